Source: an optimization exercise on an open RTL-to-GDS flow (aim: small area, a short achievable clock period and few clock cycles). Production flows keep margins and buffers that such runs may drop.
RTL that was checked went through simulation tests only; none was proved equivalent to the original.
Order is by start time. A run may have started before the one above it ended, and the first run may already hold edits.
Some runs may be left out. An edit can pass the tests and still lose a function that they never use.
Function not checked in runs 5 to 12, 16, 17, 24 to 26, 29, 32, 33, 35 to 37, 45, 46, 49 and 50: the RTL went through the layout flow alone.
No activity file was given, so power comes from the tool's default toggle rates.

### design/flow/run.sh
#!/bin/bash
# synth_recipe.tcl (not shown) runs the flow's synth.tcl, then flattens the netlist and writes it again
# the make line also repeats each setting of config.mk as NAME=value (left out here)
make -C /OpenROAD-flow-scripts/flow DESIGN_CONFIG=/design/flow/config.mk WORK_HOME=/design/flow/orfs CLKGATE_MAP_FILE= SYNTH_SCRIPT=/design/flow/synth_recipe.tcl finish
### design/flow/constraint.sdc
create_clock -name core_clock -period 10.0 [get_ports {clk}]
set_input_delay 2.0000 -clock core_clock [delete_from_list [all_inputs] [get_ports {clk}]]
set_output_delay 2.0000 -clock core_clock [all_outputs]
set_load 0.01 [all_outputs]
### design/flow/design.v
package rpvd_pkg;
    localparam int COLUMN_BITS    = 12;
    localparam int ROW_BITS       = 12;
    localparam int VALUE_BITS     = 32;
    localparam int THRESHOLD_BITS = 31;
    localparam int BOUND_BITS     = 32;
    localparam int CFG_INDEX_BITS = 3;
    localparam int CFG_DATA_BITS  = 32;
    typedef enum logic [CFG_INDEX_BITS-1:0] {
        REG_THRESHOLD          = 3'd0,
        REG_PEAK_GATE_ENABLE   = 3'd1,
        REG_PEAK_FLOOR         = 3'd2,
        REG_VALLEY_GATE_ENABLE = 3'd3,
        REG_VALLEY_CEILING     = 3'd4
    } cfg_reg_t;
    typedef struct packed {
        logic [THRESHOLD_BITS-1:0] threshold;
        logic                      peak_gate_enable;
        logic [BOUND_BITS-1:0]     peak_floor;
        logic                      valley_gate_enable;
        logic [BOUND_BITS-1:0]     valley_ceiling;
    } cfg_t;
    typedef struct packed {
        logic                   is_valley;
        logic [COLUMN_BITS-1:0] column;
        logic [ROW_BITS-1:0]    row;
        logic [VALUE_BITS-1:0]  value;
    } result_t;
endpackage
module rpvd_cfg (
    input  logic                                clk,
    input  logic                                rst_n,
    input  logic                                cfg_valid,
    output logic                                cfg_ready,
    input  logic [rpvd_pkg::CFG_INDEX_BITS-1:0] cfg_index,
    input  logic [rpvd_pkg::CFG_DATA_BITS-1:0]  cfg_data,
    output rpvd_pkg::cfg_t                      cfg
);
    rpvd_pkg::cfg_t cfg_reg;
    rpvd_pkg::cfg_t cfg_next;
    assign cfg_ready = 1'b1;
    assign cfg       = cfg_reg;
    always_comb
    begin
        cfg_next = cfg_reg;
        if (cfg_valid)
        begin
            unique case (cfg_index)
                rpvd_pkg::REG_THRESHOLD:
                    cfg_next.threshold = cfg_data[rpvd_pkg::THRESHOLD_BITS-1:0];
                rpvd_pkg::REG_PEAK_GATE_ENABLE:
                    cfg_next.peak_gate_enable = cfg_data[0];
                rpvd_pkg::REG_PEAK_FLOOR:
                    cfg_next.peak_floor = cfg_data[rpvd_pkg::BOUND_BITS-1:0];
                rpvd_pkg::REG_VALLEY_GATE_ENABLE:
                    cfg_next.valley_gate_enable = cfg_data[0];
                rpvd_pkg::REG_VALLEY_CEILING:
                    cfg_next.valley_ceiling = cfg_data[rpvd_pkg::BOUND_BITS-1:0];
                default:
                    cfg_next = cfg_reg;
            endcase
        end
    end
    always_ff @(posedge clk or negedge rst_n)
    begin
        if (!rst_n)
        begin
            cfg_reg <= '0;
        end
        else
        begin
            cfg_reg <= cfg_next;
        end
    end
endmodule
module rpvd_core #(
    parameter int MAX_COLUMNS = 4096,
    parameter int MAX_ROWS    = 4096,
    parameter int SAMPLE_BITS = 32
) (
    input  logic                   clk,
    input  logic                   rst_n,
    input  logic                   sample_valid,
    output logic                   sample_ready,
    input  logic [SAMPLE_BITS-1:0] sample,
    input  logic                   row_start,
    input  logic                   frame_start,
    input  rpvd_pkg::cfg_t         cfg,
    input  logic                   advance,
    output logic                   event_valid,
    output rpvd_pkg::result_t      event_data
);
    localparam int CW = $clog2(MAX_COLUMNS);
    localparam int RW = (MAX_ROWS > 1) ? $clog2(MAX_ROWS) : 1;
    localparam int VX = (SAMPLE_BITS > rpvd_pkg::VALUE_BITS) ? SAMPLE_BITS : rpvd_pkg::VALUE_BITS;
    localparam int AW = VX + 2;
    localparam int CX = (CW > rpvd_pkg::COLUMN_BITS) ? CW : rpvd_pkg::COLUMN_BITS;
    localparam int RX = (RW > rpvd_pkg::ROW_BITS) ? RW : rpvd_pkg::ROW_BITS;
    localparam logic [CW-1:0] COL_LAST = CW'(MAX_COLUMNS - 1);
    localparam logic [RW-1:0] ROW_LAST = RW'(MAX_ROWS - 1);
    logic                          in_valid_reg;
    logic signed [SAMPLE_BITS-1:0] sample_reg;
    logic                          row_start_reg;
    logic                          frame_start_reg;
    logic signed [SAMPLE_BITS-1:0] max_value_reg, max_value_next;
    logic signed [SAMPLE_BITS-1:0] min_value_reg, min_value_next;
    logic [CW-1:0]                 max_column_reg, max_column_next;
    logic [CW-1:0]                 min_column_reg, min_column_next;
    logic [CW-1:0]                 column_count_reg, column_count_next;
    logic [RW-1:0]                 row_count_reg, row_count_next;
    logic                          seeking_max_reg, seeking_max_next;
    logic signed [SAMPLE_BITS-1:0] max_upd, min_upd;
    logic [CW-1:0]                 max_col_upd, min_col_upd;
    logic                          seek_upd;
    logic                  proc;
    logic                  line_start;
    logic signed [AW-1:0]  s_ext, thr_ext, max_ext, min_ext, max_reg_ext, min_reg_ext;
    logic signed [AW-1:0]  floor_ext, ceiling_ext;
    logic                  peak_hit, valley_hit, peak_ok, valley_ok;
    logic signed [VX-1:0]  max_wide, min_wide;
    logic [CX-1:0]         max_col_wide, min_col_wide;
    logic [RX-1:0]         row_wide;
    assign proc         = in_valid_reg && advance;
    assign sample_ready = !in_valid_reg || advance;
    assign line_start   = row_start_reg || frame_start_reg;
    assign s_ext       = AW'(sample_reg);
    assign thr_ext     = AW'(cfg.threshold);
    assign max_reg_ext = AW'(max_value_reg);
    assign min_reg_ext = AW'(min_value_reg);
    assign max_ext     = AW'(max_upd);
    assign min_ext     = AW'(min_upd);
    assign floor_ext   = AW'(signed'(cfg.peak_floor));
    assign ceiling_ext = AW'(signed'(cfg.valley_ceiling));
    always_ff @(posedge clk or negedge rst_n)
    begin
        if (!rst_n)
        begin
            in_valid_reg <= 1'b0;
        end
        else if (sample_ready)
        begin
            in_valid_reg <= sample_valid;
        end
    end
    always_ff @(posedge clk)
    begin
        if (sample_ready && sample_valid)
        begin
            sample_reg      <= sample;
            row_start_reg   <= row_start;
            frame_start_reg <= frame_start;
        end
    end
    always_comb
    begin
        column_count_next = column_count_reg;
        row_count_next    = row_count_reg;
        seek_upd          = seeking_max_reg;
        if (frame_start_reg)
        begin
            row_count_next    = '0;
            column_count_next = '0;
            seek_upd          = 1'b1;
        end
        else if (row_start_reg)
        begin
            if (row_count_reg != ROW_LAST)
            begin
                row_count_next = row_count_reg + 1'b1;
            end
            column_count_next = '0;
        end
        else if (column_count_reg != COL_LAST)
        begin
            column_count_next = column_count_reg + 1'b1;
        end
        max_upd     = max_value_reg;
        max_col_upd = max_column_reg;
        min_upd     = min_value_reg;
        min_col_upd = min_column_reg;
        if (line_start)
        begin
            max_upd     = sample_reg;
            max_col_upd = column_count_next;
            min_upd     = sample_reg;
            min_col_upd = column_count_next;
        end
        else
        begin
            if (s_ext > max_reg_ext)
            begin
                max_upd     = sample_reg;
                max_col_upd = column_count_next;
            end
            if (s_ext < min_reg_ext)
            begin
                min_upd     = sample_reg;
                min_col_upd = column_count_next;
            end
        end
    end
    assign peak_hit   = seek_upd && (s_ext < (max_ext - thr_ext));
    assign valley_hit = !seek_upd && (s_ext > (min_ext + thr_ext));
    assign peak_ok    = (max_col_upd != '0) && (!cfg.peak_gate_enable || (max_ext > floor_ext));
    assign valley_ok  = (min_col_upd != '0)
                        && (!cfg.valley_gate_enable || (min_ext < ceiling_ext));
    always_comb
    begin
        max_value_next   = max_upd;
        max_column_next  = max_col_upd;
        min_value_next   = min_upd;
        min_column_next  = min_col_upd;
        seeking_max_next = seek_upd;
        if (peak_hit)
        begin
            min_value_next   = sample_reg;
            min_column_next  = column_count_next;
            seeking_max_next = 1'b0;
        end
        else if (valley_hit)
        begin
            max_value_next   = sample_reg;
            max_column_next  = column_count_next;
            seeking_max_next = 1'b1;
        end
    end
    assign max_wide     = VX'(max_upd);
    assign min_wide     = VX'(min_upd);
    assign max_col_wide = CX'(max_col_upd);
    assign min_col_wide = CX'(min_col_upd);
    assign row_wide     = RX'(row_count_next);
    assign event_valid = proc && ((peak_hit && peak_ok) || (valley_hit && valley_ok));
    always_comb
    begin
        event_data.is_valley = valley_hit;
        event_data.row       = row_wide[rpvd_pkg::ROW_BITS-1:0];
        if (valley_hit)
        begin
            event_data.column = min_col_wide[rpvd_pkg::COLUMN_BITS-1:0];
            event_data.value  = min_wide[rpvd_pkg::VALUE_BITS-1:0];
        end
        else
        begin
            event_data.column = max_col_wide[rpvd_pkg::COLUMN_BITS-1:0];
            event_data.value  = max_wide[rpvd_pkg::VALUE_BITS-1:0];
        end
    end
    always_ff @(posedge clk or negedge rst_n)
    begin
        if (!rst_n)
        begin
            max_value_reg    <= '0;
            max_column_reg   <= '0;
            min_value_reg    <= '0;
            min_column_reg   <= '0;
            column_count_reg <= '0;
            row_count_reg    <= '0;
            seeking_max_reg  <= 1'b1;
        end
        else if (proc)
        begin
            max_value_reg    <= max_value_next;
            max_column_reg   <= max_column_next;
            min_value_reg    <= min_value_next;
            min_column_reg   <= min_column_next;
            column_count_reg <= column_count_next;
            row_count_reg    <= row_count_next;
            seeking_max_reg  <= seeking_max_next;
        end
    end
endmodule
module rpvd_out (
    input  logic                                clk,
    input  logic                                rst_n,
    input  logic                                event_valid,
    input  rpvd_pkg::result_t                   event_data,
    output logic                                advance,
    output logic                                result_valid,
    input  logic                                result_ready,
    output logic                                is_valley,
    output logic [rpvd_pkg::COLUMN_BITS-1:0]    column,
    output logic [rpvd_pkg::ROW_BITS-1:0]       row,
    output logic [rpvd_pkg::VALUE_BITS-1:0]     value
);
    logic    result_valid_reg;
    rpvd_pkg::result_t result_reg;
    assign advance      = !result_valid_reg || result_ready;
    assign result_valid = result_valid_reg;
    assign is_valley    = result_reg.is_valley;
    assign column       = result_reg.column;
    assign row          = result_reg.row;
    assign value        = result_reg.value;
    always_ff @(posedge clk or negedge rst_n)
    begin
        if (!rst_n)
        begin
            result_valid_reg <= 1'b0;
        end
        else if (advance)
        begin
            result_valid_reg <= event_valid;
        end
    end
    always_ff @(posedge clk)
    begin
        if (advance && event_valid)
        begin
            result_reg <= event_data;
        end
    end
endmodule
module row_peak_valley_detector #(
    parameter int MAX_COLUMNS = 4096,
    parameter int MAX_ROWS    = 4096,
    parameter int SAMPLE_BITS = 32
) (
    input  logic                                clk,
    input  logic                                rst_n,
    input  logic                                cfg_valid,
    output logic                                cfg_ready,
    input  logic [rpvd_pkg::CFG_INDEX_BITS-1:0] cfg_index,
    input  logic [rpvd_pkg::CFG_DATA_BITS-1:0]  cfg_data,
    input  logic                                sample_valid,
    output logic                                sample_ready,
    input  logic [SAMPLE_BITS-1:0]              sample,
    input  logic                                row_start,
    input  logic                                frame_start,
    output logic                                result_valid,
    input  logic                                result_ready,
    output logic                                is_valley,
    output logic [rpvd_pkg::COLUMN_BITS-1:0]    column,
    output logic [rpvd_pkg::ROW_BITS-1:0]       row,
    output logic [rpvd_pkg::VALUE_BITS-1:0]     value
);
    rpvd_pkg::cfg_t    cfg;
    logic    advance;
    logic    event_valid;
    rpvd_pkg::result_t event_data;
    rpvd_cfg u_cfg (
        .clk       (clk),
        .rst_n     (rst_n),
        .cfg_valid (cfg_valid),
        .cfg_ready (cfg_ready),
        .cfg_index (cfg_index),
        .cfg_data  (cfg_data),
        .cfg       (cfg)
    );
    rpvd_core #(
        .MAX_COLUMNS (MAX_COLUMNS),
        .MAX_ROWS    (MAX_ROWS),
        .SAMPLE_BITS (SAMPLE_BITS)
    ) u_core (
        .clk          (clk),
        .rst_n        (rst_n),
        .sample_valid (sample_valid),
        .sample_ready (sample_ready),
        .sample       (sample),
        .row_start    (row_start),
        .frame_start  (frame_start),
        .cfg          (cfg),
        .advance      (advance),
        .event_valid  (event_valid),
        .event_data   (event_data)
    );
    rpvd_out u_out (
        .clk          (clk),
        .rst_n        (rst_n),
        .event_valid  (event_valid),
        .event_data   (event_data),
        .advance      (advance),
        .result_valid (result_valid),
        .result_ready (result_ready),
        .is_valley    (is_valley),
        .column       (column),
        .row          (row),
        .value        (value)
    );
endmodule
### design/flow/config.mk
export PLATFORM = sky130hd
export DESIGN_NAME = row_peak_valley_detector
export DESIGN_NICKNAME = row_peak_valley_detector
export VERILOG_FILES = /design/flow/design.v
export SDC_FILE = /design/flow/constraint.sdc
export NUM_CORES = 4
export LEC_CHECK = 0
export CAP_MARGIN = 20
export CORE_MARGIN = 2
export CORE_UTILIZATION = 40
export PLACE_DENSITY = 0.6
export SETUP_SLACK_MARGIN = 0.5
export SLEW_MARGIN = 20
==> results.ini, run 1 <==
[yosys]
yosys_register_bits=303
yosysUniqueCellTypes=73
async_flop_share_pct=69.97
synthSimpleGateAreaFrac_pct=11.52
syn-num-nets=2453
syn_inst=2122
avgSynthCellArea_um2=9.654
synthFlopType=dfrtp_1
ys_warn_count=3
synth_edf_count=91
synth_mux_area_share_pct=8.349
synthAdderAreaFrac_pct=15.77
synth_xor_xnor_area_share_pct=2.950
synth_seq_area_share_pct=39.24
synth_comb_area_leader=compound AO/OA/AOI/OAI gates
synth_compound_area_share_pct=17.16
syn_area_um2=20490

[grt]
antenna_found_initial=0
grt.overflow.total=0
grt_start_max_net_pins=84
grt_pass1_vias=16626
grt_util_all_layers_pct=23.37
grt_first_pass_wirelength_um=96630

[timing]
fin_tns_setup_ns=0
drv_slew=0
fin_skew_ns=0.02292
period_share_pct=91.75
slew_headroom_pct=35.79
hold_viol=0
setup_slack_ns=0.8251
finalSetupViolations=0
fmax_ghz=0.1090
finalCriticalPeriod_ns=9.175
tightest_slew_ns=0.9631
rsz0062_at_grt=false

[cts]
hold_buffers=0
clockBufferDepth=3
cts.sink_count=303
h-tree-depth=2
worstSkewPairLatency_ns=0.56
numCtsBuffers=37
clock-root-buffer=clkbuf_16
cts_tree=built
clk_pin_slew_worst_paths_ns=0.06

[critical_path]
timing.rr.start=u_core.sample_reg[9]
rr_worst_depth=30
r2r_setup_slack_ns=0.83
arrival_ns=9.61
cp_common_cell=o21ai_0
crit_family=compound AO/OA/AOI/OAI gates
r2r-end=u_core.min_value_reg[16]
slowest_stage=edfxtp_1
endpoint_kind=flip-flop
crit_type=reg -> reg
critPathLaunchType=flip-flop
worstPathMaxFanout=27
cp.buffers_inverters=1
critical-path-max-stage-delay_ns=0.54
cp_data_required_time_ns=10.44

[power]
ir_drop_v=0.0001176
p_leak_uw=0.01075
power_density_nw_per_um2=260.2

[min_path]
hold_depth=1
hp-class=reg -> reg
hold_end=u_core.max_value_reg[26]
worstHoldStart=u_core.max_value_reg[26]

[place]
dpl.hpwl_um=46190
preCtsSetupSlack_ns=0.1262
gp_congestion=0.9382
dp.cells=2890
portBuffers=132

[detailed_routing]
finalWirelength_um=61680
final_antenna_net_count=0
drt_pass1_iterations=5
first_iter_violations=1446
routed-via-count=16490
remaining_drc_errors=0
wire_per_inst_um=20.80
routed_via_density=5.560

[finish]
largest_register_ffs=97
layout-drive-gt1-share_pct=9.939
n_fill_cell=4758
final_cells=2966
antenna_cells=0
fin_nets=2596
syn_to_final_growth_pct=17.41

[outcome]
status=timing/DRC/antenna clean

[floorplan]
die_height_um=230.3
rows=82
die_area_um2=53040
initial_utilization_pct=40.67
num_io_pins=134
core-area_um2=50380
die_w_um=230.3

[flow_run]
timing.max_cap.violations=0

-- stage by stage --
step           cell area, µm²  util, %  hold WS (ns)  power (µW)
2_1_floorplan           20490        -        0.4497        3821
5_1_grt                 24050    47.75        0.5126        6705
3_3_place_gp            22630    44.93        0.4719        4699
4_1_cts                 23960    47.56        0.4941        6250
3_5_place_dp            22630    44.93        0.4758        4749
6_report                24050    47.75        0.4898        6259
-- cell usage in the layout (no fill, tap or decap), types with 10 or more instances in the layout --
| cell type | n |
|---|---|
| xnor2_1 | 29 |
| xor2_1 | 40 |
| o21a_1 | 23 |
| a211oi_1 | 16 |
| a21oi_1 | 109 |
| a31oi_1 | 12 |
| mux2_1 | 26 |
| mux2i_1 | 19 |
| edfxtp_1 | 91 |
| o211ai_1 | 20 |
| nand2b_1 | 11 |
| nand4_1 | 43 |
| a22oi_1 | 10 |
| clkdlybuf4s50_1 | 131 |
| inv_1 | 202 |
| and3_1 | 16 |
| nor2_1 | 91 |
| dfrtp_1 | 211 |
| nand3_1 | 25 |
| nand2_1 | 237 |
| buf_4 | 29 |
| mux2_2 | 109 |
| o21ai_0 | 201 |
| nor2b_1 | 28 |
| clkbuf_16 | 39 |
| a21o_1 | 81 |
| nor3_1 | 16 |
| ha_1 | 255 |
-- logic make-up after synthesis --
family | Yosys count
AO/OA/AOI/OAI | 563
other | 1
flip-flops | 303
buffers and inverters | 262
XOR/XNOR | 69
multiplexers | 154
AND/OR/NAND/NOR | 513
adder cells (fa/ha/maj) | 257
-- cells in the mapped netlist (17+ instances only) --
library cell	instances	share of area, %
inv_1	202	3.7
xor2_1	40	1.7
clkbuf_1	44	0.81
nor2b_1	28	0.86
mux2i_1	19	0.93
nand2_1	238	4.4
o211ai_1	20	0.73
nor2_1	92	1.7
edfxtp_1	91	13
nor3_1	17	0.42
a21oi_1	110	2.7
nand3_1	25	0.61
mux2_2	109	6.0
o21a_1	23	0.84
mux2_1	26	1.4
a21o_1	81	3.0
ha_1	255	16
dfrtp_1	211	26
nand4_1	43	1.3
o21ai_0	206	5.0
xnor2_1	29	1.2
-- report_power, final --
| group | leakage [µW] | switching, µW | internal, µW | total, µW |
|---|---|---|---|---|
| registers | 0.00346 | 170 | 1570 | 1740 |
| logic | 0.00667 | 1770 | 1290 | 3060 |
| clock network | 0.000627 | 564 | 891 | 1460 |
-- worst max path at each step --
| stage | from | to | slack, ns | cells past startpoint |
|---|---|---|---|---|
| 3_5_place_dp | u_core.sample_reg[13] | u_core.min_value_reg[21] | 0.13 | 30 |
| 2_1_floorplan | u_core.sample_reg[31] | u_out.result_reg[0] | 1.08 | 30 |
| 5_1_grt | u_core.sample_reg[31] | u_core.max_value_reg[2] | 0.47 | 35 |
| 4_1_cts | u_core.sample_reg[9] | u_core.min_value_reg[16] | 0.57 | 31 |
| 3_3_place_gp | u_core.sample_reg[15] | u_core.min_value_reg[20] | 0.18 | 30 |
| 6_report | u_core.sample_reg[9] | u_core.min_value_reg[16] | 0.83 | 30 |
-- per-layer routing --
| metal | GRT usage, % | vias up | part of all wire (%) |
|---|---|---|---|
| li1 | - | 7914 | - |
| met1 | 31.83 | 8021 | 46 |
| met3 | 2.877 | 103 | 4.6 |
| met5 | 0 | - | 0 |
| met4 | 6.976 | 0 | 2.9 |
| met2 | 38.83 | 452 | 47 |
-- layout make-up --
class	instances	area [µm²]	share of cell area (%)
Multi-Input combinational cell	1557	11520	47.88
Sequential cell	303	8039	33.42
Inverter	202	758.2	3.152
Clock buffer	54	1092	4.541
Timing Repair Buffer	164	1595	6.632
Clock inverter	14	210.2	0.8739
Tap cell	672	840.8	3.496
-- repair_timing --
| item | CTS | global route |
|---|---|---|
| resized for setup | 4 | 9 |
| setup buffers | 0 | 8 |
| endpoints found under the setup margin | 89 | 181 |
| pin swaps | 0 | 3 |
Testbench counts, summed over its fixed seeds: cycles 64,112.
## Run 2: large edit since run 1, in outline
design/flow/design.v: 378 -> 288 lines; modules unchanged: 1
  rpvd_core: edited, 196 -> 163 lines, shown in part
  row_peak_valley_detector: edited, 67 -> 50 lines, not shown
  removed: rpvd_out
==> module rpvd_core, changes in run 2, first 25 of 324 lines <==
@@ -1,59 +1,40 @@
-module rpvd_core #(
-    parameter int MAX_COLUMNS = 4096,
-    parameter int MAX_ROWS    = 4096,
-    parameter int SAMPLE_BITS = 32
-) (
-    input  logic                   clk,
-    input  logic                   rst_n,
-    input  logic                   sample_valid,
-    output logic                   sample_ready,
-    input  logic [SAMPLE_BITS-1:0] sample,
-    input  logic                   row_start,
-    input  logic                   frame_start,
-    input  rpvd_pkg::cfg_t         cfg,
-    input  logic                   advance,
-    output logic                   event_valid,
-    output rpvd_pkg::result_t      event_data
+module rpvd_core (
+    input  logic                             clk,
+    input  logic                             rst_n,
+    input  logic                             sample_valid,
+    output logic                             sample_ready,
+    input  logic [31:0]                      sample,
+    input  logic                             row_start,
+    input  logic                             frame_start,
==> run 2 against run 1 <==
Net effect: still clean; non-clock buffer count shrank 20; sequential power down 8%; synthesized area fell by 9.5%; clock power decreased by 19%; setup slack better by 1.8 ns; total power shrank 15%; fmax is 25% higher; sequential share of layout area is 0.69 points lower; final area is 11% lower; synthesized cell count fell by 9.2%; register-to-register slack improved by 1.8 ns; clock skew decreased by 0.0042 ns.
==> results.ini, run 2 <==
[timing]
rsz0062_at_grt=false
tightest_slew_ns=0.9959
finalSetupViolations=0
hold_viol=0
drv_slew=0
hold-worst-slack_ns=0.4691
finalCriticalPeriod_ns=7.358
fin_tns_setup_ns=0
period_share_pct=73.58
fin_skew_ns=0.01871
slew_headroom_pct=33.61
fmax_ghz=0.1359

[detailed_routing]
routed-via-count=14315
finalWirelength_um=52450
first_iter_violations=810
final_antenna_net_count=0
wire_per_inst_um=19.63
drt_pass1_iterations=5
remaining_drc_errors=0
routed_via_density=5.357

[yosys]
yosysUniqueCellTypes=89
yosys-top-cells-count=256 x ha_1, 212 x dfrtp_1, 211 x inv_1
avgSynthCellArea_um2=9.622
async_flop_share_pct=75.80
synth_top_area_cell=dfrtp_1
ys_warn_count=2
yosysMostFrequentCell=ha_1
synth_area_leaders=dfrtp_1 29%, ha_1 17%, edfxtp_1 5.5%
synth_top_area_share_pct=28.63
synth_edf_count=34
syn-num-nets=2258
synthFlopType=dfrtp_1
yosys_register_bits=281
syn_area_um2=18530
syn_inst=1926
synth_seq_area_share_pct=37.95

[cts]
hold_buffers=0
cts_tree=built
cts_setup_buffers=0
h-tree-depth=2
numCtsBuffers=34
ctsResizeCount=0
worstSkewPairLatency_ns=0.55
clock-root-buffer=clkbuf_16
clockBufferDepth=3
cts.sink_count=281
clk_pin_slew_worst_paths_ns=0.06

[critical_path]
arrival_ns=7.78
crit_type=reg -> reg
r2r-end=u_core.a_value_reg[13]
r2r_setup_slack_ns=2.64
endpoint_kind=flip-flop
cp_data_required_time_ns=10.42
critPathLaunchType=flip-flop
timing.rr.start=u_core.in_s[1]
endpoint=u_core.a_value_reg[13]
worstPathMaxFanout=26
rr_worst_depth=23
crit_start=u_core.in_s[1]

[power]
internal_power_uw=3154
p_clk_share_pct=22.4
p_leak_uw=0.009828
ir_drop_v=0.0001307
switchingPower_uw=2137
p_seq_share_pct=30.1
p_comb_share_pct=47.5
totalPowerFinal_uw=5291
p_sw_share_pct=40.39
power_density_nw_per_um2=246.2

[min_path]
hold_depth=1
worstHoldStart=u_core.skid_s[30]
hold_end=u_core.skid_s[30]
hp-class=reg -> reg

[outcome]
status=timing/DRC/antenna clean

[finish]
final_area_um2=21490
final_common_cell=ha_1
layout_common_cells=256 x ha_1, 211 x inv_1, 211 x dfrtp_1
largest_register_ffs=97
antenna_cells=0
final_cells=2672
fin_nets=2378
layout-drive-gt1-share_pct=7.239
syn_to_final_growth_pct=15.95

[floorplan]
rows=78
die_area_um2=48070
core-area_um2=45580
die_height_um=219.2
initial_utilization_pct=40.66
die_w_um=219.2
num_io_pins=134

[place]
portBuffers=132
placed_area_um2=20420
gp_congestion=0.9083
dpl.hpwl_um=40230
dp.cells=2609

[grt]
grt_first_pass_wirelength_um=81930
grt_pass1_vias=14447
grt.overflow.total=0
grt_util_all_layers_pct=22.12
antenna_found_initial=1
grt_start_max_net_pins=86

[flow_run]
timing.max_cap.violations=0

==> run 2: cells by family (layout without fill, tap and decap cells) <==
kind of cell / after synthesis / in the layout / synth area share (%)
xor+xnor: 68 / 68 / 3.214
flops: 281 / 281 / 37.95
other cells: 1 / 1 / 0.02024
mux: 151 / 151 / 8.770
simple gates: 461 / 461 / 11.90
fa+ha+maj: 258 / 258 / 17.50
buf+inv: 272 / 418 / 5.867
compound gates: 434 / 434 / 14.77
==> run 2: critical path, stage by stage, from the launching register on <==
cell and delay, ns:
edfxtp_1 0.46, inv_1 0.14, fa_1 0.46, o21bai_1 0.17
a21oi_1 0.14, o21ai_1 0.30, a2111oi_4 0.14, nor4_1 0.58
o211ai_2 0.18, a31oi_1 0.27, and3b_1 0.26, a211o_1 0.18
a21oi_1 0.09, ha_1 0.30, nand4_1 0.18, nor3_1 0.08
a221oi_1 0.25, o21ai_1 0.15, a2111oi_0 0.40, a211oi_1 0.21
nand2b_1 0.48, a31oi_4 0.95, buf_4 0.45, mux2_2 0.38
==> run 2: per-stage QoR <==
step / utilization (%) / setup slack [ns]
2_1_floorplan: - / 4.785
3_3_place_gp: 44.80 / 2.953
3_5_place_dp: 44.80 / 2.704
4_1_cts: 47.10 / 2.661
5_1_grt: 47.15 / 2.147
6_report: 47.15 / 2.642
==> run 2: power by group through the flow <==
| stage | logic, µW | registers, µW | clock network (µW) |
|---|---|---|---|
| after floorplan | 1680 | 1580 | 0 |
| after global placement | 2450 | 1610 | 0 |
| after detailed placement | 2500 | 1620 | 0 |
| after CTS | 2520 | 1600 | 1210 |
| after global routing | 2830 | 1620 | 1260 |
| final | 2510 | 1600 | 1180 |
==> run 2: layout make-up <==
cell class	instances	area [µm²]
inverters	212	795.8
flip-flops and latches	281	7034
well taps	600	750.7
repair buffers	144	1429
clock inverters	15	118.9
fillers	4312	24090
clock buffers	47	929.6
multi-input cells	1373	10430
==> run 2: metal layers <==
| layer | share of wire, % | up-vias | global-route usage (%) |
|---|---|---|---|
| li1 | - | 7052 | - |
| met1 | 47 | 6940 | 29.84 |
| met2 | 46 | 240 | 35.98 |
| met3 | 4.0 | 81 | 3.714 |
| met4 | 3.2 | 2 | 7.365 |
| met5 | 0.015 | - | 0 |
Testbench counts for the RTL of run 2, summed over its fixed seeds: cycles 64,112.
==> run 3, diff against run 2 <==
--- a/design/flow/config.mk
+++ b/design/flow/config.mk
@@ -7,2 +7,3 @@
 export LEC_CHECK = 0
+export ABC_CLOCK_PERIOD_IN_PS = 3000
 export CAP_MARGIN = 20
@@ -11,3 +12,3 @@
 export PLACE_DENSITY = 0.6
-export SETUP_SLACK_MARGIN = 0.5
+export SETUP_SLACK_MARGIN = 5
 export SLEW_MARGIN = 20
==> run 3 against run 2 <==
Net effect: still clean; final area increased by 8.7%; global-route usage grew 1.4 points; non-clock buffer count rose by 95; total power rose by 11%; critical path type unchanged; critical endpoint is now u_core.a_value_reg[16].
==> results.ini, run 3 <==
[outcome]
status=timing/DRC/antenna clean

[finish]
syn_to_final_growth_pct=26.01
multi_input_area_um2=11110
fin_nets=2474
largest_register_ffs=97
final_cells=2768
layout-drive-gt1-share_pct=15.68
antenna_cells=0
regArea_um2=7034
final_common_cell=ha_1
layout_common_cells=232 x ha_1, 211 x dfrtp_1, 209 x inv_1
n_fill_cell=4163

[detailed_routing]
finalWirelength_um=56500
final_antenna_net_count=0
routed_via_density=5.391
wirelength_met1_um=25410
first_iter_violations=960
highest_layer=met4
wl_met3_um=2529
routed-wl-met2_um=26790
remaining_drc_errors=0
routed-via-count=14923
wire_per_inst_um=20.41
drt_pass1_iterations=5

[yosys]
ys_warn_count=2
yosys-top-cells-count=256 x ha_1, 212 x dfrtp_1, 211 x inv_1
synthFlopType=dfrtp_1
yosysMostFrequentCell=ha_1
syn-num-nets=2258
syn_area_um2=18530
synth_edf_count=34
synth_area_leaders=dfrtp_1 29%, ha_1 17%, edfxtp_1 5.5%
synth_top_area_share_pct=28.63
synth_top_area_cell=dfrtp_1
syn_inst=1926
synth_seq_area_share_pct=37.95
avgSynthCellArea_um2=9.622
async_flop_share_pct=75.80
yosysUniqueCellTypes=89
yosys_register_bits=281

[critical_path]
cp_data_required_time_ns=10.43
crit_family=compound AO/OA/AOI/OAI gates
cp_common_cell=buf_4
critical-path-max-stage-delay_ns=0.49
slowest_stage=edfxtp_1
cp.buffers_inverters=4
worstPathMaxFanout=6
rr_worst_depth=25
endpoint_kind=flip-flop
arrival_ns=6.06
critPathLaunchType=flip-flop
crit_type=reg -> reg
cp.depth=25

[power]
totalPowerFinal_uw=5884
power_density_nw_per_um2=251.9
p_leak_uw=0.01058
ir_drop_v=0.0001411

[grt]
grt_use_met1_pct=31.22
grt.met3_usage_pct=4.158
grt_util_all_layers_pct=23.53
antenna_found_initial=0
globalRouteMet2Util_pct=38.72
grt_start_max_net_pins=93
grt_pass1_vias=15195
grt.busiest_layer=met2
grt_first_pass_wirelength_um=86590
grt.overflow.total=0

[timing]
fmax_ghz=0.1775
slew_headroom_pct=30.65
fin_skew_ns=0.01827
finalCriticalPeriod_ns=5.632
period_share_pct=56.32
rsz0062_at_grt=true
tightest_slew_ns=1.040
hold_viol=0
finalSetupViolations=0
fin_tns_setup_ns=0
drv_slew=0

[min_path]
hold_depth=1
hp-class=reg -> reg

[floorplan]
rows=78
num_io_pins=134
die_area_um2=48070
core-area_um2=45580
initial_utilization_pct=40.66
die_height_um=219.2
die_w_um=219.2

[place]
portBuffers=132
dp.cells=2609
gp_congestion=0.9258
dpl.hpwl_um=40190

[cts]
cts.sink_count=281
numCtsBuffers=34
clk_pin_slew_worst_paths_ns=0.06
clockBufferDepth=3
cts_tree=built
worstSkewPairLatency_ns=0.55
hold_buffers=0
h-tree-depth=2
clock-root-buffer=clkbuf_16

[flow_run]
timing.max_cap.violations=0

run 3: changes by cell type in the layout (fill, tap and decap cells not counted), moves of 5 or more:
cell       change
buf_4         +65
ha_1          -24
mux2_4        +14
ha_4          +13
buf_12        +12
ha_2          +11
buf_16         +8
mux2_1         -8
mux2i_1        -7
mux2i_2        +7
a21oi_1        -6
mux2_2         -6
a21oi_2        +5
clkbuf_16      +5
run 3: path summary, 6_finish.rpt:
kind | startpoint | to | slack [ns]
worst max-delay path | u_core.in_s[6] | u_core.a_value_reg[16] | 4.37
worst min-delay path | u_core.skid_s[15] | u_core.skid_s[15] | 0.47
max in group asynchronous | rst_n | u_cfg.cfg_reg[66] | 7.10
worst min register to register | u_core.skid_s[15] | u_core.skid_s[15] | 0.47
min in group asynchronous | rst_n | u_cfg.cfg_reg[14] | 1.48
worst max register to register | u_core.in_s[6] | u_core.a_value_reg[16] | 4.37
run 3: cell families (layout without fill, tap and decap cells):
group | Yosys count | count (layout) | share of synthesized area (%)
compound gates | 434 | 435 | 14.77
xor+xnor | 68 | 68 | 3.214
fa+ha+maj | 258 | 258 | 17.50
buf+inv | 272 | 513 | 5.867
flops | 281 | 281 | 37.95
mux | 151 | 151 | 8.770
other cells | 1 | 1 | 0.02024
simple gates | 461 | 461 | 11.90
run 3: power by group:
part	switching (µW)	leakage (µW)	internal, µW
combinational	1630	0.00675	1410
sequential	213	0.00329	1390
clock	502	0.000539	739
run 3: what timing repair did:
item                                    CTS  global route
setup buffers                            67            19
gates cloned                              7             4
pin swaps                                29             8
gates resized for setup                 105            39
endpoints found under the setup margin   90            90
run 3: metrics by stage:
stage / setup WS [ns] / utilization, % / hold slack (ns) / cell area, µm²
floorplan: 4.943 / - / 0.4461 / 18630
global placement: 3.338 / 44.98 / 0.4519 / 20500
detailed placement: 3.188 / 44.98 / 0.4569 / 20500
CTS: 4.608 / 50.32 / 0.4723 / 22930
global route: 4.120 / 51.24 / 0.4855 / 23350
finish: 4.368 / 51.24 / 0.4695 / 23350
run 3: area by class of cell:
type,instances,share of cell area [%]
multi-input cells,1374,47.57
clock buffers,52,4.238
inverters,212,3.408
repair buffers,239,10.93
flip-flops and latches,281,30.12
clock inverters,10,0.5144
well taps,600,3.215
==> run 4, diff against run 3 <==
--- a/design/flow/config.mk
+++ b/design/flow/config.mk
@@ -7,3 +7,3 @@
 export LEC_CHECK = 0
-export ABC_CLOCK_PERIOD_IN_PS = 3000
+export ABC_CLOCK_PERIOD_IN_PS = 5000
 export CAP_MARGIN = 20
==> run 4 against run 3 <==
Net effect: register-to-register slack about the same; setup slack stayed put; largest power group unchanged; first-iteration DRC count unchanged; worst hold slack unchanged; sequential cell count did not move; still clean on timing, DRC and antenna; total power stayed put; critical endpoint unchanged; critical path depth stayed put; largest cell class unchanged.
==> results.ini, run 4 <==
[cts]
worstSkewPairLatency_ns=0.55
hold_buffers=0
clk_pin_slew_worst_paths_ns=0.06
numCtsBuffers=34
h-tree-depth=2
clockBufferDepth=3
cts_tree=built
cts.sink_count=281
clock-root-buffer=clkbuf_16

[critical_path]
critical-path-max-stage-delay_ns=0.49
r2r-end=u_core.a_value_reg[16]
cp_common_cell=buf_4
cp_data_required_time_ns=10.43
worstPathMaxFanout=6
crit_type=reg -> reg
arrival_ns=6.06
critPathLaunchType=flip-flop
r2r_setup_slack_ns=4.37
slowest_stage=edfxtp_1
rr_worst_depth=25
timing.rr.start=u_core.in_s[6]
endpoint_kind=flip-flop

[detailed_routing]
highest_layer=met4
drt_pass1_iterations=5
wl_met3_um=2529
final_antenna_net_count=0
routed-via-count=14923
routed-wl-met2_um=26790
finalWirelength_um=56500
wire_per_inst_um=20.41
routed_via_density=5.391
remaining_drc_errors=0
wirelength_met1_um=25410
first_iter_violations=960

[grt]
grt_start_max_net_pins=93
antenna_found_initial=0
grt_pass1_vias=15195
grt_util_all_layers_pct=23.53
grt.overflow.total=0
grt_first_pass_wirelength_um=86590

[min_path]
hold_end=u_core.skid_s[15]
hp-class=reg -> reg
hold_depth=1
worstHoldStart=u_core.skid_s[15]

[timing]
fmax_ghz=0.1775
finalCriticalPeriod_ns=5.632
hold_viol=0
hold-worst-slack_ns=0.4695
slew_headroom_pct=30.65
setup_slack_ns=4.368
drv_slew=0
fin_skew_ns=0.01827
finalSetupViolations=0
period_share_pct=56.32
rsz0062_at_grt=true
tightest_slew_ns=1.040
fin_tns_setup_ns=0

[yosys]
synthFlopType=dfrtp_1
synth_edf_count=34
yosys_register_bits=281
yosysMostFrequentCell=ha_1
synth_seq_area_share_pct=37.95
avgSynthCellArea_um2=9.622
syn_area_um2=18530
yosysUniqueCellTypes=89
syn-num-nets=2258
synth_area_leaders=dfrtp_1 29%, ha_1 17%, edfxtp_1 5.5%
synth_top_area_share_pct=28.63
syn_inst=1926
ys_warn_count=2
yosys-top-cells-count=256 x ha_1, 212 x dfrtp_1, 211 x inv_1
async_flop_share_pct=75.80
synth_top_area_cell=dfrtp_1

[place]
dpl.hpwl_um=40190
gp_congestion=0.9258
portBuffers=132
placed_area_um2=20500
dp.cells=2609
preCtsSetupSlack_ns=3.188

[power]
p_leak_uw=0.01058
totalPowerFinal_uw=5884
power_density_nw_per_um2=251.9
ir_drop_v=0.0001411

[flow_run]
timing.max_cap.violations=0

[finish]
syn_to_final_growth_pct=26.01
largest_register_ffs=97
antenna_cells=0
layout-drive-gt1-share_pct=15.68
n_fill_cell=4163
final_common_cell=ha_1
final_area_um2=23350
layout_common_cells=232 x ha_1, 211 x dfrtp_1, 209 x inv_1
final_cells=2768
fin_nets=2474
postLayoutCoreUtil_pct=51.24

[floorplan]
initial_utilization_pct=40.66
core-area_um2=45580
rows=78
die_height_um=219.2
die_area_um2=48070
die_w_um=219.2
num_io_pins=134

[outcome]
status=timing/DRC/antenna clean

-- run 4: cell counts in the layout (fill, tap and decap cells not counted) --
Identical to the previous run, type by type.
-- run 4: logic make-up (layout without fill, tap and decap cells) --
family | count (synthesis) | after routing | synth area share (%)
DFF | 281 | 281 | 37.95
xor gates and xnor gates | 68 | 68 | 3.214
other | 1 | 1 | 0.02024
and+or+nand+nor | 461 | 461 | 11.90
muxes | 151 | 151 | 8.770
adders and majority gates | 258 | 258 | 17.50
buffers and inverters | 272 | 513 | 5.867
AOI/OAI and AO/OA | 434 | 435 | 14.77
-- run 4: critical path, delay by kind of cell (launching register included) --
kind	cells	cell delay, ns
flops	1	0.49
fa+ha+maj	2	0.65
buf+inv	4	0.59
xor+xnor	1	0.15
compound gates	11	2.20
mux	1	0.30
simple gates	6	1.10
-- run 4: layout make-up --
class	instances	area, µm²	area share (%)
clock inverters	10	120.1	0.5144
clock buffers	52	989.7	4.238
flip-flops and latches	281	7034	30.12
well taps	600	750.7	3.215
inverters	212	795.8	3.408
repair buffers	239	2552	10.93
multi-input cells	1374	11110	47.57
-- run 4: power by group --
group	switching, µW	internal, µW
sequential	213	1390
clock	502	739
combinational	1630	1410
-- run 4: per-layer routing --
layer / GRT usage [%] / vias to the layer above
met3: 4.158 / 77
li1: - / 7233
met4: 7.883 / 0
met2: 38.72 / 312
met1: 31.22 / 7301
met5: 0 / -
-- run 4: worst max-delay path by stage --
stage	from	to	slack, ns	cells past startpoint
6_report	u_core.in_s[6]	u_core.a_value_reg[16]	4.37	25
3_5_place_dp	u_core.in_s[2]	u_core.b_column_reg[11]	3.19	23
5_1_grt	u_core.in_s[6]	u_core.a_value_reg[18]	4.12	25
2_1_floorplan	u_core.in_s[13]	u_core.a_value_reg[11]	4.94	23
4_1_cts	u_core.in_s[6]	u_core.a_value_reg[26]	4.61	22
3_3_place_gp	u_cfg.cfg_reg[67]	u_core.a_value_reg[26]	3.34	23
-- run 4: what timing repair did --
action | CTS | global route
setup buffers | 67 | 19
endpoints found under the hold margin | 0 | 0
endpoints found under the setup margin | 90 | 90
gates cloned | 7 | 4
pin swaps | 29 | 8
resized for setup | 105 | 39
==> run 5, diff against run 4 <==
--- a/design/flow/design.v
+++ b/design/flow/design.v
@@ -102,9 +102,4 @@
     logic [11:0]        column_next, row_next;
-    logic               s_gt_a, s_lt_a, s_gt_b, s_lt_b;
     logic               beyond_a, beyond_b;
-    logic               peak_cond, valley_cond, hit, gate_ok, event_valid;
-    logic signed [33:0] s_plus_t, s_minus_t;
-    logic signed [31:0] floor_s, ceiling_s;
-    assign floor_s   = cfg.peak_floor;
-    assign ceiling_s = cfg.valley_ceiling;
+    logic               hit, gate_ok, event_valid;
     assign stall        = result_valid_reg && !result_ready;
@@ -171,18 +166,53 @@
     end
-    assign s_gt_a = in_s > a_value_reg;
-    assign s_lt_a = in_s < a_value_reg;
-    assign s_gt_b = in_s > b_value_reg;
-    assign s_lt_b = in_s < b_value_reg;
-    assign beyond_a = seek_reg ? s_gt_a : s_lt_a;
-    assign beyond_b = seek_reg ? s_lt_b : s_gt_b;
-    assign s_plus_t    = 34'(in_s) + 34'(cfg.threshold);
-    assign s_minus_t   = 34'(in_s) - 34'(cfg.threshold);
-    assign peak_cond   = s_plus_t < 34'(a_value_reg);
-    assign valley_cond = s_minus_t > 34'(a_value_reg);
-    assign hit         = !line_start && (seek_reg ? peak_cond : valley_cond);
-    assign gate_ok     = (a_column_reg != '0)
-                         && (seek_reg ? (!cfg.peak_gate_enable
-                                         || a_value_reg > floor_s)
-                                      : (!cfg.valley_gate_enable
-                                         || a_value_reg < ceiling_s));
+    function automatic logic carry_out(input logic [63:0] g_in, input logic [63:0] p_in);
+        logic [63:0] g, p;
+        g = g_in;
+        p = p_in;
+        for (int w = 1; w < 64; w = w * 2)
+        begin
+            for (int i = 0; i + w < 64; i = i + 2 * w)
+            begin
+                g[i] = g[i + w] | (p[i + w] & g[i]);
+                p[i] = p[i + w] & p[i];
+            end
+        end
+        carry_out = g[0];
+    endfunction
+    function automatic logic less(input logic [31:0] x, input logic [31:0] y);
+        logic [31:0] xu, yu;
+        logic [63:0] g, p;
+        xu = x ^ 32'h8000_0000;
+        yu = y ^ 32'h8000_0000;
+        g  = {32'h0000_0000, ~xu & yu};
+        p  = {32'hFFFF_FFFF, ~xu | yu};
+        less = carry_out(g, p);
+    endfunction
+    function automatic logic less_plus(input logic [31:0] x, input logic [30:0] t,
+                                       input logic [31:0] y);
+        logic [33:0] xe, te, yn, sum, cy;
+        logic [63:0] g, p;
+        xe  = {{2{x[31]}}, x};
+        te  = {3'b000, t};
+        yn  = ~{{2{y[31]}}, y};
+        sum = xe ^ te ^ yn;
+        cy  = {(xe[32:0] & te[32:0]) | (xe[32:0] & yn[32:0]) | (te[32:0] & yn[32:0]), 1'b1};
+        g   = {31'h0, sum[32:0] & cy[32:0]};
+        p   = {31'h7FFF_FFFF, sum[32:0] | cy[32:0]};
+        less_plus = sum[33] ^ cy[33] ^ carry_out(g, p);
+    endfunction
+    logic [31:0] a_lo, a_hi, b_lo, b_hi, h_lo, h_hi, k_lo, k_hi;
+    assign a_lo = seek_reg ? a_value_reg : in_s;
+    assign a_hi = seek_reg ? in_s : a_value_reg;
+    assign b_lo = seek_reg ? in_s : b_value_reg;
+    assign b_hi = seek_reg ? b_value_reg : in_s;
+    assign h_lo = seek_reg ? in_s : a_value_reg;
+    assign h_hi = seek_reg ? a_value_reg : in_s;
+    assign k_lo = seek_reg ? cfg.peak_floor : a_value_reg;
+    assign k_hi = seek_reg ? a_value_reg : cfg.valley_ceiling;
+    assign beyond_a = less(a_lo, a_hi);
+    assign beyond_b = less(b_lo, b_hi);
+    assign hit      = !line_start && less_plus(h_lo, cfg.threshold, h_hi);
+    assign gate_ok  = (a_column_reg != '0)
+                      && ((seek_reg ? !cfg.peak_gate_enable : !cfg.valley_gate_enable)
+                          || less(k_lo, k_hi));
     assign event_valid = consume && hit && gate_ok;
--- a/design/flow/config.mk
+++ b/design/flow/config.mk
@@ -7,3 +7,2 @@
 export LEC_CHECK = 0
-export ABC_CLOCK_PERIOD_IN_PS = 5000
 export CAP_MARGIN = 20
==> run 5 against run 4 <==
Net effect: utilization shrank 2.6 points; setup slack better by 0.87 ns; final area is 17% lower; global-route usage down 1.9 points; first-iteration DRC count is 20% lower; sequential power is about 10% higher; synthesized cell count is 21% lower; register-to-register slack better by 0.87 ns; clock skew rose by 0.0097 ns; largest power group unchanged.
==> results.ini, run 5 <==
[outcome]
status=timing/DRC/antenna clean

[place]
dpl.hpwl_um=31120
dp.cells=2121
portBuffers=132
gp_congestion=0.8924
preCtsSetupSlack_ns=3.569
placed_area_um2=17880

[yosys]
ys_warn_count=2
synth_area_leaders=dfrtp_1 33%, mux2_2 12%, edfxtp_1 6.4%
synthSimpleGateAreaFrac_pct=11.66
yosys_register_bits=281
syn_area_um2=16060
synth_comb_area_leader=multiplexers
synth_mux_area_share_pct=19.47
avgSynthCellArea_um2=10.60
synthFlopType=dfrtp_1
synthAdderAreaFrac_pct=6.272
synth_top_area_share_pct=33.03
yosysUniqueCellTypes=77
synth_seq_area_share_pct=43.79
yosysMostFrequentCell=dfrtp_1
yosys-top-cells-count=212 x dfrtp_1, 166 x mux2_2, 108 x nand2_1
async_flop_share_pct=75.80
synth_top_area_cell=dfrtp_1
synth_xor_xnor_area_share_pct=0.8181
syn_inst=1515
synth_edf_count=34
syn-num-nets=1625
synth_compound_area_share_pct=13.71

[finish]
syn_to_final_growth_pct=19.98
final_common_cell=dfrtp_1
antenna_cells=0
layout_common_cells=211 x dfrtp_1, 166 x mux2_2, 131 x clkdlybuf4s50_1
final_area_um2=19270
largest_register_ffs=97
layout-drive-gt1-share_pct=16.09
postLayoutCoreUtil_pct=48.61
fin_nets=1748
final_cells=2191

[power]
p_seq_share_pct=30.8
ir_drop_v=0.0001875
totalPowerFinal_uw=5722
p_sw_share_pct=39.60
switchingPower_uw=2266
p_leak_uw=0.008215
p_clk_share_pct=24.1
power_density_nw_per_um2=297.0
p_comb_share_pct=45.1
internal_power_uw=3456

[timing]
finalSetupViolations=0
setup_slack_ns=5.238
tightest_slew_ns=1.019
finalCriticalPeriod_ns=4.762
drv_slew=0
rsz0062_at_grt=false
hold_viol=0
hold-worst-slack_ns=0.4691
period_share_pct=47.62
fin_tns_setup_ns=0
fmax_ghz=0.2100
slew_headroom_pct=31.63
fin_skew_ns=0.02798

[floorplan]
rows=73
die_height_um=204.4
initial_utilization_pct=40.51
die_area_um2=41770
core-area_um2=39640
num_io_pins=134
die_w_um=204.4

[grt]
grt_first_pass_wirelength_um=70160
grt_use_met1_pct=29.14
grt.overflow.total=0
grt_pass1_vias=12201
antenna_found_initial=0
grt.busiest_layer=met2
grt_util_all_layers_pct=21.58
globalRouteMet2Util_pct=35.31
grt.met3_usage_pct=3.571
grt_start_max_net_pins=82

[detailed_routing]
final_antenna_net_count=0
routed-via-count=12332
wire_per_inst_um=20.21
remaining_drc_errors=0
drt_pass1_iterations=5
first_iter_violations=772
routed_via_density=5.628
finalWirelength_um=44280

[critical_path]
worstPathMaxFanout=58
cp_data_required_time_ns=10.42
arrival_ns=5.19
r2r_setup_slack_ns=5.24
critPathLaunchType=flip-flop
crit_type=reg -> reg
endpoint_kind=flip-flop

[cts]
worstSkewPairLatency_ns=0.56
clk_pin_slew_worst_paths_ns=0.06
numCtsBuffers=36
hold_buffers=0
clock-root-buffer=clkbuf_16
cts.sink_count=281
clockBufferDepth=3
h-tree-depth=2
cts_tree=built

[flow_run]
timing.max_cap.violations=0

[min_path]
hp-class=reg -> reg

==> run 5: layer usage <==
| metal | routed length (µm) | share of wire [%] |
|---|---|---|
| met5 | 0 | 0 |
| met4 | 1443 | 3.3 |
| met3 | 2077 | 4.7 |
| met2 | 21040 | 48 |
| met1 | 19730 | 45 |
==> run 5: final timing paths <==
check	from	to	cells past startpoint
min	u_core.skid_s[26]	u_core.skid_s[26]	1
max reg2reg	u_core.seek_reg	u_core.b_value_reg[26]	12
min in group asynchronous	rst_n	u_cfg.cfg_reg[4]	1
min reg2reg	u_core.skid_s[26]	u_core.skid_s[26]	1
max	u_core.seek_reg	u_core.b_value_reg[26]	12
max in group asynchronous	rst_n	u_core.b_value_reg[28]	2
==> run 5: cells by family (layout without fill, tap and decap cells) <==
group / count (synthesis) / after routing
AOI/OAI and AO/OA: 325 / 325
xor gates and xnor gates: 15 / 15
adders and majority gates: 68 / 68
buffers and inverters: 167 / 318
DFF: 281 / 281
muxes: 287 / 287
other: 1 / 1
and+or+nand+nor: 371 / 371
==> run 5: worst max-delay path: stages, from the launching register on <==
cell,delay (ns)
dfstp_4,0.86
buf_12,0.30
mux2i_1,0.35
fa_1,0.52
o22ai_1,0.29
o32ai_1,0.14
maj3_1,0.37
a21oi_1,0.13
a2bb2oi_1,0.30
o21a_2,0.56
o41ai_4,0.17
buf_12,0.25
mux2_1,0.34
==> run 5: area by class of cell <==
class                           instances  area (µm²)
Fill cell                            3694       20370
Inverter                               99       371.6
Clock buffer                           50        1075
Tap cell                              525       656.9
Multi-Input combinational cell       1067        8366
Sequential cell                       281        7038
Clock inverter                         16       196.4
Timing Repair Buffer                  153        1565
==> run 5: power by group through the flow <==
stage	sequential, µW	clock, µW	combinational, µW
after floorplan	1670	0	1830
after global placement	1800	0	2440
after detailed placement	1800	0	2490
after CTS	1760	1410	2560
after global routing	1810	1460	2840
final	1760	1380	2580
==> run 5: what timing repair did <==
item | 4_1_cts | 5_1_grt
endpoints found under the setup margin | 90 | 88
resized for setup | 5 | 5
setup buffers | 3 | 0
pin swaps | 1 | 0
==> run 6, diff against run 5 <==
--- a/design/flow/config.mk
+++ b/design/flow/config.mk
@@ -11,3 +11,3 @@
 export PLACE_DENSITY = 0.6
-export SETUP_SLACK_MARGIN = 5
+export SETUP_SLACK_MARGIN = 0.5
 export SLEW_MARGIN = 20
==> run 6 against run 5 <==
Net effect: still clean; clock power down 12%; total power down 4.2%; first-iteration DRC count decreased by 9.7%; register-to-register slack worse by 1.3 ns; fmax decreased by 21%; non-clock buffer count decreased by 4; via count fell by 2.5%; critical endpoint is now u_core.b_value_reg[10].
==> results.ini, run 6 <==
[finish]
postLayoutCoreUtil_pct=47.80
final_common_cell=dfrtp_1
multi_input_area_um2=8356
fin_nets=1739
syn_to_final_growth_pct=18.00
layout-drive-gt1-share_pct=14.99
n_fill_cell=3712
largest_register_ffs=97
regArea_um2=7037
final_area_um2=18950
layout_common_cells=212 x dfrtp_1, 166 x mux2_2, 131 x clkdlybuf4s50_1
antenna_cells=0

[cts]
cts_setup_buffers=0
hold_buffers=0
worstSkewPairLatency_ns=0.58
cts_tree=built
h-tree-depth=1
clockBufferDepth=3
clk_pin_slew_worst_paths_ns=0.06
ctsResizeCount=0
cts.sink_count=281
clock-root-buffer=clkbuf_16
numCtsBuffers=31

[floorplan]
die_w_um=204.4
core-area_um2=39640
initial_utilization_pct=40.51
rows=73
die_height_um=204.4
num_io_pins=134
die_area_um2=41770

[min_path]
hold_depth=1
hold_end=u_core.skid_s[18]
hp-class=reg -> reg
worstHoldStart=u_core.skid_s[18]

[timing]
rsz0062_at_grt=false
fin_skew_ns=0.01803
period_share_pct=60.42
fin_tns_setup_ns=0
finalCriticalPeriod_ns=6.042
drv_slew=0
fmax_ghz=0.1655
slew_headroom_pct=34.20
tightest_slew_ns=0.9870
finalSetupViolations=0
hold_viol=0

[critical_path]
worstPathMaxFanout=78
timing.rr.start=u_core.seek_reg
cp_data_required_time_ns=10.45
r2r_setup_slack_ns=3.96
critPathLaunchType=flip-flop
endpoint_kind=flip-flop
r2r-end=u_core.b_value_reg[10]
crit_start=u_core.seek_reg
arrival_ns=6.49
crit_type=reg -> reg
rr_worst_depth=14

[detailed_routing]
finalWirelength_um=42220
routed_via_density=5.518
routed-via-count=12023
first_iter_violations=697
drt_pass1_iterations=6
wire_per_inst_um=19.37
remaining_drc_errors=0
final_antenna_net_count=0

[yosys]
ys_warn_count=2
synth_seq_area_share_pct=43.79
synth_edf_count=34
synth_top_area_cell=dfrtp_1
synth_area_leaders=dfrtp_1 33%, mux2_2 12%, edfxtp_1 6.4%
syn-num-nets=1625
yosysMostFrequentCell=dfrtp_1
synth_top_area_share_pct=33.03
async_flop_share_pct=75.80
syn_inst=1515
yosys_register_bits=281
avgSynthCellArea_um2=10.60
syn_area_um2=16060
synthFlopType=dfrtp_1
yosysUniqueCellTypes=77
yosys-top-cells-count=212 x dfrtp_1, 166 x mux2_2, 108 x nand2_1

[grt]
grt_util_all_layers_pct=20.47
antenna_found_initial=1
grt_pass1_vias=12340
grt_start_max_net_pins=88
grt.overflow.total=0
grt_first_pass_wirelength_um=68050

[flow_run]
timing.max_cap.violations=0

[power]
power_density_nw_per_um2=289.2
ir_drop_v=0.0001479
p_leak_uw=0.008055

[place]
portBuffers=132
placed_area_um2=17870
dpl.hpwl_um=30600
gp_congestion=0.8449

[outcome]
status=timing/DRC/antenna clean

## run 6: cell counts after synthesis
Identical to the previous run, type by type.
## run 6: cell type report
cell class	instances	area share, %
Multi-Input combinational cell	1067	44.09
Sequential cell	281	37.13
Timing Repair Buffer	149	7.672
Clock buffer	39	4.411
Tap cell	525	3.466
Inverter	99	1.961
Clock inverter	19	1.261
## run 6: power by group
part,internal [µW],switching (µW)
clock network,722,491
logic,1160,1330
registers,1420,361
## run 6: kinds of logic after synthesis
group / Yosys count / synth area share [%]
other cells: 1 / 0.02335
buf+inv: 167 / 4.254
compound gates: 325 / 13.71
simple gates: 371 / 11.66
fa+ha+maj: 68 / 6.272
mux: 287 / 19.47
flops: 281 / 43.79
xor+xnor: 15 / 0.8181
## run 6: metrics by stage
stage	setup WS [ns]	total power (µW)	std cells	hold WS [ns]
detailed placement	4.033	4259	2121	0.4556
floorplan	4.396	3486	1515	0.4461
finish	3.958	5481	2179	0.4697
global route	3.608	5890	2179	0.4893
global placement	4.155	4210	2121	0.4518
CTS	4.013	5507	2179	0.4732
## run 6: worst max-delay path, cell delays in order (launching register included)
cell and delay [ns]:
dfstp_4 1.10, buf_4 0.69, inv_2 0.08, a21boi_0 0.26, inv_1 0.10, ha_1 0.34, o21ai_0 0.12, nor4_1 0.48
o2111ai_1 0.24, a21o_1 0.21, o21a_1 0.18, buf_4 0.22, o41ai_4 0.86, buf_4 0.59, mux2_1 0.38
## run 6: how the worst max path moves through the flow
stage                               to  slack [ns]  cells past startpoint
6_report        u_core.b_value_reg[10]        3.96                     14
3_3_place_gp     u_core.b_value_reg[4]        4.15                     13
4_1_cts         u_core.b_value_reg[10]        4.01                     14
5_1_grt         u_core.b_value_reg[10]        3.61                     13
3_5_place_dp    u_core.b_value_reg[26]        4.03                     14
2_1_floorplan  u_core.b_column_reg[10]        4.40                     21
## run 6: per-layer routing
metal,vias up,global-route usage [%],routed length [µm]
met5,-,0,13
met4,2,4.969,911
met3,47,2.854,1391
met2,220,36.45,21320
met1,6004,26.15,18580
li1,5750,-,-
==> run 7, diff against run 6 <==
==> design/flow/flow/run.sh (new file) <==
#!/bin/bash
# The standard layout, with timing repair aiming for a setup slack of 6.5 ns.
bash standard.sh SETUP_SLACK_MARGIN=6.5 finish > flow.log 2>&1
==> design/flow/standard.sh (new file) <==
#!/bin/bash
# synth_recipe.tcl (not shown) runs the flow's synth.tcl, then flattens the netlist and writes it again
# the make line also repeats each setting of config.mk as NAME=value (left out here)
make -C /OpenROAD-flow-scripts/flow DESIGN_CONFIG=/design/flow/config.mk WORK_HOME=/design/flow/orfs CLKGATE_MAP_FILE= SYNTH_SCRIPT=/design/flow/synth_recipe.tcl "${@:-finish}"
removed: design/flow/run.sh
==> run 7 against run 6 <==
Net effect: fmax is 52% higher; synthesized cell count stayed put; sequential power hardly changed; first-iteration DRC count is 29% higher; setup slack better by 2.1 ns; utilization is 4.6 points higher; synthesized area stayed put; largest power group unchanged; worst hold slack hardly changed; wire length is 12% higher; still clean; critical path depth stayed put; die area stayed put.
==> results.ini, run 7 <==
[outcome]
status=timing/DRC/antenna clean

[cts]
cts.sink_count=281
clock-root-buffer=clkbuf_16
h-tree-depth=1
clk_pin_slew_worst_paths_ns=0.07
clockBufferDepth=3
hold_buffers=0
worstSkewPairLatency_ns=0.58
numCtsBuffers=31
cts_tree=built

[critical_path]
rr_worst_depth=14
critPathLaunchType=flip-flop
cp_data_required_time_ns=10.46
worstPathMaxFanout=8
endpoint_kind=flip-flop
r2r-end=u_core.b_column_reg[7]
timing.rr.start=u_core.seek_reg
r2r_setup_slack_ns=6.02
arrival_ns=4.44
crit_type=reg -> reg

[floorplan]
initial_utilization_pct=40.51
die_height_um=204.4
num_io_pins=134
die_w_um=204.4
taps=525
core-area_um2=39640
rows=73
die_area_um2=41770

[detailed_routing]
routed-via-count=12786
first_iter_violations=901
drt_pass1_iterations=6
wl_met3_um=2537
highest_layer=met4
wire_per_inst_um=20.88
final_antenna_net_count=0
remaining_drc_errors=0
wirelength_met1_um=20010
routed-wl-met2_um=22900
routed_via_density=5.665
finalWirelength_um=47120

[grt]
grt.overflow.total=0
grt_start_max_net_pins=85
antenna_found_initial=3
globalRouteMet2Util_pct=37.97
grt_util_all_layers_pct=22.36
grt_pass1_vias=12865
grt_use_met1_pct=28.78
grt.busiest_layer=met2
grt.met3_usage_pct=3.811
grt_first_pass_wirelength_um=72860

[timing]
hold_viol=0
hold-worst-slack_ns=0.4699
period_share_pct=39.76
drv_slew=0
fin_tns_setup_ns=0
slew_headroom_pct=36.63
tightest_slew_ns=0.9473
fin_skew_ns=0.01178
finalSetupViolations=0
fmax_ghz=0.2515
rsz0062_at_grt=true
finalCriticalPeriod_ns=3.976

[finish]
n_fill_cell=3524
multi_input_area_share_pct=43.34
nNonClkInverters=99
syn_to_final_growth_pct=29.39
layout_common_cells=195 x dfrtp_1, 146 x mux2_2, 104 x nand2_1
fin_nets=1818
final_common_cell=dfrtp_1
multi_input_gates=1067
final_area_um2=20780
layout.nonclk_buf_share_pct=12.45
final.clkbuf_count=35
layout-drive-gt1-share_pct=25.87
seq_cell_count=281
seq_area_share_pct=33.97
regArea_um2=7058
final-clk-cell-share_pct=5.257
signal_buffers=228
multi_input_area_um2=9006
largestClassByArea=multi-input gates
largest_register_ffs=97
antenna_cells=0

[flow_run]
timing.max_cap.violations=0

[yosys]
yosys-top-cells-count=212 x dfrtp_1, 166 x mux2_2, 108 x nand2_1
synth_area_leaders=dfrtp_1 33%, mux2_2 12%, edfxtp_1 6.4%
synth_top_area_cell=dfrtp_1
syn_inst=1515
yosysMostFrequentCell=dfrtp_1
yosysUniqueCellTypes=77
syn-num-nets=1625
avgSynthCellArea_um2=10.60
ys_warn_count=2
synth_edf_count=34
synthFlopType=dfrtp_1
syn_area_um2=16060
yosys_register_bits=281
synth_top_area_share_pct=33.03
async_flop_share_pct=75.80
synth_seq_area_share_pct=43.79

[power]
seq_power_uw=1780
switchingPower_uw=2565
internal_power_uw=3891
p_seq_share_pct=27.6
p_comb_share_pct=53.1
power-top-group=combinational logic
p_sw_share_pct=39.73
power_density_nw_per_um2=310.7
ir_drop_v=0.0001660
p_clk_uw=1240
p_clk_share_pct=19.3
p_comb_uw=3430
p_leak_uw=0.009036

[min_path]
hp-class=reg -> reg
hold_end=u_core.skid_s[16]
hold_depth=1
worstHoldStart=u_core.skid_s[16]

[place]
placed_area_um2=17930
portBuffers=132
gp_congestion=0.8463
dpl.hpwl_um=30930

-- run 7: changes by cell type in the layout (fill, tap and decap cells not counted), sizes merged --
| cell | before | now |
|---|---|---|
| buf | 18 | 96 |
| bufbuf | 0 | 1 |
| bufinv | 5 | 7 |
| clkbuf | 39 | 36 |
| clkdlybuf4s50 | 131 | 72 |
| clkinv | 15 | 18 |
| dlygate4sd2 | 0 | 58 |
| inv | 97 | 95 |
-- run 7: per-stage QoR --
stage	total power, µW	util [%]	instances	worst slack [ns]
after global routing	6843	52.42	2257	5.942
after floorplan	3566	-	1515	5.601
after CTS	6185	51.53	2253	6.050
after detailed placement	4284	45.23	2119	3.627
final	6457	52.42	2257	6.024
after global placement	4226	45.23	2119	3.828
-- run 7: what timing repair did --
| item | CTS | global route |
|---|---|---|
| setup buffers | 64 | 3 |
| pin swaps | 27 | 23 |
| endpoints found under the setup margin | 156 | 125 |
| gates resized for setup | 227 | 83 |
| gates cloned | 13 | 1 |
-- run 7: kinds of logic after synthesis --
| family | after synthesis | synth area share [%] |
|---|---|---|
| compound gates | 325 | 13.71 |
| fa+ha+maj | 68 | 6.272 |
| other cells | 1 | 0.02335 |
| flops | 281 | 43.79 |
| buf+inv | 167 | 4.254 |
| mux | 287 | 19.47 |
| simple gates | 371 | 11.66 |
| xor+xnor | 15 | 0.8181 |
-- run 7: critical path, cell delays in order, from the launching register on --
cell and delay, ns:
dfstp_4 0.68, buf_16 0.14, buf_12 0.13, mux2i_4 0.26
fa_2 0.51, o22ai_4 0.24, o32ai_2 0.12, maj3_2 0.34
a21oi_4 0.15, a2bb2oi_4 0.19, o21a_4 0.23, buf_6 0.13
buf_12 0.12, mux2_2 0.33, mux2_4 0.26
-- run 7: worst max-delay path by stage --
stage	startpoint	to	slack (ns)	depth (start not counted)
after floorplan	u_core.seek_reg	u_core.a_column_reg[11]	5.60	21
after global placement	u_core.seek_reg	u_core.b_value_reg[0]	3.83	12
after detailed placement	u_core.seek_reg	u_core.b_value_reg[30]	3.63	12
after CTS	u_core.seek_reg	u_core.b_column_reg[4]	6.05	14
after global routing	u_core.seek_reg	u_core.b_column_reg[7]	5.94	15
final	u_core.seek_reg	u_core.b_column_reg[7]	6.02	14
==> run 8, diff against run 7 <==
==> design/flow/flow/run.sh (replaced) <==
#!/bin/bash
# The standard layout, with timing repair aiming for a setup slack of 7.2 ns.
bash standard.sh SETUP_SLACK_MARGIN=7.2 finish > flow.log 2>&1
==> run 8 against run 7 <==
Net effect: first-iteration DRC count is 4.9% higher; non-clock buffer count is 67 higher; setup slack worse by 0.15 ns; highest routed layer unchanged; largest cell class unchanged; wire length is 7.4% higher; critical endpoint is now u_core.b_value_reg[26]; final area is 5.8% higher; via count is 3.5% higher.
==> results.ini, run 8 <==
[cts]
cts_tree=built
clock-root-buffer=clkbuf_16
worstSkewPairLatency_ns=0.53
h-tree-depth=2
clk_pin_slew_worst_paths_ns=0.06
cts.sink_count=281
numCtsBuffers=34
clockBufferDepth=3
hold_buffers=0

[min_path]
hp-class=reg -> reg

[detailed_routing]
drt_pass1_iterations=5
routed_via_density=5.681
first_iter_violations=945
wirelength_met1_um=21720
wire_per_inst_um=21.72
wl_met3_um=2807
routed-wl-met2_um=24790
final_antenna_net_count=0
finalWirelength_um=50580
highest_layer=met4
routed-via-count=13232
remaining_drc_errors=0

[floorplan]
die_area_um2=41770
initial_utilization_pct=40.51
die_height_um=204.4
num_io_pins=134
die_w_um=204.4
core-area_um2=39640
rows=73

[place]
dp.cells=2119
placed_area_um2=18320
portBuffers=132
dpl.hpwl_um=31130
gp_congestion=0.8591
preCtsSetupSlack_ns=4.339

[finish]
largest_register_ffs=97
syn_to_final_growth_pct=36.87
antenna_cells=0
layout_common_cells=201 x dfrtp_1, 129 x mux2_4, 104 x nand2_1
n_fill_cell=3362
final_cells=2329
final_area_um2=21980
fin_nets=1889
layout-drive-gt1-share_pct=31.10
final_common_cell=dfrtp_1

[yosys]
syn_area_um2=16060
yosys_register_bits=281
syn-num-nets=1625
yosysUniqueCellTypes=77
avgSynthCellArea_um2=10.60
syn_inst=1515
synth_area_leaders=dfrtp_1 33%, mux2_2 12%, edfxtp_1 6.4%
async_flop_share_pct=75.80
synth_top_area_cell=dfrtp_1
yosysMostFrequentCell=dfrtp_1
ys_warn_count=2
yosys-top-cells-count=212 x dfrtp_1, 166 x mux2_2, 108 x nand2_1
synth_top_area_share_pct=33.03
synth_edf_count=34
synthFlopType=dfrtp_1
synth_seq_area_share_pct=43.79

[timing]
fin_tns_setup_ns=0
period_share_pct=41.29
hold_viol=0
tightest_slew_ns=0.7162
fmax_ghz=0.2422
slew_headroom_pct=51.89
finalCriticalPeriod_ns=4.129
finalSetupViolations=0
rsz0062_at_grt=true
drv_slew=0
setup_slack_ns=5.871
fin_skew_ns=0.01574

[critical_path]
worstPathMaxFanout=8
path_cells=buf_12 > buf_12 > buf_8 > mux2i_4 > fa_2 > a31oi_2 > o32ai_2 > maj3_2 > a21oi_4 > a2bb2oi_4 > o21a_1 > buf_12 > o41ai_4 > buf_4 > buf_12 > buf_16 > mux2_4
cp_common_cell=buf_12
cp.buffers_inverters=7
endpoint_kind=flip-flop
crit_type=reg -> reg
arrival_ns=4.54
crit_family=buffers and inverters
critPathLaunchType=flip-flop
slowest_stage=dfstp_4
cp_data_required_time_ns=10.41
critical-path-max-stage-delay_ns=0.68

[power]
p_leak_uw=0.009853
p_clk_share_pct=19.9
p_sw_share_pct=38.54
switchingPower_uw=2591
internal_power_uw=4132
p_comb_share_pct=53.9
totalPowerFinal_uw=6723
power_density_nw_per_um2=305.9
p_seq_share_pct=26.3
ir_drop_v=0.0001928

[grt]
globalRouteMet2Util_pct=40.21
grt_start_max_net_pins=88
grt_use_met1_pct=30.85
grt_util_all_layers_pct=23.76
grt_first_pass_wirelength_um=76700
grt.overflow.total=0
grt_pass1_vias=13421
grt.met3_usage_pct=4.114
antenna_found_initial=0
grt.busiest_layer=met2

[outcome]
status=timing/DRC/antenna clean

[flow_run]
timing.max_cap.violations=0

## run 8: cell counts after synthesis
No cell type changed its count.
## run 8: logic make-up after synthesis
logic type      Yosys count  share of synthesized area [%]
compound gates          325                          13.71
xor+xnor                 15                         0.8181
fa+ha+maj                68                          6.272
buf+inv                 167                          4.254
flops                   281                          43.79
mux                     287                          19.47
other cells               1                        0.02335
simple gates            371                          11.66
## run 8: final cells by class
cell class              instances  area, µm²  area share (%)
clock buffers                  40      924.6           4.207
repair buffers                295       3450           15.69
flip-flops and latches        281       7051           32.08
well taps                     525      656.9           2.989
clock inverters                21      276.5           1.258
multi-input cells            1068       9250           42.08
inverters                      99      371.6           1.691
## run 8: worst register-to-register path: cells and delay by family (launching register included)
family	cells	cell delay [ns]
buffers and inverters	7	0.95
AO/OA/AOI/OAI	6	0.95
adder cells (fa/ha/maj)	2	0.86
flip-flops	1	0.68
multiplexers	2	0.57
## run 8: worst paths after layout
| path | slack, ns | from | cells after the start | endpoint |
|---|---|---|---|---|
| worst min-delay path | 0.47 | u_core.skid_s[8] | 1 | u_core.skid_s[8] |
| worst max register to register | 5.87 | u_core.seek_reg | 17 | u_core.b_value_reg[26] |
| worst max-delay path | 5.87 | u_core.seek_reg | 17 | u_core.b_value_reg[26] |
| max in group asynchronous | 7.44 | rst_n | 2 | u_core.row_reg[2] |
| min in group asynchronous | 1.46 | rst_n | 1 | u_cfg.cfg_reg[57] |
| worst min register to register | 0.47 | u_core.skid_s[8] | 1 | u_core.skid_s[8] |
## run 8: power by group through the flow
stage	registers (µW)	logic [µW]	clock network, µW
floorplan	1670	1950	0
global placement	1810	2490	0
detailed placement	1810	2530	0
CTS	1750	3350	1360
global route	1790	3900	1410
finish	1770	3620	1340
## run 8: stage by stage
step                utilization, %  hold slack, ns
floorplan                        -          0.4460
global placement             46.20          0.4524
detailed placement           46.20          0.4562
CTS                          53.88          0.4719
global route                 55.45          0.4827
finish                       55.45          0.4696
## run 8: timing repair
item,CTS,global route
setup buffers,99,22
pin swaps,21,28
endpoints found under the setup margin,368,348
resized for setup,426,68
cloned,22,6
==> run 9, diff against run 8 <==
--- a/design/flow/design.v
+++ b/design/flow/design.v
@@ -180,2 +180,18 @@
     endfunction
+    function automatic logic [1:0] order(input logic [31:0] x, input logic [31:0] y);
+        logic [31:0] lt, gt;
+        lt = ~x & y;
+        gt = x & ~y;
+        lt[31] = x[31] & ~y[31];
+        gt[31] = ~x[31] & y[31];
+        for (int w = 1; w < 32; w = w * 2)
+        begin
+            for (int i = 0; i + w < 32; i = i + 2 * w)
+            begin
+                lt[i] = lt[i + w] | (~gt[i + w] & lt[i]);
+                gt[i] = gt[i + w] | (~lt[i + w] & gt[i]);
+            end
+        end
+        order = {lt[0], gt[0]};
+    endfunction
     function automatic logic less(input logic [31:0] x, input logic [31:0] y);
@@ -202,14 +218,14 @@
     endfunction
-    logic [31:0] a_lo, a_hi, b_lo, b_hi, h_lo, h_hi, k_lo, k_hi;
-    assign a_lo = seek_reg ? a_value_reg : in_s;
-    assign a_hi = seek_reg ? in_s : a_value_reg;
-    assign b_lo = seek_reg ? in_s : b_value_reg;
-    assign b_hi = seek_reg ? b_value_reg : in_s;
-    assign h_lo = seek_reg ? in_s : a_value_reg;
-    assign h_hi = seek_reg ? a_value_reg : in_s;
+    logic [1:0]  order_a, order_b;
+    logic        peak_cond, valley_cond;
+    logic [31:0] k_lo, k_hi;
+    assign order_a     = order(in_s, a_value_reg);
+    assign order_b     = order(in_s, b_value_reg);
+    assign beyond_a    = seek_reg ? order_a[0] : order_a[1];
+    assign beyond_b    = seek_reg ? order_b[1] : order_b[0];
+    assign peak_cond   = less_plus(in_s, cfg.threshold, a_value_reg);
+    assign valley_cond = less_plus(a_value_reg, cfg.threshold, in_s);
+    assign hit         = !line_start && (seek_reg ? peak_cond : valley_cond);
     assign k_lo = seek_reg ? cfg.peak_floor : a_value_reg;
     assign k_hi = seek_reg ? a_value_reg : cfg.valley_ceiling;
-    assign beyond_a = less(a_lo, a_hi);
-    assign beyond_b = less(b_lo, b_hi);
-    assign hit      = !line_start && less_plus(h_lo, cfg.threshold, h_hi);
     assign gate_ok  = (a_column_reg != '0)
==> design/flow/flow/run.sh (replaced) <==
#!/bin/bash
# The standard layout, with timing repair aiming for a setup slack of 6.5 ns.
bash standard.sh SETUP_SLACK_MARGIN=6.5  finish > flow.log 2>&1
==> run 9 against run 8 <==
Net effect: still clean; clock power decreased by 4%; final area decreased by 5.2%; first-iteration DRC count decreased by 17%; critical path depth decreased by 2; synthesized area increased by 0.34%.
==> results.ini, run 9 <==
[outcome]
status=timing/DRC/antenna clean

[yosys]
avgSynthCellArea_um2=11.22
synth_seq_area_share_pct=43.65
yosysUniqueCellTypes=78
syn-num-nets=1576
yosys_register_bits=281
async_flop_share_pct=75.80
yosys-top-cells-count=212 x dfrtp_1, 130 x mux2_2, 102 x inv_1
synth_edf_count=34
syn_area_um2=16110
synth_top_area_share_pct=32.92
synthFlopType=dfrtp_1
yosysMostFrequentCell=dfrtp_1
synth_area_leaders=dfrtp_1 33%, mux2_2 9.1%, fa_1 7.7%
synth_top_area_cell=dfrtp_1
syn_inst=1436
ys_warn_count=2

[detailed_routing]
wirelength_met1_um=20710
first_iter_violations=787
highest_layer=met4
routed-via-count=12428
drt_pass1_iterations=5
wire_per_inst_um=21.60
finalWirelength_um=48380
remaining_drc_errors=0
routed_via_density=5.548
wl_met3_um=2517
final_antenna_net_count=0
routed-wl-met2_um=23590

[critical_path]
slowest_stage=fa_2
worstPathMaxFanout=8
crit_family=compound AO/OA/AOI/OAI gates
endpoint_kind=flip-flop
cp.buffers_inverters=5
arrival_ns=3.93
rr_worst_depth=15
critical-path-max-stage-delay_ns=0.48
cp.depth=15
crit_type=reg -> reg
critPathLaunchType=flip-flop
path_cells=inv_4 > fa_2 > a31oi_1 > nor2_1 > maj3_1 > a221o_1 > a21oi_4 > o21ai_4 > a21oi_4 > buf_6 > buf_6 > clkbuf_16 > buf_4 > mux2i_1 > mux2i_1
cp_data_required_time_ns=10.43

[floorplan]
rows=73
num_io_pins=134
initial_utilization_pct=40.55
die_w_um=204.7
die_height_um=204.7
die_area_um2=41900
core-area_um2=39730

[grt]
grt_start_max_net_pins=87
grt_first_pass_wirelength_um=72750
grt_pass1_vias=12489
grt_util_all_layers_pct=22.59
grt_use_met1_pct=29.58
antenna_found_initial=0
globalRouteMet2Util_pct=38.45
grt.overflow.total=0
grt.busiest_layer=met2
grt.met3_usage_pct=2.768

[timing]
fin_tns_setup_ns=0
tightest_slew_ns=0.9586
rsz0062_at_grt=true
drv_slew=0
finalSetupViolations=0
period_share_pct=35.05
fmax_ghz=0.2853
fin_skew_ns=0.03089
hold_viol=0
slew_headroom_pct=36.09
finalCriticalPeriod_ns=3.505
hold-worst-slack_ns=0.4707

[place]
dp.cells=2063
gp_congestion=0.8939
portBuffers=132
dpl.hpwl_um=31300

[finish]
largest_register_ffs=97
syn_to_final_growth_pct=29.34
final_common_cell=dfrtp_1
antenna_cells=0
layout-drive-gt1-share_pct=28.86
layout_common_cells=189 x dfrtp_1, 127 x mux2_2, 92 x clkdlybuf4s50_1
postLayoutCoreUtil_pct=52.45
n_fill_cell=3512
fin_nets=1828
final_cells=2240

[cts]
clk_pin_slew_worst_paths_ns=0.06
cts.sink_count=281
h-tree-depth=2
worstSkewPairLatency_ns=0.55
clockBufferDepth=3
clock-root-buffer=clkbuf_16
numCtsBuffers=35
cts_tree=built

[min_path]
hold_depth=1
hp-class=reg -> reg

[flow_run]
timing.max_cap.violations=0

[power]
ir_drop_v=0.0001527
totalPowerFinal_uw=5406
p_leak_uw=0.008735
power_density_nw_per_um2=259.4

run 9: area by class of cell:
class,count,area [µm²],area share [%]
Timing Repair Buffer,258,2639,12.66
Sequential cell,281,7062,33.88
Inverter,115,467.9,2.245
Tap cell,525,656.9,3.152
Multi-Input combinational cell,997,8850,42.46
Clock inverter,14,132.6,0.6364
Clock buffer,50,1033,4.959
run 9: where the power goes:
| part | internal (µW) | total [µW] | switching, µW |
|---|---|---|---|
| clock network | 773 | 1290 | 512 |
| registers | 1390 | 1640 | 248 |
| logic | 1210 | 2480 | 1270 |
| total | 3370 | 5410 | 2030 |
run 9: stage by stage:
stage          cell area, µm²  setup WS [ns]
5_1_grt                 20840          6.389
3_3_place_gp            18030          4.699
4_1_cts                 19950          6.488
3_5_place_dp            18030          4.535
6_report                20840          6.495
2_1_floorplan           16120          6.517
run 9: worst paths after layout:
| check | start | endpoint | slack, ns |
|---|---|---|---|
| max in group asynchronous | rst_n | u_core.a_value_reg[0] | 6.99 |
| worst min register to register | u_core.skid_s[16] | u_core.skid_s[16] | 0.47 |
| worst min-delay path | u_core.skid_s[16] | u_core.skid_s[16] | 0.47 |
| worst max-delay path | u_core.a_value_reg[14] | u_core.b_value_reg[11] | 6.50 |
| worst max register to register | u_core.a_value_reg[14] | u_core.b_value_reg[11] | 6.50 |
| min in group asynchronous | rst_n | u_cfg.cfg_reg[67] | 1.49 |
run 9: cell families after synthesis:
kind of cell,Yosys count,synth area share (%)
AOI/OAI and AO/OA,309,12.71
other,1,0.02327
adders and majority gates,145,13.06
xor gates and xnor gates,14,0.7610
and+or+nand+nor,283,8.433
DFF,281,43.65
buffers and inverters,159,4.077
muxes,244,17.29
run 9: timing repair:
| action | 4_1_cts | 5_1_grt |
|---|---|---|
| setup buffers | 47 | 55 |
| endpoints found under the setup margin | 160 | 154 |
| pin swaps | 17 | 17 |
| gates resized for setup | 121 | 102 |
| hold buffers | 0 | 0 |
| gates cloned | 5 | 6 |
==> run 10, diff against run 9 <==
==> design/flow/flow/run.sh (replaced) <==
#!/bin/bash
# The standard layout, with timing repair aiming for a setup slack of 7 ns.
bash standard.sh SETUP_SLACK_MARGIN=7  finish > flow.log 2>&1
==> run 10 against run 9 <==
Net effect: register-to-register slack worse by 0.098 ns; sequential power about the same; clock-buffer cell count is 2 lower; sequential cell count unchanged; total power up 2.0%; synthesized area unchanged; largest power group unchanged.
==> results.ini, run 10 <==
[critical_path]
critical-path-max-stage-delay_ns=0.44
endpoint_kind=flip-flop
worstPathMaxFanout=6
path_cells=buf_4 > nor2b_1 > maj3_1 > maj3_2 > maj3_1 > a21oi_1 > o21ai_1 > o21ai_1 > o211ai_1 > o211a_4 > buf_6 > mux2_4
crit_type=reg -> reg
cp.depth=12
critPathLaunchType=flip-flop
crit_family=compound AO/OA/AOI/OAI gates
slowest_stage=edfxtp_1
timing.rr.start=u_core.in_s[0]
cp.buffers_inverters=2
r2r-end=u_core.a_column_reg[7]
arrival_ns=4.01
r2r_setup_slack_ns=6.40
cp_data_required_time_ns=10.40
rr_worst_depth=12

[floorplan]
die_area_um2=41900
initial_utilization_pct=40.55
core-area_um2=39730
die_height_um=204.7
num_io_pins=134
taps=525
rows=73
die_w_um=204.7

[power]
p_clk_share_pct=22.4
internal_power_uw=3433
p_seq_share_pct=29.5
p_comb_share_pct=48.0
p_sw_share_pct=37.76
p_leak_uw=0.008937
power_density_nw_per_um2=260.8
switchingPower_uw=2083
totalPowerFinal_uw=5516
ir_drop_v=0.0001558

[finish]
layout_common_cells=192 x dfrtp_1, 95 x mux2_4, 91 x buf_4
seq_area_share_pct=33.37
final_area_um2=21150
largest_register_ffs=97
layout.nonclk_buf_share_pct=13.01
seq_cell_count=281
multi_input_area_share_pct=43.23
n_fill_cell=3435
regArea_um2=7058
final_common_cell=dfrtp_1
signal_buffers=274
antenna_cells=0
final_cells=2255
syn_to_final_growth_pct=31.26
multi_input_gates=999
largestClassByArea=multi-input gates
fin_nets=1845
final.clkbuf_count=48
nNonClkInverters=115
multi_input_area_um2=9144
final-clk-cell-share_pct=5.141
layout-drive-gt1-share_pct=32.37

[yosys]
syn_area_um2=16110
async_flop_share_pct=75.80
synth_seq_area_share_pct=43.65
yosys-top-cells-count=212 x dfrtp_1, 130 x mux2_2, 102 x inv_1
syn_inst=1436
synth_top_area_cell=dfrtp_1
avgSynthCellArea_um2=11.22
yosysMostFrequentCell=dfrtp_1
ys_warn_count=2
syn-num-nets=1576
synth_edf_count=34
yosysUniqueCellTypes=78
yosys_register_bits=281
synthFlopType=dfrtp_1
synth_top_area_share_pct=32.92
synth_area_leaders=dfrtp_1 33%, mux2_2 9.1%, fa_1 7.7%

[timing]
drv_slew=0
tightest_slew_ns=0.7187
setup_slack_ns=6.398
finalCriticalPeriod_ns=3.602
rsz0062_at_grt=true
fin_skew_ns=0.02462
fin_tns_setup_ns=0
finalSetupViolations=0
slew_headroom_pct=51.87
period_share_pct=36.02
fmax_ghz=0.2776
hold_viol=0

[cts]
numCtsBuffers=34
cts_tree=built
worstSkewPairLatency_ns=0.53
hold_buffers=0
clk_pin_slew_worst_paths_ns=0.06
clockBufferDepth=3
cts.sink_count=281
clock-root-buffer=clkbuf_16
h-tree-depth=2

[place]
gp_congestion=0.9026
placed_area_um2=18330
dp.cells=2062
preCtsSetupSlack_ns=5.075
dpl.hpwl_um=30910
portBuffers=132

[min_path]
hold_depth=1
hold_end=u_core.skid_s[6]
worstHoldStart=u_core.skid_s[6]
hp-class=reg -> reg

[detailed_routing]
wirelength_met1_um=21170
routed-wl-met2_um=23340
routed-via-count=12522
finalWirelength_um=49880
wl_met3_um=3104
first_iter_violations=884
wire_per_inst_um=22.12
drt_pass1_iterations=6
routed_via_density=5.553
final_antenna_net_count=0
highest_layer=met4
remaining_drc_errors=0

[grt]
antenna_found_initial=0
grt_start_max_net_pins=74
grt_pass1_vias=13022
grt.overflow.total=0
grt_first_pass_wirelength_um=75990
grt_util_all_layers_pct=23.87

[flow_run]
timing.max_cap.violations=0

[outcome]
status=timing/DRC/antenna clean

-- run 10: cell counts after synthesis --
Identical to the previous run, type by type.
-- run 10: how the worst max path moves through the flow --
| stage | start | slack (ns) | end |
|---|---|---|---|
| 3_5_place_dp | u_core.a_value_reg[22] | 5.07 | u_core.b_value_reg[24] |
| 2_1_floorplan | cfg_index[2] | 6.78 | u_cfg.cfg_reg[85] |
| 4_1_cts | u_core.in_s[0] | 6.34 | u_core.a_column_reg[5] |
| 5_1_grt | u_core.in_s[0] | 6.32 | u_core.b_value_reg[12] |
| 3_3_place_gp | u_core.a_value_reg[22] | 5.19 | u_core.b_value_reg[19] |
| 6_report | u_core.in_s[0] | 6.40 | u_core.a_column_reg[7] |
-- run 10: layer usage --
| metal | GRT usage [%] | vias up |
|---|---|---|
| met5 | 0 | - |
| met4 | 10.38 | 0 |
| met3 | 4.963 | 129 |
| met2 | 38.72 | 410 |
| met1 | 30.86 | 6257 |
| li1 | - | 5726 |
-- run 10: cells by family after synthesis --
family | count (synthesis) | share of synthesized area (%)
XOR/XNOR | 14 | 0.7610
buffers and inverters | 159 | 4.077
AND/OR/NAND/NOR | 283 | 8.433
adder cells (fa/ha/maj) | 145 | 13.06
flip-flops | 281 | 43.65
other | 1 | 0.02327
AO/OA/AOI/OAI | 309 | 12.71
multiplexers | 244 | 17.29
-- run 10: power groups by stage --
stage          clock (µW)  sequential (µW)  combinational [µW]
2_1_floorplan           0             1630                1370
3_3_place_gp            0             1670                1970
3_5_place_dp            0             1680                2000
4_1_cts              1260             1620                2520
5_1_grt              1310             1660                2840
6_report             1240             1630                2650
-- run 10: per-stage QoR --
| stage | hold slack (ns) | utilization, % |
|---|---|---|
| floorplan | 0.4460 | - |
| global placement | 0.4527 | 46.13 |
| detailed placement | 0.4582 | 46.13 |
| CTS | 0.4720 | 52.41 |
| global route | 0.4852 | 53.23 |
| finish | 0.4694 | 53.23 |
-- run 10: repair_timing --
action,in CTS,in global routing
hold endpoints to repair,0,0
endpoints found under the setup margin,276,242
gates cloned,14,1
setup buffers,96,21
pin swaps,29,31
gates resized for setup,397,54
==> run 11, diff against run 10 <==
==> design/flow/flow/run.sh (replaced) <==
#!/bin/bash
# The standard layout, with timing repair aiming for a setup slack of 6.5 ns.
bash standard.sh SETUP_SLACK_MARGIN=6.5 BUFFER_PORTS_ARGS=-buffer_cell\ sky130_fd_sc_hd__buf_1 finish > flow.log 2>&1
==> run 11 against run 10 <==
Net effect: wire length is 4.0% lower; register-to-register slack better by 0.03 ns; largest cell class unchanged; die area stayed put; still clean.
==> results.ini, run 11 <==
[cts]
clk_pin_slew_worst_paths_ns=0.06
ctsResizeCount=94
clockBufferDepth=3
numCtsBuffers=34
cts_tree=built
clock-root-buffer=clkbuf_16
h-tree-depth=2
worstSkewPairLatency_ns=0.53
cts.sink_count=281
cts_setup_buffers=43
hold_buffers=0

[power]
totalPowerFinal_uw=5221
power_density_nw_per_um2=264.8
ir_drop_v=0.0001555
p_leak_uw=0.008041

[critical_path]
crit_family=compound AO/OA/AOI/OAI gates
cp_common_cell=buf_6
cp.buffers_inverters=3
endpoint_kind=flip-flop
crit_type=reg -> reg
critPathLaunchType=flip-flop
worstPathMaxFanout=7
slowest_stage=fa_1
arrival_ns=3.98
path_cells=fa_1 > inv_1 > maj3_2 > o2111ai_4 > a31oi_4 > o211ai_1 > a21o_1 > and2_4 > nand3_4 > buf_6 > o211a_4 > buf_6 > mux2_2
cp_data_required_time_ns=10.41
critical-path-max-stage-delay_ns=0.56

[detailed_routing]
routed_via_density=5.597
final_antenna_net_count=0
routed-via-count=12363
remaining_drc_errors=0
first_iter_violations=917
wire_per_inst_um=21.67
finalWirelength_um=47860
drt_pass1_iterations=6

[timing]
slew_headroom_pct=54.50
fin_skew_ns=0.01733
tightest_slew_ns=0.6825
period_share_pct=35.76
finalSetupViolations=0
drv_slew=0
hold_viol=0
setup_slack_ns=6.424
finalCriticalPeriod_ns=3.576
rsz0062_at_grt=true
fmax_ghz=0.2796
fin_tns_setup_ns=0

[yosys]
yosys-top-cells-count=212 x dfrtp_1, 130 x mux2_2, 102 x inv_1
synth_top_area_cell=dfrtp_1
avgSynthCellArea_um2=11.22
synthFlopType=dfrtp_1
synth_edf_count=34
yosysMostFrequentCell=dfrtp_1
yosys_register_bits=281
synth_area_leaders=dfrtp_1 33%, mux2_2 9.1%, fa_1 7.7%
async_flop_share_pct=75.80
ys_warn_count=2
syn_inst=1436
synth_seq_area_share_pct=43.65
syn_area_um2=16110
yosysUniqueCellTypes=78
syn-num-nets=1576
synth_top_area_share_pct=32.92

[floorplan]
core-area_um2=39730
initial_utilization_pct=40.55
rows=73
num_io_pins=134
die_w_um=204.7
die_height_um=204.7
die_area_um2=41900

[place]
gp_congestion=0.8601
portBuffers=132
placed_area_um2=17220
dpl.hpwl_um=31270
preCtsSetupSlack_ns=4.703

[grt]
grt_start_max_net_pins=72
grt.met3_usage_pct=3.341
grt.overflow.total=0
grt_util_all_layers_pct=22.79
grt_use_met1_pct=29.81
antenna_found_initial=1
globalRouteMet2Util_pct=38.83
grt_pass1_vias=12688
grt.busiest_layer=met2
grt_first_pass_wirelength_um=73650

[finish]
fin_nets=1798
final_common_cell=dfrtp_1
largest_register_ffs=97
layout_common_cells=197 x dfrtp_1, 131 x buf_1, 126 x mux2_2
layout-drive-gt1-share_pct=25.37
postLayoutCoreUtil_pct=49.62
final_area_um2=19720
syn_to_final_growth_pct=22.36

[outcome]
status=timing/DRC/antenna clean

[flow_run]
timing.max_cap.violations=0

[min_path]
hp-class=reg -> reg

-- run 11: changes by cell type in the layout (fill, tap and decap cells not counted), sizes merged --
cell           delta
clkdlybuf4s50    -67
buf              +19
clkbuf            +4
clkdlybuf4s15     -2
bufinv            -1
diode             +1
-- run 11: cell families after synthesis --
| group | count (synthesis) | synth area share, % |
|---|---|---|
| mux | 244 | 17.29 |
| simple gates | 283 | 8.433 |
| xor+xnor | 14 | 0.7610 |
| other cells | 1 | 0.02327 |
| flops | 281 | 43.65 |
| buf+inv | 159 | 4.077 |
| fa+ha+maj | 145 | 13.06 |
| compound gates | 309 | 12.71 |
-- run 11: cell type report --
| cell class | count | area (µm²) |
|---|---|---|
| Timing Repair Buffer | 227 | 1658 |
| Inverter | 115 | 452.9 |
| Antenna cell | 1 | 2.502 |
| Tap cell | 525 | 656.9 |
| Clock buffer | 49 | 958.4 |
| Fill cell | 3671 | 20020 |
| Sequential cell | 281 | 7052 |
| Clock inverter | 12 | 118.9 |
| Multi-Input combinational cell | 999 | 8816 |
-- run 11: through the flow --
stage	hold slack [ns]	cells
CTS	0.4726	2180
floorplan	0.4461	1436
finish	0.4698	2209
global placement	0.4519	2065
global route	0.4835	2209
detailed placement	0.4590	2065
-- run 11: worst paths after layout --
kind / from / end / slack, ns / depth (start not counted)
max: u_cfg.cfg_reg[66] / u_core.a_column_reg[3] / 6.42 / 13
min: u_core.skid_s[20] / u_core.skid_s[20] / 0.47 / 1
max reg2reg: u_cfg.cfg_reg[66] / u_core.a_column_reg[3] / 6.42 / 13
min reg2reg: u_core.skid_s[20] / u_core.skid_s[20] / 0.47 / 1
max in group asynchronous: rst_n / u_core.a_value_reg[17] / 6.89 / 3
min in group asynchronous: rst_n / u_core.b_column_reg[4] / 1.52 / 1
-- run 11: routing by layer --
metal	share of wire, %	vias up	wire [µm]
li1	-	5629	-
met1	43	6266	20420
met2	49	388	23470
met3	5.5	80	2612
met4	2.8	0	1360
met5	0	-	0
-- run 11: power by group --
part / switching, µW / total (µW) / internal, µW
combinational: 1250 / 2360 / 1110
sequential: 261 / 1650 / 1390
clock: 497 / 1220 / 720
==> run 12, diff against run 11 <==
==> design/flow/flow/run.sh (replaced) <==
#!/bin/bash
# The standard layout, with timing repair aiming for a setup slack of 7 ns.
bash standard.sh SETUP_SLACK_MARGIN=7 BUFFER_PORTS_ARGS=-buffer_cell\ sky130_fd_sc_hd__buf_2 finish > flow.log 2>&1
==> run 12 against run 11 <==
Net effect: largest power group unchanged; register-to-register slack barely moved; non-clock buffer count rose by 57; still clean; cell count rose by 2.4%; critical path depth did not move; worst hold slack barely moved; largest cell class unchanged; wire length rose by 3.3%; sequential share of layout area fell by 2.1 points; critical endpoint is now u_core.b_value_reg[12]; clock power rose by 6%.
==> results.ini, run 12 <==
[outcome]
status=timing/DRC/antenna clean

[finish]
layout-drive-gt1-share_pct=37.97
regArea_um2=7063
final_common_cell=dfrtp_1
layout_common_cells=188 x dfrtp_1, 112 x buf_2, 103 x buf_4
fin_nets=1852
antenna_cells=0
largest_register_ffs=97
syn_to_final_growth_pct=30.14
n_fill_cell=3420
multi_input_area_um2=9149

[yosys]
async_flop_share_pct=75.80
synth_top_area_cell=dfrtp_1
syn_inst=1436
synth_top_area_share_pct=32.92
ys_warn_count=2
synth_edf_count=34
yosysMostFrequentCell=dfrtp_1
avgSynthCellArea_um2=11.22
synth_area_leaders=dfrtp_1 33%, mux2_2 9.1%, fa_1 7.7%
syn_area_um2=16110
synthFlopType=dfrtp_1
syn-num-nets=1576
synth_seq_area_share_pct=43.65
yosys_register_bits=281
yosysUniqueCellTypes=78
yosys-top-cells-count=212 x dfrtp_1, 130 x mux2_2, 102 x inv_1

[floorplan]
core-area_um2=39730
initial_utilization_pct=40.55
num_io_pins=134
die_height_um=204.7
rows=73
die_w_um=204.7
die_area_um2=41900

[timing]
fin_tns_setup_ns=0
fin_skew_ns=0.01745
slew_headroom_pct=41.39
tightest_slew_ns=0.8791
fmax_ghz=0.2802
rsz0062_at_grt=true
finalCriticalPeriod_ns=3.568
drv_slew=0
hold-worst-slack_ns=0.4694
finalSetupViolations=0
period_share_pct=35.68
hold_viol=0
setup_slack_ns=6.432

[detailed_routing]
remaining_drc_errors=0
drt_pass1_iterations=7
finalWirelength_um=49420
routed_via_density=5.520
routed-via-count=12492
final_antenna_net_count=0
wire_per_inst_um=21.84
first_iter_violations=697

[cts]
h-tree-depth=2
hold_buffers=0
clk_pin_slew_worst_paths_ns=0.06
numCtsBuffers=34
clockBufferDepth=3
cts.sink_count=281
cts_tree=built
clock-root-buffer=clkbuf_16
worstSkewPairLatency_ns=0.55

[grt]
grt_first_pass_wirelength_um=73480
grt_util_all_layers_pct=22.93
grt_start_max_net_pins=99
antenna_found_initial=0
grt.overflow.total=0
grt_pass1_vias=12722

[min_path]
hp-class=reg -> reg
hold_depth=1

[power]
power_density_nw_per_um2=266.7
ir_drop_v=0.0001625
p_leak_uw=0.009028

[critical_path]
crit_family=compound AO/OA/AOI/OAI gates
cp.depth=13
arrival_ns=4.00
rr_worst_depth=13
cp_data_required_time_ns=10.43
path_cells=fa_1 > inv_1 > maj3_2 > o2111ai_4 > a31oi_4 > o211ai_1 > a21o_1 > and2_4 > nand3_4 > a22oi_4 > buf_6 > buf_12 > mux2_4
worstPathMaxFanout=8
endpoint_kind=flip-flop
critPathLaunchType=flip-flop
slowest_stage=fa_1
crit_type=reg -> reg
cp.buffers_inverters=3
critical-path-max-stage-delay_ns=0.57

[place]
dpl.hpwl_um=30890
portBuffers=132
preCtsSetupSlack_ns=5.086
gp_congestion=0.9245

[flow_run]
timing.max_cap.violations=0

## run 12: cell counts after synthesis
No cell type changed its count.
## run 12: final timing paths
check                                  startpoint                     end  slack (ns)
worst min-delay path             u_core.skid_s[7]        u_core.skid_s[7]        0.47
min in group asynchronous                   rst_n       u_core.row_reg[7]        1.56
worst min register to register   u_core.skid_s[7]        u_core.skid_s[7]        0.47
max in group asynchronous                   rst_n  u_core.a_value_reg[14]        7.22
worst max-delay path            u_cfg.cfg_reg[66]  u_core.b_value_reg[12]        6.43
worst max register to register  u_cfg.cfg_reg[66]  u_core.b_value_reg[12]        6.43
## run 12: kinds of logic (layout without fill, tap and decap cells)
group | after synthesis | count (layout) | share of synthesized area [%]
adder cells (fa/ha/maj) | 145 | 145 | 13.06
XOR/XNOR | 14 | 14 | 0.7610
flip-flops | 281 | 281 | 43.65
AND/OR/NAND/NOR | 283 | 283 | 8.433
multiplexers | 244 | 244 | 17.29
AO/OA/AOI/OAI | 309 | 309 | 12.71
other | 1 | 1 | 0.02327
buffers and inverters | 159 | 461 | 4.077
## run 12: stage by stage
step                      power [µW]  instances  utilization (%)  instance area [µm²]
final                           5592       2263            52.78                20970
after global routing            5866       2263            52.78                20970
after CTS                       5339       2203            50.59                20100
after detailed placement        3570       2062            44.48                17670
after global placement          3543       2062            44.48                17670
after floorplan                 3005       1436                -                16600
## run 12: repair_timing
| item | 4_1_cts | 5_1_grt |
|---|---|---|
| endpoints found under the setup margin | 293 | 211 |
| gates resized for setup | 121 | 80 |
| cloned | 8 | 8 |
| setup buffers | 71 | 52 |
| pin swaps | 27 | 28 |
## run 12: area by class of cell
class                           count  share of cell area, %
Timing Repair Buffer              284                  11.81
Clock buffer                       49                  4.869
Tap cell                          525                  3.132
Inverter                          115                  2.208
Multi-Input combinational cell    996                  43.63
Clock inverter                     13                 0.6742
Sequential cell                   281                  33.68
## run 12: power breakdown
group | switching (µW) | internal (µW)
Sequential | 252 | 1390
Clock | 504 | 788
Combinational | 1340 | 1320
Total | 2100 | 3490
## run 12: layer usage
metal,GRT usage [%],part of all wire [%],up-vias
met1,30.57,44,6273
met4,8.980,3.9,0
li1,-,-,5723
met3,2.975,4.9,108
met5,0,0,-
met2,37.91,47,388
==> run 13, diff against run 12 <==
--- a/design/flow/design.v
+++ b/design/flow/design.v
@@ -39,36 +39,20 @@
     rpvd_pkg::cfg_t cfg_reg;
-    rpvd_pkg::cfg_t cfg_next;
+    logic [rpvd_pkg::CFG_DATA_BITS-1:0] data;
+    logic           write;
     assign cfg_ready = 1'b1;
     assign cfg       = cfg_reg;
-    always_comb
-    begin
-        cfg_next = cfg_reg;
-        if (cfg_valid)
-        begin
-            unique case (cfg_index)
-                rpvd_pkg::REG_THRESHOLD:
-                    cfg_next.threshold = cfg_data[rpvd_pkg::THRESHOLD_BITS-1:0];
-                rpvd_pkg::REG_PEAK_GATE_ENABLE:
-                    cfg_next.peak_gate_enable = cfg_data[0];
-                rpvd_pkg::REG_PEAK_FLOOR:
-                    cfg_next.peak_floor = cfg_data[rpvd_pkg::BOUND_BITS-1:0];
-                rpvd_pkg::REG_VALLEY_GATE_ENABLE:
-                    cfg_next.valley_gate_enable = cfg_data[0];
-                rpvd_pkg::REG_VALLEY_CEILING:
-                    cfg_next.valley_ceiling = cfg_data[rpvd_pkg::BOUND_BITS-1:0];
-                default:
-                    cfg_next = cfg_reg;
-            endcase
-        end
-    end
-    always_ff @(posedge clk or negedge rst_n)
+    assign data      = rst_n ? cfg_data : '0;
+    assign write     = !rst_n || cfg_valid;
+    always_ff @(posedge clk)
     begin
-        if (!rst_n)
-        begin
-            cfg_reg <= '0;
-        end
-        else
-        begin
-            cfg_reg <= cfg_next;
-        end
+        if (write && (!rst_n || cfg_index == rpvd_pkg::REG_THRESHOLD))
+            cfg_reg.threshold <= data[rpvd_pkg::THRESHOLD_BITS-1:0];
+        if (write && (!rst_n || cfg_index == rpvd_pkg::REG_PEAK_GATE_ENABLE))
+            cfg_reg.peak_gate_enable <= data[0];
+        if (write && (!rst_n || cfg_index == rpvd_pkg::REG_PEAK_FLOOR))
+            cfg_reg.peak_floor <= data[rpvd_pkg::BOUND_BITS-1:0];
+        if (write && (!rst_n || cfg_index == rpvd_pkg::REG_VALLEY_GATE_ENABLE))
+            cfg_reg.valley_gate_enable <= data[0];
+        if (write && (!rst_n || cfg_index == rpvd_pkg::REG_VALLEY_CEILING))
+            cfg_reg.valley_ceiling <= data[rpvd_pkg::BOUND_BITS-1:0];
     end
@@ -91,3 +75,3 @@
 );
-    logic               in_valid_reg, skid_valid_reg;
+    logic               in_valid_reg, skid_valid_reg, ready_reg;
     logic signed [31:0] in_s, skid_s;
@@ -107,3 +91,3 @@
     assign in_load      = !in_valid_reg || !stall;
-    assign sample_ready = !skid_valid_reg;
+    assign sample_ready = ready_reg;
     assign accept       = sample_valid && !skid_valid_reg;
@@ -115,2 +99,3 @@
             skid_valid_reg <= 1'b0;
+            ready_reg      <= 1'b1;
         end
@@ -120,2 +105,3 @@
             skid_valid_reg <= 1'b0;
+            ready_reg      <= 1'b1;
         end
@@ -124,2 +110,3 @@
             skid_valid_reg <= 1'b1;
+            ready_reg      <= 1'b0;
         end
@@ -205,14 +192,17 @@
     endfunction
-    function automatic logic less_plus(input logic [31:0] x, input logic [30:0] t,
-                                       input logic [31:0] y);
-        logic [33:0] xe, te, yn, sum, cy;
-        logic [63:0] g, p;
+    function automatic logic [1:0] hysteresis(input logic [31:0] x, input logic [30:0] t,
+                                              input logic [31:0] y);
+        logic [33:0] xe, te, ye, sum, cx, cy;
+        logic [63:0] g, p, h, q;
         xe  = {{2{x[31]}}, x};
         te  = {3'b000, t};
-        yn  = ~{{2{y[31]}}, y};
-        sum = xe ^ te ^ yn;
-        cy  = {(xe[32:0] & te[32:0]) | (xe[32:0] & yn[32:0]) | (te[32:0] & yn[32:0]), 1'b1};
-        g   = {31'h0, sum[32:0] & cy[32:0]};
-        p   = {31'h7FFF_FFFF, sum[32:0] | cy[32:0]};
-        less_plus = sum[33] ^ cy[33] ^ carry_out(g, p);
+        ye  = {{2{y[31]}}, y};
+        sum = xe ^ te ^ ~ye;
+        cx  = {(xe[32:0] & te[32:0]) | (xe[32:0] & ~ye[32:0]) | (te[32:0] & ~ye[32:0]), 1'b1};
+        cy  = {(ye[32:0] & te[32:0]) | (ye[32:0] & ~xe[32:0]) | (te[32:0] & ~xe[32:0]), 1'b1};
+        g   = {31'h0, sum[32:0] & cx[32:0]};
+        p   = {31'h7FFF_FFFF, sum[32:0] | cx[32:0]};
+        h   = {31'h0, sum[32:0] & cy[32:0]};
+        q   = {31'h7FFF_FFFF, sum[32:0] | cy[32:0]};
+        hysteresis = {sum[33] ^ cx[33] ^ carry_out(g, p), sum[33] ^ cy[33] ^ carry_out(h, q)};
     endfunction
@@ -225,4 +215,3 @@
     assign beyond_b    = seek_reg ? order_b[1] : order_b[0];
-    assign peak_cond   = less_plus(in_s, cfg.threshold, a_value_reg);
-    assign valley_cond = less_plus(a_value_reg, cfg.threshold, in_s);
+    assign {peak_cond, valley_cond} = hysteresis(in_s, cfg.threshold, a_value_reg);
     assign hit         = !line_start && (seek_reg ? peak_cond : valley_cond);
==> design/flow/flow/run.sh (replaced) <==
#!/bin/bash
# The standard layout, with timing repair aiming for a setup slack of 6.5 ns,
# port buffers of a plain buffer cell and (if flow/abc.script exists) the
# standard synthesis with that ABC script for the combinational logic.
W=$PWD
if [ -f flow/abc.script ]; then
  {
    echo 'proc abc {args} { set i [lsearch $args -script]; lset args [expr {$i+1}] '"$W"'/flow/abc.script; yosys abc {*}$args }'
    echo "source $W/synth_recipe.tcl"
  } > synth_wrap.tcl
fi
bash standard.sh SETUP_SLACK_MARGIN=6.5 SYNTH_SCRIPT=$W/synth_wrap.tcl BUFFER_PORTS_ARGS=-buffer_cell\ sky130_fd_sc_hd__buf_1 finish > flow.log 2>&1
==> design/flow/flow/abc.script (new file) <==
strash
dch -f
map -D 2500
topo
stime -c
buffer -c
upsize -c -D 2500
dnsize -c -D 2500
==> run 13 against run 12 <==
Net effect: still clean on timing, DRC and antenna; non-clock buffer count fell by 57; first-iteration DRC count up 32%; setup slack gained 0.014 ns; fmax rose by 0.40%; total power down 14%; cell count is 9.9% higher; critical path type unchanged; critical endpoint is now u_core.a_value_reg[6]; largest cell class is now flip-flops and latches.
==> results.ini, run 13 <==
[outcome]
status=timing/DRC/antenna clean

[critical_path]
critical-path-max-stage-delay_ns=0.59
r2r_setup_slack_ns=6.45
arrival_ns=3.96
path_cells=fa_1 > o21ai_2 > nor2_2 > o21ai_2 > nor4_2 > buf_4 > nand4_1 > o31ai_4 > o311ai_4 > nor2_2 > buf_6 > buf_12 > a31oi_4 > buf_8 > clkbuf_16 > nand2_1 > o21ai_1
slowest_stage=fa_1
worstPathMaxFanout=8
endpoint_kind=flip-flop
cp_data_required_time_ns=10.40
crit_type=reg -> reg
critPathLaunchType=flip-flop

[detailed_routing]
routed_via_density=5.310
final_antenna_net_count=0
finalWirelength_um=48380
first_iter_violations=923
drt_pass1_iterations=5
routed-via-count=13207
remaining_drc_errors=0
wire_per_inst_um=19.45

[yosys]
synth_top_area_share_pct=25.87
synth_comb_area_leader=compound AO/OA/AOI/OAI gates
syn_inst=1737
yosys-top-cells-count=342 x nand2_1, 260 x inv_1, 214 x o21ai_0
yosys_register_bits=282
syn-num-nets=1877
synth_mux_area_share_pct=0
synthAdderAreaFrac_pct=8.493
synth_edf_count=131
yosysUniqueCellTypes=47
yosysMostFrequentCell=nand2_1
syn_area_um2=15200
synthFlopType=edfxtp_1
ys_warn_count=2
synth_area_leaders=edfxtp_1 26%, dfrtp_1 19%, nand2_1 8.4%
synth_xor_xnor_area_share_pct=0.05761
synthSimpleGateAreaFrac_pct=15.34
synth_top_area_cell=edfxtp_1
synth_compound_area_share_pct=18.56
avgSynthCellArea_um2=8.753
synth_seq_area_share_pct=49.63
async_flop_share_pct=41.49

[finish]
antenna_cells=0
syn_to_final_growth_pct=25.59
fin_nets=2090
largest_register_ffs=97
postLayoutCoreUtil_pct=50.81
layout_common_cells=315 x nand2_1, 239 x inv_1, 185 x nor2_1
n_fill_cell=3483
layout-drive-gt1-share_pct=13.77
final_common_cell=nand2_1

[timing]
tightest_slew_ns=0.6931
slew_headroom_pct=53.80
fin_skew_ns=0.01354
drv_slew=0
hold_viol=0
period_share_pct=35.54
rsz0062_at_grt=true
finalCriticalPeriod_ns=3.554
fin_tns_setup_ns=0
finalSetupViolations=0
fmax_ghz=0.2814
hold-worst-slack_ns=0.4495

[place]
portBuffers=132
gp_congestion=0.8723
dpl.hpwl_um=28660

[floorplan]
initial_utilization_pct=40.46
rows=71
num_io_pins=134
core-area_um2=37580
die_w_um=199.0
die_height_um=199.0
die_area_um2=39580

[cts]
cts.sink_count=282
clk_pin_slew_worst_paths_ns=0.06
h-tree-depth=2
numCtsBuffers=34
clockBufferDepth=3
hold_buffers=0
clock-root-buffer=clkbuf_16
worstSkewPairLatency_ns=0.52
cts_tree=built

[grt]
grt_start_max_net_pins=78
grt_pass1_vias=12750
grt_util_all_layers_pct=23.49
grt.overflow.total=0
antenna_found_initial=0
grt_first_pass_wirelength_um=70710

[power]
power_density_nw_per_um2=251.9
p_leak_uw=0.008098
ir_drop_v=0.0001179

[flow_run]
timing.max_cap.violations=0

[min_path]
hp-class=reg -> reg

==> run 13: per-layer routing <==
layer | GRT usage [%] | routed length, µm
met1 | 30.68 | 20180
met2 | 39.65 | 22800
met3 | 4.001 | 3630
met4 | 7.822 | 1779
met5 | 0 | 0
==> run 13: stage by stage <==
step           cell area (µm²)  cells  worst slack (ns)  total power, µW
6_report                 19090   2487             6.446             4809
5_1_grt                  19090   2487             6.271             5083
4_1_cts                  18370   2445             6.400             4620
3_5_place_dp             16330   2341             5.250             3044
3_3_place_gp             16330   2341             5.463             3014
2_1_floorplan            15260   1737             6.341             2566
==> run 13: where the power goes <==
group          internal, µW  switching (µW)  total, µW
logic                   745            1210       1960
registers              1400             166       1560
clock network           787             499       1290
total                  2930            1880       4810
==> run 13: final cells by class <==
class                      instances  area, µm²  area share [%]
sequential                       282       7559           39.58
multi-input combinational       1140       6915           36.22
inverter                         264       1001           5.242
tap                              511      639.4           3.348
clock buffer                      47      973.4           5.098
clock inverter                    15      181.4          0.9501
timing repair inverter             1      5.005         0.02621
timing repair buffer             227       1821           9.534
==> run 13: path summary, 6_finish.rpt <==
kind                                    from                endpoint  cells past startpoint
min                        u_core.skid_s[18]       u_core.skid_s[18]                      2
max in group asynchronous              rst_n  u_core.a_value_reg[22]                      3
max reg2reg                  u_core.in_s[30]   u_core.a_value_reg[6]                     17
max                          u_core.in_s[30]   u_core.a_value_reg[6]                     17
min in group asynchronous              rst_n   u_core.a_value_reg[2]                      1
min reg2reg                u_core.skid_s[18]       u_core.skid_s[18]                      2
==> run 13: worst max-delay path, delay by kind of cell, from the launching register on <==
family	cells	cell delay, ns
simple gates	5	0.66
fa+ha+maj	1	0.59
flops	1	0.48
compound gates	6	0.88
buf+inv	5	0.80
==> run 13: timing repair <==
| action | in CTS | in global routing |
|---|---|---|
| gates resized for setup | 124 | 126 |
| setup buffers | 28 | 31 |
| pin swaps | 16 | 27 |
| setup endpoints to repair | 106 | 113 |
| gates cloned | 14 | 11 |
Testbench counts for the RTL of run 13, summed over its fixed seeds: cycles 64,112.
==> run 14, diff against run 13 <==
--- a/design/flow/flow/run.sh
+++ b/design/flow/flow/run.sh
@@ -11,2 +11,2 @@
 fi
-bash standard.sh SETUP_SLACK_MARGIN=6.5 SYNTH_SCRIPT=$W/synth_wrap.tcl BUFFER_PORTS_ARGS=-buffer_cell\ sky130_fd_sc_hd__buf_1 finish > flow.log 2>&1
+bash standard.sh SETUP_SLACK_MARGIN=6.5  BUFFER_PORTS_ARGS=-buffer_cell\ sky130_fd_sc_hd__buf_1 finish > flow.log 2>&1
removed: design/flow/flow/abc.script
==> run 14 against run 13 <==
Net effect: register-to-register slack improved by 0.12 ns; sequential power about the same; critical path type unchanged; first-iteration DRC count decreased by 22%; clock-buffer cell count decreased by 6; total power decreased by 0.81%; via count decreased by 13%; die area increased by 4.4%; non-clock buffer count decreased by 22; combinational power decreased by 6%; synthesized area increased by 4.5%; critical path depth decreased by 5; highest routed layer unchanged.
==> results.ini, run 14 <==
[power]
power_density_nw_per_um2=249.3
p_leak_uw=0.007794
ir_drop_v=0.00009095

[timing]
hold-worst-slack_ns=0.4706
tightest_slew_ns=0.9879
drv_slew=0
hold_viol=0
finalSetupViolations=0
fin_tns_setup_ns=0
finalCriticalPeriod_ns=3.433
fin_skew_ns=0.01619
rsz0062_at_grt=true
period_share_pct=34.33
slew_headroom_pct=34.14
fmax_ghz=0.2913

[yosys]
yosysMostFrequentCell=edfxtp_1
synth_top_area_cell=edfxtp_1
yosys-top-cells-count=131 x edfxtp_1, 115 x dfrtp_1, 103 x nand2_1
synth_seq_area_share_pct=47.48
synthFlopType=edfxtp_1
syn_area_um2=15890
async_flop_share_pct=41.49
ys_warn_count=2
yosys_register_bits=282
avgSynthCellArea_um2=11.46
yosysUniqueCellTypes=84
syn-num-nets=1527
synth_top_area_share_pct=24.75
syn_inst=1387
synth_area_leaders=edfxtp_1 25%, dfrtp_1 18%, fa_1 7.8%
synth_edf_count=131

[critical_path]
slowest_stage=fa_1
cp_data_required_time_ns=10.40
rr_worst_depth=12
crit_start=u_core.a_value_reg[13]
cp.buffers_inverters=2
arrival_ns=3.83
path_cells=clkinv_2 > fa_1 > a22oi_1 > o211ai_1 > a31oi_2 > o22ai_1 > a21oi_2 > a21oi_2 > and3_4 > a21oi_4 > buf_12 > mux2_2
worstPathMaxFanout=15
endpoint_kind=flip-flop
crit_family=compound AO/OA/AOI/OAI gates
cp.depth=12
critical-path-max-stage-delay_ns=0.55
critPathLaunchType=flip-flop
timing.rr.start=u_core.a_value_reg[13]
crit_type=reg -> reg
cp_common_cell=a21oi_2

[detailed_routing]
final_antenna_net_count=0
wl_met3_um=2214
first_iter_violations=716
wirelength_met1_um=18640
finalWirelength_um=42710
wire_per_inst_um=19.93
drt_pass1_iterations=6
routed_via_density=5.392
remaining_drc_errors=0
routed-wl-met2_um=20500
highest_layer=met4
routed-via-count=11554

[cts]
h-tree-depth=2
cts_tree=built
numCtsBuffers=34
worstSkewPairLatency_ns=0.52
clock-root-buffer=clkbuf_16
cts.sink_count=282
clk_pin_slew_worst_paths_ns=0.06
clockBufferDepth=3

[grt]
grt_use_met1_pct=27.50
grt.overflow.total=0
grt_pass1_vias=11684
antenna_found_initial=0
grt_first_pass_wirelength_um=66340
grt.busiest_layer=met2
globalRouteMet2Util_pct=34.57
grt_util_all_layers_pct=20.71
grt_start_max_net_pins=61
grt.met3_usage_pct=3.340

[place]
portBuffers=132
dpl.hpwl_um=28560
gp_congestion=0.8891

[finish]
antenna_cells=0
fin_nets=1733
layout_common_cells=131 x edfxtp_1, 130 x buf_1, 103 x nand2_1
layout-drive-gt1-share_pct=20.95
syn_to_final_growth_pct=20.42
n_fill_cell=3599
final_common_cell=edfxtp_1
largest_register_ffs=97
postLayoutCoreUtil_pct=48.50

[floorplan]
die_area_um2=41340
num_io_pins=134
core-area_um2=39460
rows=73
die_w_um=203.3
die_height_um=203.3
initial_utilization_pct=40.27

[outcome]
status=timing/DRC/antenna clean

[min_path]
worstHoldStart=u_core.skid_s[17]
hold_depth=1
hp-class=reg -> reg

[flow_run]
timing.max_cap.violations=0

## run 14: cell count changes after synthesis, sizes merged, moves of 75 or more
cell / before / now
nand2: 342 / 103
mux2: 0 / 82
mux2i: 0 / 75
inv: 260 / 90
nor2: 191 / 84
o21ai: 215 / 56
## run 14: stage by stage
stage | power [µW] | instance area (µm²) | cells | setup slack (ns)
2_1_floorplan | 2695 | 15900 | 1387 | 5.923
3_3_place_gp | 3114 | 16940 | 2017 | 5.214
3_5_place_dp | 3140 | 16940 | 2017 | 5.019
4_1_cts | 4704 | 18770 | 2111 | 6.470
5_1_grt | 5033 | 19140 | 2143 | 6.440
6_report | 4770 | 19140 | 2143 | 6.567
## run 14: timing repair
| action | 4_1_cts | 5_1_grt |
|---|---|---|
| setup buffers | 26 | 31 |
| pin swaps | 12 | 15 |
| gates cloned | 7 | 0 |
| gates resized for setup | 49 | 59 |
| hold buffers | 0 | 0 |
| endpoints found under the setup margin | 187 | 93 |
| hold endpoints to repair | 0 | 0 |
## run 14: path summary, 6_finish.rpt
kind                                               end  slack, ns
min in group asynchronous       u_core.b_value_reg[22]       1.50
worst max register to register  u_core.a_column_reg[3]       6.57
max in group asynchronous       u_core.a_value_reg[19]       7.28
worst min register to register       u_core.skid_s[17]       0.47
worst min-delay path                 u_core.skid_s[17]       0.47
worst max-delay path            u_core.a_column_reg[3]       6.57
## run 14: cell type report
type                    count  area, µm²  area share (%)
multi-input cells         971       7996           41.79
flip-flops and latches    282       7565           39.53
repair buffers            205       1300           6.794
clock buffers              41      918.4           4.799
well taps                 525      656.9           3.433
inverters                  99      405.4           2.118
clock inverters            20      294.0           1.537
## run 14: cells by family after synthesis
logic type,Yosys count,synth area share [%]
AND/OR/NAND/NOR,375,11.51
multiplexers,157,11.46
other,1,0.02360
buffers and inverters,138,3.937
adder cells (fa/ha/maj),130,12.33
XOR/XNOR,17,0.9369
AO/OA/AOI/OAI,287,12.33
flip-flops,282,47.48
## run 14: where the power goes
part	switching, µW	internal [µW]	total [µW]
Sequential	185	1390	1580
Clock	499	841	1340
Combinational	1040	811	1850
Total	1720	3050	4770
==> run 15, diff against run 14 <==
--- a/design/flow/flow/run.sh
+++ b/design/flow/flow/run.sh
@@ -11,2 +11,2 @@
 fi
-bash standard.sh SETUP_SLACK_MARGIN=6.5  BUFFER_PORTS_ARGS=-buffer_cell\ sky130_fd_sc_hd__buf_1 finish > flow.log 2>&1
+bash standard.sh SETUP_SLACK_MARGIN=6.5  BUFFER_PORTS_ARGS=-buffer_cell\ sky130_fd_sc_hd__buf_1 CTS_BUF_LIST=sky130_fd_sc_hd__clkbuf_8 finish > flow.log 2>&1
==> run 15 against run 14 <==
Net effect: clock power is 15% lower; total power decreased by 3.3%; wire length grew 1.5%; critical path depth unchanged; via count is 0.90% higher; global-route usage grew 0.15 points; sequential share of layout area grew 0.058 points; non-clock buffer count up 6; synthesized cell count stayed put.
==> results.ini, run 15 <==
[outcome]
status=timing/DRC/antenna clean

[yosys]
synth_seq_area_share_pct=47.48
yosysMostFrequentCell=edfxtp_1
synthFlopType=edfxtp_1
synthSimpleGateAreaFrac_pct=11.51
yosys-top-cells-count=131 x edfxtp_1, 115 x dfrtp_1, 103 x nand2_1
synth_top_area_share_pct=24.75
async_flop_share_pct=41.49
synth_comb_area_leader=compound AO/OA/AOI/OAI gates
syn_inst=1387
avgSynthCellArea_um2=11.46
syn_area_um2=15890
yosys_register_bits=282
synthAdderAreaFrac_pct=12.33
synth_area_leaders=edfxtp_1 25%, dfrtp_1 18%, fa_1 7.8%
synth_mux_area_share_pct=11.46
synth_xor_xnor_area_share_pct=0.9369
yosysUniqueCellTypes=84
synth_top_area_cell=edfxtp_1
syn-num-nets=1527
ys_warn_count=2
synth_edf_count=131
synth_compound_area_share_pct=12.33

[floorplan]
die_area_um2=41340
die_height_um=203.3
die_w_um=203.3
initial_utilization_pct=40.27
rows=73
num_io_pins=134
core-area_um2=39460

[detailed_routing]
drt_pass1_iterations=5
wl_met3_um=2368
wirelength_met1_um=18820
final_antenna_net_count=0
finalWirelength_um=43350
routed-wl-met2_um=20950
first_iter_violations=679
routed-via-count=11658
highest_layer=met4
wire_per_inst_um=19.89
remaining_drc_errors=0
routed_via_density=5.348

[cts]
h-tree-depth=2
clock-root-buffer=clkbuf_8
cts.sink_count=282
clk_pin_slew_worst_paths_ns=0.06
cts_tree=built
hold_buffers=0
clockBufferDepth=3
worstSkewPairLatency_ns=0.60
numCtsBuffers=49

[place]
dp.cells=2017
preCtsSetupSlack_ns=5.019
placed_area_um2=16940
gp_congestion=0.8891
portBuffers=132
dpl.hpwl_um=28560

[grt]
grt.met3_usage_pct=3.659
antenna_found_initial=0
grt_first_pass_wirelength_um=66940
grt.overflow.total=0
grt_use_met1_pct=27.35
grt_util_all_layers_pct=20.86
grt_start_max_net_pins=61
grt_pass1_vias=11911
globalRouteMet2Util_pct=34.91
grt.busiest_layer=met2

[power]
p_seq_share_pct=34.2
switchingPower_uw=1739
p_comb_share_pct=41.0
ir_drop_v=0.00008201
power_density_nw_per_um2=241.3
internal_power_uw=2872
totalPowerFinal_uw=4611
p_leak_uw=0.007801
p_sw_share_pct=37.71
p_clk_share_pct=24.8

[finish]
fin_nets=1754
largest_register_ffs=97
layout-drive-gt1-share_pct=23.02
final_cells=2180
final_area_um2=19110
regArea_um2=7566
postLayoutCoreUtil_pct=48.43
antenna_cells=0
layout_common_cells=131 x edfxtp_1, 130 x buf_1, 103 x nand2_1
syn_to_final_growth_pct=20.26
final_common_cell=edfxtp_1
n_fill_cell=3646
multi_input_area_um2=8031

[timing]
finalCriticalPeriod_ns=3.493
fin_tns_setup_ns=0
setup_slack_ns=6.507
fin_skew_ns=0.02766
fmax_ghz=0.2863
rsz0062_at_grt=true
finalSetupViolations=0
period_share_pct=34.93
tightest_slew_ns=1.009
drv_slew=0
slew_headroom_pct=32.73
hold-worst-slack_ns=0.4715
hold_viol=0

[flow_run]
timing.max_cap.violations=0

[critical_path]
r2r_setup_slack_ns=6.51
endpoint_kind=flip-flop
crit_type=reg -> reg
critPathLaunchType=flip-flop
arrival_ns=3.98
cp_data_required_time_ns=10.48
worstPathMaxFanout=8

[min_path]
hp-class=reg -> reg

## run 15: worst max-delay path, cell delays in order, from the launching register on
cell and delay, ns:
edfxtp_1 0.48, fa_2 0.64, o22ai_1 0.11, nor3_2 0.28
nand3_2 0.17, nand2b_4 0.18, o41ai_4 0.43, and3_4 0.33
a21oi_4 0.08, buf_4 0.15, buf_6 0.12, buf_16 0.15
mux2i_2 0.23
## run 15: path summary, 6_finish.rpt
| check | start | end | cells past startpoint |
|---|---|---|---|
| max in group asynchronous | rst_n | u_core.a_value_reg[19] | 2 |
| worst min-delay path | u_core.skid_fs | u_core.skid_fs | 1 |
| worst min register to register | u_core.skid_fs | u_core.skid_fs | 1 |
| worst max register to register | u_core.in_s[28] | u_core.a_value_reg[30] | 12 |
| min in group asynchronous | rst_n | u_core.b_value_reg[25] | 1 |
| worst max-delay path | u_core.in_s[28] | u_core.a_value_reg[30] | 12 |
## run 15: cells by family (layout without fill, tap and decap cells)
| logic type | after synthesis | after routing |
|---|---|---|
| fa+ha+maj | 130 | 130 |
| flops | 282 | 282 |
| mux | 157 | 157 |
| buf+inv | 138 | 402 |
| simple gates | 375 | 376 |
| xor+xnor | 17 | 17 |
| compound gates | 287 | 290 |
| other cells | 1 | 1 |
## run 15: power groups by stage
| stage | clock network, µW | logic [µW] | registers, µW |
|---|---|---|---|
| 2_1_floorplan | 0 | 1110 | 1580 |
| 3_5_place_dp | 0 | 1550 | 1590 |
| 6_report | 1140 | 1890 | 1580 |
| 5_1_grt | 1220 | 2050 | 1610 |
| 4_1_cts | 1170 | 1760 | 1580 |
| 3_3_place_gp | 0 | 1520 | 1590 |
## run 15: cell type report
| type | count | share of cell area, % |
|---|---|---|
| Clock buffer | 56 | 4.033 |
| Tap cell | 525 | 3.437 |
| Sequential cell | 282 | 39.59 |
| Clock inverter | 36 | 1.532 |
| Multi-Input combinational cell | 971 | 42.03 |
| Inverter | 99 | 2.174 |
| Timing Repair Buffer | 211 | 7.208 |
## run 15: timing repair
action | in CTS | in global routing
resized for setup | 59 | 70
pin swaps | 13 | 22
cloned | 7 | 2
setup endpoints to repair | 104 | 92
setup buffers | 26 | 35
==> run 16, diff against run 15 <==
--- a/design/flow/design.v
+++ b/design/flow/design.v
@@ -83,2 +83,3 @@
     logic               result_valid_reg;
+    logic               is_valley_reg;
     logic               stall, consume, in_load, accept;
@@ -263,8 +264,15 @@
         if (!rst_n)
+        begin
             result_valid_reg <= 1'b0;
+            is_valley_reg    <= 1'b0;
+        end
         else if (!stall)
+        begin
             result_valid_reg <= event_valid;
+            if (event_valid)
+                is_valley_reg <= !seek_reg;
+        end
     end
     assign result_valid = result_valid_reg;
-    assign is_valley    = seek_reg;
+    assign is_valley    = is_valley_reg;
     assign column       = b_column_reg;
==> design/flow/flow/run.sh (replaced) <==
#!/bin/bash
# The standard layout, with timing repair aiming for a setup slack of 6.8 ns,
# port buffers of a plain buffer cell and (if flow/abc.script exists) the
# standard synthesis with that ABC script for the combinational logic.
W=$PWD
if [ -f flow/abc.script ]; then
  {
    echo 'proc abc {args} { set i [lsearch $args -script]; lset args [expr {$i+1}] '"$W"'/flow/abc.script; yosys abc {*}$args }'
    echo "source $W/synth_recipe.tcl"
  } > synth_wrap.tcl
fi
bash standard.sh SETUP_SLACK_MARGIN=6.8  BUFFER_PORTS_ARGS=-buffer_cell\ sky130_fd_sc_hd__buf_1 finish > flow.log 2>&1
==> run 16 against run 15 <==
Net effect: still clean; synthesized area fell by 1.8%; highest routed layer unchanged; first-iteration DRC count is 23% higher; wire length increased by 3.1%; fmax down 1.3%; utilization grew 1.7 points.
==> results.ini, run 16 <==
[outcome]
status=timing/DRC/antenna clean

[critical_path]
worstPathMaxFanout=13
timing.rr.start=u_core.in_s[29]
arrival_ns=3.96
slowest_stage=fa_2
r2r_setup_slack_ns=6.46
rr_worst_depth=12
critical-path-max-stage-delay_ns=0.63
cp.buffers_inverters=2
cp_data_required_time_ns=10.42
critPathLaunchType=flip-flop
crit_type=reg -> reg
r2r-end=u_core.b_value_reg[26]
endpoint_kind=flip-flop
crit_family=compound AO/OA/AOI/OAI gates
path_cells=fa_2 > nor2_1 > or3_4 > nor4_2 > o2111ai_1 > a2111o_1 > a22oi_2 > buf_4 > nand2b_4 > buf_12 > o21ai_0 > mux2_2

[grt]
grt_first_pass_wirelength_um=68340
antenna_found_initial=0
grt_pass1_vias=11916
grt_start_max_net_pins=50
grt_util_all_layers_pct=21.60
grt.overflow.total=0

[power]
p_sw_share_pct=35.41
switchingPower_uw=1579
p_leak_uw=0.007522
ir_drop_v=0.0001059
p_clk_share_pct=28.0
p_seq_share_pct=34.7
internal_power_uw=2881
power_density_nw_per_um2=231.0
totalPowerFinal_uw=4460
p_comb_share_pct=37.4

[place]
dpl.hpwl_um=29850
gp_congestion=0.8952
dp.cells=2017
portBuffers=132

[yosys]
syn_inst=1394
async_flop_share_pct=41.70
synth_top_area_cell=edfxtp_1
synth_area_leaders=edfxtp_1 25%, dfrtp_1 19%, fa_1 8.0%
ys_warn_count=2
yosys-top-cells-count=131 x edfxtp_1, 116 x dfrtp_1, 108 x o21ai_0
avgSynthCellArea_um2=11.20
yosys_register_bits=283
synthFlopType=edfxtp_1
yosysUniqueCellTypes=80
syn_area_um2=15610
synth_seq_area_share_pct=48.50
synth_top_area_share_pct=25.21
syn-num-nets=1534
synth_edf_count=131
yosysMostFrequentCell=edfxtp_1

[timing]
fin_skew_ns=0.01509
period_share_pct=35.41
rsz0062_at_grt=true
drv_slew=0
slew_headroom_pct=23.56
finalCriticalPeriod_ns=3.541
tightest_slew_ns=1.147
hold_viol=0
fmax_ghz=0.2824
finalSetupViolations=0
fin_tns_setup_ns=0

[cts]
worstSkewPairLatency_ns=0.54
h-tree-depth=2
clockBufferDepth=3
cts.sink_count=283
numCtsBuffers=34
clock-root-buffer=clkbuf_16
clk_pin_slew_worst_paths_ns=0.05
cts_tree=built
hold_buffers=0

[floorplan]
die_height_um=201.5
die_w_um=201.5
die_area_um2=40610
rows=72
num_io_pins=134
core-area_um2=38560
initial_utilization_pct=40.48

[finish]
n_fill_cell=3453
layout-drive-gt1-share_pct=22.20
final_common_cell=edfxtp_1
postLayoutCoreUtil_pct=50.08
fin_nets=1763
regArea_um2=7589
antenna_cells=0
layout_common_cells=131 x edfxtp_1, 123 x buf_1, 101 x dfrtp_1
multi_input_area_um2=7868
final_cells=2167
largest_register_ffs=97
syn_to_final_growth_pct=23.74

[min_path]
hold_end=u_core.skid_s[28]
worstHoldStart=u_core.skid_s[28]
hp-class=reg -> reg
hold_depth=1

[detailed_routing]
first_iter_violations=833
routed_via_density=5.554
finalWirelength_um=44690
routed-via-count=12035
wire_per_inst_um=20.62
final_antenna_net_count=0
drt_pass1_iterations=5
remaining_drc_errors=0

[flow_run]
timing.max_cap.violations=0

run 16: routing by layer:
layer / wire length (µm) / part of all wire (%) / up-vias / track usage [%]
li1: - / - / 5534 / -
met1: 19530 / 44 / 5994 / 29.00
met2: 20950 / 47 / 419 / 35.09
met3: 2798 / 6.3 / 88 / 3.515
met4: 1407 / 3.1 / 0 / 8.482
met5: 0 / 0 / - / 0
run 16: cells by family (layout without fill, tap and decap cells):
family	after synthesis	count (layout)	share of synthesized area (%)
and+or+nand+nor	326	326	10.50
other	1	1	0.02403
adders and majority gates	137	137	12.91
DFF	283	283	48.50
muxes	128	128	8.867
buffers and inverters	151	404	4.001
xor gates and xnor gates	15	15	0.8418
AOI/OAI and AO/OA	353	355	14.35
run 16: worst max path at each step:
stage	from	to	cells past startpoint
after floorplan	result_ready	u_core.in_fs	1
after global placement	u_core.in_s[1]	u_core.b_value_reg[0]	12
after CTS	u_cfg.cfg_reg[67]	u_core.b_column_reg[8]	14
final	u_core.in_s[29]	u_core.b_value_reg[26]	12
after global routing	u_core.in_s[0]	u_core.b_column_reg[8]	14
after detailed placement	u_core.a_value_reg[5]	u_core.b_value_reg[24]	12
run 16: final cells by class:
cell class,count,area share [%]
inverter,110,2.307
tap,518,3.356
sequential,283,39.30
clock inverter,15,0.6803
clock buffer,47,5.203
timing repair buffer,232,8.416
multi-input combinational,962,40.74
run 16: per-stage QoR:
step	cell area (µm²)	hold WS, ns	setup WS, ns
4_1_cts	18850	0.4719	6.459
2_1_floorplan	15790	0.4461	6.510
6_report	19310	0.4697	6.459
5_1_grt	19310	0.4800	6.319
3_3_place_gp	16820	0.4517	5.137
3_5_place_dp	16830	0.4584	5.368
run 16: timing repair:
item                       in CTS  in global routing
gates resized for setup       105                 52
pin swaps                      26                 25
setup buffers                  50                 28
setup endpoints to repair     129                104
gates cloned                    5                  5
run 16: power groups by stage:
stage	logic, µW	clock network, µW	registers, µW
global placement	1250	0	1560
finish	1670	1250	1550
detailed placement	1270	0	1570
floorplan	890	0	1540
CTS	1520	1270	1540
global route	1790	1320	1570
==> run 17, diff against run 16 <==
--- a/design/flow/flow/run.sh
+++ b/design/flow/flow/run.sh
@@ -1,3 +1,3 @@
 #!/bin/bash
-# The standard layout, with timing repair aiming for a setup slack of 6.8 ns,
+# The standard layout, with timing repair aiming for a setup slack of 6.5 ns,
 # port buffers of a plain buffer cell and (if flow/abc.script exists) the
@@ -11,2 +11,2 @@
 fi
-bash standard.sh SETUP_SLACK_MARGIN=6.8  BUFFER_PORTS_ARGS=-buffer_cell\ sky130_fd_sc_hd__buf_1 finish > flow.log 2>&1
+bash standard.sh SETUP_SLACK_MARGIN=6.5  BUFFER_PORTS_ARGS=-buffer_cell\ sky130_fd_sc_hd__buf_1 finish > flow.log 2>&1
==> run 17 against run 16 <==
Net effect: still clean; sequential share of layout area increased by 0.14 points; via count decreased by 0.89%; wire length increased by 3.1%; synthesized cell count unchanged; setup slack got worse by 0.24 ns; non-clock buffer count decreased by 12; fmax decreased by 6.3%; synthesized area unchanged; die area unchanged; global-route usage increased by 0.85 points; clock power increased by 6%; worst hold slack about the same.
==> results.ini, run 17 <==
[timing]
fmax_ghz=0.2647
hold_viol=0
period_share_pct=37.77
drv_slew=0
finalSetupViolations=0
hold-worst-slack_ns=0.4694
rsz0062_at_grt=true
fin_tns_setup_ns=0
tightest_slew_ns=1.057
fin_skew_ns=0.01597
slew_headroom_pct=29.54
finalCriticalPeriod_ns=3.777

[cts]
clock-root-buffer=clkbuf_16
h-tree-depth=2
clockBufferDepth=3
cts_tree=built
numCtsBuffers=35
worstSkewPairLatency_ns=0.53
clk_pin_slew_worst_paths_ns=0.06
hold_buffers=0
cts.sink_count=283

[critical_path]
critPathLaunchType=flip-flop
arrival_ns=4.18
cp_common_cell=buf_12
r2r_setup_slack_ns=6.22
endpoint_kind=flip-flop
cp_data_required_time_ns=10.41
path_cells=fa_1 > inv_1 > maj3_2 > o211ai_1 > and3_1 > o21ai_2 > a2111o_1 > a22oi_2 > buf_12 > and2_4 > buf_6 > a21oi_4 > buf_12 > buf_12 > mux2_4
slowest_stage=fa_1
crit_type=reg -> reg
worstPathMaxFanout=8
critical-path-max-stage-delay_ns=0.57

[finish]
n_fill_cell=3525
multi_input_area_um2=7759
antenna_cells=0
final_cells=2155
syn_to_final_growth_pct=23.15
largest_register_ffs=97
fin_nets=1751
layout-drive-gt1-share_pct=19.67
regArea_um2=7580
layout_common_cells=131 x buf_1, 131 x edfxtp_1, 110 x dfrtp_1

[detailed_routing]
remaining_drc_errors=0
routed-via-count=11928
finalWirelength_um=46050
routed_via_density=5.535
wire_per_inst_um=21.37
drt_pass1_iterations=6
final_antenna_net_count=0
first_iter_violations=841

[yosys]
yosysUniqueCellTypes=80
ys_warn_count=2
synth_comb_area_leader=compound AO/OA/AOI/OAI gates
syn-num-nets=1534
synthSimpleGateAreaFrac_pct=10.50
yosysMostFrequentCell=edfxtp_1
async_flop_share_pct=41.70
synth_seq_area_share_pct=48.50
synth_area_leaders=edfxtp_1 25%, dfrtp_1 19%, fa_1 8.0%
synth_mux_area_share_pct=8.867
synthFlopType=edfxtp_1
synth_xor_xnor_area_share_pct=0.8418
yosys-top-cells-count=131 x edfxtp_1, 116 x dfrtp_1, 108 x o21ai_0
avgSynthCellArea_um2=11.20
synth_top_area_cell=edfxtp_1
synthAdderAreaFrac_pct=12.91
syn_inst=1394
syn_area_um2=15610
synth_edf_count=131
synth_compound_area_share_pct=14.35
yosys_register_bits=283
synth_top_area_share_pct=25.21

[min_path]
hp-class=reg -> reg

[floorplan]
die_area_um2=40610
core-area_um2=38560
num_io_pins=134
rows=72
die_height_um=201.5
initial_utilization_pct=40.48
die_w_um=201.5

[power]
p_comb_share_pct=37.1
seq_power_uw=1530
internal_power_uw=2920
switchingPower_uw=1610
p_clk_uw=1320
p_leak_uw=0.007513
power_density_nw_per_um2=235.7
ir_drop_v=0.0001294
p_clk_share_pct=29.1
p_sw_share_pct=35.54
power-top-group=combinational logic
p_seq_share_pct=33.8
p_comb_uw=1680

[grt]
grt_pass1_vias=12175
grt_first_pass_wirelength_um=70150
antenna_found_initial=1
grt.overflow.total=0
grt_start_max_net_pins=67
grt_util_all_layers_pct=22.45

[place]
dp.cells=2016
dpl.hpwl_um=29470
gp_congestion=0.8902
portBuffers=132

[outcome]
status=timing/DRC/antenna clean

[flow_run]
timing.max_cap.violations=0

==> run 17: cell counts after synthesis <==
No cell type changed its count.
==> run 17: area by class of cell <==
cell class / instances / area share (%)
clock inverter: 21 / 1.302
sequential: 283 / 39.44
clock buffer: 42 / 4.967
inverter: 110 / 2.220
timing repair buffer: 220 / 8.333
tap: 518 / 3.372
multi-input combinational: 961 / 40.37
==> run 17: worst max-delay path, delay by kind of cell, from the launching register on <==
family / cells / cell delay [ns]
simple gates: 2 / 0.39
fa+ha+maj: 2 / 0.88
mux: 1 / 0.30
buf+inv: 5 / 0.63
compound gates: 5 / 1.01
flops: 1 / 0.44
==> run 17: kinds of logic after synthesis <==
| kind of cell | Yosys count |
|---|---|
| compound gates | 353 |
| simple gates | 326 |
| flops | 283 |
| buf+inv | 151 |
| fa+ha+maj | 137 |
| mux | 128 |
| xor+xnor | 15 |
| other cells | 1 |
==> run 17: metal layers <==
layer / global-route usage (%) / vias to the layer above / wire [µm]
met3: 4.227 / 102 / 2880
met2: 36.93 / 426 / 21600
li1: - / 5512 / -
met1: 29.59 / 5886 / 19950
met4: 8.220 / 2 / 1607
met5: 0 / - / 13
==> run 17: path summary, 6_finish.rpt <==
path                                     endpoint  cells after the start         startpoint
setup / recovery           u_core.b_value_reg[17]                     15  u_cfg.cfg_reg[67]
hold / removal                  u_core.skid_s[23]                      1  u_core.skid_s[23]
setup reg to reg           u_core.b_value_reg[17]                     15  u_cfg.cfg_reg[67]
hold reg to reg                 u_core.skid_s[23]                      1  u_core.skid_s[23]
max in group asynchronous  u_core.a_value_reg[22]                      2              rst_n
min in group asynchronous   u_core.b_value_reg[7]                      1              rst_n
==> run 17: repair_timing <==
action / CTS / global route
pin swaps: 23 / 11
gates resized for setup: 110 / 34
gates cloned: 11 / 3
setup buffers: 54 / 8
endpoints found under the setup margin: 113 / 94
==> run 17: per-stage QoR <==
stage               cell area, µm²  worst slack (ns)  power, µW  util, %
detailed placement           16680             5.235       2812    43.27
global placement             16680             5.312       2793    43.27
floorplan                    15610             5.923       2401        -
CTS                          19010             6.310       4436    49.32
global route                 19220             6.086       4752    49.85
finish                       19220             6.223       4530    49.85
==> run 18, diff against run 17 <==
--- a/design/flow/design.v
+++ b/design/flow/design.v
@@ -83,3 +83,2 @@
     logic               result_valid_reg;
-    logic               is_valley_reg;
     logic               stall, consume, in_load, accept;
@@ -264,15 +263,8 @@
         if (!rst_n)
-        begin
             result_valid_reg <= 1'b0;
-            is_valley_reg    <= 1'b0;
-        end
         else if (!stall)
-        begin
             result_valid_reg <= event_valid;
-            if (event_valid)
-                is_valley_reg <= !seek_reg;
-        end
     end
     assign result_valid = result_valid_reg;
-    assign is_valley    = is_valley_reg;
+    assign is_valley    = seek_reg;
     assign column       = b_column_reg;
--- a/design/flow/flow/run.sh
+++ b/design/flow/flow/run.sh
@@ -1,3 +1,3 @@
 #!/bin/bash
-# The standard layout, with timing repair aiming for a setup slack of 6.5 ns,
+# The standard layout, with timing repair aiming for a setup slack of 7.0 ns,
 # port buffers of a plain buffer cell and (if flow/abc.script exists) the
@@ -11,2 +11,2 @@
 fi
-bash standard.sh SETUP_SLACK_MARGIN=6.5  BUFFER_PORTS_ARGS=-buffer_cell\ sky130_fd_sc_hd__buf_1 finish > flow.log 2>&1
+bash standard.sh SETUP_SLACK_MARGIN=7.0  BUFFER_PORTS_ARGS=-buffer_cell\ sky130_fd_sc_hd__buf_1 finish > flow.log 2>&1
==> run 18 against run 17 <==
Net effect: first-iteration DRC count increased by 10%; fmax increased by 8.2%; clock-buffer cell count increased by 7; utilization increased by 1.3 points; wire length decreased by 1.8%; setup slack improved by 0.29 ns; synthesized area increased by 1.8%; register-to-register slack improved by 0.29 ns.
==> results.ini, run 18 <==
[finish]
postLayoutCoreUtil_pct=51.19
regArea_um2=7561
final_common_cell=edfxtp_1
fin_nets=1801
antenna_cells=0
largest_register_ffs=97
n_fill_cell=3460
layout_common_cells=131 x edfxtp_1, 102 x dfrtp_1, 100 x nand2_1
layout-drive-gt1-share_pct=27.21
final_area_um2=20200
final_cells=2212
multi_input_area_um2=8164
syn_to_final_growth_pct=27.09

[yosys]
synth_edf_count=131
syn_inst=1387
synth_comb_area_leader=compound AO/OA/AOI/OAI gates
yosys_register_bits=282
synth_area_leaders=edfxtp_1 25%, dfrtp_1 18%, fa_1 7.8%
synthSimpleGateAreaFrac_pct=11.51
ys_warn_count=2
syn_area_um2=15890
synth_compound_area_share_pct=12.33
yosys-top-cells-count=131 x edfxtp_1, 115 x dfrtp_1, 103 x nand2_1
avgSynthCellArea_um2=11.46
yosysUniqueCellTypes=84
yosysMostFrequentCell=edfxtp_1
synthFlopType=edfxtp_1
synth_xor_xnor_area_share_pct=0.9369
syn-num-nets=1527
async_flop_share_pct=41.49
synth_top_area_cell=edfxtp_1
synth_seq_area_share_pct=47.48
synthAdderAreaFrac_pct=12.33
synth_mux_area_share_pct=11.46
synth_top_area_share_pct=24.75

[timing]
hold_viol=0
rsz0062_at_grt=true
tightest_slew_ns=1.009
setup_slack_ns=6.510
fmax_ghz=0.2866
finalSetupViolations=0
finalCriticalPeriod_ns=3.490
fin_tns_setup_ns=0
drv_slew=0
period_share_pct=34.90
hold-worst-slack_ns=0.4685
slew_headroom_pct=32.73
fin_skew_ns=0.02096

[critical_path]
critPathLaunchType=flip-flop
crit_family=compound AO/OA/AOI/OAI gates
endpoint_kind=flip-flop
cp.buffers_inverters=3
arrival_ns=3.91
slowest_stage=edfxtp_1
critical-path-max-stage-delay_ns=0.48
path_cells=clkinv_2 > fa_1 > a22o_1 > a2111oi_2 > nand3_1 > o21ai_2 > o41ai_4 > buf_4 > and2_4 > nand2b_4 > buf_12 > mux2i_1 > mux2_4
cp_data_required_time_ns=10.42
worstPathMaxFanout=9
crit_type=reg -> reg

[detailed_routing]
finalWirelength_um=45200
routed_via_density=5.386
remaining_drc_errors=0
wire_per_inst_um=20.43
routed-via-count=11914
final_antenna_net_count=0
first_iter_violations=929
drt_pass1_iterations=5

[flow_run]
timing.max_cap.violations=0

[place]
preCtsSetupSlack_ns=5.477
dpl.hpwl_um=28940
gp_congestion=0.8945
portBuffers=132
dp.cells=2015
placed_area_um2=17000

[power]
ir_drop_v=0.0001411
totalPowerFinal_uw=5047
p_leak_uw=0.008488
power_density_nw_per_um2=249.9

[min_path]
hp-class=reg -> reg

[floorplan]
core-area_um2=39460
die_w_um=203.3
initial_utilization_pct=40.27
num_io_pins=134
die_area_um2=41340
rows=73
die_height_um=203.3

[grt]
antenna_found_initial=0
grt_util_all_layers_pct=21.83
grt_pass1_vias=12054
grt_start_max_net_pins=63
grt.overflow.total=0
grt_first_pass_wirelength_um=69050

[cts]
numCtsBuffers=35
cts_tree=built
cts.sink_count=282
clock-root-buffer=clkbuf_16
worstSkewPairLatency_ns=0.55
clk_pin_slew_worst_paths_ns=0.06
clockBufferDepth=3
h-tree-depth=2

[outcome]
status=timing/DRC/antenna clean

[run 18: changes by cell type after synthesis, moves of 8 or more]
cell	delta
o21ai_0	-54
mux2_4	+38
nand2_1	+33
mux2i_1	+26
mux2_1	-25
a21oi_1	-19
maj3_1	-19
inv_1	-17
maj3_2	+12
nand3_1	+11
mux2_2	-10
nand2b_1	+8
nor2b_1	+8
[run 18: power by group]
part | internal (µW) | leakage (µW) | switching, µW
combinational | 1050 | 0.00488 | 1140
sequential | 1390 | 0.00305 | 182
clock | 776 | 0.000562 | 512
[run 18: logic make-up (layout without fill, tap and decap cells)]
| family | Yosys count | after routing |
|---|---|---|
| simple gates | 375 | 379 |
| compound gates | 287 | 291 |
| flops | 282 | 282 |
| mux | 157 | 157 |
| buf+inv | 138 | 430 |
| fa+ha+maj | 130 | 130 |
| xor+xnor | 17 | 17 |
| other cells | 1 | 1 |
[run 18: final timing paths]
check,slack [ns],start,cells past startpoint,end
min in group asynchronous,1.39,rst_n,1,u_core.a_value_reg[24]
max reg2reg,6.51,u_core.in_s[27],13,u_core.b_value_reg[12]
min reg2reg,0.47,u_core.skid_s[3],1,u_core.skid_s[3]
max,6.51,u_core.in_s[27],13,u_core.b_value_reg[12]
max in group asynchronous,7.83,rst_n,2,u_core.row_reg[7]
min,0.47,u_core.skid_s[3],1,u_core.skid_s[3]
[run 18: repair_timing]
| action | 4_1_cts | 5_1_grt |
|---|---|---|
| hold buffers | 0 | 0 |
| gates resized for setup | 148 | 74 |
| endpoints found under the setup margin | 317 | 249 |
| pin swaps | 16 | 21 |
| cloned | 11 | 4 |
| setup buffers | 85 | 34 |
[run 18: final cells by class]
cell class	count	area share, %
multi-input cells	975	40.42
flip-flops and latches	282	37.44
repair buffers	268	11.13
clock buffers	49	5.111
well taps	525	3.252
inverters	99	1.958
clock inverters	14	0.6876
[run 18: routing by layer]
metal  vias to the layer above  part of all wire [%]  global-route usage, %
met5                         -                     0                      0
met4                         0                   3.4                  9.254
met3                        91                   6.3                  4.139
met2                       374                    48                  35.65
met1                      5870                    42                  28.49
li1                       5579                     -                      -
Testbench counts for the RTL of run 18, summed over its fixed seeds: cycles 64,112.
==> run 19, diff against run 18 <==
--- a/design/flow/flow/run.sh
+++ b/design/flow/flow/run.sh
@@ -1,3 +1,3 @@
 #!/bin/bash
-# The standard layout, with timing repair aiming for a setup slack of 7.0 ns,
+# The standard layout, with timing repair aiming for a setup slack of 6.0 ns,
 # port buffers of a plain buffer cell and (if flow/abc.script exists) the
@@ -11,2 +11,2 @@
 fi
-bash standard.sh SETUP_SLACK_MARGIN=7.0  BUFFER_PORTS_ARGS=-buffer_cell\ sky130_fd_sc_hd__buf_1 finish > flow.log 2>&1
+bash standard.sh SETUP_SLACK_MARGIN=6.0  BUFFER_PORTS_ARGS=-buffer_cell\ sky130_fd_sc_hd__buf_1 finish > flow.log 2>&1
==> run 19 against run 18 <==
Net effect: still clean; non-clock buffer count down 108; cell count fell by 5.3%; register-to-register slack lost 0.36 ns; clock power decreased by 4%; combinational power fell by 23%; via count shrank 5.9%; worst hold slack barely moved; utilization down 4.6 points; synthesized cell count stayed put; fmax shrank 9.3%; largest power group unchanged; highest routed layer unchanged.
==> results.ini, run 19 <==
[detailed_routing]
first_iter_violations=713
routed_via_density=5.355
finalWirelength_um=40950
drt_pass1_iterations=5
remaining_drc_errors=0
routed-via-count=11214
wire_per_inst_um=19.56
final_antenna_net_count=0

[timing]
fmax_ghz=0.2599
fin_tns_setup_ns=0
period_share_pct=38.48
tightest_slew_ns=1.073
finalSetupViolations=0
slew_headroom_pct=28.28
rsz0062_at_grt=false
finalCriticalPeriod_ns=3.848
drv_slew=0
fin_skew_ns=0.02292
hold_viol=0

[grt]
grt.overflow.total=0
grt_util_all_layers_pct=19.53
grt_first_pass_wirelength_um=63380
grt_pass1_vias=11202
grt_start_max_net_pins=155
antenna_found_initial=0

[finish]
largestClassByArea=multi-input gates
fin_nets=1685
seq_area_share_pct=41.02
layout_common_cells=131 x buf_1, 131 x edfxtp_1, 114 x dfrtp_1
seq_cell_count=282
signal_buffers=160
final-clk-cell-share_pct=5.992
nNonClkInverters=99
antenna_cells=0
layout.nonclk_buf_share_pct=4.462
layout-drive-gt1-share_pct=14.60
regArea_um2=7546
postLayoutCoreUtil_pct=46.62
multi_input_area_share_pct=42.85
largest_register_ffs=97
n_fill_cell=3668
multi_input_gates=971
final.clkbuf_count=33
syn_to_final_growth_pct=15.75
multi_input_area_um2=7883

[yosys]
synth_top_area_share_pct=24.75
synth_seq_area_share_pct=47.48
syn-num-nets=1527
yosys_register_bits=282
syn_area_um2=15890
yosysUniqueCellTypes=84
yosysMostFrequentCell=edfxtp_1
async_flop_share_pct=41.49
synthFlopType=edfxtp_1
yosys-top-cells-count=131 x edfxtp_1, 115 x dfrtp_1, 103 x nand2_1
synth_top_area_cell=edfxtp_1
synth_area_leaders=edfxtp_1 25%, dfrtp_1 18%, fa_1 7.8%
avgSynthCellArea_um2=11.46
ys_warn_count=2
synth_edf_count=131
syn_inst=1387

[floorplan]
core-area_um2=39460
taps=525
rows=73
die_w_um=203.3
num_io_pins=134
die_height_um=203.3
initial_utilization_pct=40.27
die_area_um2=41340

[critical_path]
timing.rr.start=u_core.a_value_reg[2]
crit_type=reg -> reg
rr_worst_depth=12
worstPathMaxFanout=7
crit_start=u_core.a_value_reg[2]
endpoint_kind=flip-flop
critPathLaunchType=flip-flop
arrival_ns=4.31
cp_data_required_time_ns=10.46

[cts]
worstSkewPairLatency_ns=0.58
numCtsBuffers=31
cts.sink_count=282
clk_pin_slew_worst_paths_ns=0.07
clock-root-buffer=clkbuf_16
h-tree-depth=1
cts_tree=built
clockBufferDepth=3

[power]
totalPowerFinal_uw=4498
power_density_nw_per_um2=244.5
ir_drop_v=0.0001434
p_leak_uw=0.007443

[min_path]
hp-class=reg -> reg
hold_depth=1
worstHoldStart=u_core.skid_s[5]

[place]
portBuffers=132
dpl.hpwl_um=28330
gp_congestion=0.8674

[outcome]
status=timing/DRC/antenna clean

[flow_run]
timing.max_cap.violations=0

run 19: cell counts after synthesis:
Identical to the previous run, type by type.
run 19: worst max-delay path, cell delays in order (launching register included):
cell        delay (ns)
dfrtp_1           0.44
clkinvlp_4        0.21
fa_2              0.63
a2bb2oi_2         0.17
a311oi_1          0.13
a2111oi_2         0.34
nor2_1            0.09
o211a_1           0.27
o41ai_4           0.43
and3_4            0.33
a31o_4            0.20
buf_12            0.14
mux2_2            0.33
run 19: logic make-up (layout without fill, tap and decap cells):
family                   count (synthesis)  count (layout)  synth area share, %
XOR/XNOR                                17              17               0.9369
AO/OA/AOI/OAI                          287             290                12.33
buffers and inverters                  138             316                3.937
multiplexers                           157             157                11.46
other                                    1               1              0.02360
AND/OR/NAND/NOR                        375             376                11.51
flip-flops                             282             282                47.48
adder cells (fa/ha/maj)                130             130                12.33
run 19: through the flow:
step                      hold slack, ns  cell area (µm²)  cells  worst slack [ns]
after floorplan                   0.4461            15900   1387             5.923
after global placement            0.4530            16930   2016             5.252
after detailed placement          0.4584            16930   2016             5.079
after CTS                         0.4731            18090   2078             5.910
after global routing              0.4864            18400   2094             5.982
final                             0.4689            18400   2094             6.152
run 19: worst paths after layout:
| check | end | slack, ns |
|---|---|---|
| max reg2reg | u_core.b_value_reg[16] | 6.15 |
| min | u_core.skid_s[5] | 0.47 |
| min reg2reg | u_core.skid_s[5] | 0.47 |
| max in group asynchronous | u_core.a_value_reg[19] | 7.76 |
| min in group asynchronous | u_core.row_reg[4] | 1.62 |
| max | u_core.b_value_reg[16] | 6.15 |
run 19: layer usage:
layer | vias to the layer above | part of all wire [%] | GRT usage, %
met1 | 5547 | 44 | 26.21
met2 | 278 | 48 | 33.02
met3 | 53 | 5.4 | 3.052
met4 | 0 | 2.2 | 5.083
li1 | 5336 | - | -
met5 | - | 0 | 0
run 19: timing repair:
item	4_1_cts	5_1_grt
gates resized for setup	6	24
endpoints found under the setup margin	79	95
hold buffers	0	0
cloned	1	3
setup buffers	4	13
pin swaps	3	5
run 19: power breakdown:
group	leakage (µW)	switching, µW	internal [µW]	total (µW)
registers	0.00306	190	1390	1580
clock network	0.000538	482	754	1240
logic	0.00384	976	705	1680
total	0.00744	1650	2850	4500
==> run 20, diff against run 19 <==
--- a/design/flow/flow/run.sh
+++ b/design/flow/flow/run.sh
@@ -1,3 +1,3 @@
 #!/bin/bash
-# The standard layout, with timing repair aiming for a setup slack of 6.0 ns,
+# The standard layout, with timing repair aiming for a setup slack of 6.5 ns,
 # port buffers of a plain buffer cell and (if flow/abc.script exists) the
@@ -11,2 +11,2 @@
 fi
-bash standard.sh SETUP_SLACK_MARGIN=6.0  BUFFER_PORTS_ARGS=-buffer_cell\ sky130_fd_sc_hd__buf_1 finish > flow.log 2>&1
+bash standard.sh SETUP_SLACK_MARGIN=6.5  BUFFER_PORTS_ARGS=-buffer_cell\ sky130_fd_sc_hd__buf_1 PLACE_DENSITY=0.75 finish > flow.log 2>&1
==> run 20 against run 19 <==
Net effect: combinational power up 14%; setup slack better by 0.17 ns; clock skew shrank 0.0095 ns; critical endpoint is now u_core.b_value_reg[28].
==> results.ini, run 20 <==
[grt]
grt_pass1_vias=12281
grt.met3_usage_pct=4.346
grt_use_met1_pct=26.27
grt.busiest_layer=met2
grt_start_max_net_pins=69
globalRouteMet2Util_pct=35.99
grt.overflow.total=0
antenna_found_initial=1
grt_first_pass_wirelength_um=68390
grt_util_all_layers_pct=21.21

[floorplan]
initial_utilization_pct=40.27
rows=73
die_height_um=203.3
die_w_um=203.3
die_area_um2=41340
core-area_um2=39460
num_io_pins=134

[timing]
drv_slew=0
slew_headroom_pct=32.35
fin_skew_ns=0.01342
setup_slack_ns=6.319
fin_tns_setup_ns=0
hold_viol=0
period_share_pct=36.81
hold-worst-slack_ns=0.4724
fmax_ghz=0.2716
rsz0062_at_grt=true
finalSetupViolations=0
tightest_slew_ns=1.015
finalCriticalPeriod_ns=3.681

[finish]
final_cells=2126
n_fill_cell=3462
final_common_cell=edfxtp_1
layout-drive-gt1-share_pct=18.88
postLayoutCoreUtil_pct=47.90
layout_common_cells=131 x edfxtp_1, 130 x buf_1, 106 x dfrtp_1
syn_to_final_growth_pct=18.94
largest_register_ffs=97
fin_nets=1716

[yosys]
syn_inst=1387
yosysUniqueCellTypes=84
syn_area_um2=15890
syn-num-nets=1527
synthFlopType=edfxtp_1
yosys_register_bits=282
synth_top_area_cell=edfxtp_1
ys_warn_count=2
synth_area_leaders=edfxtp_1 25%, dfrtp_1 18%, fa_1 7.8%
synth_top_area_share_pct=24.75
avgSynthCellArea_um2=11.46
synth_seq_area_share_pct=47.48
yosys-top-cells-count=131 x edfxtp_1, 115 x dfrtp_1, 103 x nand2_1
async_flop_share_pct=41.49
synth_edf_count=131
yosysMostFrequentCell=edfxtp_1

[place]
preCtsSetupSlack_ns=5.229
dpl.hpwl_um=28770
gp_congestion=0.9034
dp.cells=2017
portBuffers=132

[detailed_routing]
wirelength_met1_um=18130
drt_pass1_iterations=5
routed_via_density=5.663
wl_met3_um=3141
routed-via-count=12039
wire_per_inst_um=21.04
highest_layer=met4
remaining_drc_errors=0
first_iter_violations=1026
finalWirelength_um=44730
final_antenna_net_count=0
routed-wl-met2_um=21650

[cts]
numCtsBuffers=30
cts_tree=built
cts.sink_count=282
h-tree-depth=1
clockBufferDepth=3
hold_buffers=0
clk_pin_slew_worst_paths_ns=0.06
clock-root-buffer=clkbuf_16
worstSkewPairLatency_ns=0.57

[critical_path]
r2r-end=u_core.b_value_reg[28]
crit_start=u_core.in_s[2]
arrival_ns=4.13
worstPathMaxFanout=6
cp_data_required_time_ns=10.45
rr_worst_depth=15
timing.rr.start=u_core.in_s[2]
r2r_setup_slack_ns=6.32
endpoint_kind=flip-flop
crit_type=reg -> reg
critPathLaunchType=flip-flop

[min_path]
hold_end=u_core.skid_s[26]
hold_depth=1
worstHoldStart=u_core.skid_s[26]
hp-class=reg -> reg

[flow_run]
timing.max_cap.violations=0

[power]
p_leak_uw=0.007640
power_density_nw_per_um2=244.7
ir_drop_v=0.0001383

[outcome]
status=timing/DRC/antenna clean

[run 20: worst max-delay path by stage]
stage                             end
2_1_floorplan        u_cfg.cfg_reg[0]
3_3_place_gp   u_core.b_value_reg[24]
3_5_place_dp   u_core.b_value_reg[31]
4_1_cts        u_core.b_value_reg[24]
5_1_grt        u_core.b_value_reg[19]
6_report       u_core.b_value_reg[28]
[run 20: kinds of logic (layout without fill, tap and decap cells)]
group,Yosys count,count (layout),share of synthesized area (%)
AO/OA/AOI/OAI,287,290,12.33
XOR/XNOR,17,17,0.9369
adder cells (fa/ha/maj),130,130,12.33
buffers and inverters,138,347,3.937
flip-flops,282,282,47.48
multiplexers,157,157,11.46
other,1,2,0.02360
AND/OR/NAND/NOR,375,376,11.51
[run 20: timing repair]
item / 4_1_cts / 5_1_grt
resized for setup: 56 / 48
cloned: 10 / 1
pin swaps: 12 / 13
setup buffers: 32 / 9
setup endpoints to repair: 84 / 142
[run 20: where the power goes]
part           leakage [µW]  internal [µW]  switching [µW]
clock              0.000494            672             465
combinational       0.00409            830            1080
sequential          0.00305           1390             188
[run 20: stage by stage]
step / instance area [µm²] / power (µW)
finish: 18900 / 4626
floorplan: 15900 / 2695
CTS: 18670 / 4531
global placement: 16920 / 3084
global route: 18900 / 4850
detailed placement: 16920 / 3136
[run 20: area by class of cell]
| cell class | instances | area, µm² | share of cell area, % |
|---|---|---|---|
| clock buffers | 35 | 800.8 | 4.236 |
| diodes | 1 | 2.502 | 0.01324 |
| multi-input cells | 971 | 8001 | 42.33 |
| repair buffers | 192 | 1284 | 6.792 |
| well taps | 525 | 656.9 | 3.475 |
| inverters | 99 | 397.9 | 2.105 |
| flip-flops and latches | 282 | 7556 | 39.97 |
| clock inverters | 21 | 202.7 | 1.072 |
[run 20: critical path, stage by stage (launching register included)]
cell,delay [ns]
edfxtp_1,0.48
fa_2,0.62
buf_6,0.12
buf_4,0.11
o2bb2ai_1,0.09
o221ai_1,0.23
a21oi_1,0.14
o21ai_0,0.25
a21oi_1,0.13
a21oi_2,0.32
and2_4,0.24
nand2b_4,0.19
buf_6,0.15
buf_16,0.14
mux2i_1,0.07
mux2_4,0.27
==> run 21, diff against run 20 <==
--- a/design/flow/flow/run.sh
+++ b/design/flow/flow/run.sh
@@ -11,2 +11,2 @@
 fi
-bash standard.sh SETUP_SLACK_MARGIN=6.5  BUFFER_PORTS_ARGS=-buffer_cell\ sky130_fd_sc_hd__buf_1 PLACE_DENSITY=0.75 finish > flow.log 2>&1
+bash standard.sh SETUP_SLACK_MARGIN=6.5  BUFFER_PORTS_ARGS=-buffer_cell\ sky130_fd_sc_hd__buf_1 CORE_UTILIZATION=55 finish > flow.log 2>&1
==> run 21 against run 20 <==
Net effect: global-route usage grew 5.9 points; clock-buffer cell count is the same; still clean on timing, DRC and antenna; die area shrank 27%; worst hold slack lost 0.00097 ns; synthesized area is the same.
==> results.ini, run 21 <==
[power]
ir_drop_v=0.0001499
power-top-group=combinational logic
internal_power_uw=2916
p_seq_share_pct=34.3
power_density_nw_per_um2=245.2
p_clk_share_pct=25.5
p_sw_share_pct=36.55
p_clk_uw=1170
p_comb_share_pct=40.1
seq_power_uw=1580
p_comb_uw=1840
switchingPower_uw=1680
p_leak_uw=0.007675

[cts]
worstSkewPairLatency_ns=0.56
h-tree-depth=1
cts_tree=built
clockBufferDepth=3
numCtsBuffers=30
clk_pin_slew_worst_paths_ns=0.06
cts.sink_count=282
clock-root-buffer=clkbuf_16

[place]
dpl.hpwl_um=26660
gp_congestion=0.8790
portBuffers=132
placed_area_um2=16770

[timing]
fin_skew_ns=0.01234
period_share_pct=34.68
hold_viol=0
finalSetupViolations=0
drv_slew=0
finalCriticalPeriod_ns=3.468
fin_tns_setup_ns=0
tightest_slew_ns=1.004
slew_headroom_pct=32.84
rsz0062_at_grt=true
fmax_ghz=0.2883

[yosys]
synth_area_leaders=edfxtp_1 25%, dfrtp_1 18%, fa_1 7.8%
yosys_register_bits=282
yosys-top-cells-count=131 x edfxtp_1, 115 x dfrtp_1, 103 x nand2_1
synth_top_area_cell=edfxtp_1
yosysUniqueCellTypes=84
synth_edf_count=131
synthFlopType=edfxtp_1
yosysMostFrequentCell=edfxtp_1
syn_inst=1387
avgSynthCellArea_um2=11.46
syn-num-nets=1527
async_flop_share_pct=41.49
syn_area_um2=15890
synth_seq_area_share_pct=47.48
ys_warn_count=2
synth_top_area_share_pct=24.75

[grt]
grt.overflow.total=0
grt_pass1_vias=11437
globalRouteMet2Util_pct=44.80
grt_util_all_layers_pct=27.16
grt_start_max_net_pins=120
grt_use_met1_pct=37.45
grt.busiest_layer=met2
grt_first_pass_wirelength_um=64180
grt.met3_usage_pct=3.893
antenna_found_initial=0

[finish]
layout_common_cells=131 x buf_1, 131 x edfxtp_1, 102 x nand2_1
fin_nets=1721
largest_register_ffs=97
syn_to_final_growth_pct=17.95
antenna_cells=0
final_area_um2=18740
n_fill_cell=2349
layout-drive-gt1-share_pct=19.56

[critical_path]
worstPathMaxFanout=7
arrival_ns=3.91
crit_type=reg -> reg
critPathLaunchType=flip-flop
endpoint_kind=flip-flop
cp_data_required_time_ns=10.44

[floorplan]
die_w_um=174.0
die_area_um2=30270
die_height_um=174.0
num_io_pins=134
core-area_um2=28550
initial_utilization_pct=55.67
rows=62

[detailed_routing]
wirelength_met1_um=18220
first_iter_violations=917
routed-via-count=11442
final_antenna_net_count=0
wl_met3_um=2140
routed_via_density=5.753
drt_pass1_iterations=6
highest_layer=met4
finalWirelength_um=40910
remaining_drc_errors=0
wire_per_inst_um=20.57
routed-wl-met2_um=19300

[outcome]
status=timing/DRC/antenna clean

[flow_run]
timing.max_cap.violations=0

[min_path]
hp-class=reg -> reg

-- run 21: stage by stage --
stage	power, µW	setup WS (ns)	instances	hold slack, ns	utilization [%]
after floorplan	2695	5.923	1387	0.4461	-
after global placement	3097	5.196	1875	0.4518	58.73
after detailed placement	3124	5.068	1875	0.4594	58.73
after CTS	4519	6.500	1971	0.4740	64.55
after global routing	4834	6.415	1989	0.4868	65.66
final	4596	6.532	1989	0.4715	65.66
-- run 21: what timing repair did --
| item | in CTS | in global routing |
|---|---|---|
| setup endpoints to repair | 91 | 122 |
| resized for setup | 53 | 53 |
| hold buffers | 0 | 0 |
| pin swaps | 18 | 10 |
| cloned | 7 | 1 |
| setup buffers | 33 | 17 |
-- run 21: path summary, 6_finish.rpt --
check | startpoint | to | slack, ns | depth (start not counted)
min reg2reg | u_core.skid_s[18] | u_core.skid_s[18] | 0.47 | 1
max in group asynchronous | rst_n | u_core.a_value_reg[14] | 7.49 | 2
max reg2reg | u_core.in_s[12] | u_core.b_value_reg[16] | 6.53 | 11
max | u_core.in_s[12] | u_core.b_value_reg[16] | 6.53 | 11
min | u_core.skid_s[18] | u_core.skid_s[18] | 0.47 | 1
min in group asynchronous | rst_n | u_core.b_value_reg[24] | 1.45 | 1
-- run 21: cell families after synthesis --
logic type	count (synthesis)	synth area share [%]
flops	282	47.48
buf+inv	138	3.937
fa+ha+maj	130	12.33
compound gates	287	12.33
other cells	1	0.02360
simple gates	375	11.51
xor+xnor	17	0.9369
mux	157	11.46
-- run 21: critical path, cell delays in order, from the launching register on --
cell	delay (ns)
edfxtp_1	0.45
nand2b_1	0.20
maj3_2	0.32
maj3_2	0.31
maj3_1	0.40
a21oi_1	0.22
o21ai_0	0.16
a21oi_1	0.25
o221a_2	0.35
a31o_4	0.21
buf_12	0.15
mux2_2	0.34
-- run 21: layout make-up --
cell class / instances / area [µm²] / share of cell area, %
Multi-Input combinational cell: 972 / 8016 / 42.77
Sequential cell: 282 / 7562 / 40.34
Timing Repair Buffer: 196 / 1247 / 6.655
Clock buffer: 35 / 790.8 / 4.219
Tap cell: 384 / 480.5 / 2.563
Inverter: 99 / 396.6 / 2.116
Clock inverter: 21 / 250.2 / 1.335
==> run 22, diff against run 21 <==
--- a/design/flow/flow/run.sh
+++ b/design/flow/flow/run.sh
@@ -11,2 +11,2 @@
 fi
-bash standard.sh SETUP_SLACK_MARGIN=6.5  BUFFER_PORTS_ARGS=-buffer_cell\ sky130_fd_sc_hd__buf_1 CORE_UTILIZATION=55 finish > flow.log 2>&1
+bash standard.sh SETUP_SLACK_MARGIN=6.5  BUFFER_PORTS_ARGS=-buffer_cell\ sky130_fd_sc_hd__buf_1 SLEW_MARGIN=10 CAP_MARGIN=10 finish > flow.log 2>&1
==> run 22 against run 21 <==
Net effect: sequential share of layout area fell by 0.79 points; worst hold slack got worse by 0.00084 ns; first-iteration DRC count fell by 20%; combinational power about the same; synthesized cell count unchanged; register-to-register slack better by 0.04 ns.
==> results.ini, run 22 <==
[outcome]
status=timing/DRC/antenna clean

[cts]
cts.sink_count=282
numCtsBuffers=34
clk_pin_slew_worst_paths_ns=0.06
clock-root-buffer=clkbuf_16
hold_buffers=0
clockBufferDepth=3
h-tree-depth=2
worstSkewPairLatency_ns=0.52
cts_tree=built

[timing]
hold_viol=0
finalCriticalPeriod_ns=3.428
fmax_ghz=0.2917
fin_tns_setup_ns=0
drv_slew=0
tightest_slew_ns=1.117
slew_headroom_pct=25.32
finalSetupViolations=0
period_share_pct=34.28
rsz0062_at_grt=true
fin_skew_ns=0.01744

[flow_run]
timing.max_cap.violations=0

[yosys]
synthSimpleGateAreaFrac_pct=11.51
ys_warn_count=2
synthFlopType=edfxtp_1
async_flop_share_pct=41.49
synth_area_leaders=edfxtp_1 25%, dfrtp_1 18%, fa_1 7.8%
synth_compound_area_share_pct=12.33
synth_edf_count=131
syn-num-nets=1527
synth_top_area_share_pct=24.75
synth_mux_area_share_pct=11.46
synth_top_area_cell=edfxtp_1
syn_inst=1387
yosys_register_bits=282
synth_comb_area_leader=compound AO/OA/AOI/OAI gates
yosysUniqueCellTypes=84
syn_area_um2=15890
synthAdderAreaFrac_pct=12.33
synth_xor_xnor_area_share_pct=0.9369
yosys-top-cells-count=131 x edfxtp_1, 115 x dfrtp_1, 103 x nand2_1
synth_seq_area_share_pct=47.48
avgSynthCellArea_um2=11.46
yosysMostFrequentCell=edfxtp_1

[finish]
multi_input_area_share_pct=41.81
regArea_um2=7565
nNonClkInverters=99
signal_buffers=204
final_area_um2=19120
multi_input_area_um2=7996
final_common_cell=edfxtp_1
layout.nonclk_buf_share_pct=6.739
largestClassByArea=multi-input gates
fin_nets=1732
seq_area_share_pct=39.56
final-clk-cell-share_pct=6.340
multi_input_gates=971
antenna_cells=0
layout-drive-gt1-share_pct=20.90
layout_common_cells=131 x edfxtp_1, 130 x buf_1, 103 x nand2_1
n_fill_cell=3598
final.clkbuf_count=41
largest_register_ffs=97
syn_to_final_growth_pct=20.34
seq_cell_count=282

[detailed_routing]
final_antenna_net_count=0
routed_via_density=5.410
routed-via-count=11588
drt_pass1_iterations=5
first_iter_violations=736
remaining_drc_errors=0
finalWirelength_um=42720
wire_per_inst_um=19.94

[critical_path]
timing.rr.start=u_core.a_value_reg[13]
arrival_ns=3.82
critPathLaunchType=flip-flop
crit_type=reg -> reg
crit_start=u_core.a_value_reg[13]
cp_data_required_time_ns=10.39
worstPathMaxFanout=15
endpoint_kind=flip-flop

[min_path]
worstHoldStart=u_core.skid_s[17]
hp-class=reg -> reg

[grt]
globalRouteMet2Util_pct=34.57
antenna_found_initial=0
grt_first_pass_wirelength_um=66340
grt_util_all_layers_pct=20.71
grt.met3_usage_pct=3.340
grt_start_max_net_pins=61
grt_use_met1_pct=27.50
grt_pass1_vias=11684
grt.overflow.total=0
grt.busiest_layer=met2

[floorplan]
die_height_um=203.3
die_area_um2=41340
core-area_um2=39460
initial_utilization_pct=40.27
taps=525
rows=73
num_io_pins=134
die_w_um=203.3

[place]
dpl.hpwl_um=28560
portBuffers=132
placed_area_um2=16940
gp_congestion=0.8891

[power]
ir_drop_v=0.00009068
power_density_nw_per_um2=249.5
p_leak_uw=0.007788

run 22: kinds of logic after synthesis:
family | count (synthesis)
AOI/OAI and AO/OA | 287
muxes | 157
xor gates and xnor gates | 17
DFF | 282
buffers and inverters | 138
and+or+nand+nor | 375
adders and majority gates | 130
other | 1
run 22: final timing paths:
path	to	slack, ns	depth (start not counted)
max	u_core.a_column_reg[3]	6.57	12
min reg2reg	u_core.skid_s[17]	0.47	1
min	u_core.skid_s[17]	0.47	1
max in group asynchronous	u_core.a_value_reg[19]	7.27	2
max reg2reg	u_core.a_column_reg[3]	6.57	12
min in group asynchronous	u_core.b_value_reg[22]	1.50	1
run 22: routing by layer:
| layer | routed length [µm] | share of wire [%] | vias to the layer above |
|---|---|---|---|
| li1 | - | - | 5441 |
| met3 | 2066 | 4.8 | 71 |
| met5 | 0 | 0 | - |
| met1 | 18770 | 44 | 5778 |
| met4 | 1316 | 3.1 | 0 |
| met2 | 20570 | 48 | 298 |
run 22: metrics by stage:
step	total power, µW	setup slack [ns]	util [%]	hold slack [ns]	std cells
2_1_floorplan	2695	5.923	-	0.4461	1387
4_1_cts	4704	6.470	47.56	0.4730	2111
6_report	4772	6.572	48.47	0.4706	2142
3_5_place_dp	3140	5.019	42.93	0.4585	2017
5_1_grt	5032	6.440	48.47	0.4851	2142
3_3_place_gp	3114	5.214	42.93	0.4533	2017
run 22: repair_timing:
action                     in CTS  in global routing
setup endpoints to repair     187                 93
setup buffers                  26                 31
pin swaps                      12                 15
resized for setup              49                 59
gates cloned                    7                  0
run 22: critical path: stages, from the launching register on:
cell,delay (ns)
dfrtp_1,0.46
clkinv_2,0.17
fa_1,0.55
a22oi_1,0.27
o211ai_1,0.17
a31oi_2,0.25
o22ai_1,0.12
a21oi_2,0.21
a21oi_2,0.11
and3_4,0.22
a21oi_4,0.20
buf_12,0.19
mux2_2,0.36
run 22: power by group:
group / leakage [µW] / total [µW] / switching, µW / internal [µW]
Sequential: 0.00305 / 1580 / 185 / 1390
Combinational: 0.00414 / 1860 / 1040 / 811
Clock: 0.000598 / 1340 / 498 / 841
Total: 0.00779 / 4770 / 1730 / 3050
==> run 23, diff against run 22 <==
--- a/design/flow/flow/run.sh
+++ b/design/flow/flow/run.sh
@@ -11,2 +11,2 @@
 fi
-bash standard.sh SETUP_SLACK_MARGIN=6.5  BUFFER_PORTS_ARGS=-buffer_cell\ sky130_fd_sc_hd__buf_1 SLEW_MARGIN=10 CAP_MARGIN=10 finish > flow.log 2>&1
+bash standard.sh SETUP_SLACK_MARGIN=6.5  BUFFER_PORTS_ARGS=-buffer_cell\ sky130_fd_sc_hd__buf_1 CTS_CLUSTER_SIZE=24 CTS_CLUSTER_DIAMETER=80 finish > flow.log 2>&1
==> run 23 against run 22 <==
Net effect: clock power down 42%; wire length down 0.91%; critical path depth down 1; die area unchanged; synthesized cell count unchanged; final area down 2.9%; global-route usage down 0.32 points; sequential cell count unchanged; cell count down 0.93%; critical endpoint is now u_core.b_value_reg[25]; largest cell class unchanged; highest routed layer unchanged.
==> results.ini, run 23 <==
[place]
dp.cells=2017
gp_congestion=0.8891
dpl.hpwl_um=28560
portBuffers=132

[timing]
slew_headroom_pct=32.34
rsz0062_at_grt=true
finalCriticalPeriod_ns=3.462
drv_slew=0
period_share_pct=34.62
fin_tns_setup_ns=0
fin_skew_ns=0.01574
hold_viol=0
tightest_slew_ns=1.015
finalSetupViolations=0
fmax_ghz=0.2888

[power]
p_comb_share_pct=44.5
power_density_nw_per_um2=227.4
switchingPower_uw=1637
p_sw_share_pct=38.78
ir_drop_v=0.0001014
p_seq_share_pct=37.2
p_leak_uw=0.007527
internal_power_uw=2585
p_clk_share_pct=18.3

[critical_path]
endpoint_kind=flip-flop
critical-path-max-stage-delay_ns=0.64
slowest_stage=fa_2
critPathLaunchType=flip-flop
cp.buffers_inverters=2
timing.rr.start=u_core.a_value_reg[26]
cp_data_required_time_ns=10.41
crit_family=simple AND/OR/NAND/NOR gates
r2r-end=u_core.b_value_reg[25]
worstPathMaxFanout=6
rr_worst_depth=11
path_cells=clkinvlp_4 > fa_2 > nor2_1 > nor3_2 > nand3_2 > nand2b_4 > o41ai_4 > and3_4 > a31o_4 > buf_4 > mux2_4
r2r_setup_slack_ns=6.54
crit_type=reg -> reg
arrival_ns=3.87

[cts]
cts_setup_buffers=28
numCtsBuffers=17
cts.sink_count=282
ctsResizeCount=59
h-tree-depth=1
worstSkewPairLatency_ns=0.52
hold_buffers=0
clk_pin_slew_worst_paths_ns=0.09
clock-root-buffer=clkbuf_16
clockBufferDepth=3
cts_tree=built

[yosys]
ys_warn_count=2
yosysMostFrequentCell=edfxtp_1
synth_area_leaders=edfxtp_1 25%, dfrtp_1 18%, fa_1 7.8%
yosys-top-cells-count=131 x edfxtp_1, 115 x dfrtp_1, 103 x nand2_1
syn_area_um2=15890
syn-num-nets=1527
synth_top_area_cell=edfxtp_1
synth_seq_area_share_pct=47.48
syn_inst=1387
yosysUniqueCellTypes=84
avgSynthCellArea_um2=11.46
synthFlopType=edfxtp_1
async_flop_share_pct=41.49
synth_edf_count=131
yosys_register_bits=282
synth_top_area_share_pct=24.75

[detailed_routing]
wire_per_inst_um=19.95
final_antenna_net_count=0
highest_layer=met4
drt_pass1_iterations=7
finalWirelength_um=42330
routed_via_density=5.402
wirelength_met1_um=18710
remaining_drc_errors=0
routed-via-count=11464
wl_met3_um=2036
routed-wl-met2_um=20340
first_iter_violations=704

[grt]
grt_util_all_layers_pct=20.39
grt_pass1_vias=11509
grt_first_pass_wirelength_um=65620
grt_start_max_net_pins=61
antenna_found_initial=0
grt.overflow.total=0

[outcome]
status=timing/DRC/antenna clean

[finish]
fin_nets=1727
largest_register_ffs=97
final_cells=2122
layout_common_cells=131 x edfxtp_1, 130 x buf_1, 103 x nand2_1
syn_to_final_growth_pct=16.82
layout-drive-gt1-share_pct=20.16
final_common_cell=edfxtp_1
antenna_cells=0

[min_path]
hold_end=u_core.skid_s[18]
hold_depth=1
hp-class=reg -> reg
worstHoldStart=u_core.skid_s[18]

[flow_run]
timing.max_cap.violations=0

[floorplan]
initial_utilization_pct=40.27
num_io_pins=134
core-area_um2=39460
rows=73
die_w_um=203.3
die_height_um=203.3
die_area_um2=41340

## run 23: cell counts after synthesis
No cell type changed its count.
## run 23: kinds of logic after synthesis
group / share of synthesized area (%)
other cells: 0.02360
compound gates: 12.33
simple gates: 11.51
fa+ha+maj: 12.33
buf+inv: 3.937
flops: 47.48
mux: 11.46
xor+xnor: 0.9369
## run 23: final cells by class
type / count / area (µm²)
Clock buffer: 22 / 465.4
Clock inverter: 7 / 91.34
Fill cell: 3667 / 20890
Inverter: 99 / 402.9
Multi-Input combinational cell: 971 / 8020
Sequential cell: 282 / 7565
Tap cell: 525 / 656.9
Timing Repair Buffer: 216 / 1363
## run 23: power groups by stage
stage / Clock [µW] / Sequential (µW) / Combinational [µW]
final: 774 / 1570 / 1880
after global routing: 844 / 1600 / 2040
after CTS: 799 / 1570 / 1770
after detailed placement: 0 / 1590 / 1550
after global placement: 0 / 1590 / 1520
after floorplan: 0 / 1580 / 1110
## run 23: worst max path at each step
stage	from	end	slack (ns)	cells after the start
6_report	u_core.a_value_reg[26]	u_core.b_value_reg[25]	6.54	11
3_3_place_gp	u_core.a_value_reg[2]	u_core.b_value_reg[23]	5.21	13
5_1_grt	u_core.a_value_reg[26]	u_core.b_value_reg[12]	6.43	11
2_1_floorplan	cfg_index[0]	u_cfg.cfg_reg[0]	5.92	2
3_5_place_dp	u_core.a_value_reg[27]	u_core.b_value_reg[7]	5.02	12
4_1_cts	u_core.a_value_reg[30]	u_core.a_column_reg[3]	6.47	12
## run 23: per-layer routing
layer	track usage (%)	vias up
met5	0	-
met4	5.892	0
met3	2.445	67
met2	34.43	315
met1	27.66	5671
li1	-	5411
## run 23: per-stage QoR
stage / utilization (%) / setup WS (ns) / cell area, µm² / total power [µW] / hold WS (ns)
2_1_floorplan: - / 5.923 / 15900 / 2695 / 0.4461
3_3_place_gp: 42.93 / 5.214 / 16940 / 3114 / 0.4533
3_5_place_dp: 42.93 / 5.019 / 16940 / 3140 / 0.4585
4_1_cts: 45.93 / 6.472 / 18120 / 4140 / 0.4816
5_1_grt: 47.05 / 6.428 / 18560 / 4479 / 0.4945
6_report: 47.05 / 6.538 / 18560 / 4222 / 0.4788
==> run 24, diff against run 23 <==
--- a/design/flow/design.v
+++ b/design/flow/design.v
@@ -83,2 +83,3 @@
     logic               result_valid_reg;
+    logic               is_valley_reg;
     logic               stall, consume, in_load, accept;
@@ -263,8 +264,15 @@
         if (!rst_n)
+        begin
             result_valid_reg <= 1'b0;
+            is_valley_reg    <= 1'b0;
+        end
         else if (!stall)
+        begin
             result_valid_reg <= event_valid;
+            if (event_valid)
+                is_valley_reg <= !seek_reg;
+        end
     end
     assign result_valid = result_valid_reg;
-    assign is_valley    = seek_reg;
+    assign is_valley    = is_valley_reg;
     assign column       = b_column_reg;
--- a/design/flow/flow/run.sh
+++ b/design/flow/flow/run.sh
@@ -11,2 +11,2 @@
 fi
-bash standard.sh SETUP_SLACK_MARGIN=6.5  BUFFER_PORTS_ARGS=-buffer_cell\ sky130_fd_sc_hd__buf_1 CTS_CLUSTER_SIZE=24 CTS_CLUSTER_DIAMETER=80 finish > flow.log 2>&1
+bash standard.sh SETUP_SLACK_MARGIN=6.5  BUFFER_PORTS_ARGS=-buffer_cell\ sky130_fd_sc_hd__buf_1 CTS_CLUSTER_SIZE=30 CTS_CLUSTER_DIAMETER=80 finish > flow.log 2>&1
==> run 24 against run 23 <==
Net effect: non-clock buffer count rose by 6; largest power group unchanged; wire length up 6.8%; sequential power decreased by 3%.
==> results.ini, run 24 <==
[outcome]
status=timing/DRC/antenna clean

[yosys]
yosysUniqueCellTypes=80
yosysMostFrequentCell=edfxtp_1
synthFlopType=edfxtp_1
synth_comb_area_leader=compound AO/OA/AOI/OAI gates
synth_seq_area_share_pct=48.50
synth_mux_area_share_pct=8.867
yosys-top-cells-count=131 x edfxtp_1, 116 x dfrtp_1, 108 x o21ai_0
async_flop_share_pct=41.70
syn_inst=1394
syn-num-nets=1534
synth_top_area_share_pct=25.21
synth_area_leaders=edfxtp_1 25%, dfrtp_1 19%, fa_1 8.0%
ys_warn_count=2
syn_area_um2=15610
synth_top_area_cell=edfxtp_1
synth_edf_count=131
yosys_register_bits=283
synth_compound_area_share_pct=14.35
synthSimpleGateAreaFrac_pct=10.50
synth_xor_xnor_area_share_pct=0.8418
avgSynthCellArea_um2=11.20
synthAdderAreaFrac_pct=12.91

[power]
p_leak_uw=0.007253
p_clk_share_pct=20.8
p_comb_uw=1680
switchingPower_uw=1557
power-top-group=combinational logic
p_clk_uw=841
seq_power_uw=1530
ir_drop_v=0.0001288
internal_power_uw=2489
p_comb_share_pct=41.5
p_sw_share_pct=38.49
power_density_nw_per_um2=216.3
p_seq_share_pct=37.7

[detailed_routing]
wire_per_inst_um=21.25
remaining_drc_errors=0
drt_pass1_iterations=5
routed-via-count=11818
final_antenna_net_count=0
first_iter_violations=881
routed_via_density=5.556
finalWirelength_um=45200

[timing]
finalCriticalPeriod_ns=3.693
rsz0062_at_grt=true
hold_viol=0
setup_slack_ns=6.307
finalSetupViolations=0
fin_tns_setup_ns=0
period_share_pct=36.93
drv_slew=0
slew_headroom_pct=23.70
tightest_slew_ns=1.145
fin_skew_ns=0.02321
fmax_ghz=0.2708

[floorplan]
die_w_um=201.5
num_io_pins=134
die_height_um=201.5
die_area_um2=40610
initial_utilization_pct=40.48
rows=72
core-area_um2=38560

[critical_path]
cp_data_required_time_ns=10.42
endpoint_kind=flip-flop
worstPathMaxFanout=8
arrival_ns=4.11
critPathLaunchType=flip-flop
crit_type=reg -> reg

[place]
gp_congestion=0.8902
dpl.hpwl_um=29470
preCtsSetupSlack_ns=5.235
placed_area_um2=16680
portBuffers=132
dp.cells=2016

[finish]
final_cells=2127
fin_nets=1737
final_area_um2=18710
n_fill_cell=3564
layout-drive-gt1-share_pct=19.02
largest_register_ffs=97
layout_common_cells=131 x buf_1, 131 x edfxtp_1, 108 x dfrtp_1
antenna_cells=0
syn_to_final_growth_pct=19.90

[grt]
grt.overflow.total=0
grt_util_all_layers_pct=21.98
antenna_found_initial=1
grt_start_max_net_pins=67
grt_first_pass_wirelength_um=69520
grt_pass1_vias=11881

[cts]
cts.sink_count=283
clockBufferDepth=3
cts_tree=built
h-tree-depth=1
numCtsBuffers=19
clock-root-buffer=clkbuf_16
clk_pin_slew_worst_paths_ns=0.10
worstSkewPairLatency_ns=0.53

[min_path]
hp-class=reg -> reg

[flow_run]
timing.max_cap.violations=0

run 24: per-stage QoR:
stage	utilization (%)	power, µW	hold WS [ns]
after detailed placement	43.27	2812	0.4591
after global placement	43.27	2793	0.4521
after floorplan	-	2401	0.4461
final	48.53	4047	0.4762
after CTS	47.80	3983	0.4798
after global routing	48.53	4268	0.4912
run 24: timing repair:
item                       4_1_cts  5_1_grt
hold buffers                     0        0
pin swaps                       23        9
cloned                          10        2
setup endpoints to repair      112       94
setup buffers                   53       13
resized for setup              117       50
hold endpoints to repair         0        0
run 24: layout make-up:
cell class / instances / area [µm²] / area share (%)
clock inverter: 13 / 145.1 / 0.7757
tap: 518 / 648.1 / 3.464
timing repair buffer: 222 / 1582 / 8.452
multi-input combinational: 961 / 7836 / 41.88
clock buffer: 20 / 489.2 / 2.615
sequential: 283 / 7582 / 40.52
inverter: 110 / 429.2 / 2.294
run 24: logic make-up (layout without fill, tap and decap cells):
logic type | after synthesis | in the layout
and+or+nand+nor | 326 | 326
other | 1 | 1
xor gates and xnor gates | 15 | 15
muxes | 128 | 128
buffers and inverters | 151 | 365
AOI/OAI and AO/OA | 353 | 354
adders and majority gates | 137 | 137
DFF | 283 | 283
run 24: worst paths after layout:
check,start,end,slack [ns],cells past startpoint
worst max-delay path,u_cfg.cfg_reg[67],u_core.b_column_reg[6],6.31,14
min in group asynchronous,rst_n,u_core.b_value_reg[3],1.59,1
worst min-delay path,u_core.skid_s[28],u_core.skid_s[28],0.48,1
worst min register to register,u_core.skid_s[28],u_core.skid_s[28],0.48,1
max in group asynchronous,rst_n,u_core.a_value_reg[22],7.31,2
worst max register to register,u_cfg.cfg_reg[67],u_core.b_column_reg[6],6.31,14
run 24: worst max-delay path, stage by stage (launching register included):
cell	delay, ns
edfxtp_1	0.45
fa_1	0.58
inv_1	0.05
maj3_2	0.30
o211ai_1	0.19
and3_1	0.23
o21ai_2	0.08
a2111o_1	0.40
a22oi_2	0.26
buf_12	0.14
and2_4	0.16
a21oi_4	0.11
buf_6	0.17
buf_16	0.15
mux2_4	0.30
run 24: per-layer routing:
layer  GRT usage [%]  routed length, µm
met3           2.996               2971
met1           30.13              19600
met2           37.00              21470
met4           5.278               1145
met5               0                 13
==> run 25, diff against run 24 <==
--- a/design/flow/design.v
+++ b/design/flow/design.v
@@ -193,20 +193,20 @@
     endfunction
-    function automatic logic [1:0] hysteresis(input logic [31:0] x, input logic [30:0] t,
-                                              input logic [31:0] y);
-        logic [33:0] xe, te, ye, sum, cx, cy;
-        logic [63:0] g, p, h, q;
-        xe  = {{2{x[31]}}, x};
-        te  = {3'b000, t};
-        ye  = {{2{y[31]}}, y};
-        sum = xe ^ te ^ ~ye;
-        cx  = {(xe[32:0] & te[32:0]) | (xe[32:0] & ~ye[32:0]) | (te[32:0] & ~ye[32:0]), 1'b1};
-        cy  = {(ye[32:0] & te[32:0]) | (ye[32:0] & ~xe[32:0]) | (te[32:0] & ~xe[32:0]), 1'b1};
-        g   = {31'h0, sum[32:0] & cx[32:0]};
-        p   = {31'h7FFF_FFFF, sum[32:0] | cx[32:0]};
-        h   = {31'h0, sum[32:0] & cy[32:0]};
-        q   = {31'h7FFF_FFFF, sum[32:0] | cy[32:0]};
-        hysteresis = {sum[33] ^ cx[33] ^ carry_out(g, p), sum[33] ^ cy[33] ^ carry_out(h, q)};
+    function automatic logic hysteresis(input logic [31:0] s, input logic [30:0] t,
+                                        input logic [31:0] a, input logic seek);
+        logic [33:0] se, te, ae, sum, cy, up, down;
+        logic [63:0] g, p;
+        se   = {{2{s[31]}}, s};
+        te   = {3'b000, t};
+        ae   = {{2{a[31]}}, a};
+        up   = se & ~ae;
+        down = ~se & ae;
+        sum  = ~((se ^ te) ^ ae);
+        for (int i = 0; i < 33; i++)
+            cy[i + 1] = (seek ? up[i] : down[i]) | (te[i] & ~(seek ? down[i] : up[i]));
+        cy[0] = 1'b1;
+        g    = {31'h0, sum[32:0] & cy[32:0]};
+        p    = {31'h7FFF_FFFF, sum[32:0] | cy[32:0]};
+        hysteresis = sum[33] ^ cy[33] ^ carry_out(g, p);
     endfunction
     logic [1:0]  order_a, order_b;
-    logic        peak_cond, valley_cond;
     logic [31:0] k_lo, k_hi;
@@ -216,4 +216,3 @@
     assign beyond_b    = seek_reg ? order_b[1] : order_b[0];
-    assign {peak_cond, valley_cond} = hysteresis(in_s, cfg.threshold, a_value_reg);
-    assign hit         = !line_start && (seek_reg ? peak_cond : valley_cond);
+    assign hit         = !line_start && hysteresis(in_s, cfg.threshold, a_value_reg, seek_reg);
     assign k_lo = seek_reg ? cfg.peak_floor : a_value_reg;
==> run 25 against run 24 <==
Net effect: still clean; total power up 15%; combinational power up 32%; utilization about the same; non-clock buffer count fell by 17; die area decreased by 1.2%; sequential cell count is the same; clock power is 2% lower; first-iteration DRC count shrank 5.2%; via count fell by 4.4%; synthesized area shrank 1.3%.
==> results.ini, run 25 <==
[detailed_routing]
routed-via-count=11296
first_iter_violations=835
wire_per_inst_um=19.66
finalWirelength_um=40810
final_antenna_net_count=0
routed_via_density=5.441
drt_pass1_iterations=5
remaining_drc_errors=0

[floorplan]
die_area_um2=40110
num_io_pins=134
initial_utilization_pct=40.72
die_w_um=200.3
rows=71
core-area_um2=37840
die_height_um=200.3

[critical_path]
crit_type=reg -> reg
endpoint=u_core.b_value_reg[20]
r2r-end=u_core.b_value_reg[20]
timing.rr.start=u_core.seek_reg
path_cells=buf_16 > clkinvlp_4 > buf_12 > mux2i_1 > and3_4 > a221oi_4 > o2111a_1 > and3_1 > o211ai_1 > o211a_1 > or4_4 > buf_12 > mux2_4 > mux2_4
rr_worst_depth=14
arrival_ns=4.38
crit_start=u_core.seek_reg
cp_data_required_time_ns=10.41
worstPathMaxFanout=6
critPathLaunchType=flip-flop
slowest_stage=dfstp_4
r2r_setup_slack_ns=6.03
critical-path-max-stage-delay_ns=0.68
endpoint_kind=flip-flop

[grt]
antenna_found_initial=0
grt_first_pass_wirelength_um=63720
grt_util_all_layers_pct=20.01
grt_pass1_vias=11324
grt_start_max_net_pins=67
grt.overflow.total=0

[place]
dp.cells=1983
portBuffers=132
dpl.hpwl_um=26520
gp_congestion=0.8691

[timing]
fmax_ghz=0.2517
fin_tns_setup_ns=0
slew_headroom_pct=32.17
drv_slew=0
fin_skew_ns=0.03478
tightest_slew_ns=1.017
period_share_pct=39.72
finalSetupViolations=0
hold_viol=0
rsz0062_at_grt=true
finalCriticalPeriod_ns=3.972

[yosys]
yosys-top-cells-count=131 x edfxtp_1, 116 x dfrtp_1, 84 x maj3_1
synth_seq_area_share_pct=49.12
synth_comb_area_leader=compound AO/OA/AOI/OAI gates
synth_area_leaders=edfxtp_1 26%, dfrtp_1 19%, mux2_2 5.6%
ys_warn_count=2
synthFlopType=edfxtp_1
synth_compound_area_share_pct=14.40
syn_area_um2=15410
synth_top_area_share_pct=25.53
yosysMostFrequentCell=edfxtp_1
async_flop_share_pct=41.70
synth_xor_xnor_area_share_pct=4.206
synth_edf_count=131
synthAdderAreaFrac_pct=6.309
yosys_register_bits=283
synth_top_area_cell=edfxtp_1
avgSynthCellArea_um2=11.05
yosysUniqueCellTypes=88
syn_inst=1395
synth_mux_area_share_pct=10.51
syn-num-nets=1475
synthSimpleGateAreaFrac_pct=11.51

[finish]
largest_register_ffs=97
fin_nets=1633
antenna_cells=0
n_fill_cell=3458
final_cells=2076
layout_common_cells=131 x buf_1, 131 x edfxtp_1, 115 x dfrtp_1
layout-drive-gt1-share_pct=17.44
syn_to_final_growth_pct=19.29

[cts]
h-tree-depth=1
hold_buffers=0
numCtsBuffers=18
clockBufferDepth=3
clock-root-buffer=clkbuf_16
clk_pin_slew_worst_paths_ns=0.09
cts_tree=built
cts.sink_count=283
worstSkewPairLatency_ns=0.54

[outcome]
status=timing/DRC/antenna clean

[power]
ir_drop_v=0.0001532
p_leak_uw=0.007048
power_density_nw_per_um2=252.5

[flow_run]
timing.max_cap.violations=0

[min_path]
hp-class=reg -> reg

[run 25: changes by cell type in the layout (fill, tap and decap cells not counted), moves of 24 or more]
cell	delta
a22o_1	+24
xnor2_1	+56
inv_1	-33
buf_4	-27
o21ai_0	-29
fa_1	-50
[run 25: repair_timing]
item / in CTS / in global routing
cloned: 16 / 0
setup buffers: 39 / 6
endpoints found under the setup margin: 97 / 102
pin swaps: 17 / 18
gates resized for setup: 84 / 41
[run 25: cell type report]
cell class	count	area [µm²]	share of cell area, %
clock inverters	10	115.1	0.6262
flip-flops and latches	283	7575	41.21
inverters	72	276.5	1.504
well taps	511	639.4	3.478
clock buffers	22	518.0	2.818
repair buffers	205	1598	8.692
multi-input cells	973	7661	41.68
[run 25: worst min-delay path by stage]
stage                              to  cells past startpoint           startpoint  slack, ns
detailed placement  u_core.skid_s[29]                      1    u_core.skid_s[29]       0.46
global route        u_core.skid_s[19]                      1    u_core.skid_s[19]       0.49
finish              u_core.skid_s[30]                      1    u_core.skid_s[30]       0.47
global placement     u_core.skid_s[8]                      1     u_core.skid_s[8]       0.45
floorplan            u_core.ready_reg                      1  u_core.in_valid_reg       0.43
CTS                 u_core.skid_s[30]                      1    u_core.skid_s[30]       0.48
[run 25: metal layers]
metal	part of all wire (%)	global-route usage, %	up-vias
met5	0	0	-
met4	2.8	6.190	0
met3	4.1	3.173	59
met2	48	34.08	226
met1	45	26.19	5538
li1	-	-	5473
[run 25: per-stage QoR]
stage	utilization, %	power [µW]	hold slack (ns)	cell area (µm²)	worst slack [ns]
after global routing	48.58	4891	0.4913	18380	5.950
after global placement	43.28	3175	0.4517	16380	4.417
after floorplan	-	2794	0.4268	15500	5.923
final	48.58	4642	0.4749	18380	6.028
after CTS	47.96	4547	0.4774	18150	6.087
after detailed placement	43.28	3210	0.4587	16380	4.329
[run 25: where the power goes]
part	switching, µW	internal (µW)
sequential	205	1400
combinational	1140	1070
clock	434	395
[run 25: worst max-delay path, delay by kind of cell, from the launching register on]
| kind | cells | cell delay (ns) |
|---|---|---|
| simple gates | 3 | 0.97 |
| buf+inv | 4 | 0.63 |
| flops | 1 | 0.68 |
| mux | 3 | 0.66 |
| compound gates | 4 | 0.89 |
==> run 26, diff against run 25 <==
==> design/flow/flow/run.sh (replaced) <==
#!/bin/bash
# The standard layout with: timing repair aiming for a setup slack of 6.5 ns, port
# buffers of a plain buffer cell, larger clock-tree clusters, and the majority cells
# added to the cells synthesis and repair may not use.
bash standard.sh SETUP_SLACK_MARGIN=6.5 "BUFFER_PORTS_ARGS=-buffer_cell sky130_fd_sc_hd__buf_1" CTS_CLUSTER_SIZE=30 CTS_CLUSTER_DIAMETER=80 "DONT_USE_CELLS=sky130_fd_sc_hd__lpflow_bleeder_1 sky130_fd_sc_hd__lpflow_clkbufkapwr_1 sky130_fd_sc_hd__lpflow_clkbufkapwr_16 sky130_fd_sc_hd__lpflow_clkbufkapwr_2 sky130_fd_sc_hd__lpflow_clkbufkapwr_4 sky130_fd_sc_hd__lpflow_clkbufkapwr_8 sky130_fd_sc_hd__lpflow_clkinvkapwr_1 sky130_fd_sc_hd__lpflow_clkinvkapwr_16 sky130_fd_sc_hd__lpflow_clkinvkapwr_2 sky130_fd_sc_hd__lpflow_clkinvkapwr_4 sky130_fd_sc_hd__lpflow_clkinvkapwr_8 sky130_fd_sc_hd__lpflow_decapkapwr_12 sky130_fd_sc_hd__lpflow_decapkapwr_3 sky130_fd_sc_hd__lpflow_decapkapwr_4 sky130_fd_sc_hd__lpflow_decapkapwr_6 sky130_fd_sc_hd__lpflow_decapkapwr_8 sky130_fd_sc_hd__lpflow_inputiso0n_1 sky130_fd_sc_hd__lpflow_inputiso0p_1 sky130_fd_sc_hd__lpflow_inputiso1n_1 sky130_fd_sc_hd__lpflow_inputiso1p_1 sky130_fd_sc_hd__lpflow_inputisolatch_1 sky130_fd_sc_hd__lpflow_isobufsrc_1 sky130_fd_sc_hd__lpflow_isobufsrc_16 sky130_fd_sc_hd__lpflow_isobufsrc_2 sky130_fd_sc_hd__lpflow_isobufsrc_4 sky130_fd_sc_hd__lpflow_isobufsrc_8 sky130_fd_sc_hd__lpflow_isobufsrckapwr_16 sky130_fd_sc_hd__lpflow_lsbuf_lh_hl_isowell_tap_1 sky130_fd_sc_hd__lpflow_lsbuf_lh_hl_isowell_tap_2 sky130_fd_sc_hd__lpflow_lsbuf_lh_hl_isowell_tap_4 sky130_fd_sc_hd__lpflow_lsbuf_lh_isowell_4 sky130_fd_sc_hd__lpflow_lsbuf_lh_isowell_tap_1 sky130_fd_sc_hd__lpflow_lsbuf_lh_isowell_tap_2 sky130_fd_sc_hd__lpflow_lsbuf_lh_isowell_tap_4 sky130_fd_sc_hd__probe_p_8 sky130_fd_sc_hd__probec_p_8  sky130_fd_sc_hd__maj3_1 sky130_fd_sc_hd__maj3_2 sky130_fd_sc_hd__maj3_4" finish > flow.log 2>&1
==> run 26 against run 25 <==
Net effect: worst hold slack improved by 0.0030 ns; setup slack improved by 0.035 ns; clock power increased by 15%; largest cell class unchanged; first-iteration DRC count increased by 4.4%; highest routed layer unchanged.
==> results.ini, run 26 <==
[outcome]
status=timing/DRC/antenna clean

[critical_path]
r2r-end=u_core.a_value_reg[13]
critical-path-max-stage-delay_ns=0.72
arrival_ns=4.35
worstPathMaxFanout=28
endpoint=u_core.a_value_reg[13]
slowest_stage=dfstp_4
path_cells=buf_12 > inv_12 > a211oi_2 > a21oi_1 > a221oi_2 > nand4b_1 > buf_6 > nor4_4 > nor4_2 > mux2_4 > or2_4 > a31oi_4 > buf_6 > buf_12 > mux2_4
r2r_setup_slack_ns=6.06
crit_type=reg -> reg
critPathLaunchType=flip-flop
cp_data_required_time_ns=10.41
rr_worst_depth=15
endpoint_kind=flip-flop
crit_start=u_core.seek_reg
timing.rr.start=u_core.seek_reg

[timing]
fin_tns_setup_ns=0
drv_slew=0
fin_skew_ns=0.03314
tightest_slew_ns=0.9776
slew_headroom_pct=34.83
period_share_pct=39.38
fmax_ghz=0.2540
finalSetupViolations=0
hold_viol=0
finalCriticalPeriod_ns=3.938
rsz0062_at_grt=true

[grt]
grt_pass1_vias=11716
grt_util_all_layers_pct=20.00
antenna_found_initial=0
grt_first_pass_wirelength_um=65130
grt_start_max_net_pins=59
grt.overflow.total=0

[yosys]
syn_inst=1553
yosysMostFrequentCell=edfxtp_1
syn-num-nets=1633
syn_area_um2=15720
synth_edf_count=131
yosys_register_bits=283
yosys-top-cells-count=131 x edfxtp_1, 120 x o21ai_0, 116 x dfrtp_1
avgSynthCellArea_um2=10.12
synth_seq_area_share_pct=48.14
yosysUniqueCellTypes=84
ys_warn_count=2
synth_top_area_share_pct=25.02
synth_area_leaders=edfxtp_1 25%, dfrtp_1 18%, mux2_2 6.2%
async_flop_share_pct=41.70
synth_top_area_cell=edfxtp_1
synthFlopType=edfxtp_1

[cts]
hold_buffers=0
numCtsBuffers=20
cts.sink_count=283
worstSkewPairLatency_ns=0.55
h-tree-depth=1
clk_pin_slew_worst_paths_ns=0.09
clock-root-buffer=clkbuf_16
clockBufferDepth=3
cts_tree=built

[finish]
seq_area_share_pct=41.12
syn_to_final_growth_pct=17.14
fin_nets=1770
largest_register_ffs=97
largestClassByArea=multi-input gates
n_fill_cell=3619
multi_input_gates=1111
final-clk-cell-share_pct=4.218
multi_input_area_share_pct=42.50
final_cells=2222
layout-drive-gt1-share_pct=15.08
layout_common_cells=131 x buf_1, 131 x edfxtp_1, 115 x dfrtp_1
nNonClkInverters=80
signal_buffers=194
multi_input_area_um2=7829
regArea_um2=7575
layout.nonclk_buf_share_pct=6.936
antenna_cells=0
seq_cell_count=283
final.clkbuf_count=23

[detailed_routing]
remaining_drc_errors=0
routed-via-count=12328
routed_via_density=5.548
drt_pass1_iterations=5
wire_per_inst_um=18.79
final_antenna_net_count=0
first_iter_violations=872
finalWirelength_um=41750

[place]
gp_congestion=0.8441
dpl.hpwl_um=27840
portBuffers=132
dp.cells=2134

[floorplan]
die_height_um=202.3
num_io_pins=134
die_area_um2=40910
rows=72
die_w_um=202.3
initial_utilization_pct=40.59
core-area_um2=38740
taps=518

[power]
ir_drop_v=0.0001217
power_density_nw_per_um2=255.6
p_leak_uw=0.007157

[flow_run]
timing.max_cap.violations=0

[min_path]
hp-class=reg -> reg

[run 26: routing by layer]
metal	up-vias	GRT usage, %	part of all wire (%)
met4	0	5.918	2.9
met1	5949	27.15	45
met3	71	3.128	5.6
li1	5963	-	-
met2	345	33.02	47
met5	-	0	0
[run 26: worst max-delay path, delay by kind of cell (launching register included)]
family                 cells  cell delay, ns
multiplexers               2            0.60
AO/OA/AOI/OAI              4            0.82
flip-flops                 1            0.72
AND/OR/NAND/NOR            4            0.92
buffers and inverters      5            0.73
[run 26: kinds of logic (layout without fill, tap and decap cells)]
family | Yosys count | count (layout) | synth area share [%]
mux | 143 | 143 | 10.02
simple gates | 456 | 456 | 14.81
xor+xnor | 76 | 76 | 4.233
buf+inv | 160 | 310 | 4.520
other cells | 1 | 1 | 0.02385
flops | 283 | 283 | 48.14
fa+ha+maj | 6 | 6 | 0.4774
compound gates | 428 | 429 | 17.78
[run 26: where the power goes]
group          switching, µW  internal, µW
Combinational           1170           934
Sequential               235          1410
Clock                    513           440
[run 26: worst min-delay path by stage]
| stage | from | endpoint | slack [ns] | depth (start not counted) |
|---|---|---|---|---|
| floorplan | u_core.in_valid_reg | u_core.ready_reg | 0.43 | 1 |
| global placement | u_core.skid_s[12] | u_core.skid_s[12] | 0.45 | 1 |
| detailed placement | u_core.skid_s[25] | u_core.skid_s[25] | 0.46 | 1 |
| CTS | u_core.skid_s[19] | u_core.skid_s[19] | 0.48 | 1 |
| global route | u_core.skid_s[24] | u_core.skid_s[24] | 0.50 | 1 |
| finish | u_core.skid_s[24] | u_core.skid_s[24] | 0.48 | 1 |
[run 26: per-stage QoR]
stage	hold WS [ns]	total power, µW	utilization (%)	worst slack (ns)	cell area, µm²
finish	0.4779	4708	47.55	6.062	18420
global route	0.4973	4996	47.55	5.983	18420
CTS	0.4818	4633	46.96	6.077	18190
detailed placement	0.4591	3374	43.13	4.157	16710
global placement	0.4544	3338	43.13	4.264	16710
floorplan	0.4251	2950	-	5.923	15930
[run 26: timing repair]
action / CTS / global route
cloned: 7 / 2
gates resized for setup: 60 / 24
setup buffers: 32 / 11
endpoints found under the setup margin: 181 / 137
pin swaps: 13 / 18
==> run 27, diff against run 26 <==
==> design/flow/design.v: back to that of run 13 <==
==> design/flow/flow/run.sh (replaced) <==
#!/bin/bash
# The standard layout, with timing repair aiming for a setup slack of 6.5 ns,
# port buffers of a plain buffer cell and (if flow/abc.script exists) the
# standard synthesis with that ABC script for the combinational logic.
W=$PWD
if [ -f flow/abc.script ]; then
  {
    echo 'proc abc {args} { set i [lsearch $args -script]; lset args [expr {$i+1}] '"$W"'/flow/abc.script; yosys abc {*}$args }'
    echo "source $W/synth_recipe.tcl"
  } > synth_wrap.tcl
fi
bash standard.sh SETUP_SLACK_MARGIN=6.5  BUFFER_PORTS_ARGS=-buffer_cell\ sky130_fd_sc_hd__buf_1 CTS_CLUSTER_SIZE=30 CTS_CLUSTER_DIAMETER=80 finish > flow.log 2>&1
==> run 27 against run 26 <==
Net effect: still clean on timing, DRC and antenna; clock skew is 0.0061 ns lower; wire length grew 1.3%; sequential share of layout area shrank 0.44 points; non-clock buffer count rose by 19; sequential cell count shrank 1; worst hold slack gained 0.0028 ns.
==> results.ini, run 27 <==
[timing]
hold-worst-slack_ns=0.4807
slew_headroom_pct=33.50
finalCriticalPeriod_ns=3.446
drv_slew=0
fmax_ghz=0.2902
hold_viol=0
rsz0062_at_grt=false
tightest_slew_ns=0.9974
period_share_pct=34.46
fin_skew_ns=0.02708
setup_slack_ns=6.554
finalSetupViolations=0
fin_tns_setup_ns=0

[critical_path]
crit_start=u_core.seek_reg
r2r-end=u_core.a_column_reg[3]
critPathLaunchType=flip-flop
endpoint_kind=primary output
worstPathMaxFanout=16
timing.rr.start=u_core.in_s[1]
path_cells=buf_12 > buf_2
r2r_setup_slack_ns=6.59
critical-path-max-stage-delay_ns=0.57
crit_type=reg -> out
slowest_stage=dfstp_2
cp_data_required_time_ns=8.00
arrival_ns=1.45
rr_worst_depth=12

[detailed_routing]
finalWirelength_um=42320
routed_via_density=5.370
final_antenna_net_count=0
wire_per_inst_um=19.96
routed-via-count=11385
remaining_drc_errors=0
drt_pass1_iterations=5
first_iter_violations=718

[cts]
h-tree-depth=1
worstSkewPairLatency_ns=0.55
cts.sink_count=282
numCtsBuffers=17
cts_tree=built
clock-root-buffer=clkbuf_16
ctsResizeCount=55
clockBufferDepth=3
hold_buffers=0
cts_setup_buffers=26
clk_pin_slew_worst_paths_ns=0.10

[place]
gp_congestion=0.8891
placed_area_um2=16940
dpl.hpwl_um=28560
preCtsSetupSlack_ns=5.019
portBuffers=132
dp.cells=2017

[grt]
grt_start_max_net_pins=61
grt_pass1_vias=11502
grt.overflow.total=0
grt_first_pass_wirelength_um=65540
grt_util_all_layers_pct=20.34
antenna_found_initial=0

[finish]
layout_common_cells=131 x edfxtp_1, 130 x buf_1, 103 x nand2_1
largest_register_ffs=97
antenna_cells=0
postLayoutCoreUtil_pct=47.12
final_area_um2=18590
fin_nets=1724
syn_to_final_growth_pct=16.99
final_common_cell=edfxtp_1
final_cells=2120
layout-drive-gt1-share_pct=20.06
n_fill_cell=3665

[floorplan]
die_height_um=203.3
die_w_um=203.3
num_io_pins=134
rows=73
core-area_um2=39460
die_area_um2=41340
initial_utilization_pct=40.27

[yosys]
syn_area_um2=15890
yosys_register_bits=282
synthFlopType=edfxtp_1
yosysMostFrequentCell=edfxtp_1
synth_area_leaders=edfxtp_1 25%, dfrtp_1 18%, fa_1 7.8%
yosysUniqueCellTypes=84
syn_inst=1387
yosys-top-cells-count=131 x edfxtp_1, 115 x dfrtp_1, 103 x nand2_1
ys_warn_count=2
synth_seq_area_share_pct=47.48
synth_edf_count=131
async_flop_share_pct=41.49
syn-num-nets=1527
synth_top_area_cell=edfxtp_1
avgSynthCellArea_um2=11.46
synth_top_area_share_pct=24.75

[flow_run]
timing.max_cap.violations=0

[power]
totalPowerFinal_uw=4249
power_density_nw_per_um2=228.5
p_leak_uw=0.007518
ir_drop_v=0.0001365

[outcome]
status=timing/DRC/antenna clean

[min_path]
hp-class=reg -> reg
hold_end=u_core.skid_s[26]
hold_depth=1
worstHoldStart=u_core.skid_s[26]

[run 27: changes by cell type after synthesis, moves of 32 or more]
cell     delta
o21ai_0    -66
fa_1       +62
xnor2_1    -59
mux2_2     -44
maj3_1     +42
mux2_4     +32
[run 27: worst max path at each step]
stage / endpoint / slack (ns) / cells after the start
floorplan: u_cfg.cfg_reg[0] / 5.92 / 2
global placement: u_core.b_value_reg[23] / 5.21 / 13
detailed placement: u_core.b_value_reg[7] / 5.02 / 12
CTS: u_core.b_value_reg[17] / 6.50 / 12
global route: u_core.a_value_reg[13] / 6.47 / 12
finish: is_valley / 6.55 / 2
[run 27: power breakdown]
group / switching (µW) / leakage, µW / internal (µW) / total, µW
clock: 448 / 0.000296 / 365 / 813
sequential: 180 / 0.00305 / 1390 / 1570
combinational: 1040 / 0.00417 / 823 / 1870
total: 1670 / 0.00752 / 2580 / 4250
[run 27: cell type report]
cell class | instances | area (µm²) | share of cell area, %
clock buffer | 19 | 464.2 | 2.497
clock inverter | 11 | 138.9 | 0.7470
inverter | 99 | 404.1 | 2.174
multi-input combinational | 971 | 8003 | 43.04
sequential | 282 | 7564 | 40.68
tap | 525 | 656.9 | 3.533
timing repair buffer | 213 | 1361 | 7.322
[run 27: logic make-up (layout without fill, tap and decap cells)]
| group | Yosys count | in the layout | share of synthesized area [%] |
|---|---|---|---|
| other | 1 | 1 | 0.02360 |
| AND/OR/NAND/NOR | 375 | 376 | 11.51 |
| flip-flops | 282 | 282 | 47.48 |
| adder cells (fa/ha/maj) | 130 | 130 | 12.33 |
| multiplexers | 157 | 157 | 11.46 |
| AO/OA/AOI/OAI | 287 | 290 | 12.33 |
| buffers and inverters | 138 | 342 | 3.937 |
| XOR/XNOR | 17 | 17 | 0.9369 |
[run 27: per-layer routing]
metal  routed length, µm  global-route usage [%]  vias to the layer above
met5                   0                       0                        -
met4                 984                   5.005                        0
met3                2082                   2.461                       54
met2               20790                   34.80                      304
met1               18460                   27.54                     5626
li1                    -                       -                     5401
[run 27: worst max-delay path, delay by kind of cell (launching register included)]
kind     cells  cell delay [ns]
buf+inv      2             0.33
flops        1             0.57
Testbench counts for the RTL of run 27, summed over its fixed seeds: cycles 64,112.
==> run 28, diff against run 27 <==
==> design/flow/flow/run.sh (replaced) <==
#!/bin/bash
# The standard layout (standard.sh), with these changes:
# - timing repair aims for a setup slack of 6.5 ns (a 10 ns clock, so about 3.5 ns);
# - the port buffers are plain sky130_fd_sc_hd__buf_1 cells;
# - the clock tree clusters up to 30 flip-flops per leaf buffer.
# Synthesis and repair also leave out slow complex cells (4-input and/or gates,
# majority, and-or-invert cells with many inputs), which ORFS cannot restructure.
# The full output of the ORFS make run goes to flow.log.
bash standard.sh SETUP_SLACK_MARGIN=6.5 "BUFFER_PORTS_ARGS=-buffer_cell sky130_fd_sc_hd__buf_1" CTS_CLUSTER_SIZE=30 CTS_CLUSTER_DIAMETER=80 "DONT_USE_CELLS=sky130_fd_sc_hd__lpflow_bleeder_1 sky130_fd_sc_hd__lpflow_clkbufkapwr_1 sky130_fd_sc_hd__lpflow_clkbufkapwr_16 sky130_fd_sc_hd__lpflow_clkbufkapwr_2 sky130_fd_sc_hd__lpflow_clkbufkapwr_4 sky130_fd_sc_hd__lpflow_clkbufkapwr_8 sky130_fd_sc_hd__lpflow_clkinvkapwr_1 sky130_fd_sc_hd__lpflow_clkinvkapwr_16 sky130_fd_sc_hd__lpflow_clkinvkapwr_2 sky130_fd_sc_hd__lpflow_clkinvkapwr_4 sky130_fd_sc_hd__lpflow_clkinvkapwr_8 sky130_fd_sc_hd__lpflow_decapkapwr_12 sky130_fd_sc_hd__lpflow_decapkapwr_3 sky130_fd_sc_hd__lpflow_decapkapwr_4 sky130_fd_sc_hd__lpflow_decapkapwr_6 sky130_fd_sc_hd__lpflow_decapkapwr_8 sky130_fd_sc_hd__lpflow_inputiso0n_1 sky130_fd_sc_hd__lpflow_inputiso0p_1 sky130_fd_sc_hd__lpflow_inputiso1n_1 sky130_fd_sc_hd__lpflow_inputiso1p_1 sky130_fd_sc_hd__lpflow_inputisolatch_1 sky130_fd_sc_hd__lpflow_isobufsrc_1 sky130_fd_sc_hd__lpflow_isobufsrc_16 sky130_fd_sc_hd__lpflow_isobufsrc_2 sky130_fd_sc_hd__lpflow_isobufsrc_4 sky130_fd_sc_hd__lpflow_isobufsrc_8 sky130_fd_sc_hd__lpflow_isobufsrckapwr_16 sky130_fd_sc_hd__lpflow_lsbuf_lh_hl_isowell_tap_1 sky130_fd_sc_hd__lpflow_lsbuf_lh_hl_isowell_tap_2 sky130_fd_sc_hd__lpflow_lsbuf_lh_hl_isowell_tap_4 sky130_fd_sc_hd__lpflow_lsbuf_lh_isowell_4 sky130_fd_sc_hd__lpflow_lsbuf_lh_isowell_tap_1 sky130_fd_sc_hd__lpflow_lsbuf_lh_isowell_tap_2 sky130_fd_sc_hd__lpflow_lsbuf_lh_isowell_tap_4 sky130_fd_sc_hd__probe_p_8 sky130_fd_sc_hd__probec_p_8 sky130_fd_sc_hd__or4_1 sky130_fd_sc_hd__or4_2 sky130_fd_sc_hd__or4_4 sky130_fd_sc_hd__or4b_1 sky130_fd_sc_hd__or4b_2 sky130_fd_sc_hd__or4b_4 sky130_fd_sc_hd__or4bb_1 sky130_fd_sc_hd__or4bb_2 sky130_fd_sc_hd__or4bb_4 sky130_fd_sc_hd__and4_1 sky130_fd_sc_hd__and4_2 sky130_fd_sc_hd__and4_4 sky130_fd_sc_hd__and4b_1 sky130_fd_sc_hd__and4b_2 sky130_fd_sc_hd__and4b_4 sky130_fd_sc_hd__and4bb_1 sky130_fd_sc_hd__and4bb_2 sky130_fd_sc_hd__and4bb_4 sky130_fd_sc_hd__nor4_1 sky130_fd_sc_hd__nor4_2 sky130_fd_sc_hd__nor4_4 sky130_fd_sc_hd__nor4b_1 sky130_fd_sc_hd__nor4b_2 sky130_fd_sc_hd__nor4b_4 sky130_fd_sc_hd__nor4bb_1 sky130_fd_sc_hd__nor4bb_2 sky130_fd_sc_hd__nor4bb_4 sky130_fd_sc_hd__a2111o_1 sky130_fd_sc_hd__a2111o_2 sky130_fd_sc_hd__a2111o_4 sky130_fd_sc_hd__a2111oi_0 sky130_fd_sc_hd__a2111oi_1 sky130_fd_sc_hd__a2111oi_2 sky130_fd_sc_hd__a2111oi_4 sky130_fd_sc_hd__o2111a_1 sky130_fd_sc_hd__o2111a_2 sky130_fd_sc_hd__o2111a_4 sky130_fd_sc_hd__o2111ai_1 sky130_fd_sc_hd__o2111ai_2 sky130_fd_sc_hd__o2111ai_4 sky130_fd_sc_hd__a311o_1 sky130_fd_sc_hd__a311o_2 sky130_fd_sc_hd__a311o_4 sky130_fd_sc_hd__a311oi_1 sky130_fd_sc_hd__a311oi_2 sky130_fd_sc_hd__a311oi_4 sky130_fd_sc_hd__o311a_1 sky130_fd_sc_hd__o311a_2 sky130_fd_sc_hd__o311a_4 sky130_fd_sc_hd__o311ai_0 sky130_fd_sc_hd__o311ai_1 sky130_fd_sc_hd__o311ai_2 sky130_fd_sc_hd__o311ai_4 sky130_fd_sc_hd__a41o_1 sky130_fd_sc_hd__a41o_2 sky130_fd_sc_hd__a41o_4 sky130_fd_sc_hd__a41oi_1 sky130_fd_sc_hd__a41oi_2 sky130_fd_sc_hd__a41oi_4 sky130_fd_sc_hd__o41a_1 sky130_fd_sc_hd__o41a_2 sky130_fd_sc_hd__o41a_4 sky130_fd_sc_hd__o41ai_1 sky130_fd_sc_hd__o41ai_2 sky130_fd_sc_hd__o41ai_4 sky130_fd_sc_hd__maj3_1 sky130_fd_sc_hd__maj3_2 sky130_fd_sc_hd__maj3_4 sky130_fd_sc_hd__mux4_1 sky130_fd_sc_hd__mux4_2 sky130_fd_sc_hd__mux4_4 sky130_fd_sc_hd__xor3_1 sky130_fd_sc_hd__xor3_2 sky130_fd_sc_hd__xor3_4 sky130_fd_sc_hd__xnor3_1 sky130_fd_sc_hd__xnor3_2 sky130_fd_sc_hd__xnor3_4 sky130_fd_sc_hd__a2bb2o_1 sky130_fd_sc_hd__a2bb2o_2 sky130_fd_sc_hd__a2bb2o_4 sky130_fd_sc_hd__o2bb2a_1 sky130_fd_sc_hd__o2bb2a_2 sky130_fd_sc_hd__o2bb2a_4 sky130_fd_sc_hd__a32o_1 sky130_fd_sc_hd__a32o_2 sky130_fd_sc_hd__a32o_4 sky130_fd_sc_hd__a32oi_1 sky130_fd_sc_hd__a32oi_2 sky130_fd_sc_hd__a32oi_4 sky130_fd_sc_hd__o32a_1 sky130_fd_sc_hd__o32a_2 sky130_fd_sc_hd__o32a_4 sky130_fd_sc_hd__o32ai_1 sky130_fd_sc_hd__o32ai_2 sky130_fd_sc_hd__o32ai_4 sky130_fd_sc_hd__a222oi_1" finish > flow.log 2>&1
==> run 28 against run 27 <==
Net effect: synthesized area up 1.1%; sequential share of layout area decreased by 0.95 points; total power up 0.21%; sequential cell count unchanged; combinational power decreased by 4%; final area up 2.4%; global-route usage rose by 2.1 points; worst hold slack worse by 0.0043 ns; clock power up 11%; wire length is 12% higher; register-to-register slack worse by 0.26 ns; still clean on timing, DRC and antenna; critical path type is now reg -> reg; largest cell class unchanged; via count is 13% higher.
==> results.ini, run 28 <==
[min_path]
hp-class=reg -> reg
hold_end=u_core.skid_s[29]
worstHoldStart=u_core.skid_s[29]
hold_depth=1

[floorplan]
num_io_pins=134
die_w_um=204.4
die_area_um2=41770
rows=73
core-area_um2=39640
die_height_um=204.4
initial_utilization_pct=40.51

[finish]
regArea_um2=7561
largest_register_ffs=97
fin_nets=1844
final_common_cell=nand2_1
layout_common_cells=134 x nand2_1, 131 x edfxtp_1, 130 x buf_1
layout-drive-gt1-share_pct=17.69
multi_input_area_um2=8268
antenna_cells=0
postLayoutCoreUtil_pct=48.01
syn_to_final_growth_pct=18.50
n_fill_cell=3637
final_cells=2243

[critical_path]
r2r-end=u_core.b_value_reg[4]
critPathLaunchType=flip-flop
cp.buffers_inverters=4
crit_type=reg -> reg
arrival_ns=4.10
cp_common_cell=buf_12
timing.rr.start=u_core.in_s[0]
r2r_setup_slack_ns=6.33
rr_worst_depth=15
path_cells=inv_2 > fa_2 > a21boi_0 > o22ai_1 > nand3_1 > a211o_1 > a211oi_2 > nor3_2 > a2bb2oi_4 > buf_12 > and2_4 > buf_12 > a31o_4 > buf_12 > mux2_4
slowest_stage=fa_2
cp_data_required_time_ns=10.43
critical-path-max-stage-delay_ns=0.63
worstPathMaxFanout=9
endpoint_kind=flip-flop
crit_family=compound AO/OA/AOI/OAI gates

[detailed_routing]
wire_per_inst_um=21.14
highest_layer=met4
remaining_drc_errors=0
routed-via-count=12845
first_iter_violations=1032
drt_pass1_iterations=5
wl_met3_um=3163
wirelength_met1_um=21180
finalWirelength_um=47410
routed_via_density=5.727
routed-wl-met2_um=21420
final_antenna_net_count=0

[yosys]
synthFlopType=edfxtp_1
syn-num-nets=1657
yosys_register_bits=282
synth_seq_area_share_pct=46.98
yosys-top-cells-count=135 x nand2_1, 131 x edfxtp_1, 124 x o21ai_0
synth_area_leaders=edfxtp_1 24%, dfrtp_1 18%, fa_1 7.7%
synth_edf_count=131
ys_warn_count=2
avgSynthCellArea_um2=10.59
async_flop_share_pct=41.49
yosysMostFrequentCell=nand2_1
synth_top_area_cell=edfxtp_1
yosysUniqueCellTypes=68
synth_top_area_share_pct=24.50
syn_inst=1517
syn_area_um2=16060

[cts]
clk_pin_slew_worst_paths_ns=0.10
clock-root-buffer=clkbuf_16
numCtsBuffers=20
worstSkewPairLatency_ns=0.55
cts_tree=built
hold_buffers=0
clockBufferDepth=3
cts.sink_count=282
h-tree-depth=1

[timing]
period_share_pct=36.74
finalCriticalPeriod_ns=3.674
rsz0062_at_grt=true
setup_slack_ns=6.326
fin_tns_setup_ns=0
finalSetupViolations=0
slew_headroom_pct=28.16
hold_viol=0
tightest_slew_ns=1.078
fmax_ghz=0.2722
fin_skew_ns=0.02772
drv_slew=0

[place]
dp.cells=2140
preCtsSetupSlack_ns=5.011
gp_congestion=0.8785
dpl.hpwl_um=31110
portBuffers=132

[grt]
grt.busiest_layer=met2
grt_use_met1_pct=30.93
grt_util_all_layers_pct=22.42
grt.met3_usage_pct=3.540
grt.overflow.total=0
globalRouteMet2Util_pct=35.99
grt_first_pass_wirelength_um=72530
antenna_found_initial=0
grt_start_max_net_pins=49
grt_pass1_vias=12626

[outcome]
status=timing/DRC/antenna clean

[power]
power_density_nw_per_um2=223.7
p_leak_uw=0.007574
ir_drop_v=0.0001153

[flow_run]
timing.max_cap.violations=0

==> run 28: cell count changes in the layout (fill, tap and decap cells not counted), moves of 22 or more <==
cell,previous run,this run
mux2i_1,74,43
maj3_2,22,0
maj3_1,42,0
nand2_1,103,134
nor3_1,15,41
o21ai_0,49,105
==> run 28: worst max-delay path by stage <==
stage	startpoint	endpoint	slack, ns	cells after the start
floorplan	cfg_index[0]	u_cfg.cfg_reg[0]	5.92	2
global placement	u_core.a_value_reg[18]	u_core.a_column_reg[3]	5.08	14
detailed placement	u_core.a_value_reg[18]	u_core.a_column_reg[6]	5.01	14
CTS	u_core.in_s[19]	u_core.a_value_reg[7]	6.36	15
global route	u_core.in_s[19]	u_core.b_value_reg[23]	6.23	14
finish	u_core.in_s[0]	u_core.b_value_reg[4]	6.33	15
==> run 28: per-stage QoR <==
stage          hold WS (ns)  area, µm²  power (µW)
2_1_floorplan        0.4461      16070        2565
3_3_place_gp         0.4525      17140        2990
3_5_place_dp         0.4594      17140        3014
4_1_cts              0.4783      18900        4225
5_1_grt              0.4964      19030        4492
6_report             0.4764      19030        4258
==> run 28: timing repair <==
action	CTS	global route
setup buffers	52	4
gates cloned	11	0
setup endpoints to repair	113	93
pin swaps	24	7
resized for setup	119	31
==> run 28: power breakdown <==
part	total, µW	leakage, µW	internal, µW	switching (µW)
combinational	1790	0.00419	780	1010
sequential	1570	0.00305	1380	193
clock	899	0.000333	417	481
==> run 28: cell families (layout without fill, tap and decap cells) <==
kind of cell	after synthesis	after routing	synth area share (%)
flops	282	282	46.98
other cells	1	1	0.02335
fa+ha+maj	66	66	8.041
mux	127	127	9.303
xor+xnor	16	16	0.8726
buf+inv	149	347	3.857
compound gates	433	436	17.70
simple gates	443	443	13.22
==> run 28: final cells by class <==
cell class	instances	area share (%)
multi-input cells	1089	43.44
flip-flops and latches	282	39.73
repair buffers	209	7.561
well taps	525	3.452
clock buffers	23	2.801
inverters	102	2.104
clock inverters	13	0.9073
==> run 29, diff against run 28 <==
--- a/design/flow/design.v
+++ b/design/flow/design.v
@@ -83,2 +83,3 @@
     logic               result_valid_reg;
+    logic               is_valley_reg;
     logic               stall, consume, in_load, accept;
@@ -263,8 +264,15 @@
         if (!rst_n)
+        begin
             result_valid_reg <= 1'b0;
+            is_valley_reg    <= 1'b0;
+        end
         else if (!stall)
+        begin
             result_valid_reg <= event_valid;
+            if (event_valid)
+                is_valley_reg <= !seek_reg;
+        end
     end
     assign result_valid = result_valid_reg;
-    assign is_valley    = seek_reg;
+    assign is_valley    = is_valley_reg;
     assign column       = b_column_reg;
==> run 29 against run 28 <==
Net effect: sequential power hardly changed; global-route usage is 1.2 points lower; critical path depth is 1 lower; register-to-register slack better by 0.19 ns; die area is 0.66% lower; first-iteration DRC count is 5.1% lower; largest cell class unchanged; highest routed layer unchanged.
==> results.ini, run 29 <==
[outcome]
status=timing/DRC/antenna clean

[yosys]
synth_seq_area_share_pct=47.45
async_flop_share_pct=41.70
synth_top_area_cell=edfxtp_1
yosysMostFrequentCell=edfxtp_1
ys_warn_count=2
syn_inst=1484
yosys_register_bits=283
avgSynthCellArea_um2=10.75
synth_top_area_share_pct=24.66
synth_area_leaders=edfxtp_1 25%, dfrtp_1 18%, fa_1 7.8%
synth_edf_count=131
yosys-top-cells-count=131 x edfxtp_1, 118 x nand2_1, 116 x dfrtp_1
yosysUniqueCellTypes=69
syn_area_um2=15950
syn-num-nets=1624
synthFlopType=edfxtp_1

[critical_path]
cp.buffers_inverters=4
arrival_ns=3.90
cp_common_cell=buf_12
critPathLaunchType=flip-flop
cp_data_required_time_ns=10.42
worstPathMaxFanout=9
critical-path-max-stage-delay_ns=0.52
crit_type=reg -> reg
crit_family=compound AO/OA/AOI/OAI gates
endpoint_kind=flip-flop
slowest_stage=edfxtp_1
path_cells=clkinv_2 > fa_1 > a22oi_1 > o22ai_1 > or3_4 > o21ai_4 > o31ai_4 > buf_12 > nand2_8 > nor2_4 > a21oi_4 > buf_12 > buf_16 > mux2_4

[finish]
final_area_um2=18600
n_fill_cell=3678
antenna_cells=0
layout_common_cells=131 x buf_1, 131 x edfxtp_1, 117 x nand2_1
fin_nets=1816
layout-drive-gt1-share_pct=18.31
multi_input_area_um2=7995
syn_to_final_growth_pct=16.59
regArea_um2=7599
largest_register_ffs=97

[floorplan]
die_w_um=203.7
num_io_pins=134
rows=73
core-area_um2=39550
die_height_um=203.7
initial_utilization_pct=40.33
die_area_um2=41490

[detailed_routing]
remaining_drc_errors=0
routed-via-count=12375
routed-wl-met2_um=20880
first_iter_violations=979
routed_via_density=5.592
final_antenna_net_count=0
wirelength_met1_um=19740
finalWirelength_um=44400
wl_met3_um=2566
drt_pass1_iterations=8
highest_layer=met4
wire_per_inst_um=20.06

[cts]
cts.sink_count=283
h-tree-depth=1
clk_pin_slew_worst_paths_ns=0.09
cts_tree=built
clockBufferDepth=3
clock-root-buffer=clkbuf_16
worstSkewPairLatency_ns=0.54
numCtsBuffers=19

[timing]
slew_headroom_pct=52.91
period_share_pct=34.85
fin_skew_ns=0.02215
finalSetupViolations=0
tightest_slew_ns=0.7064
hold_viol=0
fin_tns_setup_ns=0
finalCriticalPeriod_ns=3.485
rsz0062_at_grt=true
drv_slew=0
fmax_ghz=0.2870

[grt]
globalRouteMet2Util_pct=35.01
grt.met3_usage_pct=2.621
grt_pass1_vias=11975
grt_first_pass_wirelength_um=68480
grt.busiest_layer=met2
grt_util_all_layers_pct=21.22
grt_start_max_net_pins=111
grt_use_met1_pct=29.16
grt.overflow.total=0
antenna_found_initial=1

[place]
portBuffers=132
gp_congestion=0.8839
dpl.hpwl_um=30640
placed_area_um2=17000

[power]
p_leak_uw=0.007235
power_density_nw_per_um2=222.0
p_clk_share_pct=21.5
p_sw_share_pct=39.30
internal_power_uw=2506
switchingPower_uw=1623
p_comb_share_pct=39.9
p_seq_share_pct=38.6
ir_drop_v=0.00009576

[flow_run]
timing.max_cap.violations=0

[min_path]
hp-class=reg -> reg

run 29: final timing paths:
| kind | startpoint | end | slack [ns] | cells past startpoint |
|---|---|---|---|---|
| min in group asynchronous | rst_n | u_core.a_value_reg[2] | 1.54 | 1 |
| setup reg to reg | u_core.in_s[27] | u_core.b_value_reg[26] | 6.52 | 14 |
| hold reg to reg | u_core.skid_s[25] | u_core.skid_s[25] | 0.48 | 1 |
| hold / removal | u_core.skid_s[25] | u_core.skid_s[25] | 0.48 | 1 |
| max in group asynchronous | rst_n | u_core.a_value_reg[24] | 7.40 | 2 |
| setup / recovery | u_core.in_s[27] | u_core.b_value_reg[26] | 6.52 | 14 |
run 29: per-stage QoR:
step	worst slack [ns]	hold WS [ns]	total power (µW)	cells	utilization, %
2_1_floorplan	5.923	0.4461	2570	1484	-
3_3_place_gp	5.004	0.4524	2978	2113	42.99
3_5_place_dp	4.863	0.4588	3005	2113	42.99
4_1_cts	6.497	0.4793	4050	2181	46.00
5_1_grt	6.441	0.4966	4371	2213	47.02
6_report	6.515	0.4758	4129	2213	47.02
run 29: what timing repair did:
| item | in CTS | in global routing |
|---|---|---|
| setup buffers | 31 | 30 |
| cloned | 4 | 1 |
| gates resized for setup | 66 | 52 |
| setup endpoints to repair | 94 | 75 |
| pin swaps | 7 | 17 |
| hold buffers | 0 | 0 |
run 29: final cells by class:
type	instances	area share [%]
Inverter	100	2.193
Timing Repair Buffer	208	6.795
Clock buffer	19	2.557
Sequential cell	283	40.86
Tap cell	525	3.532
Multi-Input combinational cell	1064	42.99
Clock inverter	14	1.076
run 29: cell families after synthesis:
group / synth area share (%)
adders and majority gates: 8.095
muxes: 9.271
xor gates and xnor gates: 0.7138
buffers and inverters: 3.796
AOI/OAI and AO/OA: 17.92
other: 0.02351
DFF: 47.45
and+or+nand+nor: 12.72
run 29: power groups by stage:
stage	clock (µW)	sequential (µW)	combinational [µW]
detailed placement	0	1620	1390
global route	954	1620	1790
floorplan	0	1580	987
finish	887	1590	1650
global placement	0	1610	1370
CTS	915	1590	1540
==> run 30, diff against run 29 <==
--- a/design/flow/design.v
+++ b/design/flow/design.v
@@ -83,3 +83,2 @@
     logic               result_valid_reg;
-    logic               is_valley_reg;
     logic               stall, consume, in_load, accept;
@@ -264,15 +263,8 @@
         if (!rst_n)
-        begin
             result_valid_reg <= 1'b0;
-            is_valley_reg    <= 1'b0;
-        end
         else if (!stall)
-        begin
             result_valid_reg <= event_valid;
-            if (event_valid)
-                is_valley_reg <= !seek_reg;
-        end
     end
     assign result_valid = result_valid_reg;
-    assign is_valley    = is_valley_reg;
+    assign is_valley    = seek_reg;
     assign column       = b_column_reg;
==> design/flow/flow/run.sh (replaced) <==
#!/bin/bash
# The standard layout (standard.sh), with these changes:
# - timing repair aims for a setup slack of 6.3 ns (a 10 ns clock, so about 3.7 ns);
# - the port buffers are plain sky130_fd_sc_hd__buf_1 cells;
# - the clock tree clusters up to 30 flip-flops per leaf buffer.
# The full output of the ORFS make run goes to flow.log.
bash standard.sh SETUP_SLACK_MARGIN=6.3 "BUFFER_PORTS_ARGS=-buffer_cell sky130_fd_sc_hd__buf_1" CTS_CLUSTER_SIZE=30 CTS_CLUSTER_DIAMETER=80  finish > flow.log 2>&1
==> run 30 against run 29 <==
Net effect: still clean on timing, DRC and antenna; cell count shrank 6.1%; clock power decreased by about 10%; synthesized area decreased by 0.38%; critical path type is now reg -> out; critical endpoint is now is_valley; highest routed layer unchanged.
==> results.ini, run 30 <==
[outcome]
status=timing/DRC/antenna clean

[grt]
grt_start_max_net_pins=155
grt_util_all_layers_pct=20.02
grt_first_pass_wirelength_um=64650
grt.overflow.total=0
grt_pass1_vias=11297
antenna_found_initial=0

[cts]
h-tree-depth=1
clockBufferDepth=3
worstSkewPairLatency_ns=0.53
cts.sink_count=282
hold_buffers=0
clock-root-buffer=clkbuf_16
cts_tree=built
numCtsBuffers=17
clk_pin_slew_worst_paths_ns=0.10

[finish]
n_fill_cell=3682
antenna_cells=0
regArea_um2=7555
fin_nets=1683
layout-drive-gt1-share_pct=15.89
multi_input_area_um2=7950
postLayoutCoreUtil_pct=45.86
largest_register_ffs=97
final_cells=2079
layout_common_cells=131 x buf_1, 131 x edfxtp_1, 107 x dfrtp_1
final_area_um2=18090
syn_to_final_growth_pct=13.86

[yosys]
synth_area_leaders=edfxtp_1 25%, dfrtp_1 18%, fa_1 7.8%
synth_top_area_cell=edfxtp_1
yosys-top-cells-count=131 x edfxtp_1, 115 x dfrtp_1, 103 x nand2_1
async_flop_share_pct=41.49
syn-num-nets=1527
syn_area_um2=15890
yosysUniqueCellTypes=84
yosysMostFrequentCell=edfxtp_1
ys_warn_count=2
syn_inst=1387
synth_seq_area_share_pct=47.48
synthFlopType=edfxtp_1
avgSynthCellArea_um2=11.46
synth_top_area_share_pct=24.75
yosys_register_bits=282
synth_edf_count=131

[detailed_routing]
finalWirelength_um=41430
routed-via-count=11235
final_antenna_net_count=0
drt_pass1_iterations=5
wire_per_inst_um=19.93
routed_via_density=5.404
first_iter_violations=712
remaining_drc_errors=0

[floorplan]
num_io_pins=134
initial_utilization_pct=40.27
die_area_um2=41340
die_height_um=203.3
rows=73
core-area_um2=39460
die_w_um=203.3

[critical_path]
path_cells=buf_12 > buf_1
endpoint_kind=primary output
arrival_ns=1.67
slowest_stage=dfstp_2
critical-path-max-stage-delay_ns=0.67
crit_type=reg -> out
cp_data_required_time_ns=8.00
critPathLaunchType=flip-flop
worstPathMaxFanout=29

[power]
power_density_nw_per_um2=227.5
p_leak_uw=0.007275
ir_drop_v=0.0001169

[place]
gp_congestion=0.8674
dpl.hpwl_um=28330
placed_area_um2=16930
portBuffers=132
dp.cells=2016

[timing]
period_share_pct=36.71
tightest_slew_ns=1.071
fin_tns_setup_ns=0
hold-worst-slack_ns=0.4768
finalCriticalPeriod_ns=3.671
hold_viol=0
fmax_ghz=0.2724
fin_skew_ns=0.02372
rsz0062_at_grt=true
drv_slew=0
slew_headroom_pct=28.35
finalSetupViolations=0

[min_path]
hp-class=reg -> reg

[flow_run]
timing.max_cap.violations=0

## run 30: area by class of cell
| type | count | share of cell area [%] |
|---|---|---|
| multi-input cells | 971 | 43.94 |
| flip-flops and latches | 282 | 41.75 |
| repair buffers | 172 | 5.242 |
| well taps | 525 | 3.630 |
| clock buffers | 18 | 2.427 |
| inverters | 99 | 2.178 |
| clock inverters | 12 | 0.8298 |
## run 30: repair_timing
action	4_1_cts	5_1_grt
gates cloned	5	0
setup buffers	21	7
pin swaps	8	9
setup endpoints to repair	94	91
resized for setup	30	36
## run 30: logic make-up after synthesis
| kind of cell | synth area share, % |
|---|---|
| compound gates | 12.33 |
| xor+xnor | 0.9369 |
| fa+ha+maj | 12.33 |
| buf+inv | 3.937 |
| flops | 47.48 |
| mux | 11.46 |
| other cells | 0.02360 |
| simple gates | 11.51 |
## run 30: worst paths after layout
| path | startpoint | to | slack (ns) | cells past startpoint |
|---|---|---|---|---|
| max | u_core.seek_reg | is_valley | 6.33 | 2 |
| min in group asynchronous | rst_n | u_core.row_reg[4] | 1.63 | 2 |
| min reg2reg | u_core.skid_s[5] | u_core.skid_s[5] | 0.48 | 1 |
| max in group asynchronous | rst_n | u_core.a_value_reg[19] | 7.67 | 2 |
| min | u_core.skid_s[5] | u_core.skid_s[5] | 0.48 | 1 |
| max reg2reg | u_core.a_value_reg[28] | u_core.b_column_reg[6] | 6.46 | 12 |
## run 30: per-layer routing
layer  GRT usage [%]  part of all wire (%)  vias to the layer above
met1           27.43                    45                     5595
met5               0                     0                        -
met3           2.812                   5.0                       48
met2           33.87                    49                      269
met4           4.275                   1.8                        0
li1                -                     -                     5323
## run 30: power by group
part           internal (µW)  switching [µW]  leakage [µW]  total [µW]
Combinational            748             993       0.00393        1740
Sequential              1390             193       0.00306        1580
Clock                    350             445      0.000286         795
Total                   2490            1630       0.00727        4120
## run 30: worst max-delay path: cells and delay by family, from the launching register on
family                 cells  cell delay [ns]
DFF                        1             0.67
buffers and inverters      2             0.46
## run 30: through the flow
stage / total power (µW) / setup slack [ns]
after floorplan: 2694 / 5.923
after global placement: 3111 / 5.252
after detailed placement: 3139 / 5.079
after CTS: 4096 / 6.302
after global routing: 4375 / 6.290
final: 4117 / 6.329
Testbench counts for the RTL of run 30, summed over its fixed seeds: cycles 64,112.
==> run 31, diff against run 30 <==
==> design/flow/flow/run.sh (replaced) <==
#!/bin/bash
# The standard layout (standard.sh), with these changes:
# - timing repair aims for a setup slack of 6.7 ns (a 10 ns clock, so about 3.3 ns);
# - the port buffers are plain sky130_fd_sc_hd__buf_1 cells;
# - the clock tree clusters up to 30 flip-flops per leaf buffer.
# The full output of the ORFS make run goes to flow.log.
bash standard.sh SETUP_SLACK_MARGIN=6.7 "BUFFER_PORTS_ARGS=-buffer_cell sky130_fd_sc_hd__buf_1" CTS_CLUSTER_SIZE=30 CTS_CLUSTER_DIAMETER=80  finish > flow.log 2>&1
==> run 31 against run 30 <==
Net effect: setup slack better by 0.19 ns; synthesized cell count stayed put; largest power group unchanged; sequential cell count did not move; clock-buffer cell count grew 2; final area rose by 4.3%; via count rose by 3.4%.
==> results.ini, run 31 <==
[cts]
clock-root-buffer=clkbuf_16
clk_pin_slew_worst_paths_ns=0.09
clockBufferDepth=3
ctsResizeCount=69
cts.sink_count=282
hold_buffers=0
worstSkewPairLatency_ns=0.53
cts_tree=built
h-tree-depth=1
numCtsBuffers=18
cts_setup_buffers=33

[critical_path]
cp_data_required_time_ns=10.41
cp_common_cell=buf_12
cp.buffers_inverters=3
crit_family=compound AO/OA/AOI/OAI gates
path_cells=inv_4 > fa_2 > o22ai_1 > nor2_2 > a2111oi_2 > nand3_1 > o21ai_2 > o41ai_4 > and3_4 > a21oi_4 > buf_12 > buf_12 > mux2_2
arrival_ns=3.89
crit_type=reg -> reg
slowest_stage=fa_2
critical-path-max-stage-delay_ns=0.49
endpoint_kind=flip-flop
critPathLaunchType=flip-flop
worstPathMaxFanout=8

[min_path]
hp-class=reg -> reg

[finish]
layout_common_cells=131 x edfxtp_1, 130 x buf_1, 103 x dfrtp_1
syn_to_final_growth_pct=18.78
fin_nets=1726
layout-drive-gt1-share_pct=20.28
final_common_cell=edfxtp_1
final_area_um2=18880
largest_register_ffs=97
antenna_cells=0
n_fill_cell=3607

[detailed_routing]
remaining_drc_errors=0
drt_pass1_iterations=8
first_iter_violations=758
wire_per_inst_um=20.50
routed-wl-met2_um=21030
highest_layer=met5
routed_via_density=5.474
final_antenna_net_count=0
wl_met3_um=2389
wirelength_met1_um=18930
finalWirelength_um=43530
routed-via-count=11621

[yosys]
synth_seq_area_share_pct=47.48
synth_edf_count=131
syn_area_um2=15890
yosysUniqueCellTypes=84
synth_top_area_cell=edfxtp_1
yosys-top-cells-count=131 x edfxtp_1, 115 x dfrtp_1, 103 x nand2_1
avgSynthCellArea_um2=11.46
synth_top_area_share_pct=24.75
syn_inst=1387
synthFlopType=edfxtp_1
ys_warn_count=2
async_flop_share_pct=41.49
yosys_register_bits=282
yosysMostFrequentCell=edfxtp_1
synth_area_leaders=edfxtp_1 25%, dfrtp_1 18%, fa_1 7.8%
syn-num-nets=1527

[flow_run]
timing.max_cap.violations=0

[timing]
hold_viol=0
finalCriticalPeriod_ns=3.480
fmax_ghz=0.2874
period_share_pct=34.80
rsz0062_at_grt=true
finalSetupViolations=0
fin_tns_setup_ns=0
fin_skew_ns=0.01742
drv_slew=0
tightest_slew_ns=0.9790
slew_headroom_pct=34.73

[power]
p_sw_share_pct=39.11
power_density_nw_per_um2=234.5
ir_drop_v=0.0001071
switchingPower_uw=1731
p_clk_share_pct=20.5
internal_power_uw=2695
totalPowerFinal_uw=4426
p_leak_uw=0.007647
p_seq_share_pct=35.6
p_comb_share_pct=43.9

[outcome]
status=timing/DRC/antenna clean

[floorplan]
core-area_um2=39460
num_io_pins=134
rows=73
die_height_um=203.3
initial_utilization_pct=40.27
die_w_um=203.3
die_area_um2=41340

[grt]
antenna_found_initial=1
grt.busiest_layer=met2
grt_first_pass_wirelength_um=65840
globalRouteMet2Util_pct=35.13
grt_start_max_net_pins=61
grt_util_all_layers_pct=20.61
grt_use_met1_pct=27.83
grt.met3_usage_pct=2.701
grt_pass1_vias=11441
grt.overflow.total=0

[place]
gp_congestion=0.8382
portBuffers=132
placed_area_um2=16960
dpl.hpwl_um=28670

==> run 31: area by class of cell <==
class / instances / area [µm²] / share of cell area, %
clock buffers: 20 / 500.5 / 2.651
well taps: 525 / 656.9 / 3.480
inverters: 99 / 396.6 / 2.101
repair buffers: 214 / 1463 / 7.749
multi-input cells: 971 / 8108 / 42.95
clock inverters: 12 / 191.4 / 1.014
flip-flops and latches: 282 / 7560 / 40.05
==> run 31: final timing paths <==
check,startpoint,to,slack (ns),depth (start not counted)
max,u_core.a_value_reg[30],u_core.a_column_reg[3],6.52,13
min,u_core.skid_s[25],u_core.skid_s[25],0.48,1
max reg2reg,u_core.a_value_reg[30],u_core.a_column_reg[3],6.52,13
min reg2reg,u_core.skid_s[25],u_core.skid_s[25],0.48,1
max in group asynchronous,rst_n,u_core.a_value_reg[14],7.48,2
min in group asynchronous,rst_n,u_core.b_value_reg[25],1.53,1
==> run 31: power groups by stage <==
stage | Sequential [µW] | Combinational [µW] | Clock (µW)
2_1_floorplan | 1580 | 1120 | 0
3_3_place_gp | 1590 | 1530 | 0
3_5_place_dp | 1590 | 1550 | 0
4_1_cts | 1570 | 1800 | 931
6_report | 1580 | 1940 | 906
5_1_grt | 1610 | 2090 | 971
==> run 31: through the flow <==
| step | util (%) | hold slack, ns | cells | setup WS (ns) |
|---|---|---|---|---|
| floorplan | - | 0.4461 | 1387 | 6.509 |
| global placement | 42.98 | 0.4549 | 2016 | 5.195 |
| detailed placement | 42.98 | 0.4584 | 2016 | 5.028 |
| CTS | 46.60 | 0.4823 | 2090 | 6.408 |
| global route | 47.84 | 0.4970 | 2123 | 6.430 |
| finish | 47.84 | 0.4795 | 2123 | 6.520 |
==> run 31: cell families (layout without fill, tap and decap cells) <==
| logic type | after synthesis | in the layout | share of synthesized area (%) |
|---|---|---|---|
| AO/OA/AOI/OAI | 287 | 290 | 12.33 |
| XOR/XNOR | 17 | 17 | 0.9369 |
| adder cells (fa/ha/maj) | 130 | 130 | 12.33 |
| buffers and inverters | 138 | 345 | 3.937 |
| flip-flops | 282 | 282 | 47.48 |
| multiplexers | 157 | 157 | 11.46 |
| other | 1 | 1 | 0.02360 |
| AND/OR/NAND/NOR | 375 | 376 | 11.51 |
==> run 32, diff against run 31 <==
--- a/design/flow/design.v
+++ b/design/flow/design.v
@@ -83,2 +83,3 @@
     logic               result_valid_reg;
+    logic               is_valley_reg;
     logic               stall, consume, in_load, accept;
@@ -263,8 +264,15 @@
         if (!rst_n)
+        begin
             result_valid_reg <= 1'b0;
+            is_valley_reg    <= 1'b0;
+        end
         else if (!stall)
+        begin
             result_valid_reg <= event_valid;
+            if (event_valid)
+                is_valley_reg <= !seek_reg;
+        end
     end
     assign result_valid = result_valid_reg;
-    assign is_valley    = seek_reg;
+    assign is_valley    = is_valley_reg;
     assign column       = b_column_reg;
==> design/flow/flow/run.sh (replaced) <==
#!/bin/bash
# The standard layout (standard.sh), with these changes:
# - timing repair aims for a setup slack of 6.3 ns (a 10 ns clock, so about 3.7 ns);
# - the port buffers are plain sky130_fd_sc_hd__buf_1 cells;
# - the clock tree clusters up to 30 flip-flops per leaf buffer.
# The full output of the ORFS make run goes to flow.log.
bash standard.sh SETUP_SLACK_MARGIN=6.3 "BUFFER_PORTS_ARGS=-buffer_cell sky130_fd_sc_hd__buf_1" CTS_CLUSTER_SIZE=30 CTS_CLUSTER_DIAMETER=80  finish > flow.log 2>&1
==> run 32 against run 31 <==
Net effect: still clean; critical path depth rose by 2; clock skew grew 0.0018 ns; fmax is 6.5% lower; clock power is 7.5% lower; worst hold slack worse by 0.0022 ns; synthesized cell count is 0.50% higher; utilization increased by 0.64 points; sequential share of layout area up 0.49 points; global-route usage rose by 0.54 points; via count up 1.7%; highest routed layer unchanged.
==> results.ini, run 32 <==
[critical_path]
critPathLaunchType=flip-flop
worstPathMaxFanout=8
cp_data_required_time_ns=10.42
r2r-end=u_core.b_value_reg[19]
critical-path-max-stage-delay_ns=0.57
rr_worst_depth=15
cp.buffers_inverters=5
cp_common_cell=inv_2
r2r_setup_slack_ns=6.28
endpoint=u_core.b_value_reg[19]
arrival_ns=4.14
crit_start=u_core.a_value_reg[1]
slowest_stage=fa_1
timing.rr.start=u_core.a_value_reg[1]
path_cells=inv_2 > fa_1 > inv_2 > maj3_2 > o211ai_1 > and3_1 > o21ai_2 > a2111o_1 > a22oi_2 > buf_12 > and2_4 > a21oi_4 > buf_6 > buf_16 > mux2_4
crit_type=reg -> reg
crit_family=compound AO/OA/AOI/OAI gates
endpoint_kind=flip-flop
cp.depth=15

[min_path]
hold_depth=1
worstHoldStart=u_core.skid_s[28]
hold_end=u_core.skid_s[28]
hp-class=reg -> reg

[cts]
clock-root-buffer=clkbuf_16
worstSkewPairLatency_ns=0.53
cts.sink_count=283
hold_buffers=0
clk_pin_slew_worst_paths_ns=0.10
cts_tree=built
h-tree-depth=1
clockBufferDepth=3
numCtsBuffers=19

[floorplan]
num_io_pins=134
rows=72
die_area_um2=40610
die_w_um=201.5
die_height_um=201.5
initial_utilization_pct=40.48
core-area_um2=38560

[timing]
fin_tns_setup_ns=0
period_share_pct=37.22
hold-worst-slack_ns=0.4772
finalCriticalPeriod_ns=3.722
finalSetupViolations=0
slew_headroom_pct=27.98
rsz0062_at_grt=true
drv_slew=0
fmax_ghz=0.2687
tightest_slew_ns=1.080
hold_viol=0
fin_skew_ns=0.01921

[yosys]
async_flop_share_pct=41.70
syn_area_um2=15610
synth_seq_area_share_pct=48.50
yosys-top-cells-count=131 x edfxtp_1, 116 x dfrtp_1, 108 x o21ai_0
yosysUniqueCellTypes=80
yosys_register_bits=283
synthFlopType=edfxtp_1
yosysMostFrequentCell=edfxtp_1
synth_area_leaders=edfxtp_1 25%, dfrtp_1 19%, fa_1 8.0%
synth_top_area_cell=edfxtp_1
syn-num-nets=1534
avgSynthCellArea_um2=11.20
ys_warn_count=2
synth_top_area_share_pct=25.21
synth_edf_count=131
syn_inst=1394

[detailed_routing]
wl_met3_um=2735
routed-wl-met2_um=21710
drt_pass1_iterations=5
routed_via_density=5.563
highest_layer=met5
first_iter_violations=890
remaining_drc_errors=0
wire_per_inst_um=21.27
final_antenna_net_count=0
finalWirelength_um=45200
routed-via-count=11821
wirelength_met1_um=19590

[power]
p_sw_share_pct=38.58
p_clk_share_pct=20.7
p_comb_share_pct=41.5
ir_drop_v=0.0001304
internal_power_uw=2486
switchingPower_uw=1561
totalPowerFinal_uw=4048
p_seq_share_pct=37.8
p_leak_uw=0.007261
power_density_nw_per_um2=216.5

[grt]
grt_start_max_net_pins=67
antenna_found_initial=1
grt_pass1_vias=11682
grt.met3_usage_pct=2.948
grt_first_pass_wirelength_um=67250
grt.overflow.total=0
grt_use_met1_pct=29.16
grt_util_all_layers_pct=21.15
globalRouteMet2Util_pct=35.44
grt.busiest_layer=met2

[place]
placed_area_um2=16680
gp_congestion=0.8902
dpl.hpwl_um=29470
portBuffers=132

[finish]
final_area_um2=18690
syn_to_final_growth_pct=19.77
largest_register_ffs=97
fin_nets=1735
layout-drive-gt1-share_pct=18.79
antenna_cells=0
postLayoutCoreUtil_pct=48.48
layout_common_cells=131 x buf_1, 131 x edfxtp_1, 111 x dfrtp_1

[flow_run]
timing.max_cap.violations=0

[outcome]
status=timing/DRC/antenna clean

run 32: cell types whose count changed after synthesis, moves of 12 or more:
cell | previous run | this run
a21oi_1 | 58 | 77
inv_1 | 83 | 100
maj3_1 | 42 | 61
maj3_2 | 22 | 10
mux2_1 | 0 | 25
mux2_4 | 39 | 1
mux2i_1 | 75 | 49
nand2_1 | 103 | 70
o21ai_0 | 54 | 108
run 32: kinds of logic (layout without fill, tap and decap cells):
group           after synthesis  after routing  share of synthesized area (%)
buf+inv                     151            363                          4.001
flops                       283            283                          48.50
xor+xnor                     15             15                         0.8418
fa+ha+maj                   137            137                          12.91
other cells                   1              1                        0.02403
mux                         128            128                          8.867
compound gates              353            354                          14.35
simple gates                326            326                          10.50
run 32: power by group through the flow:
stage          Combinational [µW]  Clock [µW]  Sequential, µW
2_1_floorplan                 863           0            1540
3_3_place_gp                 1240           0            1550
3_5_place_dp                 1260           0            1560
4_1_cts                      1460         863            1520
5_1_grt                      1810         909            1550
6_report                     1680         838            1530
run 32: what timing repair did:
item | in CTS | in global routing
pin swaps | 11 | 23
hold endpoints to repair | 0 | 0
setup endpoints to repair | 95 | 89
setup buffers | 30 | 33
gates cloned | 5 | 8
resized for setup | 46 | 132
run 32: final cells by class:
class / instances / area (µm²)
timing repair buffer: 220 / 1559
inverter: 110 / 432.9
fill: 3578 / 19870
clock inverter: 13 / 145.1
tap: 518 / 648.1
multi-input combinational: 961 / 7839
clock buffer: 20 / 489.2
sequential: 283 / 7579
run 32: worst register-to-register path, delay by kind of cell (launching register included):
kind,cells,cell delay [ns]
AOI/OAI and AO/OA,5,1.08
adders and majority gates,2,0.88
buffers and inverters,5,0.58
DFF,1,0.40
and+or+nand+nor,2,0.38
muxes,1,0.30
run 32: metrics by stage:
step	instances	setup WS, ns
floorplan	1394	5.923
global placement	2016	5.312
detailed placement	2016	5.235
CTS	2084	6.314
global route	2125	6.151
finish	2125	6.278
==> run 33, diff against run 32 <==
==> design/flow/flow/run.sh (replaced) <==
#!/bin/bash
# The standard layout (standard.sh), with these changes:
# - timing repair aims for a setup slack of 6.7 ns (a 10 ns clock, so about 3.3 ns);
# - the port buffers are plain sky130_fd_sc_hd__buf_1 cells;
# - the clock tree clusters up to 30 flip-flops per leaf buffer.
# The full output of the ORFS make run goes to flow.log.
bash standard.sh SETUP_SLACK_MARGIN=6.7 "BUFFER_PORTS_ARGS=-buffer_cell sky130_fd_sc_hd__buf_1" CTS_CLUSTER_SIZE=30 CTS_CLUSTER_DIAMETER=80  finish > flow.log 2>&1
==> run 33 against run 32 <==
Net effect: worst hold slack lost 0.0013 ns; total power grew 4.2%; setup slack better by 0.019 ns; cell count increased by 0.38%; clock-buffer cell count up 2; combinational power grew 7%; sequential power about the same; register-to-register slack better by 0.02 ns; synthesized area is the same; fmax increased by 0.52%; synthesized cell count stayed put; critical path type unchanged; critical endpoint is now u_core.b_value_reg[21].
==> results.ini, run 33 <==
[outcome]
status=timing/DRC/antenna clean

[finish]
seq_cell_count=283
multi_input_gates=960
final_area_um2=18900
multi_input_area_um2=7805
final.clkbuf_count=22
signal_buffers=229
regArea_um2=7580
layout.nonclk_buf_share_pct=9.125
layout-drive-gt1-share_pct=18.95
final_cells=2133
seq_area_share_pct=40.11
postLayoutCoreUtil_pct=49.01
final-clk-cell-share_pct=3.702
multi_input_area_share_pct=41.31
syn_to_final_growth_pct=21.08
layout_common_cells=131 x buf_1, 131 x edfxtp_1, 108 x dfrtp_1
nNonClkInverters=110
n_fill_cell=3508
largestClassByArea=multi-input gates
fin_nets=1743
largest_register_ffs=97
antenna_cells=0

[critical_path]
cp_common_cell=buf_12
critical-path-max-stage-delay_ns=0.60
worstPathMaxFanout=7
crit_family=compound AO/OA/AOI/OAI gates
path_cells=fa_2 > nor2_1 > or3_4 > nor4_2 > o2111ai_1 > a2111o_1 > a22oi_2 > buf_12 > and2_4 > a21oi_4 > buf_12 > buf_12 > mux2_4
cp.buffers_inverters=3
endpoint_kind=flip-flop
arrival_ns=4.11
critPathLaunchType=flip-flop
crit_type=reg -> reg
slowest_stage=fa_2
cp_data_required_time_ns=10.41

[timing]
tightest_slew_ns=0.9477
setup_slack_ns=6.298
finalSetupViolations=0
fmax_ghz=0.2701
fin_tns_setup_ns=0
slew_headroom_pct=36.82
finalCriticalPeriod_ns=3.702
hold_viol=0
period_share_pct=37.02
fin_skew_ns=0.02561
rsz0062_at_grt=true
drv_slew=0
hold-worst-slack_ns=0.4759

[cts]
cts_tree=built
numCtsBuffers=19
worstSkewPairLatency_ns=0.53
clk_pin_slew_worst_paths_ns=0.11
clock-root-buffer=clkbuf_16
cts.sink_count=283
h-tree-depth=1
clockBufferDepth=3

[place]
dp.cells=2015
placed_area_um2=16710
dpl.hpwl_um=28770
portBuffers=132
preCtsSetupSlack_ns=5.204
gp_congestion=0.8942

[grt]
grt_util_all_layers_pct=21.38
antenna_found_initial=2
grt_pass1_vias=11753
grt_first_pass_wirelength_um=68280
grt_start_max_net_pins=156
grt.overflow.total=0

[yosys]
synth_top_area_share_pct=25.21
yosys-top-cells-count=131 x edfxtp_1, 116 x dfrtp_1, 108 x o21ai_0
yosysMostFrequentCell=edfxtp_1
yosys_register_bits=283
ys_warn_count=2
synth_area_leaders=edfxtp_1 25%, dfrtp_1 19%, fa_1 8.0%
avgSynthCellArea_um2=11.20
synthFlopType=edfxtp_1
synth_top_area_cell=edfxtp_1
syn_area_um2=15610
synth_edf_count=131
async_flop_share_pct=41.70
syn-num-nets=1534
yosysUniqueCellTypes=80
synth_seq_area_share_pct=48.50
syn_inst=1394

[power]
p_comb_share_pct=42.3
switchingPower_uw=1579
p_sw_share_pct=37.43
internal_power_uw=2640
p_seq_share_pct=36.3
ir_drop_v=0.0001237
power_density_nw_per_um2=223.3
p_leak_uw=0.007347
p_clk_share_pct=21.4
totalPowerFinal_uw=4219

[detailed_routing]
first_iter_violations=996
drt_pass1_iterations=5
routed-via-count=11902
routed_via_density=5.580
final_antenna_net_count=0
remaining_drc_errors=0
wire_per_inst_um=20.96
finalWirelength_um=44710

[floorplan]
core-area_um2=38560
initial_utilization_pct=40.48
die_w_um=201.5
num_io_pins=134
rows=72
die_height_um=201.5
taps=518
die_area_um2=40610

[min_path]
hp-class=reg -> reg

[flow_run]
timing.max_cap.violations=0

==> run 33: cell counts after synthesis <==
Identical to the previous run, type by type.
==> run 33: worst register-to-register path, delay by kind of cell, from the launching register on <==
kind	cells	cell delay, ns
mux	1	0.31
fa+ha+maj	1	0.60
buf+inv	3	0.47
simple gates	4	0.72
compound gates	4	0.98
flops	1	0.51
==> run 33: final timing paths <==
path	endpoint	startpoint	slack, ns	depth (start not counted)
worst max-delay path	u_core.b_value_reg[21]	u_core.in_s[29]	6.30	13
worst min-delay path	u_core.skid_s[8]	u_core.skid_s[8]	0.48	1
worst max register to register	u_core.b_value_reg[21]	u_core.in_s[29]	6.30	13
worst min register to register	u_core.skid_s[8]	u_core.skid_s[8]	0.48	1
max in group asynchronous	u_core.a_value_reg[18]	rst_n	7.66	2
min in group asynchronous	u_core.b_column_reg[11]	rst_n	1.65	2
==> run 33: power groups by stage <==
stage / clock network, µW / registers, µW / logic [µW]
finish: 902 / 1530 / 1790
global route: 966 / 1560 / 1910
CTS: 923 / 1530 / 1610
detailed placement: 0 / 1560 / 1250
global placement: 0 / 1550 / 1230
floorplan: 0 / 1540 / 869
==> run 33: cell families (layout without fill, tap and decap cells) <==
logic type	Yosys count	count (layout)	share of synthesized area, %
muxes	128	128	8.867
AOI/OAI and AO/OA	353	353	14.35
xor gates and xnor gates	15	15	0.8418
other	1	1	0.02403
adders and majority gates	137	137	12.91
buffers and inverters	151	372	4.001
and+or+nand+nor	326	326	10.50
DFF	283	283	48.50
==> run 33: timing repair <==
| item | in CTS | in global routing |
|---|---|---|
| gates cloned | 8 | 5 |
| hold buffers | 0 | 0 |
| endpoints found under the setup margin | 91 | 95 |
| pin swaps | 24 | 13 |
| gates resized for setup | 103 | 52 |
| setup buffers | 46 | 26 |
==> run 33: metal layers <==
metal | vias up | part of all wire [%] | GRT usage (%)
met5 | - | 0 | 0
met4 | 0 | 2.6 | 5.541
met3 | 71 | 6.8 | 2.559
met2 | 437 | 47 | 34.94
li1 | 5491 | - | -
met1 | 5903 | 43 | 30.28
==> run 34, diff against run 33 <==
--- a/design/flow/design.v
+++ b/design/flow/design.v
@@ -83,3 +83,2 @@
     logic               result_valid_reg;
-    logic               is_valley_reg;
     logic               stall, consume, in_load, accept;
@@ -264,15 +263,8 @@
         if (!rst_n)
-        begin
             result_valid_reg <= 1'b0;
-            is_valley_reg    <= 1'b0;
-        end
         else if (!stall)
-        begin
             result_valid_reg <= event_valid;
-            if (event_valid)
-                is_valley_reg <= !seek_reg;
-        end
     end
     assign result_valid = result_valid_reg;
-    assign is_valley    = is_valley_reg;
+    assign is_valley    = seek_reg;
     assign column       = b_column_reg;
==> design/flow/flow/run.sh (replaced) <==
#!/bin/bash
# The standard layout (standard.sh), with these changes:
# - timing repair aims for a setup slack of 6.7 ns (a 10 ns clock, so about 3.3 ns);
# - the port buffers are plain sky130_fd_sc_hd__buf_1 cells;
# - the clock tree clusters up to 24 flip-flops per leaf buffer.
# The full output of the ORFS make run goes to flow.log.
bash standard.sh SETUP_SLACK_MARGIN=6.7 "BUFFER_PORTS_ARGS=-buffer_cell sky130_fd_sc_hd__buf_1" CTS_CLUSTER_SIZE=24 CTS_CLUSTER_DIAMETER=80  finish > flow.log 2>&1
==> run 34 against run 33 <==
Net effect: still clean; critical path depth is 1 lower; global-route usage is 0.73 points lower; via count shrank 2.6%; die area increased by 1.8%; clock power down 2%; wire length decreased by 3.2%; largest cell class unchanged.
==> results.ini, run 34 <==
[outcome]
status=timing/DRC/antenna clean

[critical_path]
r2r-end=u_core.a_column_reg[0]
r2r_setup_slack_ns=6.55
rr_worst_depth=12
critical-path-max-stage-delay_ns=0.56
worstPathMaxFanout=7
cp.buffers_inverters=2
timing.rr.start=u_core.in_s[30]
slowest_stage=fa_2
critPathLaunchType=flip-flop
endpoint_kind=flip-flop
path_cells=fa_2 > o22ai_1 > nor2_2 > a2111oi_2 > nand3_1 > o21ai_2 > o41ai_4 > and3_4 > a21oi_4 > buf_6 > buf_16 > mux2_2
crit_family=compound AO/OA/AOI/OAI gates
crit_type=reg -> reg
cp_data_required_time_ns=10.41
arrival_ns=3.86

[finish]
layout_common_cells=131 x edfxtp_1, 130 x buf_1, 103 x dfrtp_1
n_fill_cell=3600
largest_register_ffs=97
layout-drive-gt1-share_pct=20.19
regArea_um2=7560
final_common_cell=edfxtp_1
multi_input_area_um2=8089
syn_to_final_growth_pct=18.32
antenna_cells=0
postLayoutCoreUtil_pct=47.65
fin_nets=1728

[yosys]
yosys-top-cells-count=131 x edfxtp_1, 115 x dfrtp_1, 103 x nand2_1
synth_seq_area_share_pct=47.48
syn-num-nets=1527
async_flop_share_pct=41.49
avgSynthCellArea_um2=11.46
syn_inst=1387
synth_edf_count=131
synth_top_area_cell=edfxtp_1
ys_warn_count=2
yosys_register_bits=282
syn_area_um2=15890
yosysMostFrequentCell=edfxtp_1
yosysUniqueCellTypes=84
synth_area_leaders=edfxtp_1 25%, dfrtp_1 18%, fa_1 7.8%
synthFlopType=edfxtp_1
synth_top_area_share_pct=24.75

[timing]
setup_slack_ns=6.554
fin_skew_ns=0.01996
rsz0062_at_grt=true
slew_headroom_pct=34.43
tightest_slew_ns=0.9836
fin_tns_setup_ns=0
hold_viol=0
fmax_ghz=0.2902
finalSetupViolations=0
finalCriticalPeriod_ns=3.446
hold-worst-slack_ns=0.4780
drv_slew=0
period_share_pct=34.46

[floorplan]
initial_utilization_pct=40.27
die_w_um=203.3
die_area_um2=41340
die_height_um=203.3
core-area_um2=39460
rows=73
num_io_pins=134

[grt]
grt_util_all_layers_pct=20.65
antenna_found_initial=0
grt_pass1_vias=11462
grt_start_max_net_pins=61
grt_first_pass_wirelength_um=65840
grt.overflow.total=0

[cts]
h-tree-depth=1
cts_tree=built
hold_buffers=0
clockBufferDepth=3
clock-root-buffer=clkbuf_16
clk_pin_slew_worst_paths_ns=0.09
numCtsBuffers=19
cts.sink_count=282
worstSkewPairLatency_ns=0.53

[min_path]
hp-class=reg -> reg
hold_end=u_core.skid_s[25]
worstHoldStart=u_core.skid_s[25]
hold_depth=1

[power]
internal_power_uw=2674
p_comb_share_pct=43.8
power-top-group=combinational logic
p_leak_uw=0.007627
p_sw_share_pct=39.04
ir_drop_v=0.0001329
switchingPower_uw=1712
p_clk_share_pct=20.3
p_comb_uw=1920
seq_power_uw=1570
totalPowerFinal_uw=4386
p_clk_uw=888
p_seq_share_pct=35.9
power_density_nw_per_um2=233.3

[place]
portBuffers=132
dpl.hpwl_um=28670
preCtsSetupSlack_ns=5.028
gp_congestion=0.8382

[detailed_routing]
finalWirelength_um=43300
final_antenna_net_count=0
drt_pass1_iterations=5
routed_via_density=5.455
routed-via-count=11592
remaining_drc_errors=0
first_iter_violations=719
wire_per_inst_um=20.37

[flow_run]
timing.max_cap.violations=0

[run 34: routing by layer]
| layer | global-route usage [%] | wire length, µm |
|---|---|---|
| met5 | 0 | 0 |
| met4 | 5.501 | 978 |
| met3 | 2.717 | 2498 |
| met2 | 34.78 | 20830 |
| met1 | 28.11 | 18980 |
[run 34: logic make-up after synthesis]
| kind of cell | count (synthesis) | synth area share [%] |
|---|---|---|
| adder cells (fa/ha/maj) | 130 | 12.33 |
| AO/OA/AOI/OAI | 287 | 12.33 |
| flip-flops | 282 | 47.48 |
| other | 1 | 0.02360 |
| multiplexers | 157 | 11.46 |
| AND/OR/NAND/NOR | 375 | 11.51 |
| XOR/XNOR | 17 | 0.9369 |
| buffers and inverters | 138 | 3.937 |
[run 34: per-stage QoR]
step           cell area, µm²  cells
2_1_floorplan           15960   1387
3_3_place_gp            16960   2016
3_5_place_dp            16960   2016
4_1_cts                 18340   2087
5_1_grt                 18800   2125
6_report                18800   2125
[run 34: cell type report]
class / count / share of cell area [%]
Tap cell: 525 / 3.493
Timing Repair Buffer: 215 / 7.593
Inverter: 99 / 2.096
Multi-Input combinational cell: 971 / 43.02
Clock buffer: 22 / 2.642
Clock inverter: 11 / 0.9516
Sequential cell: 282 / 40.21
[run 34: what timing repair did]
| item | 4_1_cts | 5_1_grt |
|---|---|---|
| pin swaps | 15 | 21 |
| setup buffers | 30 | 38 |
| endpoints found under the setup margin | 111 | 114 |
| gates resized for setup | 59 | 59 |
| endpoints found under the hold margin | 0 | 0 |
| gates cloned | 8 | 0 |
[run 34: how the worst max path moves through the flow]
stage | startpoint | end | slack, ns | cells after the start
2_1_floorplan | result_ready | u_core.in_fs | 6.51 | 1
3_3_place_gp | u_core.a_value_reg[27] | u_core.b_value_reg[24] | 5.20 | 12
3_5_place_dp | u_core.a_value_reg[27] | u_core.b_value_reg[13] | 5.03 | 12
4_1_cts | u_core.a_value_reg[2] | u_core.b_value_reg[0] | 6.40 | 12
5_1_grt | u_core.in_s[2] | u_core.b_value_reg[3] | 6.46 | 13
6_report | u_core.in_s[30] | u_core.a_column_reg[0] | 6.55 | 12
Testbench counts for the RTL of run 34, summed over its fixed seeds: cycles 64,112.
==> run 35, diff against run 34 <==
--- a/design/flow/design.v
+++ b/design/flow/design.v
@@ -83,2 +83,3 @@
     logic               result_valid_reg;
+    logic               is_valley_reg;
     logic               stall, consume, in_load, accept;
@@ -263,8 +264,15 @@
         if (!rst_n)
+        begin
             result_valid_reg <= 1'b0;
+            is_valley_reg    <= 1'b0;
+        end
         else if (!stall)
+        begin
             result_valid_reg <= event_valid;
+            if (event_valid)
+                is_valley_reg <= !seek_reg;
+        end
     end
     assign result_valid = result_valid_reg;
-    assign is_valley    = seek_reg;
+    assign is_valley    = is_valley_reg;
     assign column       = b_column_reg;
==> design/flow/flow/run.sh (replaced) <==
#!/bin/bash
# The standard layout (standard.sh), with these changes:
# - timing repair aims for a setup slack of 6.5 ns (a 10 ns clock, so about 3.5 ns);
# - the port buffers are plain sky130_fd_sc_hd__buf_1 cells;
# - the clock tree clusters up to 24 flip-flops per leaf buffer.
# The full output of the ORFS make run goes to flow.log.
bash standard.sh SETUP_SLACK_MARGIN=6.5 "BUFFER_PORTS_ARGS=-buffer_cell sky130_fd_sc_hd__buf_1" CTS_CLUSTER_SIZE=24 CTS_CLUSTER_DIAMETER=80  finish > flow.log 2>&1
==> run 35 against run 34 <==
Net effect: still clean on timing, DRC and antenna; cell count grew 0.24%; register-to-register slack lost 0.28 ns; final area shrank 0.37%; utilization grew 0.93 points; sequential share of layout area grew 0.26 points; clock skew grew 0.0055 ns; first-iteration DRC count grew 26%; non-clock buffer count grew 7; global-route usage grew 1.3 points; worst hold slack lost 0.0015 ns; critical path depth grew 2; critical endpoint is now u_core.b_value_reg[19]; largest power group unchanged; highest routed layer is now met5.
==> results.ini, run 35 <==
[outcome]
status=timing/DRC/antenna clean

[detailed_routing]
routed-wl-met2_um=21460
routed_via_density=5.564
highest_layer=met5
finalWirelength_um=45610
drt_pass1_iterations=8
final_antenna_net_count=0
wirelength_met1_um=19770
wl_met3_um=2912
remaining_drc_errors=0
wire_per_inst_um=21.41
routed-via-count=11851
first_iter_violations=908

[finish]
fin_nets=1738
final_cells=2130
syn_to_final_growth_pct=20.04
layout-drive-gt1-share_pct=19.04
antenna_cells=0
layout_common_cells=131 x buf_1, 131 x edfxtp_1, 110 x dfrtp_1
largest_register_ffs=97

[cts]
hold_buffers=0
clock-root-buffer=clkbuf_16
numCtsBuffers=20
h-tree-depth=1
worstSkewPairLatency_ns=0.54
cts.sink_count=283
cts_tree=built
clockBufferDepth=3
clk_pin_slew_worst_paths_ns=0.09

[yosys]
avgSynthCellArea_um2=11.20
ys_warn_count=2
synth_seq_area_share_pct=48.50
yosysUniqueCellTypes=80
yosysMostFrequentCell=edfxtp_1
synth_top_area_cell=edfxtp_1
synth_edf_count=131
synth_area_leaders=edfxtp_1 25%, dfrtp_1 19%, fa_1 8.0%
synth_top_area_share_pct=25.21
synthFlopType=edfxtp_1
yosys-top-cells-count=131 x edfxtp_1, 116 x dfrtp_1, 108 x o21ai_0
syn-num-nets=1534
syn_area_um2=15610
syn_inst=1394
async_flop_share_pct=41.70
yosys_register_bits=283

[critical_path]
timing.rr.start=u_core.in_s[1]
worstPathMaxFanout=8
path_cells=fa_1 > inv_1 > maj3_2 > o211ai_1 > and3_1 > o21ai_2 > a2111o_1 > a22oi_2 > buf_12 > and2_4 > a21oi_4 > buf_6 > buf_16 > mux2_4
slowest_stage=fa_1
cp_data_required_time_ns=10.42
crit_start=u_core.in_s[1]
crit_type=reg -> reg
critical-path-max-stage-delay_ns=0.58
arrival_ns=4.14
endpoint_kind=flip-flop
critPathLaunchType=flip-flop

[timing]
slew_headroom_pct=24.18
rsz0062_at_grt=true
fin_skew_ns=0.02544
hold_viol=0
drv_slew=0
finalSetupViolations=0
fmax_ghz=0.2686
tightest_slew_ns=1.137
period_share_pct=37.22
fin_tns_setup_ns=0
finalCriticalPeriod_ns=3.722

[place]
dp.cells=2016
dpl.hpwl_um=29470
portBuffers=132
gp_congestion=0.8902

[grt]
grt_start_max_net_pins=67
grt_first_pass_wirelength_um=69460
grt.overflow.total=0
grt_util_all_layers_pct=21.95
antenna_found_initial=1
grt_pass1_vias=11907

[min_path]
hp-class=reg -> reg
worstHoldStart=u_core.skid_s[28]

[flow_run]
timing.max_cap.violations=0

[power]
ir_drop_v=0.0001268
totalPowerFinal_uw=4101
p_leak_uw=0.007257
power_density_nw_per_um2=218.9

[floorplan]
die_area_um2=40610
num_io_pins=134
die_w_um=201.5
die_height_um=201.5
rows=72
core-area_um2=38560
initial_utilization_pct=40.48

[run 35: per-stage QoR]
stage / cell area [µm²] / hold slack, ns / utilization, % / setup slack, ns
detailed placement: 16680 / 0.4591 / 43.27 / 5.235
finish: 18730 / 0.4764 / 48.59 / 6.278
global placement: 16680 / 0.4521 / 43.27 / 5.312
global route: 18730 / 0.4912 / 48.59 / 6.153
floorplan: 15610 / 0.4461 / - / 5.923
CTS: 18440 / 0.4798 / 47.82 / 6.361
[run 35: cells by family after synthesis]
kind of cell | synth area share (%)
other | 0.02403
xor gates and xnor gates | 0.8418
muxes | 8.867
AOI/OAI and AO/OA | 14.35
and+or+nand+nor | 10.50
DFF | 48.50
buffers and inverters | 4.001
adders and majority gates | 12.91
[run 35: where the power goes]
part,internal [µW],switching (µW)
logic,742,964
registers,1370,156
clock network,410,457
[run 35: cell type report]
class	count	area (µm²)
fill	3553	19820
multi-input combinational	961	7835
sequential	283	7580
timing repair buffer	222	1570
tap	518	648.1
clock buffer	24	536.8
inverter	110	422.9
clock inverter	12	140.1
[run 35: path summary, 6_finish.rpt]
path                                          end  depth (start not counted)  slack, ns
setup / recovery           u_core.b_value_reg[19]                         14       6.28
hold / removal                  u_core.skid_s[28]                          1       0.48
setup reg to reg           u_core.b_value_reg[19]                         14       6.28
hold reg to reg                 u_core.skid_s[28]                          1       0.48
max in group asynchronous  u_core.a_value_reg[22]                          2       7.30
min in group asynchronous   u_core.b_value_reg[3]                          1       1.59
[run 35: critical path, delay by kind of cell, from the launching register on]
family,cells,cell delay (ns)
AOI/OAI and AO/OA,5,1.05
adders and majority gates,2,0.88
and+or+nand+nor,2,0.40
muxes,1,0.30
DFF,1,0.46
buffers and inverters,4,0.51
[run 35: layer usage]
layer / vias to the layer above / track usage (%)
met5: - / 0
met4: 2 / 6.119
met3: 79 / 3.369
met2: 440 / 36.74
met1: 5864 / 29.68
li1: 5466 / -
[run 35: repair_timing]
item / CTS / global route
cloned: 9 / 4
pin swaps: 30 / 5
resized for setup: 120 / 47
setup buffers: 54 / 11
setup endpoints to repair: 110 / 94
hold endpoints to repair: 0 / 0
==> run 36, diff against run 35 <==
--- a/design/flow/design.v
+++ b/design/flow/design.v
@@ -224,2 +224,10 @@
     assign event_valid = consume && hit && gate_ok;
+    logic        confirm, load_a, load_b, count;
+    logic [31:0] b_value_other;
+    logic [11:0] b_column_other;
+    assign confirm        = consume && hit;
+    assign load_a         = consume && (line_start || beyond_a);
+    assign load_b         = consume && (line_start || beyond_b);
+    assign b_value_other  = load_b ? in_s : b_value_reg;
+    assign b_column_other = load_b ? column_next : b_column_reg;
     always_ff @(posedge clk or negedge rst_n)
@@ -236,11 +244,13 @@
         end
-        else if (consume)
+        else
         begin
-            column_reg <= column_next;
-            row_reg    <= row_next;
-            if (in_fs)
+            if (consume)
+                column_reg <= column_next;
+            if (consume && line_start)
+                row_reg <= row_next;
+            if (consume && in_fs)
                 seek_reg <= 1'b1;
-            else if (hit)
+            else if (confirm)
                 seek_reg <= !seek_reg;
-            if (line_start || beyond_a || hit)
+            if (load_a || confirm)
             begin
@@ -249,12 +259,4 @@
             end
-            if (hit)
-            begin
-                b_value_reg  <= a_value_reg;
-                b_column_reg <= a_column_reg;
-            end
-            else if (line_start || beyond_b)
-            begin
-                b_value_reg  <= in_s;
-                b_column_reg <= column_next;
-            end
+            b_value_reg  <= confirm ? a_value_reg : b_value_other;
+            b_column_reg <= confirm ? a_column_reg : b_column_other;
         end
==> design/flow/flow/run.sh (replaced) <==
#!/bin/bash
# The standard layout (standard.sh), with these changes:
# - timing repair aims for a setup slack of 6.5 ns (a 10 ns clock, so about 3.5 ns);
# - the port buffers are plain sky130_fd_sc_hd__buf_1 cells;
# - the clock tree clusters up to 30 flip-flops per leaf buffer.
# The full output of the ORFS make run goes to flow.log.
bash standard.sh SETUP_SLACK_MARGIN=6.5 "BUFFER_PORTS_ARGS=-buffer_cell sky130_fd_sc_hd__buf_1" CTS_CLUSTER_SIZE=30 CTS_CLUSTER_DIAMETER=80  finish > flow.log 2>&1
==> run 36 against run 35 <==
Net effect: non-clock buffer count is 18 lower; largest cell class unchanged; critical path type is now in -> reg; die area rose by 3.2%; clock skew down 0.0042 ns; combinational power grew 41%; clock power increased by 9.2%; final area increased by 0.84%; cell count up 2.3%; largest power group unchanged; total power grew 23%; register-to-register slack got worse by 0.18 ns; fmax fell by 7.8%.
==> results.ini, run 36 <==
[outcome]
status=timing/DRC/antenna clean

[floorplan]
core-area_um2=39730
die_w_um=204.7
rows=73
die_height_um=204.7
initial_utilization_pct=40.54
die_area_um2=41890
num_io_pins=134

[detailed_routing]
wire_per_inst_um=21.66
first_iter_violations=898
finalWirelength_um=47180
remaining_drc_errors=0
final_antenna_net_count=0
drt_pass1_iterations=5
routed-via-count=12607
routed_via_density=5.788

[timing]
hold_viol=0
fmax_ghz=0.2478
period_share_pct=40.36
drv_slew=0
rsz0062_at_grt=true
fin_skew_ns=0.02120
finalSetupViolations=0
finalCriticalPeriod_ns=4.036
setup_slack_ns=5.964
tightest_slew_ns=1.122
fin_tns_setup_ns=0
slew_headroom_pct=24.76

[yosys]
syn-num-nets=1613
synth_top_area_share_pct=24.42
synth_area_leaders=edfxtp_1 24%, dfrtp_1 18%, fa_1 7.7%
yosysMostFrequentCell=edfxtp_1
async_flop_share_pct=41.70
yosys-top-cells-count=131 x edfxtp_1, 116 x dfrtp_1, 116 x inv_1
synth_seq_area_share_pct=46.99
synth_top_area_cell=edfxtp_1
syn_area_um2=16110
yosysUniqueCellTypes=88
synth_edf_count=131
yosys_register_bits=283
syn_inst=1473
ys_warn_count=2
avgSynthCellArea_um2=10.94
synthFlopType=edfxtp_1

[critical_path]
crit_family=simple AND/OR/NAND/NOR gates
crit_type=in -> reg
endpoint_kind=flip-flop
cp.buffers_inverters=5
worstPathMaxFanout=6
rr_worst_depth=14
path_cells=buf_6 > nand2b_4 > nand3_4 > or4_1 > a211o_1 > nor4_2 > o2111a_1 > nor4_4 > buf_4 > buf_12 > o31ai_4 > buf_6 > clkbuf_16 > o32ai_2
cp_data_required_time_ns=10.41
cp.depth=14
arrival_ns=4.45
critPathLaunchType=input port
slowest_stage=or4_1
cp_common_cell=buf_6
critical-path-max-stage-delay_ns=0.48

[finish]
n_fill_cell=3667
final_common_cell=edfxtp_1
multi_input_area_um2=8140
layout-drive-gt1-share_pct=14.70
antenna_cells=0
fin_nets=1779
regArea_um2=7571
syn_to_final_growth_pct=17.27
largest_register_ffs=97
layout_common_cells=131 x edfxtp_1, 130 x buf_1, 116 x inv_1

[power]
power_density_nw_per_um2=267.8
ir_drop_v=0.0001173
p_leak_uw=0.007288
totalPowerFinal_uw=5058

[grt]
grt.overflow.total=0
grt_first_pass_wirelength_um=71770
grt_pass1_vias=12304
antenna_found_initial=0
grt_util_all_layers_pct=22.17
grt_start_max_net_pins=104

[cts]
clk_pin_slew_worst_paths_ns=0.10
numCtsBuffers=20
cts_tree=built
worstSkewPairLatency_ns=0.55
h-tree-depth=1
cts.sink_count=283
clockBufferDepth=3
hold_buffers=0
clock-root-buffer=clkbuf_16

[place]
gp_congestion=0.9201
dpl.hpwl_um=31880
preCtsSetupSlack_ns=5.051
portBuffers=132

[min_path]
hold_depth=1
hp-class=reg -> reg

[flow_run]
timing.max_cap.violations=0

## run 36: report_power, final
part	internal, µW	switching (µW)
sequential	1430	272
clock	433	514
combinational	970	1440
total	2830	2230
## run 36: stage by stage
stage	cells	hold slack (ns)	util, %	area [µm²]
CTS	2139	0.4832	46.27	18390
floorplan	1473	0.4461	-	16260
detailed placement	2085	0.4603	43.33	17220
finish	2178	0.4784	47.55	18890
global route	2178	0.4969	47.55	18890
global placement	2085	0.4531	43.33	17220
## run 36: cell type report
class / count / area share (%)
multi-input combinational: 1004 / 43.09
sequential: 283 / 40.08
timing repair buffer: 204 / 6.822
tap: 525 / 3.477
clock buffer: 21 / 2.782
inverter: 126 / 2.504
clock inverter: 15 / 1.245
## run 36: what timing repair did
action	in CTS	in global routing
cloned	6	6
resized for setup	42	26
endpoints found under the setup margin	117	91
setup buffers	12	33
pin swaps	14	7
## run 36: worst paths after layout
kind | start | to | slack, ns
hold reg to reg | u_core.skid_s[22] | u_core.skid_s[22] | 0.48
setup reg to reg | u_core.in_s[22] | u_core.a_column_reg[1] | 6.10
max in group asynchronous | rst_n | u_core.skid_valid_reg | 7.66
hold / removal | u_core.skid_s[22] | u_core.skid_s[22] | 0.48
min in group asynchronous | rst_n | u_core.b_value_reg[26] | 1.40
setup / recovery | result_ready | u_core.a_column_reg[1] | 5.96
## run 36: cells by family after synthesis
logic type / after synthesis / synth area share [%]
and+or+nand+nor: 397 / 12.77
AOI/OAI and AO/OA: 386 / 17.62
DFF: 283 / 46.99
buffers and inverters: 188 / 4.870
adders and majority gates: 130 / 12.13
muxes: 70 / 4.621
xor gates and xnor gates: 18 / 0.9787
other: 1 / 0.02328
## run 36: metal layers
| layer | vias up | wire length (µm) | GRT usage, % |
|---|---|---|---|
| met1 | 6294 | 20710 | 30.57 |
| met4 | 0 | 1532 | 7.479 |
| li1 | 5792 | - | - |
| met3 | 82 | 2717 | 3.388 |
| met2 | 439 | 22220 | 35.69 |
| met5 | - | 0 | 0 |
==> run 37, diff against run 36 <==
==> design/flow/flow/run.sh (replaced) <==
#!/bin/bash
# The standard layout (standard.sh), with these changes:
# - timing repair aims for a setup slack of 6.5 ns (a 10 ns clock, so about 3.5 ns);
# - the port buffers are plain sky130_fd_sc_hd__buf_1 cells;
# - the clock tree clusters up to 24 flip-flops per leaf buffer.
# The full output of the ORFS make run goes to flow.log.
bash standard.sh SETUP_SLACK_MARGIN=6.5 "BUFFER_PORTS_ARGS=-buffer_cell sky130_fd_sc_hd__buf_1" CTS_CLUSTER_SIZE=24 CTS_CLUSTER_DIAMETER=80  finish > flow.log 2>&1
==> run 37 against run 36 <==
Net effect: fmax is 0.16% higher; synthesized cell count stayed put; via count fell by 0.77%; cell count is 0.41% lower; final area decreased by 0.23%; first-iteration DRC count decreased by 6.1%; utilization decreased by 0.11 points; setup slack improved by 0.0066 ns; clock power is 4.1% lower; critical path type unchanged; largest power group unchanged.
==> results.ini, run 37 <==
[grt]
antenna_found_initial=0
grt_pass1_vias=12350
grt.overflow.total=0
grt_start_max_net_pins=104
grt_first_pass_wirelength_um=72750
grt_util_all_layers_pct=22.47

[critical_path]
worstPathMaxFanout=6
endpoint_kind=flip-flop
critPathLaunchType=input port
cp_data_required_time_ns=10.46
crit_type=in -> reg
arrival_ns=4.49

[timing]
finalCriticalPeriod_ns=4.030
tightest_slew_ns=1.122
fin_skew_ns=0.02445
fmax_ghz=0.2482
slew_headroom_pct=24.77
fin_tns_setup_ns=0
setup_slack_ns=5.970
drv_slew=0
hold_viol=0
hold-worst-slack_ns=0.4770
finalSetupViolations=0
period_share_pct=40.30
rsz0062_at_grt=true

[place]
placed_area_um2=17220
dpl.hpwl_um=31880
preCtsSetupSlack_ns=5.051
gp_congestion=0.9201
dp.cells=2085
portBuffers=132

[floorplan]
die_height_um=204.7
num_io_pins=134
die_w_um=204.7
rows=73
initial_utilization_pct=40.54
core-area_um2=39730
die_area_um2=41890

[finish]
final_cells=2169
layout_common_cells=131 x edfxtp_1, 130 x buf_1, 116 x inv_1
largest_register_ffs=97
final_common_cell=edfxtp_1
final_area_um2=18850
layout-drive-gt1-share_pct=14.17
n_fill_cell=3675
postLayoutCoreUtil_pct=47.44
antenna_cells=0
syn_to_final_growth_pct=16.99
fin_nets=1770

[yosys]
syn_inst=1473
synth_top_area_share_pct=24.42
async_flop_share_pct=41.70
synth_compound_area_share_pct=17.62
yosysMostFrequentCell=edfxtp_1
yosysUniqueCellTypes=88
synth_top_area_cell=edfxtp_1
ys_warn_count=2
synthFlopType=edfxtp_1
synth_area_leaders=edfxtp_1 24%, dfrtp_1 18%, fa_1 7.7%
syn-num-nets=1613
synth_edf_count=131
syn_area_um2=16110
synthAdderAreaFrac_pct=12.13
yosys_register_bits=283
synth_xor_xnor_area_share_pct=0.9786
yosys-top-cells-count=131 x edfxtp_1, 116 x dfrtp_1, 116 x inv_1
synth_mux_area_share_pct=4.621
avgSynthCellArea_um2=10.94
synth_comb_area_leader=compound AO/OA/AOI/OAI gates
synthSimpleGateAreaFrac_pct=12.77
synth_seq_area_share_pct=46.99

[cts]
numCtsBuffers=20
clock-root-buffer=clkbuf_16
cts_tree=built
clk_pin_slew_worst_paths_ns=0.09
cts.sink_count=283
clockBufferDepth=3
h-tree-depth=1
worstSkewPairLatency_ns=0.54
hold_buffers=0

[detailed_routing]
finalWirelength_um=47210
wire_per_inst_um=21.76
routed-via-count=12510
remaining_drc_errors=0
final_antenna_net_count=0
routed_via_density=5.768
drt_pass1_iterations=5
first_iter_violations=843

[min_path]
hp-class=reg -> reg

[power]
totalPowerFinal_uw=5018
p_leak_uw=0.007256
ir_drop_v=0.0001178
power_density_nw_per_um2=266.2

[outcome]
status=timing/DRC/antenna clean

[flow_run]
timing.max_cap.violations=0

[run 37: routing by layer]
metal	GRT usage (%)	vias to the layer above	share of wire [%]
li1	-	5761	-
met1	31.36	6214	44
met2	36.23	464	47
met3	3.054	71	6.5
met4	7.091	0	3.0
met5	0	-	0
[run 37: report_power, final]
group          switching, µW  internal [µW]
Combinational           1440            974
Sequential               273           1430
Clock                    472            437
Total                   2180           2840
[run 37: cells by family (layout without fill, tap and decap cells)]
kind of cell | Yosys count | after routing
compound gates | 386 | 388
xor+xnor | 18 | 18
fa+ha+maj | 130 | 130
buf+inv | 188 | 357
flops | 283 | 283
mux | 70 | 70
other cells | 1 | 1
simple gates | 397 | 397
[run 37: layout make-up]
class	instances	area, µm²	area share, %
inverters	126	473.0	2.509
clock inverters	14	181.4	0.9626
well taps	525	656.9	3.485
multi-input cells	1004	8178	43.39
clock buffers	22	529.3	2.808
flip-flops and latches	283	7571	40.17
repair buffers	195	1257	6.672
[run 37: repair_timing]
| item | CTS | global route |
|---|---|---|
| setup endpoints to repair | 122 | 91 |
| resized for setup | 48 | 24 |
| cloned | 8 | 4 |
| setup buffers | 13 | 23 |
| pin swaps | 15 | 6 |
[run 37: final timing paths]
check | slack, ns | cells after the start | from | endpoint
max | 5.97 | 13 | result_ready | u_core.a_value_reg[22]
min | 0.48 | 1 | u_core.skid_s[22] | u_core.skid_s[22]
max reg2reg | 6.13 | 14 | u_core.in_s[26] | u_core.a_value_reg[22]
min reg2reg | 0.48 | 1 | u_core.skid_s[22] | u_core.skid_s[22]
max in group asynchronous | 7.65 | 2 | rst_n | u_core.skid_valid_reg
min in group asynchronous | 1.40 | 1 | rst_n | u_core.b_value_reg[26]
[run 37: worst max-delay path, cell delays in order]
cell	delay, ns
buf_6	0.08
nand2b_4	0.13
nand3_4	0.08
or4_1	0.48
a211o_1	0.28
nor4_2	0.16
o2111a_1	0.27
nor4_4	0.06
buf_4	0.15
buf_12	0.13
o31ai_4	0.18
clkbuf_16	0.30
mux2i_1	0.18
==> run 38, diff against run 37 <==
--- a/design/flow/design.v
+++ b/design/flow/design.v
@@ -83,3 +83,2 @@
     logic               result_valid_reg;
-    logic               is_valley_reg;
     logic               stall, consume, in_load, accept;
@@ -224,10 +223,2 @@
     assign event_valid = consume && hit && gate_ok;
-    logic        confirm, load_a, load_b, count;
-    logic [31:0] b_value_other;
-    logic [11:0] b_column_other;
-    assign confirm        = consume && hit;
-    assign load_a         = consume && (line_start || beyond_a);
-    assign load_b         = consume && (line_start || beyond_b);
-    assign b_value_other  = load_b ? in_s : b_value_reg;
-    assign b_column_other = load_b ? column_next : b_column_reg;
     always_ff @(posedge clk or negedge rst_n)
@@ -244,13 +235,11 @@
         end
-        else
+        else if (consume)
         begin
-            if (consume)
-                column_reg <= column_next;
-            if (consume && line_start)
-                row_reg <= row_next;
-            if (consume && in_fs)
+            column_reg <= column_next;
+            row_reg    <= row_next;
+            if (in_fs)
                 seek_reg <= 1'b1;
-            else if (confirm)
+            else if (hit)
                 seek_reg <= !seek_reg;
-            if (load_a || confirm)
+            if (line_start || beyond_a || hit)
             begin
@@ -259,4 +248,12 @@
             end
-            b_value_reg  <= confirm ? a_value_reg : b_value_other;
-            b_column_reg <= confirm ? a_column_reg : b_column_other;
+            if (hit)
+            begin
+                b_value_reg  <= a_value_reg;
+                b_column_reg <= a_column_reg;
+            end
+            else if (line_start || beyond_b)
+            begin
+                b_value_reg  <= in_s;
+                b_column_reg <= column_next;
+            end
         end
@@ -266,15 +263,8 @@
         if (!rst_n)
-        begin
             result_valid_reg <= 1'b0;
-            is_valley_reg    <= 1'b0;
-        end
         else if (!stall)
-        begin
             result_valid_reg <= event_valid;
-            if (event_valid)
-                is_valley_reg <= !seek_reg;
-        end
     end
     assign result_valid = result_valid_reg;
-    assign is_valley    = is_valley_reg;
+    assign is_valley    = seek_reg;
     assign column       = b_column_reg;
==> design/flow/flow/run.sh (replaced) <==
#!/bin/bash
# The standard layout (standard.sh), with timing repair aiming for a setup slack
# of 6.5 ns, plain buf_1 port buffers, clock-tree clusters of up to 30 flip-flops, and
# OpenROAD's restructure (ABC on the failing cones, for timing) after the floorplan.
# The full output of the ORFS make run goes to flow.log.
W=$PWD
bash standard.sh SETUP_SLACK_MARGIN=6.5 "BUFFER_PORTS_ARGS=-buffer_cell sky130_fd_sc_hd__buf_1" CTS_CLUSTER_SIZE=30 CTS_CLUSTER_DIAMETER=80 POST_FLOORPLAN_TCL=$W/flow/restructure.tcl finish > flow.log 2>&1
==> design/flow/flow/restructure.tcl (new file) <==
# Re-synthesizes the logic cones on the paths that fail the repair target, for timing.
set lib [lindex $::env(LIB_FILES) 0]
set tielo "[lindex $::env(TIELO_CELL_AND_PORT) 0]/[lindex $::env(TIELO_CELL_AND_PORT) 1]"
set tiehi "[lindex $::env(TIEHI_CELL_AND_PORT) 0]/[lindex $::env(TIEHI_CELL_AND_PORT) 1]"
file mkdir $::env(OBJECTS_DIR)/restructure
restructure -target timing -slack_threshold $::env(SETUP_SLACK_MARGIN) -depth_threshold 4 \
  -liberty_file $lib -tielo_port $tielo -tiehi_port $tiehi \
  -work_dir $::env(OBJECTS_DIR)/restructure -abc_logfile $::env(OBJECTS_DIR)/restructure/abc.log
==> run 38 against run 37 <==
Net effect: register-to-register slack better by 0.46 ns; clock skew rose by 0.0026 ns; total power decreased by 15%; fmax up 17%; synthesized cell count down 5.8%; largest power group unchanged; highest routed layer unchanged.
==> results.ini, run 38 <==
[timing]
finalCriticalPeriod_ns=3.446
setup_slack_ns=6.554
fin_skew_ns=0.02708
hold-worst-slack_ns=0.4807
fin_tns_setup_ns=0
slew_headroom_pct=33.50
period_share_pct=34.46
rsz0062_at_grt=false
hold_viol=0
drv_slew=0
fmax_ghz=0.2902
tightest_slew_ns=0.9974
finalSetupViolations=0

[cts]
clockBufferDepth=3
worstSkewPairLatency_ns=0.55
h-tree-depth=1
cts.sink_count=282
cts_tree=built
clock-root-buffer=clkbuf_16
clk_pin_slew_worst_paths_ns=0.10
numCtsBuffers=17

[finish]
final_area_um2=18590
final_common_cell=edfxtp_1
layout_common_cells=131 x edfxtp_1, 130 x buf_1, 103 x nand2_1
antenna_cells=0
final_cells=2120
postLayoutCoreUtil_pct=47.12
largest_register_ffs=97
layout-drive-gt1-share_pct=20.06
fin_nets=1724
syn_to_final_growth_pct=16.99

[power]
power_density_nw_per_um2=228.5
p_leak_uw=0.007518
totalPowerFinal_uw=4249
ir_drop_v=0.0001365

[yosys]
ys_warn_count=2
async_flop_share_pct=41.49
synth_comb_area_leader=compound AO/OA/AOI/OAI gates
synth_seq_area_share_pct=47.48
syn-num-nets=1527
synthAdderAreaFrac_pct=12.33
synth_xor_xnor_area_share_pct=0.9369
synthSimpleGateAreaFrac_pct=11.51
syn_area_um2=15890
synth_area_leaders=edfxtp_1 25%, dfrtp_1 18%, fa_1 7.8%
synth_top_area_cell=edfxtp_1
yosys_register_bits=282
synth_compound_area_share_pct=12.33
yosys-top-cells-count=131 x edfxtp_1, 115 x dfrtp_1, 103 x nand2_1
synth_mux_area_share_pct=11.46
yosysUniqueCellTypes=84
syn_inst=1387
synth_edf_count=131
yosysMostFrequentCell=edfxtp_1
synth_top_area_share_pct=24.75
synthFlopType=edfxtp_1
avgSynthCellArea_um2=11.46

[detailed_routing]
first_iter_violations=718
remaining_drc_errors=0
routed-via-count=11385
routed_via_density=5.370
wire_per_inst_um=19.96
drt_pass1_iterations=5
finalWirelength_um=42320
final_antenna_net_count=0

[floorplan]
die_w_um=203.3
die_height_um=203.3
num_io_pins=134
rows=73
core-area_um2=39460
die_area_um2=41340
initial_utilization_pct=40.27

[critical_path]
worstPathMaxFanout=16
endpoint_kind=primary output
arrival_ns=1.45
cp_data_required_time_ns=8.00
crit_type=reg -> out
critPathLaunchType=flip-flop
rr_worst_depth=12

[place]
dpl.hpwl_um=28560
placed_area_um2=16940
preCtsSetupSlack_ns=5.019
portBuffers=132
gp_congestion=0.8891
dp.cells=2017

[grt]
antenna_found_initial=0
grt_util_all_layers_pct=20.34
grt_pass1_vias=11502
grt.overflow.total=0
grt_start_max_net_pins=61
grt_first_pass_wirelength_um=65540

[outcome]
status=timing/DRC/antenna clean

[min_path]
hp-class=reg -> reg
hold_depth=1

[flow_run]
timing.max_cap.violations=0

-- run 38: cell count changes after synthesis, moves of 17 or more --
cell	previous run	this run
a31oi_1	65	21
mux2i_1	35	75
nand2_1	63	103
o31ai_1	36	13
nand4_1	20	3
inv_1	116	83
nor2_1	101	84
mux2_4	0	39
-- run 38: report_power, final --
part	leakage (µW)	switching [µW]	internal (µW)	total, µW
registers	0.00305	180	1390	1570
clock network	0.000296	448	365	813
logic	0.00417	1040	823	1870
-- run 38: per-layer routing --
layer	global-route usage, %	vias to the layer above	part of all wire (%)
li1	-	5401	-
met1	27.54	5626	44
met2	34.80	304	49
met3	2.461	54	4.9
met4	5.005	0	2.3
met5	0	-	0
-- run 38: cells by family (layout without fill, tap and decap cells) --
family,Yosys count,count (layout)
other,1,1
xor gates and xnor gates,17,17
muxes,157,157
buffers and inverters,138,342
adders and majority gates,130,130
and+or+nand+nor,375,376
DFF,282,282
AOI/OAI and AO/OA,287,290
-- run 38: what timing repair did --
| item | CTS | global route |
|---|---|---|
| gates resized for setup | 55 | 49 |
| setup buffers | 26 | 37 |
| hold endpoints to repair | 0 | 0 |
| endpoints found under the setup margin | 180 | 92 |
| pin swaps | 14 | 18 |
| cloned | 7 | 2 |
| hold buffers | 0 | 0 |
-- run 38: layout make-up --
cell class / count / area, µm²
Multi-Input combinational cell: 971 / 8003
Fill cell: 3665 / 20870
Sequential cell: 282 / 7564
Inverter: 99 / 404.1
Tap cell: 525 / 656.9
Clock buffer: 19 / 464.2
Clock inverter: 11 / 138.9
Timing Repair Buffer: 213 / 1361
-- run 38: final timing paths --
kind | start | end | slack [ns]
setup reg to reg | u_core.in_s[1] | u_core.a_column_reg[3] | 6.59
max in group asynchronous | rst_n | u_core.a_value_reg[19] | 7.29
setup / recovery | u_core.seek_reg | is_valley | 6.55
hold reg to reg | u_core.skid_s[26] | u_core.skid_s[26] | 0.48
hold / removal | u_core.skid_s[26] | u_core.skid_s[26] | 0.48
min in group asynchronous | rst_n | u_core.b_column_reg[0] | 1.45
-- run 38: worst max-delay path: stages, from the launching register on --
cell and delay (ns):
dfstp_2 0.57, buf_12 0.16, buf_2 0.17
Testbench counts for the RTL of run 38, summed over its fixed seeds: cycles 64,112.
==> run 39, diff against run 38 <==
--- a/design/flow/design.v
+++ b/design/flow/design.v
@@ -83,2 +83,3 @@
     logic               result_valid_reg;
+    logic               is_valley_reg;
     logic               stall, consume, in_load, accept;
@@ -86,3 +87,3 @@
     logic [11:0]        column_next, row_next;
-    logic               beyond_a, beyond_b;
+    logic               beyond_a;
     logic               hit, gate_ok, event_valid;
@@ -208,3 +209,3 @@
     endfunction
-    logic [1:0]  order_a, order_b;
+    logic [1:0]  order_a;
     logic        peak_cond, valley_cond;
@@ -212,5 +213,3 @@
     assign order_a     = order(in_s, a_value_reg);
-    assign order_b     = order(in_s, b_value_reg);
     assign beyond_a    = seek_reg ? order_a[0] : order_a[1];
-    assign beyond_b    = seek_reg ? order_b[1] : order_b[0];
     assign {peak_cond, valley_cond} = hysteresis(in_s, cfg.threshold, a_value_reg);
@@ -229,4 +228,2 @@
             a_column_reg <= '0;
-            b_value_reg  <= '0;
-            b_column_reg <= '0;
             column_reg   <= '0;
@@ -248,12 +245,10 @@
             end
-            if (hit)
-            begin
-                b_value_reg  <= a_value_reg;
-                b_column_reg <= a_column_reg;
-            end
-            else if (line_start || beyond_b)
-            begin
-                b_value_reg  <= in_s;
-                b_column_reg <= column_next;
-            end
+        end
+    end
+    always_ff @(posedge clk)
+    begin
+        if (consume && hit)
+        begin
+            b_value_reg  <= a_value_reg;
+            b_column_reg <= a_column_reg;
         end
@@ -263,8 +258,15 @@
         if (!rst_n)
+        begin
             result_valid_reg <= 1'b0;
+            is_valley_reg    <= 1'b0;
+        end
         else if (!stall)
+        begin
             result_valid_reg <= event_valid;
+            if (event_valid)
+                is_valley_reg <= !seek_reg;
+        end
     end
     assign result_valid = result_valid_reg;
-    assign is_valley    = seek_reg;
+    assign is_valley    = is_valley_reg;
     assign column       = b_column_reg;
==> design/flow/flow/run.sh (replaced) <==
#!/bin/bash
# The standard layout (standard.sh), with these changes:
# - timing repair aims for a setup slack of 6.5 ns (a 10 ns clock, so about 3.5 ns);
# - the port buffers are plain sky130_fd_sc_hd__buf_1 cells;
# - the clock tree clusters up to 30 flip-flops per leaf buffer.
# The full output of the ORFS make run goes to flow.log.
bash standard.sh SETUP_SLACK_MARGIN=6.5 "BUFFER_PORTS_ARGS=-buffer_cell sky130_fd_sc_hd__buf_1" CTS_CLUSTER_SIZE=30 CTS_CLUSTER_DIAMETER=80  finish > flow.log 2>&1
removed: design/flow/flow/restructure.tcl
==> run 39 against run 38 <==
Net effect: synthesized cell count down 19%; first-iteration DRC count up 16%; clock-buffer cell count is 1 higher; total power is 26% lower; sequential cell count is 1 higher; largest power group is now registers.
==> results.ini, run 39 <==
[flow_run]
timing.max_cap.violations=0

[yosys]
yosys_register_bits=283
syn-num-nets=1268
yosysMostFrequentCell=edfxtp_1
synth_compound_area_share_pct=12.07
synthAdderAreaFrac_pct=12.20
synth_seq_area_share_pct=55.73
synth_top_area_cell=edfxtp_1
synth_area_leaders=edfxtp_1 38%, dfrtp_1 13%, fa_1 8.9%
avgSynthCellArea_um2=12.39
ys_warn_count=2
syn_inst=1128
synthSimpleGateAreaFrac_pct=10.31
synth_comb_area_leader=adder cells
yosysUniqueCellTypes=78
syn_area_um2=13980
yosys-top-cells-count=175 x edfxtp_1, 82 x inv_1, 74 x nor2_1
synth_edf_count=175
synth_xor_xnor_area_share_pct=1.003
synth_top_area_share_pct=37.60
synth_mux_area_share_pct=5.398
async_flop_share_pct=26.15
synthFlopType=edfxtp_1

[detailed_routing]
routed_via_density=5.479
wire_per_inst_um=20.21
routed-wl-met2_um=17520
finalWirelength_um=36120
highest_layer=met4
final_antenna_net_count=0
first_iter_violations=830
wl_met3_um=2093
routed-via-count=9791
drt_pass1_iterations=5
wirelength_met1_um=15570
remaining_drc_errors=0

[power]
ir_drop_v=0.0001347
internal_power_uw=2086
p_seq_share_pct=46.5
p_clk_share_pct=23.8
switchingPower_uw=1060
p_sw_share_pct=33.69
p_comb_share_pct=29.7
power_density_nw_per_um2=190.6
p_leak_uw=0.006162

[critical_path]
slowest_stage=fa_2
crit_start=u_core.in_s[30]
worstPathMaxFanout=8
critPathLaunchType=flip-flop
cp.buffers_inverters=0
crit_family=simple AND/OR/NAND/NOR gates
path_cells=fa_2 > nor2_4 > nor4_4 > o2111ai_2 > or4_4 > a31oi_4 > o31a_2 > nand3_2 > o32a_4 > and2_4 > mux2_4
crit_type=reg -> reg
arrival_ns=4.20
critical-path-max-stage-delay_ns=0.67
cp_data_required_time_ns=10.40
timing.rr.start=u_core.in_s[30]
endpoint_kind=flip-flop

[cts]
clockBufferDepth=3
cts.sink_count=283
h-tree-depth=1
clock-root-buffer=clkbuf_16
hold_buffers=0
clk_pin_slew_worst_paths_ns=0.10
worstSkewPairLatency_ns=0.52
numCtsBuffers=16
cts_tree=built

[finish]
postLayoutCoreUtil_pct=47.90
final_area_um2=16500
largest_register_ffs=97
antenna_cells=0
n_fill_cell=3108
final_cells=1787
final_common_cell=edfxtp_1
layout_common_cells=175 x edfxtp_1, 131 x buf_1, 72 x inv_1
layout-drive-gt1-share_pct=17.72
syn_to_final_growth_pct=18.08
fin_nets=1462

[grt]
grt_start_max_net_pins=64
grt_util_all_layers_pct=19.46
grt.overflow.total=0
grt_first_pass_wirelength_um=54270
antenna_found_initial=1
grt_pass1_vias=9429

[min_path]
hp-class=reg -> reg
worstHoldStart=u_core.skid_s[12]

[timing]
finalSetupViolations=0
finalCriticalPeriod_ns=3.799
drv_slew=0
hold_viol=0
fin_tns_setup_ns=0
rsz0062_at_grt=true
hold-worst-slack_ns=0.4772
fin_skew_ns=0.02404
tightest_slew_ns=0.9981
slew_headroom_pct=33.46
period_share_pct=37.99
fmax_ghz=0.2632

[floorplan]
die_w_um=190.9
core-area_um2=34460
rows=68
die_area_um2=36450
initial_utilization_pct=40.56
num_io_pins=134
die_height_um=190.9

[place]
dpl.hpwl_um=24590
dp.cells=1699
placed_area_um2=15040
gp_congestion=0.8571
portBuffers=132

[outcome]
status=timing/DRC/antenna clean

-- run 39: metal layers --
| layer | GRT usage [%] | vias up |
|---|---|---|
| li1 | - | 4517 |
| met1 | 26.48 | 4900 |
| met2 | 32.66 | 320 |
| met3 | 2.625 | 54 |
| met4 | 5.397 | 0 |
| met5 | 0 | - |
-- run 39: kinds of logic after synthesis --
kind of cell,after synthesis
DFF,283
other,1
AOI/OAI and AO/OA,255
buffers and inverters,113
xor gates and xnor gates,16
muxes,67
and+or+nand+nor,286
adders and majority gates,107
-- run 39: worst paths after layout --
check | end | slack (ns) | cells after the start
worst max-delay path | u_core.a_column_reg[6] | 6.20 | 11
worst min-delay path | u_core.skid_s[12] | 0.48 | 1
worst max register to register | u_core.a_column_reg[6] | 6.20 | 11
worst min register to register | u_core.skid_s[12] | 0.48 | 1
max in group asynchronous | u_core.a_value_reg[15] | 7.34 | 3
min in group asynchronous | u_core.a_value_reg[3] | 1.67 | 2
-- run 39: layout make-up --
cell class	count	area (µm²)	share of cell area (%)
inverters	87	346.6	2.100
repair buffers	195	1096	6.641
flip-flops and latches	283	7810	47.32
well taps	455	569.3	3.449
clock inverters	8	92.59	0.5610
multi-input cells	739	6143	37.22
clock buffers	20	446.7	2.706
-- run 39: per-stage QoR --
step | setup WS, ns | total power, µW
4_1_cts | 6.218 | 3069
3_3_place_gp | 5.116 | 2237
5_1_grt | 6.098 | 3305
3_5_place_dp | 4.999 | 2250
2_1_floorplan | 5.923 | 2011
6_report | 6.201 | 3145
-- run 39: what timing repair did --
action / CTS / global route
endpoints found under the setup margin: 91 / 127
pin swaps: 13 / 16
gates resized for setup: 54 / 72
cloned: 7 / 2
setup buffers: 22 / 29
-- run 39: power by group through the flow --
stage | logic, µW | clock network, µW | registers [µW]
floorplan | 551 | 0 | 1460
global placement | 751 | 0 | 1490
detailed placement | 761 | 0 | 1490
CTS | 839 | 768 | 1460
global route | 1020 | 807 | 1480
finish | 933 | 748 | 1460
Testbench counts for the RTL of run 39, summed over its fixed seeds: cycles 64,112.
==> run 40, diff against run 39 <==
==> design/flow/flow/run.sh (replaced) <==
#!/bin/bash
# The standard layout (standard.sh), with these changes:
# - timing repair aims for a setup slack of 6.8 ns (a 10 ns clock, so about 3.2 ns);
# - the port buffers are plain sky130_fd_sc_hd__buf_1 cells;
# - the clock tree clusters up to 24 flip-flops per leaf buffer.
# The full output of the ORFS make run goes to flow.log.
bash standard.sh SETUP_SLACK_MARGIN=6.8 "BUFFER_PORTS_ARGS=-buffer_cell sky130_fd_sc_hd__buf_1" CTS_CLUSTER_SIZE=24 CTS_CLUSTER_DIAMETER=80  finish > flow.log 2>&1
==> run 40 against run 39 <==
Net effect: clock power decreased by 0.7%; still clean; critical path depth did not move; total power is 0.48% lower; sequential cell count unchanged; global-route usage grew 0.41 points; largest power group unchanged; cell count fell by 0.17%.
==> results.ini, run 40 <==
[outcome]
status=timing/DRC/antenna clean

[min_path]
hp-class=reg -> reg

[yosys]
ys_warn_count=2
synthSimpleGateAreaFrac_pct=10.31
synthFlopType=edfxtp_1
yosysMostFrequentCell=edfxtp_1
yosysUniqueCellTypes=78
synth_edf_count=175
synth_xor_xnor_area_share_pct=1.003
syn_area_um2=13980
synth_seq_area_share_pct=55.73
synth_comb_area_leader=adder cells
async_flop_share_pct=26.15
synth_mux_area_share_pct=5.398
yosys-top-cells-count=175 x edfxtp_1, 82 x inv_1, 74 x nor2_1
syn_inst=1128
synthAdderAreaFrac_pct=12.20
synth_top_area_cell=edfxtp_1
synth_compound_area_share_pct=12.07
syn-num-nets=1268
synth_top_area_share_pct=37.60
synth_area_leaders=edfxtp_1 38%, dfrtp_1 13%, fa_1 8.9%
avgSynthCellArea_um2=12.39
yosys_register_bits=283

[timing]
rsz0062_at_grt=true
finalSetupViolations=0
setup_slack_ns=6.288
period_share_pct=37.12
fin_tns_setup_ns=0
drv_slew=0
fmax_ghz=0.2694
tightest_slew_ns=1.019
finalCriticalPeriod_ns=3.712
hold_viol=0
slew_headroom_pct=32.07
fin_skew_ns=0.01794

[critical_path]
worstPathMaxFanout=6
path_cells=fa_1 > nor2_2 > nor4_4 > o2111ai_2 > or4_4 > a31oi_4 > o31a_2 > nand3_2 > o32a_4 > and2_4 > mux2_4
r2r_setup_slack_ns=6.29
critical-path-max-stage-delay_ns=0.61
cp_data_required_time_ns=10.39
arrival_ns=4.11
critPathLaunchType=flip-flop
slowest_stage=fa_1
endpoint_kind=flip-flop
crit_type=reg -> reg

[cts]
clock-root-buffer=clkbuf_16
numCtsBuffers=17
hold_buffers=0
h-tree-depth=1
worstSkewPairLatency_ns=0.51
clockBufferDepth=3
cts.sink_count=283
clk_pin_slew_worst_paths_ns=0.10
cts_tree=built

[place]
portBuffers=132
preCtsSetupSlack_ns=4.964
dpl.hpwl_um=24390
gp_congestion=0.8563

[floorplan]
die_area_um2=36450
die_height_um=190.9
num_io_pins=134
rows=68
initial_utilization_pct=40.56
die_w_um=190.9
core-area_um2=34460

[grt]
grt.overflow.total=0
grt_util_all_layers_pct=19.86
grt_start_max_net_pins=58
grt_first_pass_wirelength_um=54750
antenna_found_initial=0
grt_pass1_vias=9637

[detailed_routing]
remaining_drc_errors=0
routed-via-count=9766
drt_pass1_iterations=6
final_antenna_net_count=0
routed_via_density=5.474
finalWirelength_um=36550
first_iter_violations=628
wire_per_inst_um=20.49

[finish]
syn_to_final_growth_pct=17.81
fin_nets=1458
largest_register_ffs=97
layout_common_cells=175 x edfxtp_1, 130 x buf_1, 72 x nor2_1
layout-drive-gt1-share_pct=16.34
final_common_cell=edfxtp_1

[power]
ir_drop_v=0.0001515
power_density_nw_per_um2=190.1
totalPowerFinal_uw=3130
p_leak_uw=0.006166

[flow_run]
timing.max_cap.violations=0

-- run 40: area by class of cell --
class                   instances  area [µm²]
fillers                      3135       17990
flip-flops and latches        283        7809
multi-input cells             738        6072
repair buffers                191        1149
well taps                     455       569.3
clock buffers                  24       461.7
inverters                      87       336.6
clock inverters                 5       66.31
diodes                          1       2.502
-- run 40: critical path: cells and delay by family (launching register included) --
family	cells	cell delay, ns
adder cells (fa/ha/maj)	1	0.61
AND/OR/NAND/NOR	5	1.18
AO/OA/AOI/OAI	4	1.04
flip-flops	1	0.44
multiplexers	1	0.31
-- run 40: final timing paths --
kind | startpoint | endpoint | cells past startpoint
max in group asynchronous | rst_n | u_core.a_value_reg[25] | 2
worst min-delay path | u_core.skid_s[31] | u_core.skid_s[31] | 1
min in group asynchronous | rst_n | u_core.column_reg[7] | 1
worst min register to register | u_core.skid_s[31] | u_core.skid_s[31] | 1
worst max register to register | u_cfg.cfg_reg[96] | u_core.a_column_reg[7] | 11
worst max-delay path | u_cfg.cfg_reg[96] | u_core.a_column_reg[7] | 11
-- run 40: through the flow --
| step | instance area (µm²) | utilization, % | std cells | hold WS [ns] |
|---|---|---|---|---|
| floorplan | 14070 | - | 1128 | 0.4461 |
| global placement | 15050 | 43.66 | 1696 | 0.4520 |
| detailed placement | 15070 | 43.74 | 1697 | 0.4588 |
| CTS | 16370 | 47.49 | 1778 | 0.4803 |
| global route | 16460 | 47.78 | 1783 | 0.4951 |
| finish | 16470 | 47.79 | 1784 | 0.4767 |
-- run 40: power by group --
part           internal [µW]  total [µW]  switching (µW)
Clock                    339         743             405
Sequential              1360        1450            94.7
Combinational            389         933             545
-- run 40: routing by layer --
layer	share of wire, %	wire length [µm]	vias to the layer above	track usage [%]
li1	-	-	4504	-
met1	43	15670	4865	26.62
met2	48	17470	332	33.04
met3	6.4	2347	65	3.451
met4	2.9	1066	0	5.933
met5	0	0	-	0
-- run 40: what timing repair did --
item | in CTS | in global routing
setup buffers | 43 | 4
resized for setup | 79 | 9
gates cloned | 9 | 1
endpoints found under the setup margin | 322 | 109
pin swaps | 17 | 1
==> run 41, diff against run 40 <==
==> design/flow/flow/run.sh: back to that of run 28 <==
==> run 41 against run 40 <==
Net effect: die area increased by 0.34%; cell count rose by 1.1%; first-iteration DRC count is 46% higher; clock power increased by about 20%; sequential share of layout area increased by 0.20 points; setup slack better by 0.20 ns; non-clock buffer count decreased by 6; total power is 8.0% higher; register-to-register slack better by 0.20 ns; via count increased by 0.28%; largest cell class unchanged; final area fell by 0.28%; worst hold slack worse by 0.016 ns.
==> results.ini, run 41 <==
[yosys]
async_flop_share_pct=26.15
yosysUniqueCellTypes=63
synthFlopType=edfxtp_1
ys_warn_count=2
synth_compound_area_share_pct=13.83
syn_inst=1151
synth_comb_area_leader=compound AO/OA/AOI/OAI gates
synthAdderAreaFrac_pct=9.206
avgSynthCellArea_um2=12.19
yosys-top-cells-count=175 x edfxtp_1, 92 x nor2_1, 73 x inv_1
synth_top_area_cell=edfxtp_1
synth_seq_area_share_pct=55.54
syn_area_um2=14030
yosysMostFrequentCell=edfxtp_1
synth_mux_area_share_pct=6.182
synth_area_leaders=edfxtp_1 37%, dfrtp_1 13%, fa_1 8.8%
synth_xor_xnor_area_share_pct=1.186
synth_edf_count=175
synthSimpleGateAreaFrac_pct=10.93
synth_top_area_share_pct=37.47
syn-num-nets=1291
yosys_register_bits=283

[critical_path]
crit_type=reg -> reg
crit_start=u_core.a_value_reg[12]
critPathLaunchType=flip-flop
rr_worst_depth=14
r2r_setup_slack_ns=6.48
worstPathMaxFanout=10
timing.rr.start=u_core.a_value_reg[12]
cp_data_required_time_ns=10.40
endpoint_kind=flip-flop
r2r-end=u_core.a_column_reg[6]
arrival_ns=3.91
endpoint=u_core.a_column_reg[6]

[detailed_routing]
remaining_drc_errors=0
finalWirelength_um=34750
first_iter_violations=916
wire_per_inst_um=19.27
routed-via-count=9793
final_antenna_net_count=0
drt_pass1_iterations=5
routed_via_density=5.432

[cts]
clockBufferDepth=3
clk_pin_slew_worst_paths_ns=0.10
numCtsBuffers=18
hold_buffers=0
worstSkewPairLatency_ns=0.54
clock-root-buffer=clkbuf_16
h-tree-depth=1
cts.sink_count=283
cts_tree=built

[power]
power-top-group=registers
p_clk_share_pct=26.3
switchingPower_uw=1171
p_sw_share_pct=34.62
p_leak_uw=0.006253
p_clk_uw=889
seq_power_uw=1480
internal_power_uw=2210
p_comb_uw=1010
p_comb_share_pct=29.9
ir_drop_v=0.0001290
p_seq_share_pct=43.8
power_density_nw_per_um2=205.9

[finish]
postLayoutCoreUtil_pct=47.53
layout-drive-gt1-share_pct=16.47
antenna_cells=0
final_common_cell=edfxtp_1
layout_common_cells=175 x edfxtp_1, 131 x buf_1, 91 x nor2_1
largest_register_ffs=97
fin_nets=1476
syn_to_final_growth_pct=17.07

[grt]
grt_pass1_vias=9696
antenna_found_initial=0
grt.overflow.total=0
grt_first_pass_wirelength_um=53820
grt.busiest_layer=met2
grt.met3_usage_pct=2.974
grt_start_max_net_pins=45
grt_use_met1_pct=26.98
grt_util_all_layers_pct=19.05
globalRouteMet2Util_pct=30.41

[timing]
fmax_ghz=0.2844
rsz0062_at_grt=true
hold_viol=0
slew_headroom_pct=34.18
fin_skew_ns=0.03948
fin_tns_setup_ns=0
finalCriticalPeriod_ns=3.517
drv_slew=0
finalSetupViolations=0
period_share_pct=35.17
tightest_slew_ns=0.9873

[floorplan]
die_w_um=191.3
initial_utilization_pct=40.60
rows=68
die_height_um=191.3
num_io_pins=134
core-area_um2=34540
die_area_um2=36580

[min_path]
hp-class=reg -> reg
hold_depth=0

[place]
gp_congestion=0.8752
dpl.hpwl_um=24650
portBuffers=132

[flow_run]
timing.max_cap.violations=0

[outcome]
status=timing/DRC/antenna clean

## run 41: critical path: stages (launching register included)
cell and delay [ns]:
dfrtp_2 0.46, inv_4 0.13, fa_2 0.48, o22a_1 0.23, nand4_1 0.12, o221ai_1 0.14, a31o_1 0.23, o211ai_1 0.18
nand4_1 0.16, and3b_1 0.24, o211a_1 0.17, nor3_4 0.28, buf_6 0.16, buf_12 0.12, mux2_4 0.29
## run 41: area by class of cell
| cell class | instances | area, µm² |
|---|---|---|
| Inverter | 85 | 351.6 |
| Tap cell | 455 | 569.3 |
| Clock inverter | 12 | 229.0 |
| Multi-Input combinational cell | 763 | 5972 |
| Sequential cell | 283 | 7820 |
| Clock buffer | 20 | 479.2 |
| Fill cell | 3146 | 18120 |
| Timing Repair Buffer | 185 | 998.5 |
## run 41: metrics by stage
step                      power (µW)  worst slack, ns  instance area, µm²  instances  hold slack, ns
after global routing            3561            6.316               16420       1803          0.4754
after floorplan                 2113            5.923               14080       1151          0.4249
final                           3381            6.483               16420       1803          0.4609
after global placement          2364            5.536               15130       1727          0.4497
after CTS                       3365            6.500               16280       1791          0.4614
after detailed placement        2377            5.498               15130       1727          0.4372
## run 41: metal layers
layer / share of wire, % / vias to the layer above
met5: 0 / -
met4: 2.3 / 0
met3: 6.2 / 47
met2: 45 / 300
met1: 46 / 4852
li1: - / 4594
## run 41: timing repair
action | CTS | global route
pin swaps | 11 | 4
setup buffers | 29 | 12
resized for setup | 70 | 22
cloned | 3 | 0
endpoints found under the setup margin | 91 | 57
hold endpoints to repair | 0 | 0
## run 41: worst min-delay path by stage
stage / from / end / slack, ns
after floorplan: u_core.a_column_reg[11] / u_core.b_column_reg[11] / 0.42
after global routing: u_core.a_column_reg[11] / u_core.b_column_reg[11] / 0.48
after global placement: u_core.a_column_reg[11] / u_core.b_column_reg[11] / 0.45
after detailed placement: u_core.a_column_reg[11] / u_core.b_column_reg[11] / 0.44
final: u_core.a_column_reg[11] / u_core.b_column_reg[11] / 0.46
after CTS: u_core.a_column_reg[11] / u_core.b_column_reg[11] / 0.46
==> run 42, diff against run 41 <==
==> design/flow/flow/run.sh (replaced) <==
#!/bin/bash
# The standard layout (standard.sh), with these changes:
# - timing repair aims for a setup slack of 7.2 ns (a 10 ns clock, so about 2.8 ns);
# - the port buffers are plain sky130_fd_sc_hd__buf_1 cells;
# - the clock tree clusters up to 24 flip-flops per leaf buffer.
# The full output of the ORFS make run goes to flow.log.
bash standard.sh SETUP_SLACK_MARGIN=7.2 "BUFFER_PORTS_ARGS=-buffer_cell sky130_fd_sc_hd__buf_1" CTS_CLUSTER_SIZE=24 CTS_CLUSTER_DIAMETER=80  finish > flow.log 2>&1
==> run 42 against run 41 <==
Net effect: still clean; sequential cell count is the same; final area up 6.0%; total power down 0.10%; clock-buffer cell count is 6 higher; setup slack lost 0.26 ns; wire length increased by 10%; non-clock buffer count increased by 76; clock power fell by 4.9%; cell count up 3.1%; synthesized cell count is 2.0% lower; largest cell class unchanged; largest power group unchanged.
==> results.ini, run 42 <==
[outcome]
status=timing/DRC/antenna clean

[floorplan]
rows=68
die_w_um=190.9
die_area_um2=36450
die_height_um=190.9
core-area_um2=34460
initial_utilization_pct=40.56
num_io_pins=134

[power]
p_sw_share_pct=33.32
p_clk_share_pct=25.0
seq_power_uw=1440
p_seq_share_pct=42.7
internal_power_uw=2252
p_clk_uw=845
p_comb_uw=1090
power_density_nw_per_um2=194.1
switchingPower_uw=1125
power-top-group=registers
totalPowerFinal_uw=3377
ir_drop_v=0.0001349
p_comb_share_pct=32.2
p_leak_uw=0.006737

[yosys]
yosysMostFrequentCell=edfxtp_1
synthAdderAreaFrac_pct=12.20
synth_edf_count=175
syn-num-nets=1268
synth_seq_area_share_pct=55.73
synth_mux_area_share_pct=5.398
avgSynthCellArea_um2=12.39
async_flop_share_pct=26.15
ys_warn_count=2
synth_top_area_share_pct=37.60
synth_area_leaders=edfxtp_1 38%, dfrtp_1 13%, fa_1 8.9%
synthFlopType=edfxtp_1
synth_compound_area_share_pct=12.07
synthSimpleGateAreaFrac_pct=10.31
synth_xor_xnor_area_share_pct=1.003
syn_area_um2=13980
yosys_register_bits=283
yosys-top-cells-count=175 x edfxtp_1, 82 x inv_1, 74 x nor2_1
synth_comb_area_leader=adder cells
syn_inst=1128
yosysUniqueCellTypes=78
synth_top_area_cell=edfxtp_1

[critical_path]
cp_data_required_time_ns=10.42
crit_type=reg -> reg
arrival_ns=4.19
critPathLaunchType=flip-flop
worstPathMaxFanout=6
endpoint_kind=flip-flop

[grt]
antenna_found_initial=2
grt.overflow.total=0
grt.met3_usage_pct=3.286
grt_start_max_net_pins=56
grt_use_met1_pct=27.69
grt.busiest_layer=met2
grt_first_pass_wirelength_um=58020
globalRouteMet2Util_pct=35.26
grt_util_all_layers_pct=20.94
grt_pass1_vias=10331

[cts]
clock-root-buffer=clkbuf_16
numCtsBuffers=18
h-tree-depth=1
hold_buffers=0
cts_tree=built
clk_pin_slew_worst_paths_ns=0.09
clockBufferDepth=3
cts.sink_count=283
worstSkewPairLatency_ns=0.54
ctsResizeCount=142
cts_setup_buffers=95

[timing]
finalCriticalPeriod_ns=3.778
drv_slew=0
tightest_slew_ns=0.9327
hold_viol=0
period_share_pct=37.78
rsz0062_at_grt=true
hold-worst-slack_ns=0.4780
fin_skew_ns=0.03023
fmax_ghz=0.2647
slew_headroom_pct=37.59
fin_tns_setup_ns=0
finalSetupViolations=0

[place]
gp_congestion=0.8324
portBuffers=132
dpl.hpwl_um=24140

[detailed_routing]
wl_met3_um=2254
routed-wl-met2_um=18760
wire_per_inst_um=20.62
first_iter_violations=675
final_antenna_net_count=0
remaining_drc_errors=0
drt_pass1_iterations=8
finalWirelength_um=38330
routed-via-count=10195
highest_layer=met4
wirelength_met1_um=16200
routed_via_density=5.484

[finish]
layout_common_cells=175 x edfxtp_1, 102 x buf_4, 80 x buf_1
largest_register_ffs=97
layout-drive-gt1-share_pct=28.72
final_common_cell=edfxtp_1
syn_to_final_growth_pct=24.51
fin_nets=1531

[min_path]
hp-class=reg -> reg

[flow_run]
timing.max_cap.violations=0

[run 42: changes by cell type in the layout (fill, tap and decap cells not counted), moves of 8 or more]
cell / before / now
nor3_1: 23 / 13
clkbuf_2: 0 / 47
nand3_1: 20 / 28
buf_6: 3 / 19
mux2i_1: 32 / 19
o221ai_1: 13 / 5
maj3_1: 0 / 36
o21ai_2: 2 / 13
nor2_1: 91 / 68
nand2_1: 68 / 52
buf_1: 131 / 80
buf_4: 44 / 102
[run 42: kinds of logic after synthesis]
kind of cell | Yosys count
flops | 283
other cells | 1
buf+inv | 113
xor+xnor | 16
simple gates | 286
compound gates | 255
fa+ha+maj | 107
mux | 67
[run 42: worst paths after layout]
path                            startpoint                      to  slack (ns)  cells past startpoint
hold / removal              u_core.skid_fs          u_core.skid_fs        0.48                      1
min in group asynchronous            rst_n  u_core.a_value_reg[15]        1.63                      2
max in group asynchronous            rst_n   u_core.skid_valid_reg        7.67                      2
setup / recovery           u_core.in_s[30]  u_core.a_column_reg[1]        6.22                     11
hold reg to reg             u_core.skid_fs          u_core.skid_fs        0.48                      1
setup reg to reg           u_core.in_s[30]  u_core.a_column_reg[1]        6.22                     11
[run 42: critical path, cell delays in order, from the launching register on]
cell and delay (ns):
edfxtp_1 0.48, fa_2 0.62, nor2_4 0.05, nor4_4 0.29, o2111ai_2 0.19, or4_4 0.49
a31oi_4 0.17, o31a_2 0.20, nand3_2 0.10, o32a_4 0.50, and2_4 0.24, mux2_4 0.30
[run 42: final cells by class]
cell class	instances	area, µm²
fillers	3050	17060
inverters	87	359.1
diodes	1	2.502
clock inverters	6	106.4
multi-input cells	740	6290
flip-flops and latches	283	7814
well taps	455	569.3
repair buffers	261	1730
clock buffers	26	531.8
[run 42: per-stage QoR]
| step | std cells | instance area [µm²] | util, % | setup WS (ns) |
|---|---|---|---|---|
| 2_1_floorplan | 1128 | 14130 | - | 6.081 |
| 3_3_place_gp | 1697 | 15090 | 43.79 | 5.239 |
| 3_5_place_dp | 1697 | 15090 | 43.79 | 5.133 |
| 4_1_cts | 1835 | 17040 | 49.44 | 6.347 |
| 5_1_grt | 1859 | 17400 | 50.50 | 6.192 |
| 6_report | 1859 | 17400 | 50.50 | 6.222 |
==> run 43, diff against run 42 <==
==> design/flow/flow/run.sh (replaced) <==
#!/bin/bash
# The standard layout (standard.sh), with these changes:
# - timing repair aims for a setup slack of 6.8 ns (a 10 ns clock, so about 3.2 ns);
# - the port buffers are plain sky130_fd_sc_hd__buf_1 cells;
# - the clock tree clusters up to 24 flip-flops per leaf buffer.
# Synthesis and repair also leave out slow complex cells (4-input and/or gates,
# majority, and-or-invert cells with many inputs), which ORFS cannot restructure.
# The full output of the ORFS make run goes to flow.log.
bash standard.sh SETUP_SLACK_MARGIN=6.8 "BUFFER_PORTS_ARGS=-buffer_cell sky130_fd_sc_hd__buf_1" CTS_CLUSTER_SIZE=24 CTS_CLUSTER_DIAMETER=80 "DONT_USE_CELLS=sky130_fd_sc_hd__lpflow_bleeder_1 sky130_fd_sc_hd__lpflow_clkbufkapwr_1 sky130_fd_sc_hd__lpflow_clkbufkapwr_16 sky130_fd_sc_hd__lpflow_clkbufkapwr_2 sky130_fd_sc_hd__lpflow_clkbufkapwr_4 sky130_fd_sc_hd__lpflow_clkbufkapwr_8 sky130_fd_sc_hd__lpflow_clkinvkapwr_1 sky130_fd_sc_hd__lpflow_clkinvkapwr_16 sky130_fd_sc_hd__lpflow_clkinvkapwr_2 sky130_fd_sc_hd__lpflow_clkinvkapwr_4 sky130_fd_sc_hd__lpflow_clkinvkapwr_8 sky130_fd_sc_hd__lpflow_decapkapwr_12 sky130_fd_sc_hd__lpflow_decapkapwr_3 sky130_fd_sc_hd__lpflow_decapkapwr_4 sky130_fd_sc_hd__lpflow_decapkapwr_6 sky130_fd_sc_hd__lpflow_decapkapwr_8 sky130_fd_sc_hd__lpflow_inputiso0n_1 sky130_fd_sc_hd__lpflow_inputiso0p_1 sky130_fd_sc_hd__lpflow_inputiso1n_1 sky130_fd_sc_hd__lpflow_inputiso1p_1 sky130_fd_sc_hd__lpflow_inputisolatch_1 sky130_fd_sc_hd__lpflow_isobufsrc_1 sky130_fd_sc_hd__lpflow_isobufsrc_16 sky130_fd_sc_hd__lpflow_isobufsrc_2 sky130_fd_sc_hd__lpflow_isobufsrc_4 sky130_fd_sc_hd__lpflow_isobufsrc_8 sky130_fd_sc_hd__lpflow_isobufsrckapwr_16 sky130_fd_sc_hd__lpflow_lsbuf_lh_hl_isowell_tap_1 sky130_fd_sc_hd__lpflow_lsbuf_lh_hl_isowell_tap_2 sky130_fd_sc_hd__lpflow_lsbuf_lh_hl_isowell_tap_4 sky130_fd_sc_hd__lpflow_lsbuf_lh_isowell_4 sky130_fd_sc_hd__lpflow_lsbuf_lh_isowell_tap_1 sky130_fd_sc_hd__lpflow_lsbuf_lh_isowell_tap_2 sky130_fd_sc_hd__lpflow_lsbuf_lh_isowell_tap_4 sky130_fd_sc_hd__probe_p_8 sky130_fd_sc_hd__probec_p_8 sky130_fd_sc_hd__or4_1 sky130_fd_sc_hd__or4_2 sky130_fd_sc_hd__or4_4 sky130_fd_sc_hd__or4b_1 sky130_fd_sc_hd__or4b_2 sky130_fd_sc_hd__or4b_4 sky130_fd_sc_hd__or4bb_1 sky130_fd_sc_hd__or4bb_2 sky130_fd_sc_hd__or4bb_4 sky130_fd_sc_hd__and4_1 sky130_fd_sc_hd__and4_2 sky130_fd_sc_hd__and4_4 sky130_fd_sc_hd__and4b_1 sky130_fd_sc_hd__and4b_2 sky130_fd_sc_hd__and4b_4 sky130_fd_sc_hd__and4bb_1 sky130_fd_sc_hd__and4bb_2 sky130_fd_sc_hd__and4bb_4 sky130_fd_sc_hd__nor4_1 sky130_fd_sc_hd__nor4_2 sky130_fd_sc_hd__nor4_4 sky130_fd_sc_hd__nor4b_1 sky130_fd_sc_hd__nor4b_2 sky130_fd_sc_hd__nor4b_4 sky130_fd_sc_hd__nor4bb_1 sky130_fd_sc_hd__nor4bb_2 sky130_fd_sc_hd__nor4bb_4 sky130_fd_sc_hd__a2111o_1 sky130_fd_sc_hd__a2111o_2 sky130_fd_sc_hd__a2111o_4 sky130_fd_sc_hd__a2111oi_0 sky130_fd_sc_hd__a2111oi_1 sky130_fd_sc_hd__a2111oi_2 sky130_fd_sc_hd__a2111oi_4 sky130_fd_sc_hd__o2111a_1 sky130_fd_sc_hd__o2111a_2 sky130_fd_sc_hd__o2111a_4 sky130_fd_sc_hd__o2111ai_1 sky130_fd_sc_hd__o2111ai_2 sky130_fd_sc_hd__o2111ai_4 sky130_fd_sc_hd__a311o_1 sky130_fd_sc_hd__a311o_2 sky130_fd_sc_hd__a311o_4 sky130_fd_sc_hd__a311oi_1 sky130_fd_sc_hd__a311oi_2 sky130_fd_sc_hd__a311oi_4 sky130_fd_sc_hd__o311a_1 sky130_fd_sc_hd__o311a_2 sky130_fd_sc_hd__o311a_4 sky130_fd_sc_hd__o311ai_0 sky130_fd_sc_hd__o311ai_1 sky130_fd_sc_hd__o311ai_2 sky130_fd_sc_hd__o311ai_4 sky130_fd_sc_hd__a41o_1 sky130_fd_sc_hd__a41o_2 sky130_fd_sc_hd__a41o_4 sky130_fd_sc_hd__a41oi_1 sky130_fd_sc_hd__a41oi_2 sky130_fd_sc_hd__a41oi_4 sky130_fd_sc_hd__o41a_1 sky130_fd_sc_hd__o41a_2 sky130_fd_sc_hd__o41a_4 sky130_fd_sc_hd__o41ai_1 sky130_fd_sc_hd__o41ai_2 sky130_fd_sc_hd__o41ai_4 sky130_fd_sc_hd__maj3_1 sky130_fd_sc_hd__maj3_2 sky130_fd_sc_hd__maj3_4 sky130_fd_sc_hd__mux4_1 sky130_fd_sc_hd__mux4_2 sky130_fd_sc_hd__mux4_4 sky130_fd_sc_hd__xor3_1 sky130_fd_sc_hd__xor3_2 sky130_fd_sc_hd__xor3_4 sky130_fd_sc_hd__xnor3_1 sky130_fd_sc_hd__xnor3_2 sky130_fd_sc_hd__xnor3_4 sky130_fd_sc_hd__a2bb2o_1 sky130_fd_sc_hd__a2bb2o_2 sky130_fd_sc_hd__a2bb2o_4 sky130_fd_sc_hd__o2bb2a_1 sky130_fd_sc_hd__o2bb2a_2 sky130_fd_sc_hd__o2bb2a_4 sky130_fd_sc_hd__a32o_1 sky130_fd_sc_hd__a32o_2 sky130_fd_sc_hd__a32o_4 sky130_fd_sc_hd__a32oi_1 sky130_fd_sc_hd__a32oi_2 sky130_fd_sc_hd__a32oi_4 sky130_fd_sc_hd__o32a_1 sky130_fd_sc_hd__o32a_2 sky130_fd_sc_hd__o32a_4 sky130_fd_sc_hd__o32ai_1 sky130_fd_sc_hd__o32ai_2 sky130_fd_sc_hd__o32ai_4 sky130_fd_sc_hd__a222oi_1" finish > flow.log 2>&1
==> run 43 against run 42 <==
Net effect: utilization down 2.2 points; sequential power about the same; register-to-register slack better by 0.42 ns; total power about the same; synthesized area up 0.35%; worst hold slack worse by 0.016 ns; first-iteration DRC count up 6.7%; critical path depth up 4; sequential share of layout area up 1.9 points; critical endpoint is now u_core.a_column_reg[5].
==> results.ini, run 43 <==
[finish]
syn_to_final_growth_pct=19.05
layout_common_cells=175 x edfxtp_1, 130 x buf_1, 90 x nor2_1
postLayoutCoreUtil_pct=48.34
final_common_cell=edfxtp_1
largest_register_ffs=97
layout-drive-gt1-share_pct=19.46
antenna_cells=0
fin_nets=1500

[power]
p_comb_uw=1080
p_comb_share_pct=32.0
p_seq_share_pct=43.7
p_clk_uw=821
ir_drop_v=0.0001279
internal_power_uw=2224
power-top-group=registers
p_leak_uw=0.006393
p_sw_share_pct=34.12
switchingPower_uw=1152
seq_power_uw=1470
p_clk_share_pct=24.3
power_density_nw_per_um2=202.1

[timing]
fin_tns_setup_ns=0
fin_skew_ns=0.03389
rsz0062_at_grt=true
slew_headroom_pct=36.38
finalSetupViolations=0
fmax_ghz=0.2980
tightest_slew_ns=0.9543
period_share_pct=33.56
hold_viol=0
finalCriticalPeriod_ns=3.356
drv_slew=0

[flow_run]
timing.max_cap.violations=0

[critical_path]
critical-path-max-stage-delay_ns=0.63
path_cells=inv_4 > fa_2 > o22a_1 > nand4_1 > buf_4 > a221oi_2 > o211a_1 > o211ai_1 > nand4_1 > and3b_1 > o211a_1 > nor3_4 > buf_6 > clkbuf_16 > mux2_4
crit_type=reg -> reg
arrival_ns=3.76
crit_family=compound AO/OA/AOI/OAI gates
worstPathMaxFanout=10
endpoint_kind=flip-flop
cp.buffers_inverters=4
cp_data_required_time_ns=10.41
slowest_stage=fa_2
critPathLaunchType=flip-flop

[floorplan]
initial_utilization_pct=40.60
rows=68
die_area_um2=36580
num_io_pins=134
die_height_um=191.3
die_w_um=191.3
core-area_um2=34540

[yosys]
yosys_register_bits=283
async_flop_share_pct=26.15
syn-num-nets=1291
syn_inst=1151
synth_edf_count=175
synth_top_area_share_pct=37.47
yosysMostFrequentCell=edfxtp_1
synth_seq_area_share_pct=55.54
ys_warn_count=2
syn_area_um2=14030
yosys-top-cells-count=175 x edfxtp_1, 92 x nor2_1, 73 x inv_1
synthFlopType=edfxtp_1
yosysUniqueCellTypes=63
synth_area_leaders=edfxtp_1 37%, dfrtp_1 13%, fa_1 8.8%
synth_top_area_cell=edfxtp_1
avgSynthCellArea_um2=12.19

[cts]
cts_tree=built
numCtsBuffers=19
clockBufferDepth=3
clk_pin_slew_worst_paths_ns=0.10
worstSkewPairLatency_ns=0.54
cts.sink_count=283
h-tree-depth=1
clock-root-buffer=clkbuf_16

[detailed_routing]
wire_per_inst_um=19.41
drt_pass1_iterations=6
routed-via-count=9928
final_antenna_net_count=0
finalWirelength_um=35460
routed_via_density=5.434
first_iter_violations=720
remaining_drc_errors=0

[outcome]
status=timing/DRC/antenna clean

[grt]
grt_first_pass_wirelength_um=53580
grt.overflow.total=0
grt_pass1_vias=9578
grt_util_all_layers_pct=19.05
antenna_found_initial=0
grt_start_max_net_pins=46

[place]
dpl.hpwl_um=24530
portBuffers=132
gp_congestion=0.8800

[min_path]
hp-class=reg -> reg

[run 43: changes by cell type after synthesis, moves of 9 or more]
cell      before  now
o221ai_1       5   14
nor2_1        74   92
nand2_1       53   69
mux2i_1       21   33
nand3_1       30   20
maj3_1        38    0
inv_1         82   73
[run 43: kinds of logic (layout without fill, tap and decap cells)]
logic type | Yosys count | in the layout | synth area share, %
simple gates | 314 | 314 | 10.93
compound gates | 283 | 283 | 13.83
flops | 283 | 283 | 55.54
buf+inv | 106 | 327 | 3.104
mux | 79 | 79 | 6.182
fa+ha+maj | 66 | 66 | 9.206
xor+xnor | 19 | 19 | 1.186
other cells | 1 | 1 | 0.02674
[run 43: layout make-up]
cell class | instances | area (µm²)
clock buffers | 23 | 511.7
well taps | 455 | 569.3
multi-input cells | 762 | 6073
repair buffers | 209 | 1256
clock inverters | 10 | 111.4
flip-flops and latches | 283 | 7819
fillers | 3190 | 17840
inverters | 85 | 357.8
[run 43: worst paths after layout]
kind	start	to	slack, ns	cells past startpoint
max in group asynchronous	rst_n	u_core.a_value_reg[4]	7.23	3
min in group asynchronous	rst_n	u_core.a_value_reg[17]	1.42	1
worst min register to register	u_core.a_column_reg[8]	u_core.b_column_reg[8]	0.46	0
worst max-delay path	u_core.a_value_reg[13]	u_core.a_column_reg[5]	6.64	15
worst max register to register	u_core.a_value_reg[13]	u_core.a_column_reg[5]	6.64	15
worst min-delay path	u_core.a_column_reg[8]	u_core.b_column_reg[8]	0.46	0
[run 43: timing repair]
item	4_1_cts	5_1_grt
hold buffers	0	0
setup buffers	49	15
gates cloned	2	2
endpoints found under the setup margin	99	106
pin swaps	9	27
resized for setup	74	44
[run 43: per-stage QoR]
step                power, µW  instance area, µm²  hold WS, ns  setup slack [ns]  cells
floorplan                2117               14130       0.4249             5.969   1151
global placement         2371               15140       0.4321             5.511   1726
detailed placement       2379               15140       0.4372             5.456   1726
CTS                      3325               16380       0.4630             6.631   1810
global route             3555               16700       0.4687             6.493   1827
finish                   3376               16700       0.4624             6.644   1827
[run 43: per-layer routing]
layer / global-route usage (%) / wire length, µm
met1: 27.03 / 16100
met2: 31.20 / 16590
met3: 2.405 / 2104
met4: 4.497 / 668
met5: 0 / 0
--- run 44: outline of the changes from run 43 ---
changed, not shown: design/flow/flow/run.sh
==> run 44 against run 43 <==
Net effect: still clean on timing, DRC and antenna; first-iteration DRC count is 5.6% higher; sequential cell count did not move; setup slack better by 0.025 ns; sequential share of layout area shrank 1.0 points; clock skew down 0.0092 ns; final area grew 2.4%; sequential power about the same; critical path type unchanged; largest power group unchanged; synthesized area increased by 1.9%.
==> results.ini, run 44 <==
[timing]
fin_skew_ns=0.02471
fmax_ghz=0.3002
slew_headroom_pct=33.66
tightest_slew_ns=0.9951
hold-worst-slack_ns=0.4701
period_share_pct=33.31
hold_viol=0
fin_tns_setup_ns=0
rsz0062_at_grt=true
finalSetupViolations=0
drv_slew=0
finalCriticalPeriod_ns=3.331

[yosys]
yosys-top-cells-count=175 x edfxtp_1, 98 x nand2_1, 95 x nor2_1
ys_warn_count=2
syn_area_um2=14290
yosysUniqueCellTypes=51
async_flop_share_pct=26.15
avgSynthCellArea_um2=11.56
synth_edf_count=175
yosys_register_bits=283
synth_area_leaders=edfxtp_1 37%, dfrtp_1 13%, fa_1 8.7%
synth_top_area_cell=edfxtp_1
synth_seq_area_share_pct=54.52
synthFlopType=edfxtp_1
syn_inst=1236
syn-num-nets=1376
synth_top_area_share_pct=36.78
yosysMostFrequentCell=edfxtp_1

[cts]
h-tree-depth=1
clockBufferDepth=3
hold_buffers=0
clock-root-buffer=clkbuf_16
worstSkewPairLatency_ns=0.53
clk_pin_slew_worst_paths_ns=0.10
numCtsBuffers=19
cts_tree=built
cts.sink_count=283

[critical_path]
cp_data_required_time_ns=10.41
r2r_setup_slack_ns=6.67
path_cells=fa_1 > a21boi_2 > o22ai_2 > nand3_1 > a211o_1 > a211oi_2 > o21ai_2 > nand3b_1 > buf_4 > a211oi_4 > nor3_4 > buf_12 > mux2_2
r2r-end=u_core.a_column_reg[9]
slowest_stage=fa_1
rr_worst_depth=13
endpoint_kind=flip-flop
arrival_ns=3.74
cp.buffers_inverters=2
crit_family=compound AO/OA/AOI/OAI gates
cp.depth=13
critical-path-max-stage-delay_ns=0.51
worstPathMaxFanout=9
endpoint=u_core.a_column_reg[9]
crit_start=u_core.in_s[1]
crit_type=reg -> reg
critPathLaunchType=flip-flop
timing.rr.start=u_core.in_s[1]

[flow_run]
timing.max_cap.violations=0

[finish]
multi_input_area_um2=6322
regArea_um2=7829
layout-drive-gt1-share_pct=19.38
postLayoutCoreUtil_pct=48.30
antenna_cells=0
syn_to_final_growth_pct=19.64
fin_nets=1588
final_common_cell=edfxtp_1
layout_common_cells=175 x edfxtp_1, 130 x buf_1, 96 x nand2_1
n_fill_cell=3170
largest_register_ffs=97

[grt]
grt_first_pass_wirelength_um=55700
grt_start_max_net_pins=62
grt_pass1_vias=9984
antenna_found_initial=0
grt.overflow.total=0
grt_util_all_layers_pct=19.60

[detailed_routing]
routed_via_density=5.311
first_iter_violations=760
drt_pass1_iterations=6
final_antenna_net_count=0
remaining_drc_errors=0
routed-via-count=10202
finalWirelength_um=37310
wire_per_inst_um=19.42

[place]
gp_congestion=0.8502
portBuffers=132
dpl.hpwl_um=25330

[power]
power_density_nw_per_um2=195.8
ir_drop_v=0.0001134
p_leak_uw=0.006665

[min_path]
hp-class=reg -> reg
worstHoldStart=u_core.a_column_reg[6]
hold_end=u_core.b_column_reg[6]
hold_depth=0

[floorplan]
die_height_um=193
rows=69
core-area_um2=35400
die_area_um2=37250
num_io_pins=134
initial_utilization_pct=40.37
die_w_um=193

[outcome]
status=timing/DRC/antenna clean

-- run 44: cell count changes after synthesis, moves of 11 or more --
cell      delta
o21ai_0     +31
nand2_1     +29
a31oi_1     -24
a211oi_1    +19
inv_1       +17
a221oi_1    -14
o221ai_1    -14
o31ai_1     -14
nand3_1     +13
a21oi_1     +12
nand4_1     -12
nand2b_1    +11
nor2b_1     +11
-- run 44: stage by stage --
stage / setup slack (ns) / total power (µW) / cell area, µm² / std cells
after floorplan: 6.182 / 2070 / 14370 / 1236
after global placement: 5.720 / 2301 / 15330 / 1812
after detailed placement: 5.602 / 2318 / 15390 / 1814
after CTS: 6.715 / 3266 / 16620 / 1882
after global routing: 6.551 / 3518 / 17100 / 1921
final: 6.669 / 3347 / 17100 / 1921
-- run 44: metal layers --
metal | vias to the layer above | wire (µm) | track usage (%)
met1 | 5046 | 16330 | 26.78
met3 | 62 | 2106 | 2.751
li1 | 4803 | - | -
met4 | 0 | 993 | 6.439
met5 | - | 0 | 0
met2 | 291 | 17880 | 32.34
-- run 44: layout make-up --
class,instances,area share [%]
clock buffers,22,3.030
clock inverters,11,0.7173
inverters,93,2.152
multi-input cells,838,36.98
flip-flops and latches,283,45.80
well taps,461,3.374
repair buffers,213,7.948
-- run 44: worst reg2reg max path, delay by kind of cell, from the launching register on --
kind | cells | cell delay (ns)
adder cells (fa/ha/maj) | 1 | 0.51
multiplexers | 1 | 0.33
flip-flops | 1 | 0.46
AO/OA/AOI/OAI | 6 | 1.05
buffers and inverters | 2 | 0.34
AND/OR/NAND/NOR | 3 | 0.55
-- run 44: logic make-up after synthesis --
logic type | count (synthesis) | synth area share (%)
buf+inv | 116 | 3.476
other cells | 1 | 0.02624
mux | 79 | 5.928
compound gates | 285 | 12.69
flops | 283 | 54.52
simple gates | 387 | 13.16
fa+ha+maj | 66 | 9.037
xor+xnor | 19 | 1.165
-- run 44: power by group --
group          leakage, µW  switching [µW]  internal (µW)
clock             0.000306             436            394
combinational      0.00344             599            449
sequential         0.00292             104           1370
-- run 44: timing repair --
item / 4_1_cts / 5_1_grt
cloned: 3 / 2
resized for setup: 94 / 42
setup buffers: 32 / 37
pin swaps: 29 / 18
endpoints found under the setup margin: 130 / 92
==> run 45, diff against run 44 <==
--- a/design/flow/design.v
+++ b/design/flow/design.v
@@ -249,6 +249,7 @@
     begin
-        if (consume && hit)
+        if (consume)
         begin
-            b_value_reg  <= a_value_reg;
-            b_column_reg <= a_column_reg;
+            b_value_reg   <= a_value_reg;
+            b_column_reg  <= a_column_reg;
+            is_valley_reg <= !seek_reg;
         end
@@ -258,12 +259,5 @@
         if (!rst_n)
-        begin
             result_valid_reg <= 1'b0;
-            is_valley_reg    <= 1'b0;
-        end
         else if (!stall)
-        begin
             result_valid_reg <= event_valid;
-            if (event_valid)
-                is_valley_reg <= !seek_reg;
-        end
     end
==> design/flow/flow/run.sh (replaced) <==
#!/bin/bash
# The standard layout (standard.sh), with these changes:
# - timing repair aims for a setup slack of 6.8 ns (a 10 ns clock, so about 3.2 ns);
# - the port buffers are plain sky130_fd_sc_hd__buf_1 cells;
# - the clock tree clusters up to 24 flip-flops per leaf buffer.
# The full output of the ORFS make run goes to flow.log.
bash standard.sh SETUP_SLACK_MARGIN=6.8 "BUFFER_PORTS_ARGS=-buffer_cell sky130_fd_sc_hd__buf_1" CTS_CLUSTER_SIZE=24 CTS_CLUSTER_DIAMETER=80  finish > flow.log 2>&1
==> run 45 against run 44 <==
Net effect: still clean; register-to-register slack got worse by 0.23 ns; sequential cell count did not move; fmax shrank 10%; sequential share of layout area up 2.4 points; clock power decreased by 12%; final area decreased by 5.4%; critical path type is now in -> reg.
==> results.ini, run 45 <==
[outcome]
status=timing/DRC/antenna clean

[power]
p_leak_uw=0.006109
ir_drop_v=0.0001090
power_density_nw_per_um2=225.5

[yosys]
yosysUniqueCellTypes=76
synth_area_leaders=edfxtp_1 38%, dfrtp_1 13%, fa_1 8.8%
ys_warn_count=2
syn_inst=1148
avgSynthCellArea_um2=12.26
synth_top_area_cell=edfxtp_1
yosysMostFrequentCell=edfxtp_1
yosys-top-cells-count=176 x edfxtp_1, 95 x inv_1, 76 x nand2_1
async_flop_share_pct=25.80
synth_top_area_share_pct=37.55
syn_area_um2=14070
synth_edf_count=176
synth_seq_area_share_pct=55.38
yosys_register_bits=283
syn-num-nets=1288
synthFlopType=edfxtp_1

[floorplan]
die_height_um=191.6
core-area_um2=34630
num_io_pins=134
initial_utilization_pct=40.65
rows=68
die_area_um2=36700
die_w_um=191.6

[cts]
clk_pin_slew_worst_paths_ns=0.08
h-tree-depth=1
numCtsBuffers=16
cts.sink_count=283
cts_tree=built
worstSkewPairLatency_ns=0.51
clockBufferDepth=3
clock-root-buffer=clkbuf_16

[timing]
fin_tns_setup_ns=0
hold-worst-slack_ns=0.4770
fmax_ghz=0.2700
fin_skew_ns=0.02312
hold_viol=0
drv_slew=0
tightest_slew_ns=0.9580
finalCriticalPeriod_ns=3.704
rsz0062_at_grt=true
setup_slack_ns=6.296
period_share_pct=37.04
slew_headroom_pct=36.13
finalSetupViolations=0

[grt]
grt_util_all_layers_pct=18.83
grt.met3_usage_pct=2.138
antenna_found_initial=0
grt_pass1_vias=9353
grt_first_pass_wirelength_um=53060
grt.overflow.total=0
globalRouteMet2Util_pct=30.87
grt_start_max_net_pins=62
grt.busiest_layer=met2
grt_use_met1_pct=26.67

[detailed_routing]
first_iter_violations=719
wire_per_inst_um=19.28
remaining_drc_errors=0
finalWirelength_um=34260
routed-via-count=9487
routed_via_density=5.339
final_antenna_net_count=0
drt_pass1_iterations=7

[flow_run]
timing.max_cap.violations=0

[finish]
largest_register_ffs=97
postLayoutCoreUtil_pct=46.72
antenna_cells=0
final_cells=1777
syn_to_final_growth_pct=14.95
layout-drive-gt1-share_pct=11.12
layout_common_cells=176 x edfxtp_1, 129 x buf_1, 94 x inv_1
final_common_cell=edfxtp_1
fin_nets=1452

[place]
preCtsSetupSlack_ns=5.297
gp_congestion=0.8566
dp.cells=1718
dpl.hpwl_um=23760
portBuffers=132

[critical_path]
crit_type=in -> reg
timing.rr.start=u_core.a_value_reg[30]
path_cells=buf_1 > nand2b_4 > nand2_8 > clkinv_4 > nand2_4 > or4_4 > a311oi_2 > o211ai_1 > and3_4 > o21ai_4 > buf_12 > buf_12 > buf_16 > mux2i_1
cp_data_required_time_ns=10.43
endpoint_kind=flip-flop
crit_family=simple AND/OR/NAND/NOR gates
cp_common_cell=buf_12
cp.buffers_inverters=5
crit_start=result_ready
worstPathMaxFanout=5
critical-path-max-stage-delay_ns=0.43
arrival_ns=4.13
critPathLaunchType=input port
slowest_stage=or4_4

[min_path]
hp-class=reg -> reg
worstHoldStart=u_core.skid_s[0]

-- run 45: path summary, 6_finish.rpt --
| check | slack [ns] | cells past startpoint | end |
|---|---|---|---|
| max in group asynchronous | 7.63 | 2 | u_core.a_value_reg[30] |
| hold reg to reg | 0.48 | 1 | u_core.skid_s[0] |
| setup reg to reg | 6.44 | 15 | u_core.a_column_reg[1] |
| hold / removal | 0.48 | 1 | u_core.skid_s[0] |
| setup / recovery | 6.30 | 14 | u_core.a_value_reg[10] |
| min in group asynchronous | 1.47 | 1 | u_core.a_value_reg[8] |
-- run 45: cell type report --
class                   instances  area (µm²)
flip-flops and latches        283        7801
clock inverters                 3       33.78
fillers                      3127       18450
clock buffers                  25       476.7
repair buffers                171       979.7
well taps                     455       569.3
inverters                     102       399.1
multi-input cells             738        5919
-- run 45: power breakdown --
| group | internal, µW | leakage (µW) | switching [µW] | total (µW) |
|---|---|---|---|---|
| clock network | 340 | 0.000247 | 390 | 730 |
| registers | 1420 | 0.00297 | 171 | 1590 |
| logic | 557 | 0.00290 | 771 | 1330 |
-- run 45: logic make-up after synthesis --
| logic type | count (synthesis) | synth area share (%) |
|---|---|---|
| compound gates | 251 | 11.92 |
| xor+xnor | 16 | 0.9956 |
| fa+ha+maj | 110 | 12.35 |
| buf+inv | 127 | 3.867 |
| flops | 283 | 55.38 |
| mux | 68 | 5.147 |
| other cells | 1 | 0.02664 |
| simple gates | 292 | 10.31 |
-- run 45: per-layer routing --
layer	vias up	routed length (µm)
li1	4480	-
met1	4747	15900
met2	223	16190
met3	37	1431
met4	0	741
met5	-	0
-- run 45: metrics by stage --
stage / total power, µW / area, µm²
floorplan: 2459 / 14140
global placement: 2800 / 15120
detailed placement: 2818 / 15120
CTS: 3641 / 15980
global route: 3871 / 16180
finish: 3649 / 16180
-- run 45: repair_timing --
action	4_1_cts	5_1_grt
gates resized for setup	25	27
gates cloned	5	0
hold buffers	0	0
endpoints found under the setup margin	133	98
setup buffers	14	12
pin swaps	3	10
==> run 46, diff against run 45 <==
==> design/flow/flow/run.sh: back to that of run 43 <==
==> run 46 against run 45 <==
Net effect: worst hold slack got worse by 0.0025 ns; sequential power rose by 8%; sequential share of layout area fell by 6.3 points; via count rose by 30%; largest power group is now combinational logic.
==> results.ini, run 46 <==
[finish]
syn_to_final_growth_pct=20.04
postLayoutCoreUtil_pct=48.48
largest_register_ffs=97
final_cells=2178
layout_common_cells=176 x edfxtp_1, 165 x nand2_1, 128 x buf_1
layout-drive-gt1-share_pct=18.67
fin_nets=1788
final_common_cell=edfxtp_1
final_area_um2=18690
antenna_cells=0

[detailed_routing]
routed_via_density=5.660
routed-wl-met2_um=19930
routed-via-count=12327
finalWirelength_um=43420
remaining_drc_errors=0
final_antenna_net_count=0
drt_pass1_iterations=5
wirelength_met1_um=19650
wire_per_inst_um=19.94
wl_met3_um=2781
first_iter_violations=988
highest_layer=met4

[grt]
antenna_found_initial=0
grt_start_max_net_pins=81
grt_util_all_layers_pct=20.88
grt_pass1_vias=11814
grt_first_pass_wirelength_um=66670
grt.overflow.total=0

[timing]
hold_viol=0
finalCriticalPeriod_ns=3.478
fin_skew_ns=0.01197
drv_slew=0
finalSetupViolations=0
tightest_slew_ns=0.9546
period_share_pct=34.78
setup_slack_ns=6.522
rsz0062_at_grt=true
fmax_ghz=0.2875
hold-worst-slack_ns=0.4745
slew_headroom_pct=36.36
fin_tns_setup_ns=0

[place]
preCtsSetupSlack_ns=4.787
dp.cells=2050
placed_area_um2=16640
gp_congestion=0.8701
portBuffers=132
dpl.hpwl_um=28390

[critical_path]
cp_data_required_time_ns=10.42
rr_worst_depth=12
critPathLaunchType=input port
arrival_ns=3.90
endpoint_kind=flip-flop
r2r_setup_slack_ns=6.58
worstPathMaxFanout=10
timing.rr.start=u_core.in_s[28]
crit_type=in -> reg
r2r-end=u_core.a_value_reg[1]

[cts]
numCtsBuffers=19
worstSkewPairLatency_ns=0.53
cts_tree=built
hold_buffers=0
clockBufferDepth=3
clk_pin_slew_worst_paths_ns=0.09
h-tree-depth=1
clock-root-buffer=clkbuf_16
cts.sink_count=283

[floorplan]
die_height_um=201.3
num_io_pins=134
initial_utilization_pct=40.39
rows=72
core-area_um2=38560
die_area_um2=40530
die_w_um=201.3

[yosys]
yosys_register_bits=283
synth_seq_area_share_pct=50.06
syn_area_um2=15570
syn_inst=1455
yosysMostFrequentCell=edfxtp_1
synth_top_area_cell=edfxtp_1
synth_top_area_share_pct=33.94
yosysUniqueCellTypes=63
synthFlopType=edfxtp_1
syn-num-nets=1595
avgSynthCellArea_um2=10.70
synth_edf_count=176
ys_warn_count=2
async_flop_share_pct=25.80
yosys-top-cells-count=176 x edfxtp_1, 167 x nand2_1, 87 x nor2_1
synth_area_leaders=edfxtp_1 34%, dfrtp_1 11%, fa_1 8.0%

[min_path]
hold_depth=1
worstHoldStart=u_core.skid_s[20]
hold_end=u_core.skid_s[20]
hp-class=reg -> reg

[flow_run]
timing.max_cap.violations=0

[power]
ir_drop_v=0.0001608
p_leak_uw=0.006939
totalPowerFinal_uw=4840
power_density_nw_per_um2=258.9

[outcome]
status=timing/DRC/antenna clean

[run 46: cell count changes in the layout (fill, tap and decap cells not counted), moves of 18 or more]
cell	delta
a211o_1	+43
a221oi_2	+25
buf_4	+71
dfrtp_1	-28
dfrtp_2	+27
inv_1	-18
maj3_1	-39
mux2i_1	-30
nand2_1	+92
nor3_1	+35
o211ai_1	+34
[run 46: layout make-up]
cell class | count | area, µm²
tap | 518 | 648.1
sequential | 283 | 7839
multi-input combinational | 1013 | 7626
clock buffer | 22 | 506.7
inverter | 89 | 361.6
clock inverter | 11 | 121.4
fill | 3612 | 19860
timing repair buffer | 242 | 1590
[run 46: metal layers]
layer  up-vias  GRT usage [%]
met4         0          5.987
met5         -              0
li1       5764              -
met1      6101          29.98
met2       402          32.83
met3        60          3.288
[run 46: how the worst max path moves through the flow]
stage / from / end
2_1_floorplan: result_ready / u_core.a_column_reg[1]
3_3_place_gp: result_ready / u_core.a_column_reg[11]
3_5_place_dp: result_ready / u_core.a_column_reg[11]
4_1_cts: u_core.a_value_reg[26] / u_core.a_value_reg[12]
5_1_grt: u_core.a_value_reg[26] / u_core.a_value_reg[8]
6_report: result_ready / u_core.a_column_reg[4]
[run 46: worst max-delay path, cell delays in order]
cell and delay, ns:
buf_6 0.07, nand2b_4 0.16, nand3_4 0.13, nor3_2 0.15, o221ai_1 0.13, a21o_1 0.20
o31ai_4 0.24, or2_4 0.29, buf_16 0.17, a211oi_1 0.05, a211o_1 0.30
[run 46: power breakdown]
part / leakage (µW) / internal, µW / switching, µW
Clock: 0.000297 / 385 / 436
Combinational: 0.00371 / 955 / 1360
Sequential: 0.00293 / 1470 / 238
Total: 0.00694 / 2810 / 2030
[run 46: kinds of logic (layout without fill, tap and decap cells)]
kind of cell	count (synthesis)	after routing	synth area share, %
adders and majority gates	66	66	8.292
xor gates and xnor gates	18	18	1.012
muxes	38	38	2.724
AOI/OAI and AO/OA	423	423	19.65
buffers and inverters	159	364	4.074
and+or+nand+nor	467	467	14.17
DFF	283	283	50.06
other	1	1	0.02408
[run 46: what timing repair did]
item	CTS	global route
pin swaps	5	13
setup buffers	27	62
setup endpoints to repair	114	61
gates cloned	4	2
resized for setup	91	54
--- run 47: outline of the changes from run 46 ---
changed, not shown: design/flow/flow/run.sh
--- a/design/flow/design.v
+++ b/design/flow/design.v
@@ -249,7 +249,6 @@
     begin
-        if (consume)
+        if (consume && hit)
         begin
-            b_value_reg   <= a_value_reg;
-            b_column_reg  <= a_column_reg;
-            is_valley_reg <= !seek_reg;
+            b_value_reg  <= a_value_reg;
+            b_column_reg <= a_column_reg;
         end
@@ -259,5 +258,12 @@
         if (!rst_n)
+        begin
             result_valid_reg <= 1'b0;
+            is_valley_reg    <= 1'b0;
+        end
         else if (!stall)
+        begin
             result_valid_reg <= event_valid;
+            if (event_valid)
+                is_valley_reg <= !seek_reg;
+        end
     end
==> run 47 against run 46 <==
Net effect: still clean; clock power is 7.2% lower; register-to-register slack gained 0.10 ns; synthesized area shrank 4.1%; fmax rose by 0.79%; largest power group is now registers.
==> results.ini, run 47 <==
[outcome]
status=timing/DRC/antenna clean

[yosys]
syn-num-nets=1542
synthFlopType=edfxtp_1
synth_compound_area_share_pct=19.07
synth_mux_area_share_pct=5.989
synth_seq_area_share_pct=52.15
synthSimpleGateAreaFrac_pct=13.93
synth_edf_count=175
yosysMostFrequentCell=edfxtp_1
syn_area_um2=14940
synthAdderAreaFrac_pct=0
synth_xor_xnor_area_share_pct=4.850
synth_top_area_share_pct=35.18
async_flop_share_pct=26.15
yosys-top-cells-count=175 x edfxtp_1, 126 x nand2_1, 124 x nor2_1
ys_warn_count=2
synth_top_area_cell=edfxtp_1
yosysUniqueCellTypes=62
synth_area_leaders=edfxtp_1 35%, dfrtp_1 12%, dfxtp_1 4.6%
yosys_register_bits=283
syn_inst=1468
synth_comb_area_leader=compound AO/OA/AOI/OAI gates
avgSynthCellArea_um2=10.17

[critical_path]
slowest_stage=mux2_4
arrival_ns=3.85
critPathLaunchType=input port
worstPathMaxFanout=6
critical-path-max-stage-delay_ns=0.28
crit_type=in -> reg
cp.buffers_inverters=3
endpoint_kind=flip-flop
cp_data_required_time_ns=10.40
crit_family=simple AND/OR/NAND/NOR gates
path_cells=buf_1 > nand2b_4 > and2_4 > nand2_4 > nor2_1 > nand4_1 > or2_4 > o22ai_4 > buf_6 > a31oi_4 > buf_12 > mux2_4

[detailed_routing]
wire_per_inst_um=18.94
remaining_drc_errors=0
drt_pass1_iterations=5
routed_via_density=5.546
final_antenna_net_count=0
finalWirelength_um=38830
routed-via-count=11370
first_iter_violations=877

[flow_run]
timing.max_cap.violations=0

[grt]
grt_pass1_vias=10948
grt.overflow.total=0
grt_first_pass_wirelength_um=60560
grt_start_max_net_pins=64
grt_util_all_layers_pct=19.85
antenna_found_initial=0

[timing]
fmax_ghz=0.2898
period_share_pct=34.51
hold_viol=0
setup_slack_ns=6.549
tightest_slew_ns=1.014
finalSetupViolations=0
drv_slew=0
hold-worst-slack_ns=0.4771
fin_tns_setup_ns=0
finalCriticalPeriod_ns=3.451
slew_headroom_pct=32.39
rsz0062_at_grt=true
fin_skew_ns=0.02677

[finish]
fin_nets=1645
antenna_cells=0
layout-drive-gt1-share_pct=10.49
syn_to_final_growth_pct=13.63
largest_register_ffs=97
final_common_cell=edfxtp_1
layout_common_cells=175 x edfxtp_1, 130 x buf_1, 122 x nand2_1, 122 x nor2_1, 100 x o21ai_0
n_fill_cell=3445

[power]
power_density_nw_per_um2=212.8
totalPowerFinal_uw=3612
ir_drop_v=0.0001281
p_leak_uw=0.006277

[cts]
clockBufferDepth=3
cts.sink_count=283
cts_tree=built
hold_buffers=0
clk_pin_slew_worst_paths_ns=0.08
h-tree-depth=1
numCtsBuffers=17
worstSkewPairLatency_ns=0.52
clock-root-buffer=clkbuf_16

[floorplan]
die_height_um=197.2
core-area_um2=36700
die_w_um=197.2
num_io_pins=134
initial_utilization_pct=40.70
die_area_um2=38900
rows=70

[place]
portBuffers=132
gp_congestion=0.8764
preCtsSetupSlack_ns=5.088
dpl.hpwl_um=27010

[min_path]
hp-class=reg -> reg

-- run 47: changes by cell type after synthesis, moves of 11 or more --
cell      change
a211o_1      -45
a21oi_1      +46
a221oi_1     -23
clkbuf_1     +15
fa_1         -62
inv_1        -21
mux2_1       +27
mux2i_1      +11
nand2_1      -41
nor2_1       +37
nor3_1       -28
o211ai_1     -33
o21ai_0      +42
xnor2_1      +59
-- run 47: layer usage --
metal  vias up  routed length [µm]  GRT usage (%)
li1       5545                   -              -
met1      5514               17840          27.80
met2       268               18480          33.06
met3        43                1658          2.220
met4         0                 848          4.706
met5         -                   0              0
-- run 47: timing repair --
action	in CTS	in global routing
pin swaps	5	7
endpoints found under the setup margin	116	91
resized for setup	33	25
cloned	5	1
setup buffers	15	3
hold endpoints to repair	0	0
-- run 47: cell type report --
type	count	area, µm²	area share, %
flip-flops and latches	283	7801	45.96
multi-input cells	1038	6802	40.07
repair buffers	165	973.4	5.735
well taps	468	585.6	3.450
clock buffers	25	498.0	2.934
inverters	66	251.5	1.482
clock inverters	5	61.31	0.3612
-- run 47: power by group --
group	switching (µW)	total (µW)	internal [µW]	leakage [µW]
combinational	701	1240	535	0.00307
sequential	222	1610	1390	0.00294
clock	401	763	362	0.000272
-- run 47: final timing paths --
| check | end | start | depth (start not counted) | slack, ns |
|---|---|---|---|---|
| max | u_core.a_value_reg[5] | result_ready | 12 | 6.55 |
| min | u_core.skid_s[0] | u_core.skid_s[0] | 1 | 0.48 |
| max reg2reg | u_core.a_value_reg[19] | u_core.in_s[11] | 11 | 6.68 |
| min reg2reg | u_core.skid_s[0] | u_core.skid_s[0] | 1 | 0.48 |
| max in group asynchronous | u_core.a_value_reg[21] | rst_n | 3 | 7.53 |
| min in group asynchronous | u_core.row_reg[8] | rst_n | 2 | 1.57 |
-- run 47: metrics by stage --
step / std cells / area (µm²) / utilization, %
after detailed placement: 1996 / 15840 / 43.17
after global placement: 1996 / 15840 / 43.17
after global routing: 2050 / 16970 / 46.25
after CTS: 2046 / 16800 / 45.79
final: 2050 / 16970 / 46.25
after floorplan: 1468 / 15040 / -
Testbench counts for the RTL of run 47, summed over its fixed seeds: cycles 64,112.
==> run 48, diff against run 47 <==
==> design/flow/flow/run.sh (replaced) <==
#!/bin/bash
# The standard layout (standard.sh), with these changes:
# - timing repair aims for a setup slack of 6.6 ns (a 10 ns clock, so about 3.4 ns);
# - the port buffers are plain sky130_fd_sc_hd__buf_1 cells;
# - the clock tree clusters up to 24 flip-flops per leaf buffer.
# Synthesis and repair also leave out slow complex cells (4-input and/or gates,
# majority, and-or-invert cells with many inputs), which ORFS cannot restructure.
# The full output of the ORFS make run goes to flow.log.
bash standard.sh SETUP_SLACK_MARGIN=6.6 "BUFFER_PORTS_ARGS=-buffer_cell sky130_fd_sc_hd__buf_1" CTS_CLUSTER_SIZE=24 CTS_CLUSTER_DIAMETER=80 "DONT_USE_CELLS=sky130_fd_sc_hd__lpflow_bleeder_1 sky130_fd_sc_hd__lpflow_clkbufkapwr_1 sky130_fd_sc_hd__lpflow_clkbufkapwr_16 sky130_fd_sc_hd__lpflow_clkbufkapwr_2 sky130_fd_sc_hd__lpflow_clkbufkapwr_4 sky130_fd_sc_hd__lpflow_clkbufkapwr_8 sky130_fd_sc_hd__lpflow_clkinvkapwr_1 sky130_fd_sc_hd__lpflow_clkinvkapwr_16 sky130_fd_sc_hd__lpflow_clkinvkapwr_2 sky130_fd_sc_hd__lpflow_clkinvkapwr_4 sky130_fd_sc_hd__lpflow_clkinvkapwr_8 sky130_fd_sc_hd__lpflow_decapkapwr_12 sky130_fd_sc_hd__lpflow_decapkapwr_3 sky130_fd_sc_hd__lpflow_decapkapwr_4 sky130_fd_sc_hd__lpflow_decapkapwr_6 sky130_fd_sc_hd__lpflow_decapkapwr_8 sky130_fd_sc_hd__lpflow_inputiso0n_1 sky130_fd_sc_hd__lpflow_inputiso0p_1 sky130_fd_sc_hd__lpflow_inputiso1n_1 sky130_fd_sc_hd__lpflow_inputiso1p_1 sky130_fd_sc_hd__lpflow_inputisolatch_1 sky130_fd_sc_hd__lpflow_isobufsrc_1 sky130_fd_sc_hd__lpflow_isobufsrc_16 sky130_fd_sc_hd__lpflow_isobufsrc_2 sky130_fd_sc_hd__lpflow_isobufsrc_4 sky130_fd_sc_hd__lpflow_isobufsrc_8 sky130_fd_sc_hd__lpflow_isobufsrckapwr_16 sky130_fd_sc_hd__lpflow_lsbuf_lh_hl_isowell_tap_1 sky130_fd_sc_hd__lpflow_lsbuf_lh_hl_isowell_tap_2 sky130_fd_sc_hd__lpflow_lsbuf_lh_hl_isowell_tap_4 sky130_fd_sc_hd__lpflow_lsbuf_lh_isowell_4 sky130_fd_sc_hd__lpflow_lsbuf_lh_isowell_tap_1 sky130_fd_sc_hd__lpflow_lsbuf_lh_isowell_tap_2 sky130_fd_sc_hd__lpflow_lsbuf_lh_isowell_tap_4 sky130_fd_sc_hd__probe_p_8 sky130_fd_sc_hd__probec_p_8 sky130_fd_sc_hd__or4_1 sky130_fd_sc_hd__or4_2 sky130_fd_sc_hd__or4_4 sky130_fd_sc_hd__or4b_1 sky130_fd_sc_hd__or4b_2 sky130_fd_sc_hd__or4b_4 sky130_fd_sc_hd__or4bb_1 sky130_fd_sc_hd__or4bb_2 sky130_fd_sc_hd__or4bb_4 sky130_fd_sc_hd__and4_1 sky130_fd_sc_hd__and4_2 sky130_fd_sc_hd__and4_4 sky130_fd_sc_hd__and4b_1 sky130_fd_sc_hd__and4b_2 sky130_fd_sc_hd__and4b_4 sky130_fd_sc_hd__and4bb_1 sky130_fd_sc_hd__and4bb_2 sky130_fd_sc_hd__and4bb_4 sky130_fd_sc_hd__nor4_1 sky130_fd_sc_hd__nor4_2 sky130_fd_sc_hd__nor4_4 sky130_fd_sc_hd__nor4b_1 sky130_fd_sc_hd__nor4b_2 sky130_fd_sc_hd__nor4b_4 sky130_fd_sc_hd__nor4bb_1 sky130_fd_sc_hd__nor4bb_2 sky130_fd_sc_hd__nor4bb_4 sky130_fd_sc_hd__a2111o_1 sky130_fd_sc_hd__a2111o_2 sky130_fd_sc_hd__a2111o_4 sky130_fd_sc_hd__a2111oi_0 sky130_fd_sc_hd__a2111oi_1 sky130_fd_sc_hd__a2111oi_2 sky130_fd_sc_hd__a2111oi_4 sky130_fd_sc_hd__o2111a_1 sky130_fd_sc_hd__o2111a_2 sky130_fd_sc_hd__o2111a_4 sky130_fd_sc_hd__o2111ai_1 sky130_fd_sc_hd__o2111ai_2 sky130_fd_sc_hd__o2111ai_4 sky130_fd_sc_hd__a311o_1 sky130_fd_sc_hd__a311o_2 sky130_fd_sc_hd__a311o_4 sky130_fd_sc_hd__a311oi_1 sky130_fd_sc_hd__a311oi_2 sky130_fd_sc_hd__a311oi_4 sky130_fd_sc_hd__o311a_1 sky130_fd_sc_hd__o311a_2 sky130_fd_sc_hd__o311a_4 sky130_fd_sc_hd__o311ai_0 sky130_fd_sc_hd__o311ai_1 sky130_fd_sc_hd__o311ai_2 sky130_fd_sc_hd__o311ai_4 sky130_fd_sc_hd__a41o_1 sky130_fd_sc_hd__a41o_2 sky130_fd_sc_hd__a41o_4 sky130_fd_sc_hd__a41oi_1 sky130_fd_sc_hd__a41oi_2 sky130_fd_sc_hd__a41oi_4 sky130_fd_sc_hd__o41a_1 sky130_fd_sc_hd__o41a_2 sky130_fd_sc_hd__o41a_4 sky130_fd_sc_hd__o41ai_1 sky130_fd_sc_hd__o41ai_2 sky130_fd_sc_hd__o41ai_4 sky130_fd_sc_hd__maj3_1 sky130_fd_sc_hd__maj3_2 sky130_fd_sc_hd__maj3_4 sky130_fd_sc_hd__mux4_1 sky130_fd_sc_hd__mux4_2 sky130_fd_sc_hd__mux4_4 sky130_fd_sc_hd__xor3_1 sky130_fd_sc_hd__xor3_2 sky130_fd_sc_hd__xor3_4 sky130_fd_sc_hd__xnor3_1 sky130_fd_sc_hd__xnor3_2 sky130_fd_sc_hd__xnor3_4 sky130_fd_sc_hd__a2bb2o_1 sky130_fd_sc_hd__a2bb2o_2 sky130_fd_sc_hd__a2bb2o_4 sky130_fd_sc_hd__o2bb2a_1 sky130_fd_sc_hd__o2bb2a_2 sky130_fd_sc_hd__o2bb2a_4 sky130_fd_sc_hd__a32o_1 sky130_fd_sc_hd__a32o_2 sky130_fd_sc_hd__a32o_4 sky130_fd_sc_hd__a32oi_1 sky130_fd_sc_hd__a32oi_2 sky130_fd_sc_hd__a32oi_4 sky130_fd_sc_hd__o32a_1 sky130_fd_sc_hd__o32a_2 sky130_fd_sc_hd__o32a_4 sky130_fd_sc_hd__o32ai_1 sky130_fd_sc_hd__o32ai_2 sky130_fd_sc_hd__o32ai_4 sky130_fd_sc_hd__a222oi_1" finish > flow.log 2>&1
==> run 48 against run 47 <==
Net effect: still clean on timing, DRC and antenna; sequential power decreased by 8%; combinational power decreased by 13%; clock power increased by 9.6%; clock-buffer cell count decreased by 3; fmax decreased by 2.6%; worst hold slack got worse by 0.0014 ns; wire length decreased by 7.9%; die area decreased by 6.0%; setup slack got worse by 0.093 ns; via count decreased by 12%.
==> results.ini, run 48 <==
[finish]
syn_to_final_growth_pct=18.96
largest_register_ffs=97
layout_common_cells=175 x edfxtp_1, 131 x buf_1, 91 x nor2_1
postLayoutCoreUtil_pct=48.30
final_common_cell=edfxtp_1
final_area_um2=16680
layout-drive-gt1-share_pct=19.01
fin_nets=1501

[timing]
fmax_ghz=0.2822
finalCriticalPeriod_ns=3.544
finalSetupViolations=0
rsz0062_at_grt=true
fin_skew_ns=0.01946
tightest_slew_ns=0.9436
period_share_pct=35.44
drv_slew=0
hold-worst-slack_ns=0.4758
hold_viol=0
slew_headroom_pct=37.09
fin_tns_setup_ns=0

[yosys]
synth_seq_area_share_pct=55.54
synth_edf_count=175
synth_top_area_cell=edfxtp_1
synthFlopType=edfxtp_1
syn_inst=1151
syn-num-nets=1291
async_flop_share_pct=26.15
yosys_register_bits=283
synth_area_leaders=edfxtp_1 37%, dfrtp_1 13%, fa_1 8.8%
yosys-top-cells-count=175 x edfxtp_1, 92 x nor2_1, 73 x inv_1
ys_warn_count=2
yosysMostFrequentCell=edfxtp_1
syn_area_um2=14030
avgSynthCellArea_um2=12.19
yosysUniqueCellTypes=63
synth_top_area_share_pct=37.47

[detailed_routing]
final_antenna_net_count=0
routed_via_density=5.446
remaining_drc_errors=0
wire_per_inst_um=19.56
finalWirelength_um=35770
routed-via-count=9960
first_iter_violations=893
drt_pass1_iterations=5

[cts]
clockBufferDepth=3
cts_tree=built
h-tree-depth=1
numCtsBuffers=19
cts.sink_count=283
worstSkewPairLatency_ns=0.52
clk_pin_slew_worst_paths_ns=0.09
clock-root-buffer=clkbuf_16
hold_buffers=0

[grt]
grt_start_max_net_pins=55
grt_first_pass_wirelength_um=54690
grt_pass1_vias=9702
antenna_found_initial=2
grt.overflow.total=0
grt_util_all_layers_pct=19.42

[floorplan]
num_io_pins=134
die_height_um=191.3
initial_utilization_pct=40.60
die_w_um=191.3
die_area_um2=36580
rows=68
core-area_um2=34540

[min_path]
hp-class=reg -> reg

[power]
p_comb_share_pct=31.7
p_comb_uw=1080
power_density_nw_per_um2=203.3
p_leak_uw=0.006378
internal_power_uw=2231
switchingPower_uw=1161
p_clk_share_pct=24.6
totalPowerFinal_uw=3392
p_sw_share_pct=34.23
p_seq_share_pct=43.6
ir_drop_v=0.0001059
power-top-group=registers
seq_power_uw=1480
p_clk_uw=836

[critical_path]
endpoint_kind=flip-flop
cp.buffers_inverters=4
crit_type=reg -> reg
critical-path-max-stage-delay_ns=0.59
arrival_ns=3.99
critPathLaunchType=flip-flop
worstPathMaxFanout=6
path_cells=inv_2 > fa_1 > nand2b_4 > a21oi_2 > o221a_2 > o211a_1 > o211ai_1 > nand4_1 > and3b_1 > o211a_1 > nor3_4 > buf_6 > buf_6 > clkbuf_16 > mux2i_1
slowest_stage=fa_1
crit_family=compound AO/OA/AOI/OAI gates
cp_data_required_time_ns=10.44

[place]
portBuffers=132
placed_area_um2=15140
dpl.hpwl_um=24780
gp_congestion=0.8529

[flow_run]
timing.max_cap.violations=0

[outcome]
status=timing/DRC/antenna clean

[run 48: cell count changes in the layout (fill, tap and decap cells not counted), moves of 18 or more]
| cell | before | now |
|---|---|---|
| o21ai_0 | 100 | 37 |
| nand2_1 | 122 | 68 |
| buf_4 | 12 | 64 |
| xnor2_1 | 59 | 7 |
| a21oi_1 | 93 | 45 |
| fa_1 | 0 | 42 |
| nor2_1 | 122 | 91 |
| mux2_1 | 22 | 0 |
| fa_2 | 0 | 20 |
| mux2i_1 | 14 | 32 |
[run 48: path summary, 6_finish.rpt]
path	startpoint	to	slack, ns	depth (start not counted)
min	u_core.skid_s[13]	u_core.skid_s[13]	0.48	1
max	u_cfg.cfg_reg[66]	u_core.a_value_reg[0]	6.46	15
min reg2reg	u_core.skid_s[13]	u_core.skid_s[13]	0.48	1
max in group asynchronous	rst_n	u_core.a_value_reg[2]	6.91	3
max reg2reg	u_cfg.cfg_reg[66]	u_core.a_value_reg[0]	6.46	15
min in group asynchronous	rst_n	u_core.a_value_reg[8]	1.43	1
[run 48: routing by layer]
metal  share of wire [%]  track usage [%]
met3                 5.3            2.662
met5               0.048                0
met1                  46            27.62
met2                  45            30.71
met4                 3.7            6.420
[run 48: kinds of logic after synthesis]
logic type	Yosys count	synth area share, %
AO/OA/AOI/OAI	283	13.83
XOR/XNOR	19	1.186
adder cells (fa/ha/maj)	66	9.206
buffers and inverters	106	3.104
flip-flops	283	55.54
multiplexers	79	6.182
other	1	0.02674
AND/OR/NAND/NOR	314	10.93
[run 48: stage by stage]
step / worst slack [ns] / cells
after detailed placement: 5.660 / 1727
after floorplan: 5.969 / 1151
after global routing: 6.363 / 1828
final: 6.456 / 1829
after global placement: 5.696 / 1727
after CTS: 6.548 / 1815
[run 48: final cells by class]
cell class	instances	area, µm²
fillers	3175	17860
flip-flops and latches	283	7820
multi-input cells	763	6082
repair buffers	209	1206
well taps	455	569.3
clock buffers	22	486.7
inverters	85	369.1
clock inverters	11	148.9
diodes	1	2.502
[run 48: timing repair]
item / in CTS / in global routing
gates resized for setup: 97 / 33
gates cloned: 3 / 1
setup buffers: 52 / 12
endpoints found under the setup margin: 98 / 75
endpoints found under the hold margin: 0 / 0
pin swaps: 23 / 21
--- run 49: outline of the changes from run 48 ---
changed, not shown: design/flow/flow/run.sh
--- a/design/flow/design.v
+++ b/design/flow/design.v
@@ -210,3 +210,3 @@
     logic [1:0]  order_a;
-    logic        peak_cond, valley_cond;
+    logic        peak_cond, valley_cond, turn;
     logic [31:0] k_lo, k_hi;
@@ -215,3 +215,4 @@
     assign {peak_cond, valley_cond} = hysteresis(in_s, cfg.threshold, a_value_reg);
-    assign hit         = !line_start && (seek_reg ? peak_cond : valley_cond);
+    assign turn        = seek_reg ? peak_cond : valley_cond;
+    assign hit         = !line_start && turn;
     assign k_lo = seek_reg ? cfg.peak_floor : a_value_reg;
@@ -240,3 +241,3 @@
                 seek_reg <= !seek_reg;
-            if (line_start || beyond_a || hit)
+            if (line_start || beyond_a || turn)
             begin
==> run 49 against run 48 <==
Net effect: via count is 0.71% higher; setup slack better by 0.16 ns; global-route usage is 0.75 points higher; fmax is 4.8% higher; die area is 0.53% higher; combinational power hardly changed; largest power group unchanged; highest routed layer is now met4.
==> results.ini, run 49 <==
[outcome]
status=timing/DRC/antenna clean

[critical_path]
endpoint_kind=flip-flop
cp_data_required_time_ns=10.40
critPathLaunchType=flip-flop
arrival_ns=3.78
worstPathMaxFanout=6
crit_type=reg -> reg

[place]
dp.cells=1728
preCtsSetupSlack_ns=5.333
portBuffers=132
dpl.hpwl_um=24650
placed_area_um2=15200
gp_congestion=0.8502

[timing]
slew_headroom_pct=33.27
finalCriticalPeriod_ns=3.383
finalSetupViolations=0
fmax_ghz=0.2956
hold_viol=0
fin_skew_ns=0.02653
setup_slack_ns=6.617
drv_slew=0
rsz0062_at_grt=true
fin_tns_setup_ns=0
period_share_pct=33.83
hold-worst-slack_ns=0.4767
tightest_slew_ns=1.001

[yosys]
synth_xor_xnor_area_share_pct=1.242
synth_top_area_cell=edfxtp_1
syn-num-nets=1297
synthSimpleGateAreaFrac_pct=11.25
ys_warn_count=2
synthFlopType=edfxtp_1
synthAdderAreaFrac_pct=9.156
yosysMostFrequentCell=edfxtp_1
avgSynthCellArea_um2=12.19
syn_inst=1157
synth_compound_area_share_pct=13.85
syn_area_um2=14100
synth_mux_area_share_pct=6.095
synth_area_leaders=edfxtp_1 37%, dfrtp_1 13%, fa_1 8.8%
synth_comb_area_leader=compound AO/OA/AOI/OAI gates
synth_top_area_share_pct=37.26
synth_edf_count=175
yosysUniqueCellTypes=73
yosys_register_bits=283
synth_seq_area_share_pct=55.24
async_flop_share_pct=26.15
yosys-top-cells-count=175 x edfxtp_1, 85 x nor2_1, 72 x dfrtp_1

[grt]
grt.overflow.total=0
grt_pass1_vias=10039
antenna_found_initial=0
grt_util_all_layers_pct=20.18
grt_start_max_net_pins=57
grt_first_pass_wirelength_um=56590

[detailed_routing]
highest_layer=met4
remaining_drc_errors=0
routed-via-count=10031
wire_per_inst_um=19.85
wl_met3_um=1743
routed-wl-met2_um=17580
final_antenna_net_count=0
wirelength_met1_um=16420
drt_pass1_iterations=6
finalWirelength_um=36820
first_iter_violations=810
routed_via_density=5.408

[finish]
layout-drive-gt1-share_pct=21.29
layout_common_cells=175 x edfxtp_1, 130 x buf_1, 82 x nor2_1
n_fill_cell=3087
multi_input_area_um2=6275
final_common_cell=edfxtp_1
final_cells=1855
largest_register_ffs=97
fin_nets=1528
syn_to_final_growth_pct=21.25
antenna_cells=0
regArea_um2=7824
postLayoutCoreUtil_pct=49.38
final_area_um2=17100

[floorplan]
die_w_um=191.8
core-area_um2=34630
die_area_um2=36770
rows=68
initial_utilization_pct=40.72
die_height_um=191.8
num_io_pins=134

[cts]
numCtsBuffers=18
clk_pin_slew_worst_paths_ns=0.09
cts_tree=built
h-tree-depth=1
worstSkewPairLatency_ns=0.53
cts.sink_count=283
clock-root-buffer=clkbuf_16
clockBufferDepth=3
hold_buffers=0

[power]
power_density_nw_per_um2=195.4
ir_drop_v=0.0001184
totalPowerFinal_uw=3341
p_leak_uw=0.006496

[min_path]
hp-class=reg -> reg

[flow_run]
timing.max_cap.violations=0

## run 49: cell types whose count changed in the layout (fill, tap and decap cells not counted), sizes merged, moves of 5 or more
cell	previous run	this run
nand3	20	31
nand2b	26	31
buf	207	225
o21ai	49	59
nor2	92	85
a211oi	10	16
## run 49: cell type report
class / count / area share, %
multi-input combinational: 774 / 36.70
clock inverter: 10 / 0.6878
sequential: 283 / 45.76
inverter: 83 / 2.078
timing repair buffer: 228 / 8.605
tap: 455 / 3.329
clock buffer: 22 / 2.846
## run 49: logic make-up after synthesis
logic type,count (synthesis)
XOR/XNOR,20
buffers and inverters,105
adder cells (fa/ha/maj),66
AO/OA/AOI/OAI,288
other,1
AND/OR/NAND/NOR,316
multiplexers,78
flip-flops,283
## run 49: worst max-delay path: stages, from the launching register on
cell and delay (ns):
edfxtp_1 0.48, fa_1 0.62, buf_4 0.13, o22ai_2 0.07
nor3_2 0.13, and2_4 0.18, o211ai_1 0.12, a211o_1 0.33
o21ai_4 0.16, and3b_2 0.27, o211ai_4 0.21, nand3_4 0.24
mux2_4 0.32
## run 49: what timing repair did
action,CTS,global route
pin swaps,45,32
setup buffers,67,20
gates cloned,6,2
setup endpoints to repair,257,101
resized for setup,99,42
## run 49: worst paths after layout
| kind | startpoint | endpoint | slack [ns] | depth (start not counted) |
|---|---|---|---|---|
| hold / removal | u_core.skid_s[28] | u_core.skid_s[28] | 0.48 | 1 |
| hold reg to reg | u_core.skid_s[28] | u_core.skid_s[28] | 0.48 | 1 |
| min in group asynchronous | rst_n | u_core.a_column_reg[0] | 1.46 | 1 |
| setup reg to reg | u_core.in_s[24] | u_core.a_column_reg[2] | 6.62 | 12 |
| max in group asynchronous | rst_n | u_core.a_value_reg[12] | 7.85 | 2 |
| setup / recovery | u_core.in_s[24] | u_core.a_column_reg[2] | 6.62 | 12 |
## run 49: metal layers
layer / GRT usage, % / vias up
li1: - / 4712
met1: 27.98 / 4959
met2: 33.74 / 301
met3: 2.010 / 59
met4: 5.799 / 0
met5: 0 / -
## run 49: where the power goes
| group | internal, µW | switching, µW |
|---|---|---|
| combinational | 463 | 599 |
| clock | 371 | 427 |
| sequential | 1370 | 112 |
==> run 50, diff against run 49 <==
==> design/flow/flow/run.sh: back to that of run 43 <==
==> run 50 against run 49 <==
Net effect: highest routed layer unchanged; synthesized cell count is the same; final area fell by 0.49%; clock-buffer cell count increased by 2; sequential power is essentially flat; clock skew shrank 0.0012 ns; cell count is 0.38% lower; total power about the same.
==> results.ini, run 50 <==
[place]
gp_congestion=0.8502
preCtsSetupSlack_ns=5.333
dpl.hpwl_um=24650
portBuffers=132

[cts]
numCtsBuffers=18
cts_tree=built
h-tree-depth=1
cts.sink_count=283
clk_pin_slew_worst_paths_ns=0.08
clock-root-buffer=clkbuf_16
clockBufferDepth=3
hold_buffers=0
worstSkewPairLatency_ns=0.52

[detailed_routing]
wire_per_inst_um=19.73
first_iter_violations=687
drt_pass1_iterations=7
highest_layer=met4
wl_met3_um=1910
wirelength_met1_um=16370
routed_via_density=5.399
finalWirelength_um=36470
routed-wl-met2_um=17360
routed-via-count=9978
final_antenna_net_count=0
remaining_drc_errors=0

[timing]
finalCriticalPeriod_ns=3.409
tightest_slew_ns=1.006
rsz0062_at_grt=true
period_share_pct=34.09
setup_slack_ns=6.591
drv_slew=0
finalSetupViolations=0
fin_skew_ns=0.02533
fmax_ghz=0.2934
fin_tns_setup_ns=0
hold_viol=0
slew_headroom_pct=32.94

[yosys]
async_flop_share_pct=26.15
synth_edf_count=175
synth_comb_area_leader=compound AO/OA/AOI/OAI gates
yosys_register_bits=283
ys_warn_count=2
synth_area_leaders=edfxtp_1 37%, dfrtp_1 13%, fa_1 8.8%
synth_top_area_share_pct=37.26
synth_top_area_cell=edfxtp_1
avgSynthCellArea_um2=12.19
syn_inst=1157
synth_seq_area_share_pct=55.24
synth_xor_xnor_area_share_pct=1.242
yosysMostFrequentCell=edfxtp_1
synth_mux_area_share_pct=6.095
syn-num-nets=1297
yosys-top-cells-count=175 x edfxtp_1, 85 x nor2_1, 72 x dfrtp_1
synth_compound_area_share_pct=13.85
synthSimpleGateAreaFrac_pct=11.25
synthAdderAreaFrac_pct=9.156
yosysUniqueCellTypes=73
synthFlopType=edfxtp_1
syn_area_um2=14100

[finish]
layout-drive-gt1-share_pct=20.39
syn_to_final_growth_pct=20.66
n_fill_cell=3104
largest_register_ffs=97
final_common_cell=edfxtp_1
multi_input_area_um2=6257
fin_nets=1521
layout_common_cells=175 x edfxtp_1, 130 x buf_1, 81 x nor2_1
antenna_cells=0
regArea_um2=7823

[critical_path]
cp.buffers_inverters=1
critical-path-max-stage-delay_ns=0.67
critPathLaunchType=flip-flop
crit_family=compound AO/OA/AOI/OAI gates
endpoint_kind=flip-flop
crit_type=reg -> reg
cp_data_required_time_ns=10.40
path_cells=fa_2 > o22ai_2 > nor2_2 > and2_4 > o211ai_1 > a211o_1 > o21ai_4 > and3b_2 > o211ai_4 > buf_12 > nand3_4 > mux2_4
slowest_stage=fa_2
arrival_ns=3.81
worstPathMaxFanout=6

[floorplan]
die_height_um=191.8
die_w_um=191.8
initial_utilization_pct=40.72
num_io_pins=134
core-area_um2=34630
rows=68
die_area_um2=36770

[outcome]
status=timing/DRC/antenna clean

[grt]
grt_util_all_layers_pct=20.02
grt_pass1_vias=9953
grt.met3_usage_pct=2.101
antenna_found_initial=0
grt.busiest_layer=met2
globalRouteMet2Util_pct=33.35
grt_start_max_net_pins=57
grt_use_met1_pct=28.35
grt_first_pass_wirelength_um=56150
grt.overflow.total=0

[power]
ir_drop_v=0.0001136
power_density_nw_per_um2=196.3
p_leak_uw=0.006467

[min_path]
hp-class=reg -> reg

[flow_run]
timing.max_cap.violations=0

==> run 50: path summary, 6_finish.rpt <==
path | from | endpoint | slack (ns) | depth (start not counted)
worst min-delay path | u_core.skid_s[28] | u_core.skid_s[28] | 0.48 | 1
max in group asynchronous | rst_n | u_core.a_value_reg[11] | 7.83 | 2
worst max-delay path | u_cfg.cfg_reg[96] | u_core.a_column_reg[6] | 6.59 | 12
min in group asynchronous | rst_n | u_core.a_column_reg[0] | 1.47 | 1
worst max register to register | u_cfg.cfg_reg[96] | u_core.a_column_reg[6] | 6.59 | 12
worst min register to register | u_core.skid_s[28] | u_core.skid_s[28] | 0.48 | 1
==> run 50: metrics by stage <==
| stage | hold WS, ns | area, µm² | cells | power (µW) | util [%] |
|---|---|---|---|---|---|
| global route | 0.4894 | 17020 | 1848 | 3521 | 49.14 |
| detailed placement | 0.4591 | 15200 | 1728 | 2315 | 43.90 |
| global placement | 0.4511 | 15150 | 1726 | 2298 | 43.74 |
| CTS | 0.4792 | 16680 | 1825 | 3293 | 48.16 |
| finish | 0.4766 | 17020 | 1848 | 3340 | 49.14 |
| floorplan | 0.4418 | 14180 | 1157 | 2067 | - |
==> run 50: timing repair <==
item / in CTS / in global routing
setup endpoints to repair: 256 / 101
pin swaps: 34 / 25
gates cloned: 6 / 2
resized for setup: 95 / 32
setup buffers: 59 / 21
==> run 50: logic make-up after synthesis <==
kind of cell / after synthesis
adders and majority gates: 66
buffers and inverters: 105
AOI/OAI and AO/OA: 288
other: 1
muxes: 78
xor gates and xnor gates: 20
and+or+nand+nor: 316
DFF: 283
==> run 50: power by group <==
group	switching, µW	total [µW]	internal, µW	leakage, µW
clock	406	824	418	0.000303
sequential	112	1480	1370	0.00290
combinational	587	1040	449	0.00326
==> run 50: final cells by class <==
class                           count  share of cell area, %
Clock buffer                       24                  2.963
Clock inverter                      8                 0.6618
Inverter                           83                  1.993
Multi-Input combinational cell    774                  36.77
Sequential cell                   283                  45.97
Tap cell                          455                  3.346
Timing Repair Buffer              221                  8.287
--- run 51: outline of the changes from run 50 ---
changed, not shown: design/flow/flow/run.sh
--- a/design/flow/design.v
+++ b/design/flow/design.v
@@ -210,3 +210,3 @@
     logic [1:0]  order_a;
-    logic        peak_cond, valley_cond, turn;
+    logic        peak_cond, valley_cond;
     logic [31:0] k_lo, k_hi;
@@ -215,4 +215,3 @@
     assign {peak_cond, valley_cond} = hysteresis(in_s, cfg.threshold, a_value_reg);
-    assign turn        = seek_reg ? peak_cond : valley_cond;
-    assign hit         = !line_start && turn;
+    assign hit         = !line_start && (seek_reg ? peak_cond : valley_cond);
     assign k_lo = seek_reg ? cfg.peak_floor : a_value_reg;
@@ -241,3 +240,3 @@
                 seek_reg <= !seek_reg;
-            if (line_start || beyond_a || turn)
+            if (line_start || beyond_a || hit)
             begin
==> run 51 against run 50 <==
Net effect: critical path depth grew 2; die area shrank 20%; synthesized area decreased by 0.54%; combinational power grew 7%; via count is 0.34% higher; fmax fell by 3.2%; total power fell by 1.3%; final area is 2.2% lower; first-iteration DRC count up 26%; sequential cell count stayed put; register-to-register slack worse by 0.11 ns; critical path type unchanged.
==> results.ini, run 51 <==
[cts]
ctsResizeCount=89
cts.sink_count=283
clk_pin_slew_worst_paths_ns=0.10
cts_tree=built
clock-root-buffer=clkbuf_16
h-tree-depth=1
hold_buffers=0
worstSkewPairLatency_ns=0.53
clockBufferDepth=3
cts_setup_buffers=49
numCtsBuffers=16

[critical_path]
endpoint=u_core.a_column_reg[7]
crit_type=reg -> reg
endpoint_kind=flip-flop
r2r-end=u_core.a_column_reg[7]
crit_family=compound AO/OA/AOI/OAI gates
r2r_setup_slack_ns=6.48
cp.buffers_inverters=3
critPathLaunchType=flip-flop
critical-path-max-stage-delay_ns=0.54
slowest_stage=fa_2
worstPathMaxFanout=6
cp_data_required_time_ns=10.41
path_cells=fa_2 > buf_4 > nand2_1 > o21bai_1 > a221oi_2 > o21ai_1 > a221oi_2 > o21ai_2 > and3b_1 > and3_4 > nor3_4 > buf_4 > buf_16 > mux2_4
cp.depth=14
timing.rr.start=u_core.in_s[14]
rr_worst_depth=14
arrival_ns=3.93
crit_start=u_core.in_s[14]

[yosys]
syn_inst=1151
synth_top_area_share_pct=37.47
ys_warn_count=2
avgSynthCellArea_um2=12.19
yosysUniqueCellTypes=63
synth_seq_area_share_pct=55.54
yosys-top-cells-count=175 x edfxtp_1, 92 x nor2_1, 73 x inv_1
synth_area_leaders=edfxtp_1 37%, dfrtp_1 13%, fa_1 8.8%
yosys_register_bits=283
synth_edf_count=175
async_flop_share_pct=26.15
yosysMostFrequentCell=edfxtp_1
syn-num-nets=1291
synth_top_area_cell=edfxtp_1
synthFlopType=edfxtp_1
syn_area_um2=14030

[min_path]
hp-class=reg -> reg
worstHoldStart=u_core.skid_s[21]

[timing]
slew_headroom_pct=36.89
drv_slew=0
finalSetupViolations=0
fin_tns_setup_ns=0
hold_viol=0
tightest_slew_ns=0.9466
setup_slack_ns=6.479
rsz0062_at_grt=true
period_share_pct=35.21
fmax_ghz=0.2840
finalCriticalPeriod_ns=3.521
fin_skew_ns=0.04758

[finish]
fin_nets=1502
antenna_cells=0
final_cells=1750
largest_register_ffs=97
layout-drive-gt1-share_pct=18.88
n_fill_cell=2260
syn_to_final_growth_pct=18.70
final_common_cell=edfxtp_1
layout_common_cells=175 x edfxtp_1, 130 x buf_1, 90 x nor2_1

[floorplan]
core-area_um2=27710
initial_utilization_pct=50.63
die_w_um=171.5
die_height_um=171.5
rows=61
die_area_um2=29410
num_io_pins=134

[detailed_routing]
routed_via_density=5.721
final_antenna_net_count=0
wire_per_inst_um=20.34
drt_pass1_iterations=5
remaining_drc_errors=0
routed-via-count=10012
finalWirelength_um=35600
first_iter_violations=865

[grt]
grt.overflow.total=0
grt_pass1_vias=9856
grt_util_all_layers_pct=24.40
antenna_found_initial=0
grt_start_max_net_pins=43
grt_first_pass_wirelength_um=54720

[place]
dp.cells=1650
preCtsSetupSlack_ns=5.260
dpl.hpwl_um=23920
portBuffers=132
gp_congestion=0.8551

[power]
p_leak_uw=0.006427
ir_drop_v=0.0001475
power_density_nw_per_um2=198.0

[flow_run]
timing.max_cap.violations=0

[outcome]
status=timing/DRC/antenna clean

==> run 51: changes by cell type in the layout (fill, tap and decap cells not counted), moves of 4 or more <==
cell	previous run	this run
buf_4	67	55
nor2_1	81	90
o21ai_0	46	37
nand2b_1	29	22
nand3_4	7	0
nor3_1	18	23
buf_6	10	14
clkbuf_1	4	8
clkbuf_16	21	17
nand3_1	24	20
o221ai_1	9	13
==> run 51: how the worst min path moves through the flow <==
stage | end | slack (ns) | depth (start not counted)
final | u_core.skid_s[21] | 0.48 | 1
after global routing | u_core.skid_s[26] | 0.50 | 1
after CTS | u_core.skid_s[18] | 0.48 | 1
after detailed placement | u_core.skid_s[28] | 0.46 | 1
after global placement | u_core.skid_s[9] | 0.45 | 1
after floorplan | u_core.b_column_reg[11] | 0.42 | 0
==> run 51: cells by family (layout without fill, tap and decap cells) <==
group,after synthesis,in the layout,synth area share (%)
flops,283,283,55.54
compound gates,283,283,13.83
other cells,1,1,0.02674
mux,79,79,6.182
simple gates,314,314,10.93
buf+inv,106,327,3.104
xor+xnor,19,19,1.186
fa+ha+maj,66,66,9.206
==> run 51: layer usage <==
layer / GRT usage, % / share of wire (%) / wire length, µm
met3: 3.958 / 5.7 / 2033
met2: 39.25 / 47 / 16640
met5: 0 / 0 / 0
met4: 5.232 / 2.0 / 725
met1: 35.15 / 46 / 16200
==> run 51: final cells by class <==
type	count	area (µm²)	share of cell area, %
flip-flops and latches	283	7820	46.97
well taps	378	473.0	2.841
inverters	85	346.6	2.082
multi-input cells	762	6131	36.83
clock buffers	25	455.4	2.736
clock inverters	3	31.28	0.1879
repair buffers	214	1391	8.357
==> run 51: per-stage QoR <==
step	cell area [µm²]	hold WS [ns]	total power, µW	utilization [%]
2_1_floorplan	14130	0.4249	2117	-
5_1_grt	16650	0.4978	3477	60.09
3_3_place_gp	15060	0.4524	2370	54.34
6_report	16650	0.4785	3297	60.09
4_1_cts	16340	0.4813	3257	58.99
3_5_place_dp	15060	0.4591	2381	54.34
==> run 51: power by group <==
part	leakage (µW)	switching, µW	total [µW]	internal (µW)
registers	0.00292	102	1470	1370
clock network	0.000237	388	713	325
logic	0.00327	627	1110	483
Testbench counts for the RTL of run 51, summed over its fixed seeds: cycles 64,112.
==> run 52, diff against run 51 <==
==> design/flow/flow/run.sh (replaced) <==
#!/bin/bash
# The standard layout (standard.sh), with these changes:
# - timing repair aims for a setup slack of 6.8 ns (a 10 ns clock, so about 3.2 ns);
# - the port buffers are plain sky130_fd_sc_hd__buf_1 cells;
# - the clock tree clusters up to 24 flip-flops per leaf buffer;
# - synthesis and repair also leave out slow complex cells (4-input and/or gates,
#   majority, and-or-invert cells with many inputs), which ORFS cannot restructure;
# - also: PLACE_DENSITY=0.7;
# The full output of the ORFS make run goes to flow.log.
bash standard.sh SETUP_SLACK_MARGIN=6.8 "BUFFER_PORTS_ARGS=-buffer_cell sky130_fd_sc_hd__buf_1" CTS_CLUSTER_SIZE=24 CTS_CLUSTER_DIAMETER=80 "DONT_USE_CELLS=sky130_fd_sc_hd__lpflow_bleeder_1 sky130_fd_sc_hd__lpflow_clkbufkapwr_1 sky130_fd_sc_hd__lpflow_clkbufkapwr_16 sky130_fd_sc_hd__lpflow_clkbufkapwr_2 sky130_fd_sc_hd__lpflow_clkbufkapwr_4 sky130_fd_sc_hd__lpflow_clkbufkapwr_8 sky130_fd_sc_hd__lpflow_clkinvkapwr_1 sky130_fd_sc_hd__lpflow_clkinvkapwr_16 sky130_fd_sc_hd__lpflow_clkinvkapwr_2 sky130_fd_sc_hd__lpflow_clkinvkapwr_4 sky130_fd_sc_hd__lpflow_clkinvkapwr_8 sky130_fd_sc_hd__lpflow_decapkapwr_12 sky130_fd_sc_hd__lpflow_decapkapwr_3 sky130_fd_sc_hd__lpflow_decapkapwr_4 sky130_fd_sc_hd__lpflow_decapkapwr_6 sky130_fd_sc_hd__lpflow_decapkapwr_8 sky130_fd_sc_hd__lpflow_inputiso0n_1 sky130_fd_sc_hd__lpflow_inputiso0p_1 sky130_fd_sc_hd__lpflow_inputiso1n_1 sky130_fd_sc_hd__lpflow_inputiso1p_1 sky130_fd_sc_hd__lpflow_inputisolatch_1 sky130_fd_sc_hd__lpflow_isobufsrc_1 sky130_fd_sc_hd__lpflow_isobufsrc_16 sky130_fd_sc_hd__lpflow_isobufsrc_2 sky130_fd_sc_hd__lpflow_isobufsrc_4 sky130_fd_sc_hd__lpflow_isobufsrc_8 sky130_fd_sc_hd__lpflow_isobufsrckapwr_16 sky130_fd_sc_hd__lpflow_lsbuf_lh_hl_isowell_tap_1 sky130_fd_sc_hd__lpflow_lsbuf_lh_hl_isowell_tap_2 sky130_fd_sc_hd__lpflow_lsbuf_lh_hl_isowell_tap_4 sky130_fd_sc_hd__lpflow_lsbuf_lh_isowell_4 sky130_fd_sc_hd__lpflow_lsbuf_lh_isowell_tap_1 sky130_fd_sc_hd__lpflow_lsbuf_lh_isowell_tap_2 sky130_fd_sc_hd__lpflow_lsbuf_lh_isowell_tap_4 sky130_fd_sc_hd__probe_p_8 sky130_fd_sc_hd__probec_p_8 sky130_fd_sc_hd__or4_1 sky130_fd_sc_hd__or4_2 sky130_fd_sc_hd__or4_4 sky130_fd_sc_hd__or4b_1 sky130_fd_sc_hd__or4b_2 sky130_fd_sc_hd__or4b_4 sky130_fd_sc_hd__or4bb_1 sky130_fd_sc_hd__or4bb_2 sky130_fd_sc_hd__or4bb_4 sky130_fd_sc_hd__and4_1 sky130_fd_sc_hd__and4_2 sky130_fd_sc_hd__and4_4 sky130_fd_sc_hd__and4b_1 sky130_fd_sc_hd__and4b_2 sky130_fd_sc_hd__and4b_4 sky130_fd_sc_hd__and4bb_1 sky130_fd_sc_hd__and4bb_2 sky130_fd_sc_hd__and4bb_4 sky130_fd_sc_hd__nor4_1 sky130_fd_sc_hd__nor4_2 sky130_fd_sc_hd__nor4_4 sky130_fd_sc_hd__nor4b_1 sky130_fd_sc_hd__nor4b_2 sky130_fd_sc_hd__nor4b_4 sky130_fd_sc_hd__nor4bb_1 sky130_fd_sc_hd__nor4bb_2 sky130_fd_sc_hd__nor4bb_4 sky130_fd_sc_hd__a2111o_1 sky130_fd_sc_hd__a2111o_2 sky130_fd_sc_hd__a2111o_4 sky130_fd_sc_hd__a2111oi_0 sky130_fd_sc_hd__a2111oi_1 sky130_fd_sc_hd__a2111oi_2 sky130_fd_sc_hd__a2111oi_4 sky130_fd_sc_hd__o2111a_1 sky130_fd_sc_hd__o2111a_2 sky130_fd_sc_hd__o2111a_4 sky130_fd_sc_hd__o2111ai_1 sky130_fd_sc_hd__o2111ai_2 sky130_fd_sc_hd__o2111ai_4 sky130_fd_sc_hd__a311o_1 sky130_fd_sc_hd__a311o_2 sky130_fd_sc_hd__a311o_4 sky130_fd_sc_hd__a311oi_1 sky130_fd_sc_hd__a311oi_2 sky130_fd_sc_hd__a311oi_4 sky130_fd_sc_hd__o311a_1 sky130_fd_sc_hd__o311a_2 sky130_fd_sc_hd__o311a_4 sky130_fd_sc_hd__o311ai_0 sky130_fd_sc_hd__o311ai_1 sky130_fd_sc_hd__o311ai_2 sky130_fd_sc_hd__o311ai_4 sky130_fd_sc_hd__a41o_1 sky130_fd_sc_hd__a41o_2 sky130_fd_sc_hd__a41o_4 sky130_fd_sc_hd__a41oi_1 sky130_fd_sc_hd__a41oi_2 sky130_fd_sc_hd__a41oi_4 sky130_fd_sc_hd__o41a_1 sky130_fd_sc_hd__o41a_2 sky130_fd_sc_hd__o41a_4 sky130_fd_sc_hd__o41ai_1 sky130_fd_sc_hd__o41ai_2 sky130_fd_sc_hd__o41ai_4 sky130_fd_sc_hd__maj3_1 sky130_fd_sc_hd__maj3_2 sky130_fd_sc_hd__maj3_4 sky130_fd_sc_hd__mux4_1 sky130_fd_sc_hd__mux4_2 sky130_fd_sc_hd__mux4_4 sky130_fd_sc_hd__xor3_1 sky130_fd_sc_hd__xor3_2 sky130_fd_sc_hd__xor3_4 sky130_fd_sc_hd__xnor3_1 sky130_fd_sc_hd__xnor3_2 sky130_fd_sc_hd__xnor3_4 sky130_fd_sc_hd__a2bb2o_1 sky130_fd_sc_hd__a2bb2o_2 sky130_fd_sc_hd__a2bb2o_4 sky130_fd_sc_hd__o2bb2a_1 sky130_fd_sc_hd__o2bb2a_2 sky130_fd_sc_hd__o2bb2a_4 sky130_fd_sc_hd__a32o_1 sky130_fd_sc_hd__a32o_2 sky130_fd_sc_hd__a32o_4 sky130_fd_sc_hd__a32oi_1 sky130_fd_sc_hd__a32oi_2 sky130_fd_sc_hd__a32oi_4 sky130_fd_sc_hd__o32a_1 sky130_fd_sc_hd__o32a_2 sky130_fd_sc_hd__o32a_4 sky130_fd_sc_hd__o32ai_1 sky130_fd_sc_hd__o32ai_2 sky130_fd_sc_hd__o32ai_4 sky130_fd_sc_hd__a222oi_1" PLACE_DENSITY=0.7 finish > flow.log 2>&1
==> run 52 against run 51 <==
Net effect: final area increased by 1.1%; non-clock buffer count fell by 1; sequential power rose by 3%; combinational power is 5% lower; highest routed layer unchanged; still clean on timing, DRC and antenna; global-route usage down 5.5 points; die area up 24%.
==> results.ini, run 52 <==
[outcome]
status=timing/DRC/antenna clean

[floorplan]
core-area_um2=34540
die_height_um=191.3
die_area_um2=36580
initial_utilization_pct=40.60
num_io_pins=134
rows=68
die_w_um=191.3

[finish]
antenna_cells=0
final_cells=1831
layout-drive-gt1-share_pct=19.99
syn_to_final_growth_pct=20.03
largest_register_ffs=97
layout_common_cells=175 x edfxtp_1, 130 x buf_1, 89 x nor2_1
fin_nets=1504
final_area_um2=16830
postLayoutCoreUtil_pct=48.74
final_common_cell=edfxtp_1
n_fill_cell=3101

[timing]
drv_slew=0
fin_tns_setup_ns=0
finalSetupViolations=0
fmax_ghz=0.2817
rsz0062_at_grt=true
tightest_slew_ns=0.9573
period_share_pct=35.50
hold_viol=0
slew_headroom_pct=36.18
finalCriticalPeriod_ns=3.550
fin_skew_ns=0.02194
hold-worst-slack_ns=0.4706
setup_slack_ns=6.450

[critical_path]
cp_data_required_time_ns=10.42
worstPathMaxFanout=10
endpoint_kind=flip-flop
arrival_ns=3.97
crit_type=reg -> reg
critPathLaunchType=flip-flop

[cts]
clock-root-buffer=clkbuf_16
cts_tree=built
numCtsBuffers=19
cts.sink_count=283
h-tree-depth=1
hold_buffers=0
clockBufferDepth=3
worstSkewPairLatency_ns=0.52
clk_pin_slew_worst_paths_ns=0.10

[yosys]
yosys_register_bits=283
synth_area_leaders=edfxtp_1 37%, dfrtp_1 13%, fa_1 8.8%
synth_seq_area_share_pct=55.54
synth_top_area_share_pct=37.47
synth_top_area_cell=edfxtp_1
syn-num-nets=1291
synthFlopType=edfxtp_1
avgSynthCellArea_um2=12.19
syn_inst=1151
yosysMostFrequentCell=edfxtp_1
yosys-top-cells-count=175 x edfxtp_1, 92 x nor2_1, 73 x inv_1
yosysUniqueCellTypes=63
synth_edf_count=175
async_flop_share_pct=26.15
syn_area_um2=14030
ys_warn_count=2

[place]
preCtsSetupSlack_ns=5.777
dp.cells=1727
portBuffers=132
dpl.hpwl_um=24950
gp_congestion=0.8897
placed_area_um2=15190

[grt]
grt_start_max_net_pins=54
antenna_found_initial=0
grt_util_all_layers_pct=18.90
grt_pass1_vias=9451
grt_first_pass_wirelength_um=53190
grt.overflow.total=0

[detailed_routing]
wire_per_inst_um=19.66
highest_layer=met4
routed_via_density=5.468
final_antenna_net_count=0
first_iter_violations=893
remaining_drc_errors=0
drt_pass1_iterations=5
routed-via-count=10011
routed-wl-met2_um=17230
wl_met3_um=2157
wirelength_met1_um=15760
finalWirelength_um=36000

[min_path]
hp-class=reg -> reg

[power]
p_leak_uw=0.006433
power_density_nw_per_um2=200.2
ir_drop_v=0.0001385
totalPowerFinal_uw=3370

[flow_run]
timing.max_cap.violations=0

## run 52: final timing paths
check	slack, ns	from	end	cells after the start
worst max register to register	6.45	u_core.a_value_reg[13]	u_core.a_column_reg[3]	14
min in group asynchronous	1.72	rst_n	u_core.a_value_reg[29]	2
worst min register to register	0.47	u_core.a_column_reg[11]	u_core.b_column_reg[11]	0
max in group asynchronous	7.53	rst_n	u_core.seek_reg	3
worst min-delay path	0.47	u_core.a_column_reg[11]	u_core.b_column_reg[11]	0
worst max-delay path	6.45	u_core.a_value_reg[13]	u_core.a_column_reg[3]	14
## run 52: area by class of cell
type	count	area, µm²	area share [%]
Timing Repair Buffer	213	1403	8.332
Multi-Input combinational cell	762	6063	36.02
Clock inverter	9	113.9	0.6763
Tap cell	455	569.3	3.382
Clock buffer	24	494.2	2.936
Sequential cell	283	7829	46.50
Inverter	85	362.8	2.155
## run 52: cells by family after synthesis
family | synth area share [%]
other | 0.02674
xor gates and xnor gates | 1.186
buffers and inverters | 3.104
adders and majority gates | 9.206
muxes | 6.182
DFF | 55.54
and+or+nand+nor | 10.93
AOI/OAI and AO/OA | 13.83
## run 52: worst max-delay path, stage by stage, from the launching register on
cell and delay, ns:
dfrtp_2 0.45, inv_4 0.12, fa_2 0.49, o22a_1 0.21, nand4_1 0.11, o221ai_1 0.13, a31o_1 0.23, o211ai_1 0.22
nand4_1 0.21, and3b_2 0.28, and3_4 0.16, nor3_4 0.18, buf_6 0.16, buf_12 0.14, mux2_2 0.33
## run 52: what timing repair did
| item | CTS | global route |
|---|---|---|
| setup buffers | 22 | 43 |
| cloned | 3 | 3 |
| pin swaps | 12 | 22 |
| endpoints found under the setup margin | 126 | 132 |
| resized for setup | 69 | 61 |
## run 52: metal layers
| metal | vias to the layer above | GRT usage, % |
|---|---|---|
| met1 | 4962 | 25.99 |
| met2 | 324 | 31.17 |
| met5 | - | 0 |
| met3 | 72 | 2.882 |
| met4 | 0 | 5.178 |
| li1 | 4653 | - |
## run 52: report_power, final
group	switching, µW	leakage, µW	internal, µW
Combinational	591	0.00322	462
Sequential	131	0.00291	1370
Clock	434	0.000296	378
==> run 53, diff against run 52 <==
==> design/flow/flow/run.sh (replaced) <==
#!/bin/bash
# The standard layout (standard.sh), with these changes:
# - timing repair aims for a setup slack of 6.9 ns (a 10 ns clock, so about 3.1 ns);
# - the port buffers are plain sky130_fd_sc_hd__buf_1 cells;
# - the clock tree clusters up to 24 flip-flops per leaf buffer.
# Synthesis and repair also leave out slow complex cells (4-input and/or gates,
# majority, and-or-invert cells with many inputs), which ORFS cannot restructure.
# The full output of the ORFS make run goes to flow.log.
bash standard.sh SETUP_SLACK_MARGIN=6.9 "BUFFER_PORTS_ARGS=-buffer_cell sky130_fd_sc_hd__buf_1" CTS_CLUSTER_SIZE=24 CTS_CLUSTER_DIAMETER=80 "DONT_USE_CELLS=sky130_fd_sc_hd__lpflow_bleeder_1 sky130_fd_sc_hd__lpflow_clkbufkapwr_1 sky130_fd_sc_hd__lpflow_clkbufkapwr_16 sky130_fd_sc_hd__lpflow_clkbufkapwr_2 sky130_fd_sc_hd__lpflow_clkbufkapwr_4 sky130_fd_sc_hd__lpflow_clkbufkapwr_8 sky130_fd_sc_hd__lpflow_clkinvkapwr_1 sky130_fd_sc_hd__lpflow_clkinvkapwr_16 sky130_fd_sc_hd__lpflow_clkinvkapwr_2 sky130_fd_sc_hd__lpflow_clkinvkapwr_4 sky130_fd_sc_hd__lpflow_clkinvkapwr_8 sky130_fd_sc_hd__lpflow_decapkapwr_12 sky130_fd_sc_hd__lpflow_decapkapwr_3 sky130_fd_sc_hd__lpflow_decapkapwr_4 sky130_fd_sc_hd__lpflow_decapkapwr_6 sky130_fd_sc_hd__lpflow_decapkapwr_8 sky130_fd_sc_hd__lpflow_inputiso0n_1 sky130_fd_sc_hd__lpflow_inputiso0p_1 sky130_fd_sc_hd__lpflow_inputiso1n_1 sky130_fd_sc_hd__lpflow_inputiso1p_1 sky130_fd_sc_hd__lpflow_inputisolatch_1 sky130_fd_sc_hd__lpflow_isobufsrc_1 sky130_fd_sc_hd__lpflow_isobufsrc_16 sky130_fd_sc_hd__lpflow_isobufsrc_2 sky130_fd_sc_hd__lpflow_isobufsrc_4 sky130_fd_sc_hd__lpflow_isobufsrc_8 sky130_fd_sc_hd__lpflow_isobufsrckapwr_16 sky130_fd_sc_hd__lpflow_lsbuf_lh_hl_isowell_tap_1 sky130_fd_sc_hd__lpflow_lsbuf_lh_hl_isowell_tap_2 sky130_fd_sc_hd__lpflow_lsbuf_lh_hl_isowell_tap_4 sky130_fd_sc_hd__lpflow_lsbuf_lh_isowell_4 sky130_fd_sc_hd__lpflow_lsbuf_lh_isowell_tap_1 sky130_fd_sc_hd__lpflow_lsbuf_lh_isowell_tap_2 sky130_fd_sc_hd__lpflow_lsbuf_lh_isowell_tap_4 sky130_fd_sc_hd__probe_p_8 sky130_fd_sc_hd__probec_p_8 sky130_fd_sc_hd__or4_1 sky130_fd_sc_hd__or4_2 sky130_fd_sc_hd__or4_4 sky130_fd_sc_hd__or4b_1 sky130_fd_sc_hd__or4b_2 sky130_fd_sc_hd__or4b_4 sky130_fd_sc_hd__or4bb_1 sky130_fd_sc_hd__or4bb_2 sky130_fd_sc_hd__or4bb_4 sky130_fd_sc_hd__and4_1 sky130_fd_sc_hd__and4_2 sky130_fd_sc_hd__and4_4 sky130_fd_sc_hd__and4b_1 sky130_fd_sc_hd__and4b_2 sky130_fd_sc_hd__and4b_4 sky130_fd_sc_hd__and4bb_1 sky130_fd_sc_hd__and4bb_2 sky130_fd_sc_hd__and4bb_4 sky130_fd_sc_hd__nor4_1 sky130_fd_sc_hd__nor4_2 sky130_fd_sc_hd__nor4_4 sky130_fd_sc_hd__nor4b_1 sky130_fd_sc_hd__nor4b_2 sky130_fd_sc_hd__nor4b_4 sky130_fd_sc_hd__nor4bb_1 sky130_fd_sc_hd__nor4bb_2 sky130_fd_sc_hd__nor4bb_4 sky130_fd_sc_hd__a2111o_1 sky130_fd_sc_hd__a2111o_2 sky130_fd_sc_hd__a2111o_4 sky130_fd_sc_hd__a2111oi_0 sky130_fd_sc_hd__a2111oi_1 sky130_fd_sc_hd__a2111oi_2 sky130_fd_sc_hd__a2111oi_4 sky130_fd_sc_hd__o2111a_1 sky130_fd_sc_hd__o2111a_2 sky130_fd_sc_hd__o2111a_4 sky130_fd_sc_hd__o2111ai_1 sky130_fd_sc_hd__o2111ai_2 sky130_fd_sc_hd__o2111ai_4 sky130_fd_sc_hd__a311o_1 sky130_fd_sc_hd__a311o_2 sky130_fd_sc_hd__a311o_4 sky130_fd_sc_hd__a311oi_1 sky130_fd_sc_hd__a311oi_2 sky130_fd_sc_hd__a311oi_4 sky130_fd_sc_hd__o311a_1 sky130_fd_sc_hd__o311a_2 sky130_fd_sc_hd__o311a_4 sky130_fd_sc_hd__o311ai_0 sky130_fd_sc_hd__o311ai_1 sky130_fd_sc_hd__o311ai_2 sky130_fd_sc_hd__o311ai_4 sky130_fd_sc_hd__a41o_1 sky130_fd_sc_hd__a41o_2 sky130_fd_sc_hd__a41o_4 sky130_fd_sc_hd__a41oi_1 sky130_fd_sc_hd__a41oi_2 sky130_fd_sc_hd__a41oi_4 sky130_fd_sc_hd__o41a_1 sky130_fd_sc_hd__o41a_2 sky130_fd_sc_hd__o41a_4 sky130_fd_sc_hd__o41ai_1 sky130_fd_sc_hd__o41ai_2 sky130_fd_sc_hd__o41ai_4 sky130_fd_sc_hd__maj3_1 sky130_fd_sc_hd__maj3_2 sky130_fd_sc_hd__maj3_4 sky130_fd_sc_hd__mux4_1 sky130_fd_sc_hd__mux4_2 sky130_fd_sc_hd__mux4_4 sky130_fd_sc_hd__xor3_1 sky130_fd_sc_hd__xor3_2 sky130_fd_sc_hd__xor3_4 sky130_fd_sc_hd__xnor3_1 sky130_fd_sc_hd__xnor3_2 sky130_fd_sc_hd__xnor3_4 sky130_fd_sc_hd__a2bb2o_1 sky130_fd_sc_hd__a2bb2o_2 sky130_fd_sc_hd__a2bb2o_4 sky130_fd_sc_hd__o2bb2a_1 sky130_fd_sc_hd__o2bb2a_2 sky130_fd_sc_hd__o2bb2a_4 sky130_fd_sc_hd__a32o_1 sky130_fd_sc_hd__a32o_2 sky130_fd_sc_hd__a32o_4 sky130_fd_sc_hd__a32oi_1 sky130_fd_sc_hd__a32oi_2 sky130_fd_sc_hd__a32oi_4 sky130_fd_sc_hd__o32a_1 sky130_fd_sc_hd__o32a_2 sky130_fd_sc_hd__o32a_4 sky130_fd_sc_hd__o32ai_1 sky130_fd_sc_hd__o32ai_2 sky130_fd_sc_hd__o32ai_4 sky130_fd_sc_hd__a222oi_1" finish > flow.log 2>&1
==> run 53 against run 52 <==
Net effect: clock power is 4.3% higher; sequential power about the same; utilization up 1.3 points; die area unchanged; sequential share of layout area shrank 1.2 points; global-route usage grew 0.79 points; wire length is 2.1% higher; critical path type unchanged; critical endpoint is now u_core.a_column_reg[0]; largest cell class unchanged.
==> results.ini, run 53 <==
[critical_path]
arrival_ns=4.02
slowest_stage=fa_2
crit_type=reg -> reg
cp_data_required_time_ns=10.42
critPathLaunchType=flip-flop
crit_family=simple AND/OR/NAND/NOR gates
critical-path-max-stage-delay_ns=0.54
worstPathMaxFanout=5
path_cells=fa_2 > o22a_1 > nand4_1 > o221ai_1 > a31o_1 > o211ai_1 > nand4_1 > and3b_2 > and3_4 > nor3_4 > buf_6 > clkbuf_16 > mux2_4
endpoint_kind=flip-flop
cp.buffers_inverters=2
cp_common_cell=nand4_1

[power]
p_seq_share_pct=42.6
switchingPower_uw=1187
seq_power_uw=1480
p_sw_share_pct=34.19
p_clk_share_pct=24.4
internal_power_uw=2285
power_density_nw_per_um2=201.1
p_comb_share_pct=33.0
p_leak_uw=0.006716
ir_drop_v=0.0001127
power-top-group=registers
p_clk_uw=846
p_comb_uw=1150

[yosys]
avgSynthCellArea_um2=12.19
yosysUniqueCellTypes=63
synth_top_area_cell=edfxtp_1
synth_edf_count=175
syn_inst=1151
async_flop_share_pct=26.15
synth_seq_area_share_pct=55.54
yosys_register_bits=283
yosysMostFrequentCell=edfxtp_1
syn-num-nets=1291
syn_area_um2=14030
ys_warn_count=2
yosys-top-cells-count=175 x edfxtp_1, 92 x nor2_1, 73 x inv_1
synthFlopType=edfxtp_1
synth_area_leaders=edfxtp_1 37%, dfrtp_1 13%, fa_1 8.8%
synth_top_area_share_pct=37.47

[cts]
cts.sink_count=283
hold_buffers=0
clockBufferDepth=3
cts_tree=built
worstSkewPairLatency_ns=0.54
clk_pin_slew_worst_paths_ns=0.09
cts_setup_buffers=52
numCtsBuffers=19
ctsResizeCount=75
clock-root-buffer=clkbuf_16
h-tree-depth=1

[timing]
period_share_pct=36.01
rsz0062_at_grt=true
tightest_slew_ns=0.9846
setup_slack_ns=6.399
slew_headroom_pct=34.36
fin_tns_setup_ns=0
hold_viol=0
drv_slew=0
finalCriticalPeriod_ns=3.601
fin_skew_ns=0.03161
fmax_ghz=0.2777
finalSetupViolations=0

[finish]
layout_common_cells=175 x edfxtp_1, 113 x buf_1, 90 x nor2_1
largest_register_ffs=97
antenna_cells=0
syn_to_final_growth_pct=23.13
final_common_cell=edfxtp_1
layout-drive-gt1-share_pct=23.16
n_fill_cell=3109
fin_nets=1530

[floorplan]
rows=68
initial_utilization_pct=40.60
num_io_pins=134
die_area_um2=36580
die_w_um=191.3
core-area_um2=34540
die_height_um=191.3

[grt]
grt_pass1_vias=9886
grt_start_max_net_pins=54
grt.overflow.total=0
grt_first_pass_wirelength_um=55590
grt_util_all_layers_pct=19.69
antenna_found_initial=0

[detailed_routing]
wire_per_inst_um=19.78
routed_via_density=5.374
first_iter_violations=751
drt_pass1_iterations=5
finalWirelength_um=36740
routed-via-count=9984
final_antenna_net_count=0
remaining_drc_errors=0

[place]
preCtsSetupSlack_ns=5.856
portBuffers=132
gp_congestion=0.8510
dpl.hpwl_um=24570

[flow_run]
timing.max_cap.violations=0

[outcome]
status=timing/DRC/antenna clean

[min_path]
hp-class=reg -> reg

==> run 53: cell counts after synthesis <==
Identical to the previous run, type by type.
==> run 53: per-stage QoR <==
stage | utilization (%) | power [µW] | cell area, µm² | instances | hold WS [ns]
after global placement | 44.01 | 2369 | 15200 | 1727 | 0.4338
after detailed placement | 44.01 | 2384 | 15200 | 1727 | 0.4398
after floorplan | - | 2120 | 14180 | 1151 | 0.4249
final | 50.00 | 3472 | 17270 | 1858 | 0.4637
after global routing | 50.00 | 3661 | 17270 | 1858 | 0.4730
after CTS | 48.17 | 3361 | 16640 | 1820 | 0.4627
==> run 53: routing by layer <==
layer | part of all wire [%] | vias to the layer above | track usage (%)
li1 | - | 4702 | -
met1 | 44 | 4972 | 26.69
met2 | 49 | 259 | 33.56
met3 | 5.6 | 51 | 2.919
met4 | 2.0 | 0 | 4.172
met5 | 0 | - | 0
==> run 53: path summary, 6_finish.rpt <==
kind	start	to	slack, ns	cells after the start
setup / recovery	u_core.in_s[13]	u_core.a_column_reg[0]	6.40	13
min in group asynchronous	rst_n	u_core.a_column_reg[9]	1.39	1
hold / removal	u_core.a_column_reg[8]	u_core.b_column_reg[8]	0.46	0
max in group asynchronous	rst_n	u_core.a_value_reg[25]	7.73	2
hold reg to reg	u_core.a_column_reg[8]	u_core.b_column_reg[8]	0.46	0
setup reg to reg	u_core.in_s[13]	u_core.a_column_reg[0]	6.40	13
==> run 53: kinds of logic (layout without fill, tap and decap cells) <==
family | count (synthesis) | in the layout | share of synthesized area, %
fa+ha+maj | 66 | 66 | 9.206
simple gates | 314 | 314 | 10.93
mux | 79 | 79 | 6.182
buf+inv | 106 | 358 | 3.104
compound gates | 283 | 283 | 13.83
xor+xnor | 19 | 19 | 1.186
other cells | 1 | 1 | 0.02674
flops | 283 | 283 | 55.54
==> run 53: cell type report <==
cell class	instances	area [µm²]	area share (%)
clock buffer	25	529.3	3.065
clock inverter	9	117.6	0.6810
inverter	85	364.1	2.108
multi-input combinational	762	6166	35.70
sequential	283	7823	45.29
tap	455	569.3	3.296
timing repair buffer	239	1702	9.853
==> run 54, diff against run 53 <==
==> design/flow/flow/run.sh (replaced) <==
#!/bin/bash
# The standard layout (standard.sh), with these changes:
# - timing repair aims for a setup slack of 6.8 ns (a 10 ns clock, so about 3.2 ns);
# - the port buffers are plain sky130_fd_sc_hd__buf_1 cells;
# - the clock tree clusters up to 24 flip-flops per leaf buffer;
# - synthesis and repair also leave out slow complex cells (4-input and/or gates,
#   majority, and-or-invert cells with many inputs), which ORFS cannot restructure;
# - also: CELL_PAD_IN_SITES_GLOBAL_PLACEMENT=0 CELL_PAD_IN_SITES_DETAIL_PLACEMENT=0;
# The full output of the ORFS make run goes to flow.log.
bash standard.sh SETUP_SLACK_MARGIN=6.8 "BUFFER_PORTS_ARGS=-buffer_cell sky130_fd_sc_hd__buf_1" CTS_CLUSTER_SIZE=24 CTS_CLUSTER_DIAMETER=80 "DONT_USE_CELLS=sky130_fd_sc_hd__lpflow_bleeder_1 sky130_fd_sc_hd__lpflow_clkbufkapwr_1 sky130_fd_sc_hd__lpflow_clkbufkapwr_16 sky130_fd_sc_hd__lpflow_clkbufkapwr_2 sky130_fd_sc_hd__lpflow_clkbufkapwr_4 sky130_fd_sc_hd__lpflow_clkbufkapwr_8 sky130_fd_sc_hd__lpflow_clkinvkapwr_1 sky130_fd_sc_hd__lpflow_clkinvkapwr_16 sky130_fd_sc_hd__lpflow_clkinvkapwr_2 sky130_fd_sc_hd__lpflow_clkinvkapwr_4 sky130_fd_sc_hd__lpflow_clkinvkapwr_8 sky130_fd_sc_hd__lpflow_decapkapwr_12 sky130_fd_sc_hd__lpflow_decapkapwr_3 sky130_fd_sc_hd__lpflow_decapkapwr_4 sky130_fd_sc_hd__lpflow_decapkapwr_6 sky130_fd_sc_hd__lpflow_decapkapwr_8 sky130_fd_sc_hd__lpflow_inputiso0n_1 sky130_fd_sc_hd__lpflow_inputiso0p_1 sky130_fd_sc_hd__lpflow_inputiso1n_1 sky130_fd_sc_hd__lpflow_inputiso1p_1 sky130_fd_sc_hd__lpflow_inputisolatch_1 sky130_fd_sc_hd__lpflow_isobufsrc_1 sky130_fd_sc_hd__lpflow_isobufsrc_16 sky130_fd_sc_hd__lpflow_isobufsrc_2 sky130_fd_sc_hd__lpflow_isobufsrc_4 sky130_fd_sc_hd__lpflow_isobufsrc_8 sky130_fd_sc_hd__lpflow_isobufsrckapwr_16 sky130_fd_sc_hd__lpflow_lsbuf_lh_hl_isowell_tap_1 sky130_fd_sc_hd__lpflow_lsbuf_lh_hl_isowell_tap_2 sky130_fd_sc_hd__lpflow_lsbuf_lh_hl_isowell_tap_4 sky130_fd_sc_hd__lpflow_lsbuf_lh_isowell_4 sky130_fd_sc_hd__lpflow_lsbuf_lh_isowell_tap_1 sky130_fd_sc_hd__lpflow_lsbuf_lh_isowell_tap_2 sky130_fd_sc_hd__lpflow_lsbuf_lh_isowell_tap_4 sky130_fd_sc_hd__probe_p_8 sky130_fd_sc_hd__probec_p_8 sky130_fd_sc_hd__or4_1 sky130_fd_sc_hd__or4_2 sky130_fd_sc_hd__or4_4 sky130_fd_sc_hd__or4b_1 sky130_fd_sc_hd__or4b_2 sky130_fd_sc_hd__or4b_4 sky130_fd_sc_hd__or4bb_1 sky130_fd_sc_hd__or4bb_2 sky130_fd_sc_hd__or4bb_4 sky130_fd_sc_hd__and4_1 sky130_fd_sc_hd__and4_2 sky130_fd_sc_hd__and4_4 sky130_fd_sc_hd__and4b_1 sky130_fd_sc_hd__and4b_2 sky130_fd_sc_hd__and4b_4 sky130_fd_sc_hd__and4bb_1 sky130_fd_sc_hd__and4bb_2 sky130_fd_sc_hd__and4bb_4 sky130_fd_sc_hd__nor4_1 sky130_fd_sc_hd__nor4_2 sky130_fd_sc_hd__nor4_4 sky130_fd_sc_hd__nor4b_1 sky130_fd_sc_hd__nor4b_2 sky130_fd_sc_hd__nor4b_4 sky130_fd_sc_hd__nor4bb_1 sky130_fd_sc_hd__nor4bb_2 sky130_fd_sc_hd__nor4bb_4 sky130_fd_sc_hd__a2111o_1 sky130_fd_sc_hd__a2111o_2 sky130_fd_sc_hd__a2111o_4 sky130_fd_sc_hd__a2111oi_0 sky130_fd_sc_hd__a2111oi_1 sky130_fd_sc_hd__a2111oi_2 sky130_fd_sc_hd__a2111oi_4 sky130_fd_sc_hd__o2111a_1 sky130_fd_sc_hd__o2111a_2 sky130_fd_sc_hd__o2111a_4 sky130_fd_sc_hd__o2111ai_1 sky130_fd_sc_hd__o2111ai_2 sky130_fd_sc_hd__o2111ai_4 sky130_fd_sc_hd__a311o_1 sky130_fd_sc_hd__a311o_2 sky130_fd_sc_hd__a311o_4 sky130_fd_sc_hd__a311oi_1 sky130_fd_sc_hd__a311oi_2 sky130_fd_sc_hd__a311oi_4 sky130_fd_sc_hd__o311a_1 sky130_fd_sc_hd__o311a_2 sky130_fd_sc_hd__o311a_4 sky130_fd_sc_hd__o311ai_0 sky130_fd_sc_hd__o311ai_1 sky130_fd_sc_hd__o311ai_2 sky130_fd_sc_hd__o311ai_4 sky130_fd_sc_hd__a41o_1 sky130_fd_sc_hd__a41o_2 sky130_fd_sc_hd__a41o_4 sky130_fd_sc_hd__a41oi_1 sky130_fd_sc_hd__a41oi_2 sky130_fd_sc_hd__a41oi_4 sky130_fd_sc_hd__o41a_1 sky130_fd_sc_hd__o41a_2 sky130_fd_sc_hd__o41a_4 sky130_fd_sc_hd__o41ai_1 sky130_fd_sc_hd__o41ai_2 sky130_fd_sc_hd__o41ai_4 sky130_fd_sc_hd__maj3_1 sky130_fd_sc_hd__maj3_2 sky130_fd_sc_hd__maj3_4 sky130_fd_sc_hd__mux4_1 sky130_fd_sc_hd__mux4_2 sky130_fd_sc_hd__mux4_4 sky130_fd_sc_hd__xor3_1 sky130_fd_sc_hd__xor3_2 sky130_fd_sc_hd__xor3_4 sky130_fd_sc_hd__xnor3_1 sky130_fd_sc_hd__xnor3_2 sky130_fd_sc_hd__xnor3_4 sky130_fd_sc_hd__a2bb2o_1 sky130_fd_sc_hd__a2bb2o_2 sky130_fd_sc_hd__a2bb2o_4 sky130_fd_sc_hd__o2bb2a_1 sky130_fd_sc_hd__o2bb2a_2 sky130_fd_sc_hd__o2bb2a_4 sky130_fd_sc_hd__a32o_1 sky130_fd_sc_hd__a32o_2 sky130_fd_sc_hd__a32o_4 sky130_fd_sc_hd__a32oi_1 sky130_fd_sc_hd__a32oi_2 sky130_fd_sc_hd__a32oi_4 sky130_fd_sc_hd__o32a_1 sky130_fd_sc_hd__o32a_2 sky130_fd_sc_hd__o32a_4 sky130_fd_sc_hd__o32ai_1 sky130_fd_sc_hd__o32ai_2 sky130_fd_sc_hd__o32ai_4 sky130_fd_sc_hd__a222oi_1" CELL_PAD_IN_SITES_GLOBAL_PLACEMENT=0 CELL_PAD_IN_SITES_DETAIL_PLACEMENT=0 finish > flow.log 2>&1
==> run 54 against run 53 <==
Net effect: setup slack improved by 0.24 ns; sequential power about the same; utilization decreased by 1.7 points; die area unchanged; clock skew increased by 0.0023 ns; synthesized area unchanged; clock power decreased by 3.0%; combinational power decreased by 6%; sequential cell count unchanged; critical path depth increased by 2; total power decreased by 2.8%; first-iteration DRC count decreased by 4.1%; largest power group unchanged.
==> results.ini, run 54 <==
[power]
seq_power_uw=1470
totalPowerFinal_uw=3376
p_comb_share_pct=32.0
power_density_nw_per_um2=202.1
p_clk_uw=821
p_leak_uw=0.006393
internal_power_uw=2224
switchingPower_uw=1152
p_seq_share_pct=43.7
power-top-group=registers
p_clk_share_pct=24.3
p_comb_uw=1080
p_sw_share_pct=34.12
ir_drop_v=0.0001279

[floorplan]
die_w_um=191.3
die_height_um=191.3
initial_utilization_pct=40.60
rows=68
die_area_um2=36580
core-area_um2=34540
num_io_pins=134

[cts]
clk_pin_slew_worst_paths_ns=0.10
h-tree-depth=1
cts.sink_count=283
clockBufferDepth=3
cts_tree=built
hold_buffers=0
worstSkewPairLatency_ns=0.54
numCtsBuffers=19
clock-root-buffer=clkbuf_16

[yosys]
synthFlopType=edfxtp_1
yosys_register_bits=283
syn_area_um2=14030
avgSynthCellArea_um2=12.19
yosysUniqueCellTypes=63
syn_inst=1151
yosys-top-cells-count=175 x edfxtp_1, 92 x nor2_1, 73 x inv_1
synth_area_leaders=edfxtp_1 37%, dfrtp_1 13%, fa_1 8.8%
synth_top_area_cell=edfxtp_1
synth_top_area_share_pct=37.47
async_flop_share_pct=26.15
synth_seq_area_share_pct=55.54
yosysMostFrequentCell=edfxtp_1
syn-num-nets=1291
ys_warn_count=2
synth_edf_count=175

[place]
dp.cells=1726
dpl.hpwl_um=24530
placed_area_um2=15140
gp_congestion=0.8800
portBuffers=132
preCtsSetupSlack_ns=5.456

[critical_path]
arrival_ns=3.76
cp_data_required_time_ns=10.41
r2r_setup_slack_ns=6.64
r2r-end=u_core.a_column_reg[5]
timing.rr.start=u_core.a_value_reg[13]
critPathLaunchType=flip-flop
worstPathMaxFanout=10
rr_worst_depth=15
crit_type=reg -> reg
endpoint_kind=flip-flop

[detailed_routing]
routed-via-count=9928
wire_per_inst_um=19.41
final_antenna_net_count=0
drt_pass1_iterations=6
remaining_drc_errors=0
routed_via_density=5.434
first_iter_violations=720
finalWirelength_um=35460

[timing]
hold-worst-slack_ns=0.4624
finalSetupViolations=0
slew_headroom_pct=36.38
fin_skew_ns=0.03389
hold_viol=0
tightest_slew_ns=0.9543
drv_slew=0
setup_slack_ns=6.644
fin_tns_setup_ns=0
finalCriticalPeriod_ns=3.356
fmax_ghz=0.2980
rsz0062_at_grt=true
period_share_pct=33.56

[finish]
largest_register_ffs=97
final_area_um2=16700
syn_to_final_growth_pct=19.05
final_common_cell=edfxtp_1
antenna_cells=0
layout_common_cells=175 x edfxtp_1, 130 x buf_1, 90 x nor2_1
layout-drive-gt1-share_pct=19.46
fin_nets=1500
n_fill_cell=3190
final_cells=1827
postLayoutCoreUtil_pct=48.34

[grt]
grt_use_met1_pct=27.03
grt_first_pass_wirelength_um=53580
grt_pass1_vias=9578
grt.overflow.total=0
antenna_found_initial=0
grt_util_all_layers_pct=19.05
grt.busiest_layer=met2
grt_start_max_net_pins=46
grt.met3_usage_pct=2.405
globalRouteMet2Util_pct=31.20

[outcome]
status=timing/DRC/antenna clean

[flow_run]
timing.max_cap.violations=0

[min_path]
hold_depth=0
worstHoldStart=u_core.a_column_reg[8]
hold_end=u_core.b_column_reg[8]
hp-class=reg -> reg

## run 54: cell counts after synthesis
No cell type changed its count.
## run 54: layout make-up
| cell class | count | area [µm²] | area share [%] |
|---|---|---|---|
| tap | 455 | 569.3 | 3.409 |
| sequential | 283 | 7819 | 46.82 |
| inverter | 85 | 357.8 | 2.143 |
| clock inverter | 10 | 111.4 | 0.6669 |
| clock buffer | 23 | 511.7 | 3.065 |
| multi-input combinational | 762 | 6073 | 36.37 |
| timing repair buffer | 209 | 1256 | 7.523 |
## run 54: cells by family after synthesis
kind of cell               count (synthesis)  synth area share (%)
other                                      1               0.02674
and+or+nand+nor                          314                 10.93
AOI/OAI and AO/OA                        283                 13.83
adders and majority gates                 66                 9.206
buffers and inverters                    106                 3.104
xor gates and xnor gates                  19                 1.186
DFF                                      283                 55.54
muxes                                     79                 6.182
## run 54: layer usage
metal | up-vias | part of all wire [%] | wire length (µm)
li1 | 4653 | - | -
met1 | 4940 | 45 | 16100
met2 | 289 | 47 | 16590
met3 | 46 | 5.9 | 2104
met4 | 0 | 1.9 | 668
met5 | - | 0 | 0
## run 54: what timing repair did
item	4_1_cts	5_1_grt
setup buffers	49	15
pin swaps	9	27
gates resized for setup	74	44
cloned	2	2
setup endpoints to repair	99	106
## run 54: how the worst max path moves through the flow
stage                                      start                     end  slack, ns
final                     u_core.a_value_reg[13]  u_core.a_column_reg[5]       6.64
after global routing           u_cfg.cfg_reg[80]  u_core.a_column_reg[2]       6.49
after CTS                         u_core.in_s[0]  u_core.a_column_reg[2]       6.63
after detailed placement   u_core.a_value_reg[5]  u_core.a_column_reg[2]       5.46
after global placement    u_core.a_value_reg[27]  u_core.a_column_reg[3]       5.51
after floorplan                     result_ready    u_core.is_valley_reg       5.97
## run 54: worst max-delay path, stage by stage (launching register included)
cell and delay (ns):
dfrtp_1 0.41, inv_4 0.08, fa_2 0.63, o22a_1 0.16, nand4_1 0.13, buf_4 0.17
a221oi_2 0.17, o211a_1 0.18, o211ai_1 0.09, nand4_1 0.12, and3b_1 0.20, o211a_1 0.23
nor3_4 0.06, buf_6 0.15, clkbuf_16 0.16, mux2_4 0.29
==> run 55, diff against run 54 <==
==> design/flow/flow/run.sh (replaced) <==
#!/bin/bash
# The standard layout (standard.sh), with these changes:
# - timing repair aims for a setup slack of 6.8 ns (a 10 ns clock, so about 3.2 ns);
# - the port buffers are plain sky130_fd_sc_hd__buf_1 cells;
# - the clock tree clusters up to 24 flip-flops per leaf buffer;
# - synthesis and repair also leave out slow complex cells (4-input and/or gates,
#   majority, and-or-invert cells with many inputs), which ORFS cannot restructure;
# - also: GPL_ROUTABILITY_DRIVEN=0;
# The full output of the ORFS make run goes to flow.log.
bash standard.sh SETUP_SLACK_MARGIN=6.8 "BUFFER_PORTS_ARGS=-buffer_cell sky130_fd_sc_hd__buf_1" CTS_CLUSTER_SIZE=24 CTS_CLUSTER_DIAMETER=80 "DONT_USE_CELLS=sky130_fd_sc_hd__lpflow_bleeder_1 sky130_fd_sc_hd__lpflow_clkbufkapwr_1 sky130_fd_sc_hd__lpflow_clkbufkapwr_16 sky130_fd_sc_hd__lpflow_clkbufkapwr_2 sky130_fd_sc_hd__lpflow_clkbufkapwr_4 sky130_fd_sc_hd__lpflow_clkbufkapwr_8 sky130_fd_sc_hd__lpflow_clkinvkapwr_1 sky130_fd_sc_hd__lpflow_clkinvkapwr_16 sky130_fd_sc_hd__lpflow_clkinvkapwr_2 sky130_fd_sc_hd__lpflow_clkinvkapwr_4 sky130_fd_sc_hd__lpflow_clkinvkapwr_8 sky130_fd_sc_hd__lpflow_decapkapwr_12 sky130_fd_sc_hd__lpflow_decapkapwr_3 sky130_fd_sc_hd__lpflow_decapkapwr_4 sky130_fd_sc_hd__lpflow_decapkapwr_6 sky130_fd_sc_hd__lpflow_decapkapwr_8 sky130_fd_sc_hd__lpflow_inputiso0n_1 sky130_fd_sc_hd__lpflow_inputiso0p_1 sky130_fd_sc_hd__lpflow_inputiso1n_1 sky130_fd_sc_hd__lpflow_inputiso1p_1 sky130_fd_sc_hd__lpflow_inputisolatch_1 sky130_fd_sc_hd__lpflow_isobufsrc_1 sky130_fd_sc_hd__lpflow_isobufsrc_16 sky130_fd_sc_hd__lpflow_isobufsrc_2 sky130_fd_sc_hd__lpflow_isobufsrc_4 sky130_fd_sc_hd__lpflow_isobufsrc_8 sky130_fd_sc_hd__lpflow_isobufsrckapwr_16 sky130_fd_sc_hd__lpflow_lsbuf_lh_hl_isowell_tap_1 sky130_fd_sc_hd__lpflow_lsbuf_lh_hl_isowell_tap_2 sky130_fd_sc_hd__lpflow_lsbuf_lh_hl_isowell_tap_4 sky130_fd_sc_hd__lpflow_lsbuf_lh_isowell_4 sky130_fd_sc_hd__lpflow_lsbuf_lh_isowell_tap_1 sky130_fd_sc_hd__lpflow_lsbuf_lh_isowell_tap_2 sky130_fd_sc_hd__lpflow_lsbuf_lh_isowell_tap_4 sky130_fd_sc_hd__probe_p_8 sky130_fd_sc_hd__probec_p_8 sky130_fd_sc_hd__or4_1 sky130_fd_sc_hd__or4_2 sky130_fd_sc_hd__or4_4 sky130_fd_sc_hd__or4b_1 sky130_fd_sc_hd__or4b_2 sky130_fd_sc_hd__or4b_4 sky130_fd_sc_hd__or4bb_1 sky130_fd_sc_hd__or4bb_2 sky130_fd_sc_hd__or4bb_4 sky130_fd_sc_hd__and4_1 sky130_fd_sc_hd__and4_2 sky130_fd_sc_hd__and4_4 sky130_fd_sc_hd__and4b_1 sky130_fd_sc_hd__and4b_2 sky130_fd_sc_hd__and4b_4 sky130_fd_sc_hd__and4bb_1 sky130_fd_sc_hd__and4bb_2 sky130_fd_sc_hd__and4bb_4 sky130_fd_sc_hd__nor4_1 sky130_fd_sc_hd__nor4_2 sky130_fd_sc_hd__nor4_4 sky130_fd_sc_hd__nor4b_1 sky130_fd_sc_hd__nor4b_2 sky130_fd_sc_hd__nor4b_4 sky130_fd_sc_hd__nor4bb_1 sky130_fd_sc_hd__nor4bb_2 sky130_fd_sc_hd__nor4bb_4 sky130_fd_sc_hd__a2111o_1 sky130_fd_sc_hd__a2111o_2 sky130_fd_sc_hd__a2111o_4 sky130_fd_sc_hd__a2111oi_0 sky130_fd_sc_hd__a2111oi_1 sky130_fd_sc_hd__a2111oi_2 sky130_fd_sc_hd__a2111oi_4 sky130_fd_sc_hd__o2111a_1 sky130_fd_sc_hd__o2111a_2 sky130_fd_sc_hd__o2111a_4 sky130_fd_sc_hd__o2111ai_1 sky130_fd_sc_hd__o2111ai_2 sky130_fd_sc_hd__o2111ai_4 sky130_fd_sc_hd__a311o_1 sky130_fd_sc_hd__a311o_2 sky130_fd_sc_hd__a311o_4 sky130_fd_sc_hd__a311oi_1 sky130_fd_sc_hd__a311oi_2 sky130_fd_sc_hd__a311oi_4 sky130_fd_sc_hd__o311a_1 sky130_fd_sc_hd__o311a_2 sky130_fd_sc_hd__o311a_4 sky130_fd_sc_hd__o311ai_0 sky130_fd_sc_hd__o311ai_1 sky130_fd_sc_hd__o311ai_2 sky130_fd_sc_hd__o311ai_4 sky130_fd_sc_hd__a41o_1 sky130_fd_sc_hd__a41o_2 sky130_fd_sc_hd__a41o_4 sky130_fd_sc_hd__a41oi_1 sky130_fd_sc_hd__a41oi_2 sky130_fd_sc_hd__a41oi_4 sky130_fd_sc_hd__o41a_1 sky130_fd_sc_hd__o41a_2 sky130_fd_sc_hd__o41a_4 sky130_fd_sc_hd__o41ai_1 sky130_fd_sc_hd__o41ai_2 sky130_fd_sc_hd__o41ai_4 sky130_fd_sc_hd__maj3_1 sky130_fd_sc_hd__maj3_2 sky130_fd_sc_hd__maj3_4 sky130_fd_sc_hd__mux4_1 sky130_fd_sc_hd__mux4_2 sky130_fd_sc_hd__mux4_4 sky130_fd_sc_hd__xor3_1 sky130_fd_sc_hd__xor3_2 sky130_fd_sc_hd__xor3_4 sky130_fd_sc_hd__xnor3_1 sky130_fd_sc_hd__xnor3_2 sky130_fd_sc_hd__xnor3_4 sky130_fd_sc_hd__a2bb2o_1 sky130_fd_sc_hd__a2bb2o_2 sky130_fd_sc_hd__a2bb2o_4 sky130_fd_sc_hd__o2bb2a_1 sky130_fd_sc_hd__o2bb2a_2 sky130_fd_sc_hd__o2bb2a_4 sky130_fd_sc_hd__a32o_1 sky130_fd_sc_hd__a32o_2 sky130_fd_sc_hd__a32o_4 sky130_fd_sc_hd__a32oi_1 sky130_fd_sc_hd__a32oi_2 sky130_fd_sc_hd__a32oi_4 sky130_fd_sc_hd__o32a_1 sky130_fd_sc_hd__o32a_2 sky130_fd_sc_hd__o32a_4 sky130_fd_sc_hd__o32ai_1 sky130_fd_sc_hd__o32ai_2 sky130_fd_sc_hd__o32ai_4 sky130_fd_sc_hd__a222oi_1" GPL_ROUTABILITY_DRIVEN=0 finish > flow.log 2>&1
==> run 55 against run 54 <==
Net effect: sequential share of layout area unchanged; largest cell class unchanged; highest routed layer unchanged; critical endpoint unchanged; clock skew unchanged; final area unchanged; worst hold slack unchanged.
==> results.ini, run 55 <==
[outcome]
status=timing/DRC/antenna clean

[critical_path]
worstPathMaxFanout=10
path_cells=inv_4 > fa_2 > o22a_1 > nand4_1 > buf_4 > a221oi_2 > o211a_1 > o211ai_1 > nand4_1 > and3b_1 > o211a_1 > nor3_4 > buf_6 > clkbuf_16 > mux2_4
arrival_ns=3.76
slowest_stage=fa_2
cp_data_required_time_ns=10.41
cp.buffers_inverters=4
endpoint_kind=flip-flop
critPathLaunchType=flip-flop
critical-path-max-stage-delay_ns=0.63
crit_type=reg -> reg
crit_family=compound AO/OA/AOI/OAI gates

[finish]
fin_nets=1500
final_common_cell=edfxtp_1
regArea_um2=7819
final_cells=1827
final_area_um2=16700
n_fill_cell=3190
largest_register_ffs=97
layout_common_cells=175 x edfxtp_1, 130 x buf_1, 90 x nor2_1
antenna_cells=0
layout-drive-gt1-share_pct=19.46
postLayoutCoreUtil_pct=48.34
syn_to_final_growth_pct=19.05
multi_input_area_um2=6073

[timing]
period_share_pct=33.56
drv_slew=0
hold-worst-slack_ns=0.4624
hold_viol=0
tightest_slew_ns=0.9543
setup_slack_ns=6.644
fin_skew_ns=0.03389
fmax_ghz=0.2980
fin_tns_setup_ns=0
slew_headroom_pct=36.38
finalSetupViolations=0
finalCriticalPeriod_ns=3.356
rsz0062_at_grt=true

[cts]
numCtsBuffers=19
cts.sink_count=283
clk_pin_slew_worst_paths_ns=0.10
hold_buffers=0
clock-root-buffer=clkbuf_16
clockBufferDepth=3
cts_tree=built
h-tree-depth=1
worstSkewPairLatency_ns=0.54

[yosys]
synth_seq_area_share_pct=55.54
syn-num-nets=1291
yosysMostFrequentCell=edfxtp_1
avgSynthCellArea_um2=12.19
yosys_register_bits=283
syn_area_um2=14030
yosys-top-cells-count=175 x edfxtp_1, 92 x nor2_1, 73 x inv_1
async_flop_share_pct=26.15
synth_area_leaders=edfxtp_1 37%, dfrtp_1 13%, fa_1 8.8%
yosysUniqueCellTypes=63
synth_edf_count=175
ys_warn_count=2
synth_top_area_share_pct=37.47
synthFlopType=edfxtp_1
synth_top_area_cell=edfxtp_1
syn_inst=1151

[power]
totalPowerFinal_uw=3376
power_density_nw_per_um2=202.1
p_clk_share_pct=24.3
p_sw_share_pct=34.12
p_seq_share_pct=43.7
p_leak_uw=0.006393
p_comb_share_pct=32.0
switchingPower_uw=1152
internal_power_uw=2224
ir_drop_v=0.0001279

[flow_run]
timing.max_cap.violations=0

[place]
portBuffers=132
dp.cells=1726
dpl.hpwl_um=24530
placed_area_um2=15140
preCtsSetupSlack_ns=5.456

[detailed_routing]
remaining_drc_errors=0
drt_pass1_iterations=6
routed_via_density=5.434
wire_per_inst_um=19.41
first_iter_violations=720
routed-via-count=9928
finalWirelength_um=35460
final_antenna_net_count=0

[grt]
grt_first_pass_wirelength_um=53580
grt_pass1_vias=9578
antenna_found_initial=0
grt_util_all_layers_pct=19.05
grt.overflow.total=0
grt_start_max_net_pins=46

[floorplan]
die_height_um=191.3
initial_utilization_pct=40.60
core-area_um2=34540
rows=68
num_io_pins=134
die_area_um2=36580
die_w_um=191.3

[min_path]
hp-class=reg -> reg

## run 55: cell counts after synthesis
No cell type changed its count.
## run 55: logic make-up (layout without fill, tap and decap cells)
| logic type | Yosys count | after routing | synth area share, % |
|---|---|---|---|
| mux | 79 | 79 | 6.182 |
| simple gates | 314 | 314 | 10.93 |
| flops | 283 | 283 | 55.54 |
| fa+ha+maj | 66 | 66 | 9.206 |
| other cells | 1 | 1 | 0.02674 |
| buf+inv | 106 | 327 | 3.104 |
| xor+xnor | 19 | 19 | 1.186 |
| compound gates | 283 | 283 | 13.83 |
## run 55: area by class of cell
type	count	share of cell area [%]
clock inverters	10	0.6669
flip-flops and latches	283	46.82
repair buffers	209	7.523
inverters	85	2.143
clock buffers	23	3.065
multi-input cells	762	36.37
well taps	455	3.409
## run 55: what timing repair did
| action | CTS | global route |
|---|---|---|
| pin swaps | 9 | 27 |
| resized for setup | 74 | 44 |
| setup buffers | 49 | 15 |
| endpoints found under the setup margin | 99 | 106 |
| cloned | 2 | 2 |
## run 55: path summary, 6_finish.rpt
path / slack, ns / cells after the start / end / start
setup / recovery: 6.64 / 15 / u_core.a_column_reg[5] / u_core.a_value_reg[13]
hold / removal: 0.46 / 0 / u_core.b_column_reg[8] / u_core.a_column_reg[8]
setup reg to reg: 6.64 / 15 / u_core.a_column_reg[5] / u_core.a_value_reg[13]
hold reg to reg: 0.46 / 0 / u_core.b_column_reg[8] / u_core.a_column_reg[8]
max in group asynchronous: 7.23 / 3 / u_core.a_value_reg[4] / rst_n
min in group asynchronous: 1.42 / 1 / u_core.a_value_reg[17] / rst_n
## run 55: metal layers
layer / vias up / GRT usage (%) / part of all wire (%)
met5: - / 0 / 0
met2: 289 / 31.20 / 47
met4: 0 / 4.497 / 1.9
met3: 46 / 2.405 / 5.9
met1: 4940 / 27.03 / 45
li1: 4653 / - / -
## run 55: power by group through the flow
| stage | Sequential, µW | Clock [µW] | Combinational (µW) |
|---|---|---|---|
| after global routing | 1490 | 885 | 1180 |
| after CTS | 1470 | 848 | 1000 |
| after floorplan | 1480 | 0 | 634 |
| after global placement | 1510 | 0 | 861 |
| final | 1470 | 821 | 1080 |
| after detailed placement | 1510 | 0 | 867 |
==> run 56, diff against run 55 <==
==> design/flow/flow/run.sh (replaced) <==
#!/bin/bash
# The standard layout (standard.sh), with these changes:
# - timing repair aims for a setup slack of 6.7 ns (a 10 ns clock, so about 3.3 ns);
# - the port buffers are plain sky130_fd_sc_hd__buf_1 cells;
# - the clock tree clusters up to 24 flip-flops per leaf buffer.
# Synthesis and repair also leave out slow complex cells (4-input and/or gates,
# majority, and-or-invert cells with many inputs), which ORFS cannot restructure.
# The full output of the ORFS make run goes to flow.log.
bash standard.sh SETUP_SLACK_MARGIN=6.7 "BUFFER_PORTS_ARGS=-buffer_cell sky130_fd_sc_hd__buf_1" CTS_CLUSTER_SIZE=24 CTS_CLUSTER_DIAMETER=80 "DONT_USE_CELLS=sky130_fd_sc_hd__lpflow_bleeder_1 sky130_fd_sc_hd__lpflow_clkbufkapwr_1 sky130_fd_sc_hd__lpflow_clkbufkapwr_16 sky130_fd_sc_hd__lpflow_clkbufkapwr_2 sky130_fd_sc_hd__lpflow_clkbufkapwr_4 sky130_fd_sc_hd__lpflow_clkbufkapwr_8 sky130_fd_sc_hd__lpflow_clkinvkapwr_1 sky130_fd_sc_hd__lpflow_clkinvkapwr_16 sky130_fd_sc_hd__lpflow_clkinvkapwr_2 sky130_fd_sc_hd__lpflow_clkinvkapwr_4 sky130_fd_sc_hd__lpflow_clkinvkapwr_8 sky130_fd_sc_hd__lpflow_decapkapwr_12 sky130_fd_sc_hd__lpflow_decapkapwr_3 sky130_fd_sc_hd__lpflow_decapkapwr_4 sky130_fd_sc_hd__lpflow_decapkapwr_6 sky130_fd_sc_hd__lpflow_decapkapwr_8 sky130_fd_sc_hd__lpflow_inputiso0n_1 sky130_fd_sc_hd__lpflow_inputiso0p_1 sky130_fd_sc_hd__lpflow_inputiso1n_1 sky130_fd_sc_hd__lpflow_inputiso1p_1 sky130_fd_sc_hd__lpflow_inputisolatch_1 sky130_fd_sc_hd__lpflow_isobufsrc_1 sky130_fd_sc_hd__lpflow_isobufsrc_16 sky130_fd_sc_hd__lpflow_isobufsrc_2 sky130_fd_sc_hd__lpflow_isobufsrc_4 sky130_fd_sc_hd__lpflow_isobufsrc_8 sky130_fd_sc_hd__lpflow_isobufsrckapwr_16 sky130_fd_sc_hd__lpflow_lsbuf_lh_hl_isowell_tap_1 sky130_fd_sc_hd__lpflow_lsbuf_lh_hl_isowell_tap_2 sky130_fd_sc_hd__lpflow_lsbuf_lh_hl_isowell_tap_4 sky130_fd_sc_hd__lpflow_lsbuf_lh_isowell_4 sky130_fd_sc_hd__lpflow_lsbuf_lh_isowell_tap_1 sky130_fd_sc_hd__lpflow_lsbuf_lh_isowell_tap_2 sky130_fd_sc_hd__lpflow_lsbuf_lh_isowell_tap_4 sky130_fd_sc_hd__probe_p_8 sky130_fd_sc_hd__probec_p_8 sky130_fd_sc_hd__or4_1 sky130_fd_sc_hd__or4_2 sky130_fd_sc_hd__or4_4 sky130_fd_sc_hd__or4b_1 sky130_fd_sc_hd__or4b_2 sky130_fd_sc_hd__or4b_4 sky130_fd_sc_hd__or4bb_1 sky130_fd_sc_hd__or4bb_2 sky130_fd_sc_hd__or4bb_4 sky130_fd_sc_hd__and4_1 sky130_fd_sc_hd__and4_2 sky130_fd_sc_hd__and4_4 sky130_fd_sc_hd__and4b_1 sky130_fd_sc_hd__and4b_2 sky130_fd_sc_hd__and4b_4 sky130_fd_sc_hd__and4bb_1 sky130_fd_sc_hd__and4bb_2 sky130_fd_sc_hd__and4bb_4 sky130_fd_sc_hd__nor4_1 sky130_fd_sc_hd__nor4_2 sky130_fd_sc_hd__nor4_4 sky130_fd_sc_hd__nor4b_1 sky130_fd_sc_hd__nor4b_2 sky130_fd_sc_hd__nor4b_4 sky130_fd_sc_hd__nor4bb_1 sky130_fd_sc_hd__nor4bb_2 sky130_fd_sc_hd__nor4bb_4 sky130_fd_sc_hd__a2111o_1 sky130_fd_sc_hd__a2111o_2 sky130_fd_sc_hd__a2111o_4 sky130_fd_sc_hd__a2111oi_0 sky130_fd_sc_hd__a2111oi_1 sky130_fd_sc_hd__a2111oi_2 sky130_fd_sc_hd__a2111oi_4 sky130_fd_sc_hd__o2111a_1 sky130_fd_sc_hd__o2111a_2 sky130_fd_sc_hd__o2111a_4 sky130_fd_sc_hd__o2111ai_1 sky130_fd_sc_hd__o2111ai_2 sky130_fd_sc_hd__o2111ai_4 sky130_fd_sc_hd__a311o_1 sky130_fd_sc_hd__a311o_2 sky130_fd_sc_hd__a311o_4 sky130_fd_sc_hd__a311oi_1 sky130_fd_sc_hd__a311oi_2 sky130_fd_sc_hd__a311oi_4 sky130_fd_sc_hd__o311a_1 sky130_fd_sc_hd__o311a_2 sky130_fd_sc_hd__o311a_4 sky130_fd_sc_hd__o311ai_0 sky130_fd_sc_hd__o311ai_1 sky130_fd_sc_hd__o311ai_2 sky130_fd_sc_hd__o311ai_4 sky130_fd_sc_hd__a41o_1 sky130_fd_sc_hd__a41o_2 sky130_fd_sc_hd__a41o_4 sky130_fd_sc_hd__a41oi_1 sky130_fd_sc_hd__a41oi_2 sky130_fd_sc_hd__a41oi_4 sky130_fd_sc_hd__o41a_1 sky130_fd_sc_hd__o41a_2 sky130_fd_sc_hd__o41a_4 sky130_fd_sc_hd__o41ai_1 sky130_fd_sc_hd__o41ai_2 sky130_fd_sc_hd__o41ai_4 sky130_fd_sc_hd__maj3_1 sky130_fd_sc_hd__maj3_2 sky130_fd_sc_hd__maj3_4 sky130_fd_sc_hd__mux4_1 sky130_fd_sc_hd__mux4_2 sky130_fd_sc_hd__mux4_4 sky130_fd_sc_hd__xor3_1 sky130_fd_sc_hd__xor3_2 sky130_fd_sc_hd__xor3_4 sky130_fd_sc_hd__xnor3_1 sky130_fd_sc_hd__xnor3_2 sky130_fd_sc_hd__xnor3_4 sky130_fd_sc_hd__a2bb2o_1 sky130_fd_sc_hd__a2bb2o_2 sky130_fd_sc_hd__a2bb2o_4 sky130_fd_sc_hd__o2bb2a_1 sky130_fd_sc_hd__o2bb2a_2 sky130_fd_sc_hd__o2bb2a_4 sky130_fd_sc_hd__a32o_1 sky130_fd_sc_hd__a32o_2 sky130_fd_sc_hd__a32o_4 sky130_fd_sc_hd__a32oi_1 sky130_fd_sc_hd__a32oi_2 sky130_fd_sc_hd__a32oi_4 sky130_fd_sc_hd__o32a_1 sky130_fd_sc_hd__o32a_2 sky130_fd_sc_hd__o32a_4 sky130_fd_sc_hd__o32ai_1 sky130_fd_sc_hd__o32ai_2 sky130_fd_sc_hd__o32ai_4 sky130_fd_sc_hd__a222oi_1 sky130_fd_sc_hd__a2111oi_0 sky130_fd_sc_hd__a21boi_0 sky130_fd_sc_hd__and2_0 sky130_fd_sc_hd__einvn_0 sky130_fd_sc_hd__o21ai_0 sky130_fd_sc_hd__o311ai_0 sky130_fd_sc_hd__or2_0 " finish > flow.log 2>&1
==> run 56 against run 55 <==
Net effect: first-iteration DRC count increased by 1.4%; critical endpoint unchanged; die area fell by 0.33%; non-clock buffer count is 29 higher; via count is 1.2% higher; cell count up 1.4%; critical path type unchanged; still clean; worst hold slack better by 0.016 ns.
==> results.ini, run 56 <==
[critical_path]
r2r_setup_slack_ns=6.48
rr_worst_depth=13
timing.rr.start=u_cfg.cfg_reg[92]
crit_start=u_cfg.cfg_reg[92]
r2r-end=u_core.a_column_reg[5]
crit_type=reg -> reg
cp_data_required_time_ns=10.40
critPathLaunchType=flip-flop
arrival_ns=3.92
endpoint_kind=flip-flop
worstPathMaxFanout=5
endpoint=u_core.a_column_reg[5]

[yosys]
async_flop_share_pct=26.15
synthFlopType=edfxtp_1
ys_warn_count=2
synth_edf_count=175
syn_inst=1152
synth_top_area_share_pct=37.59
syn-num-nets=1292
synth_seq_area_share_pct=55.73
yosys_register_bits=283
synth_area_leaders=edfxtp_1 38%, dfrtp_1 13%, fa_1 8.9%
avgSynthCellArea_um2=12.13
syn_area_um2=13980
synth_top_area_cell=edfxtp_1
yosys-top-cells-count=175 x edfxtp_1, 92 x nor2_1, 73 x inv_1
yosysMostFrequentCell=edfxtp_1
yosysUniqueCellTypes=59

[floorplan]
num_io_pins=134
rows=68
die_height_um=190.9
die_w_um=190.9
initial_utilization_pct=40.57
core-area_um2=34460
die_area_um2=36460

[finish]
layout_common_cells=175 x edfxtp_1, 131 x buf_1, 90 x buf_4
postLayoutCoreUtil_pct=49.44
syn_to_final_growth_pct=21.89
fin_nets=1528
layout-drive-gt1-share_pct=21.96
final_common_cell=edfxtp_1
antenna_cells=0
largest_register_ffs=97

[detailed_routing]
drt_pass1_iterations=7
first_iter_violations=730
routed-via-count=10050
finalWirelength_um=37090
wire_per_inst_um=20.02
remaining_drc_errors=0
routed_via_density=5.424
final_antenna_net_count=0

[cts]
clock-root-buffer=clkbuf_16
h-tree-depth=1
cts_tree=built
worstSkewPairLatency_ns=0.51
numCtsBuffers=17
clk_pin_slew_worst_paths_ns=0.09
clockBufferDepth=3
cts.sink_count=283

[place]
preCtsSetupSlack_ns=5.166
portBuffers=132
gp_congestion=0.8848
dpl.hpwl_um=24750

[timing]
finalCriticalPeriod_ns=3.525
hold_viol=0
slew_headroom_pct=30.48
fin_skew_ns=0.01546
fmax_ghz=0.2837
hold-worst-slack_ns=0.4782
finalSetupViolations=0
fin_tns_setup_ns=0
period_share_pct=35.25
rsz0062_at_grt=true
setup_slack_ns=6.475
tightest_slew_ns=1.043
drv_slew=0

[power]
power_density_nw_per_um2=203.0
p_leak_uw=0.006545
ir_drop_v=0.0001044

[outcome]
status=timing/DRC/antenna clean

[grt]
antenna_found_initial=0
grt_util_all_layers_pct=20.19
grt.overflow.total=0
grt_start_max_net_pins=65
grt_pass1_vias=9993
grt_first_pass_wirelength_um=56600

[min_path]
hp-class=reg -> reg
worstHoldStart=u_core.skid_s[5]
hold_depth=1
hold_end=u_core.skid_s[5]

[flow_run]
timing.max_cap.violations=0

## run 56: cell types whose count changed in the layout (fill, tap and decap cells not counted), moves of 4 or more
cell / delta
dfrtp_1: -4
buf_6: -5
buf_4: +30
dfrtp_2: +4
inv_6: -4
o21ai_0: -36
fa_1: -5
fa_2: +5
o21ai_1: +35
## run 56: final cells by class
type	count	area (µm²)
Clock inverter	7	108.9
Multi-Input combinational cell	763	6180
Timing Repair Buffer	238	1498
Sequential cell	283	7828
Tap cell	455	569.3
Clock buffer	22	486.7
Inverter	85	367.9
Fill cell	3107	17420
## run 56: critical path, stage by stage, from the launching register on
cell       delay [ns]
edfxtp_1         0.49
fa_2             0.66
o22ai_2          0.09
nor3_2           0.17
and2_4           0.18
o211ai_1         0.12
a211o_1          0.34
o21ai_4          0.19
and3b_1          0.23
o211a_1          0.22
nor3_4           0.06
clkbuf_16        0.18
clkbuf_16        0.16
mux2_1           0.30
## run 56: logic make-up after synthesis
logic type	share of synthesized area [%]
buf+inv	3.034
compound gates	13.78
simple gates	10.93
other cells	0.02683
xor+xnor	1.190
flops	55.73
fa+ha+maj	9.237
mux	6.069
## run 56: report_power, final
group | leakage (µW) | switching [µW] | internal (µW)
registers | 0.00292 | 109 | 1370
clock network | 0.000293 | 406 | 407
logic | 0.00334 | 650 | 511
total | 0.00655 | 1170 | 2290
## run 56: metrics by stage
step	instance area, µm²	power, µW	std cells
floorplan	14080	2118	1152
finish	17040	3458	1853
CTS	16540	3373	1819
detailed placement	15130	2393	1727
global placement	15100	2373	1726
global route	17040	3643	1853
## run 56: per-layer routing
metal  GRT usage (%)  routed length [µm]  up-vias  share of wire [%]
met3           2.625                1864       59                5.0
met2           34.57               18220      282                 49
li1                -                   -     4692                  -
met5               0                   0        -                  0
met1           27.17               16140     5017                 44
met4           5.128                 870        0                2.3
## run 56: repair_timing
action	CTS	global route
setup buffers	60	32
gates resized for setup	102	52
gates cloned	3	2
setup endpoints to repair	211	63
hold buffers	0	0
pin swaps	30	33
==> run 57, diff against run 56 <==
==> design/flow/flow/run.sh (replaced) <==
#!/bin/bash
# The standard layout (standard.sh), with these changes:
# - timing repair aims for a setup slack of 6.8 ns (a 10 ns clock, so about 3.2 ns);
# - the port buffers are plain sky130_fd_sc_hd__buf_1 cells;
# - the clock tree clusters up to 24 flip-flops per leaf buffer.
# Synthesis and repair also leave out slow complex cells (4-input and/or gates,
# majority, and-or-invert cells with many inputs), which ORFS cannot restructure.
# The full output of the ORFS make run goes to flow.log.
bash standard.sh SETUP_SLACK_MARGIN=6.8 "BUFFER_PORTS_ARGS=-buffer_cell sky130_fd_sc_hd__buf_1" CTS_CLUSTER_SIZE=24 CTS_CLUSTER_DIAMETER=80 "DONT_USE_CELLS=sky130_fd_sc_hd__lpflow_bleeder_1 sky130_fd_sc_hd__lpflow_clkbufkapwr_1 sky130_fd_sc_hd__lpflow_clkbufkapwr_16 sky130_fd_sc_hd__lpflow_clkbufkapwr_2 sky130_fd_sc_hd__lpflow_clkbufkapwr_4 sky130_fd_sc_hd__lpflow_clkbufkapwr_8 sky130_fd_sc_hd__lpflow_clkinvkapwr_1 sky130_fd_sc_hd__lpflow_clkinvkapwr_16 sky130_fd_sc_hd__lpflow_clkinvkapwr_2 sky130_fd_sc_hd__lpflow_clkinvkapwr_4 sky130_fd_sc_hd__lpflow_clkinvkapwr_8 sky130_fd_sc_hd__lpflow_decapkapwr_12 sky130_fd_sc_hd__lpflow_decapkapwr_3 sky130_fd_sc_hd__lpflow_decapkapwr_4 sky130_fd_sc_hd__lpflow_decapkapwr_6 sky130_fd_sc_hd__lpflow_decapkapwr_8 sky130_fd_sc_hd__lpflow_inputiso0n_1 sky130_fd_sc_hd__lpflow_inputiso0p_1 sky130_fd_sc_hd__lpflow_inputiso1n_1 sky130_fd_sc_hd__lpflow_inputiso1p_1 sky130_fd_sc_hd__lpflow_inputisolatch_1 sky130_fd_sc_hd__lpflow_isobufsrc_1 sky130_fd_sc_hd__lpflow_isobufsrc_16 sky130_fd_sc_hd__lpflow_isobufsrc_2 sky130_fd_sc_hd__lpflow_isobufsrc_4 sky130_fd_sc_hd__lpflow_isobufsrc_8 sky130_fd_sc_hd__lpflow_isobufsrckapwr_16 sky130_fd_sc_hd__lpflow_lsbuf_lh_hl_isowell_tap_1 sky130_fd_sc_hd__lpflow_lsbuf_lh_hl_isowell_tap_2 sky130_fd_sc_hd__lpflow_lsbuf_lh_hl_isowell_tap_4 sky130_fd_sc_hd__lpflow_lsbuf_lh_isowell_4 sky130_fd_sc_hd__lpflow_lsbuf_lh_isowell_tap_1 sky130_fd_sc_hd__lpflow_lsbuf_lh_isowell_tap_2 sky130_fd_sc_hd__lpflow_lsbuf_lh_isowell_tap_4 sky130_fd_sc_hd__probe_p_8 sky130_fd_sc_hd__probec_p_8 sky130_fd_sc_hd__or4_1 sky130_fd_sc_hd__or4_2 sky130_fd_sc_hd__or4_4 sky130_fd_sc_hd__or4b_1 sky130_fd_sc_hd__or4b_2 sky130_fd_sc_hd__or4b_4 sky130_fd_sc_hd__or4bb_1 sky130_fd_sc_hd__or4bb_2 sky130_fd_sc_hd__or4bb_4 sky130_fd_sc_hd__and4_1 sky130_fd_sc_hd__and4_2 sky130_fd_sc_hd__and4_4 sky130_fd_sc_hd__and4b_1 sky130_fd_sc_hd__and4b_2 sky130_fd_sc_hd__and4b_4 sky130_fd_sc_hd__and4bb_1 sky130_fd_sc_hd__and4bb_2 sky130_fd_sc_hd__and4bb_4 sky130_fd_sc_hd__nor4_1 sky130_fd_sc_hd__nor4_2 sky130_fd_sc_hd__nor4_4 sky130_fd_sc_hd__nor4b_1 sky130_fd_sc_hd__nor4b_2 sky130_fd_sc_hd__nor4b_4 sky130_fd_sc_hd__nor4bb_1 sky130_fd_sc_hd__nor4bb_2 sky130_fd_sc_hd__nor4bb_4 sky130_fd_sc_hd__a2111o_1 sky130_fd_sc_hd__a2111o_2 sky130_fd_sc_hd__a2111o_4 sky130_fd_sc_hd__a2111oi_0 sky130_fd_sc_hd__a2111oi_1 sky130_fd_sc_hd__a2111oi_2 sky130_fd_sc_hd__a2111oi_4 sky130_fd_sc_hd__o2111a_1 sky130_fd_sc_hd__o2111a_2 sky130_fd_sc_hd__o2111a_4 sky130_fd_sc_hd__o2111ai_1 sky130_fd_sc_hd__o2111ai_2 sky130_fd_sc_hd__o2111ai_4 sky130_fd_sc_hd__a311o_1 sky130_fd_sc_hd__a311o_2 sky130_fd_sc_hd__a311o_4 sky130_fd_sc_hd__a311oi_1 sky130_fd_sc_hd__a311oi_2 sky130_fd_sc_hd__a311oi_4 sky130_fd_sc_hd__o311a_1 sky130_fd_sc_hd__o311a_2 sky130_fd_sc_hd__o311a_4 sky130_fd_sc_hd__o311ai_0 sky130_fd_sc_hd__o311ai_1 sky130_fd_sc_hd__o311ai_2 sky130_fd_sc_hd__o311ai_4 sky130_fd_sc_hd__a41o_1 sky130_fd_sc_hd__a41o_2 sky130_fd_sc_hd__a41o_4 sky130_fd_sc_hd__a41oi_1 sky130_fd_sc_hd__a41oi_2 sky130_fd_sc_hd__a41oi_4 sky130_fd_sc_hd__o41a_1 sky130_fd_sc_hd__o41a_2 sky130_fd_sc_hd__o41a_4 sky130_fd_sc_hd__o41ai_1 sky130_fd_sc_hd__o41ai_2 sky130_fd_sc_hd__o41ai_4 sky130_fd_sc_hd__maj3_1 sky130_fd_sc_hd__maj3_2 sky130_fd_sc_hd__maj3_4 sky130_fd_sc_hd__mux4_1 sky130_fd_sc_hd__mux4_2 sky130_fd_sc_hd__mux4_4 sky130_fd_sc_hd__xor3_1 sky130_fd_sc_hd__xor3_2 sky130_fd_sc_hd__xor3_4 sky130_fd_sc_hd__xnor3_1 sky130_fd_sc_hd__xnor3_2 sky130_fd_sc_hd__xnor3_4 sky130_fd_sc_hd__a2bb2o_1 sky130_fd_sc_hd__a2bb2o_2 sky130_fd_sc_hd__a2bb2o_4 sky130_fd_sc_hd__o2bb2a_1 sky130_fd_sc_hd__o2bb2a_2 sky130_fd_sc_hd__o2bb2a_4 sky130_fd_sc_hd__a32o_1 sky130_fd_sc_hd__a32o_2 sky130_fd_sc_hd__a32o_4 sky130_fd_sc_hd__a32oi_1 sky130_fd_sc_hd__a32oi_2 sky130_fd_sc_hd__a32oi_4 sky130_fd_sc_hd__o32a_1 sky130_fd_sc_hd__o32a_2 sky130_fd_sc_hd__o32a_4 sky130_fd_sc_hd__o32ai_1 sky130_fd_sc_hd__o32ai_2 sky130_fd_sc_hd__o32ai_4 sky130_fd_sc_hd__a222oi_1 sky130_fd_sc_hd__a2111oi_0 sky130_fd_sc_hd__a21boi_0 sky130_fd_sc_hd__and2_0 sky130_fd_sc_hd__einvn_0 sky130_fd_sc_hd__o21ai_0 sky130_fd_sc_hd__o311ai_0 sky130_fd_sc_hd__or2_0 " finish > flow.log 2>&1
==> run 57 against run 56 <==
Net effect: wire length down 2.0%; sequential share of layout area down 0.29 points; non-clock buffer count up 1; synthesized cell count unchanged; utilization up 0.28 points; total power down 2.0%; clock-buffer cell count down 1; combinational power down 7%; clock skew up 0.026 ns; critical path type unchanged; cell count up 0.16%; largest cell class unchanged; largest power group unchanged; clock power down 2%.
==> results.ini, run 57 <==
[outcome]
status=timing/DRC/antenna clean

[grt]
grt_util_all_layers_pct=19.86
grt_start_max_net_pins=55
grt_pass1_vias=10009
grt_first_pass_wirelength_um=55790
grt.overflow.total=0
antenna_found_initial=1

[timing]
fin_tns_setup_ns=0
setup_slack_ns=6.397
tightest_slew_ns=0.9505
drv_slew=0
hold_viol=0
fmax_ghz=0.2775
slew_headroom_pct=36.63
finalSetupViolations=0
period_share_pct=36.03
fin_skew_ns=0.04159
rsz0062_at_grt=true
hold-worst-slack_ns=0.4681
finalCriticalPeriod_ns=3.603

[yosys]
ys_warn_count=2
synth_seq_area_share_pct=55.73
synth_top_area_cell=edfxtp_1
yosysMostFrequentCell=edfxtp_1
avgSynthCellArea_um2=12.13
synthFlopType=edfxtp_1
async_flop_share_pct=26.15
yosys_register_bits=283
syn-num-nets=1292
synth_top_area_share_pct=37.59
syn_inst=1152
synth_area_leaders=edfxtp_1 38%, dfrtp_1 13%, fa_1 8.9%
yosys-top-cells-count=175 x edfxtp_1, 92 x nor2_1, 73 x inv_1
synth_edf_count=175
syn_area_um2=13980
yosysUniqueCellTypes=59

[detailed_routing]
routed_via_density=5.434
finalWirelength_um=36360
remaining_drc_errors=0
wire_per_inst_um=19.59
final_antenna_net_count=0
first_iter_violations=750
drt_pass1_iterations=5
routed-via-count=10086

[place]
dp.cells=1726
preCtsSetupSlack_ns=5.858
dpl.hpwl_um=24540
gp_congestion=0.8779
portBuffers=132

[cts]
numCtsBuffers=18
clockBufferDepth=3
cts.sink_count=283
ctsResizeCount=101
hold_buffers=0
clock-root-buffer=clkbuf_16
h-tree-depth=1
worstSkewPairLatency_ns=0.54
cts_setup_buffers=70
clk_pin_slew_worst_paths_ns=0.09
cts_tree=built

[critical_path]
cp_common_cell=buf_4
cp_data_required_time_ns=10.45
rr_worst_depth=26
worstPathMaxFanout=2
r2r_setup_slack_ns=6.40
cp.buffers_inverters=25
crit_type=reg -> reg
timing.rr.start=u_core.in_s[0]
slowest_stage=edfxtp_1
crit_start=u_core.in_s[0]
arrival_ns=4.05
endpoint_kind=flip-flop
critical-path-max-stage-delay_ns=0.45
critPathLaunchType=flip-flop
crit_family=buffers and inverters
r2r-end=u_core.a_value_reg[0]

[finish]
final_common_cell=edfxtp_1
layout_common_cells=175 x edfxtp_1, 129 x buf_1, 89 x nor2_1
fin_nets=1529
largest_register_ffs=97
final_cells=1856
layout-drive-gt1-share_pct=20.77
antenna_cells=0
syn_to_final_growth_pct=22.58

[floorplan]
core-area_um2=34460
rows=68
die_w_um=190.9
die_area_um2=36460
die_height_um=190.9
num_io_pins=134
initial_utilization_pct=40.57

[flow_run]
timing.max_cap.violations=0

[power]
ir_drop_v=0.0001223
p_leak_uw=0.006629
power_density_nw_per_um2=197.7

[min_path]
hold_end=u_core.b_column_reg[11]
worstHoldStart=u_core.a_column_reg[11]
hold_depth=0
hp-class=reg -> reg

run 57: final cells by class:
class                           count  area (µm²)
Fill cell                        3081       17320
Sequential cell                   283        7823
Multi-Input combinational cell    762        6090
Timing Repair Buffer              239        1689
Tap cell                          455       569.3
Clock buffer                       21       461.7
Inverter                           85       362.8
Clock inverter                     11       140.1
run 57: cells by family (layout without fill, tap and decap cells):
family / Yosys count / after routing / synth area share (%)
AO/OA/AOI/OAI: 283 / 283 / 13.78
XOR/XNOR: 19 / 19 / 1.190
adder cells (fa/ha/maj): 66 / 66 / 9.237
buffers and inverters: 107 / 356 / 3.034
flip-flops: 283 / 283 / 55.73
multiplexers: 79 / 79 / 6.069
other: 1 / 1 / 0.02683
AND/OR/NAND/NOR: 314 / 314 / 10.93
run 57: report_power, final:
part | switching [µW] | internal, µW | total [µW] | leakage (µW)
combinational | 600 | 484 | 1080 | 0.00342
clock | 420 | 378 | 798 | 0.000293
sequential | 132 | 1370 | 1510 | 0.00292
run 57: how the worst max path moves through the flow:
stage | slack (ns) | endpoint | cells past startpoint
floorplan | 5.97 | u_core.is_valley_reg | 7
global placement | 5.85 | u_core.b_value_reg[18] | 6
detailed placement | 5.86 | u_core.b_value_reg[20] | 6
CTS | 6.50 | u_core.a_value_reg[11] | 14
global route | 6.33 | u_core.a_value_reg[0] | 26
finish | 6.40 | u_core.a_value_reg[0] | 26
run 57: metal layers:
metal / part of all wire (%) / vias up / track usage (%)
li1: - / 4699 / -
met1: 45 / 5014 / 27.80
met2: 46 / 309 / 31.98
met3: 5.6 / 64 / 2.515
met4: 3.6 / 0 / 6.798
met5: 0 / - / 0
run 57: worst register-to-register path: cells and delay by family, from the launching register on:
family	cells	cell delay [ns]
DFF	1	0.45
muxes	1	0.17
buffers and inverters	25	2.93
run 57: metrics by stage:
| step | total power [µW] | util, % | instance area, µm² |
|---|---|---|---|
| 2_1_floorplan | 2123 | - | 14110 |
| 4_1_cts | 3340 | 48.83 | 16830 |
| 3_5_place_dp | 2387 | 43.98 | 15150 |
| 5_1_grt | 3565 | 49.73 | 17140 |
| 3_3_place_gp | 2374 | 43.90 | 15130 |
| 6_report | 3387 | 49.73 | 17140 |

[afterwards: timing with drivers on the ports]
In the flow no input, the clock included, has a driving cell. The finished layouts below were timed again as built, in two steps.
Step 1 sets driving cells, clkbuf_16 on the clock port and buf_2 on the other inputs (assumed; they add their load-dependent delay and slew).
Step 2 also shifts input and output timing later by t, the mid clock arrival at the registers, as if the neighbouring blocks saw the same clock.
Three values: ideal ports, drivers, drivers and shift; two values: the first two.
| run | t, ns | setup WS [ns] | worst register clock-pin slew, ns |
|---|---|---|---|
| run 1 | 0.613 | 0.825 / 0.825 / 0.825 | 0.06 / 0.06 |
| run 2 | 0.597 | 2.642 / 2.642 / 2.642 | 0.06 / 0.06 |
| run 3 | 0.603 | 4.368 / 4.368 / 4.368 | 0.06 / 0.06 |
| run 4 | 0.603 | 4.368 / 4.368 / 4.368 | 0.06 / 0.06 |
| run 5 | 0.606 | 5.238 / 5.238 / 5.238 | 0.06 / 0.06 |
| run 6 | 0.630 | 3.958 / 3.958 / 3.958 | 0.07 / 0.07 |
| run 7 | 0.630 | 6.024 / 6.024 / 5.674 | 0.07 / 0.07 |
| run 8 | 0.585 | 5.871 / 5.871 / 5.871 | 0.07 / 0.07 |
| run 9 | 0.589 | 6.495 / 6.489 / 5.970 | 0.06 / 0.06 |
| run 10 | 0.576 | 6.398 / 6.398 / 6.373 | 0.07 / 0.07 |
| run 11 | 0.573 | 6.424 / 6.424 / 6.119 | 0.06 / 0.06 |
| run 12 | 0.595 | 6.432 / 6.432 / 6.387 | 0.06 / 0.06 |
| run 13 | 0.569 | 6.446 / 6.446 / 6.221 | 0.06 / 0.06 |
| run 14 | 0.567 | 6.567 / 6.535 / 6.116 | 0.06 / 0.06 |
| run 15 | 0.635 | 6.507 / 6.507 / 6.111 | 0.07 / 0.07 |
| run 16 | 0.591 | 6.459 / 6.459 / 6.269 | 0.06 / 0.06 |
| run 17 | 0.577 | 6.223 / 6.223 / 6.102 | 0.06 / 0.06 |
| run 18 | 0.591 | 6.510 / 6.510 / 6.459 | 0.06 / 0.06 |
| run 19 | 0.619 | 6.152 / 6.124 / 5.792 | 0.07 / 0.07 |
| run 20 | 0.611 | 6.319 / 6.319 / 5.932 | 0.06 / 0.06 |
| run 21 | 0.611 | 6.532 / 6.494 / 6.083 | 0.07 / 0.07 |
| run 22 | 0.565 | 6.572 / 6.530 / 6.117 | 0.06 / 0.06 |
| run 23 | 0.567 | 6.538 / 6.519 / 6.127 | 0.10 / 0.10 |
| run 24 | 0.571 | 6.307 / 6.307 / 6.192 | 0.10 / 0.10 |
| run 25 | 0.583 | 6.028 / 6.028 / 5.985 | 0.11 / 0.11 |
| run 26 | 0.585 | 6.062 / 6.062 / 6.062 | 0.11 / 0.11 |
| run 27 | 0.587 | 6.554 / 6.500 / 6.137 | 0.11 / 0.11 |
| run 28 | 0.584 | 6.326 / 6.326 / 6.111 | 0.11 / 0.11 |
| run 29 | 0.586 | 6.515 / 6.515 / 6.276 | 0.10 / 0.10 |
| run 30 | 0.571 | 6.329 / 6.279 / 6.048 | 0.10 / 0.10 |
| run 31 | 0.579 | 6.520 / 6.520 / 6.287 | 0.10 / 0.10 |
| run 32 | 0.570 | 6.278 / 6.278 / 5.964 | 0.10 / 0.10 |
| run 33 | 0.574 | 6.298 / 6.298 / 6.298 | 0.11 / 0.11 |
| run 34 | 0.579 | 6.554 / 6.554 / 6.281 | 0.10 / 0.10 |
| run 35 | 0.574 | 6.278 / 6.278 / 6.121 | 0.10 / 0.10 |
| run 36 | 0.591 | 5.964 / 5.977 / 5.386 | 0.10 / 0.10 |
| run 37 | 0.586 | 5.970 / 5.984 / 5.398 | 0.10 / 0.10 |
| run 38 | 0.587 | 6.554 / 6.500 / 6.137 | 0.11 / 0.11 |
| run 39 | 0.558 | 6.201 / 6.201 / 5.947 | 0.10 / 0.10 |
| run 40 | 0.555 | 6.288 / 6.288 / 5.824 | 0.10 / 0.10 |
| run 41 | 0.569 | 6.483 / 6.483 / 6.163 | 0.11 / 0.11 |
| run 42 | 0.574 | 6.222 / 6.222 / 5.888 | 0.10 / 0.10 |
| run 43 | 0.575 | 6.644 / 6.644 / 6.407 | 0.10 / 0.10 |
| run 44 | 0.573 | 6.669 / 6.669 / 6.412 | 0.10 / 0.10 |
| run 45 | 0.554 | 6.296 / 6.305 / 5.751 | 0.11 / 0.11 |
| run 46 | 0.575 | 6.522 / 6.525 / 5.950 | 0.09 / 0.09 |
| run 47 | 0.556 | 6.549 / 6.579 / 6.022 | 0.10 / 0.10 |
| run 48 | 0.568 | 6.456 / 6.456 / 6.146 | 0.09 / 0.09 |
| run 49 | 0.564 | 6.617 / 6.617 / 6.096 | 0.11 / 0.11 |
| run 50 | 0.558 | 6.591 / 6.591 / 6.119 | 0.09 / 0.09 |
| run 51 | 0.554 | 6.479 / 6.479 / 6.352 | 0.11 / 0.11 |
| run 52 | 0.564 | 6.450 / 6.450 / 6.266 | 0.10 / 0.10 |
| run 53 | 0.575 | 6.399 / 6.399 / 6.325 | 0.09 / 0.09 |
| run 54 | 0.575 | 6.644 / 6.644 / 6.407 | 0.10 / 0.10 |
| run 55 | 0.575 | 6.644 / 6.644 / 6.407 | 0.10 / 0.10 |
| run 56 | 0.558 | 6.475 / 6.475 / 6.226 | 0.10 / 0.10 |
| run 57 | 0.575 | 6.397 / 6.397 / 6.334 | 0.10 / 0.10 |
After both steps setup and hold are still met in every run listed. The setup slack of run 36, which loses most, moves by +0.013 ns with the drivers and by -0.578 ns with both steps.
